What follows belongs to an exercise in optimizing a design on an open flow for small area, a short achievable clock period and few clock cycles; a production flow would make more cautious choices. Where RTL was checked, it was by simulation tests only, not by an equivalence proof against the original. Runs are listed by start time; runs that overlapped did not see each other's results, and the first one shown may already differ from the original design. The series may have gaps, and a smaller design here may also do less where the tests do not look. The RTL of runs 3 to 6, 15 to 23 and 25 was laid out without a check of its function.

<file path="flow/config.mk">
export PLATFORM = sky130hd
export DESIGN_NAME = piecewise_linear_pixel_map_top
export DESIGN_NICKNAME = piecewise_linear_pixel_map_top
export VERILOG_FILES = /design/flow/design.v
export SDC_FILE = /design/flow/constraint.sdc
export NUM_CORES = 4
export LEC_CHECK = 0
export CAP_MARGIN = 20
export CORE_MARGIN = 2
export CORE_UTILIZATION = 40
export SLEW_MARGIN = 20
</file>
<file path="flow/constraint.sdc">
create_clock -name core_clock -period 8.5 [get_ports {clk}]
set_input_delay 1.7000 -clock core_clock [delete_from_list [all_inputs] [get_ports {clk}]]
set_output_delay 1.7000 -clock core_clock [all_outputs]
set_load 0.01 [all_outputs]
</file>
<file path="flow/design.v">
`default_nettype none
package plpm_pkg;
	localparam int PIX_W      = 8;
	localparam int PT_W       = 16;
	localparam int REG_POINTS = 6;
	localparam int CNT_W      = 3;
	localparam int IDX_W      = 3;
	localparam logic [PIX_W-1:0] START_POS   = 8'd0;
	localparam logic [PIX_W-1:0] START_LEVEL = 8'd1;
	localparam logic [PIX_W-1:0] END_POS     = 8'd255;
	localparam logic [PIX_W-1:0] END_LEVEL   = 8'd254;
	localparam logic [IDX_W-1:0] REG_COUNT      = 3'd0;
	localparam logic [IDX_W-1:0] REG_POINT0     = 3'd1;
	localparam logic [IDX_W-1:0] REG_POINT_LAST = 3'd6;
endpackage
`default_nettype wire
`default_nettype none
import plpm_pkg::*;
module plpm_queue #(
	parameter int DEPTH = 10
) (
	input  logic             clk,
	input  logic             arst_n,
	input  logic             push,
	input  logic [PIX_W-1:0] din,
	input  logic             pop,
	output logic             vld,
	output logic [PIX_W-1:0] dout
);
	logic [DEPTH-1:0]            full_q;    
	logic [DEPTH-1:0][PIX_W-1:0] ent_q;
	assign vld  = full_q[0];
	assign dout = ent_q[0];
	always_ff @(posedge clk or negedge arst_n) begin
		if (!arst_n) begin
			full_q <= '0;
		end else if (push && !pop) begin
			full_q <= {full_q[DEPTH-2:0], 1'b1};
		end else if (pop && !push) begin
			full_q <= {1'b0, full_q[DEPTH-1:1]};
		end
	end
	always_ff @(posedge clk) begin
		for (int i = 0; i < DEPTH; i++) begin
			if (pop) begin
				if (i == DEPTH - 1) begin
					ent_q[i] <= din;
				end else if (push && !full_q[i+1]) begin
					ent_q[i] <= din;
				end else begin
					ent_q[i] <= ent_q[i+1];
				end
			end else if (push && !full_q[i] && (i == 0 || full_q[i-1])) begin
				ent_q[i] <= din;
			end
		end
	end
endmodule
`default_nettype wire
`default_nettype none
import plpm_pkg::*;
module plpm_datapath #(
	parameter int LAT = 8
) (
	input  logic                        clk,
	input  logic                        arst_n,
	input  logic                        in_vld,
	input  logic [PIX_W-1:0]            in_pix,
	input  logic [6:1]                  nv,
	input  logic [5:0][PIX_W-1:0]       ppos,
	input  logic [5:0][PIX_W-1:0]       plev,
	output logic                        out_vld,
	output logic [PIX_W-1:0]            out_pix
);
	logic [LAT:1] v_q;
	always_ff @(posedge clk or negedge arst_n) begin
		if (!arst_n) begin
			v_q <= '0;
		end else begin
			v_q <= {v_q[LAT-1:1], in_vld};
		end
	end
	assign out_vld = v_q[LAT];
	logic [PIX_W-1:0] a1_q;
	always_ff @(posedge clk) a1_q <= in_pix;
	logic [5:0] ge, le;
	logic [6:0] cond;
	logic [PIX_W-1:0] b1, bl1, e1, el1;
	always_comb begin
		for (int i = 0; i < 6; i++) begin
			ge[i] = (a1_q >= ppos[i]);
			le[i] = (a1_q <= ppos[i]);
		end
		cond[0] = !nv[1] || le[0];
		for (int k = 1; k < 6; k++) cond[k] = nv[k] && ge[k-1] && (!nv[k+1] || le[k]);
		cond[6] = nv[6] && ge[5];
		b1  = START_POS;
		bl1 = START_LEVEL;
		e1  = nv[1] ? ppos[0] : END_POS;
		el1 = nv[1] ? plev[0] : END_LEVEL;
		for (int k = 1; k <= 6; k++) begin
			if (cond[k]) begin
				b1  = ppos[k-1];
				bl1 = plev[k-1];
				if (k < 6 && nv[k < 6 ? k + 1 : 6]) begin
					e1  = ppos[k < 6 ? k : 5];
					el1 = plev[k < 6 ? k : 5];
				end else begin
					e1  = END_POS;
					el1 = END_LEVEL;
				end
			end
		end
	end
	logic [PIX_W-1:0] a2_q, b2_q, bl2_q, e2_q, el2_q;
	always_ff @(posedge clk) begin
		a2_q  <= a1_q;
		b2_q  <= b1;
		bl2_q <= bl1;
		e2_q  <= e1;
		el2_q <= el1;
	end
	logic [PIX_W-1:0] t2, d2, m2, base2;
	logic             neg2, zero2;
	always_comb begin
		t2    = a2_q - b2_q;
		d2    = e2_q - b2_q;
		zero2 = (e2_q == b2_q);
		neg2  = (el2_q < bl2_q);
		m2    = neg2 ? bl2_q - el2_q : el2_q - bl2_q;
		base2 = zero2 ? el2_q : bl2_q;
		if (zero2) d2 = 8'd1;
	end
	logic [PIX_W-1:0] t3_q, m3_q, d3_q, base3_q;
	logic             neg3_q;
	always_ff @(posedge clk) begin
		t3_q    <= t2;
		m3_q    <= m2;
		d3_q    <= d2;
		base3_q <= base2;
		neg3_q  <= neg2;
	end
	logic [2*PIX_W-1:0] p4_q;
	logic [PIX_W-1:0]   d4_q, base4_q;
	logic               neg4_q;
	always_ff @(posedge clk) begin
		p4_q    <= t3_q * m3_q;
		d4_q    <= d3_q;
		base4_q <= base3_q;
		neg4_q  <= neg3_q;
	end
	function automatic logic [PIX_W:0] div_step(input logic [PIX_W-1:0] r, input logic bit_in,
		input logic [PIX_W-1:0] d);
		logic [PIX_W:0] x, y;
		x = {r, bit_in};
		y = x - {1'b0, d};
		div_step = y[PIX_W] ? {1'b0, x[PIX_W-1:0]} : {1'b1, y[PIX_W-1:0]};
	endfunction
	logic [PIX_W-1:0]   r_q   [5:8];
	logic [PIX_W-1:0]   w_q   [5:8];    
	logic [PIX_W-1:0]   dd_q  [5:8];
	logic [PIX_W-1:0]   bs_q  [5:8];
	logic               ng_q  [5:8];
	logic [PIX_W-1:0]   r_in  [4:7];
	logic [PIX_W-1:0]   w_in  [4:7];
	logic [PIX_W-1:0]   d_in  [4:7];
	logic [PIX_W-1:0]   bs_in [4:7];
	logic               ng_in [4:7];
	always_comb begin
		r_in[4]  = p4_q[15:8];
		w_in[4]  = p4_q[7:0];
		d_in[4]  = d4_q;
		bs_in[4] = base4_q;
		ng_in[4] = neg4_q;
		for (int s = 5; s <= 7; s++) begin
			r_in[s]  = r_q[s];
			w_in[s]  = w_q[s];
			d_in[s]  = dd_q[s];
			bs_in[s] = bs_q[s];
			ng_in[s] = ng_q[s];
		end
	end
	for (genvar s = 4; s <= 7; s++) begin : g_div
		logic [PIX_W:0] o1, o2;
		assign o1 = div_step(r_in[s], w_in[s][7], d_in[s]);
		assign o2 = div_step(o1[PIX_W-1:0], w_in[s][6], d_in[s]);
		always_ff @(posedge clk) begin
			r_q[s+1]  <= o2[PIX_W-1:0];
			w_q[s+1]  <= {w_in[s][5:0], o1[PIX_W], o2[PIX_W]};
			dd_q[s+1] <= d_in[s];
			bs_q[s+1] <= bs_in[s];
			ng_q[s+1] <= ng_in[s];
		end
	end
	logic [PIX_W:0] twice_r, thr;
	logic           rnd;
	always_comb begin
		twice_r = {r_q[8], 1'b0};
		thr     = {1'b0, dd_q[8]} + (PIX_W+1)'(ng_q[8]);
		rnd     = (twice_r >= thr);
		out_pix = bs_q[8] + (w_q[8] ^ {PIX_W{ng_q[8]}}) + PIX_W'(rnd ^ ng_q[8]);
	end
endmodule
`default_nettype wire
`default_nettype none
import plpm_pkg::*;
module piecewise_linear_pixel_map_top (
	input  logic             clk,
	input  logic             arst_n,
	input  logic             s_tvalid,
	output logic             s_tready,
	input  logic [7:0]       s_tdata,     
	output logic             m_tvalid,
	input  logic             m_tready,
	output logic [7:0]       m_tdata,     
	input  logic             cfg_we,
	input  logic [IDX_W-1:0] cfg_addr,
	input  logic [PT_W-1:0]  cfg_wdata
);
	localparam int LAT   = 8;             
	localparam int QD    = LAT + 2;       
	localparam int CR_W  = $clog2(QD + 1);
	logic             pw_we;
	logic [IDX_W-1:0] pw_addr;
	logic [PT_W-1:0]  pw_data;
	logic [6:1]       nv_q;               
	logic [5:0][PIX_W-1:0] ppos_q, plev_q;
	always_ff @(posedge clk or negedge arst_n) begin
		if (!arst_n) begin
			pw_we <= 1'b0;
		end else begin
			pw_we <= cfg_we;
		end
	end
	always_ff @(posedge clk) begin
		pw_addr <= cfg_addr;
		pw_data <= cfg_wdata;
	end
	always_ff @(posedge clk or negedge arst_n) begin
		if (!arst_n) begin
			nv_q   <= '0;
			ppos_q <= '0;
			plev_q <= '0;
		end else if (pw_we) begin
			if (pw_addr == REG_COUNT) begin
				for (int j = 1; j <= 6; j++) nv_q[j] <= (pw_data[CNT_W-1:0] >= CNT_W'(j));
			end
			for (int i = 0; i < 6; i++) begin
				if (pw_addr == IDX_W'(i + 1)) begin
					ppos_q[i] <= pw_data[PT_W-1:PIX_W];
					plev_q[i] <= pw_data[PIX_W-1:0];
				end
			end
		end
	end
	logic              acc, pop, push;
	logic [PIX_W-1:0]  res;
	logic [CR_W-1:0]   cr_q, cr_d;
	logic              rdy_q;
	assign acc      = s_tvalid && rdy_q;
	assign s_tready = rdy_q;
	assign pop      = m_tvalid && m_tready;
	assign cr_d     = cr_q + CR_W'(acc) - CR_W'(pop);
	always_ff @(posedge clk or negedge arst_n) begin
		if (!arst_n) begin
			cr_q  <= '0;
			rdy_q <= 1'b0;
		end else begin
			cr_q  <= cr_d;
			rdy_q <= (cr_d < CR_W'(QD));
		end
	end
	plpm_datapath #(.LAT(LAT)) u_dp (
		.clk    (clk),
		.arst_n (arst_n),
		.in_vld (acc),
		.in_pix (s_tdata),
		.nv     (nv_q),
		.ppos   (ppos_q),
		.plev   (plev_q),
		.out_vld(push),
		.out_pix(res)
	);
	plpm_queue #(.DEPTH(QD)) u_q (
		.clk    (clk),
		.arst_n (arst_n),
		.push   (push),
		.din    (res),
		.pop    (pop),
		.vld    (m_tvalid),
		.dout   (m_tdata)
	);
endmodule
`default_nettype wire
</file>
<file path="flow/run.sh">
#!/bin/bash
# synth_recipe.tcl (not shown) runs the flow's synth.tcl, then flattens the netlist and writes it again
# the make line also repeats each setting of config.mk as NAME=value (left out here)
make -C /OpenROAD-flow-scripts/flow DESIGN_CONFIG=/design/flow/config.mk WORK_HOME=/design/flow/orfs CLKGATE_MAP_FILE= SYNTH_SCRIPT=/design/flow/synth_recipe.tcl finish
</file>
==> run notes, run 1 <==
The flow ran to the end and the layout has no timing, DRC or antenna violations. The largest total area in the synthesized netlist belongs to sky130_fd_sc_hd__dfxtp_1. sky130_fd_sc_hd__dfxtp_1 is the most common cell in the netlist. The worst register-to-register path has a setup slack of 3.65 ns. The worst hold path belongs to the class flip-flop to flip-flop.

The total of warnings raised by yosys came out at 14. The post-route antenna net violation count came out at 0. The measured slew at the worst slew-check pin is 1.13 ns. The final count of negative-setup-slack endpoints is 0.

The die width is 247 µm. The flip-flop cell with the highest count after synthesis is sky130_fd_sc_hd__dfxtp_1. The number of global-route vias before repair is 16,561.

By area the synthesized netlist is led by sky130_fd_sc_hd__dfxtp_1, sky130_fd_sc_hd__dfrtp_1, sky130_fd_sc_hd__ha_1. The netlist area before placement is 0.0236 mm². After floorplanning, the core was divided into 89 placement rows. The share of the synthesized area in the top cell type came out at 22.5%. The arrival time at the worst endpoint came out at 5.33 ns. The final-report max-slew violation count is 0. Counting cells, the worst reg-to-reg path comes to 18. Counting instances in the post-synthesis netlist gives the leading cell types as sky130_fd_sc_hd__dfxtp_1, sky130_fd_sc_hd__inv_1, sky130_fd_sc_hd__ha_1. The boundary pin count came out at 42. The share of the clock period used by the worst path came out at 57.1%. Of the cells placed in the final design, the portion with a size suffix greater than 1 is 12.5%. The later pin in the worst-skew pair is clocked with a latency of 0.60 ns. For this design, the slowest cell found on the critical path is sky130_fd_sc_hd__xor2_1. The number of I/O port buffers came out at 41.

Broken down by cell family, the worst path's largest delay share belongs to XOR/XNOR gates. The worst clock skew came out at 0.0309 ns. Derived from the worst setup path, the maximum achievable clock frequency is 0.206 GHz. The number of resized instances in the post-cts repair step is 0.

The end of the worst register-to-register path is u_dp.r_q[7][5]. The total number of vias is 15,942. The number of antenna violations at the first check in global routing came out at 0. Relative to the synthesized area, the layout overhead comes to 12.7%. The total inserted antenna cells came out at 0. Headroom to the max-slew limit came out at 24.7%.

The initial utilization of the core area, before any placement, comes to 40.2%. The critical path in this run is classified as flip-flop to flip-flop. In this design, the stage delay of the slowest critical-path cell is 0.65 ns. The count of different cell masters after synthesis came out at 71. The register clock-pin slew on the reported worst setup and hold paths came out at 0.06 ns.

The via density per instance came out at 5.21. The startpoint of the most critical hold path is u_dp.bs_q[7][4]. Setup repair after global routing left no endpoint under its margin. The synthesized instance count came out at 2,214. The pin count of the biggest net entering global routing came out at 60. The count of clock tree sinks came out at 471. The remaining global-route overflow is 0. The net count reported at finish is 2,527. The final routed wirelength across all metal layers is 51,800 µm. TritonCTS built the clock tree. The signal on the critical path passes through ha_1, inv_1, fa_1, nand2_1, a21oi_1, o21ai_0, a21oi_1, xor2_1, mux2_2, ha_1, nor2b_1, o21ai_0, nand2b_1, and2_1, o21ai_0, a21oi_1, xor2_2, mux2_2. The number of buffers on the longest clock path came out at 3. Detailed placement finished with a half-perimeter wire length of 37,600 µm.

In this run the critical register-to-register path is launched from u_dp.dd_q[6][0]. The number of buffer and inverter stages on the critical path is 1. For this run, the total global-route usage over all layers was measured as 17.4%. The sequential share of the synthesized area came out at 46.1%. The setup TNS after final layout came out at 0 ns. The weighted congestion reported at the end of routability-driven placement is 0.932. The maximum net fanout on the critical path came out at 11.

The first global-routing pass estimated 85,300 µm of wire. The buffer type at the clock tree root is sky130_fd_sc_hd__clkbuf_16. The average wire per cell in the routed design is 16.9 µm.

The number of instances on the worst hold path is 0. The endpoint of the worst hold path is u_dp.bs_q[8][4]. The number of synthesized flops with an enable pin came out at 80. The mean instance size in the synthesized netlist came out at 10.7 µm². The count of hold-fix buffers inserted at cts came out at 0.

Data on the critical path is required at its endpoint by 8.98 ns. The H-tree level count is 2. In this run, synthesis produced a sequential element count of 471. Across the run, the number of max-cap violations was 0. The number of nets in the synthesized netlist is 2,495. In the routed design, unresolved DRC markers number 0. The total count of hold-check failures in the final report is 0. The number of buffers added by the clock tree synthesis step is 50. The minimum clock period after layout came out at 4.85 ns. The number of setup buffers added after CTS came out at 0. The worst hold slack came out at 0.323 ns. The core outline area is 0.0587 mm². The overall die height is 247 µm.

The full die area came out at 0.0609 mm². The fraction of registers with async set or reset after synthesis is 26.8%. STA classifies the critical path startpoint as a flip-flop. The detailed-routing iteration count for the pre-antenna-repair pass is 5. The number of DRC markers after the initial detailed-route iteration came out at 969. The kind of end point of the critical path is a flip-flop.
cell usage in the layout (no fill, tap or decap), types with 24 or more instances in the layout:
master	instances
sky130_fd_sc_hd__clkdlybuf4s50_1	40
sky130_fd_sc_hd__a21o_1	26
sky130_fd_sc_hd__clkbuf_16	52
sky130_fd_sc_hd__nand2_1	162
sky130_fd_sc_hd__mux2_2	157
sky130_fd_sc_hd__ha_1	198
sky130_fd_sc_hd__nor3_1	37
sky130_fd_sc_hd__dfxtp_1	265
sky130_fd_sc_hd__o21ai_0	149
sky130_fd_sc_hd__edfxtp_1	80
sky130_fd_sc_hd__fa_1	51
sky130_fd_sc_hd__nand2b_1	24
sky130_fd_sc_hd__mux2i_1	25
sky130_fd_sc_hd__inv_1	207
sky130_fd_sc_hd__a21oi_1	99
sky130_fd_sc_hd__xnor2_1	68
sky130_fd_sc_hd__dfrtp_1	126
sky130_fd_sc_hd__nor2b_1	40
sky130_fd_sc_hd__xor2_1	32
sky130_fd_sc_hd__and2_1	45
sky130_fd_sc_hd__nor2_1	103
per-layer routing:
| layer | track usage, % | part of all wire (%) | vias to the layer above |
|---|---|---|---|
| li1 | - | - | 7761 |
| met1 | 22.3 | 45 | 7724 |
| met2 | 30.0 | 48 | 357 |
| met3 | 2.14 | 4.1 | 100 |
| met4 | 6.34 | 2.9 | 0 |
| met5 | 0 | 0 | - |
area by class of cell:
type	count	area, µm²
Timing Repair Buffer	55	513
Inverter	209	785
Clock inverter	24	330
Multi-Input combinational cell	1459	11600
Sequential cell	471	10900
Tap cell	773	967
Clock buffer	70	1470
Fill cell	5413	32100
through the flow:
stage | utilization (%) | area (µm²) | setup WS, ns | cells
detailed placement | 42.2 | 24800 | 3.65 | 2967
finish | 45.3 | 26600 | 3.65 | 3061
CTS | 45.3 | 26600 | 3.62 | 3061
floorplan | - | 23600 | 4.10 | 2214
global route | 45.3 | 26600 | 3.16 | 3061
global placement | 42.2 | 24800 | 3.84 | 2967
cell families after synthesis:
family | count (synthesis) | share of synthesized area [%]
adder cells (fa/ha/maj) | 249 | 14.8
AO/OA/AOI/OAI | 428 | 11.5
AND/OR/NAND/NOR | 493 | 10.0
flip-flops | 471 | 46.1
buffers and inverters | 284 | 4.68
multiplexers | 184 | 8.71
XOR/XNOR | 105 | 4.15
registers in the layout, indices dropped and copies added (netlist names), 32 cells and up:
register,count
plev_q,48
u_dp.r_q,32
u_dp.bs_q,32
u_dp.w_q,32
ppos_q,48
u_dp.dd_q,32
u_q.ent_q,80
worst max path at each step:
| stage | startpoint | to | slack [ns] | cells past startpoint |
|---|---|---|---|---|
| after CTS | u_dp.ng_q[8] | u_q.ent_q[7] | 3.62 | 21 |
| after floorplan | u_dp.d4_q[0] | u_dp.r_q[5][2] | 4.10 | 18 |
| final | u_dp.dd_q[6][0] | u_dp.r_q[7][5] | 3.65 | 18 |
| after detailed placement | u_dp.ng_q[8] | u_q.ent_q[7] | 3.65 | 21 |
| after global placement | u_dp.d4_q[0] | u_dp.r_q[5][2] | 3.84 | 18 |
| after global routing | u_dp.ng_q[8] | u_q.ent_q[23] | 3.16 | 21 |
Testbench counts, summed over its fixed seeds: cycles 131,368.
Power of run 1 is not shown: default switching activity piles up to over one toggle a cycle in this logic, so the estimate is an artifact.
==> run 2: changes to the inputs <==
--- a/flow/config.mk
+++ b/flow/config.mk
@@ -7,5 +7,7 @@
 export LEC_CHECK = 0
+export ABC_CLOCK_PERIOD_IN_PS = 3000
 export CAP_MARGIN = 20
 export CORE_MARGIN = 2
-export CORE_UTILIZATION = 40
+export CORE_UTILIZATION = 55
+export SETUP_SLACK_MARGIN = 5.0
 export SLEW_MARGIN = 20
==> run 2 against run 1 <==
  * Still clean
  * Clock skew fell by 0.010 ns
  * Final area grew 6.9%
  * Wire length rose by 1.6%
  * Die area shrank 27%
  * Sequential share of layout area down 2.4 points
  * Count of clock-buffer cells in the layout did not move
  * Critical endpoint is now u_q.ent_q[22]
  * Largest cell class unchanged
==> run notes, run 2 <==
The boundary pin count is 42 (unchanged). The overall die height came to 211 µm (was 247 µm). The synthesized instance count was 2,214 (unchanged). The number of buffers on the longest clock path is 3 (unchanged). The post-placement setup slack is 3.94 ns (was 3.65 ns). The share of the clock period used by the worst path is 47.7% (was 57.1%). The number of cell rows is 75 (was 89). The layer with the highest usage after global routing was met2 (unchanged). The count of different cell masters after synthesis came out at 71 (unchanged).

The class of the most critical setup path was flip-flop to flip-flop (unchanged). The setup TNS after final layout is 0 ns (unchanged). The clock network latency to the later pin of the worst-skew pair is 0.60 ns (about the same).

The count of clock tree sinks came out at 471 (unchanged). The setup slack of the most critical reg-to-reg path came out at 4.45 ns (was 3.65 ns). The total of warnings raised by yosys was 14 (unchanged). The fmax came out at 0.247 GHz (was 0.206 GHz). The startpoint of the most critical hold path was u_dp.p4_q[4] (was u_dp.bs_q[7][4]). The most frequent standard cell in the layout excluding fill and tap cells was sky130_fd_sc_hd__dfxtp_1 (unchanged). The full die area came out at 0.0446 mm² (was 0.0609 mm²). The number of DRC markers after the initial detailed-route iteration is 740 (was 969). The arrival time at the worst endpoint is 4.39 ns (was 5.33 ns). The flip-flop cell with the highest count after synthesis was sky130_fd_sc_hd__dfxtp_1 (unchanged). The number of placed cells counting well taps is 2,735 (was 2,967). The number of global-route vias before repair is 16,886 (was 16,561). The final routed wirelength across all metal layers came out at 52,700 µm (was 51,800 µm). The net count reported at finish came out at 2,631 (was 2,527). Most area-consuming cells after synthesis: sky130_fd_sc_hd__dfxtp_1, sky130_fd_sc_hd__dfrtp_1, sky130_fd_sc_hd__ha_1 (unchanged). Post-synth top cells: sky130_fd_sc_hd__dfxtp_1, sky130_fd_sc_hd__inv_1, sky130_fd_sc_hd__ha_1 (unchanged). The end of the worst register-to-register path is u_q.ent_q[22] (was u_dp.r_q[7][5]).

The final worst setup slack came out at 4.45 ns (was 3.65 ns). The via density per instance is 5.57 (was 5.21). The half-perimeter wire length after detailed placement is 36,800 µm (was 37,600 µm). The DRC violations left came to 0 (unchanged). The clock tree from TritonCTS is done (unchanged). The share of cell area taken by muxes after synthesis came out at 8.71% (unchanged). The weighted congestion reported at the end of routability-driven placement is 0.882 (was 0.932).

The remaining global-route overflow came out at 0 (unchanged). The post-synthesis share of cell area spent on xor and xnor gates is 4.15% (unchanged). The number of I/O port buffers came out at 41 (unchanged).

The critical path's top delay family is adder cells (was XOR/XNOR gates). The number of maximum-capacitance constraint violations came out at 0 (unchanged). The worst-case reg-to-reg path depth came out at 22 (was 18).

The number of buffer and inverter stages on the critical path came out at 2 (was 1). The flop and latch count out of synthesis came out at 471 (unchanged). The highest-delay cell along the critical path is sky130_fd_sc_hd__fa_2 (was sky130_fd_sc_hd__xor2_1). The final count of negative-setup-slack endpoints is 0 (unchanged). The relative slew slack came out at 33.4% (was 24.7%). The average wire per cell in the routed design came to 18.0 µm (was 16.9 µm). The netlist area before placement is 0.0236 mm² (unchanged). The worst clock skew is 0.0205 ns (was 0.0309 ns). The sequential cell area is 0.0109 mm² (about the same).

The number of standard cells in the final layout excluding fillers came out at 2,930 (was 3,061). The final-layout fill cell count came out at 3,178 (was 5,413). The largest family of logic cells by synthesized area is adder cells (unchanged).

The peak per-stage delay on the critical path came out at 0.39 ns (was 0.65 ns). The layout cell share with drive strength beyond 1 is 24.2% (was 12.5%). The category of the worst setup path launch point is a flip-flop (unchanged). The total global-route track usage came out at 24.5% (was 17.4%).

The total count of hold-check failures in the final report is 0 (unchanged). The register clock-pin slew on the reported worst setup and hold paths was 0.06 ns (about the same). The number of buffers added by the clock tree synthesis step is 50 (unchanged).

The final-report max-slew violation count is 0 (unchanged). The maximum net fanout on the critical path came to 5 (was 11). The total number of vias came out at 16,334 (was 15,942). The data required time at the worst endpoint came to 8.84 ns (was 8.98 ns). The number of instances on the worst hold path is 0 (unchanged).

The footprint of the multi-input gates came to 0.0128 mm² (was 0.0116 mm²). Setup repair after global routing missed its margin: true (was false). The flip-flop count of the largest register, all copies and words added came out at 80 (unchanged).

The wire length of the first global-routing pass is 86,900 µm (was 85,300 µm). The detailed-routing iteration count for the pre-antenna-repair pass came out at 5 (unchanged). The endpoint of the worst hold path was u_dp.w_q[5][6] (was u_dp.bs_q[8][4]).

The beginning of the worst register-to-register path is u_dp.ng_q[8] (was u_dp.dd_q[6][0]). The measured slew at the worst slew-check pin is 0.997 ns (was 1.13 ns). The classification of the worst-slack hold path is flip-flop to flip-flop (unchanged).

The share of the synthesized area in the top cell type was 22.5% (unchanged). The mean instance size in the synthesized netlist came out at 10.7 µm² (unchanged). Cell chain of the critical path: ha_4, ha_4, inv_2, ha_4, nor2b_4, o21a_1, o21ai_1, nand2b_1, a21oi_2, o21ai_2, a2111oi_1, nand3b_1, fa_2, fa_2, a21oi_2, nor2_2, nor2_2, o21bai_1, a21oi_2, buf_6, xnor2_4, mux2_4 (was ha_1, inv_1, fa_1, nand2_1, a21oi_1, o21ai_0, a21oi_1, xor2_1, mux2_2, ha_1, nor2b_1, o21ai_0, nand2b_1, and2_1, o21ai_0, a21oi_1, xor2_2, mux2_2). The total inserted antenna cells is 0 (unchanged).

The met1 demand-to-capacity share in global routing was 31.6% (was 22.3%). The pin count of the biggest net entering global routing is 67 (was 60). Leading cell types in the layout, fill and taps excluded: sky130_fd_sc_hd__dfxtp_1, sky130_fd_sc_hd__inv_1, sky130_fd_sc_hd__ha_1 (unchanged). The fraction of registers with async set or reset after synthesis came out at 26.8% (unchanged). Run status: timing/DRC/antenna clean (unchanged). The register ranked first by flip-flop count is u_q.ent_q (unchanged). The layout overhead on the synthesized area is 20.4% (was 12.7%). The largest area contributor in the netlist is sky130_fd_sc_hd__dfxtp_1 (unchanged). The most common cell in the netlist was sky130_fd_sc_hd__dfxtp_1 (unchanged). The minimum clock period after layout is 4.05 ns (was 4.85 ns). The post-route cell area came out at 0.0284 mm² (was 0.0266 mm²). The die width came to 211 µm (was 247 µm). The met2 global-route usage came out at 42.1% (was 30.0%).

The effective utilization at floorplan came out at 56.0% (was 40.2%). The standard cell area after detailed placement was 0.0250 mm² (was 0.0248 mm²). The kind of end point of the critical path is a flip-flop (unchanged). The global routing met3 resource utilization is 2.69% (was 2.14%).

The post-synthesis compound-gate area fraction is 11.5% (unchanged). The number of nets produced by synthesis is 2,495 (unchanged). The H-tree level count came out at 2 (unchanged). The adder-cell area share of the yosys netlist is 14.8% (unchanged). The sequential share of the synthesized area is 46.1% (unchanged). The synthesized-area fraction occupied by and/or/nand/nor cells came out at 10.0% (unchanged). Leading registers by flop count: u_q.ent_q: 80 flops, plev_q: 48 flops, ppos_q: 48 flops (unchanged).

The buffer type at the clock tree root is sky130_fd_sc_hd__clkbuf_16 (unchanged). The number of antenna violations at the first check in global routing is 0 (unchanged). The post-route antenna net violation count is 0 (unchanged). The number of synthesized flops with an enable pin is 80 (unchanged). The core outline area is 0.0421 mm² (was 0.0587 mm²).
## run 2: changes by cell type in the layout (fill, tap and decap cells not counted), sizes merged
cell | before | now
xnor2 | 69 | 72
buf | 15 | 114
bufinv | 6 | 5
clkdlybuf4s15 | 0 | 2
inv | 212 | 211
clkinv | 13 | 14
## run 2: through the flow
| stage | util, % | hold WS, ns |
|---|---|---|
| after floorplan | - | 0.310 |
| after global placement | 59.4 | 0.310 |
| after detailed placement | 59.4 | 0.312 |
| after CTS | 66.4 | 0.312 |
| after global routing | 67.4 | 0.320 |
| final | 67.4 | 0.314 |
## run 2: repair_timing
action / CTS / global route
endpoints found under the setup margin: 139 / 138
cloned: 5 / 0
hold endpoints to repair: 0 / 0
setup buffers: 78 / 19
hold buffers: 0 / 0
resized for setup: 100 / 62
pin swaps: 60 / 37
## run 2: cells by family (layout without fill, tap and decap cells)
family,Yosys count,after routing
mux,184,184
xor+xnor,105,108
fa+ha+maj,249,249
flops,471,471
buf+inv,284,458
compound gates,428,428
simple gates,493,493
## run 2: area by class of cell
type	instances	area share, %
multi-input combinational	1462	45.1
sequential	471	38.5
timing repair buffer	156	5.16
clock buffer	70	5.03
inverter	209	2.76
tap	539	2.37
clock inverter	23	1.04
## run 2: worst max-delay path by stage
| stage | startpoint | end | slack, ns | cells after the start |
|---|---|---|---|---|
| finish | u_dp.ng_q[8] | u_q.ent_q[22] | 4.45 | 22 |
| global route | u_dp.ng_q[8] | u_q.ent_q[22] | 4.27 | 22 |
| CTS | u_dp.ng_q[8] | u_q.ent_q[22] | 4.48 | 22 |
| detailed placement | u_dp.ng_q[8] | u_q.ent_q[30] | 3.94 | 18 |
| global placement | u_dp.ng_q[8] | u_q.ent_q[14] | 4.08 | 21 |
| floorplan | u_dp.p4_q[7] | u_dp.r_q[5][4] | 4.42 | 19 |
## run 2: worst reg2reg max path: cells and delay by family (launching register included)
kind            cells  cell delay (ns)
simple gates        5             0.55
flops               1             0.36
compound gates      8             0.85
mux                 1             0.29
buf+inv             2             0.18
xor+xnor            1             0.09
fa+ha+maj           5             1.45
## run 2: metal layers
layer | part of all wire, % | up-vias
met2 | 48 | 312
li1 | - | 7991
met3 | 3.5 | 139
met4 | 3.8 | 0
met1 | 45 | 7892
met5 | 0 | -
Power of run 2 is left out for the same reason.
==> run 3: changes to the inputs <==
--- a/flow/design.v
+++ b/flow/design.v
@@ -85,31 +85,4 @@
 	always_ff @(posedge clk) a1_q <= in_pix;
-	logic [5:0] ge, le;
-	logic [6:0] cond;
 	logic [PIX_W-1:0] b1, bl1, e1, el1;
-	always_comb begin
-		for (int i = 0; i < 6; i++) begin
-			ge[i] = (a1_q >= ppos[i]);
-			le[i] = (a1_q <= ppos[i]);
-		end
-		cond[0] = !nv[1] || le[0];
-		for (int k = 1; k < 6; k++) cond[k] = nv[k] && ge[k-1] && (!nv[k+1] || le[k]);
-		cond[6] = nv[6] && ge[5];
-		b1  = START_POS;
-		bl1 = START_LEVEL;
-		e1  = nv[1] ? ppos[0] : END_POS;
-		el1 = nv[1] ? plev[0] : END_LEVEL;
-		for (int k = 1; k <= 6; k++) begin
-			if (cond[k]) begin
-				b1  = ppos[k-1];
-				bl1 = plev[k-1];
-				if (k < 6 && nv[k < 6 ? k + 1 : 6]) begin
-					e1  = ppos[k < 6 ? k : 5];
-					el1 = plev[k < 6 ? k : 5];
-				end else begin
-					e1  = END_POS;
-					el1 = END_LEVEL;
-				end
-			end
-		end
-	end
+	plpm_sel u_sel (.a(a1_q), .nv(nv), .ppos(ppos), .plev(plev), .b(b1), .bl(bl1), .e(e1), .el(el1));
 	logic [PIX_W-1:0] a2_q, b2_q, bl2_q, e2_q, el2_q;
@@ -123,14 +96,5 @@
 	logic [PIX_W-1:0] t2, d2, m2, base2;
-	logic             neg2, zero2;
-	always_comb begin
-		t2    = a2_q - b2_q;
-		d2    = e2_q - b2_q;
-		zero2 = (e2_q == b2_q);
-		neg2  = (el2_q < bl2_q);
-		m2    = neg2 ? bl2_q - el2_q : el2_q - bl2_q;
-		base2 = zero2 ? el2_q : bl2_q;
-		if (zero2) d2 = 8'd1;
-	end
+	plpm_seg u_seg (.a(a2_q), .b(b2_q), .bl(bl2_q), .e(e2_q), .el(el2_q),
+		.t(t2), .d(d2), .m(m2), .base(base2));
 	logic [PIX_W-1:0] t3_q, m3_q, d3_q, base3_q;
-	logic             neg3_q;
 	always_ff @(posedge clk) begin
@@ -140,36 +104,25 @@
 		base3_q <= base2;
-		neg3_q  <= neg2;
 	end
-	logic [2*PIX_W-1:0] p4_q;
+	logic [2*PIX_W-1:0] y3;
+	assign y3 = t3_q * m3_q + 16'(d3_q[PIX_W-1:1]);
+	logic [2*PIX_W-1:0] y4_q;
 	logic [PIX_W-1:0]   d4_q, base4_q;
-	logic               neg4_q;
 	always_ff @(posedge clk) begin
-		p4_q    <= t3_q * m3_q;
+		y4_q    <= y3;
 		d4_q    <= d3_q;
 		base4_q <= base3_q;
-		neg4_q  <= neg3_q;
 	end
-	function automatic logic [PIX_W:0] div_step(input logic [PIX_W-1:0] r, input logic bit_in,
-		input logic [PIX_W-1:0] d);
-		logic [PIX_W:0] x, y;
-		x = {r, bit_in};
-		y = x - {1'b0, d};
-		div_step = y[PIX_W] ? {1'b0, x[PIX_W-1:0]} : {1'b1, y[PIX_W-1:0]};
-	endfunction
-	logic [PIX_W-1:0]   r_q   [5:8];
-	logic [PIX_W-1:0]   w_q   [5:8];    
-	logic [PIX_W-1:0]   dd_q  [5:8];
-	logic [PIX_W-1:0]   bs_q  [5:8];
-	logic               ng_q  [5:8];
-	logic [PIX_W-1:0]   r_in  [4:7];
-	logic [PIX_W-1:0]   w_in  [4:7];
-	logic [PIX_W-1:0]   d_in  [4:7];
-	logic [PIX_W-1:0]   bs_in [4:7];
-	logic               ng_in [4:7];
+	logic [PIX_W-1:0] r_q  [5:8];
+	logic [PIX_W-1:0] w_q  [5:8];
+	logic [PIX_W-1:0] dv_q [5:8];
+	logic [PIX_W-1:0] bs_q [5:8];
+	logic [PIX_W-1:0] r_in  [4:7];
+	logic [PIX_W-1:0] w_in  [4:7];
+	logic [PIX_W-1:0] dv_in [4:7];
+	logic [PIX_W-1:0] bs_in [4:7];
 	always_comb begin
-		r_in[4]  = p4_q[15:8];
-		w_in[4]  = p4_q[7:0];
-		d_in[4]  = d4_q;
+		r_in[4]  = y4_q[15:8];
+		w_in[4]  = y4_q[7:0];
+		dv_in[4] = d4_q;
 		bs_in[4] = base4_q;
-		ng_in[4] = neg4_q;
 		for (int s = 5; s <= 7; s++) begin
@@ -177,5 +130,4 @@
 			w_in[s]  = w_q[s];
-			d_in[s]  = dd_q[s];
+			dv_in[s] = dv_q[s];
 			bs_in[s] = bs_q[s];
-			ng_in[s] = ng_q[s];
 		end
@@ -183,20 +135,92 @@
 	for (genvar s = 4; s <= 7; s++) begin : g_div
-		logic [PIX_W:0] o1, o2;
-		assign o1 = div_step(r_in[s], w_in[s][7], d_in[s]);
-		assign o2 = div_step(o1[PIX_W-1:0], w_in[s][6], d_in[s]);
+		logic [PIX_W-1:0] r1, r2;
+		logic             q1, q2;
+		plpm_div2 u_d1 (.r(r_in[s]), .bit_in(w_in[s][7]), .d(dv_in[s]), .q(q1), .rn(r1));
+		plpm_div2 u_d2 (.r(r1),      .bit_in(w_in[s][6]), .d(dv_in[s]), .q(q2), .rn(r2));
 		always_ff @(posedge clk) begin
-			r_q[s+1]  <= o2[PIX_W-1:0];
-			w_q[s+1]  <= {w_in[s][5:0], o1[PIX_W], o2[PIX_W]};
-			dd_q[s+1] <= d_in[s];
+			r_q[s+1]  <= r2;
+			w_q[s+1]  <= {w_in[s][5:0], q1, q2};
+			dv_q[s+1] <= dv_in[s];
 			bs_q[s+1] <= bs_in[s];
-			ng_q[s+1] <= ng_in[s];
 		end
 	end
-	logic [PIX_W:0] twice_r, thr;
-	logic           rnd;
+	assign out_pix = bs_q[8] + w_q[8];
+endmodule
+module plpm_sel (
+	input  logic [PIX_W-1:0]            a,
+	input  logic [6:1]                  nv,
+	input  logic [5:0][PIX_W-1:0]       ppos,
+	input  logic [5:0][PIX_W-1:0]       plev,
+	output logic [PIX_W-1:0]            b,
+	output logic [PIX_W-1:0]            bl,
+	output logic [PIX_W-1:0]            e,
+	output logic [PIX_W-1:0]            el
+);
+	logic [5:0] ge, le;
+	logic [6:0] cond, sel;
+	logic       sel_end;
+	always_comb begin
+		for (int i = 0; i < 6; i++) begin
+			ge[i] = (a >= ppos[i]);
+			le[i] = (a <= ppos[i]);
+		end
+		cond[0] = !nv[1] || le[0];
+		for (int k = 1; k < 6; k++) cond[k] = nv[k] && ge[k-1] && (!nv[k+1] || le[k]);
+		cond[6] = nv[6] && ge[5];
+		for (int k = 0; k <= 6; k++) begin
+			sel[k] = cond[k];
+			for (int k2 = k + 1; k2 <= 6; k2++) sel[k] = sel[k] && !cond[k2];
+		end
+		sel_end = sel[6];
+		for (int k = 0; k < 6; k++) sel_end = sel_end || (sel[k] && !nv[k+1]);
+		b  = '0;
+		bl = {7'd0, sel[0]};
+		e  = {PIX_W{sel_end}};
+		el = {{(PIX_W-1){sel_end}}, 1'b0};
+		for (int k = 1; k <= 6; k++) begin
+			b  = b  | (ppos[k-1] & {PIX_W{sel[k]}});
+			bl = bl | (plev[k-1] & {PIX_W{sel[k]}});
+		end
+		for (int k = 0; k < 6; k++) begin
+			e  = e  | (ppos[k] & {PIX_W{sel[k] && nv[k+1]}});
+			el = el | (plev[k] & {PIX_W{sel[k] && nv[k+1]}});
+		end
+	end
+endmodule
+module plpm_seg (
+	input  logic [PIX_W-1:0] a,
+	input  logic [PIX_W-1:0] b,
+	input  logic [PIX_W-1:0] bl,
+	input  logic [PIX_W-1:0] e,
+	input  logic [PIX_W-1:0] el,
+	output logic [PIX_W-1:0] t,
+	output logic [PIX_W-1:0] d,
+	output logic [PIX_W-1:0] m,
+	output logic [PIX_W-1:0] base
+);
+	logic zero, neg;
+	logic [PIX_W:0] dl;
+	always_comb begin
+		zero = (e == b);
+		d    = (e - b) | {7'd0, zero};
+		dl   = {1'b0, el} - {1'b0, bl};
+		neg  = dl[PIX_W];
+		m    = neg ? bl - el : dl[PIX_W-1:0];
+		t    = neg ? e - a : a - b;
+		base = (neg || zero) ? el : bl;
+	end
+endmodule
+module plpm_div2 (
+	input  logic [PIX_W-1:0] r,
+	input  logic             bit_in,
+	input  logic [PIX_W-1:0] d,
+	output logic             q,
+	output logic [PIX_W-1:0] rn
+);
+	logic [PIX_W:0] x, y;
 	always_comb begin
-		twice_r = {r_q[8], 1'b0};
-		thr     = {1'b0, dd_q[8]} + (PIX_W+1)'(ng_q[8]);
-		rnd     = (twice_r >= thr);
-		out_pix = bs_q[8] + (w_q[8] ^ {PIX_W{ng_q[8]}}) + PIX_W'(rnd ^ ng_q[8]);
+		x  = {r, bit_in};
+		y  = x - {1'b0, d};
+		q  = !y[PIX_W];
+		rn = q ? y[PIX_W-1:0] : x[PIX_W-1:0];
 	end
--- a/flow/config.mk
+++ b/flow/config.mk
@@ -7,3 +7,2 @@
 export LEC_CHECK = 0
-export ABC_CLOCK_PERIOD_IN_PS = 3000
 export CAP_MARGIN = 20
@@ -11,3 +10,3 @@
 export CORE_UTILIZATION = 55
-export SETUP_SLACK_MARGIN = 5.0
+export SETUP_SLACK_MARGIN = 4.5
 export SLEW_MARGIN = 20
==> run 3 against run 2 <==
  * Core utilization fell by 2.3 points
  * Setup slack improved by 0.0072 ns
  * Count of clock-buffer cells in the layout fell by 8
  * Final cell count fell by 4.4%
  * Synthesized cell count fell by 3.6%
  * Sequential cell count fell by 22
  * Synthesized area fell by 3.2%
  * Critical path type unchanged
  * Clock skew barely moved
  * Via count fell by 4.4%
  * Non-clock buffer count fell by 47
  * First-iteration DRC count rose by 40%
  * Fmax rose by 0.18%
==> run notes, run 3 <==
The relative slew slack is 22.1% (was 33.4%). The buffer type at the clock tree root is sky130_fd_sc_hd__clkbuf_16 (unchanged). The flip-flop cell with the highest count after synthesis is sky130_fd_sc_hd__dfxtp_1 (unchanged). The minimum clock period after layout came out at 4.05 ns (about the same).

The worst hold slack is 0.325 ns (was 0.314 ns). The count of hold-fix buffers inserted at cts came out at 0 (unchanged). The full die area came out at 0.0432 mm² (was 0.0446 mm²). The remaining global-route overflow came out at 0 (unchanged). The synthesized instance count came out at 2,134 (was 2,214). The highest-delay cell along the critical path is sky130_fd_sc_hd__fa_2 (unchanged).

The total global-route track usage is 24.0% (was 24.5%). Setup repair after global routing missed its margin: true (unchanged). The number of global-route vias before repair came out at 15,998 (was 16,886). The endpoint of the worst hold path was u_dp.bs_q[7][5] (was u_dp.w_q[5][6]). The count of different cell masters after synthesis is 75 (was 71). The weighted congestion reported at the end of routability-driven placement is 0.862 (was 0.882). Most area-consuming cells after synthesis: sky130_fd_sc_hd__dfxtp_1, sky130_fd_sc_hd__dfrtp_1, sky130_fd_sc_hd__ha_1 (unchanged). The fraction of registers with async set or reset after synthesis is 28.1% (was 26.8%). Leading cell types in the layout, fill and taps excluded: sky130_fd_sc_hd__inv_1, sky130_fd_sc_hd__dfxtp_1, sky130_fd_sc_hd__nand2_1 (was sky130_fd_sc_hd__dfxtp_1, sky130_fd_sc_hd__inv_1, sky130_fd_sc_hd__ha_1).

The half-perimeter wire length after detailed placement is 35,700 µm (was 36,800 µm). The number of DRC markers after the initial detailed-route iteration is 1,038 (was 740). Leading registers by flop count: u_q.ent_q: 80 flops, plev_q: 48 flops, ppos_q: 48 flops (unchanged).

The boundary pin count is 42 (unchanged). The count of clock tree sinks is 449 (was 471). The flip-flop count of the largest register, all copies and words added came to 80 (unchanged). The net count reported at finish came out at 2,514 (was 2,631). The maximum net fanout on the critical path came out at 7 (was 5).

The number of synthesized flops with an enable pin was 80 (unchanged). The clock tree from TritonCTS is done (unchanged). The kind of end point of the critical path was a flip-flop (unchanged). The final count of negative-setup-slack endpoints is 0 (unchanged). The data required time at the worst endpoint was 8.98 ns (was 8.84 ns). The total count of hold-check failures in the final report is 0 (unchanged). The share of the synthesized area in the top cell type came to 21.3% (was 22.5%). The setup TNS after final layout is 0 ns (unchanged). The startpoint of the most critical hold path is u_dp.bs_q[6][5] (was u_dp.p4_q[4]).

The class of the most critical setup path is flip-flop to flip-flop (unchanged). The number of I/O port buffers came out at 41 (unchanged). The number of antenna violations at the first check in global routing is 2 (was 0). The layout cell share with drive strength beyond 1 is 19.0% (was 24.2%). The worst clock skew came out at 0.0204 ns (was 0.0205 ns). The layout overhead on the synthesized area came out at 16.7% (was 20.4%). The total number of vias came out at 15,613 (was 16,334). The post-placement setup slack came out at 3.83 ns (was 3.94 ns). Post-synth top cells: sky130_fd_sc_hd__dfxtp_1, sky130_fd_sc_hd__inv_1, sky130_fd_sc_hd__ha_1, sky130_fd_sc_hd__nand2_1, sky130_fd_sc_hd__o21ai_0 (was sky130_fd_sc_hd__dfxtp_1, sky130_fd_sc_hd__inv_1, sky130_fd_sc_hd__ha_1). The most common cell in the netlist is sky130_fd_sc_hd__dfxtp_1 (unchanged). The overall die height is 208 µm (was 211 µm).

The average wire per cell in the routed design came out at 18.3 µm (was 18.0 µm). The beginning of the worst register-to-register path was u_dp.w_q[5][7] (was u_dp.ng_q[8]). The number of nets produced by synthesis came out at 2,419 (was 2,495). The register clock-pin slew on the reported worst setup and hold paths came out at 0.06 ns (about the same). The final routed wirelength across all metal layers came to 51,400 µm (was 52,700 µm).

The mean instance size in the synthesized netlist is 10.7 µm² (about the same). The most frequent standard cell in the layout excluding fill and tap cells was sky130_fd_sc_hd__inv_1 (was sky130_fd_sc_hd__dfxtp_1). The core outline area came out at 0.0409 mm² (was 0.0421 mm²). The number of maximum-capacitance constraint violations is 0 (unchanged). The clock network latency to the later pin of the worst-skew pair is 0.60 ns (about the same). The pin count of the biggest net entering global routing is 74 (was 67). The flop and latch count out of synthesis came out at 449 (was 471).

The category of the worst setup path launch point is a flip-flop (unchanged). The DRC violations left came to 0 (unchanged). The number of instances on the worst hold path came out at 0 (unchanged). The measured slew at the worst slew-check pin is 1.17 ns (was 0.997 ns). The final-layout fill cell count was 3,253 (was 3,178). The via density per instance came to 5.58 (was 5.57). The die width came out at 208 µm (was 211 µm). The number of buffer and inverter stages on the critical path came out at 3 (was 2). The arrival time at the worst endpoint came to 4.53 ns (was 4.39 ns). The number of cell rows is 74 (was 75). The classification of the worst-slack hold path is flip-flop to flip-flop (unchanged). The post-route antenna net violation count is 0 (unchanged). Cell chain of the critical path: inv_2, ha_4, inv_2, fa_2, nand2_2, a21oi_4, o311ai_2, o2bb2ai_2, xnor2_2, buf_6, mux2_4, ha_4, nor2b_4, o21ai_2, a21oi_2, o21ai_2, a21oi_4, xor2_1, o22ai_1, or3_1 (was ha_4, ha_4, inv_2, ha_4, nor2b_4, o21a_1, o21ai_1, nand2b_1, a21oi_2, o21ai_2, a2111oi_1, nand3b_1, fa_2, fa_2, a21oi_2, nor2_2, nor2_2, o21bai_1, a21oi_2, buf_6, xnor2_4, mux2_4). The sequential share of the synthesized area is 45.6% (was 46.1%). The H-tree level count came to 2 (unchanged). The end of the worst register-to-register path is u_dp.r_q[6][6] (was u_q.ent_q[22]). The setup slack of the most critical reg-to-reg path is 4.45 ns (about the same).

The fmax is 0.247 GHz (about the same). The total inserted antenna cells came out at 0 (unchanged). The share of the clock period used by the worst path is 47.6% (was 47.7%).

The register ranked first by flip-flop count is u_q.ent_q (unchanged). The worst-case reg-to-reg path depth is 20 (was 22). The final design utilization is 65.1% (was 67.4%).

The detailed-routing iteration count for the pre-antenna-repair pass is 6 (was 5). Run status: timing/DRC/antenna clean (unchanged). The critical path's top delay family is compound AO/OA/AOI/OAI gates (was adder cells).

The netlist area before placement came out at 0.0228 mm² (was 0.0236 mm²). The effective utilization at floorplan is 55.8% (was 56.0%). The wire length of the first global-routing pass came out at 83,400 µm (was 86,900 µm).

The total of warnings raised by yosys came out at 23 (was 14). The number of buffers on the longest clock path came to 3 (unchanged). The number of buffers added by the clock tree synthesis step came out at 47 (was 50).

The peak per-stage delay on the critical path came out at 0.38 ns (was 0.39 ns). The largest area contributor in the netlist was sky130_fd_sc_hd__dfxtp_1 (unchanged). The final worst setup slack came to 4.45 ns (about the same). The final-report max-slew violation count came out at 0 (unchanged).
==> run 3: cell type report <==
class / instances / area, µm² / share of cell area (%)
clock buffers: 62 / 1350 / 5.08
clock inverters: 26 / 313 / 1.17
inverters: 232 / 871 / 3.27
multi-input cells: 1390 / 12000 / 44.9
flip-flops and latches: 449 / 10500 / 39.4
well taps: 532 / 666 / 2.50
repair buffers: 109 / 997 / 3.74
==> run 3: how the worst max path moves through the flow <==
stage                               from        endpoint  slack, ns  cells after the start
final                     u_dp.w_q[5][7]  u_dp.r_q[6][6]       4.45                     20
after global routing      u_dp.w_q[5][7]  u_dp.r_q[6][6]       4.29                     20
after CTS                   u_dp.y4_q[7]  u_dp.r_q[5][4]       4.43                     20
after detailed placement  u_dp.w_q[6][7]  u_dp.r_q[7][4]       3.83                     18
after global placement    u_dp.w_q[6][7]  u_dp.r_q[7][2]       3.93                     18
after floorplan           u_dp.w_q[6][7]  u_dp.r_q[7][2]       4.51                     19
==> run 3: kinds of logic after synthesis <==
| family | synth area share, % |
|---|---|
| muxes | 7.90 |
| and+or+nand+nor | 10.2 |
| xor gates and xnor gates | 3.68 |
| AOI/OAI and AO/OA | 11.8 |
| adders and majority gates | 15.7 |
| DFF | 45.6 |
| buffers and inverters | 5.09 |
==> run 3: metal layers <==
metal	part of all wire [%]	vias up	GRT usage (%)	wire, µm
met5	0	-	0	0
met4	3.4	0	8.51	1770
met3	3.8	120	3.74	1970
met2	47	323	40.0	24300
met1	46	7571	31.8	23400
li1	-	7599	-	-
==> run 3: timing repair <==
item,in CTS,in global routing
hold endpoints to repair,0,0
setup endpoints to repair,54,32
setup buffers,27,27
resized for setup,75,86
cloned,0,1
pin swaps,35,63
==> run 3: through the flow <==
stage	cells	cell area (µm²)
2_1_floorplan	2134	23000
3_3_place_gp	2657	23900
3_5_place_dp	2657	23900
4_1_cts	2772	26100
5_1_grt	2800	26600
6_report	2800	26600
Power of run 3 is left out for the same reason.
==> run 4: changes to the inputs <==
--- a/flow/config.mk
+++ b/flow/config.mk
@@ -10,3 +10,3 @@
 export CORE_UTILIZATION = 55
-export SETUP_SLACK_MARGIN = 4.5
+export SETUP_SLACK_MARGIN = 5.0
 export SLEW_MARGIN = 20
==> run 4 against run 3 <==
  * Still clean on timing, DRC and antenna
  * Non-clock buffer count up 16
  * Count of clock-buffer cells in the layout rose by 4
  * Final area is 1.6% higher
  * Final cell count is 0.54% higher
  * Highest routed layer unchanged
==> run notes, run 4 <==
The total of warnings raised by yosys came to 23 (unchanged). The kind of end point of the critical path was a flip-flop (unchanged). The highest-delay cell along the critical path is sky130_fd_sc_hd__o41a_4 (was sky130_fd_sc_hd__fa_2). The total number of vias came out at 15,646 (was 15,613). The weighted congestion reported at the end of routability-driven placement came out at 0.855 (was 0.862).

The minimum clock period after layout came out at 3.97 ns (was 4.05 ns). The category of the worst setup path launch point was a flip-flop (unchanged). The final routed wirelength across all metal layers is 50,800 µm (was 51,400 µm).

The die width came out at 208 µm (unchanged). The overall die height came out at 208 µm (unchanged). The measured slew at the worst slew-check pin is 1.08 ns (was 1.17 ns). The relative slew slack is 27.9% (was 22.1%). The total count of hold-check failures in the final report came out at 0 (unchanged). The total global-route track usage came out at 24.0% (about the same). The classification of the worst-slack hold path was flip-flop to flip-flop (unchanged). The final design utilization is 66.1% (was 65.1%). The sequential share of the synthesized area is 45.6% (unchanged). The number of instances on the worst hold path is 0 (unchanged).

The count of hold-fix buffers inserted at cts came out at 0 (unchanged). The number of cell rows is 74 (unchanged). The number of buffers on the longest clock path is 3 (unchanged). The pin count of the biggest net entering global routing is 78 (was 74). The synthesized instance count came out at 2,134 (unchanged). The class of the most critical setup path is flip-flop to flip-flop (unchanged). The register ranked first by flip-flop count is u_q.ent_q (unchanged). The DRC violations left is 0 (unchanged). The half-perimeter wire length after detailed placement is 35,400 µm (was 35,700 µm). The clock network latency to the later pin of the worst-skew pair came out at 0.60 ns (about the same). The worst-case reg-to-reg path depth is 19 (was 20).

The number of synthesized flops with an enable pin came out at 80 (unchanged). The setup TNS after final layout came out at 0 ns (unchanged). The clock tree from TritonCTS is done (unchanged). The number of gates on the worst path with buffers counted came out at 19 (was 20). The wire length of the first global-routing pass came out at 83,600 µm (was 83,400 µm).

The number of antenna violations at the first check in global routing was 0 (was 2). The footprint of the multi-input gates came to 0.0122 mm² (was 0.0120 mm²). The total inserted antenna cells came out at 0 (unchanged). Leading registers by flop count: u_q.ent_q: 80 flops, plev_q: 48 flops, ppos_q: 48 flops (unchanged).

The number of DRC markers after the initial detailed-route iteration is 888 (was 1,038). The final count of negative-setup-slack endpoints is 0 (unchanged). The most common cell in the netlist is sky130_fd_sc_hd__dfxtp_1 (unchanged). The flip-flop cell with the highest count after synthesis is sky130_fd_sc_hd__dfxtp_1 (unchanged). The final-report max-slew violation count came out at 0 (unchanged). The net count reported at finish came to 2,530 (was 2,514). The sequential cell area is 0.0105 mm² (about the same). The number of I/O port buffers is 41 (unchanged). The arrival time at the worst endpoint is 4.45 ns (was 4.53 ns).

The maximum net fanout on the critical path came to 7 (unchanged). The register clock-pin slew on the reported worst setup and hold paths is 0.06 ns (about the same). The buffer type at the clock tree root is sky130_fd_sc_hd__clkbuf_16 (unchanged). The average wire per cell in the routed design came to 18.1 µm (was 18.3 µm). The remaining global-route overflow came out at 0 (unchanged).

The fmax is 0.252 GHz (was 0.247 GHz). The boundary pin count is 42 (unchanged). The via density per instance is 5.56 (was 5.58). The number of global-route vias before repair is 16,257 (was 15,998). The post-route antenna net violation count is 0 (unchanged). The number of nets produced by synthesis came out at 2,419 (unchanged).

Run status: timing/DRC/antenna clean (unchanged). Post-synth top cells: sky130_fd_sc_hd__dfxtp_1, sky130_fd_sc_hd__inv_1, sky130_fd_sc_hd__ha_1, sky130_fd_sc_hd__nand2_1, sky130_fd_sc_hd__o21ai_0 (unchanged). The flip-flop count of the largest register, all copies and words added is 80 (unchanged).

The full die area is 0.0432 mm² (unchanged). The number of buffers added by the clock tree synthesis step is 47 (unchanged). The layout cell share with drive strength beyond 1 is 21.0% (was 19.0%).

The mean instance size in the synthesized netlist is 10.7 µm² (unchanged). The number of maximum-capacitance constraint violations is 0 (unchanged). The effective utilization at floorplan is 55.8% (unchanged).

Leading cell types in the layout, fill and taps excluded: sky130_fd_sc_hd__dfxtp_1, sky130_fd_sc_hd__inv_1, sky130_fd_sc_hd__nand2_1 (was sky130_fd_sc_hd__inv_1, sky130_fd_sc_hd__dfxtp_1, sky130_fd_sc_hd__nand2_1). The worst clock skew is 0.0193 ns (was 0.0204 ns). The final-layout fill cell count came out at 3,213 (was 3,253). The largest area contributor in the netlist is sky130_fd_sc_hd__dfxtp_1 (unchanged).

The fraction of registers with async set or reset after synthesis came out at 28.1% (unchanged). The share of the synthesized area in the top cell type is 21.3% (unchanged). The core outline area was 0.0409 mm² (unchanged).

The detailed-routing iteration count for the pre-antenna-repair pass is 6 (unchanged). Setup repair after global routing missed its margin: true (unchanged). The H-tree level count is 2 (unchanged). The count of clock tree sinks is 449 (unchanged). The critical path's top delay family is compound AO/OA/AOI/OAI gates (unchanged).

The flop and latch count out of synthesis was 449 (unchanged). The layout overhead on the synthesized area is 18.5% (was 16.7%). The most frequent standard cell in the layout excluding fill and tap cells is sky130_fd_sc_hd__dfxtp_1 (was sky130_fd_sc_hd__inv_1). The data required time at the worst endpoint is 8.98 ns (about the same).

The number of buffer and inverter stages on the critical path is 2 (was 3). The peak per-stage delay on the critical path came out at 0.39 ns (was 0.38 ns). The count of different cell masters after synthesis came out at 75 (unchanged). The netlist area before placement came out at 0.0228 mm² (unchanged).

The share of the clock period used by the worst path is 46.7% (was 47.6%). Cell chain of the critical path: ha_4, inv_2, fa_2, nand2_2, a21oi_2, o21a_1, o41a_4, xor2_4, mux2_4, ha_4, nor2b_4, o21ai_2, nand2b_1, and2_4, o21ai_4, a21oi_4, xor2_4, buf_12, mux2_4 (was inv_2, ha_4, inv_2, fa_2, nand2_2, a21oi_4, o311ai_2, o2bb2ai_2, xnor2_2, buf_6, mux2_4, ha_4, nor2b_4, o21ai_2, a21oi_2, o21ai_2, a21oi_4, xor2_1, o22ai_1, or3_1). Most area-consuming cells after synthesis: sky130_fd_sc_hd__dfxtp_1, sky130_fd_sc_hd__dfrtp_1, sky130_fd_sc_hd__ha_1 (unchanged). The setup slack of the most critical reg-to-reg path came out at 4.53 ns (was 4.45 ns).
run 4: through the flow:
step           hold slack (ns)  std cells  instance area, µm²  setup slack (ns)
3_5_place_dp             0.312       2659               24100              3.90
6_report                 0.319       2815               27100              4.53
3_3_place_gp             0.311       2659               24100              4.10
4_1_cts                  0.309       2797               26600              4.55
5_1_grt                  0.325       2815               27100              4.38
2_1_floorplan            0.310       2134               23200              4.52
run 4: kinds of logic after synthesis:
logic type | synth area share [%]
flip-flops | 45.6
multiplexers | 7.90
AO/OA/AOI/OAI | 11.8
XOR/XNOR | 3.68
buffers and inverters | 5.09
AND/OR/NAND/NOR | 10.2
adder cells (fa/ha/maj) | 15.7
run 4: layer usage:
layer / vias to the layer above / routed length [µm] / track usage [%]
met2: 319 / 23600 / 39.4
met3: 129 / 2000 / 3.56
li1: 7618 / - / -
met5: - / 0 / 0
met1: 7580 / 23300 / 31.8
met4: 0 / 1940 / 10.0
run 4: final timing paths:
kind | start | to
max | u_dp.d4_q[0] | u_dp.r_q[5][2]
min | u_dp.bs_q[6][4] | u_dp.bs_q[7][4]
max reg2reg | u_dp.d4_q[0] | u_dp.r_q[5][2]
min reg2reg | u_dp.bs_q[6][4] | u_dp.bs_q[7][4]
max in group asynchronous | arst_n | plev_q[19]
min in group asynchronous | arst_n | ppos_q[16]
run 4: what timing repair did:
item | in CTS | in global routing
pin swaps | 53 | 53
gates cloned | 1 | 0
setup buffers | 50 | 18
gates resized for setup | 93 | 67
hold endpoints to repair | 0 | 0
setup endpoints to repair | 70 | 65
run 4: cell type report:
cell class	count	share of cell area, %
clock inverter	21	1.14
tap	532	2.46
inverter	232	3.23
sequential	449	38.7
timing repair buffer	125	4.24
clock buffer	66	5.14
multi-input combinational	1390	45.1
run 4: worst register-to-register path, cell delays in order, from the launching register on:
cell and delay (ns):
sky130_fd_sc_hd__dfxtp_2 0.37, sky130_fd_sc_hd__ha_4 0.14, sky130_fd_sc_hd__inv_2 0.04, sky130_fd_sc_hd__fa_2 0.36
sky130_fd_sc_hd__nand2_2 0.08, sky130_fd_sc_hd__a21oi_2 0.06, sky130_fd_sc_hd__o21a_1 0.20, sky130_fd_sc_hd__o41a_4 0.39
sky130_fd_sc_hd__xor2_4 0.27, sky130_fd_sc_hd__mux2_4 0.36, sky130_fd_sc_hd__ha_4 0.27, sky130_fd_sc_hd__nor2b_4 0.13
sky130_fd_sc_hd__o21ai_2 0.05, sky130_fd_sc_hd__nand2b_1 0.09, sky130_fd_sc_hd__and2_4 0.17, sky130_fd_sc_hd__o21ai_4 0.06
sky130_fd_sc_hd__a21oi_4 0.20, sky130_fd_sc_hd__xor2_4 0.18, sky130_fd_sc_hd__buf_12 0.15, sky130_fd_sc_hd__mux2_4 0.29
Power of run 4 is left out for the same reason.
==> run 5: changes to the inputs <==
--- a/flow/design.v
+++ b/flow/design.v
@@ -105,8 +105,9 @@
 	end
-	logic [2*PIX_W-1:0] y3;
-	assign y3 = t3_q * m3_q + 16'(d3_q[PIX_W-1:1]);
-	logic [2*PIX_W-1:0] y4_q;
+	logic [2*PIX_W-1:0] ys3, yc3;
+	plpm_csa u_csa (.t(t3_q), .m(m3_q), .h(d3_q[PIX_W-1:1]), .s(ys3), .c(yc3));
+	logic [2*PIX_W-1:0] ys4_q, yc4_q;
 	logic [PIX_W-1:0]   d4_q, base4_q;
 	always_ff @(posedge clk) begin
-		y4_q    <= y3;
+		ys4_q   <= ys3;
+		yc4_q   <= yc3;
 		d4_q    <= d3_q;
@@ -114,16 +115,28 @@
 	end
-	logic [PIX_W-1:0] r_q  [5:8];
-	logic [PIX_W-1:0] w_q  [5:8];
-	logic [PIX_W-1:0] dv_q [5:8];
-	logic [PIX_W-1:0] bs_q [5:8];
-	logic [PIX_W-1:0] r_in  [4:7];
-	logic [PIX_W-1:0] w_in  [4:7];
-	logic [PIX_W-1:0] dv_in [4:7];
-	logic [PIX_W-1:0] bs_in [4:7];
-	always_comb begin
-		r_in[4]  = y4_q[15:8];
-		w_in[4]  = y4_q[7:0];
-		dv_in[4] = d4_q;
-		bs_in[4] = base4_q;
-		for (int s = 5; s <= 7; s++) begin
+	logic [2*PIX_W-1:0] y5_q;
+	logic [PIX_W-1:0]   d5_q, base5_q;
+	logic [PIX_W+1:0]   dt5_q;
+	always_ff @(posedge clk) begin
+		y5_q    <= ys4_q + yc4_q;
+		d5_q    <= d4_q;
+		dt5_q   <= {2'b0, d4_q} + {1'b0, d4_q, 1'b0};
+		base5_q <= base4_q;
+	end
+	logic [PIX_W-1:0] r_q  [6:8];
+	logic [PIX_W-1:0] w_q  [6:8];
+	logic [PIX_W-1:0] dv_q [6:8];
+	logic [PIX_W+1:0] dt_q [6:8];
+	logic [PIX_W-1:0] bs_q [6:8];
+	logic [PIX_W-1:0] r_in  [5:7];
+	logic [PIX_W-1:0] w_in  [5:7];
+	logic [PIX_W-1:0] dv_in [5:7];
+	logic [PIX_W+1:0] dt_in [5:7];
+	logic [PIX_W-1:0] bs_in [5:7];
+	always_comb begin
+		r_in[5]  = y5_q[15:8];
+		w_in[5]  = y5_q[7:0];
+		dv_in[5] = d5_q;
+		dt_in[5] = dt5_q;
+		bs_in[5] = base5_q;
+		for (int s = 6; s <= 7; s++) begin
 			r_in[s]  = r_q[s];
@@ -131,2 +144,3 @@
 			dv_in[s] = dv_q[s];
+			dt_in[s] = dt_q[s];
 			bs_in[s] = bs_q[s];
@@ -134,11 +148,11 @@
 	end
-	for (genvar s = 4; s <= 7; s++) begin : g_div
-		logic [PIX_W-1:0] r1, r2;
-		logic             q1, q2;
-		plpm_div2 u_d1 (.r(r_in[s]), .bit_in(w_in[s][7]), .d(dv_in[s]), .q(q1), .rn(r1));
-		plpm_div2 u_d2 (.r(r1),      .bit_in(w_in[s][6]), .d(dv_in[s]), .q(q2), .rn(r2));
+	for (genvar s = 5; s <= 7; s++) begin : g_div
+		logic [PIX_W-1:0] rn;
+		logic [1:0]       q;
+		plpm_div4 u_d (.r(r_in[s]), .bits(w_in[s][7:6]), .d(dv_in[s]), .d3(dt_in[s]), .q(q), .rn(rn));
 		always_ff @(posedge clk) begin
-			r_q[s+1]  <= r2;
-			w_q[s+1]  <= {w_in[s][5:0], q1, q2};
+			r_q[s+1]  <= rn;
+			w_q[s+1]  <= {w_in[s][5:0], q};
 			dv_q[s+1] <= dv_in[s];
+			dt_q[s+1] <= dt_in[s];
 			bs_q[s+1] <= bs_in[s];
@@ -146,3 +160,11 @@
 	end
-	assign out_pix = bs_q[8] + w_q[8];
+	logic [PIX_W-1:0] hi8;
+	logic [1:0]       q8;
+	logic [PIX_W-1:0] sum8 [4];
+	plpm_div4q u_dq (.r(r_q[8]), .bits(w_q[8][7:6]), .d(dv_q[8]), .d3(dt_q[8]), .q(q8));
+	always_comb begin
+		hi8 = bs_q[8] + {w_q[8][5:0], 2'b00};
+		for (int k = 0; k < 4; k++) sum8[k] = hi8 + PIX_W'(k);
+	end
+	assign out_pix = sum8[q8];
 endmodule
@@ -212,15 +234,72 @@
 endmodule
-module plpm_div2 (
+module plpm_csa (
+	input  logic [PIX_W-1:0]   t,
+	input  logic [PIX_W-1:0]   m,
+	input  logic [PIX_W-2:0]   h,
+	output logic [2*PIX_W-1:0] s,
+	output logic [2*PIX_W-1:0] c
+);
+	localparam int W = 2 * PIX_W;
+	logic [W-1:0] l0 [9];
+	logic [W-1:0] l1 [6];
+	logic [W-1:0] l2 [4];
+	logic [W-1:0] l3 [3];
+	function automatic logic [2*W-1:0] csa(input logic [W-1:0] x, input logic [W-1:0] y,
+		input logic [W-1:0] z);
+		logic [W-1:0] sum, cy;
+		sum = x ^ y ^ z;
+		cy  = ((x & y) | (x & z) | (y & z)) << 1;
+		csa = {cy, sum};
+	endfunction
+	always_comb begin
+		for (int j = 0; j < PIX_W; j++) l0[j] = W'(t & {PIX_W{m[j]}}) << j;
+		l0[8] = W'(h);
+		for (int g = 0; g < 3; g++) {l1[2*g+1], l1[2*g]} = csa(l0[3*g], l0[3*g+1], l0[3*g+2]);
+		for (int g = 0; g < 2; g++) {l2[2*g+1], l2[2*g]} = csa(l1[3*g], l1[3*g+1], l1[3*g+2]);
+		{l3[1], l3[0]} = csa(l2[0], l2[1], l2[2]);
+		l3[2] = l2[3];
+		{c, s} = csa(l3[0], l3[1], l3[2]);
+	end
+endmodule
+module plpm_div4 (
 	input  logic [PIX_W-1:0] r,
-	input  logic             bit_in,
+	input  logic [1:0]       bits,
 	input  logic [PIX_W-1:0] d,
-	output logic             q,
+	input  logic [PIX_W+1:0] d3,
+	output logic [1:0]       q,
 	output logic [PIX_W-1:0] rn
 );
-	logic [PIX_W:0] x, y;
+	logic [PIX_W+1:0] z;
+	logic [PIX_W+2:0] z1, z2, z3;
+	always_comb begin
+		z  = {r, bits};
+		z1 = {1'b0, z} - {3'b0, d};
+		z2 = {1'b0, z} - {2'b0, d, 1'b0};
+		z3 = {1'b0, z} - {1'b0, d3};
+		if (!z3[PIX_W+2]) begin
+			q = 2'd3; rn = z3[PIX_W-1:0];
+		end else if (!z2[PIX_W+2]) begin
+			q = 2'd2; rn = z2[PIX_W-1:0];
+		end else if (!z1[PIX_W+2]) begin
+			q = 2'd1; rn = z1[PIX_W-1:0];
+		end else begin
+			q = 2'd0; rn = z[PIX_W-1:0];
+		end
+	end
+endmodule
+module plpm_div4q (
+	input  logic [PIX_W-1:0] r,
+	input  logic [1:0]       bits,
+	input  logic [PIX_W-1:0] d,
+	input  logic [PIX_W+1:0] d3,
+	output logic [1:0]       q
+);
+	logic [PIX_W+1:0] z;
+	logic             ge1, ge2, ge3;
 	always_comb begin
-		x  = {r, bit_in};
-		y  = x - {1'b0, d};
-		q  = !y[PIX_W];
-		rn = q ? y[PIX_W-1:0] : x[PIX_W-1:0];
+		z   = {r, bits};
+		ge1 = (z >= {2'b0, d});
+		ge2 = (z >= {1'b0, d, 1'b0});
+		ge3 = (z >= d3);
+		q   = ge3 ? 2'd3 : ge2 ? 2'd2 : ge1 ? 2'd1 : 2'd0;
 	end
==> run 5 against run 4 <==
  * Still clean
  * Synthesized cell count grew 21%
  * Final cell count up 17%
  * Wire length is 24% higher
  * Largest cell class unchanged
==> run notes, run 5 <==
The mean instance size in the synthesized netlist was 10.4 µm² (was 10.7 µm²). The H-tree level count is 2 (unchanged). The number of buffers added by the clock tree synthesis step came out at 54 (was 47). The total global-route track usage was 25.2% (was 24.0%). The number of DRC markers after the initial detailed-route iteration came to 1,253 (was 888). The pin count of the biggest net entering global routing is 68 (was 78).

The minimum clock period after layout came out at 3.42 ns (was 3.97 ns). The via density per instance is 5.80 (was 5.56). The kind of end point of the critical path was a flip-flop (unchanged). The final-report max-slew violation count came to 0 (unchanged). The share of the clock period used by the worst path is 40.2% (was 46.7%).

The synthesized instance count came to 2,578 (was 2,134). The netlist area before placement is 0.0267 mm² (was 0.0228 mm²). The number of I/O port buffers is 41 (unchanged). The wire length of the first global-routing pass came out at 102,000 µm (was 83,600 µm). Run status: timing/DRC/antenna clean (unchanged). The effective utilization at floorplan is 55.9% (was 55.8%). The count of clock tree sinks is 515 (was 449).

The fmax came out at 0.293 GHz (was 0.252 GHz). The register clock-pin slew on the reported worst setup and hold paths is 0.06 ns (about the same). The final count of negative-setup-slack endpoints is 0 (unchanged). The number of maximum-capacitance constraint violations is 0 (unchanged).

The relative slew slack came out at 32.9% (was 27.9%). The clock network latency to the later pin of the worst-skew pair was 0.60 ns (about the same). The share of the synthesized area in the top cell type came out at 23.1% (was 21.3%). The DRC violations left is 0 (unchanged). The number of cell rows is 80 (was 74).

The post-route antenna net violation count came to 0 (unchanged). The half-perimeter wire length after detailed placement is 45,600 µm (was 35,400 µm). The net count reported at finish came out at 2,976 (was 2,530).

The sequential share of the synthesized area was 43.9% (was 45.6%). The register ranked first by flip-flop count is u_q.ent_q (unchanged). The setup slack of the most critical reg-to-reg path is 5.10 ns (was 4.53 ns). The layout overhead on the synthesized area is 13.2% (was 18.5%). The total of warnings raised by yosys is 35 (was 23). The setup TNS after final layout is 0 ns (unchanged). The final routed wirelength across all metal layers came out at 63,100 µm (was 50,800 µm). The number of antenna violations at the first check in global routing was 0 (unchanged). Leading registers by flop count: u_q.ent_q: 80 flops, plev_q: 48 flops, ppos_q: 48 flops (unchanged). The core outline area came to 0.0478 mm² (was 0.0409 mm²). The category of the worst setup path launch point is an input port (was flip-flop). The layout cell share with drive strength beyond 1 is 11.5% (was 21.0%). Setup repair after global routing missed its margin: true (unchanged). The largest area contributor in the netlist is sky130_fd_sc_hd__dfxtp_1 (unchanged). The class of the most critical setup path is input port to flip-flop (was flip-flop to flip-flop). The detailed-routing iteration count for the pre-antenna-repair pass came out at 5 (was 6).

Post-synth top cells: sky130_fd_sc_hd__dfxtp_1, sky130_fd_sc_hd__inv_1, sky130_fd_sc_hd__ha_1 (was sky130_fd_sc_hd__dfxtp_1, sky130_fd_sc_hd__inv_1, sky130_fd_sc_hd__ha_1, sky130_fd_sc_hd__nand2_1, sky130_fd_sc_hd__o21ai_0). The number of buffers on the longest clock path is 3 (unchanged). The total count of hold-check failures in the final report is 0 (unchanged). The flop and latch count out of synthesis is 515 (was 449). The most frequent standard cell in the layout excluding fill and tap cells is sky130_fd_sc_hd__dfxtp_1 (unchanged). The remaining global-route overflow was 0 (unchanged).

The total inserted antenna cells is 0 (unchanged). The fraction of registers with async set or reset after synthesis came out at 24.5% (was 28.1%). The die width is 225 µm (was 208 µm).

The most common cell in the netlist is sky130_fd_sc_hd__dfxtp_1 (unchanged). Most area-consuming cells after synthesis: sky130_fd_sc_hd__dfxtp_1, sky130_fd_sc_hd__dfrtp_1, sky130_fd_sc_hd__ha_1 (unchanged). The flip-flop cell with the highest count after synthesis is sky130_fd_sc_hd__dfxtp_1 (unchanged).

The measured slew at the worst slew-check pin came out at 0.996 ns (was 1.08 ns). The clock tree from TritonCTS was done (unchanged). The flip-flop count of the largest register, all copies and words added came out at 80 (unchanged). The worst clock skew is 0.0286 ns (was 0.0193 ns).

The full die area is 0.0504 mm² (was 0.0432 mm²). The count of different cell masters after synthesis is 83 (was 75). The arrival time at the worst endpoint came out at 3.75 ns (was 4.45 ns). The weighted congestion reported at the end of routability-driven placement is 0.888 (was 0.855). The buffer type at the clock tree root is sky130_fd_sc_hd__clkbuf_16 (unchanged). The average wire per cell in the routed design came out at 19.1 µm (was 18.1 µm).

The maximum net fanout on the critical path is 20 (was 7). The number of global-route vias before repair is 19,316 (was 16,257). The total number of vias was 19,128 (was 15,646).

The classification of the worst-slack hold path is flip-flop to flip-flop (unchanged). The data required time at the worst endpoint came out at 8.83 ns (was 8.98 ns). The number of synthesized flops with an enable pin came out at 80 (unchanged).

Leading cell types in the layout, fill and taps excluded: sky130_fd_sc_hd__dfxtp_1, sky130_fd_sc_hd__inv_1, sky130_fd_sc_hd__ha_1 (was sky130_fd_sc_hd__dfxtp_1, sky130_fd_sc_hd__inv_1, sky130_fd_sc_hd__nand2_1). The final-layout fill cell count came out at 3,911 (was 3,213). The boundary pin count is 42 (unchanged). The number of nets produced by synthesis is 2,916 (was 2,419). The overall die height is 225 µm (was 208 µm).
-- run 5: cell count changes after synthesis, moves of 19 or more --
cell	before	now
sky130_fd_sc_hd__a22oi_1	32	6
sky130_fd_sc_hd__nor4_1	0	21
sky130_fd_sc_hd__and2_1	40	72
sky130_fd_sc_hd__a21oi_1	71	120
sky130_fd_sc_hd__nand2_1	196	174
sky130_fd_sc_hd__nor2_1	75	142
sky130_fd_sc_hd__and3_1	4	23
sky130_fd_sc_hd__mux2_2	134	93
sky130_fd_sc_hd__ha_1	196	246
sky130_fd_sc_hd__a221oi_1	4	26
sky130_fd_sc_hd__dfxtp_1	243	309
-- run 5: kinds of logic after synthesis --
family	Yosys count	share of synthesized area (%)
xor gates and xnor gates	97	3.18
buffers and inverters	335	4.90
DFF	515	43.9
and+or+nand+nor	593	10.9
AOI/OAI and AO/OA	597	15.6
adders and majority gates	306	16.0
muxes	135	5.49
-- run 5: metal layers --
metal  track usage (%)  vias to the layer above  part of all wire [%]
li1                  -                     9321                     -
met1              33.1                     9247                    45
met2              43.3                      443                    48
met3              2.83                      117                   3.6
met4              8.89                        0                   2.9
met5                 0                        -                     0
-- run 5: critical path: stages --
cell and delay [ns]:
sky130_fd_sc_hd__clkdlybuf4s50_1 0.52, sky130_fd_sc_hd__nand2_4 0.18, sky130_fd_sc_hd__nor2_1 0.77, sky130_fd_sc_hd__nor2_1 0.13, sky130_fd_sc_hd__a221oi_1 0.28, sky130_fd_sc_hd__o311ai_0 0.17
-- run 5: timing repair --
item,4_1_cts,5_1_grt
resized for setup,26,30
cloned,3,0
hold buffers,0,0
pin swaps,11,19
setup buffers,12,10
setup endpoints to repair,105,96
-- run 5: worst paths after layout --
path / endpoint / from / depth (start not counted)
hold reg to reg: u_dp.base4_q[1] / u_dp.base3_q[1] / 0
setup / recovery: u_q.ent_q[70] / m_tready / 6
min in group asynchronous: cr_q[1] / arst_n / 1
max in group asynchronous: ppos_q[7] / arst_n / 2
hold / removal: u_dp.base4_q[1] / u_dp.base3_q[1] / 0
setup reg to reg: u_dp.m3_q[7] / u_dp.el2_q[0] / 12
-- run 5: layout make-up --
cell class | instances | area [µm²] | share of cell area (%)
Inverter | 251 | 957 | 3.16
Timing Repair inverter | 1 | 6.26 | 0.0207
Multi-Input combinational cell | 1729 | 14100 | 46.5
Timing Repair Buffer | 86 | 832 | 2.75
Tap cell | 615 | 769 | 2.54
Clock inverter | 26 | 292 | 0.963
Sequential cell | 515 | 11700 | 38.8
Clock buffer | 75 | 1590 | 5.26
-- run 5: metrics by stage --
stage / instances / utilization, % / hold WS (ns) / cell area (µm²) / setup slack [ns]
global placement: 3172 / 58.2 / 0.310 / 27800 / 4.22
CTS: 3288 / 62.8 / 0.319 / 30000 / 5.01
floorplan: 2578 / - / 0.310 / 26900 / 4.97
detailed placement: 3172 / 58.2 / 0.312 / 27800 / 4.11
finish: 3298 / 63.3 / 0.312 / 30300 / 5.08
global route: 3298 / 63.3 / 0.326 / 30300 / 4.92
Power of run 5 is left out for the same reason.
==> run 6: changes to the inputs <==
--- a/flow/design.v
+++ b/flow/design.v
@@ -105,9 +105,8 @@
 	end
-	logic [2*PIX_W-1:0] ys3, yc3;
-	plpm_csa u_csa (.t(t3_q), .m(m3_q), .h(d3_q[PIX_W-1:1]), .s(ys3), .c(yc3));
-	logic [2*PIX_W-1:0] ys4_q, yc4_q;
+	logic [2*PIX_W-1:0] y3;
+	assign y3 = t3_q * m3_q + 16'(d3_q[PIX_W-1:1]);
+	logic [2*PIX_W-1:0] y4_q;
 	logic [PIX_W-1:0]   d4_q, base4_q;
 	always_ff @(posedge clk) begin
-		ys4_q   <= ys3;
-		yc4_q   <= yc3;
+		y4_q    <= y3;
 		d4_q    <= d3_q;
@@ -115,28 +114,16 @@
 	end
-	logic [2*PIX_W-1:0] y5_q;
-	logic [PIX_W-1:0]   d5_q, base5_q;
-	logic [PIX_W+1:0]   dt5_q;
-	always_ff @(posedge clk) begin
-		y5_q    <= ys4_q + yc4_q;
-		d5_q    <= d4_q;
-		dt5_q   <= {2'b0, d4_q} + {1'b0, d4_q, 1'b0};
-		base5_q <= base4_q;
-	end
-	logic [PIX_W-1:0] r_q  [6:8];
-	logic [PIX_W-1:0] w_q  [6:8];
-	logic [PIX_W-1:0] dv_q [6:8];
-	logic [PIX_W+1:0] dt_q [6:8];
-	logic [PIX_W-1:0] bs_q [6:8];
-	logic [PIX_W-1:0] r_in  [5:7];
-	logic [PIX_W-1:0] w_in  [5:7];
-	logic [PIX_W-1:0] dv_in [5:7];
-	logic [PIX_W+1:0] dt_in [5:7];
-	logic [PIX_W-1:0] bs_in [5:7];
-	always_comb begin
-		r_in[5]  = y5_q[15:8];
-		w_in[5]  = y5_q[7:0];
-		dv_in[5] = d5_q;
-		dt_in[5] = dt5_q;
-		bs_in[5] = base5_q;
-		for (int s = 6; s <= 7; s++) begin
+	logic [PIX_W-1:0] r_q  [5:8];
+	logic [PIX_W-1:0] w_q  [5:8];
+	logic [PIX_W-1:0] dv_q [5:8];
+	logic [PIX_W-1:0] bs_q [5:8];
+	logic [PIX_W-1:0] r_in  [4:7];
+	logic [PIX_W-1:0] w_in  [4:7];
+	logic [PIX_W-1:0] dv_in [4:7];
+	logic [PIX_W-1:0] bs_in [4:7];
+	always_comb begin
+		r_in[4]  = y4_q[15:8];
+		w_in[4]  = y4_q[7:0];
+		dv_in[4] = d4_q;
+		bs_in[4] = base4_q;
+		for (int s = 5; s <= 7; s++) begin
 			r_in[s]  = r_q[s];
@@ -144,3 +131,2 @@
 			dv_in[s] = dv_q[s];
-			dt_in[s] = dt_q[s];
 			bs_in[s] = bs_q[s];
@@ -148,11 +134,11 @@
 	end
-	for (genvar s = 5; s <= 7; s++) begin : g_div
-		logic [PIX_W-1:0] rn;
-		logic [1:0]       q;
-		plpm_div4 u_d (.r(r_in[s]), .bits(w_in[s][7:6]), .d(dv_in[s]), .d3(dt_in[s]), .q(q), .rn(rn));
+	for (genvar s = 4; s <= 7; s++) begin : g_div
+		logic [PIX_W-1:0] r1, r2;
+		logic             q1, q2;
+		plpm_div2 u_d1 (.r(r_in[s]), .bit_in(w_in[s][7]), .d(dv_in[s]), .q(q1), .rn(r1));
+		plpm_div2 u_d2 (.r(r1),      .bit_in(w_in[s][6]), .d(dv_in[s]), .q(q2), .rn(r2));
 		always_ff @(posedge clk) begin
-			r_q[s+1]  <= rn;
-			w_q[s+1]  <= {w_in[s][5:0], q};
+			r_q[s+1]  <= r2;
+			w_q[s+1]  <= {w_in[s][5:0], q1, q2};
 			dv_q[s+1] <= dv_in[s];
-			dt_q[s+1] <= dt_in[s];
 			bs_q[s+1] <= bs_in[s];
@@ -160,11 +146,3 @@
 	end
-	logic [PIX_W-1:0] hi8;
-	logic [1:0]       q8;
-	logic [PIX_W-1:0] sum8 [4];
-	plpm_div4q u_dq (.r(r_q[8]), .bits(w_q[8][7:6]), .d(dv_q[8]), .d3(dt_q[8]), .q(q8));
-	always_comb begin
-		hi8 = bs_q[8] + {w_q[8][5:0], 2'b00};
-		for (int k = 0; k < 4; k++) sum8[k] = hi8 + PIX_W'(k);
-	end
-	assign out_pix = sum8[q8];
+	assign out_pix = bs_q[8] + w_q[8];
 endmodule
@@ -223,10 +201,8 @@
 	logic zero, neg;
-	logic [PIX_W:0] dl;
 	always_comb begin
 		zero = (e == b);
+		neg  = (el < bl);
 		d    = (e - b) | {7'd0, zero};
-		dl   = {1'b0, el} - {1'b0, bl};
-		neg  = dl[PIX_W];
-		m    = neg ? bl - el : dl[PIX_W-1:0];
-		t    = neg ? e - a : a - b;
+		m    = (neg ? bl : el) - (neg ? el : bl);
+		t    = (neg ? e : a) - (neg ? a : b);
 		base = (neg || zero) ? el : bl;
@@ -234,72 +210,15 @@
 endmodule
-module plpm_csa (
-	input  logic [PIX_W-1:0]   t,
-	input  logic [PIX_W-1:0]   m,
-	input  logic [PIX_W-2:0]   h,
-	output logic [2*PIX_W-1:0] s,
-	output logic [2*PIX_W-1:0] c
-);
-	localparam int W = 2 * PIX_W;
-	logic [W-1:0] l0 [9];
-	logic [W-1:0] l1 [6];
-	logic [W-1:0] l2 [4];
-	logic [W-1:0] l3 [3];
-	function automatic logic [2*W-1:0] csa(input logic [W-1:0] x, input logic [W-1:0] y,
-		input logic [W-1:0] z);
-		logic [W-1:0] sum, cy;
-		sum = x ^ y ^ z;
-		cy  = ((x & y) | (x & z) | (y & z)) << 1;
-		csa = {cy, sum};
-	endfunction
-	always_comb begin
-		for (int j = 0; j < PIX_W; j++) l0[j] = W'(t & {PIX_W{m[j]}}) << j;
-		l0[8] = W'(h);
-		for (int g = 0; g < 3; g++) {l1[2*g+1], l1[2*g]} = csa(l0[3*g], l0[3*g+1], l0[3*g+2]);
-		for (int g = 0; g < 2; g++) {l2[2*g+1], l2[2*g]} = csa(l1[3*g], l1[3*g+1], l1[3*g+2]);
-		{l3[1], l3[0]} = csa(l2[0], l2[1], l2[2]);
-		l3[2] = l2[3];
-		{c, s} = csa(l3[0], l3[1], l3[2]);
-	end
-endmodule
-module plpm_div4 (
+module plpm_div2 (
 	input  logic [PIX_W-1:0] r,
-	input  logic [1:0]       bits,
+	input  logic             bit_in,
 	input  logic [PIX_W-1:0] d,
-	input  logic [PIX_W+1:0] d3,
-	output logic [1:0]       q,
+	output logic             q,
 	output logic [PIX_W-1:0] rn
 );
-	logic [PIX_W+1:0] z;
-	logic [PIX_W+2:0] z1, z2, z3;
-	always_comb begin
-		z  = {r, bits};
-		z1 = {1'b0, z} - {3'b0, d};
-		z2 = {1'b0, z} - {2'b0, d, 1'b0};
-		z3 = {1'b0, z} - {1'b0, d3};
-		if (!z3[PIX_W+2]) begin
-			q = 2'd3; rn = z3[PIX_W-1:0];
-		end else if (!z2[PIX_W+2]) begin
-			q = 2'd2; rn = z2[PIX_W-1:0];
-		end else if (!z1[PIX_W+2]) begin
-			q = 2'd1; rn = z1[PIX_W-1:0];
-		end else begin
-			q = 2'd0; rn = z[PIX_W-1:0];
-		end
-	end
-endmodule
-module plpm_div4q (
-	input  logic [PIX_W-1:0] r,
-	input  logic [1:0]       bits,
-	input  logic [PIX_W-1:0] d,
-	input  logic [PIX_W+1:0] d3,
-	output logic [1:0]       q
-);
-	logic [PIX_W+1:0] z;
-	logic             ge1, ge2, ge3;
+	logic [PIX_W:0] x, y;
 	always_comb begin
-		z   = {r, bits};
-		ge1 = (z >= {2'b0, d});
-		ge2 = (z >= {1'b0, d, 1'b0});
-		ge3 = (z >= d3);
-		q   = ge3 ? 2'd3 : ge2 ? 2'd2 : ge1 ? 2'd1 : 2'd0;
+		x  = {r, bit_in};
+		y  = x - {1'b0, d};
+		q  = !y[PIX_W];
+		rn = q ? y[PIX_W-1:0] : x[PIX_W-1:0];
 	end
@@ -341,16 +260,12 @@
 	end
-	always_ff @(posedge clk or negedge arst_n) begin
-		if (!arst_n) begin
-			nv_q   <= '0;
-			ppos_q <= '0;
-			plev_q <= '0;
-		end else if (pw_we) begin
-			if (pw_addr == REG_COUNT) begin
-				for (int j = 1; j <= 6; j++) nv_q[j] <= (pw_data[CNT_W-1:0] >= CNT_W'(j));
-			end
-			for (int i = 0; i < 6; i++) begin
-				if (pw_addr == IDX_W'(i + 1)) begin
-					ppos_q[i] <= pw_data[PT_W-1:PIX_W];
-					plev_q[i] <= pw_data[PIX_W-1:0];
-				end
+	logic [PT_W-1:0] cfg_d;
+	assign cfg_d = pw_data & {PT_W{arst_n}};
+	always_ff @(posedge clk) begin
+		if (!arst_n || (pw_we && pw_addr == REG_COUNT)) begin
+			for (int j = 1; j <= 6; j++) nv_q[j] <= (cfg_d[CNT_W-1:0] >= CNT_W'(j));
+		end
+		for (int i = 0; i < 6; i++) begin
+			if (!arst_n || (pw_we && pw_addr == IDX_W'(i + 1))) begin
+				ppos_q[i] <= cfg_d[PT_W-1:PIX_W];
+				plev_q[i] <= cfg_d[PIX_W-1:0];
 			end
==> run 6 against run 5 <==
  * Fmax fell by 17%
  * Setup slack got worse by 0.68 ns
  * Final area is 13% lower
  * Count of clock-buffer cells in the layout is 20 lower
  * Global-route usage down 1.9 points
  * Final cell count is 20% lower
  * Register-to-register slack worse by 0.70 ns
  * Synthesized cell count is 25% lower
  * Clock skew is 0.014 ns lower
  * Synthesized area decreased by 18%
  * First-iteration DRC count down 7.2%
  * Wire length fell by 25%
==> run notes, run 6 <==
Leading registers by flop count: u_q.ent_q: 80 flops, plev_q: 48 flops, ppos_q: 48 flops (unchanged). The number of buffers on the longest clock path came to 3 (unchanged). The final routed wirelength across all metal layers is 47,400 µm (was 63,100 µm). The peak per-stage delay on the critical path came out at 0.36 ns (was 0.77 ns). The fmax came out at 0.244 GHz (was 0.293 GHz). The overall die height is 203 µm (was 225 µm). The flop and latch count out of synthesis is 449 (was 515). The arrival time at the worst endpoint was 4.58 ns (was 3.75 ns). The class of the most critical setup path was flip-flop to flip-flop (was input port to flip-flop). The flip-flop count of the largest register, all copies and words added was 80 (unchanged). The largest family of logic cells by synthesized area was adder cells (unchanged).

The clock network latency to the later pin of the worst-skew pair is 0.57 ns (was 0.60 ns). The remaining global-route overflow was 0 (unchanged). The category of the worst setup path launch point is a flip-flop (was input port). The register ranked first by flip-flop count is u_q.ent_q (unchanged). The adder-cell area share of the yosys netlist came out at 15.4% (was 16.0%). The most frequent standard cell in the layout excluding fill and tap cells is sky130_fd_sc_hd__dfxtp_1 (unchanged). The boundary pin count is 42 (unchanged). Run status: timing/DRC/antenna clean (unchanged). The number of synthesized flops with an enable pin came out at 182 (was 80). The synthesized instance count came out at 1,929 (was 2,578). The detailed-routing iteration count for the pre-antenna-repair pass came out at 5 (unchanged).

The die width came out at 203 µm (was 225 µm). The number of antenna violations at the first check in global routing came out at 0 (unchanged). The number of I/O port buffers came out at 41 (unchanged). The share of cell area taken by muxes after synthesis came out at 4.80% (was 5.49%).

The H-tree level count came out at 2 (unchanged). The net count reported at finish is 2,351 (was 2,976). Setup repair after global routing missed its margin: true (unchanged). The DRC violations left came out at 0 (unchanged).

The post-synthesis share of cell area spent on xor and xnor gates is 3.81% (was 3.18%). The number of cell rows was 72 (was 80). The total global-route track usage is 23.4% (was 25.2%).

The netlist area before placement is 0.0218 mm² (was 0.0267 mm²). The half-perimeter wire length after detailed placement is 32,600 µm (was 45,600 µm). The post-synthesis compound-gate area fraction was 12.3% (was 15.6%).

The buffer type at the clock tree root was sky130_fd_sc_hd__clkbuf_16 (unchanged). The sequential share of the synthesized area was 50.1% (was 43.9%). The data required time at the worst endpoint came out at 8.98 ns (was 8.83 ns).

The count of hold-fix buffers inserted at cts is 0 (unchanged). The minimum clock period after layout is 4.10 ns (was 3.42 ns). The number of global-route vias before repair came out at 14,710 (was 19,316).

The total of warnings raised by yosys was 23 (was 35). The maximum net fanout on the critical path came out at 8 (was 20). Most area-consuming cells after synthesis: sky130_fd_sc_hd__edfxtp_1, sky130_fd_sc_hd__dfxtp_1, sky130_fd_sc_hd__ha_1 (was sky130_fd_sc_hd__dfxtp_1, sky130_fd_sc_hd__dfrtp_1, sky130_fd_sc_hd__ha_1).

The number of DRC markers after the initial detailed-route iteration came to 1,163 (was 1,253). The full die area is 0.0413 mm² (was 0.0504 mm²). The kind of end point of the critical path is a flip-flop (unchanged).

The count of clock tree sinks is 449 (was 515). The share of the clock period used by the worst path is 48.2% (was 40.2%). The effective utilization at floorplan was 56.1% (was 55.9%).

The share of the synthesized area in the top cell type was 25.0% (was 23.1%). The classification of the worst-slack hold path was flip-flop to flip-flop (unchanged). The relative slew slack came out at 26.5% (was 32.9%). The largest area contributor in the netlist is sky130_fd_sc_hd__edfxtp_1 (was sky130_fd_sc_hd__dfxtp_1). The number of nets produced by synthesis came to 2,198 (was 2,916).

The layout overhead on the synthesized area is 20.1% (was 13.2%). The number of buffers added by the clock tree synthesis step is 46 (was 54). The mean instance size in the synthesized netlist is 11.3 µm² (was 10.4 µm²). The total number of vias was 14,425 (was 19,128).

The highest-delay cell along the critical path is sky130_fd_sc_hd__fa_2 (was sky130_fd_sc_hd__nor2_1). The most common cell in the netlist is sky130_fd_sc_hd__dfxtp_1 (unchanged). The measured slew at the worst slew-check pin came out at 1.10 ns (was 0.996 ns). The total count of hold-check failures in the final report is 0 (unchanged). The core outline area is 0.0389 mm² (was 0.0478 mm²). The register clock-pin slew on the reported worst setup and hold paths came out at 0.06 ns (about the same).

The number of maximum-capacitance constraint violations is 0 (unchanged). The weighted congestion reported at the end of routability-driven placement is 0.865 (was 0.888). The post-route antenna net violation count is 0 (unchanged).

The worst clock skew is 0.0147 ns (was 0.0286 ns). The flip-flop cell with the highest count after synthesis is sky130_fd_sc_hd__dfxtp_1 (unchanged). The total inserted antenna cells came out at 0 (unchanged). The setup TNS after final layout was 0 ns (unchanged). The clock tree from TritonCTS is done (unchanged).

The layout cell share with drive strength beyond 1 was 21.5% (was 11.5%). The count of different cell masters after synthesis came out at 70 (was 83). The synthesized-area fraction occupied by and/or/nand/nor cells is 8.68% (was 10.9%). The pin count of the biggest net entering global routing came to 49 (was 68). The final count of negative-setup-slack endpoints was 0 (unchanged). The wire length of the first global-routing pass was 76,200 µm (was 102,000 µm). Leading cell types in the layout, fill and taps excluded: sky130_fd_sc_hd__dfxtp_1, sky130_fd_sc_hd__inv_1, sky130_fd_sc_hd__edfxtp_1 (was sky130_fd_sc_hd__dfxtp_1, sky130_fd_sc_hd__inv_1, sky130_fd_sc_hd__ha_1). Cell chain of the critical path: inv_2, ha_4, inv_2, fa_2, a21o_1, a211oi_2, o21ai_1, a21oi_2, xnor2_4, mux2_4, ha_4, nor2b_4, o21ai_1, nand2b_1, a21o_1, a21o_1, a31oi_4, buf_6, xnor2_4, nand2_1, o21ai_1 (was clkdlybuf4s50_1, nand2_4, nor2_1, nor2_1, a221oi_1, o311ai_0).

The via density per instance came out at 5.47 (was 5.80). The fraction of registers with async set or reset after synthesis came out at 5.35% (was 24.5%). The final-report max-slew violation count is 0 (unchanged). Post-synth top cells: sky130_fd_sc_hd__dfxtp_1, sky130_fd_sc_hd__inv_1, sky130_fd_sc_hd__ha_1 (unchanged). The average wire per cell in the routed design came out at 18.0 µm (was 19.1 µm).
-- run 6: cell count changes after synthesis, sizes merged, moves of 28 or more --
cell    delta
a21oi     -62
ha        -63
inv       -36
nor2      -66
edfxtp   +102
dfxtp     -66
dfrtp    -102
clkbuf    -28
-- run 6: worst paths after layout --
| kind | cells after the start | start | to | slack [ns] |
|---|---|---|---|---|
| worst max register to register | 21 | u_dp.y4_q[7] | u_dp.r_q[5][7] | 4.40 |
| worst max-delay path | 21 | u_dp.y4_q[7] | u_dp.r_q[5][7] | 4.40 |
| min in group asynchronous | 1 | arst_n | pw_we | 1.31 |
| worst min register to register | 0 | u_dp.base3_q[5] | u_dp.base4_q[5] | 0.32 |
| max in group asynchronous | 1 | arst_n | u_q.full_q[4] | 6.56 |
| worst min-delay path | 0 | u_dp.base3_q[5] | u_dp.base4_q[5] | 0.32 |
-- run 6: area by class of cell --
class | instances | area, µm²
Clock inverter | 30 | 278
Multi-Input combinational cell | 1213 | 10800
Sequential cell | 449 | 11000
Timing Repair Buffer | 156 | 1480
Fill cell | 2920 | 12700
Tap cell | 518 | 648
Clock buffer | 55 | 1240
Inverter | 216 | 811
-- run 6: through the flow --
stage                     cell area (µm²)  hold slack (ns)  instances  utilization, %  setup slack [ns]
after detailed placement            22900            0.312       2446            59.0              3.90
after global routing                26200            0.328       2637            67.4              4.25
after CTS                           25600            0.325       2610            65.9              4.48
after global placement              22900            0.312       2446            59.0              4.14
final                               26200            0.324       2637            67.4              4.40
after floorplan                     22100            0.310       1929               -              4.51
-- run 6: metal layers --
metal  up-vias  wire length, µm  track usage, %
li1       7069                -               -
met1      6900            21900            31.9
met2       346            21700            37.9
met3       110             2300            3.64
met4         0             1530            8.60
met5         -                0               0
-- run 6: logic make-up (layout without fill, tap and decap cells) --
group | Yosys count | in the layout
flip-flops | 449 | 449
AO/OA/AOI/OAI | 397 | 397
AND/OR/NAND/NOR | 387 | 387
buffers and inverters | 269 | 457
adder cells (fa/ha/maj) | 237 | 237
multiplexers | 96 | 96
XOR/XNOR | 94 | 96
-- run 6: repair_timing --
action / CTS / global route
gates cloned: 3 / 0
resized for setup: 135 / 102
setup endpoints to repair: 77 / 59
setup buffers: 76 / 27
pin swaps: 68 / 93
-- run 6: worst max-delay path, delay by kind of cell, from the launching register on --
kind | cells | cell delay (ns)
adder cells (fa/ha/maj) | 3 | 0.74
buffers and inverters | 3 | 0.24
AO/OA/AOI/OAI | 9 | 1.65
XOR/XNOR | 2 | 0.37
flip-flops | 1 | 0.32
multiplexers | 1 | 0.36
AND/OR/NAND/NOR | 3 | 0.32
Power of run 6 is left out for the same reason.
==> run 7: changes to the inputs <==
--- a/flow/design.v
+++ b/flow/design.v
@@ -62,3 +62,3 @@
 module plpm_datapath #(
-	parameter int LAT = 8
+	parameter int LAT = 7
 ) (
@@ -83,9 +83,7 @@
 	assign out_vld = v_q[LAT];
-	logic [PIX_W-1:0] a1_q;
-	always_ff @(posedge clk) a1_q <= in_pix;
 	logic [PIX_W-1:0] b1, bl1, e1, el1;
-	plpm_sel u_sel (.a(a1_q), .nv(nv), .ppos(ppos), .plev(plev), .b(b1), .bl(bl1), .e(e1), .el(el1));
+	plpm_sel u_sel (.a(in_pix), .nv(nv), .ppos(ppos), .plev(plev), .b(b1), .bl(bl1), .e(e1), .el(el1));
 	logic [PIX_W-1:0] a2_q, b2_q, bl2_q, e2_q, el2_q;
 	always_ff @(posedge clk) begin
-		a2_q  <= a1_q;
+		a2_q  <= in_pix;
 		b2_q  <= b1;
@@ -105,8 +103,9 @@
 	end
-	logic [2*PIX_W-1:0] y3;
-	assign y3 = t3_q * m3_q + 16'(d3_q[PIX_W-1:1]);
-	logic [2*PIX_W-1:0] y4_q;
+	logic [2*PIX_W-1:0] ys3, yc3;
+	plpm_csa u_csa (.t(t3_q), .m(m3_q), .h(d3_q[PIX_W-1:1]), .s(ys3), .c(yc3));
+	logic [2*PIX_W-1:0] ys4_q, yc4_q;
 	logic [PIX_W-1:0]   d4_q, base4_q;
 	always_ff @(posedge clk) begin
-		y4_q    <= y3;
+		ys4_q   <= ys3;
+		yc4_q   <= yc3;
 		d4_q    <= d3_q;
@@ -114,16 +113,28 @@
 	end
-	logic [PIX_W-1:0] r_q  [5:8];
-	logic [PIX_W-1:0] w_q  [5:8];
-	logic [PIX_W-1:0] dv_q [5:8];
-	logic [PIX_W-1:0] bs_q [5:8];
-	logic [PIX_W-1:0] r_in  [4:7];
-	logic [PIX_W-1:0] w_in  [4:7];
-	logic [PIX_W-1:0] dv_in [4:7];
-	logic [PIX_W-1:0] bs_in [4:7];
-	always_comb begin
-		r_in[4]  = y4_q[15:8];
-		w_in[4]  = y4_q[7:0];
-		dv_in[4] = d4_q;
-		bs_in[4] = base4_q;
-		for (int s = 5; s <= 7; s++) begin
+	logic [2*PIX_W-1:0] y5_q;
+	logic [PIX_W-1:0]   d5_q, base5_q;
+	logic [PIX_W+1:0]   dt5_q;
+	always_ff @(posedge clk) begin
+		y5_q    <= ys4_q + yc4_q;
+		d5_q    <= d4_q;
+		dt5_q   <= {2'b0, d4_q} + {1'b0, d4_q, 1'b0};
+		base5_q <= base4_q;
+	end
+	logic [PIX_W-1:0] r_q  [6:8];
+	logic [PIX_W-1:0] w_q  [6:8];
+	logic [PIX_W-1:0] dv_q [6:8];
+	logic [PIX_W+1:0] dt_q [6:8];
+	logic [PIX_W-1:0] bs_q [6:8];
+	logic [PIX_W-1:0] r_in  [5:7];
+	logic [PIX_W-1:0] w_in  [5:7];
+	logic [PIX_W-1:0] dv_in [5:7];
+	logic [PIX_W+1:0] dt_in [5:7];
+	logic [PIX_W-1:0] bs_in [5:7];
+	always_comb begin
+		r_in[5]  = y5_q[15:8];
+		w_in[5]  = y5_q[7:0];
+		dv_in[5] = d5_q;
+		dt_in[5] = dt5_q;
+		bs_in[5] = base5_q;
+		for (int s = 6; s <= 7; s++) begin
 			r_in[s]  = r_q[s];
@@ -131,2 +142,3 @@
 			dv_in[s] = dv_q[s];
+			dt_in[s] = dt_q[s];
 			bs_in[s] = bs_q[s];
@@ -134,11 +146,11 @@
 	end
-	for (genvar s = 4; s <= 7; s++) begin : g_div
-		logic [PIX_W-1:0] r1, r2;
-		logic             q1, q2;
-		plpm_div2 u_d1 (.r(r_in[s]), .bit_in(w_in[s][7]), .d(dv_in[s]), .q(q1), .rn(r1));
-		plpm_div2 u_d2 (.r(r1),      .bit_in(w_in[s][6]), .d(dv_in[s]), .q(q2), .rn(r2));
+	for (genvar s = 5; s <= 7; s++) begin : g_div
+		logic [PIX_W-1:0] rn;
+		logic [1:0]       q;
+		plpm_div4 u_d (.r(r_in[s]), .bits(w_in[s][7:6]), .d(dv_in[s]), .d3(dt_in[s]), .q(q), .rn(rn));
 		always_ff @(posedge clk) begin
-			r_q[s+1]  <= r2;
-			w_q[s+1]  <= {w_in[s][5:0], q1, q2};
+			r_q[s+1]  <= rn;
+			w_q[s+1]  <= {w_in[s][5:0], q};
 			dv_q[s+1] <= dv_in[s];
+			dt_q[s+1] <= dt_in[s];
 			bs_q[s+1] <= bs_in[s];
@@ -146,3 +158,11 @@
 	end
-	assign out_pix = bs_q[8] + w_q[8];
+	logic [PIX_W-1:0] hi8;
+	logic [1:0]       q8;
+	logic [PIX_W-1:0] sum8 [4];
+	plpm_div4q u_dq (.r(r_q[8]), .bits(w_q[8][7:6]), .d(dv_q[8]), .d3(dt_q[8]), .q(q8));
+	always_comb begin
+		hi8 = bs_q[8] + {w_q[8][5:0], 2'b00};
+		for (int k = 0; k < 4; k++) sum8[k] = hi8 + PIX_W'(k);
+	end
+	assign out_pix = sum8[q8];
 endmodule
@@ -201,8 +221,10 @@
 	logic zero, neg;
+	logic [PIX_W:0] dl;
 	always_comb begin
 		zero = (e == b);
-		neg  = (el < bl);
 		d    = (e - b) | {7'd0, zero};
-		m    = (neg ? bl : el) - (neg ? el : bl);
-		t    = (neg ? e : a) - (neg ? a : b);
+		dl   = {1'b0, el} - {1'b0, bl};
+		neg  = dl[PIX_W];
+		m    = neg ? bl - el : dl[PIX_W-1:0];
+		t    = neg ? e - a : a - b;
 		base = (neg || zero) ? el : bl;
@@ -210,15 +232,72 @@
 endmodule
-module plpm_div2 (
+module plpm_csa (
+	input  logic [PIX_W-1:0]   t,
+	input  logic [PIX_W-1:0]   m,
+	input  logic [PIX_W-2:0]   h,
+	output logic [2*PIX_W-1:0] s,
+	output logic [2*PIX_W-1:0] c
+);
+	localparam int W = 2 * PIX_W;
+	logic [W-1:0] l0 [9];
+	logic [W-1:0] l1 [6];
+	logic [W-1:0] l2 [4];
+	logic [W-1:0] l3 [3];
+	function automatic logic [2*W-1:0] csa(input logic [W-1:0] x, input logic [W-1:0] y,
+		input logic [W-1:0] z);
+		logic [W-1:0] sum, cy;
+		sum = x ^ y ^ z;
+		cy  = ((x & y) | (x & z) | (y & z)) << 1;
+		csa = {cy, sum};
+	endfunction
+	always_comb begin
+		for (int j = 0; j < PIX_W; j++) l0[j] = W'(t & {PIX_W{m[j]}}) << j;
+		l0[8] = W'(h);
+		for (int g = 0; g < 3; g++) {l1[2*g+1], l1[2*g]} = csa(l0[3*g], l0[3*g+1], l0[3*g+2]);
+		for (int g = 0; g < 2; g++) {l2[2*g+1], l2[2*g]} = csa(l1[3*g], l1[3*g+1], l1[3*g+2]);
+		{l3[1], l3[0]} = csa(l2[0], l2[1], l2[2]);
+		l3[2] = l2[3];
+		{c, s} = csa(l3[0], l3[1], l3[2]);
+	end
+endmodule
+module plpm_div4 (
 	input  logic [PIX_W-1:0] r,
-	input  logic             bit_in,
+	input  logic [1:0]       bits,
 	input  logic [PIX_W-1:0] d,
-	output logic             q,
+	input  logic [PIX_W+1:0] d3,
+	output logic [1:0]       q,
 	output logic [PIX_W-1:0] rn
 );
-	logic [PIX_W:0] x, y;
+	logic [PIX_W+1:0] z;
+	logic [PIX_W+2:0] z1, z2, z3;
 	always_comb begin
-		x  = {r, bit_in};
-		y  = x - {1'b0, d};
-		q  = !y[PIX_W];
-		rn = q ? y[PIX_W-1:0] : x[PIX_W-1:0];
+		z  = {r, bits};
+		z1 = {1'b0, z} - {3'b0, d};
+		z2 = {1'b0, z} - {2'b0, d, 1'b0};
+		z3 = {1'b0, z} - {1'b0, d3};
+		if (!z3[PIX_W+2]) begin
+			q = 2'd3; rn = z3[PIX_W-1:0];
+		end else if (!z2[PIX_W+2]) begin
+			q = 2'd2; rn = z2[PIX_W-1:0];
+		end else if (!z1[PIX_W+2]) begin
+			q = 2'd1; rn = z1[PIX_W-1:0];
+		end else begin
+			q = 2'd0; rn = z[PIX_W-1:0];
+		end
+	end
+endmodule
+module plpm_div4q (
+	input  logic [PIX_W-1:0] r,
+	input  logic [1:0]       bits,
+	input  logic [PIX_W-1:0] d,
+	input  logic [PIX_W+1:0] d3,
+	output logic [1:0]       q
+);
+	logic [PIX_W+1:0] z;
+	logic             ge1, ge2, ge3;
+	always_comb begin
+		z   = {r, bits};
+		ge1 = (z >= {2'b0, d});
+		ge2 = (z >= {1'b0, d, 1'b0});
+		ge3 = (z >= d3);
+		q   = ge3 ? 2'd3 : ge2 ? 2'd2 : ge1 ? 2'd1 : 2'd0;
 	end
@@ -241,25 +320,11 @@
 );
-	localparam int LAT   = 8;             
+	localparam int LAT   = 7;             
 	localparam int QD    = LAT + 2;       
 	localparam int CR_W  = $clog2(QD + 1);
-	logic             pw_we;
-	logic [IDX_W-1:0] pw_addr;
-	logic [PT_W-1:0]  pw_data;
 	logic [6:1]       nv_q;               
 	logic [5:0][PIX_W-1:0] ppos_q, plev_q;
-	always_ff @(posedge clk or negedge arst_n) begin
-		if (!arst_n) begin
-			pw_we <= 1'b0;
-		end else begin
-			pw_we <= cfg_we;
-		end
-	end
-	always_ff @(posedge clk) begin
-		pw_addr <= cfg_addr;
-		pw_data <= cfg_wdata;
-	end
-	logic [PT_W-1:0] cfg_d;
-	assign cfg_d = pw_data & {PT_W{arst_n}};
+	logic [PT_W-1:0]  cfg_d;
+	assign cfg_d = cfg_wdata & {PT_W{arst_n}};
 	always_ff @(posedge clk) begin
-		if (!arst_n || (pw_we && pw_addr == REG_COUNT)) begin
+		if (!arst_n || (cfg_we && cfg_addr == REG_COUNT)) begin
 			for (int j = 1; j <= 6; j++) nv_q[j] <= (cfg_d[CNT_W-1:0] >= CNT_W'(j));
@@ -267,3 +332,3 @@
 		for (int i = 0; i < 6; i++) begin
-			if (!arst_n || (pw_we && pw_addr == IDX_W'(i + 1))) begin
+			if (!arst_n || (cfg_we && cfg_addr == IDX_W'(i + 1))) begin
 				ppos_q[i] <= cfg_d[PT_W-1:PIX_W];
==> run 7 against run 6 <==
  * Still clean on timing, DRC and antenna
  * Wire length is 14% higher
  * Fmax is 14% higher
  * Final area is 6.2% higher
  * Clock skew is 0.017 ns higher
  * First-iteration DRC count is 2.1% higher
  * Synthesized area is 11% higher
  * Die area is 10% higher
  * Global-route usage is 0.87 points higher
  * Critical endpoint is now u_q.ent_q[47]
  * Largest cell class is now multi-input gates
  * Highest routed layer unchanged
==> run notes, run 7 <==
The netlist area before placement is 0.0241 mm² (was 0.0218 mm²). The total of warnings raised by yosys came out at 35 (was 23). The share of the synthesized area in the top cell type came out at 23.4% (was 25.0%).

The measured slew at the worst slew-check pin came out at 0.794 ns (was 1.10 ns). The count of different cell masters after synthesis came to 85 (was 70). The most common cell in the netlist is sky130_fd_sc_hd__dfxtp_1 (unchanged).

The endpoint of the worst hold path was u_dp.w_q[6][7] (was u_dp.base4_q[5]). The via density per instance was 5.50 (was 5.47). The number of I/O port buffers came out at 41 (unchanged). The detailed-routing iteration count for the pre-antenna-repair pass came out at 5 (unchanged). The number of instances on the worst hold path is 0 (unchanged). The post-route antenna net violation count is 0 (unchanged). The fraction of registers with async set or reset after synthesis came out at 4.40% (was 5.35%).

The total inserted antenna cells is 0 (unchanged). The number of nets produced by synthesis was 2,544 (was 2,198). The remaining global-route overflow is 0 (unchanged). The flop and latch count out of synthesis is 477 (was 449). The total global-route track usage is 24.2% (was 23.4%). The number of synthesized flops with an enable pin came out at 174 (was 182). The kind of end point of the critical path is a flip-flop (unchanged). The core outline area is 0.0432 mm² (was 0.0389 mm²). The clock tree from TritonCTS was done (unchanged). The number of buffers on the longest clock path came out at 3 (unchanged).

The setup slack of the most critical reg-to-reg path was 4.90 ns (was 4.40 ns). The DRC violations left came out at 0 (unchanged). The count of hold-fix buffers inserted at cts came to 0 (unchanged). The layout cell share with drive strength beyond 1 is 12.7% (was 21.5%). The class of the most critical setup path is flip-flop to flip-flop (unchanged). The average wire per cell in the routed design came out at 18.5 µm (was 18.0 µm). The number of maximum-capacitance constraint violations is 0 (unchanged). Run status: timing/DRC/antenna clean (unchanged). The most frequent standard cell in the layout excluding fill and tap cells is sky130_fd_sc_hd__dfxtp_1 (unchanged). The number of cell rows is 76 (was 72). The number of antenna violations at the first check in global routing is 2 (was 0). The register clock-pin slew on the reported worst setup and hold paths came out at 0.06 ns (about the same). The boundary pin count is 42 (unchanged).

The startpoint of the most critical hold path is u_dp.y5_q[5] (was u_dp.base3_q[5]). The register ranked first by flip-flop count is u_q.ent_q (unchanged). The flip-flop count of the largest register, all copies and words added is 72 (was 80).

The final worst setup slack is 4.90 ns (was 4.40 ns). The total number of vias was 16,078 (was 14,425). The share of the clock period used by the worst path came out at 42.4% (was 48.2%). The H-tree level count is 2 (unchanged). The buffer type at the clock tree root is sky130_fd_sc_hd__clkbuf_16 (unchanged). The final count of negative-setup-slack endpoints came out at 0 (unchanged). The minimum clock period after layout was 3.60 ns (was 4.10 ns). Leading cell types in the layout, fill and taps excluded: sky130_fd_sc_hd__dfxtp_1, sky130_fd_sc_hd__inv_1, sky130_fd_sc_hd__ha_1 (was sky130_fd_sc_hd__dfxtp_1, sky130_fd_sc_hd__inv_1, sky130_fd_sc_hd__edfxtp_1). The final-report max-slew violation count is 0 (unchanged). The classification of the worst-slack hold path is flip-flop to flip-flop (unchanged). The worst clock skew is 0.0318 ns (was 0.0147 ns).

The flip-flop cell with the highest count after synthesis is sky130_fd_sc_hd__dfxtp_1 (unchanged). The die width is 213 µm (was 203 µm). The number of global-route vias before repair is 16,282 (was 14,710). The number of DRC markers after the initial detailed-route iteration came out at 1,187 (was 1,163). The fmax came out at 0.277 GHz (was 0.244 GHz). The wire length of the first global-routing pass was 85,600 µm (was 76,200 µm). The maximum net fanout on the critical path came out at 4 (was 8). The mean instance size in the synthesized netlist came to 10.9 µm² (was 11.3 µm²).

The relative slew slack was 46.7% (was 26.5%). The clock network latency to the later pin of the worst-skew pair was 0.60 ns (was 0.57 ns). The beginning of the worst register-to-register path was u_dp.w_q[8][6] (was u_dp.y4_q[7]). The effective utilization at floorplan is 55.9% (was 56.1%).

The half-perimeter wire length after detailed placement is 39,500 µm (was 32,600 µm). The count of clock tree sinks is 477 (was 449). The number of buffers added by the clock tree synthesis step came to 50 (was 46). The end of the worst register-to-register path is u_q.ent_q[47] (was u_dp.r_q[5][7]).

Leading registers by flop count: u_q.ent_q: 72 flops, plev_q: 48 flops, ppos_q: 48 flops (was u_q.ent_q: 80 flops, plev_q: 48 flops, ppos_q: 48 flops). The largest area contributor in the netlist is sky130_fd_sc_hd__dfxtp_1 (was sky130_fd_sc_hd__edfxtp_1). The total count of hold-check failures in the final report is 0 (unchanged).

Post-synth top cells: sky130_fd_sc_hd__dfxtp_1, sky130_fd_sc_hd__inv_1, sky130_fd_sc_hd__ha_1 (unchanged). The overall die height is 213 µm (was 203 µm). The post-placement setup slack came out at 2.24 ns (was 3.90 ns). The data required time at the worst endpoint came out at 8.84 ns (was 8.98 ns). The full die area came to 0.0456 mm² (was 0.0413 mm²). The final routed wirelength across all metal layers is 54,200 µm (was 47,400 µm).

The worst-case reg-to-reg path depth came out at 16 (was 21). Most area-consuming cells after synthesis: sky130_fd_sc_hd__dfxtp_1, sky130_fd_sc_hd__edfxtp_1, sky130_fd_sc_hd__ha_1 (was sky130_fd_sc_hd__edfxtp_1, sky130_fd_sc_hd__dfxtp_1, sky130_fd_sc_hd__ha_1). The category of the worst setup path launch point is a flip-flop (unchanged). The sequential share of the synthesized area came out at 47.2% (was 50.1%). The weighted congestion reported at the end of routability-driven placement came to 0.860 (was 0.865). The net count reported at finish came out at 2,634 (was 2,351). The layout overhead on the synthesized area came out at 15.4% (was 20.1%).

The synthesized instance count came to 2,206 (was 1,929). The pin count of the biggest net entering global routing is 46 (was 49). The final-layout fill cell count is 3,430 (was 2,920). The setup TNS after final layout came out at 0 ns (unchanged). The arrival time at the worst endpoint is 3.94 ns (was 4.58 ns). Setup repair after global routing missed its margin: true (unchanged).
## run 7: changes by cell type in the layout (fill, tap and decap cells not counted), moves of 33 or more
| cell | delta |
|---|---|
| sky130_fd_sc_hd__inv_1 | +55 |
| sky130_fd_sc_hd__o21ai_0 | +44 |
| sky130_fd_sc_hd__a21oi_1 | +38 |
| sky130_fd_sc_hd__dfxtp_1 | +70 |
| sky130_fd_sc_hd__buf_4 | -43 |
| sky130_fd_sc_hd__mux2_2 | -33 |
| sky130_fd_sc_hd__ha_1 | +66 |
## run 7: how the worst max path moves through the flow
stage	startpoint	to	cells past startpoint
floorplan	s_tdata[0]	u_dp.e2_q[6]	14
global placement	s_tdata[0]	u_dp.el2_q[1]	12
detailed placement	s_tdata[0]	u_dp.el2_q[3]	12
CTS	u_dp.w_q[8][6]	u_q.ent_q[39]	16
global route	u_dp.w_q[8][6]	u_q.ent_q[55]	16
finish	u_dp.w_q[8][6]	u_q.ent_q[47]	16
## run 7: cells by family after synthesis
family / Yosys count / synth area share (%)
AOI/OAI and AO/OA: 440 / 12.4
xor gates and xnor gates: 90 / 3.36
adders and majority gates: 306 / 17.7
buffers and inverters: 309 / 5.17
DFF: 477 / 47.2
muxes: 92 / 4.01
and+or+nand+nor: 492 / 10.1
## run 7: what timing repair did
item	in CTS	in global routing
setup buffers	22	5
resized for setup	117	45
endpoints found under the setup margin	78	82
pin swaps	49	49
hold endpoints to repair	0	0
cloned	7	1
## run 7: stage by stage
step | cells | util, % | hold slack (ns) | area [µm²]
2_1_floorplan | 2206 | - | 0.310 | 24200
5_1_grt | 2923 | 64.5 | 0.324 | 27800
3_5_place_dp | 2794 | 58.3 | 0.312 | 25200
3_3_place_gp | 2794 | 58.3 | 0.310 | 25200
4_1_cts | 2917 | 63.9 | 0.319 | 27600
6_report | 2923 | 64.5 | 0.320 | 27800
## run 7: layer usage
metal | wire (µm) | track usage (%) | up-vias | share of wire, %
li1 | - | - | 7888 | -
met2 | 25700 | 40.4 | 404 | 47
met4 | 1810 | 9.32 | 0 | 3.3
met3 | 2600 | 3.69 | 124 | 4.8
met5 | 0 | 0 | - | 0
met1 | 24100 | 32.0 | 7662 | 45
## run 7: layout make-up
| type | instances | area, µm² | area share (%) |
|---|---|---|---|
| Tap cell | 585 | 732 | 2.63 |
| Timing Repair Buffer | 87 | 851 | 3.06 |
| Inverter | 255 | 963 | 3.46 |
| Clock buffer | 65 | 1440 | 5.18 |
| Sequential cell | 477 | 11400 | 40.9 |
| Multi-Input combinational cell | 1425 | 12100 | 43.6 |
| Clock inverter | 29 | 323 | 1.16 |
## run 7: critical path, stage by stage, from the launching register on
cell and delay [ns]:
sky130_fd_sc_hd__dfxtp_2 0.35, sky130_fd_sc_hd__inv_2 0.05, sky130_fd_sc_hd__ha_4 0.20, sky130_fd_sc_hd__nand2b_4 0.13
sky130_fd_sc_hd__a21o_1 0.15, sky130_fd_sc_hd__a21o_1 0.20, sky130_fd_sc_hd__a221oi_2 0.23, sky130_fd_sc_hd__o21a_2 0.25
sky130_fd_sc_hd__inv_4 0.05, sky130_fd_sc_hd__ha_4 0.25, sky130_fd_sc_hd__a21o_1 0.12, sky130_fd_sc_hd__and4_1 0.23
sky130_fd_sc_hd__or3b_4 0.41, sky130_fd_sc_hd__a31oi_4 0.17, sky130_fd_sc_hd__buf_12 0.15, sky130_fd_sc_hd__xnor2_2 0.12
sky130_fd_sc_hd__mux2_4 0.31
Testbench counts for the RTL of run 7, summed over its fixed seeds: cycles 131,360.
Power of run 7 is not shown: the default activity estimate is doubtful for this run.
==> run 8: changes to the inputs <==
--- a/flow/config.mk
+++ b/flow/config.mk
@@ -10,2 +10,4 @@
 export CORE_UTILIZATION = 55
+export CTS_CLUSTER_DIAMETER = 80
+export CTS_CLUSTER_SIZE = 30
 export SETUP_SLACK_MARGIN = 5.0
==> run 8 against run 7 <==
  * Via count shrank 0.23%
  * Final cell count shrank 1.3%
  * Still clean
  * Critical path type unchanged
  * Register-to-register slack is essentially flat
  * Non-clock buffer count grew 7
  * Final area shrank 2.2%
==> run notes, run 8 <==
The setup slack of the most critical reg-to-reg path came out at 4.91 ns (was 4.90 ns). The most common cell in the netlist is sky130_fd_sc_hd__dfxtp_1 (unchanged). The register clock-pin slew on the reported worst setup and hold paths is 0.10 ns (was 0.06 ns). The overall die height is 213 µm (unchanged). The cell seen most often among critical-path stages is sky130_fd_sc_hd__a21o_1 (unchanged). The buffer type at the clock tree root is sky130_fd_sc_hd__clkbuf_16 (unchanged). The net count reported at finish came out at 2,618 (was 2,634). The full die area is 0.0456 mm² (unchanged).

The total inserted antenna cells is 0 (unchanged). The classification of the worst-slack hold path is flip-flop to flip-flop (unchanged). Leading cell types in the layout, fill and taps excluded: sky130_fd_sc_hd__dfxtp_1, sky130_fd_sc_hd__inv_1, sky130_fd_sc_hd__ha_1 (unchanged). The category of the worst setup path launch point was a flip-flop (unchanged).

The register ranked first by flip-flop count is u_q.ent_q (unchanged). The arrival time at the worst endpoint is 3.93 ns (was 3.94 ns). The number of I/O port buffers is 41 (unchanged). The total of warnings raised by yosys is 35 (unchanged). The kind of end point of the critical path is a flip-flop (unchanged). The DRC violations left came out at 0 (unchanged).

The share of the synthesized area in the top cell type came to 23.4% (unchanged). The synthesized instance count is 2,206 (unchanged). The effective utilization at floorplan is 55.9% (unchanged). The wire length of the first global-routing pass came out at 84,100 µm (was 85,600 µm). The number of global-route vias before repair was 15,928 (was 16,282). The flip-flop count of the largest register, all copies and words added is 72 (unchanged). The number of antenna violations at the first check in global routing was 1 (was 2). The clock tree from TritonCTS was done (unchanged). The H-tree level count is 1 (was 2). The sequential share of the synthesized area is 47.2% (unchanged). The highest-delay cell along the critical path was sky130_fd_sc_hd__or3b_4 (unchanged). The core outline area is 0.0432 mm² (unchanged).

The class of the most critical setup path was flip-flop to flip-flop (unchanged). The clock network latency to the later pin of the worst-skew pair is 0.60 ns (about the same). The via density per instance is 5.56 (was 5.50). The number of buffers added by the clock tree synthesis step came out at 27 (was 50). The total count of hold-check failures in the final report is 0 (unchanged).

The number of synthesized flops with an enable pin is 174 (unchanged). The minimum clock period after layout is 3.59 ns (was 3.60 ns). Cell chain of the critical path: inv_2, ha_4, nand2b_4, a21o_1, a21o_1, a221oi_2, o21a_2, inv_4, ha_4, a21o_1, and4_1, or3b_4, a31oi_4, buf_12, xnor2_2, mux2_4 (unchanged). Post-synth top cells: sky130_fd_sc_hd__dfxtp_1, sky130_fd_sc_hd__inv_1, sky130_fd_sc_hd__ha_1 (unchanged). The die width is 213 µm (unchanged). The number of DRC markers after the initial detailed-route iteration came to 1,157 (was 1,187).

The weighted congestion reported at the end of routability-driven placement is 0.860 (unchanged). The pin count of the biggest net entering global routing was 46 (unchanged). The boundary pin count is 42 (unchanged). The post-route antenna net violation count is 0 (unchanged).

The mean instance size in the synthesized netlist came to 10.9 µm² (unchanged). The number of buffers on the longest clock path was 3 (unchanged). The number of nets produced by synthesis is 2,544 (unchanged). The final routed wirelength across all metal layers is 53,300 µm (was 54,200 µm). The worst-case reg-to-reg path depth is 16 (unchanged). The count of hold-fix buffers inserted at cts came to 0 (unchanged). The layout cell share with drive strength beyond 1 came out at 11.7% (was 12.7%).

The most frequent standard cell in the layout excluding fill and tap cells was sky130_fd_sc_hd__dfxtp_1 (unchanged). The remaining global-route overflow came to 0 (unchanged). The data required time at the worst endpoint came out at 8.84 ns (about the same). The average wire per cell in the routed design is 18.5 µm (about the same).

The flip-flop cell with the highest count after synthesis is sky130_fd_sc_hd__dfxtp_1 (unchanged). The netlist area before placement is 0.0241 mm² (unchanged). The fmax came out at 0.278 GHz (was 0.277 GHz). The relative slew slack came out at 46.6% (was 46.7%). The critical path's top delay family was compound AO/OA/AOI/OAI gates (unchanged). Most area-consuming cells after synthesis: sky130_fd_sc_hd__dfxtp_1, sky130_fd_sc_hd__edfxtp_1, sky130_fd_sc_hd__ha_1 (unchanged). The count of clock tree sinks is 477 (unchanged).

The number of instances on the worst hold path was 0 (unchanged). The peak per-stage delay on the critical path was 0.40 ns (was 0.41 ns). The measured slew at the worst slew-check pin came out at 0.798 ns (was 0.794 ns). The total number of vias came to 16,041 (was 16,078). The final count of negative-setup-slack endpoints came out at 0 (unchanged). The total global-route track usage is 23.6% (was 24.2%).

The layout overhead on the synthesized area is 12.9% (was 15.4%). Run status: timing/DRC/antenna clean (unchanged). Leading registers by flop count: u_q.ent_q: 72 flops, plev_q: 48 flops, ppos_q: 48 flops (unchanged). The detailed-routing iteration count for the pre-antenna-repair pass is 6 (was 5).

The flop and latch count out of synthesis came to 477 (unchanged). The worst clock skew came out at 0.0282 ns (was 0.0318 ns). The number of maximum-capacitance constraint violations is 0 (unchanged). The half-perimeter wire length after detailed placement is 39,500 µm (unchanged). The share of the clock period used by the worst path came out at 42.3% (was 42.4%).

The number of cell rows is 76 (unchanged). The setup TNS after final layout came out at 0 ns (unchanged). The maximum net fanout on the critical path came to 4 (unchanged). Setup repair after global routing missed its margin: true (unchanged). The number of buffer and inverter stages on the critical path came out at 3 (unchanged).

The final-report max-slew violation count was 0 (unchanged). The number of gates on the worst path with buffers counted is 16 (unchanged). The count of different cell masters after synthesis is 85 (unchanged). The largest area contributor in the netlist was sky130_fd_sc_hd__dfxtp_1 (unchanged). The fraction of registers with async set or reset after synthesis came out at 4.40% (unchanged).
[run 8: layer usage]
metal	vias up	routed length, µm	part of all wire [%]	GRT usage [%]
met5	-	0	0	0
li1	7837	-	-	-
met4	0	1340	2.5	6.23
met3	91	2670	5.0	3.08
met2	405	25500	48	40.6
met1	7708	23800	45	31.6
[run 8: metrics by stage]
stage          utilization [%]  hold WS, ns  cells  setup WS [ns]  cell area (µm²)
4_1_cts                   62.0        0.335   2871           4.90            26800
3_3_place_gp              58.3        0.310   2794           2.34            25200
5_1_grt                   63.1        0.336   2885           4.75            27200
2_1_floorplan                -        0.310   2206           4.60            24200
3_5_place_dp              58.3        0.312   2794           2.24            25200
6_report                  63.1        0.328   2885           4.91            27200
[run 8: cells by family (layout without fill, tap and decap cells)]
kind of cell    after synthesis  in the layout  synth area share, %
mux                          92             92                 4.01
flops                       477            477                 47.2
simple gates                492            496                 10.1
compound gates              440            440                 12.4
fa+ha+maj                   306            306                 17.7
xor+xnor                     90             91                 3.36
buf+inv                     309            398                 5.17
[run 8: final timing paths]
| kind | to | from |
|---|---|---|
| worst max-delay path | u_q.ent_q[47] | u_dp.w_q[8][6] |
| worst min-delay path | u_dp.bs_q[6][2] | u_dp.base5_q[2] |
| worst max register to register | u_q.ent_q[47] | u_dp.w_q[8][6] |
| worst min register to register | u_dp.bs_q[6][2] | u_dp.base5_q[2] |
| max in group asynchronous | cr_q[2] | arst_n |
| min in group asynchronous | u_q.full_q[1] | arst_n |
[run 8: final cells by class]
cell class                 instances  area, µm²
multi-input combinational       1425      12200
sequential                       477      11400
clock buffer                      31        691
clock inverter                    18        314
timing repair buffer              94        921
fill                            3529      15900
tap                              585        732
inverter                         255        963
[run 8: repair_timing]
item,4_1_cts,5_1_grt
pin swaps,48,58
cloned,6,3
setup endpoints to repair,78,84
gates resized for setup,113,62
setup buffers,22,10
Power of run 8 is not shown: the default activity estimate is doubtful for this run.
==> run 9: changes to the inputs <==
--- a/flow/config.mk
+++ b/flow/config.mk
@@ -10,4 +10,4 @@
 export CORE_UTILIZATION = 55
-export CTS_CLUSTER_DIAMETER = 80
-export CTS_CLUSTER_SIZE = 30
+export CTS_CLUSTER_DIAMETER = 100
+export CTS_CLUSTER_SIZE = 20
 export SETUP_SLACK_MARGIN = 5.0
==> run 9 against run 8 <==
  * Still clean
  * Synthesized cell count unchanged
  * First-iteration DRC count down 8.0%
  * Count of clock-buffer cells in the layout is 11 higher
  * Fmax about the same
  * Clock skew down 0.0065 ns
  * Final cell count is 0.38% lower
  * Wire length up 0.53%
  * Final area shrank 1.6%
  * Sequential share of layout area is 0.67 points higher
  * Register-to-register slack about the same
  * Core utilization fell by 0.99 points
  * Highest routed layer unchanged
==> run notes, run 9 <==
The weighted congestion reported at the end of routability-driven placement came out at 0.860 (unchanged). The layout cell share with drive strength beyond 1 is 10.4% (was 11.7%). The mean instance size in the synthesized netlist came out at 10.9 µm² (unchanged). The footprint of the multi-input gates is 0.0121 mm² (was 0.0122 mm²). The post-route antenna net violation count is 0 (unchanged). The final routed wirelength across all metal layers is 53,600 µm (was 53,300 µm). Setup repair after global routing missed its margin: true (unchanged). The fmax was 0.278 GHz (about the same). The remaining global-route overflow came out at 0 (unchanged). The buffer type at the clock tree root is sky130_fd_sc_hd__clkbuf_16 (unchanged).

Most area-consuming cells after synthesis: sky130_fd_sc_hd__dfxtp_1, sky130_fd_sc_hd__edfxtp_1, sky130_fd_sc_hd__ha_1 (unchanged). The maximum net fanout on the critical path is 18 (was 4). The wire length of the first global-routing pass was 84,600 µm (was 84,100 µm). The relative slew slack came out at 44.1% (was 46.6%). The pin count of the biggest net entering global routing is 46 (unchanged). The sequential cell area is 0.0114 mm² (unchanged).

The clock tree from TritonCTS is done (unchanged). The layout overhead on the synthesized area is 11.1% (was 12.9%). The core outline area is 0.0432 mm² (unchanged). The final-layout fill cell count is 3,575 (was 3,529).

The final design utilization came to 62.1% (was 63.1%). The number of synthesized flops with an enable pin is 174 (unchanged). The data required time at the worst endpoint came out at 8.95 ns (was 8.84 ns). The total global-route track usage was 23.8% (was 23.6%). The flop and latch count out of synthesis was 477 (unchanged). The count of clock tree sinks came out at 477 (unchanged). The register clock-pin slew on the reported worst setup and hold paths came out at 0.08 ns (was 0.10 ns). The class of the most critical setup path is input port to flip-flop (was flip-flop to flip-flop). The average wire per cell in the routed design came out at 18.6 µm (was 18.5 µm). The most frequent standard cell in the layout excluding fill and tap cells was sky130_fd_sc_hd__dfxtp_1 (unchanged). The overall die height is 213 µm (unchanged). The worst hold slack came to 0.327 ns (was 0.328 ns).

The die width came out at 213 µm (unchanged). The detailed-routing iteration count for the pre-antenna-repair pass came out at 7 (was 6). The total number of vias came out at 15,917 (was 16,041). The setup TNS after final layout came to 0 ns (unchanged).

The number of buffers on the longest clock path came out at 3 (unchanged). The number of global-route vias before repair was 16,027 (was 15,928). The net count reported at finish is 2,611 (was 2,618). The fraction of registers with async set or reset after synthesis is 4.40% (unchanged). The number of DRC markers after the initial detailed-route iteration is 1,065 (was 1,157).

Leading cell types in the layout, fill and taps excluded: sky130_fd_sc_hd__dfxtp_1, sky130_fd_sc_hd__inv_1, sky130_fd_sc_hd__ha_1 (unchanged). The total count of hold-check failures in the final report is 0 (unchanged). The final-report max-slew violation count is 0 (unchanged). The category of the worst setup path launch point is an input port (was flip-flop).

The flip-flop count of the largest register, all copies and words added came out at 72 (unchanged). The register ranked first by flip-flop count is u_q.ent_q (unchanged). The sequential share of the synthesized area came to 47.2% (unchanged). The boundary pin count came out at 42 (unchanged). The arrival time at the worst endpoint came out at 4.04 ns (was 3.93 ns). The largest area contributor in the netlist is sky130_fd_sc_hd__dfxtp_1 (unchanged). The effective utilization at floorplan is 55.9% (unchanged).

The full die area is 0.0456 mm² (unchanged). The number of buffers added by the clock tree synthesis step came to 27 (unchanged). The total of warnings raised by yosys is 35 (unchanged). The H-tree level count was 1 (unchanged).

The most common cell in the netlist was sky130_fd_sc_hd__dfxtp_1 (unchanged). The synthesized instance count came out at 2,206 (unchanged). The final count of negative-setup-slack endpoints came to 0 (unchanged).

The via density per instance is 5.54 (was 5.56). The flip-flop cell with the highest count after synthesis is sky130_fd_sc_hd__dfxtp_1 (unchanged). The count of different cell masters after synthesis was 85 (unchanged). The number of antenna violations at the first check in global routing came out at 2 (was 1). The DRC violations left is 0 (unchanged).

The kind of end point of the critical path is a flip-flop (unchanged). The count of hold-fix buffers inserted at cts is 0 (unchanged). The number of cell rows came to 76 (unchanged). The measured slew at the worst slew-check pin is 0.833 ns (was 0.798 ns). The minimum clock period after layout is 3.59 ns (about the same).

The clock network latency to the later pin of the worst-skew pair is 0.59 ns (was 0.60 ns). Run status: timing/DRC/antenna clean (unchanged). The share of the clock period used by the worst path came out at 42.3% (about the same). The number of I/O port buffers is 41 (unchanged). The classification of the worst-slack hold path is flip-flop to flip-flop (unchanged). The netlist area before placement is 0.0241 mm² (unchanged).

The number of nets produced by synthesis came to 2,544 (unchanged). The worst clock skew came out at 0.0217 ns (was 0.0282 ns). Post-synth top cells: sky130_fd_sc_hd__dfxtp_1, sky130_fd_sc_hd__inv_1, sky130_fd_sc_hd__ha_1 (unchanged). The share of the synthesized area in the top cell type is 23.4% (unchanged).

The number of maximum-capacitance constraint violations is 0 (unchanged). Leading registers by flop count: u_q.ent_q: 72 flops, plev_q: 48 flops, ppos_q: 48 flops (unchanged). The half-perimeter wire length after detailed placement is 39,500 µm (unchanged).
run 9: cell families after synthesis:
group,Yosys count,share of synthesized area [%]
simple gates,492,10.1
mux,92,4.01
xor+xnor,90,3.36
fa+ha+maj,306,17.7
compound gates,440,12.4
buf+inv,309,5.17
flops,477,47.2
run 9: layer usage:
| layer | GRT usage, % | wire length [µm] | up-vias |
|---|---|---|---|
| li1 | - | - | 7807 |
| met1 | 32.0 | 24100 | 7626 |
| met2 | 40.4 | 25500 | 384 |
| met3 | 3.13 | 2330 | 100 |
| met4 | 7.28 | 1670 | 0 |
| met5 | 0 | 0 | - |
run 9: path summary, 6_finish.rpt:
| check | from | to | slack (ns) | cells past startpoint |
|---|---|---|---|---|
| max in group asynchronous | arst_n | cr_q[1] | 6.99 | 2 |
| hold reg to reg | u_dp.base5_q[6] | u_dp.bs_q[6][6] | 0.33 | 0 |
| setup / recovery | s_tdata[4] | u_dp.el2_q[3] | 4.91 | 12 |
| min in group asynchronous | arst_n | u_q.full_q[2] | 1.15 | 2 |
| setup reg to reg | u_dp.dt_q[8][3] | u_q.ent_q[55] | 4.92 | 14 |
| hold / removal | u_dp.base5_q[6] | u_dp.bs_q[6][6] | 0.33 | 0 |
run 9: per-stage QoR:
stage / cells / area, µm² / worst slack [ns]
4_1_cts: 2865 / 26500 / 4.93
2_1_floorplan: 2206 / 24200 / 4.60
3_3_place_gp: 2794 / 25200 / 2.34
5_1_grt: 2873 / 26800 / 4.78
6_report: 2874 / 26800 / 4.91
3_5_place_dp: 2794 / 25200 / 2.24
run 9: layout make-up:
class / count / share of cell area [%]
Antenna cell: 1 / 0.00933
Clock buffer: 42 / 2.73
Clock inverter: 2 / 0.0933
Inverter: 255 / 3.59
Multi-Input combinational cell: 1425 / 45.2
Sequential cell: 477 / 42.5
Tap cell: 585 / 2.73
Timing Repair Buffer: 87 / 3.08
run 9: timing repair:
| item | in CTS | in global routing |
|---|---|---|
| setup buffers | 21 | 7 |
| endpoints found under the setup margin | 78 | 81 |
| gates cloned | 6 | 0 |
| gates resized for setup | 113 | 45 |
| pin swaps | 45 | 53 |
run 9: critical path, cell delays in order:
cell and delay [ns]:
sky130_fd_sc_hd__buf_2 0.16, sky130_fd_sc_hd__ha_1 0.21, sky130_fd_sc_hd__a21o_1 0.17, sky130_fd_sc_hd__a21o_1 0.18
sky130_fd_sc_hd__a21o_1 0.23, sky130_fd_sc_hd__o21ai_2 0.23, sky130_fd_sc_hd__buf_4 0.14, sky130_fd_sc_hd__nor2_1 0.04
sky130_fd_sc_hd__buf_6 0.18, sky130_fd_sc_hd__and4_4 0.26, sky130_fd_sc_hd__a222oi_1 0.38, sky130_fd_sc_hd__nand4_1 0.16
Power of run 9 is not shown: the default activity estimate is doubtful for this run.
==> run 10: changes to the inputs <==
--- a/flow/config.mk
+++ b/flow/config.mk
@@ -10,3 +10,3 @@
 export CORE_UTILIZATION = 55
-export CTS_CLUSTER_DIAMETER = 100
+export CTS_CLUSTER_DIAMETER = 200
 export CTS_CLUSTER_SIZE = 20
==> run 10 against run 9 <==
  * Synthesized area unchanged
  * Via count increased by 0.79%
  * Core utilization increased by 0.32 points
  * Synthesized cell count unchanged
  * Register-to-register slack improved by 0.02 ns
  * First-iteration DRC count increased by 7.8%
  * Die area did not move
  * Wire length up 0.77%
  * Still clean on timing, DRC and antenna
  * Largest cell class unchanged
==> run notes, run 10 <==
Run status: timing/DRC/antenna clean (unchanged). The setup slack of the most critical reg-to-reg path came out at 4.94 ns (was 4.92 ns). The netlist area before placement came out at 0.0241 mm² (unchanged). The layer with the highest usage after global routing is met2 (unchanged). The startpoint of the most critical hold path is u_dp.y5_q[4] (was u_dp.base5_q[6]). The synthesized-area fraction occupied by and/or/nand/nor cells came to 10.1% (unchanged). Leading cell types in the layout, fill and taps excluded: sky130_fd_sc_hd__dfxtp_1, sky130_fd_sc_hd__inv_1, sky130_fd_sc_hd__ha_1 (unchanged). The largest family of logic cells by synthesized area is adder cells (unchanged). The number of I/O port buffers came out at 41 (unchanged).

The number of antenna violations at the first check in global routing came to 1 (was 2). The synthesized instance count came out at 2,206 (unchanged). The maximum net fanout on the critical path was 8 (was 18). The detailed-routing iteration count for the pre-antenna-repair pass came out at 7 (unchanged).

The H-tree level count is 1 (unchanged). The number of DRC markers after the initial detailed-route iteration is 1,148 (was 1,065). The net count reported at finish was 2,621 (was 2,611).

The flip-flop count of the largest register, all copies and words added came out at 72 (unchanged). The share of the synthesized area in the top cell type came out at 23.4% (unchanged). The effective utilization at floorplan came out at 55.9% (unchanged).

The average wire per cell in the routed design is 18.7 µm (was 18.6 µm). The standard cell area after detailed placement was 0.0252 mm² (unchanged). The end of the worst register-to-register path is u_q.ent_q[55] (unchanged). The category of the worst setup path launch point is an input port (unchanged).

The flip-flop cell with the highest count after synthesis is sky130_fd_sc_hd__dfxtp_1 (unchanged). The post-route antenna net violation count was 0 (unchanged). The clock network latency to the later pin of the worst-skew pair came out at 0.59 ns (about the same).

The mean instance size in the synthesized netlist came out at 10.9 µm² (unchanged). The launch point of the critical path is s_tdata[0] (was s_tdata[4]). The met1 demand-to-capacity share in global routing came out at 31.8% (was 32.0%).

The total inserted antenna cells is 0 (was 1). The count of different cell masters after synthesis came out at 85 (unchanged). The kind of end point of the critical path is a flip-flop (unchanged). The die width came out at 213 µm (unchanged).

Most area-consuming cells after synthesis: sky130_fd_sc_hd__dfxtp_1, sky130_fd_sc_hd__edfxtp_1, sky130_fd_sc_hd__ha_1 (unchanged). Setup repair after global routing missed its margin: true (unchanged). The count of clock tree sinks came out at 477 (unchanged). The classification of the worst-slack hold path is flip-flop to flip-flop (unchanged). The weighted congestion reported at the end of routability-driven placement is 0.860 (unchanged).

The remaining global-route overflow came out at 0 (unchanged). The share of the clock period used by the worst path came to 42.7% (was 42.3%). The post-synthesis share of cell area spent on xor and xnor gates came out at 3.36% (unchanged). The total global-route track usage came out at 23.7% (was 23.8%).

The most common cell in the netlist was sky130_fd_sc_hd__dfxtp_1 (unchanged). The number of nets produced by synthesis is 2,544 (unchanged). The register ranked first by flip-flop count is u_q.ent_q (unchanged). The fraction of registers with async set or reset after synthesis came out at 4.40% (unchanged).

The DRC violations left came out at 0 (unchanged). The share of cell area taken by muxes after synthesis came out at 4.01% (unchanged). The final-report max-slew violation count is 0 (unchanged). The number of maximum-capacitance constraint violations came out at 0 (unchanged). The register clock-pin slew on the reported worst setup and hold paths came out at 0.08 ns (about the same).

The data required time at the worst endpoint came out at 9.02 ns (was 8.95 ns). The count of hold-fix buffers inserted at cts is 0 (unchanged). The boundary pin count came to 42 (unchanged). The overall die height is 213 µm (unchanged). The full die area came to 0.0456 mm² (unchanged). The clock tree from TritonCTS is done (unchanged). Post-synth top cells: sky130_fd_sc_hd__dfxtp_1, sky130_fd_sc_hd__inv_1, sky130_fd_sc_hd__ha_1 (unchanged). The layout cell share with drive strength beyond 1 came to 11.1% (was 10.4%). The worst clock skew came out at 0.0177 ns (was 0.0217 ns). The minimum clock period after layout was 3.63 ns (was 3.59 ns). The final routed wirelength across all metal layers is 54,000 µm (was 53,600 µm). The class of the most critical setup path was input port to flip-flop (unchanged). The endpoint of the worst hold path is u_dp.w_q[6][6] (was u_dp.bs_q[6][6]). The sequential share of the synthesized area came out at 47.2% (unchanged). The number of buffers on the longest clock path is 3 (unchanged).

The via density per instance is 5.57 (was 5.54). The post-synthesis compound-gate area fraction came out at 12.4% (unchanged). The post-route cell area is 0.0269 mm² (was 0.0268 mm²).

The post-placement setup slack is 2.24 ns (unchanged). The arrival time at the worst endpoint came out at 4.15 ns (was 4.04 ns). The total count of hold-check failures in the final report is 0 (unchanged).

The final worst setup slack is 4.87 ns (was 4.91 ns). The worst-case reg-to-reg path depth came out at 16 (was 14). The total number of vias came out at 16,043 (was 15,917).

The setup TNS after final layout came out at 0 ns (unchanged). The adder-cell area share of the yosys netlist is 17.7% (unchanged). The number of global-route vias before repair is 16,013 (was 16,027). The layout overhead on the synthesized area was 11.7% (was 11.1%). The total of warnings raised by yosys was 35 (unchanged). Leading registers by flop count: u_q.ent_q: 72 flops, plev_q: 48 flops, ppos_q: 48 flops (unchanged).

The most frequent standard cell in the layout excluding fill and tap cells is sky130_fd_sc_hd__dfxtp_1 (unchanged). The global routing met3 resource utilization came out at 2.83% (was 3.13%). The pin count of the biggest net entering global routing was 46 (unchanged). The number of buffers added by the clock tree synthesis step is 27 (unchanged).

The beginning of the worst register-to-register path was u_dp.w_q[8][6] (was u_dp.dt_q[8][3]). The fmax is 0.275 GHz (was 0.278 GHz). The half-perimeter wire length after detailed placement is 39,500 µm (unchanged).

The number of synthesized flops with an enable pin was 174 (unchanged). The met2 global-route usage came to 40.5% (was 40.4%). The number of instances on the worst hold path is 0 (unchanged). The number of cell rows was 76 (unchanged).

The measured slew at the worst slew-check pin is 0.822 ns (was 0.833 ns). The core outline area came to 0.0432 mm² (unchanged). The flop and latch count out of synthesis came out at 477 (unchanged).

The buffer type at the clock tree root is sky130_fd_sc_hd__clkbuf_16 (unchanged). The relative slew slack is 44.8% (was 44.1%). The wire length of the first global-routing pass was 84,300 µm (was 84,600 µm). The final count of negative-setup-slack endpoints came out at 0 (unchanged). The largest area contributor in the netlist was sky130_fd_sc_hd__dfxtp_1 (unchanged).
## run 10: cell counts after synthesis
Identical to the previous run, type by type.
## run 10: cell families (layout without fill, tap and decap cells)
family,Yosys count,after routing
AND/OR/NAND/NOR,492,497
flip-flops,477,477
AO/OA/AOI/OAI,440,441
buffers and inverters,309,393
adder cells (fa/ha/maj),306,306
multiplexers,92,92
XOR/XNOR,90,91
## run 10: how the worst max path moves through the flow
stage	to	slack, ns	cells after the start
2_1_floorplan	u_dp.e2_q[6]	4.60	14
3_3_place_gp	u_dp.el2_q[1]	2.34	12
3_5_place_dp	u_dp.el2_q[3]	2.24	12
4_1_cts	u_q.ent_q[15]	4.93	16
5_1_grt	u_q.ent_q[55]	4.77	16
6_report	u_dp.el2_q[7]	4.87	15
## run 10: final cells by class
cell class	count	area (µm²)
repair buffers	95	920
fillers	3565	16200
well taps	585	732
flip-flops and latches	477	11400
clock buffers	41	728
multi-input cells	1427	12200
clock inverters	2	25.0
inverters	255	963
## run 10: metal layers
layer  up-vias  routed length (µm)
met5         -                   0
li1       7839                   -
met2       361               26000
met1      7755               24300
met4         0                1480
met3        88                2310
## run 10: through the flow
stage,utilization [%],hold slack [ns],std cells
floorplan,-,0.310,2206
global placement,58.3,0.310,2794
detailed placement,58.3,0.312,2794
CTS,61.2,0.327,2862
global route,62.4,0.324,2882
finish,62.4,0.322,2882
## run 10: critical path: stages
cell	delay [ns]
sky130_fd_sc_hd__buf_8	0.08
sky130_fd_sc_hd__clkinvlp_4	0.14
sky130_fd_sc_hd__buf_12	0.18
sky130_fd_sc_hd__ha_4	0.16
sky130_fd_sc_hd__nor2b_4	0.11
sky130_fd_sc_hd__o21a_1	0.13
sky130_fd_sc_hd__o21ai_1	0.06
sky130_fd_sc_hd__a211oi_2	0.36
sky130_fd_sc_hd__o211ai_4	0.16
sky130_fd_sc_hd__buf_6	0.15
sky130_fd_sc_hd__nor4b_4	0.25
sky130_fd_sc_hd__buf_4	0.17
sky130_fd_sc_hd__and2_4	0.28
sky130_fd_sc_hd__a22oi_2	0.11
sky130_fd_sc_hd__nand4_1	0.09
## run 10: what timing repair did
action	CTS	global route
pin swaps	47	73
gates resized for setup	109	59
setup buffers	20	15
setup endpoints to repair	78	81
gates cloned	5	4
Power of run 10 is not shown: the default activity estimate is doubtful for this run.
==> run 11: changes to the inputs <==
--- a/flow/config.mk
+++ b/flow/config.mk
@@ -10,4 +10,4 @@
 export CORE_UTILIZATION = 55
-export CTS_CLUSTER_DIAMETER = 200
-export CTS_CLUSTER_SIZE = 20
+export CTS_CLUSTER_DIAMETER = 150
+export CTS_CLUSTER_SIZE = 16
 export SETUP_SLACK_MARGIN = 5.0
==> run 11 against run 10 <==
  * Still clean on timing, DRC and antenna
  * Setup slack better by 0.012 ns
  * Count of clock-buffer cells in the layout rose by 10
  * Critical path depth shrank 1
  * Global-route usage is 0.17 points higher
  * Worst hold slack got worse by 0.0037 ns
  * First-iteration DRC count down 10%
  * Via count shrank 0.44%
  * Core utilization grew 0.72 points
  * Largest cell class unchanged
  * Highest routed layer unchanged
==> run notes, run 11 <==
The core outline area was 0.0432 mm² (unchanged). The number of cell rows came out at 76 (unchanged). The flip-flop cell with the highest count after synthesis is sky130_fd_sc_hd__dfxtp_1 (unchanged). The post-route antenna net violation count was 0 (unchanged). The die width came out at 213 µm (unchanged). The worst clock skew came to 0.0446 ns (was 0.0177 ns). The kind of end point of the critical path is a flip-flop (unchanged). The final-layout fill cell count is 3,533 (was 3,565). The sequential share of the synthesized area is 47.2% (unchanged). The wire length of the first global-routing pass is 84,300 µm (about the same). The maximum net fanout on the critical path is 8 (unchanged). The total count of hold-check failures in the final report is 0 (unchanged).

The total of warnings raised by yosys came out at 35 (unchanged). The final routed wirelength across all metal layers is 54,000 µm (about the same). The beginning of the worst register-to-register path is u_dp.w_q[8][6] (unchanged). The share of the synthesized area in the top cell type is 23.4% (unchanged). The classification of the worst-slack hold path was flip-flop to flip-flop (unchanged).

The fmax is 0.276 GHz (was 0.275 GHz). The post-placement setup slack came out at 2.24 ns (unchanged). The clock network latency to the later pin of the worst-skew pair is 0.58 ns (was 0.59 ns).

The remaining global-route overflow came out at 0 (unchanged). Leading cell types in the layout, fill and taps excluded: sky130_fd_sc_hd__dfxtp_1, sky130_fd_sc_hd__inv_1, sky130_fd_sc_hd__ha_1 (unchanged). The most frequent standard cell in the layout excluding fill and tap cells is sky130_fd_sc_hd__dfxtp_1 (unchanged). The number of buffers on the longest clock path is 3 (unchanged). The relative slew slack came out at 46.6% (was 44.8%). Most area-consuming cells after synthesis: sky130_fd_sc_hd__dfxtp_1, sky130_fd_sc_hd__edfxtp_1, sky130_fd_sc_hd__ha_1 (unchanged). The netlist area before placement is 0.0241 mm² (unchanged).

Setup repair after global routing missed its margin: true (unchanged). The final-report max-slew violation count came out at 0 (unchanged). The data required time at the worst endpoint came out at 8.98 ns (was 9.02 ns). The setup TNS after final layout is 0 ns (unchanged).

The total number of vias is 15,972 (was 16,043). The full die area came out at 0.0456 mm² (unchanged). The total global-route track usage came out at 23.8% (was 23.7%). The boundary pin count is 42 (unchanged).

The count of hold-fix buffers inserted at cts came out at 0 (unchanged). The fraction of registers with async set or reset after synthesis is 4.40% (unchanged). The number of I/O port buffers is 41 (unchanged).

The worst-case reg-to-reg path depth came out at 16 (unchanged). The number of nets produced by synthesis came out at 2,544 (unchanged). The via density per instance was 5.52 (was 5.57).

The count of clock tree sinks is 477 (unchanged). The mean instance size in the synthesized netlist is 10.9 µm² (unchanged). The weighted congestion reported at the end of routability-driven placement is 0.860 (unchanged). The number of synthesized flops with an enable pin came out at 174 (unchanged).

The category of the worst setup path launch point is an input port (unchanged). The flip-flop count of the largest register, all copies and words added came out at 72 (unchanged). The register clock-pin slew on the reported worst setup and hold paths came out at 0.07 ns (was 0.08 ns).

The largest area contributor in the netlist is sky130_fd_sc_hd__dfxtp_1 (unchanged). The number of buffers added by the clock tree synthesis step came out at 35 (was 27). The register ranked first by flip-flop count is u_q.ent_q (unchanged).

The number of antenna violations at the first check in global routing came out at 1 (unchanged). The measured slew at the worst slew-check pin came out at 0.797 ns (was 0.822 ns). The detailed-routing iteration count for the pre-antenna-repair pass came out at 5 (was 7). The startpoint of the most critical hold path is u_dp.bs_q[7][4] (was u_dp.y5_q[4]). Run status: timing/DRC/antenna clean (unchanged). The number of DRC markers after the initial detailed-route iteration came out at 1,029 (was 1,148).

The number of maximum-capacitance constraint violations is 0 (unchanged). The average wire per cell in the routed design is 18.6 µm (was 18.7 µm). The arrival time at the worst endpoint came to 4.10 ns (was 4.15 ns). The clock tree from TritonCTS is done (unchanged). The most common cell in the netlist was sky130_fd_sc_hd__dfxtp_1 (unchanged).

The layout cell share with drive strength beyond 1 is 11.4% (was 11.1%). The layout overhead on the synthesized area was 12.9% (was 11.7%). The flop and latch count out of synthesis came out at 477 (unchanged).

The DRC violations left is 0 (unchanged). The effective utilization at floorplan is 55.9% (unchanged). The synthesized instance count came out at 2,206 (unchanged). The overall die height was 213 µm (unchanged). The count of different cell masters after synthesis is 85 (unchanged).

The final worst setup slack is 4.88 ns (was 4.87 ns). The number of instances on the worst hold path came out at 0 (unchanged). The minimum clock period after layout came to 3.62 ns (was 3.63 ns).

The share of the clock period used by the worst path is 42.6% (was 42.7%). Post-synth top cells: sky130_fd_sc_hd__dfxtp_1, sky130_fd_sc_hd__inv_1, sky130_fd_sc_hd__ha_1 (unchanged). The number of global-route vias before repair came to 16,005 (was 16,013).

The final design utilization is 63.1% (was 62.4%). The buffer type at the clock tree root is sky130_fd_sc_hd__clkbuf_16 (unchanged). The final count of negative-setup-slack endpoints is 0 (unchanged).

Leading registers by flop count: u_q.ent_q: 72 flops, plev_q: 48 flops, ppos_q: 48 flops (unchanged). The class of the most critical setup path is input port to flip-flop (unchanged). The pin count of the biggest net entering global routing is 46 (unchanged). The net count reported at finish is 2,630 (was 2,621). The half-perimeter wire length after detailed placement was 39,500 µm (unchanged). The H-tree level count came to 2 (was 1).

The launch point of the critical path was s_tdata[0] (unchanged).
## run 11: critical path: stages
cell                         delay [ns]
sky130_fd_sc_hd__buf_8             0.08
sky130_fd_sc_hd__clkinvlp_4        0.14
sky130_fd_sc_hd__buf_12            0.17
sky130_fd_sc_hd__ha_4              0.23
sky130_fd_sc_hd__nand2b_4          0.13
sky130_fd_sc_hd__a21oi_1           0.15
sky130_fd_sc_hd__o21a_1            0.21
sky130_fd_sc_hd__o21a_4            0.19
sky130_fd_sc_hd__o211ai_4          0.12
sky130_fd_sc_hd__buf_4             0.18
sky130_fd_sc_hd__nor3_4            0.32
sky130_fd_sc_hd__and2_4            0.31
sky130_fd_sc_hd__nand2_1           0.08
sky130_fd_sc_hd__nand4_1           0.09
## run 11: area by class of cell
cell class	count	area, µm²	area share, %
multi-input combinational	1426	12200	44.8
sequential	477	11400	41.8
timing repair buffer	97	973	3.57
inverter	255	963	3.53
clock buffer	51	957	3.51
tap	585	732	2.69
clock inverter	3	30.0	0.110
antenna	1	2.50	0.00918
## run 11: per-stage QoR
stage,hold WS (ns),instances,area (µm²)
2_1_floorplan,0.310,2206,24200
3_3_place_gp,0.310,2794,25200
3_5_place_dp,0.312,2794,25200
4_1_cts,0.322,2872,26700
5_1_grt,0.326,2894,27300
6_report,0.319,2895,27300
## run 11: metal layers
metal  share of wire, %  vias up  routed length, µm  global-route usage, %
met3                4.4      105               2400                   3.19
met4                2.8        0               1520                   7.40
met1                 45     7642              24400                   31.7
li1                   -     7849                  -                      -
met5                  0        -                  0                      0
met2                 48      376              25700                   40.6
## run 11: path summary, 6_finish.rpt
kind / slack (ns) / endpoint
max: 4.88 / u_dp.el2_q[7]
min: 0.32 / u_dp.bs_q[8][4]
max reg2reg: 4.94 / u_q.ent_q[15]
min reg2reg: 0.32 / u_dp.bs_q[8][4]
max in group asynchronous: 6.95 / cr_q[2]
min in group asynchronous: 1.19 / u_q.full_q[1]
## run 11: kinds of logic after synthesis
group | count (synthesis) | share of synthesized area (%)
AND/OR/NAND/NOR | 492 | 10.1
AO/OA/AOI/OAI | 440 | 12.4
adder cells (fa/ha/maj) | 306 | 17.7
flip-flops | 477 | 47.2
multiplexers | 92 | 4.01
XOR/XNOR | 90 | 3.36
buffers and inverters | 309 | 5.17
## run 11: what timing repair did
item | in CTS | in global routing
resized for setup | 119 | 54
gates cloned | 5 | 6
setup endpoints to repair | 78 | 83
setup buffers | 19 | 16
pin swaps | 61 | 46
Power of run 11 is not shown: the default activity estimate is doubtful for this run.
==> run 12: changes to the inputs <==
--- a/flow/config.mk
+++ b/flow/config.mk
@@ -9,5 +9,5 @@
 export CORE_MARGIN = 2
-export CORE_UTILIZATION = 55
-export CTS_CLUSTER_DIAMETER = 150
-export CTS_CLUSTER_SIZE = 16
+export CORE_UTILIZATION = 68
+export CTS_CLUSTER_DIAMETER = 100
+export CTS_CLUSTER_SIZE = 20
 export SETUP_SLACK_MARGIN = 5.0
==> run 12 against run 11 <==
  * Still clean
  * Non-clock buffer count shrank 3
  * Register-to-register slack lost 0.11 ns
  * Global-route usage grew 5.3 points
  * Core utilization grew 14 points
  * Synthesized cell count is the same
  * Final area shrank 1.7%
  * Wire length grew 0.50%
  * Critical path depth shrank 2
  * Synthesized area is the same
  * Fmax shrank 4.2%
  * Largest cell class unchanged
==> run notes, run 12 <==
Run status: timing/DRC/antenna clean (unchanged). The total of warnings raised by yosys is 35 (unchanged). The number of maximum-capacitance constraint violations is 0 (unchanged). The endpoint of the worst hold path was u_dp.bs_q[7][3] (was u_dp.bs_q[8][4]). The number of antenna violations at the first check in global routing is 2 (was 1). The total global-route track usage is 29.1% (was 23.8%). The half-perimeter wire length after detailed placement was 38,600 µm (was 39,500 µm).

Setup repair after global routing missed its margin: true (unchanged). The final design utilization came out at 77.2% (was 63.1%). The final count of negative-setup-slack endpoints came out at 0 (unchanged). The total number of vias is 16,440 (was 15,972). The data required time at the worst endpoint came out at 8.92 ns (was 8.98 ns). The final-report max-slew violation count is 0 (unchanged). The remaining global-route overflow came to 0 (unchanged).

The number of DRC markers after the initial detailed-route iteration came out at 1,190 (was 1,029). The standard cell area after detailed placement came to 0.0250 mm² (was 0.0252 mm²). The average wire per cell in the routed design is 19.7 µm (was 18.6 µm). The category of the worst setup path launch point was an input port (unchanged).

The buffer type at the clock tree root is sky130_fd_sc_hd__clkbuf_16 (unchanged). The pin count of the biggest net entering global routing came out at 46 (unchanged). The core outline area is 0.0347 mm² (was 0.0432 mm²). The setup TNS after final layout is 0 ns (unchanged). The end of the worst register-to-register path is u_q.ent_q[55] (was u_q.ent_q[15]). The number of global-route vias before repair is 16,370 (was 16,005). The arrival time at the worst endpoint is 4.19 ns (was 4.10 ns). The flop and latch count out of synthesis came out at 477 (unchanged).

The measured slew at the worst slew-check pin is 0.853 ns (was 0.797 ns). The startpoint of the most critical hold path is u_dp.bs_q[6][3] (was u_dp.bs_q[7][4]). Post-synth top cells: sky130_fd_sc_hd__dfxtp_1, sky130_fd_sc_hd__inv_1, sky130_fd_sc_hd__ha_1 (unchanged). The weighted congestion reported at the end of routability-driven placement came out at 0.939 (was 0.860). The synthesized-area fraction occupied by and/or/nand/nor cells is 10.1% (unchanged). Most area-consuming cells after synthesis: sky130_fd_sc_hd__dfxtp_1, sky130_fd_sc_hd__edfxtp_1, sky130_fd_sc_hd__ha_1 (unchanged). The final-layout fill cell count came to 2,251 (was 3,533). Leading cell types in the layout, fill and taps excluded: sky130_fd_sc_hd__dfxtp_1, sky130_fd_sc_hd__inv_1, sky130_fd_sc_hd__ha_1 (unchanged). The total inserted antenna cells is 0 (was 1). The net count reported at finish is 2,618 (was 2,630). The post-route antenna net violation count came out at 0 (unchanged). The flip-flop cell with the highest count after synthesis is sky130_fd_sc_hd__dfxtp_1 (unchanged).

The number of I/O port buffers came out at 41 (unchanged). The register clock-pin slew on the reported worst setup and hold paths is 0.08 ns (was 0.07 ns). The classification of the worst-slack hold path was flip-flop to flip-flop (unchanged).

The number of buffers added by the clock tree synthesis step is 27 (was 35). The count of clock tree sinks came out at 477 (unchanged). The overall die height is 192 µm (was 213 µm). The share of the synthesized area in the top cell type is 23.4% (unchanged).

The fmax is 0.265 GHz (was 0.276 GHz). The largest family of logic cells by synthesized area is adder cells (unchanged). The mean instance size in the synthesized netlist came out at 10.9 µm² (unchanged). The worst clock skew came out at 0.0153 ns (was 0.0446 ns). The layout overhead on the synthesized area came to 11.0% (was 12.9%). The count of hold-fix buffers inserted at cts is 0 (unchanged). The fraction of registers with async set or reset after synthesis came out at 4.40% (unchanged). The post-route cell area came out at 0.0268 mm² (was 0.0273 mm²). The via density per instance came out at 5.98 (was 5.52). The total count of hold-check failures in the final report came out at 0 (unchanged). The full die area came to 0.0370 mm² (was 0.0456 mm²). The worst hold slack is 0.325 ns (was 0.319 ns).

The minimum clock period after layout was 3.78 ns (was 3.62 ns). The boundary pin count is 42 (unchanged). The maximum net fanout on the critical path is 18 (was 8). The detailed-routing iteration count for the pre-antenna-repair pass came out at 8 (was 5). Leading registers by flop count: u_q.ent_q: 72 flops, plev_q: 48 flops, ppos_q: 48 flops (unchanged). The post-synthesis compound-gate area fraction came out at 12.4% (unchanged). The share of the clock period used by the worst path is 44.4% (was 42.6%). The layout cell share with drive strength beyond 1 came out at 11.0% (was 11.4%). The effective utilization at floorplan is 69.5% (was 55.9%). The kind of end point of the critical path is a flip-flop (unchanged). The DRC violations left came out at 0 (unchanged). The number of instances on the worst hold path came out at 0 (unchanged). The largest area contributor in the netlist was sky130_fd_sc_hd__dfxtp_1 (unchanged). The most frequent standard cell in the layout excluding fill and tap cells is sky130_fd_sc_hd__dfxtp_1 (unchanged). The relative slew slack came out at 42.9% (was 46.6%). The share of cell area taken by muxes after synthesis came to 4.01% (unchanged). The setup slack of the most critical reg-to-reg path came out at 4.83 ns (was 4.94 ns). The final routed wirelength across all metal layers came out at 54,300 µm (was 54,000 µm). The count of different cell masters after synthesis is 85 (unchanged). The class of the most critical setup path is input port to flip-flop (unchanged). The H-tree level count came out at 1 (was 2). The number of cell rows is 68 (was 76). The register ranked first by flip-flop count was u_q.ent_q (unchanged). The clock tree from TritonCTS is done (unchanged). The adder-cell area share of the yosys netlist came to 17.7% (unchanged). The synthesized instance count came out at 2,206 (unchanged).

The sequential share of the synthesized area is 47.2% (unchanged). The die width is 192 µm (was 213 µm). The most common cell in the netlist was sky130_fd_sc_hd__dfxtp_1 (unchanged). The number of synthesized flops with an enable pin is 174 (unchanged).

The number of buffers on the longest clock path came to 3 (unchanged). The wire length of the first global-routing pass is 84,500 µm (was 84,300 µm). The netlist area before placement was 0.0241 mm² (unchanged). The post-synthesis share of cell area spent on xor and xnor gates came to 3.36% (unchanged). The beginning of the worst register-to-register path is u_dp.w_q[8][6] (unchanged). The clock network latency to the later pin of the worst-skew pair came out at 0.58 ns (about the same). The flip-flop count of the largest register, all copies and words added is 72 (unchanged).

The number of nets produced by synthesis is 2,544 (unchanged). The worst-case reg-to-reg path depth is 15 (was 16).
==> run 12: area by class of cell <==
type / instances / area [µm²] / share of cell area, %
sequential: 477 / 11400 / 42.5
clock buffer: 43 / 736 / 2.75
timing repair buffer: 94 / 936 / 3.49
tap: 455 / 569 / 2.12
inverter: 255 / 963 / 3.60
clock inverter: 2 / 25.0 / 0.0934
multi-input combinational: 1425 / 12200 / 45.4
==> run 12: kinds of logic (layout without fill, tap and decap cells) <==
| kind of cell | count (synthesis) | in the layout |
|---|---|---|
| xor gates and xnor gates | 90 | 91 |
| AOI/OAI and AO/OA | 440 | 441 |
| muxes | 92 | 92 |
| adders and majority gates | 306 | 306 |
| DFF | 477 | 477 |
| and+or+nand+nor | 492 | 495 |
| buffers and inverters | 309 | 394 |
==> run 12: metal layers <==
layer / routed length, µm / vias to the layer above / global-route usage, %
li1: - / 7830 / -
met1: 23200 / 7895 / 38.4
met2: 26400 / 580 / 50.5
met3: 3230 / 133 / 3.86
met4: 1480 / 2 / 8.51
met5: 13 / - / 0
==> run 12: worst max path at each step <==
stage	startpoint	endpoint
finish	s_tdata[0]	u_dp.e2_q[1]
global route	s_tdata[0]	u_dp.e2_q[0]
CTS	u_dp.w_q[8][6]	u_q.ent_q[39]
detailed placement	s_tdata[0]	u_dp.el2_q[2]
global placement	s_tdata[0]	u_dp.el2_q[1]
floorplan	s_tdata[0]	u_dp.e2_q[6]
==> run 12: repair_timing <==
action                     4_1_cts  5_1_grt
setup endpoints to repair       88       63
gates cloned                     7        2
pin swaps                       55       50
setup buffers                   26       11
gates resized for setup        133       29
==> run 12: critical path: stages <==
cell	delay, ns
sky130_fd_sc_hd__buf_8	0.08
sky130_fd_sc_hd__clkinvlp_4	0.23
sky130_fd_sc_hd__buf_6	0.21
sky130_fd_sc_hd__ha_4	0.20
sky130_fd_sc_hd__nand2b_4	0.14
sky130_fd_sc_hd__a21oi_2	0.11
sky130_fd_sc_hd__o21a_1	0.20
sky130_fd_sc_hd__o21ai_1	0.10
sky130_fd_sc_hd__buf_4	0.23
sky130_fd_sc_hd__and3_2	0.39
sky130_fd_sc_hd__a222oi_1	0.39
sky130_fd_sc_hd__nand4_1	0.20
==> run 12: stage by stage <==
step | cells | setup slack [ns]
after floorplan | 2206 | 4.60
after global placement | 2660 | 2.54
after detailed placement | 2660 | 2.41
after CTS | 2738 | 4.85
after global routing | 2751 | 4.72
final | 2751 | 4.72
Power of run 12 is not shown: the default activity estimate is doubtful for this run.
==> run 13: changes to the inputs <==
--- a/flow/config.mk
+++ b/flow/config.mk
@@ -9,6 +9,6 @@
 export CORE_MARGIN = 2
-export CORE_UTILIZATION = 68
+export CORE_UTILIZATION = 55
 export CTS_CLUSTER_DIAMETER = 100
 export CTS_CLUSTER_SIZE = 20
-export SETUP_SLACK_MARGIN = 5.0
+export SETUP_SLACK_MARGIN = 4.5
 export SLEW_MARGIN = 20
==> run 13 against run 12 <==
  * Final area is 2.7% lower
  * Fmax is 4.8% lower
  * Still clean on timing, DRC and antenna
  * Synthesized area stayed put
  * Critical path type unchanged
==> run notes, run 13 <==
The count of clock tree sinks is 477 (unchanged). The core outline area is 0.0432 mm² (was 0.0347 mm²). The effective utilization at floorplan was 55.9% (was 69.5%). The via density per instance is 5.53 (was 5.98). The sequential share of the synthesized area is 47.2% (unchanged). The final-report max-slew violation count is 0 (unchanged). The relative slew slack came out at 43.6% (was 42.9%). The number of maximum-capacitance constraint violations came out at 0 (unchanged). The weighted congestion reported at the end of routability-driven placement is 0.884 (was 0.939). The pin count of the biggest net entering global routing came out at 46 (unchanged). The footprint of the multi-input gates came out at 0.0116 mm² (was 0.0122 mm²).

The clock network latency to the later pin of the worst-skew pair is 0.60 ns (was 0.58 ns). The netlist area before placement came out at 0.0241 mm² (unchanged). The overall die height is 213 µm (was 192 µm). The standard cell area after detailed placement is 0.0251 mm² (was 0.0250 mm²). The buffer type at the clock tree root is sky130_fd_sc_hd__clkbuf_16 (unchanged). The number of buffers on the longest clock path came out at 3 (unchanged). The mean instance size in the synthesized netlist came to 10.9 µm² (unchanged).

The die width is 213 µm (was 192 µm). The share of the clock period used by the worst path came out at 46.7% (was 44.4%). The number of DRC markers after the initial detailed-route iteration is 1,029 (was 1,190). Setup repair after global routing missed its margin: true (unchanged). The register clock-pin slew on the reported worst setup and hold paths came out at 0.09 ns (was 0.08 ns). The total count of hold-check failures in the final report is 0 (unchanged). The half-perimeter wire length after detailed placement came out at 39,900 µm (was 38,600 µm).

The average wire per cell in the routed design came to 18.4 µm (was 19.7 µm). The setup TNS after final layout is 0 ns (unchanged). The number of buffers added by the clock tree synthesis step came out at 27 (unchanged). The count of different cell masters after synthesis is 85 (unchanged).

The final design utilization came to 60.4% (was 77.2%). Most area-consuming cells after synthesis: sky130_fd_sc_hd__dfxtp_1, sky130_fd_sc_hd__edfxtp_1, sky130_fd_sc_hd__ha_1 (unchanged). The class of the most critical setup path is input port to flip-flop (unchanged).

The kind of end point of the critical path was a flip-flop (unchanged). The detailed-routing iteration count for the pre-antenna-repair pass is 8 (unchanged). Post-synth top cells: sky130_fd_sc_hd__dfxtp_1, sky130_fd_sc_hd__inv_1, sky130_fd_sc_hd__ha_1 (unchanged). The flip-flop count of the largest register, all copies and words added is 72 (unchanged).

The fmax came out at 0.252 GHz (was 0.265 GHz). The final count of negative-setup-slack endpoints is 0 (unchanged). The total of warnings raised by yosys came out at 35 (unchanged).

The total global-route track usage came to 23.4% (was 29.1%). The number of global-route vias before repair was 15,545 (was 16,370). The post-route antenna net violation count is 0 (unchanged). The number of nets produced by synthesis is 2,544 (unchanged). The remaining global-route overflow is 0 (unchanged). The full die area was 0.0456 mm² (was 0.0370 mm²). The largest area contributor in the netlist is sky130_fd_sc_hd__dfxtp_1 (unchanged). The classification of the worst-slack hold path was flip-flop to flip-flop (unchanged).

Run status: timing/DRC/antenna clean (unchanged). The number of antenna violations at the first check in global routing came to 3 (was 2). The number of synthesized flops with an enable pin came out at 174 (unchanged). The measured slew at the worst slew-check pin came out at 0.846 ns (was 0.853 ns).

The synthesized instance count is 2,206 (unchanged). The final-layout fill cell count came out at 3,689 (was 2,251). The wire length of the first global-routing pass is 83,500 µm (was 84,500 µm). The register ranked first by flip-flop count is u_q.ent_q (unchanged). The most frequent standard cell in the layout excluding fill and tap cells is sky130_fd_sc_hd__dfxtp_1 (unchanged). The maximum net fanout on the critical path came to 17 (was 18). The final routed wirelength across all metal layers is 52,400 µm (was 54,300 µm).

The data required time at the worst endpoint is 8.95 ns (was 8.92 ns). The layout overhead on the synthesized area is 8.06% (was 11.0%). The arrival time at the worst endpoint came out at 4.42 ns (was 4.19 ns). Leading cell types in the layout, fill and taps excluded: sky130_fd_sc_hd__dfxtp_1, sky130_fd_sc_hd__inv_1, sky130_fd_sc_hd__ha_1 (unchanged). The flop and latch count out of synthesis is 477 (unchanged).

The minimum clock period after layout came out at 3.97 ns (was 3.78 ns). The total number of vias was 15,745 (was 16,440). The H-tree level count is 1 (unchanged).

The worst clock skew was 0.0160 ns (was 0.0153 ns). The number of I/O port buffers came out at 41 (unchanged). The clock tree from TritonCTS was done (unchanged). The share of the synthesized area in the top cell type is 23.4% (unchanged). The number of cell rows is 76 (was 68).

The layout cell share with drive strength beyond 1 is 6.59% (was 11.0%). The boundary pin count is 42 (unchanged). The post-route cell area is 0.0261 mm² (was 0.0268 mm²). The most common cell in the netlist was sky130_fd_sc_hd__dfxtp_1 (unchanged).

The flip-flop cell with the highest count after synthesis is sky130_fd_sc_hd__dfxtp_1 (unchanged). Leading registers by flop count: u_q.ent_q: 72 flops, plev_q: 48 flops, ppos_q: 48 flops (unchanged). The category of the worst setup path launch point is an input port (unchanged). The sequential cell area came out at 0.0114 mm² (about the same). The DRC violations left is 0 (unchanged). The fraction of registers with async set or reset after synthesis is 4.40% (unchanged). The net count reported at finish is 2,586 (was 2,618).
-- run 13: logic make-up (layout without fill, tap and decap cells) --
group,Yosys count,after routing,share of synthesized area [%]
buffers and inverters,309,363,5.17
AND/OR/NAND/NOR,492,494,10.1
AO/OA/AOI/OAI,440,440,12.4
adder cells (fa/ha/maj),306,306,17.7
multiplexers,92,92,4.01
XOR/XNOR,90,90,3.36
other,0,1,0
flip-flops,477,477,47.2
-- run 13: critical path, cell delays in order --
cell and delay [ns]:
sky130_fd_sc_hd__dlygate4sd2_1 0.38, sky130_fd_sc_hd__ha_1 0.40, sky130_fd_sc_hd__nand2_1 0.09, sky130_fd_sc_hd__o21ai_2 0.19
sky130_fd_sc_hd__nor2_1 0.08, sky130_fd_sc_hd__a211oi_2 0.35, sky130_fd_sc_hd__nor2_1 0.09, sky130_fd_sc_hd__buf_4 0.22
sky130_fd_sc_hd__and4_4 0.30, sky130_fd_sc_hd__a222oi_1 0.42, sky130_fd_sc_hd__nand4_1 0.17
-- run 13: metal layers --
layer / global-route usage [%] / vias up / wire, µm
met5: 0 / - / 0
met4: 6.59 / 0 / 1460
met3: 2.27 / 86 / 2410
met2: 38.8 / 349 / 24500
met1: 32.9 / 7557 / 24100
li1: - / 7753 / -
-- run 13: worst paths after layout --
kind / start / cells past startpoint / to / slack, ns
max in group asynchronous: arst_n / 1 / cr_q[3] / 6.78
worst max register to register: u_dp.w_q[8][6] / 15 / u_q.ent_q[15] / 4.67
min in group asynchronous: arst_n / 1 / u_q.full_q[0] / 1.20
worst min-delay path: u_dp.base4_q[1] / 0 / u_dp.base5_q[1] / 0.33
worst min register to register: u_dp.base4_q[1] / 0 / u_dp.base5_q[1] / 0.33
worst max-delay path: s_tdata[7] / 11 / u_dp.e2_q[3] / 4.53
-- run 13: stage by stage --
| step | hold slack [ns] | setup WS [ns] | cells |
|---|---|---|---|
| 2_1_floorplan | 0.310 | 4.51 | 2206 |
| 6_report | 0.329 | 4.53 | 2848 |
| 5_1_grt | 0.331 | 4.47 | 2847 |
| 3_5_place_dp | 0.312 | 2.18 | 2793 |
| 3_3_place_gp | 0.311 | 2.30 | 2793 |
| 4_1_cts | 0.324 | 4.47 | 2845 |
-- run 13: area by class of cell --
cell class	count	area share (%)
Tap cell	585	2.81
Multi-Input combinational cell	1422	44.6
Clock buffer	41	2.79
Clock inverter	2	0.0960
Timing Repair Buffer	65	2.33
Sequential cell	477	43.7
Inverter	255	3.67
Antenna cell	1	0.00960
-- run 13: repair_timing --
action,CTS,global route
pin swaps,8,7
cloned,2,0
setup endpoints to repair,40,54
gates resized for setup,28,14
setup buffers,7,2
hold endpoints to repair,0,0
hold buffers,0,0
Power of run 13 is not shown: the default activity estimate is doubtful for this run.
==> run 14: changes to the inputs <==
--- a/flow/config.mk
+++ b/flow/config.mk
@@ -12,3 +12,3 @@
 export CTS_CLUSTER_SIZE = 20
-export SETUP_SLACK_MARGIN = 4.5
+export SETUP_SLACK_MARGIN = 4.8
 export SLEW_MARGIN = 20
==> run 14 against run 13 <==
  * Final cell count is 0.32% higher
  * Synthesized cell count is the same
  * First-iteration DRC count up 15%
  * Sequential share of layout area shrank 0.49 points
  * Global-route usage shrank 0.14 points
  * Critical path depth is 1 lower
  * Worst hold slack lost 0.011 ns
  * Synthesized area did not move
  * Count of clock-buffer cells in the layout is 1 lower
  * Critical path type unchanged
  * Highest routed layer unchanged
==> run notes, run 14 <==
Run status: timing/DRC/antenna clean (unchanged). Leading cell types in the layout, fill and taps excluded: sky130_fd_sc_hd__dfxtp_1, sky130_fd_sc_hd__inv_1, sky130_fd_sc_hd__ha_1 (unchanged). The share of the synthesized area in the top cell type came out at 23.4% (unchanged). The sequential share of the synthesized area was 47.2% (unchanged). The post-synthesis share of cell area spent on xor and xnor gates came out at 3.36% (unchanged). Leading registers by flop count: u_q.ent_q: 72 flops, plev_q: 48 flops, ppos_q: 48 flops (unchanged). The number of antenna violations at the first check in global routing is 2 (was 3). The final routed wirelength across all metal layers is 53,100 µm (was 52,400 µm). The final worst setup slack is 4.85 ns (was 4.53 ns).

The synthesized-area fraction occupied by and/or/nand/nor cells came out at 10.1% (unchanged). The boundary pin count came to 42 (unchanged). The clock network latency to the later pin of the worst-skew pair is 0.57 ns (was 0.60 ns). The final-report max-slew violation count is 0 (unchanged). The clock tree from TritonCTS is done (unchanged). The post-synthesis compound-gate area fraction is 12.4% (unchanged). The number of synthesized flops with an enable pin came to 174 (unchanged). The layout cell share with drive strength beyond 1 is 8.58% (was 6.59%). The register ranked first by flip-flop count is u_q.ent_q (unchanged). The via density per instance was 5.53 (about the same). The relative slew slack is 44.5% (was 43.6%). The worst hold slack came out at 0.319 ns (was 0.329 ns).

The H-tree level count is 1 (unchanged). The register clock-pin slew on the reported worst setup and hold paths came out at 0.09 ns (about the same). The number of maximum-capacitance constraint violations was 0 (unchanged). The total number of vias came to 15,812 (was 15,745).

The measured slew at the worst slew-check pin is 0.829 ns (was 0.846 ns). The full die area came out at 0.0456 mm² (unchanged). The share of the clock period used by the worst path is 43.0% (was 46.7%). The share of cell area taken by muxes after synthesis came out at 4.01% (unchanged). The layout overhead on the synthesized area is 9.30% (was 8.06%). The minimum clock period after layout came out at 3.65 ns (was 3.97 ns).

The count of different cell masters after synthesis came out at 85 (unchanged). The final count of negative-setup-slack endpoints is 0 (unchanged). Post-synth top cells: sky130_fd_sc_hd__dfxtp_1, sky130_fd_sc_hd__inv_1, sky130_fd_sc_hd__ha_1 (unchanged). The number of nets produced by synthesis is 2,544 (unchanged).

The overall die height came out at 213 µm (unchanged). The largest family of logic cells by synthesized area is adder cells (unchanged). The total global-route track usage is 23.3% (was 23.4%). The fraction of registers with async set or reset after synthesis is 4.40% (unchanged). The category of the worst setup path launch point was an input port (unchanged). The synthesized instance count came to 2,206 (unchanged). The core outline area came out at 0.0432 mm² (unchanged). The count of clock tree sinks came out at 477 (unchanged).

The flip-flop count of the largest register, all copies and words added is 72 (unchanged). The number of I/O port buffers is 41 (unchanged). The buffer type at the clock tree root is sky130_fd_sc_hd__clkbuf_16 (unchanged). The most common cell in the netlist was sky130_fd_sc_hd__dfxtp_1 (unchanged).

The arrival time at the worst endpoint is 4.12 ns (was 4.42 ns). The number of placed cells counting well taps is 2,792 (was 2,793). The flop and latch count out of synthesis came out at 477 (unchanged).

The total inserted antenna cells is 0 (was 1). The wire length of the first global-routing pass is 82,700 µm (was 83,500 µm). The pin count of the biggest net entering global routing came out at 46 (unchanged). The class of the most critical setup path is input port to flip-flop (unchanged). The post-route antenna net violation count is 0 (unchanged). The post-placement setup slack came out at 2.21 ns (was 2.18 ns). The classification of the worst-slack hold path is flip-flop to flip-flop (unchanged).

The die width is 213 µm (unchanged). The net count reported at finish is 2,597 (was 2,586). The setup TNS after final layout came out at 0 ns (unchanged). The adder-cell area share of the yosys netlist is 17.7% (unchanged). The average wire per cell in the routed design came to 18.6 µm (was 18.4 µm). The mean instance size in the synthesized netlist is 10.9 µm² (unchanged). The flip-flop cell with the highest count after synthesis is sky130_fd_sc_hd__dfxtp_1 (unchanged). The final-layout fill cell count is 3,631 (was 3,689).

The effective utilization at floorplan came out at 55.9% (unchanged). The worst clock skew is 0.0193 ns (was 0.0160 ns). The data required time at the worst endpoint is 8.97 ns (was 8.95 ns). The half-perimeter wire length after detailed placement came out at 39,600 µm (was 39,900 µm). The number of DRC markers after the initial detailed-route iteration was 1,183 (was 1,029). The number of buffers added by the clock tree synthesis step is 27 (unchanged). The number of global-route vias before repair came out at 15,683 (was 15,545). Most area-consuming cells after synthesis: sky130_fd_sc_hd__dfxtp_1, sky130_fd_sc_hd__edfxtp_1, sky130_fd_sc_hd__ha_1 (unchanged).

Setup repair after global routing missed its margin: true (unchanged). The number of standard cells in the final layout excluding fillers came out at 2,857 (was 2,848). The number of buffers on the longest clock path is 3 (unchanged). The weighted congestion reported at the end of routability-driven placement came out at 0.868 (was 0.884). The remaining global-route overflow is 0 (unchanged).

The detailed-routing iteration count for the pre-antenna-repair pass came out at 5 (was 8). The number of cell rows is 76 (unchanged). The fmax came out at 0.274 GHz (was 0.252 GHz).

The total count of hold-check failures in the final report came to 0 (unchanged). The DRC violations left is 0 (unchanged). The total of warnings raised by yosys was 35 (unchanged).

The most frequent standard cell in the layout excluding fill and tap cells is sky130_fd_sc_hd__dfxtp_1 (unchanged). The largest area contributor in the netlist is sky130_fd_sc_hd__dfxtp_1 (unchanged). The netlist area before placement is 0.0241 mm² (unchanged).

The kind of end point of the critical path was a flip-flop (unchanged). The maximum net fanout on the critical path is 16 (was 17).
## run 14: cell counts after synthesis
No cell type changed its count.
## run 14: cell families (layout without fill, tap and decap cells)
family / after synthesis / in the layout
mux: 92 / 92
buf+inv: 309 / 371
simple gates: 492 / 495
xor+xnor: 90 / 90
fa+ha+maj: 306 / 306
flops: 477 / 477
compound gates: 440 / 441
## run 14: repair_timing
item                                    CTS  global route
setup buffers                            14             5
endpoints found under the setup margin   58            65
resized for setup                        58            38
hold buffers                              0             0
pin swaps                                24            30
gates cloned                              3             1
## run 14: worst paths after layout
| check | from | cells after the start | slack, ns | endpoint |
|---|---|---|---|---|
| max in group asynchronous | arst_n | 2 | 6.99 | cr_q[2] |
| max | s_tdata[6] | 10 | 4.85 | u_dp.bl2_q[6] |
| min reg2reg | u_dp.bs_q[7][3] | 0 | 0.32 | u_dp.bs_q[8][3] |
| min in group asynchronous | arst_n | 2 | 1.16 | u_q.full_q[0] |
| min | u_dp.bs_q[7][3] | 0 | 0.32 | u_dp.bs_q[8][3] |
| max reg2reg | u_dp.w_q[8][6] | 16 | 4.88 | u_q.ent_q[15] |
## run 14: routing by layer
metal,GRT usage [%],part of all wire (%),vias up
met5,0,0,-
met4,6.20,2.3,0
met3,2.80,5.0,72
met2,39.2,47,393
met1,32.0,45,7570
li1,-,-,7777
## run 14: area by class of cell
cell class                 count  area [µm²]  share of cell area [%]
clock inverter                 2        13.8                  0.0522
tap                          585         732                    2.77
clock buffer                  40         724                    2.75
multi-input combinational   1424       11900                    45.0
inverter                     255         963                    3.65
timing repair buffer          74         673                    2.55
sequential                   477       11400                    43.2
## run 14: critical path: stages
cell and delay (ns):
sky130_fd_sc_hd__clkdlybuf4s15_2 0.28, sky130_fd_sc_hd__ha_1 0.35, sky130_fd_sc_hd__nand4_1 0.14, sky130_fd_sc_hd__a211oi_2 0.35, sky130_fd_sc_hd__o221ai_4 0.20, sky130_fd_sc_hd__o211ai_4 0.20, sky130_fd_sc_hd__nor2_4 0.07, sky130_fd_sc_hd__buf_4 0.22
sky130_fd_sc_hd__a221o_1 0.34, sky130_fd_sc_hd__a221o_1 0.27
## run 14: stage by stage
stage / area, µm² / utilization (%)
CTS: 26200 / 60.6
floorplan: 24200 / -
detailed placement: 25200 / 58.3
global route: 26400 / 61.1
global placement: 25200 / 58.3
finish: 26400 / 61.1
Power of run 14 is not shown: the default activity estimate is doubtful for this run.
==> run 15: changes to the inputs <==
--- a/flow/design.v
+++ b/flow/design.v
@@ -68,2 +68,5 @@
 	input  logic [PIX_W-1:0]            in_pix,
+	input  logic                        pw_we,
+	input  logic [IDX_W-1:0]            pw_addr,
+	input  logic [PT_W-1:0]             pw_data,
 	input  logic [6:1]                  nv,
@@ -83,14 +86,16 @@
 	assign out_vld = v_q[LAT];
-	logic [PIX_W-1:0] b1, bl1, e1, el1;
-	plpm_sel u_sel (.a(in_pix), .nv(nv), .ppos(ppos), .plev(plev), .b(b1), .bl(bl1), .e(e1), .el(el1));
-	logic [PIX_W-1:0] a2_q, b2_q, bl2_q, e2_q, el2_q;
+	logic [6:0] sel1;
+	plpm_pick u_pick (.a(in_pix), .pw_we(pw_we), .pw_addr(pw_addr), .pw_data(pw_data),
+		.nv(nv), .ppos(ppos), .sel(sel1));
+	logic [PIX_W-1:0] a2_q;
+	logic [6:0]       sel2_q;
 	always_ff @(posedge clk) begin
-		a2_q  <= in_pix;
-		b2_q  <= b1;
-		bl2_q <= bl1;
-		e2_q  <= e1;
-		el2_q <= el1;
+		a2_q   <= in_pix;
+		sel2_q <= sel1;
 	end
+	logic [PIX_W-1:0] b2, bl2, e2, el2;
+	plpm_ends u_ends (.sel(sel2_q), .nv(nv), .ppos(ppos), .plev(plev),
+		.b(b2), .bl(bl2), .e(e2), .el(el2));
 	logic [PIX_W-1:0] t2, d2, m2, base2;
-	plpm_seg u_seg (.a(a2_q), .b(b2_q), .bl(bl2_q), .e(e2_q), .el(el2_q),
+	plpm_seg u_seg (.a(a2_q), .b(b2), .bl(bl2), .e(e2), .el(el2),
 		.t(t2), .d(d2), .m(m2), .base(base2));
@@ -168,23 +173,33 @@
 endmodule
-module plpm_sel (
+module plpm_pick (
 	input  logic [PIX_W-1:0]            a,
+	input  logic                        pw_we,
+	input  logic [IDX_W-1:0]            pw_addr,
+	input  logic [PT_W-1:0]             pw_data,
 	input  logic [6:1]                  nv,
 	input  logic [5:0][PIX_W-1:0]       ppos,
-	input  logic [5:0][PIX_W-1:0]       plev,
-	output logic [PIX_W-1:0]            b,
-	output logic [PIX_W-1:0]            bl,
-	output logic [PIX_W-1:0]            e,
-	output logic [PIX_W-1:0]            el
+	output logic [6:0]                  sel
 );
 	logic [5:0] ge, le;
-	logic [6:0] cond, sel;
-	logic       sel_end;
+	logic       ge_w, le_w;
+	logic [6:1] nve;
+	logic [6:0] cond;
 	always_comb begin
+		ge_w = (a >= pw_data[PT_W-1:PIX_W]);
+		le_w = (a <= pw_data[PT_W-1:PIX_W]);
 		for (int i = 0; i < 6; i++) begin
-			ge[i] = (a >= ppos[i]);
-			le[i] = (a <= ppos[i]);
+			if (pw_we && pw_addr == IDX_W'(i + 1)) begin
+				ge[i] = ge_w;
+				le[i] = le_w;
+			end else begin
+				ge[i] = (a >= ppos[i]);
+				le[i] = (a <= ppos[i]);
+			end
+		end
+		for (int j = 1; j <= 6; j++) begin
+			nve[j] = (pw_we && pw_addr == REG_COUNT) ? (pw_data[CNT_W-1:0] >= CNT_W'(j)) : nv[j];
 		end
-		cond[0] = !nv[1] || le[0];
-		for (int k = 1; k < 6; k++) cond[k] = nv[k] && ge[k-1] && (!nv[k+1] || le[k]);
-		cond[6] = nv[6] && ge[5];
+		cond[0] = !nve[1] || le[0];
+		for (int k = 1; k < 6; k++) cond[k] = nve[k] && ge[k-1] && (!nve[k+1] || le[k]);
+		cond[6] = nve[6] && ge[5];
 		for (int k = 0; k <= 6; k++) begin
@@ -193,2 +208,16 @@
 		end
+	end
+endmodule
+module plpm_ends (
+	input  logic [6:0]                  sel,
+	input  logic [6:1]                  nv,
+	input  logic [5:0][PIX_W-1:0]       ppos,
+	input  logic [5:0][PIX_W-1:0]       plev,
+	output logic [PIX_W-1:0]            b,
+	output logic [PIX_W-1:0]            bl,
+	output logic [PIX_W-1:0]            e,
+	output logic [PIX_W-1:0]            el
+);
+	logic sel_end;
+	always_comb begin
 		sel_end = sel[6];
@@ -323,2 +352,5 @@
 	localparam int CR_W  = $clog2(QD + 1);
+	logic             pw_we;
+	logic [IDX_W-1:0] pw_addr;
+	logic [PT_W-1:0]  pw_data;
 	logic [6:1]       nv_q;               
@@ -326,5 +358,16 @@
 	logic [PT_W-1:0]  cfg_d;
-	assign cfg_d = cfg_wdata & {PT_W{arst_n}};
+	always_ff @(posedge clk or negedge arst_n) begin
+		if (!arst_n) begin
+			pw_we <= 1'b0;
+		end else begin
+			pw_we <= cfg_we;
+		end
+	end
+	always_ff @(posedge clk) begin
+		pw_addr <= cfg_addr;
+		pw_data <= cfg_wdata;
+	end
+	assign cfg_d = pw_data & {PT_W{arst_n}};
 	always_ff @(posedge clk) begin
-		if (!arst_n || (cfg_we && cfg_addr == REG_COUNT)) begin
+		if (!arst_n || (pw_we && pw_addr == REG_COUNT)) begin
 			for (int j = 1; j <= 6; j++) nv_q[j] <= (cfg_d[CNT_W-1:0] >= CNT_W'(j));
@@ -332,3 +375,3 @@
 		for (int i = 0; i < 6; i++) begin
-			if (!arst_n || (cfg_we && cfg_addr == IDX_W'(i + 1))) begin
+			if (!arst_n || (pw_we && pw_addr == IDX_W'(i + 1))) begin
 				ppos_q[i] <= cfg_d[PT_W-1:PIX_W];
@@ -360,2 +403,5 @@
 		.in_pix (s_tdata),
+		.pw_we  (pw_we),
+		.pw_addr(pw_addr),
+		.pw_data(pw_data),
 		.nv     (nv_q),
==> run 15 against run 14 <==
  * Synthesized area grew 0.65%
  * Still clean on timing, DRC and antenna
  * Critical endpoint is now u_dp.m3_q[7]
  * Register-to-register slack got worse by 0.22 ns
  * Die area increased by 0.64%
  * Final area up 0.97%
  * Highest routed layer unchanged
==> run notes, run 15 <==
The synthesized-area fraction occupied by and/or/nand/nor cells is 10.9% (was 10.1%). The number of buffers on the longest clock path is 3 (unchanged). The wire length of the first global-routing pass was 86,500 µm (was 82,700 µm). The buffer type at the clock tree root is sky130_fd_sc_hd__clkbuf_16 (unchanged). The H-tree level count came out at 1 (unchanged). The flip-flop count of the largest register, all copies and words added came out at 72 (unchanged). The worst clock skew is 0.0449 ns (was 0.0193 ns). The maximum net fanout on the critical path is 5 (was 16). Run status: timing/DRC/antenna clean (unchanged). The register ranked first by flip-flop count is u_q.ent_q (unchanged). The final routed wirelength across all metal layers is 54,300 µm (was 53,100 µm). The netlist area before placement came out at 0.0243 mm² (was 0.0241 mm²).

The final-report max-slew violation count is 0 (unchanged). The register clock-pin slew on the reported worst setup and hold paths came out at 0.10 ns (was 0.09 ns). The total inserted antenna cells came out at 0 (unchanged). The overall die height is 214 µm (was 213 µm).

The class of the most critical setup path is flip-flop to flip-flop (was input port to flip-flop). The post-route antenna net violation count is 0 (unchanged). Most area-consuming cells after synthesis: sky130_fd_sc_hd__dfxtp_1, sky130_fd_sc_hd__edfxtp_1, sky130_fd_sc_hd__ha_1 (unchanged). The mean instance size in the synthesized netlist is 10.6 µm² (was 10.9 µm²). The data required time at the worst endpoint is 8.94 ns (was 8.97 ns). The number of synthesized flops with an enable pin is 174 (unchanged).

The number of nets produced by synthesis is 2,632 (was 2,544). The total of warnings raised by yosys is 36 (was 35). The share of cell area taken by muxes after synthesis came out at 2.88% (was 4.01%). Cell chain of the critical path: and2_4, a22oi_2, nand2_1, a221oi_2, ha_2, inv_2, fa_2, a21o_1, nand4_1, nand2_2, o31ai_4, buf_6, mux2i_1, a221o_1, a311oi_2, o31ai_1, xor2_1 (was clkdlybuf4s15_2, ha_1, nand4_1, a211oi_2, o221ai_4, o211ai_4, nor2_4, buf_4, a221o_1, a221o_1). The net count reported at finish is 2,690 (was 2,597). The number of placed cells counting well taps came to 2,859 (was 2,792).

The category of the worst setup path launch point was a flip-flop (was input port). The relative slew slack came out at 29.0% (was 44.5%). The share of the clock period used by the worst path came out at 45.2% (was 43.0%). The remaining global-route overflow came out at 0 (unchanged). The number of buffer and inverter stages on the critical path came out at 2 (unchanged). The adder-cell area share of the yosys netlist came out at 18.0% (was 17.7%).

The total global-route track usage came to 23.4% (was 23.3%). The layout cell share with drive strength beyond 1 is 7.55% (was 8.58%). The effective utilization at floorplan was 56.0% (was 55.9%). The number of buffers added by the clock tree synthesis step is 27 (unchanged). The core outline area came out at 0.0434 mm² (was 0.0432 mm²). The half-perimeter wire length after detailed placement came out at 40,400 µm (was 39,600 µm).

The pin count of the biggest net entering global routing came out at 48 (was 46). The number of antenna violations at the first check in global routing came to 0 (was 2). Post-synth top cells: sky130_fd_sc_hd__dfxtp_1, sky130_fd_sc_hd__inv_1, sky130_fd_sc_hd__ha_1 (unchanged). The share of the synthesized area in the top cell type is 22.7% (was 23.4%). The arrival time at the worst endpoint is 4.29 ns (was 4.12 ns). The count of clock tree sinks was 472 (was 477).

The most common cell in the netlist is sky130_fd_sc_hd__dfxtp_1 (unchanged). The minimum clock period after layout is 3.84 ns (was 3.65 ns). The DRC violations left is 0 (unchanged). The measured slew at the worst slew-check pin came out at 1.06 ns (was 0.829 ns).

The number of global-route vias before repair came out at 16,179 (was 15,683). The total count of hold-check failures in the final report came out at 0 (unchanged). The total number of vias is 16,410 (was 15,812). The number of standard cells in the final layout excluding fillers came out at 2,942 (was 2,857). The sequential share of the synthesized area is 46.5% (was 47.2%).

Setup repair after global routing missed its margin: true (unchanged). The boundary pin count came out at 42 (unchanged). The layout overhead on the synthesized area is 9.65% (was 9.30%).

The count of different cell masters after synthesis was 78 (was 85). Leading registers by flop count: u_q.ent_q: 72 flops, plev_q: 48 flops, ppos_q: 48 flops (unchanged). The clock network latency to the later pin of the worst-skew pair is 0.60 ns (was 0.57 ns). The post-synthesis compound-gate area fraction is 13.2% (was 12.4%). The flop and latch count out of synthesis is 472 (was 477). The via density per instance is 5.58 (was 5.53). The peak per-stage delay on the critical path is 0.43 ns (was 0.35 ns). The final count of negative-setup-slack endpoints is 0 (unchanged).

The fraction of registers with async set or reset after synthesis is 4.66% (was 4.40%). The kind of end point of the critical path was a flip-flop (unchanged). The detailed-routing iteration count for the pre-antenna-repair pass came out at 7 (was 5).

The post-route cell area is 0.0266 mm² (was 0.0264 mm²). The highest-delay cell along the critical path was sky130_fd_sc_hd__edfxtp_1 (was sky130_fd_sc_hd__ha_1). The synthesized instance count came out at 2,287 (was 2,206). The number of DRC markers after the initial detailed-route iteration came to 1,214 (was 1,183).

The classification of the worst-slack hold path is flip-flop to flip-flop (unchanged). The post-synthesis share of cell area spent on xor and xnor gates came out at 3.47% (was 3.36%). The number of cell rows came out at 76 (unchanged).

The largest family of logic cells by synthesized area was adder cells (unchanged). The full die area came out at 0.0459 mm² (was 0.0456 mm²). The largest area contributor in the netlist is sky130_fd_sc_hd__dfxtp_1 (unchanged).

The most frequent standard cell in the layout excluding fill and tap cells is sky130_fd_sc_hd__dfxtp_1 (unchanged). The clock tree from TritonCTS is done (unchanged). The average wire per cell in the routed design is 18.4 µm (was 18.6 µm). Leading cell types in the layout, fill and taps excluded: sky130_fd_sc_hd__dfxtp_1, sky130_fd_sc_hd__inv_1, sky130_fd_sc_hd__ha_1 (unchanged). The standard cell area after detailed placement came out at 0.0252 mm² (about the same). The fmax is 0.260 GHz (was 0.274 GHz). The setup TNS after final layout came out at 0 ns (unchanged).

The number of maximum-capacitance constraint violations is 0 (unchanged). The die width came out at 214 µm (was 213 µm). The critical path's top delay family was compound AO/OA/AOI/OAI gates (unchanged). The number of I/O port buffers was 41 (unchanged).

The weighted congestion reported at the end of routability-driven placement came out at 0.906 (was 0.868). The flip-flop cell with the highest count after synthesis is sky130_fd_sc_hd__dfxtp_1 (unchanged).
[run 15: worst paths after layout]
check                                     start         endpoint  depth (start not counted)  slack [ns]
worst max-delay path                    nv_q[5]     u_dp.m3_q[7]                         17        4.66
min in group asynchronous                arst_n            rdy_q                          2        1.18
worst min register to register  u_dp.bs_q[6][6]  u_dp.bs_q[7][6]                          0        0.30
max in group asynchronous                arst_n            pw_we                          2        6.93
worst min-delay path            u_dp.bs_q[6][6]  u_dp.bs_q[7][6]                          0        0.30
worst max register to register          nv_q[5]     u_dp.m3_q[7]                         17        4.66
[run 15: final cells by class]
cell class,instances,area (µm²)
clock inverter,2,17.5
inverter,258,971
clock buffer,39,721
sequential,472,11300
fill,3601,16700
tap,585,732
multi-input combinational,1501,12100
timing repair buffer,85,734
[run 15: logic make-up after synthesis]
family,count (synthesis)
flops,472
xor+xnor,92
compound gates,494
simple gates,532
mux,67
fa+ha+maj,313
buf+inv,317
[run 15: per-layer routing]
layer / track usage [%] / share of wire (%)
met1: 33.4 / 46
met5: 0 / 0
met3: 3.18 / 5.9
met2: 37.7 / 46
met4: 5.86 / 2.5
[run 15: timing repair]
action / in CTS / in global routing
gates resized for setup: 50 / 50
endpoints found under the setup margin: 93 / 65
hold buffers: 0 / 0
pin swaps: 8 / 31
setup buffers: 19 / 20
cloned: 2 / 1
[run 15: per-stage QoR]
step / setup WS (ns) / utilization, % / hold WS (ns)
floorplan: 4.79 / - / 0.310
CTS: 4.74 / 60.5 / 0.320
finish: 4.66 / 61.4 / 0.303
detailed placement: 3.44 / 58.2 / 0.312
global route: 4.55 / 61.4 / 0.331
global placement: 3.54 / 58.2 / 0.312
Power of run 15 is not shown: the default activity estimate is doubtful for this run.
==> run 16: changes to the inputs <==
--- a/flow/config.mk
+++ b/flow/config.mk
@@ -12,3 +12,3 @@
 export CTS_CLUSTER_SIZE = 20
-export SETUP_SLACK_MARGIN = 4.8
+export SETUP_SLACK_MARGIN = 5.0
 export SLEW_MARGIN = 20
==> run 16 against run 15 <==
  * Via count up 0.86%
  * Die area unchanged
  * Clock skew shrank 0.0033 ns
  * Register-to-register slack improved by 0.21 ns
  * Synthesized area stayed put
  * Still clean on timing, DRC and antenna
==> run notes, run 16 <==
The net count reported at finish is 2,702 (was 2,690). The standard cell area after detailed placement is 0.0253 mm² (was 0.0252 mm²). The maximum net fanout on the critical path is 8 (was 5). The final routed wirelength across all metal layers came out at 55,600 µm (was 54,300 µm). The count of hold-fix buffers inserted at cts is 0 (unchanged). The count of clock tree sinks is 472 (unchanged). The share of the synthesized area in the top cell type came out at 22.7% (unchanged).

The average wire per cell in the routed design was 18.8 µm (was 18.4 µm). The worst hold slack came out at 0.318 ns (was 0.303 ns). The register clock-pin slew on the reported worst setup and hold paths came out at 0.09 ns (was 0.10 ns). The clock network latency to the later pin of the worst-skew pair is 0.60 ns (about the same). The measured slew at the worst slew-check pin was 1.10 ns (was 1.06 ns). The remaining global-route overflow came out at 0 (unchanged). The number of DRC markers after the initial detailed-route iteration is 1,193 (was 1,214).

The total number of vias came out at 16,551 (was 16,410). The classification of the worst-slack hold path is flip-flop to flip-flop (unchanged). The die width is 214 µm (unchanged).

The setup TNS after final layout is 0 ns (unchanged). The number of synthesized flops with an enable pin came out at 174 (unchanged). The number of cell rows came out at 76 (unchanged). The category of the worst setup path launch point is a flip-flop (unchanged). The via density per instance came to 5.60 (was 5.58). The largest area contributor in the netlist is sky130_fd_sc_hd__dfxtp_1 (unchanged). The most frequent standard cell in the layout excluding fill and tap cells was sky130_fd_sc_hd__dfxtp_1 (unchanged).

The number of I/O port buffers came out at 41 (unchanged). The post-route antenna net violation count came to 0 (unchanged). The final-report max-slew violation count is 0 (unchanged).

The overall die height is 214 µm (unchanged). The number of nets produced by synthesis is 2,632 (unchanged). Setup repair after global routing missed its margin: true (unchanged).

The H-tree level count is 1 (unchanged). The sequential share of the synthesized area was 46.5% (unchanged). The minimum clock period after layout came out at 3.63 ns (was 3.84 ns). The arrival time at the worst endpoint is 4.08 ns (was 4.29 ns). The clock tree from TritonCTS is done (unchanged). The total count of hold-check failures in the final report came to 0 (unchanged). The flip-flop count of the largest register, all copies and words added came out at 72 (unchanged). Leading cell types in the layout, fill and taps excluded: sky130_fd_sc_hd__dfxtp_1, sky130_fd_sc_hd__inv_1, sky130_fd_sc_hd__ha_1 (unchanged). The count of different cell masters after synthesis was 78 (unchanged). Most area-consuming cells after synthesis: sky130_fd_sc_hd__dfxtp_1, sky130_fd_sc_hd__edfxtp_1, sky130_fd_sc_hd__ha_1 (unchanged).

Post-synth top cells: sky130_fd_sc_hd__dfxtp_1, sky130_fd_sc_hd__inv_1, sky130_fd_sc_hd__ha_1 (unchanged). The layout cell share with drive strength beyond 1 is 9.54% (was 7.55%). The class of the most critical setup path is flip-flop to flip-flop (unchanged).

The worst clock skew is 0.0416 ns (was 0.0449 ns). The most common cell in the netlist is sky130_fd_sc_hd__dfxtp_1 (unchanged). The DRC violations left is 0 (unchanged). The number of antenna violations at the first check in global routing is 1 (was 0).

The flip-flop cell with the highest count after synthesis is sky130_fd_sc_hd__dfxtp_1 (unchanged). The number of global-route vias before repair came to 16,485 (was 16,179). The relative slew slack is 26.6% (was 29.0%). The effective utilization at floorplan came out at 56.0% (unchanged). The pin count of the biggest net entering global routing came out at 48 (unchanged).

The core outline area came out at 0.0434 mm² (unchanged). The number of buffers on the longest clock path is 3 (unchanged). The fmax came out at 0.275 GHz (was 0.260 GHz). The final count of negative-setup-slack endpoints is 0 (unchanged). The worst-case reg-to-reg path depth was 16 (was 17). The buffer type at the clock tree root is sky130_fd_sc_hd__clkbuf_16 (unchanged). The netlist area before placement came out at 0.0243 mm² (unchanged). The wire length of the first global-routing pass came out at 88,100 µm (was 86,500 µm). The mean instance size in the synthesized netlist came out at 10.6 µm² (unchanged). The post-route cell area is 0.0270 mm² (was 0.0266 mm²). The half-perimeter wire length after detailed placement is 41,100 µm (was 40,400 µm).

Leading registers by flop count: u_q.ent_q: 72 flops, plev_q: 48 flops, ppos_q: 48 flops (unchanged). The share of the clock period used by the worst path came out at 42.7% (was 45.2%). The data required time at the worst endpoint came to 8.95 ns (was 8.94 ns). The weighted congestion reported at the end of routability-driven placement came to 0.918 (was 0.906). The synthesized instance count is 2,287 (unchanged).

The boundary pin count came out at 42 (unchanged). The register ranked first by flip-flop count is u_q.ent_q (unchanged). The total of warnings raised by yosys is 36 (unchanged). The total global-route track usage came out at 23.8% (was 23.4%). Run status: timing/DRC/antenna clean (unchanged). The layout overhead on the synthesized area was 11.2% (was 9.65%).

The total inserted antenna cells is 0 (unchanged). The number of instances on the worst hold path is 0 (unchanged). The final-layout fill cell count is 3,618 (was 3,601).

The number of standard cells in the final layout excluding fillers is 2,955 (was 2,942). The number of placed cells counting well taps came to 2,859 (unchanged). The full die area is 0.0459 mm² (unchanged). The number of buffers added by the clock tree synthesis step is 27 (unchanged).

The number of maximum-capacitance constraint violations is 0 (unchanged). The detailed-routing iteration count for the pre-antenna-repair pass came out at 6 (was 7). The kind of end point of the critical path was a flip-flop (unchanged). The fraction of registers with async set or reset after synthesis came out at 4.66% (unchanged). The flop and latch count out of synthesis was 472 (unchanged).
## run 16: cell types whose count changed in the layout (fill, tap and decap cells not counted), moves of 3 or more
cell / delta
sky130_fd_sc_hd__dfxtp_1: -4
sky130_fd_sc_hd__o21ai_2: +4
sky130_fd_sc_hd__dlygate4sd2_1: -3
sky130_fd_sc_hd__ha_4: +8
sky130_fd_sc_hd__buf_4: +9
sky130_fd_sc_hd__a21oi_1: -8
sky130_fd_sc_hd__ha_1: -7
sky130_fd_sc_hd__o21ai_0: -3
sky130_fd_sc_hd__buf_12: +3
sky130_fd_sc_hd__a21oi_2: +8
## run 16: worst paths after layout
check,endpoint,slack [ns],start
worst max-delay path,u_dp.m3_q[7],4.87,nv_q[1]
worst min-delay path,u_dp.base4_q[6],0.32,u_dp.base3_q[6]
worst max register to register,u_dp.m3_q[7],4.87,nv_q[1]
worst min register to register,u_dp.base4_q[6],0.32,u_dp.base3_q[6]
max in group asynchronous,u_q.full_q[6],6.97,arst_n
min in group asynchronous,u_q.full_q[3],1.17,arst_n
## run 16: critical path, stage by stage (launching register included)
cell and delay, ns:
sky130_fd_sc_hd__edfxtp_1 0.39, sky130_fd_sc_hd__inv_1 0.06, sky130_fd_sc_hd__a222oi_1 0.37, sky130_fd_sc_hd__and3_4 0.30, sky130_fd_sc_hd__nand4_1 0.13, sky130_fd_sc_hd__inv_1 0.11, sky130_fd_sc_hd__ha_1 0.32, sky130_fd_sc_hd__a21o_1 0.23
sky130_fd_sc_hd__nand4_1 0.09, sky130_fd_sc_hd__nand2_2 0.09, sky130_fd_sc_hd__o31ai_4 0.26, sky130_fd_sc_hd__buf_12 0.17, sky130_fd_sc_hd__mux2_4 0.31, sky130_fd_sc_hd__and2_4 0.16, sky130_fd_sc_hd__a311oi_4 0.25, sky130_fd_sc_hd__o31ai_2 0.10
sky130_fd_sc_hd__xor2_1 0.14
## run 16: cell families (layout without fill, tap and decap cells)
family,count (synthesis),count (layout),synth area share [%]
fa+ha+maj,313,313,18.0
mux,67,67,2.88
xor+xnor,92,93,3.47
flops,472,472,46.5
buf+inv,317,396,5.04
compound gates,494,497,13.2
simple gates,532,532,10.9
## run 16: cell type report
class,count,area [µm²],area share [%]
clock buffers,40,734,2.72
clock inverters,2,17.5,0.0649
well taps,585,732,2.71
repair buffers,96,851,3.15
multi-input cells,1502,12400,45.8
inverters,258,975,3.61
flip-flops and latches,472,11300,42.0
## run 16: through the flow
stage | utilization (%) | setup slack [ns]
6_report | 62.3 | 4.87
2_1_floorplan | - | 4.92
5_1_grt | 62.3 | 4.67
4_1_cts | 61.3 | 4.89
3_3_place_gp | 58.4 | 3.64
3_5_place_dp | 58.4 | 3.53
## run 16: per-layer routing
| layer | GRT usage [%] | part of all wire (%) | vias to the layer above |
|---|---|---|---|
| li1 | - | - | 8078 |
| met1 | 34.3 | 47 | 7929 |
| met2 | 38.4 | 45 | 459 |
| met3 | 2.99 | 5.6 | 85 |
| met4 | 5.72 | 2.2 | 0 |
| met5 | 0 | 0 | - |
## run 16: repair_timing
item | in CTS | in global routing
resized for setup | 92 | 54
setup buffers | 31 | 19
endpoints found under the setup margin | 95 | 59
cloned | 2 | 2
pin swaps | 23 | 33
Power of run 16 is not shown: the default activity estimate is doubtful for this run.
==> run 17: changes to the inputs <==
--- a/flow/design.v
+++ b/flow/design.v
@@ -62,3 +62,3 @@
 module plpm_datapath #(
-	parameter int LAT = 7
+	parameter int LAT = 6
 ) (
@@ -68,5 +68,2 @@
 	input  logic [PIX_W-1:0]            in_pix,
-	input  logic                        pw_we,
-	input  logic [IDX_W-1:0]            pw_addr,
-	input  logic [PT_W-1:0]             pw_data,
 	input  logic [6:1]                  nv,
@@ -86,16 +83,14 @@
 	assign out_vld = v_q[LAT];
-	logic [6:0] sel1;
-	plpm_pick u_pick (.a(in_pix), .pw_we(pw_we), .pw_addr(pw_addr), .pw_data(pw_data),
-		.nv(nv), .ppos(ppos), .sel(sel1));
-	logic [PIX_W-1:0] a2_q;
-	logic [6:0]       sel2_q;
+	logic [PIX_W-1:0] b1, bl1, e1, el1;
+	plpm_sel u_sel (.a(in_pix), .nv(nv), .ppos(ppos), .plev(plev), .b(b1), .bl(bl1), .e(e1), .el(el1));
+	logic [PIX_W-1:0] a2_q, b2_q, bl2_q, e2_q, el2_q;
 	always_ff @(posedge clk) begin
-		a2_q   <= in_pix;
-		sel2_q <= sel1;
+		a2_q  <= in_pix;
+		b2_q  <= b1;
+		bl2_q <= bl1;
+		e2_q  <= e1;
+		el2_q <= el1;
 	end
-	logic [PIX_W-1:0] b2, bl2, e2, el2;
-	plpm_ends u_ends (.sel(sel2_q), .nv(nv), .ppos(ppos), .plev(plev),
-		.b(b2), .bl(bl2), .e(e2), .el(el2));
 	logic [PIX_W-1:0] t2, d2, m2, base2;
-	plpm_seg u_seg (.a(a2_q), .b(b2), .bl(bl2), .e(e2), .el(el2),
+	plpm_seg u_seg (.a(a2_q), .b(b2_q), .bl(bl2_q), .e(e2_q), .el(el2_q),
 		.t(t2), .d(d2), .m(m2), .base(base2));
@@ -112,2 +107,3 @@
 	logic [PIX_W-1:0]   d4_q, base4_q;
+	logic [PIX_W+1:0]   dt4_q;
 	always_ff @(posedge clk) begin
@@ -116,13 +112,5 @@
 		d4_q    <= d3_q;
+		dt4_q   <= {2'b0, d3_q} + {1'b0, d3_q, 1'b0};
 		base4_q <= base3_q;
 	end
-	logic [2*PIX_W-1:0] y5_q;
-	logic [PIX_W-1:0]   d5_q, base5_q;
-	logic [PIX_W+1:0]   dt5_q;
-	always_ff @(posedge clk) begin
-		y5_q    <= ys4_q + yc4_q;
-		d5_q    <= d4_q;
-		dt5_q   <= {2'b0, d4_q} + {1'b0, d4_q, 1'b0};
-		base5_q <= base4_q;
-	end
 	logic [PIX_W-1:0] r_q  [6:8];
@@ -132,13 +120,8 @@
 	logic [PIX_W-1:0] bs_q [6:8];
-	logic [PIX_W-1:0] r_in  [5:7];
-	logic [PIX_W-1:0] w_in  [5:7];
-	logic [PIX_W-1:0] dv_in [5:7];
-	logic [PIX_W+1:0] dt_in [5:7];
-	logic [PIX_W-1:0] bs_in [5:7];
+	logic [PIX_W-1:0] r_in  [6:7];
+	logic [PIX_W-1:0] w_in  [6:7];
+	logic [PIX_W-1:0] dv_in [6:7];
+	logic [PIX_W+1:0] dt_in [6:7];
+	logic [PIX_W-1:0] bs_in [6:7];
 	always_comb begin
-		r_in[5]  = y5_q[15:8];
-		w_in[5]  = y5_q[7:0];
-		dv_in[5] = d5_q;
-		dt_in[5] = dt5_q;
-		bs_in[5] = base5_q;
 		for (int s = 6; s <= 7; s++) begin
@@ -151,3 +134,18 @@
 	end
-	for (genvar s = 5; s <= 7; s++) begin : g_div
+	begin : g_div0
+		logic [PIX_W-1:0] rn;
+		logic [1:0]       q;
+		logic [6:0]       lo;
+		assign lo = {1'b0, ys4_q[5:0]} + {1'b0, yc4_q[5:0]};
+		plpm_div4cs u_d (.zs(ys4_q[15:6]), .zc(yc4_q[15:6]), .cin(lo[6]), .d(d4_q), .d3(dt4_q),
+			.q(q), .rn(rn));
+		always_ff @(posedge clk) begin
+			r_q[6]  <= rn;
+			w_q[6]  <= {lo[5:0], q};
+			dv_q[6] <= d4_q;
+			dt_q[6] <= dt4_q;
+			bs_q[6] <= base4_q;
+		end
+	end
+	for (genvar s = 6; s <= 7; s++) begin : g_div
 		logic [PIX_W-1:0] rn;
@@ -173,33 +171,23 @@
 endmodule
-module plpm_pick (
+module plpm_sel (
 	input  logic [PIX_W-1:0]            a,
-	input  logic                        pw_we,
-	input  logic [IDX_W-1:0]            pw_addr,
-	input  logic [PT_W-1:0]             pw_data,
 	input  logic [6:1]                  nv,
 	input  logic [5:0][PIX_W-1:0]       ppos,
-	output logic [6:0]                  sel
+	input  logic [5:0][PIX_W-1:0]       plev,
+	output logic [PIX_W-1:0]            b,
+	output logic [PIX_W-1:0]            bl,
+	output logic [PIX_W-1:0]            e,
+	output logic [PIX_W-1:0]            el
 );
 	logic [5:0] ge, le;
-	logic       ge_w, le_w;
-	logic [6:1] nve;
-	logic [6:0] cond;
+	logic [6:0] cond, sel;
+	logic       sel_end;
 	always_comb begin
-		ge_w = (a >= pw_data[PT_W-1:PIX_W]);
-		le_w = (a <= pw_data[PT_W-1:PIX_W]);
 		for (int i = 0; i < 6; i++) begin
-			if (pw_we && pw_addr == IDX_W'(i + 1)) begin
-				ge[i] = ge_w;
-				le[i] = le_w;
-			end else begin
-				ge[i] = (a >= ppos[i]);
-				le[i] = (a <= ppos[i]);
-			end
-		end
-		for (int j = 1; j <= 6; j++) begin
-			nve[j] = (pw_we && pw_addr == REG_COUNT) ? (pw_data[CNT_W-1:0] >= CNT_W'(j)) : nv[j];
+			ge[i] = (a >= ppos[i]);
+			le[i] = (a <= ppos[i]);
 		end
-		cond[0] = !nve[1] || le[0];
-		for (int k = 1; k < 6; k++) cond[k] = nve[k] && ge[k-1] && (!nve[k+1] || le[k]);
-		cond[6] = nve[6] && ge[5];
+		cond[0] = !nv[1] || le[0];
+		for (int k = 1; k < 6; k++) cond[k] = nv[k] && ge[k-1] && (!nv[k+1] || le[k]);
+		cond[6] = nv[6] && ge[5];
 		for (int k = 0; k <= 6; k++) begin
@@ -208,16 +196,2 @@
 		end
-	end
-endmodule
-module plpm_ends (
-	input  logic [6:0]                  sel,
-	input  logic [6:1]                  nv,
-	input  logic [5:0][PIX_W-1:0]       ppos,
-	input  logic [5:0][PIX_W-1:0]       plev,
-	output logic [PIX_W-1:0]            b,
-	output logic [PIX_W-1:0]            bl,
-	output logic [PIX_W-1:0]            e,
-	output logic [PIX_W-1:0]            el
-);
-	logic sel_end;
-	always_comb begin
 		sel_end = sel[6];
@@ -333,2 +307,37 @@
 endmodule
+module plpm_div4cs (
+	input  logic [PIX_W+1:0] zs,
+	input  logic [PIX_W+1:0] zc,
+	input  logic             cin,
+	input  logic [PIX_W-1:0] d,
+	input  logic [PIX_W+1:0] d3,
+	output logic [1:0]       q,
+	output logic [PIX_W-1:0] rn
+);
+	localparam int W = PIX_W + 4;
+	logic [W-1:0] z0, z1, z2, z3;
+	function automatic logic [W-1:0] sub3(input logic [W-1:0] a, input logic [W-1:0] b,
+		input logic c0, input logic [W-1:0] k);
+		logic [W-1:0] x, sm, cy;
+		x  = ~k;
+		sm = a ^ b ^ x;
+		cy = {((a & b) | (a & x) | (b & x)), c0};
+		sub3 = sm + cy[W-1:0] + W'(1);
+	endfunction
+	always_comb begin
+		z0 = W'(zs) + W'(zc) + W'(cin);
+		z1 = sub3(W'(zs), W'(zc), cin, W'(d));
+		z2 = sub3(W'(zs), W'(zc), cin, W'({d, 1'b0}));
+		z3 = sub3(W'(zs), W'(zc), cin, W'(d3));
+		if (!z3[W-1]) begin
+			q = 2'd3; rn = z3[PIX_W-1:0];
+		end else if (!z2[W-1]) begin
+			q = 2'd2; rn = z2[PIX_W-1:0];
+		end else if (!z1[W-1]) begin
+			q = 2'd1; rn = z1[PIX_W-1:0];
+		end else begin
+			q = 2'd0; rn = z0[PIX_W-1:0];
+		end
+	end
+endmodule
 `default_nettype wire
@@ -349,8 +358,5 @@
 );
-	localparam int LAT   = 7;             
+	localparam int LAT   = 6;             
 	localparam int QD    = LAT + 2;       
 	localparam int CR_W  = $clog2(QD + 1);
-	logic             pw_we;
-	logic [IDX_W-1:0] pw_addr;
-	logic [PT_W-1:0]  pw_data;
 	logic [6:1]       nv_q;               
@@ -358,16 +364,5 @@
 	logic [PT_W-1:0]  cfg_d;
-	always_ff @(posedge clk or negedge arst_n) begin
-		if (!arst_n) begin
-			pw_we <= 1'b0;
-		end else begin
-			pw_we <= cfg_we;
-		end
-	end
-	always_ff @(posedge clk) begin
-		pw_addr <= cfg_addr;
-		pw_data <= cfg_wdata;
-	end
-	assign cfg_d = pw_data & {PT_W{arst_n}};
+	assign cfg_d = cfg_wdata & {PT_W{arst_n}};
 	always_ff @(posedge clk) begin
-		if (!arst_n || (pw_we && pw_addr == REG_COUNT)) begin
+		if (!arst_n || (cfg_we && cfg_addr == REG_COUNT)) begin
 			for (int j = 1; j <= 6; j++) nv_q[j] <= (cfg_d[CNT_W-1:0] >= CNT_W'(j));
@@ -375,3 +370,3 @@
 		for (int i = 0; i < 6; i++) begin
-			if (!arst_n || (pw_we && pw_addr == IDX_W'(i + 1))) begin
+			if (!arst_n || (cfg_we && cfg_addr == IDX_W'(i + 1))) begin
 				ppos_q[i] <= cfg_d[PT_W-1:PIX_W];
@@ -403,5 +398,2 @@
 		.in_pix (s_tdata),
-		.pw_we  (pw_we),
-		.pw_addr(pw_addr),
-		.pw_data(pw_data),
 		.nv     (nv_q),
--- a/flow/config.mk
+++ b/flow/config.mk
@@ -12,3 +12,3 @@
 export CTS_CLUSTER_SIZE = 20
-export SETUP_SLACK_MARGIN = 5.0
+export SETUP_SLACK_MARGIN = 4.8
 export SLEW_MARGIN = 20
==> run 17 against run 16 <==
  * Synthesized area decreased by 0.84%
  * Non-clock buffer count shrank 3
  * Fmax shrank 2.9%
  * Final cell count is 1.0% lower
  * Via count shrank 1.5%
  * Die area is 0.83% lower
  * First-iteration DRC count fell by 16%
  * Critical path depth shrank 4
  * Count of clock-buffer cells in the layout decreased by 2
  * Critical path type is now input port to flip-flop
  * Critical endpoint is now u_dp.el2_q[1]
  * Largest cell class unchanged
==> run notes, run 17 <==
Run status: timing/DRC/antenna clean (unchanged). The launch point of the critical path is s_tdata[0] (was nv_q[1]). The number of I/O port buffers is 41 (unchanged).

The critical path's top delay family is compound AO/OA/AOI/OAI gates (unchanged). The layout overhead on the synthesized area came out at 10.3% (was 11.2%). The H-tree level count came out at 1 (unchanged). The kind of end point of the critical path is a flip-flop (unchanged). The number of cell rows is 76 (unchanged). The end of the critical path is u_dp.el2_q[1] (was u_dp.m3_q[7]).

The count of clock tree sinks is 435 (was 472). The clock tree from TritonCTS is done (unchanged). The highest-delay cell along the critical path is sky130_fd_sc_hd__a2111o_1 (was sky130_fd_sc_hd__edfxtp_1). The clock network latency to the later pin of the worst-skew pair was 0.59 ns (was 0.60 ns). The via density per instance came out at 5.57 (was 5.60). The number of synthesized flops with an enable pin is 166 (was 174). The final-report max-slew violation count is 0 (unchanged).

The DRC violations left came out at 0 (unchanged). The setup TNS after final layout came out at 0 ns (unchanged). The number of global-route vias before repair came out at 15,925 (was 16,485). The detailed-routing iteration count for the pre-antenna-repair pass is 5 (was 6). The boundary pin count is 42 (unchanged). Setup repair after global routing missed its margin: true (unchanged).

The average wire per cell in the routed design came to 19.0 µm (was 18.8 µm). The buffer type at the clock tree root is sky130_fd_sc_hd__clkbuf_16 (unchanged). The relative slew slack is 40.6% (was 26.6%). The total inserted antenna cells was 0 (unchanged). The register ranked first by flip-flop count is u_q.ent_q (unchanged). The minimum clock period after layout is 3.74 ns (was 3.63 ns). The final count of negative-setup-slack endpoints came out at 0 (unchanged). The number of nets produced by synthesis is 2,625 (was 2,632).

The post-placement setup slack is 3.10 ns (was 3.53 ns). The flop and latch count out of synthesis came out at 435 (was 472). The setup slack of the most critical reg-to-reg path came to 4.91 ns (was 4.87 ns). The total of warnings raised by yosys came to 36 (unchanged). The overall die height came to 213 µm (was 214 µm). Post-synth top cells: sky130_fd_sc_hd__inv_1, sky130_fd_sc_hd__ha_1, sky130_fd_sc_hd__dfxtp_1 (was sky130_fd_sc_hd__dfxtp_1, sky130_fd_sc_hd__inv_1, sky130_fd_sc_hd__ha_1). The share of the synthesized area in the top cell type came to 20.8% (was 22.7%). The die width came to 213 µm (was 214 µm).

The netlist area before placement is 0.0241 mm² (was 0.0243 mm²). The fmax is 0.267 GHz (was 0.275 GHz). The data required time at the worst endpoint is 8.97 ns (was 8.95 ns). Most area-consuming cells after synthesis: sky130_fd_sc_hd__dfxtp_1, sky130_fd_sc_hd__edfxtp_1, sky130_fd_sc_hd__ha_1 (unchanged). The remaining global-route overflow is 0 (unchanged). The total count of hold-check failures in the final report came out at 0 (unchanged). The fraction of registers with async set or reset after synthesis came out at 4.37% (was 4.66%).

The final-layout fill cell count is 3,591 (was 3,618). The number of gates on the worst path with buffers counted came out at 12 (was 16). The total number of vias came out at 16,298 (was 16,551). The class of the most critical setup path is input port to flip-flop (was flip-flop to flip-flop). The measured slew at the worst slew-check pin is 0.888 ns (was 1.10 ns). The footprint of the multi-input gates came out at 0.0126 mm² (was 0.0124 mm²). The largest area contributor in the netlist is sky130_fd_sc_hd__dfxtp_1 (unchanged). The classification of the worst-slack hold path is flip-flop to flip-flop (unchanged). The number of maximum-capacitance constraint violations came out at 0 (unchanged). The number of antenna violations at the first check in global routing came out at 1 (unchanged). The worst-case reg-to-reg path depth came out at 12 (was 16). The wire length of the first global-routing pass is 85,900 µm (was 88,100 µm).

The synthesized instance count came out at 2,255 (was 2,287). The flip-flop cell with the highest count after synthesis is sky130_fd_sc_hd__dfxtp_1 (unchanged). Cell chain of the critical path: buf_8, clkinvlp_4, ha_4, nand2b_4, a211oi_2, o211a_1, or2_4, buf_6, and3_4, a22o_1, a221o_1, a2111o_1 (was inv_1, a222oi_1, and3_4, nand4_1, inv_1, ha_1, a21o_1, nand4_1, nand2_2, o31ai_4, buf_12, mux2_4, and2_4, a311oi_4, o31ai_2, xor2_1). The worst clock skew came out at 0.0337 ns (was 0.0416 ns).

Leading cell types in the layout, fill and taps excluded: sky130_fd_sc_hd__inv_1, sky130_fd_sc_hd__dfxtp_1, sky130_fd_sc_hd__ha_1 (was sky130_fd_sc_hd__dfxtp_1, sky130_fd_sc_hd__inv_1, sky130_fd_sc_hd__ha_1). The mean instance size in the synthesized netlist is 10.7 µm² (was 10.6 µm²). The register clock-pin slew on the reported worst setup and hold paths came out at 0.08 ns (was 0.09 ns). The maximum net fanout on the critical path is 8 (unchanged).

The count of hold-fix buffers inserted at cts is 0 (unchanged). The final worst setup slack is 4.76 ns (was 4.87 ns). Leading registers by flop count: u_q.ent_q: 64 flops, plev_q: 48 flops, ppos_q: 48 flops (was u_q.ent_q: 72 flops, plev_q: 48 flops, ppos_q: 48 flops). The sequential cell area is 0.0105 mm² (was 0.0113 mm²).

The number of DRC markers after the initial detailed-route iteration was 997 (was 1,193). The core outline area is 0.0432 mm² (was 0.0434 mm²). The end of the worst register-to-register path is u_dp.r_q[6][6] (was u_dp.m3_q[7]). The total global-route track usage came out at 24.3% (was 23.8%). The most common cell in the netlist is sky130_fd_sc_hd__inv_1 (was sky130_fd_sc_hd__dfxtp_1). The flip-flop count of the largest register, all copies and words added came out at 64 (was 72).

The number of buffer and inverter stages on the critical path is 3 (unchanged). The net count reported at finish came to 2,695 (was 2,702). The full die area is 0.0455 mm² (was 0.0459 mm²). The number of buffers added by the clock tree synthesis step is 26 (was 27). The post-route antenna net violation count came to 0 (unchanged). The beginning of the worst register-to-register path is u_dp.ys4_q[7] (was nv_q[1]).

The category of the worst setup path launch point was an input port (was flip-flop). The peak per-stage delay on the critical path is 0.39 ns (about the same). The pin count of the biggest net entering global routing came out at 44 (was 48). The effective utilization at floorplan came out at 55.8% (was 56.0%). The most frequent standard cell in the layout excluding fill and tap cells was sky130_fd_sc_hd__inv_1 (was sky130_fd_sc_hd__dfxtp_1).

The count of different cell masters after synthesis came out at 84 (was 78). The layout cell share with drive strength beyond 1 came out at 9.06% (was 9.54%). The standard cell area after detailed placement came out at 0.0252 mm² (was 0.0253 mm²).

The share of the clock period used by the worst path came out at 44.0% (was 42.7%). The sequential share of the synthesized area was 43.5% (was 46.5%). The final design utilization is 61.5% (was 62.3%). The number of buffers on the longest clock path is 3 (unchanged). The weighted congestion reported at the end of routability-driven placement came out at 0.878 (was 0.918). The arrival time at the worst endpoint came out at 4.21 ns (was 4.08 ns). The half-perimeter wire length after detailed placement was 42,300 µm (was 41,100 µm). The post-route cell area is 0.0266 mm² (was 0.0270 mm²). The final routed wirelength across all metal layers is 55,500 µm (was 55,600 µm).
## run 17: kinds of logic after synthesis
| family | after synthesis | synth area share (%) |
|---|---|---|
| AO/OA/AOI/OAI | 467 | 13.4 |
| XOR/XNOR | 83 | 3.05 |
| adder cells (fa/ha/maj) | 338 | 20.3 |
| buffers and inverters | 353 | 5.78 |
| flip-flops | 435 | 43.5 |
| multiplexers | 71 | 3.14 |
| AND/OR/NAND/NOR | 508 | 10.9 |
## run 17: final cells by class
class                      instances  area share (%)
tap                              585            2.76
timing repair buffer              93            3.10
clock buffer                      38            2.62
sequential                       435            39.4
multi-input combinational       1469            47.6
inverter                         300            4.25
clock inverter                     4           0.278
## run 17: through the flow
stage,instances,hold WS (ns)
after floorplan,2255,0.310
after global placement,2842,0.310
after detailed placement,2842,0.312
after CTS,2905,0.312
after global routing,2924,0.327
final,2924,0.301
## run 17: repair_timing
item | CTS | global route
pin swaps | 13 | 22
endpoints found under the hold margin | 0 | 0
endpoints found under the setup margin | 64 | 34
cloned | 1 | 2
gates resized for setup | 72 | 39
setup buffers | 20 | 17
## run 17: layer usage
layer  part of all wire [%]  GRT usage [%]  vias up
li1                       -              -     7958
met1                     47           35.2     7905
met2                     46           39.2      376
met3                    5.5           2.88       59
met4                    1.8           5.70        0
met5                      0              0        -
## run 17: how the worst min path moves through the flow
stage,slack [ns],cells past startpoint,start,end
6_report,0.30,0,u_dp.bs_q[6][4],u_dp.bs_q[7][4]
3_3_place_gp,0.31,0,u_dp.base4_q[4],u_dp.bs_q[6][4]
5_1_grt,0.33,0,u_dp.bs_q[7][5],u_dp.bs_q[8][5]
4_1_cts,0.31,0,u_dp.bs_q[6][4],u_dp.bs_q[7][4]
3_5_place_dp,0.31,0,u_dp.base3_q[3],u_dp.base4_q[3]
2_1_floorplan,0.31,0,u_dp.base3_q[0],u_dp.base4_q[0]
## run 17: worst register-to-register path, cell delays in order, from the launching register on
cell and delay (ns):
sky130_fd_sc_hd__dfxtp_1 0.40, sky130_fd_sc_hd__inv_1 0.14, sky130_fd_sc_hd__fa_1 0.56, sky130_fd_sc_hd__inv_1 0.07, sky130_fd_sc_hd__ha_1 0.29, sky130_fd_sc_hd__nor2b_1 0.12, sky130_fd_sc_hd__o21ai_0 0.31, sky130_fd_sc_hd__a21boi_1 0.18
sky130_fd_sc_hd__o31a_1 0.34, sky130_fd_sc_hd__o31ai_4 0.31, sky130_fd_sc_hd__a21oi_4 0.15, sky130_fd_sc_hd__nand2b_1 0.31, sky130_fd_sc_hd__o211ai_1 0.31
Power of run 17 is not shown: the default activity estimate is doubtful for this run.
==> run 18: changes to the inputs <==
--- a/flow/design.v
+++ b/flow/design.v
@@ -68,2 +68,5 @@
 	input  logic [PIX_W-1:0]            in_pix,
+	input  logic                        pw_we,
+	input  logic [IDX_W-1:0]            pw_addr,
+	input  logic [PT_W-1:0]             pw_data,
 	input  logic [6:1]                  nv,
@@ -83,14 +86,16 @@
 	assign out_vld = v_q[LAT];
-	logic [PIX_W-1:0] b1, bl1, e1, el1;
-	plpm_sel u_sel (.a(in_pix), .nv(nv), .ppos(ppos), .plev(plev), .b(b1), .bl(bl1), .e(e1), .el(el1));
-	logic [PIX_W-1:0] a2_q, b2_q, bl2_q, e2_q, el2_q;
+	logic [6:0] sel1;
+	plpm_pick u_pick (.a(in_pix), .pw_we(pw_we), .pw_addr(pw_addr), .pw_data(pw_data),
+		.nv(nv), .ppos(ppos), .sel(sel1));
+	logic [PIX_W-1:0] a2_q;
+	logic [6:0]       sel2_q;
 	always_ff @(posedge clk) begin
-		a2_q  <= in_pix;
-		b2_q  <= b1;
-		bl2_q <= bl1;
-		e2_q  <= e1;
-		el2_q <= el1;
+		a2_q   <= in_pix;
+		sel2_q <= sel1;
 	end
+	logic [PIX_W-1:0] b2, bl2, e2, el2;
+	plpm_ends u_ends (.sel(sel2_q), .nv(nv), .ppos(ppos), .plev(plev),
+		.b(b2), .bl(bl2), .e(e2), .el(el2));
 	logic [PIX_W-1:0] t2, d2, m2, base2;
-	plpm_seg u_seg (.a(a2_q), .b(b2_q), .bl(bl2_q), .e(e2_q), .el(el2_q),
+	plpm_seg u_seg (.a(a2_q), .b(b2), .bl(bl2), .e(e2), .el(el2),
 		.t(t2), .d(d2), .m(m2), .base(base2));
@@ -171,23 +176,33 @@
 endmodule
-module plpm_sel (
+module plpm_pick (
 	input  logic [PIX_W-1:0]            a,
+	input  logic                        pw_we,
+	input  logic [IDX_W-1:0]            pw_addr,
+	input  logic [PT_W-1:0]             pw_data,
 	input  logic [6:1]                  nv,
 	input  logic [5:0][PIX_W-1:0]       ppos,
-	input  logic [5:0][PIX_W-1:0]       plev,
-	output logic [PIX_W-1:0]            b,
-	output logic [PIX_W-1:0]            bl,
-	output logic [PIX_W-1:0]            e,
-	output logic [PIX_W-1:0]            el
+	output logic [6:0]                  sel
 );
 	logic [5:0] ge, le;
-	logic [6:0] cond, sel;
-	logic       sel_end;
+	logic       ge_w, le_w;
+	logic [6:1] nve;
+	logic [6:0] cond;
 	always_comb begin
+		ge_w = (a >= pw_data[PT_W-1:PIX_W]);
+		le_w = (a <= pw_data[PT_W-1:PIX_W]);
 		for (int i = 0; i < 6; i++) begin
-			ge[i] = (a >= ppos[i]);
-			le[i] = (a <= ppos[i]);
+			if (pw_we && pw_addr == IDX_W'(i + 1)) begin
+				ge[i] = ge_w;
+				le[i] = le_w;
+			end else begin
+				ge[i] = (a >= ppos[i]);
+				le[i] = (a <= ppos[i]);
+			end
+		end
+		for (int j = 1; j <= 6; j++) begin
+			nve[j] = (pw_we && pw_addr == REG_COUNT) ? (pw_data[CNT_W-1:0] >= CNT_W'(j)) : nv[j];
 		end
-		cond[0] = !nv[1] || le[0];
-		for (int k = 1; k < 6; k++) cond[k] = nv[k] && ge[k-1] && (!nv[k+1] || le[k]);
-		cond[6] = nv[6] && ge[5];
+		cond[0] = !nve[1] || le[0];
+		for (int k = 1; k < 6; k++) cond[k] = nve[k] && ge[k-1] && (!nve[k+1] || le[k]);
+		cond[6] = nve[6] && ge[5];
 		for (int k = 0; k <= 6; k++) begin
@@ -196,2 +211,16 @@
 		end
+	end
+endmodule
+module plpm_ends (
+	input  logic [6:0]                  sel,
+	input  logic [6:1]                  nv,
+	input  logic [5:0][PIX_W-1:0]       ppos,
+	input  logic [5:0][PIX_W-1:0]       plev,
+	output logic [PIX_W-1:0]            b,
+	output logic [PIX_W-1:0]            bl,
+	output logic [PIX_W-1:0]            e,
+	output logic [PIX_W-1:0]            el
+);
+	logic sel_end;
+	always_comb begin
 		sel_end = sel[6];
@@ -361,2 +390,5 @@
 	localparam int CR_W  = $clog2(QD + 1);
+	logic             pw_we;
+	logic [IDX_W-1:0] pw_addr;
+	logic [PT_W-1:0]  pw_data;
 	logic [6:1]       nv_q;               
@@ -364,5 +396,16 @@
 	logic [PT_W-1:0]  cfg_d;
-	assign cfg_d = cfg_wdata & {PT_W{arst_n}};
+	always_ff @(posedge clk or negedge arst_n) begin
+		if (!arst_n) begin
+			pw_we <= 1'b0;
+		end else begin
+			pw_we <= cfg_we;
+		end
+	end
+	always_ff @(posedge clk) begin
+		pw_addr <= cfg_addr;
+		pw_data <= cfg_wdata;
+	end
+	assign cfg_d = pw_data & {PT_W{arst_n}};
 	always_ff @(posedge clk) begin
-		if (!arst_n || (cfg_we && cfg_addr == REG_COUNT)) begin
+		if (!arst_n || (pw_we && pw_addr == REG_COUNT)) begin
 			for (int j = 1; j <= 6; j++) nv_q[j] <= (cfg_d[CNT_W-1:0] >= CNT_W'(j));
@@ -370,3 +413,3 @@
 		for (int i = 0; i < 6; i++) begin
-			if (!arst_n || (cfg_we && cfg_addr == IDX_W'(i + 1))) begin
+			if (!arst_n || (pw_we && pw_addr == IDX_W'(i + 1))) begin
 				ppos_q[i] <= cfg_d[PT_W-1:PIX_W];
@@ -398,2 +441,5 @@
 		.in_pix (s_tdata),
+		.pw_we  (pw_we),
+		.pw_addr(pw_addr),
+		.pw_data(pw_data),
 		.nv     (nv_q),
==> run 18 against run 17 <==
  * Still clean
  * Final cell count is 1.2% lower
  * Sequential share of layout area is 0.30 points higher
  * Setup slack better by 0.079 ns
  * Critical path depth stayed put
  * Worst hold slack got worse by 0.00078 ns
  * Synthesized cell count fell by 0.13%
  * Synthesized area increased by 0.14%
  * Final area decreased by 1.5%
  * Largest cell class unchanged
==> run notes, run 18 <==
The largest area contributor in the netlist was sky130_fd_sc_hd__edfxtp_1 (was sky130_fd_sc_hd__dfxtp_1). The share of the clock period used by the worst path is 43.1% (was 44.0%). The pin count of the biggest net entering global routing was 46 (was 44). The overall die height is 213 µm (about the same).

The setup TNS after final layout is 0 ns (unchanged). The average wire per cell in the routed design was 19.1 µm (was 19.0 µm). The share of the synthesized area in the top cell type came out at 20.7% (was 20.8%). The flip-flop count of the largest register, all copies and words added came out at 64 (unchanged).

The detailed-routing iteration count for the pre-antenna-repair pass came out at 6 (was 5). The most common cell in the netlist is sky130_fd_sc_hd__inv_1 (unchanged). Leading cell types in the layout, fill and taps excluded: sky130_fd_sc_hd__inv_1, sky130_fd_sc_hd__ha_1, sky130_fd_sc_hd__dfxtp_1 (was sky130_fd_sc_hd__inv_1, sky130_fd_sc_hd__dfxtp_1, sky130_fd_sc_hd__ha_1).

The layout cell share with drive strength beyond 1 came to 8.07% (was 9.06%). The clock network latency to the later pin of the worst-skew pair came to 0.60 ns (was 0.59 ns). The kind of end point of the critical path is a flip-flop (unchanged).

The number of nets produced by synthesis is 2,629 (was 2,625). The number of cell rows came out at 76 (unchanged). The total inserted antenna cells came out at 0 (unchanged). The total number of vias came out at 16,363 (was 16,298). The cell seen most often among critical-path stages is sky130_fd_sc_hd__a21oi_2. The clock tree from TritonCTS is done (unchanged). The arrival time at the worst endpoint came out at 4.14 ns (was 4.21 ns). The fraction of registers with async set or reset after synthesis is 4.65% (was 4.37%). The mean instance size in the synthesized netlist is 10.7 µm² (about the same). The buffer type at the clock tree root is sky130_fd_sc_hd__clkbuf_16 (unchanged). Most area-consuming cells after synthesis: sky130_fd_sc_hd__edfxtp_1, sky130_fd_sc_hd__dfxtp_1, sky130_fd_sc_hd__ha_1 (was sky130_fd_sc_hd__dfxtp_1, sky130_fd_sc_hd__edfxtp_1, sky130_fd_sc_hd__ha_1). Cell chain of the critical path: a222oi_1, and3_4, nand4_1, fa_1, a21oi_2, o2111ai_2, and2_4, mux2_1, a21oi_2, o311ai_2, a31oi_1, xnor2_1 (was buf_8, clkinvlp_4, ha_4, nand2b_4, a211oi_2, o211a_1, or2_4, buf_6, and3_4, a22o_1, a221o_1, a2111o_1). The category of the worst setup path launch point is a flip-flop (was input port). The number of synthesized flops with an enable pin came out at 166 (unchanged). The flop and latch count out of synthesis came out at 430 (was 435). The via density per instance is 5.66 (was 5.57).

The number of buffers on the longest clock path came to 3 (unchanged). The netlist area before placement is 0.0241 mm² (about the same). The layout overhead on the synthesized area came to 8.53% (was 10.3%).

The sequential share of the synthesized area is 43.0% (was 43.5%). The H-tree level count came out at 1 (unchanged). The weighted congestion reported at the end of routability-driven placement came out at 0.899 (was 0.878). The flip-flop cell with the highest count after synthesis is sky130_fd_sc_hd__dfxtp_1 (unchanged).

The worst clock skew is 0.0499 ns (was 0.0337 ns). The post-synthesis compound-gate area fraction came out at 13.4% (about the same). The number of DRC markers after the initial detailed-route iteration was 1,221 (was 997). The number of maximum-capacitance constraint violations came out at 0 (unchanged).

Leading registers by flop count: u_q.ent_q: 64 flops, plev_q: 48 flops, ppos_q: 48 flops (unchanged). The final-report max-slew violation count came out at 0 (unchanged). The synthesized instance count is 2,252 (was 2,255).

Run status: timing/DRC/antenna clean (unchanged). The post-route antenna net violation count came out at 0 (unchanged). The core outline area is 0.0432 mm² (unchanged). The number of antenna violations at the first check in global routing came out at 3 (was 1). The wire length of the first global-routing pass is 87,000 µm (was 85,900 µm).

The number of buffers added by the clock tree synthesis step came out at 25 (was 26). The number of buffer and inverter stages on the critical path is 0 (was 3). The minimum clock period after layout is 3.66 ns (was 3.74 ns). The adder-cell area share of the yosys netlist came out at 20.6% (was 20.3%). The register clock-pin slew on the reported worst setup and hold paths is 0.09 ns (was 0.08 ns). The data required time at the worst endpoint came to 8.98 ns (was 8.97 ns). The worst hold slack came to 0.301 ns (about the same). The peak per-stage delay on the critical path was 0.52 ns (was 0.39 ns).

The DRC violations left is 0 (unchanged). Setup repair after global routing missed its margin: true (unchanged). The boundary pin count is 42 (unchanged).

The total global-route track usage is 24.5% (was 24.3%). The post-synthesis share of cell area spent on xor and xnor gates came out at 3.10% (was 3.05%). The measured slew at the worst slew-check pin came out at 1.01 ns (was 0.888 ns). The count of clock tree sinks is 430 (was 435). The maximum net fanout on the critical path is 18 (was 8). The half-perimeter wire length after detailed placement came out at 42,300 µm (about the same). The classification of the worst-slack hold path is flip-flop to flip-flop (unchanged). The effective utilization at floorplan is 55.9% (was 55.8%). The final-layout fill cell count is 3,660 (was 3,591).

The final count of negative-setup-slack endpoints is 0 (unchanged). The register ranked first by flip-flop count is u_q.ent_q (unchanged). The die width came out at 213 µm (about the same). The count of different cell masters after synthesis came out at 94 (was 84). The number of I/O port buffers is 41 (unchanged). The final routed wirelength across all metal layers is 55,200 µm (was 55,500 µm). Post-synth top cells: sky130_fd_sc_hd__inv_1, sky130_fd_sc_hd__ha_1, sky130_fd_sc_hd__dfxtp_1 (unchanged).

The full die area is 0.0455 mm² (about the same). The count of hold-fix buffers inserted at cts is 0 (unchanged). The total of warnings raised by yosys is 37 (was 36). The class of the most critical setup path is flip-flop to flip-flop (was input port to flip-flop). The fmax is 0.273 GHz (was 0.267 GHz).

The remaining global-route overflow is 0 (unchanged). The most frequent standard cell in the layout excluding fill and tap cells is sky130_fd_sc_hd__inv_1 (unchanged). The synthesized-area fraction occupied by and/or/nand/nor cells is 10.6% (was 10.9%). The relative slew slack came out at 32.2% (was 40.6%). The share of cell area taken by muxes after synthesis is 3.43% (was 3.14%). The total count of hold-check failures in the final report is 0 (unchanged). The critical path's top delay family is compound AO/OA/AOI/OAI gates (unchanged). The net count reported at finish is 2,670 (was 2,695). The highest-delay cell along the critical path was sky130_fd_sc_hd__fa_1 (was sky130_fd_sc_hd__a2111o_1). The number of global-route vias before repair came to 16,055 (was 15,925). The largest family of logic cells by synthesized area was adder cells (unchanged).
[run 18: cell count changes after synthesis, sizes merged, moves of 9 or more]
cell	before	now
a221o	11	1
a21o	48	36
a22oi	31	91
a2111o	9	0
mux2	36	46
nand4	12	30
nor2b	32	41
o21ai	120	104
nand3	50	34
nand2b	28	18
nand2	138	117
a21oi	88	97
[run 18: stage by stage]
step / area [µm²] / utilization, % / cells / worst slack [ns]
after floorplan: 24100 / - / 2252 / 4.86
after global placement: 25000 / 57.9 / 2826 / 3.47
after detailed placement: 25000 / 57.9 / 2826 / 3.46
after CTS: 25800 / 59.9 / 2867 / 4.76
after global routing: 26200 / 60.6 / 2890 / 4.69
final: 26200 / 60.6 / 2890 / 4.84
[run 18: worst paths after layout]
check,start,depth (start not counted),slack (ns),to
hold reg to reg,u_dp.base3_q[4],0,0.30,u_dp.base4_q[4]
setup reg to reg,u_dp.sel2_q[4],12,4.84,u_dp.m3_q[7]
min in group asynchronous,arst_n,2,1.17,u_q.full_q[0]
setup / recovery,u_dp.sel2_q[4],12,4.84,u_dp.m3_q[7]
max in group asynchronous,arst_n,2,6.95,u_dp.v_q[2]
hold / removal,u_dp.base3_q[4],0,0.30,u_dp.base4_q[4]
[run 18: repair_timing]
item                                    4_1_cts  5_1_grt
endpoints found under the setup margin       37       40
endpoints found under the hold margin         0        0
pin swaps                                     2       10
gates resized for setup                      46       31
setup buffers                                 2       23
[run 18: per-layer routing]
| layer | wire [µm] | global-route usage [%] | up-vias |
|---|---|---|---|
| li1 | - | - | 7919 |
| met1 | 25800 | 35.5 | 7882 |
| met2 | 25300 | 39.9 | 483 |
| met3 | 3010 | 2.49 | 79 |
| met4 | 1130 | 5.60 | 0 |
| met5 | 0 | 0 | - |
[run 18: cells by family (layout without fill, tap and decap cells)]
kind of cell             after synthesis  in the layout
XOR/XNOR                              82             82
buffers and inverters                358            411
multiplexers                          77             77
AND/OR/NAND/NOR                      490            490
adder cells (fa/ha/maj)              345            345
flip-flops                           430            430
AO/OA/AOI/OAI                        470            470
[run 18: cell type report]
cell class	instances	area, µm²	share of cell area (%)
clock buffer	37	681	2.60
clock inverter	2	28.8	0.110
inverter	303	1140	4.35
multi-input combinational	1464	12600	48.0
sequential	430	10400	39.7
tap	585	732	2.80
timing repair buffer	69	652	2.49
Power of run 18 is left out: the tool's default activity adds up to more than one toggle a clock period on the data nets, which glitch-free logic cannot reach.
==> run 19: changes to the inputs <==
--- a/flow/config.mk
+++ b/flow/config.mk
@@ -12,3 +12,3 @@
 export CTS_CLUSTER_SIZE = 20
-export SETUP_SLACK_MARGIN = 4.8
+export SETUP_SLACK_MARGIN = 4.65
 export SLEW_MARGIN = 20
==> run 19 against run 18 <==
  * Synthesized cell count unchanged
  * Final cell count down 0.48%
  * Global-route usage down 0.070 points
  * Wire length down 0.40%
  * Non-clock buffer count down 14
  * Sequential share of layout area up 0.28 points
  * Synthesized area unchanged
==> run notes, run 19 <==
The share of the clock period used by the worst path came out at 44.8% (was 43.1%). The overall die height came out at 213 µm (unchanged). The total global-route track usage is 24.4% (was 24.5%). The register clock-pin slew on the reported worst setup and hold paths was 0.09 ns (about the same). The fraction of registers with async set or reset after synthesis came out at 4.65% (unchanged). The die width was 213 µm (unchanged). The flip-flop count of the largest register, all copies and words added is 64 (unchanged).

The detailed-routing wirelength on met1 came out at 25,900 µm (was 25,800 µm). The launch point of the critical path is u_dp.sel2_q[5] (was u_dp.sel2_q[4]). The effective utilization at floorplan is 55.9% (unchanged). The number of synthesized flops with an enable pin is 166 (unchanged). The boundary pin count is 42 (unchanged).

The number of cell rows came out at 76 (unchanged). The number of global-route vias before repair came to 16,001 (was 16,055). The detailed-routing iteration count for the pre-antenna-repair pass came out at 6 (unchanged). The number of I/O port buffers came out at 41 (unchanged). The largest area contributor in the netlist is sky130_fd_sc_hd__edfxtp_1 (unchanged). The clock network latency to the later pin of the worst-skew pair came out at 0.60 ns (about the same). The number of antenna violations at the first check in global routing was 3 (unchanged). The flip-flop cell with the highest count after synthesis is sky130_fd_sc_hd__dfxtp_1 (unchanged). The pin count of the biggest net entering global routing is 46 (unchanged). The highest-delay cell along the critical path was sky130_fd_sc_hd__dfxtp_2 (was sky130_fd_sc_hd__fa_1).

The final routed wirelength across all metal layers came out at 55,000 µm (was 55,200 µm). The share of the synthesized area in the top cell type came to 20.7% (unchanged). The routed wire length on met3 is 2810 µm (was 3010 µm). The minimum clock period after layout was 3.81 ns (was 3.66 ns). The category of the worst setup path launch point is a flip-flop (unchanged). Leading cell types in the layout, fill and taps excluded: sky130_fd_sc_hd__inv_1, sky130_fd_sc_hd__ha_1, sky130_fd_sc_hd__dfxtp_1 (unchanged). The number of buffer and inverter stages on the critical path came out at 1 (was 0).

The count of clock tree sinks came out at 430 (unchanged). The total number of vias is 16,298 (was 16,363). Setup repair after global routing missed its margin: true (unchanged). The final-report max-slew violation count came out at 0 (unchanged).

The H-tree level count is 1 (unchanged). The class of the most critical setup path was flip-flop to flip-flop (unchanged). The remaining global-route overflow is 0 (unchanged). The DRC violations left is 0 (unchanged). The setup TNS after final layout is 0 ns (unchanged).

The register ranked first by flip-flop count is u_q.ent_q (unchanged). The startpoint of the most critical hold path is u_dp.base3_q[4] (unchanged). The full die area is 0.0455 mm² (unchanged). Post-synth top cells: sky130_fd_sc_hd__inv_1, sky130_fd_sc_hd__ha_1, sky130_fd_sc_hd__dfxtp_1 (unchanged). The number of nets produced by synthesis came out at 2,629 (unchanged). Most area-consuming cells after synthesis: sky130_fd_sc_hd__edfxtp_1, sky130_fd_sc_hd__dfxtp_1, sky130_fd_sc_hd__ha_1 (unchanged). The beginning of the worst register-to-register path is u_dp.sel2_q[5] (was u_dp.sel2_q[4]). The detailed-routed wire length on met2 came to 25,200 µm (was 25,300 µm). The total of warnings raised by yosys came out at 37 (unchanged). The average wire per cell in the routed design came out at 19.1 µm (about the same).

The flop and latch count out of synthesis was 430 (unchanged). The half-perimeter wire length after detailed placement came to 42,300 µm (unchanged). The final count of negative-setup-slack endpoints came out at 0 (unchanged). The number of DRC markers after the initial detailed-route iteration came out at 1,222 (was 1,221). The measured slew at the worst slew-check pin came to 1.03 ns (was 1.01 ns).

The number of buffers on the longest clock path was 3 (unchanged). The total inserted antenna cells came to 0 (unchanged). Leading registers by flop count: u_q.ent_q: 64 flops, plev_q: 48 flops, ppos_q: 48 flops (unchanged). The classification of the worst-slack hold path is flip-flop to flip-flop (unchanged).

The total count of hold-check failures in the final report is 0 (unchanged). The number of maximum-capacitance constraint violations came out at 0 (unchanged). The synthesized instance count was 2,252 (unchanged). The arrival time at the worst endpoint is 4.25 ns (was 4.14 ns). The cell seen most often among critical-path stages is sky130_fd_sc_hd__a21oi_2 (unchanged).

The peak per-stage delay on the critical path is 0.47 ns (was 0.52 ns). The mean instance size in the synthesized netlist came out at 10.7 µm² (unchanged). The count of different cell masters after synthesis came out at 94 (unchanged). The clock tree from TritonCTS is done (unchanged). The maximum net fanout on the critical path is 18 (unchanged). The most frequent standard cell in the layout excluding fill and tap cells is sky130_fd_sc_hd__inv_1 (unchanged).

The standard cell area after detailed placement was 0.0250 mm² (unchanged). The layout cell share with drive strength beyond 1 is 6.98% (was 8.07%). The net count reported at finish came to 2,656 (was 2,670). The critical path's top delay family is compound AO/OA/AOI/OAI gates (unchanged).

The sequential share of the synthesized area came out at 43.0% (unchanged). The final-layout fill cell count is 3,682 (was 3,660). The netlist area before placement is 0.0241 mm² (unchanged). The most common cell in the netlist is sky130_fd_sc_hd__inv_1 (unchanged). The kind of end point of the critical path is a flip-flop (unchanged). The data required time at the worst endpoint is 8.94 ns (was 8.98 ns).

Run status: timing/DRC/antenna clean (unchanged). The count of hold-fix buffers inserted at cts came to 0 (unchanged). The layout overhead on the synthesized area is 7.72% (was 8.53%). The via density per instance was 5.67 (was 5.66). The wire length of the first global-routing pass came out at 86,800 µm (was 87,000 µm). The highest metal layer with signal wires is met4 (unchanged). The weighted congestion reported at the end of routability-driven placement was 0.899 (unchanged). The post-route antenna net violation count is 0 (unchanged).

The fmax came out at 0.263 GHz (was 0.273 GHz). The post-route cell area came out at 0.0260 mm² (was 0.0262 mm²). Cell chain of the critical path: and2_4, a22oi_1, nand2_1, a221oi_4, ha_1, inv_1, fa_1, a21oi_2, o2111ai_2, nand2_4, mux2i_1, a21oi_2, o311ai_2, a31oi_1, xnor2_1 (was a222oi_1, and3_4, nand4_1, fa_1, a21oi_2, o2111ai_2, and2_4, mux2_1, a21oi_2, o311ai_2, a31oi_1, xnor2_1). The worst clock skew is 0.0484 ns (was 0.0499 ns). The core outline area was 0.0432 mm² (unchanged).

The buffer type at the clock tree root is sky130_fd_sc_hd__clkbuf_16 (unchanged). The relative slew slack is 31.2% (was 32.2%). The number of buffers added by the clock tree synthesis step is 25 (unchanged).
[run 19: kinds of logic after synthesis]
| logic type | share of synthesized area [%] |
|---|---|
| buffers and inverters | 5.84 |
| AOI/OAI and AO/OA | 13.4 |
| DFF | 43.0 |
| xor gates and xnor gates | 3.10 |
| and+or+nand+nor | 10.6 |
| adders and majority gates | 20.6 |
| muxes | 3.43 |
[run 19: final timing paths]
| check | endpoint | slack, ns | cells after the start |
|---|---|---|---|
| min in group asynchronous | u_q.full_q[0] | 1.17 | 2 |
| min | u_dp.base4_q[4] | 0.30 | 0 |
| max | u_dp.m3_q[7] | 4.69 | 15 |
| max reg2reg | u_dp.m3_q[7] | 4.69 | 15 |
| min reg2reg | u_dp.base4_q[4] | 0.30 | 0 |
| max in group asynchronous | cr_q[2] | 6.95 | 2 |
[run 19: worst register-to-register path: cells and delay by family, from the launching register on]
family / cells / cell delay [ns]
compound gates: 7 / 1.46
simple gates: 3 / 0.63
fa+ha+maj: 2 / 0.62
flops: 1 / 0.47
mux: 1 / 0.26
xor+xnor: 1 / 0.15
buf+inv: 1 / 0.06
[run 19: layout make-up]
type | instances | area (µm²) | share of cell area (%)
Tap cell | 585 | 732 | 2.82
Clock buffer | 37 | 681 | 2.62
Multi-Input combinational cell | 1464 | 12500 | 48.1
Clock inverter | 2 | 28.8 | 0.111
Sequential cell | 430 | 10400 | 40.0
Timing Repair Buffer | 55 | 515 | 1.98
Inverter | 303 | 1140 | 4.38
[run 19: per-stage QoR]
step,hold slack [ns],cells,worst slack (ns),utilization (%)
2_1_floorplan,0.310,2252,4.86,-
3_3_place_gp,0.310,2826,3.47,57.9
3_5_place_dp,0.312,2826,3.46,57.9
4_1_cts,0.303,2865,4.57,59.7
5_1_grt,0.322,2876,4.60,60.2
6_report,0.299,2876,4.69,60.2
[run 19: layer usage]
metal	global-route usage, %	up-vias
met1	35.4	7860
met4	5.58	0
met2	39.7	475
met3	2.49	73
li1	-	7890
met5	0	-
[run 19: what timing repair did]
item / CTS / global route
endpoints found under the setup margin: 21 / 19
gates resized for setup: 29 / 28
setup buffers: 0 / 11
pin swaps: 0 / 6
Power of run 19 is left out for the same reason.
==> run 20: changes to the inputs <==
--- a/flow/config.mk
+++ b/flow/config.mk
@@ -9,6 +9,7 @@
 export CORE_MARGIN = 2
-export CORE_UTILIZATION = 55
+export CORE_UTILIZATION = 50
 export CTS_CLUSTER_DIAMETER = 100
 export CTS_CLUSTER_SIZE = 20
-export SETUP_SLACK_MARGIN = 4.65
+export PLACE_DENSITY = 0.7
+export SETUP_SLACK_MARGIN = 4.8
 export SLEW_MARGIN = 20
==> run 20 against run 19 <==
  * Register-to-register slack better by 0.12 ns
  * Wire length up 0.65%
  * Sequential cell count did not move
  * First-iteration DRC count fell by 23%
  * Count of clock-buffer cells in the layout grew 1
  * Critical path depth is 1 higher
  * Core utilization shrank 5.0 points
  * Setup slack improved by 0.12 ns
  * Clock skew shrank 0.010 ns
  * Via count grew 2.3%
  * Sequential share of layout area shrank 0.55 points
  * Global-route usage shrank 2.7 points
==> run notes, run 20 <==
The layer with the highest usage after global routing is met2 (unchanged). The average wire per cell in the routed design is 18.9 µm (was 19.1 µm). The highest-delay cell along the critical path is sky130_fd_sc_hd__dfxtp_2 (unchanged). The fraction of registers with async set or reset after synthesis came out at 4.65% (unchanged). The die width came to 224 µm (was 213 µm).

The kind of end point of the critical path is a flip-flop (unchanged). The flip-flop cell with the highest count after synthesis is sky130_fd_sc_hd__dfxtp_1 (unchanged). The cell seen most often among critical-path stages is sky130_fd_sc_hd__a21oi_4 (was sky130_fd_sc_hd__a21oi_2). The total number of vias was 16,669 (was 16,298). The setup TNS after final layout was 0 ns (unchanged). The beginning of the worst register-to-register path was u_dp.sel2_q[1] (was u_dp.sel2_q[5]). The register ranked first by flip-flop count was u_q.ent_q (unchanged). The remaining global-route overflow came out at 0 (unchanged). The data required time at the worst endpoint is 8.95 ns (was 8.94 ns).

The number of buffer and inverter stages on the critical path is 2 (was 1). The peak per-stage delay on the critical path came out at 0.49 ns (was 0.47 ns). The met1 demand-to-capacity share in global routing is 28.3% (was 35.4%). The post-route antenna net violation count was 0 (unchanged). The share of the clock period used by the worst path came out at 43.5% (was 44.8%).

Post-synth top cells: sky130_fd_sc_hd__inv_1, sky130_fd_sc_hd__ha_1, sky130_fd_sc_hd__dfxtp_1 (unchanged). The weighted congestion reported at the end of routability-driven placement came out at 0.920 (was 0.899). The standard cell area after detailed placement is 0.0251 mm² (was 0.0250 mm²). Leading registers by flop count: u_q.ent_q: 64 flops, plev_q: 48 flops, ppos_q: 48 flops (unchanged). The final routed wirelength across all metal layers is 55,300 µm (was 55,000 µm).

The setup slack of the most critical reg-to-reg path is 4.81 ns (was 4.69 ns). The boundary pin count was 42 (unchanged). The full die area came out at 0.0500 mm² (was 0.0455 mm²). Run status: timing/DRC/antenna clean (unchanged). The number of nets produced by synthesis came out at 2,629 (unchanged).

The critical path's top delay family is compound AO/OA/AOI/OAI gates (unchanged). The final-layout fill cell count is 4,076 (was 3,682). The startpoint of the most critical hold path is u_dp.bs_q[6][6] (was u_dp.base3_q[4]). The final count of negative-setup-slack endpoints came out at 0 (unchanged). Leading cell types in the layout, fill and taps excluded: sky130_fd_sc_hd__inv_1, sky130_fd_sc_hd__ha_1, sky130_fd_sc_hd__dfxtp_1 (unchanged). The number of antenna violations at the first check in global routing came to 0 (was 3).

The count of different cell masters after synthesis was 94 (unchanged). The largest area contributor in the netlist is sky130_fd_sc_hd__edfxtp_1 (unchanged). The overall die height came out at 224 µm (was 213 µm).

The minimum clock period after layout came out at 3.69 ns (was 3.81 ns). The total count of hold-check failures in the final report is 0 (unchanged). The number of buffers added by the clock tree synthesis step is 25 (unchanged).

The total global-route track usage came to 21.7% (was 24.4%). The classification of the worst-slack hold path is flip-flop to flip-flop (unchanged). The relative slew slack came out at 22.3% (was 31.2%). The post-route cell area was 0.0263 mm² (was 0.0260 mm²). The number of instances on the worst hold path is 0 (unchanged). Cell chain of the critical path: and2_4, a22oi_1, nand2_1, a221oi_4, ha_1, inv_1, fa_2, a21oi_4, o2111ai_2, buf_4, nand2_4, mux2i_4, a21oi_4, o311ai_4, a31oi_1, xnor2_1 (was and2_4, a22oi_1, nand2_1, a221oi_4, ha_1, inv_1, fa_1, a21oi_2, o2111ai_2, nand2_4, mux2i_1, a21oi_2, o311ai_2, a31oi_1, xnor2_1). The class of the most critical setup path was flip-flop to flip-flop (unchanged). The final design utilization is 55.2% (was 60.2%). The worst clock skew is 0.0382 ns (was 0.0484 ns). The net count reported at finish was 2,681 (was 2,656). The end of the worst register-to-register path is u_dp.m3_q[7] (unchanged). The via density per instance is 5.68 (was 5.67). The arrival time at the worst endpoint is 4.15 ns (was 4.25 ns). The category of the worst setup path launch point is a flip-flop (unchanged). The total inserted antenna cells came out at 0 (unchanged). The count of clock tree sinks is 430 (unchanged).

The total of warnings raised by yosys came out at 37 (unchanged). The DRC violations left came out at 0 (unchanged). The flip-flop count of the largest register, all copies and words added was 64 (unchanged). The number of synthesized flops with an enable pin is 166 (unchanged). Setup repair after global routing missed its margin: true (unchanged). The wire length of the first global-routing pass came out at 87,200 µm (was 86,800 µm).

The half-perimeter wire length after detailed placement is 41,700 µm (was 42,300 µm). The core outline area is 0.0476 mm² (was 0.0432 mm²). The buffer type at the clock tree root is sky130_fd_sc_hd__clkbuf_16 (unchanged). The mean instance size in the synthesized netlist came out at 10.7 µm² (unchanged). The count of hold-fix buffers inserted at cts is 0 (unchanged).

The maximum net fanout on the critical path is 18 (unchanged). The endpoint of the worst hold path is u_dp.bs_q[7][6] (was u_dp.base4_q[4]). The most common cell in the netlist is sky130_fd_sc_hd__inv_1 (unchanged).

The met2 global-route usage was 37.7% (was 39.7%). The layout cell share with drive strength beyond 1 came out at 8.41% (was 6.98%). The number of maximum-capacitance constraint violations came to 0 (unchanged). The worst-case reg-to-reg path depth is 16 (was 15). The effective utilization at floorplan came out at 50.6% (was 55.9%). The clock network latency to the later pin of the worst-skew pair came out at 0.59 ns (was 0.60 ns). The fmax was 0.271 GHz (was 0.263 GHz).

The most frequent standard cell in the layout excluding fill and tap cells is sky130_fd_sc_hd__inv_1 (unchanged). The final-report max-slew violation count came out at 0 (unchanged). The layout overhead on the synthesized area is 9.07% (was 7.72%).

The flop and latch count out of synthesis came out at 430 (unchanged). The number of buffers on the longest clock path came out at 3 (unchanged). The clock tree from TritonCTS is done (unchanged). The detailed-routing iteration count for the pre-antenna-repair pass is 8 (was 6). Most area-consuming cells after synthesis: sky130_fd_sc_hd__edfxtp_1, sky130_fd_sc_hd__dfxtp_1, sky130_fd_sc_hd__ha_1 (unchanged). The sequential share of the synthesized area is 43.0% (unchanged). The number of I/O port buffers came to 41 (unchanged). The measured slew at the worst slew-check pin is 1.16 ns (was 1.03 ns). The share of the synthesized area in the top cell type came out at 20.7% (unchanged). The register clock-pin slew on the reported worst setup and hold paths was 0.08 ns (was 0.09 ns). The final worst setup slack was 4.81 ns (was 4.69 ns). The number of global-route vias before repair came out at 16,618 (was 16,001). The synthesized instance count is 2,252 (unchanged). The post-placement setup slack was 3.70 ns (was 3.46 ns). The global routing met3 resource utilization is 2.18% (was 2.49%). The number of cell rows is 80 (was 76). The number of DRC markers after the initial detailed-route iteration is 943 (was 1,222).

The pin count of the biggest net entering global routing is 46 (unchanged). The H-tree level count was 1 (unchanged). The netlist area before placement is 0.0241 mm² (unchanged).
-- run 20: cell counts after synthesis --
Identical to the previous run, type by type.
-- run 20: how the worst max path moves through the flow --
stage                        start             end  slack [ns]  cells after the start
global route        u_dp.sel2_q[4]    u_dp.m3_q[7]        4.68                     16
global placement        s_tdata[1]  u_dp.sel2_q[1]        3.74                      9
floorplan               s_tdata[1]  u_dp.sel2_q[2]        4.86                      8
CTS                 u_dp.sel2_q[3]    u_dp.m3_q[7]        4.68                     16
finish              u_dp.sel2_q[1]    u_dp.m3_q[7]        4.81                     16
detailed placement      s_tdata[1]  u_dp.sel2_q[1]        3.70                      9
-- run 20: what timing repair did --
action                                  CTS  global route
setup buffers                             8            23
pin swaps                                 3            14
endpoints found under the hold margin     0             0
endpoints found under the setup margin   36            46
gates cloned                              0             1
resized for setup                        33            41
-- run 20: cells by family (layout without fill, tap and decap cells) --
group,count (synthesis),after routing,share of synthesized area [%]
xor gates and xnor gates,82,82,3.10
buffers and inverters,358,423,5.84
and+or+nand+nor,490,491,10.6
muxes,77,77,3.43
DFF,430,430,43.0
adders and majority gates,345,345,20.6
AOI/OAI and AO/OA,470,470,13.4
-- run 20: area by class of cell --
cell class | count | area, µm² | share of cell area (%)
Clock buffer | 38 | 694 | 2.64
Clock inverter | 3 | 30.0 | 0.114
Inverter | 303 | 1140 | 4.32
Multi-Input combinational cell | 1465 | 12600 | 47.8
Sequential cell | 430 | 10400 | 39.4
Tap cell | 615 | 769 | 2.93
Timing Repair Buffer | 79 | 721 | 2.74
-- run 20: per-layer routing --
| layer | share of wire (%) | up-vias |
|---|---|---|
| li1 | - | 7947 |
| met1 | 43 | 8105 |
| met2 | 49 | 514 |
| met3 | 4.9 | 103 |
| met4 | 3.2 | 0 |
| met5 | 0 | - |
-- run 20: through the flow --
stage | hold slack, ns | cells
after global placement | 0.310 | 2859
after global routing | 0.303 | 2933
final | 0.301 | 2933
after floorplan | 0.310 | 2252
after detailed placement | 0.312 | 2860
after CTS | 0.302 | 2909
Power of run 20 is left out for the same reason.
==> run 21: changes to the inputs <==
--- a/flow/config.mk
+++ b/flow/config.mk
@@ -9,7 +9,6 @@
 export CORE_MARGIN = 2
-export CORE_UTILIZATION = 50
+export CORE_UTILIZATION = 55
 export CTS_CLUSTER_DIAMETER = 100
 export CTS_CLUSTER_SIZE = 20
-export PLACE_DENSITY = 0.7
-export SETUP_SLACK_MARGIN = 4.8
+export SETUP_SLACK_MARGIN = 4.9
 export SLEW_MARGIN = 20
==> run 21 against run 20 <==
  * Still clean on timing, DRC and antenna
  * Final area increased by 0.12%
  * Worst hold slack gained 0.0015 ns
  * Non-clock buffer count shrank 1
  * Synthesized cell count stayed put
  * Setup slack improved by 0.088 ns
  * Count of clock-buffer cells in the layout shrank 2
  * Synthesized area unchanged
  * Critical path type unchanged
==> run notes, run 21 <==
Run status: timing/DRC/antenna clean (unchanged). The boundary pin count was 42 (unchanged). The setup slack of the most critical reg-to-reg path was 4.89 ns (was 4.81 ns). The fraction of registers with async set or reset after synthesis was 4.65% (unchanged).

The arrival time at the worst endpoint is 4.09 ns (was 4.15 ns). The remaining global-route overflow is 0 (unchanged). The detailed-routed wire length on met2 is 26,100 µm (was 27,100 µm).

The layout overhead on the synthesized area was 9.20% (was 9.07%). The count of different cell masters after synthesis is 94 (unchanged). The count of clock tree sinks came to 430 (unchanged). Most area-consuming cells after synthesis: sky130_fd_sc_hd__edfxtp_1, sky130_fd_sc_hd__dfxtp_1, sky130_fd_sc_hd__ha_1 (unchanged). The post-placement setup slack was 3.83 ns (was 3.70 ns). The endpoint of the worst hold path is u_dp.base4_q[7] (was u_dp.bs_q[7][6]).

The number of buffers on the longest clock path came out at 3 (unchanged). The net count reported at finish was 2,680 (was 2,681). The number of standard cells in the final layout excluding fillers came out at 2,900 (was 2,933). The number of global-route vias before repair is 16,490 (was 16,618).

The wire length of the first global-routing pass is 89,800 µm (was 87,200 µm). The kind of end point of the critical path is a flip-flop (unchanged). The buffer type at the clock tree root is sky130_fd_sc_hd__clkbuf_16 (unchanged).

The overall die height came out at 213 µm (was 224 µm). The weighted congestion reported at the end of routability-driven placement is 0.896 (was 0.920). The final count of negative-setup-slack endpoints was 0 (unchanged). The final-layout fill cell count is 3,656 (was 4,076). The category of the worst setup path launch point is a flip-flop (unchanged). The share of the clock period used by the worst path is 42.4% (was 43.5%). The end of the worst register-to-register path was u_dp.m3_q[7] (unchanged). The half-perimeter wire length after detailed placement is 42,800 µm (was 41,700 µm). The total of warnings raised by yosys came out at 37 (unchanged). The netlist area before placement came to 0.0241 mm² (unchanged). The effective utilization at floorplan came out at 55.9% (was 50.6%). The number of maximum-capacitance constraint violations is 0 (unchanged). The average wire per cell in the routed design is 19.5 µm (was 18.9 µm). The number of antenna violations at the first check in global routing is 1 (was 0). The class of the most critical setup path was flip-flop to flip-flop (unchanged). The post-route antenna net violation count came out at 0 (unchanged). The total inserted antenna cells came out at 0 (unchanged). The core outline area is 0.0432 mm² (was 0.0476 mm²).

The die width is 213 µm (was 224 µm). The share of the synthesized area in the top cell type is 20.7% (unchanged). The detailed-routing wirelength on met1 is 26,800 µm (was 23,800 µm). The minimum clock period after layout came out at 3.61 ns (was 3.69 ns). The flop and latch count out of synthesis is 430 (unchanged).

The DRC violations left is 0 (unchanged). The register clock-pin slew on the reported worst setup and hold paths came out at 0.09 ns (was 0.08 ns). The register ranked first by flip-flop count is u_q.ent_q (unchanged). The synthesized instance count came out at 2,252 (unchanged). The relative slew slack is 30.2% (was 22.3%). The final-report max-slew violation count came out at 0 (unchanged). The worst-case reg-to-reg path depth came out at 14 (was 16).

The detailed-routing iteration count for the pre-antenna-repair pass is 7 (was 8). The sequential share of the synthesized area is 43.0% (unchanged). The worst clock skew is 0.0296 ns (was 0.0382 ns). The total count of hold-check failures in the final report is 0 (unchanged). The largest area contributor in the netlist is sky130_fd_sc_hd__edfxtp_1 (unchanged). Post-synth top cells: sky130_fd_sc_hd__inv_1, sky130_fd_sc_hd__ha_1, sky130_fd_sc_hd__dfxtp_1 (unchanged).

The total global-route track usage came out at 25.2% (was 21.7%). The mean instance size in the synthesized netlist is 10.7 µm² (unchanged). The highest metal layer with signal wires is met4 (unchanged). The number of nets produced by synthesis is 2,629 (unchanged). The flip-flop cell with the highest count after synthesis was sky130_fd_sc_hd__dfxtp_1 (unchanged).

The routed wire length on met3 came out at 2940 µm (was 2720 µm). The number of I/O port buffers came to 41 (unchanged). The beginning of the worst register-to-register path is nv_q[5] (was u_dp.sel2_q[1]). The classification of the worst-slack hold path is flip-flop to flip-flop (unchanged). The pin count of the biggest net entering global routing is 46 (unchanged).

The via density per instance was 5.70 (was 5.68). The number of DRC markers after the initial detailed-route iteration is 1,207 (was 943). The number of instances on the worst hold path is 0 (unchanged). The total number of vias was 16,539 (was 16,669). The number of buffers added by the clock tree synthesis step is 25 (unchanged). The flip-flop count of the largest register, all copies and words added came to 64 (unchanged). Leading registers by flop count: u_q.ent_q: 64 flops, plev_q: 48 flops, ppos_q: 48 flops (unchanged). The setup TNS after final layout came out at 0 ns (unchanged). The number of cell rows came to 76 (was 80). Leading cell types in the layout, fill and taps excluded: sky130_fd_sc_hd__inv_1, sky130_fd_sc_hd__ha_1, sky130_fd_sc_hd__dfxtp_1 (unchanged).

The fmax is 0.277 GHz (was 0.271 GHz). The final worst setup slack is 4.89 ns (was 4.81 ns). The data required time at the worst endpoint came out at 8.99 ns (was 8.95 ns). The full die area came to 0.0455 mm² (was 0.0500 mm²).

The H-tree level count was 1 (unchanged). The clock network latency to the later pin of the worst-skew pair came to 0.59 ns (about the same). The most common cell in the netlist is sky130_fd_sc_hd__inv_1 (unchanged). The maximum net fanout on the critical path is 13 (was 18). The startpoint of the most critical hold path is u_dp.base3_q[7] (was u_dp.bs_q[6][6]).

The number of synthesized flops with an enable pin is 166 (unchanged). The number of placed cells counting well taps is 2,828 (was 2,860). The final routed wirelength across all metal layers is 56,700 µm (was 55,300 µm). The clock tree from TritonCTS is done (unchanged).

The count of hold-fix buffers inserted at cts is 0 (unchanged). The measured slew at the worst slew-check pin is 1.05 ns (was 1.16 ns). The layout cell share with drive strength beyond 1 is 9.24% (was 8.41%). The most frequent standard cell in the layout excluding fill and tap cells is sky130_fd_sc_hd__inv_1 (unchanged). Setup repair after global routing missed its margin: true (unchanged).
[run 21: final cells by class]
cell class                 instances  area [µm²]  area share, %
multi-input combinational       1465       12700           48.1
sequential                       430       10400           39.4
inverter                         303        1150           4.35
tap                              585         732           2.78
timing repair buffer              78         677           2.57
clock buffer                      36         667           2.53
clock inverter                     3        58.8          0.223
[run 21: repair_timing]
action | in CTS | in global routing
pin swaps | 4 | 19
setup buffers | 8 | 24
setup endpoints to repair | 49 | 47
cloned | 1 | 0
gates resized for setup | 50 | 56
hold endpoints to repair | 0 | 0
[run 21: worst max path at each step]
stage | from | endpoint | slack, ns | cells after the start
floorplan | s_tdata[1] | u_dp.sel2_q[2] | 4.93 | 8
global placement | s_tdata[1] | u_dp.sel2_q[2] | 3.90 | 9
detailed placement | u_dp.sel2_q[3] | u_dp.m3_q[7] | 3.83 | 15
CTS | u_dp.sel2_q[1] | u_dp.m3_q[7] | 4.87 | 17
global route | nv_q[1] | u_dp.m3_q[7] | 4.74 | 14
finish | nv_q[5] | u_dp.m3_q[7] | 4.89 | 14
[run 21: worst max-delay path, cell delays in order (launching register included)]
cell,delay [ns]
sky130_fd_sc_hd__edfxtp_1,0.43
sky130_fd_sc_hd__inv_1,0.08
sky130_fd_sc_hd__a222oi_1,0.40
sky130_fd_sc_hd__and3_4,0.31
sky130_fd_sc_hd__nand4_1,0.18
sky130_fd_sc_hd__fa_1,0.50
sky130_fd_sc_hd__a21oi_2,0.22
sky130_fd_sc_hd__o2111ai_2,0.20
sky130_fd_sc_hd__and2_4,0.22
sky130_fd_sc_hd__buf_4,0.19
sky130_fd_sc_hd__nor4_2,0.23
sky130_fd_sc_hd__o21ai_1,0.12
sky130_fd_sc_hd__o311ai_2,0.11
sky130_fd_sc_hd__a31oi_1,0.16
sky130_fd_sc_hd__xnor2_1,0.15
[run 21: routing by layer]
metal  vias to the layer above  global-route usage, %
met5                         -                      0
met4                         0                   5.29
met3                        78                   2.43
met2                       470                   40.9
met1                      8041                   37.1
li1                       7950                      -
[run 21: metrics by stage]
| step | cell area, µm² | hold WS [ns] | utilization, % |
|---|---|---|---|
| 2_1_floorplan | 24100 | 0.310 | - |
| 3_3_place_gp | 25000 | 0.310 | 58.0 |
| 3_5_place_dp | 25000 | 0.312 | 58.0 |
| 4_1_cts | 26000 | 0.283 | 60.1 |
| 5_1_grt | 26300 | 0.310 | 61.0 |
| 6_report | 26300 | 0.302 | 61.0 |
[run 21: logic make-up after synthesis]
group / count (synthesis) / share of synthesized area (%)
multiplexers: 77 / 3.43
AND/OR/NAND/NOR: 490 / 10.6
buffers and inverters: 358 / 5.84
flip-flops: 430 / 43.0
XOR/XNOR: 82 / 3.10
adder cells (fa/ha/maj): 345 / 20.6
AO/OA/AOI/OAI: 470 / 13.4
Power of run 21 is left out for the same reason.
==> run 22: changes to the inputs <==
--- a/flow/config.mk
+++ b/flow/config.mk
@@ -9,6 +9,6 @@
 export CORE_MARGIN = 2
-export CORE_UTILIZATION = 55
-export CTS_CLUSTER_DIAMETER = 100
-export CTS_CLUSTER_SIZE = 20
-export SETUP_SLACK_MARGIN = 4.9
+export CORE_UTILIZATION = 60
+export CTS_CLUSTER_DIAMETER = 90
+export CTS_CLUSTER_SIZE = 24
+export SETUP_SLACK_MARGIN = 4.8
 export SLEW_MARGIN = 20
==> run 22 against run 21 <==
  * Wire length shrank 2.6%
  * Synthesized area is the same
  * Fmax shrank 1.9%
  * Setup slack lost 0.069 ns
  * Sequential share of layout area grew 0.25 points
  * Critical path type is now input port to flip-flop
  * Critical endpoint is now u_dp.sel2_q[0]
==> run notes, run 22 <==
The number of buffers added by the clock tree synthesis step is 23 (was 25). The relative slew slack came out at 34.5% (was 30.2%). Run status: timing/DRC/antenna clean (unchanged). The classification of the worst-slack hold path was flip-flop to flip-flop (unchanged).

The net count reported at finish came out at 2,673 (was 2,680). The standard cell area after detailed placement is 0.0249 mm² (was 0.0250 mm²). Leading registers by flop count: u_q.ent_q: 64 flops, plev_q: 48 flops, ppos_q: 48 flops (unchanged). The clock network latency to the later pin of the worst-skew pair is 0.59 ns (about the same). The layout cell share with drive strength beyond 1 was 8.61% (was 9.24%). The via density per instance was 5.81 (was 5.70). The fraction of registers with async set or reset after synthesis came out at 4.65% (unchanged). The peak per-stage delay on the critical path is 0.52 ns (was 0.50 ns). The total number of vias came out at 16,483 (was 16,539).

The share of the synthesized area in the top cell type was 20.7% (unchanged). The count of different cell masters after synthesis came to 94 (unchanged). The register ranked first by flip-flop count is u_q.ent_q (unchanged). The total global-route track usage came out at 26.4% (was 25.2%). The number of synthesized flops with an enable pin was 166 (unchanged). Most area-consuming cells after synthesis: sky130_fd_sc_hd__edfxtp_1, sky130_fd_sc_hd__dfxtp_1, sky130_fd_sc_hd__ha_1 (unchanged). The full die area is 0.0418 mm² (was 0.0455 mm²). The number of antenna violations at the first check in global routing is 0 (was 1).

The worst clock skew was 0.0238 ns (was 0.0296 ns). Cell chain of the critical path: clkdlybuf4s50_1, clkinvlp_4, ha_2, nor2b_1, o211ai_1, a21o_1, a211o_1, o2111a_2, nor2_2, o211ai_1, nor4_1 (was inv_1, a222oi_1, and3_4, nand4_1, fa_1, a21oi_2, o2111ai_2, and2_4, buf_4, nor4_2, o21ai_1, o311ai_2, a31oi_1, xnor2_1). The number of I/O port buffers came out at 41 (unchanged). The overall die height came to 204 µm (was 213 µm). The number of global-route vias before repair is 16,430 (was 16,490).

The count of hold-fix buffers inserted at cts came out at 0 (unchanged). The number of maximum-capacitance constraint violations was 0 (unchanged). The data required time at the worst endpoint is 8.99 ns (about the same).

In this design, the critical path's most frequently occurring cell is sky130_fd_sc_hd__o211ai_1. The post-route cell area is 0.0262 mm² (was 0.0263 mm²). The pin count of the biggest net entering global routing is 46 (unchanged). The total count of hold-check failures in the final report came to 0 (unchanged).

The fmax came out at 0.272 GHz (was 0.277 GHz). The maximum net fanout on the critical path was 6 (was 13). The core outline area came to 0.0397 mm² (was 0.0432 mm²). The most frequent standard cell in the layout excluding fill and tap cells is sky130_fd_sc_hd__inv_1 (unchanged). The total inserted antenna cells came to 0 (unchanged). The clock tree from TritonCTS is done (unchanged). The final count of negative-setup-slack endpoints is 0 (unchanged). The share of the clock period used by the worst path is 43.2% (was 42.4%). The half-perimeter wire length after detailed placement came out at 42,100 µm (was 42,800 µm).

The detailed-routing iteration count for the pre-antenna-repair pass is 6 (was 7). The boundary pin count came out at 42 (unchanged). The number of DRC markers after the initial detailed-route iteration is 1,242 (was 1,207). The flop and latch count out of synthesis came to 430 (unchanged).

The highest-delay cell along the critical path was sky130_fd_sc_hd__clkdlybuf4s50_1 (was sky130_fd_sc_hd__fa_1). The layout overhead on the synthesized area came out at 8.50% (was 9.20%). The post-placement setup slack is 3.48 ns (was 3.83 ns). The netlist area before placement came out at 0.0241 mm² (unchanged). Setup repair after global routing missed its margin: true (unchanged). The largest area contributor in the netlist is sky130_fd_sc_hd__edfxtp_1 (unchanged).

The final-report max-slew violation count was 0 (unchanged). The category of the worst setup path launch point is an input port (was flip-flop). The average wire per cell in the routed design is 19.5 µm (about the same). The final worst setup slack came out at 4.83 ns (was 4.89 ns). The measured slew at the worst slew-check pin came out at 0.980 ns (was 1.05 ns). Post-synth top cells: sky130_fd_sc_hd__inv_1, sky130_fd_sc_hd__ha_1, sky130_fd_sc_hd__dfxtp_1 (unchanged). The effective utilization at floorplan is 60.7% (was 55.9%).

The class of the most critical setup path was input port to flip-flop (was flip-flop to flip-flop). The die width is 204 µm (was 213 µm). The total of warnings raised by yosys is 37 (unchanged). The post-route antenna net violation count came out at 0 (unchanged).

The most common cell in the netlist was sky130_fd_sc_hd__inv_1 (unchanged). The number of buffers on the longest clock path came out at 3 (unchanged). The arrival time at the worst endpoint came out at 4.17 ns (was 4.09 ns). The flip-flop count of the largest register, all copies and words added is 64 (unchanged). The DRC violations left came out at 0 (unchanged). The minimum clock period after layout is 3.67 ns (was 3.61 ns).

Leading cell types in the layout, fill and taps excluded: sky130_fd_sc_hd__inv_1, sky130_fd_sc_hd__ha_1, sky130_fd_sc_hd__dfxtp_1 (unchanged). The weighted congestion reported at the end of routability-driven placement came out at 0.917 (was 0.896). The wire length of the first global-routing pass was 86,800 µm (was 89,800 µm). The sequential share of the synthesized area was 43.0% (unchanged). The synthesized instance count came out at 2,252 (unchanged). The final routed wirelength across all metal layers came out at 55,200 µm (was 56,700 µm).

The number of cell rows was 73 (was 76). The setup TNS after final layout is 0 ns (unchanged). The flip-flop cell with the highest count after synthesis is sky130_fd_sc_hd__dfxtp_1 (unchanged). The remaining global-route overflow came out at 0 (unchanged).

The count of clock tree sinks is 430 (unchanged). The buffer type at the clock tree root is sky130_fd_sc_hd__clkbuf_16 (unchanged). The number of nets produced by synthesis is 2,629 (unchanged).

The kind of end point of the critical path is a flip-flop (unchanged). The register clock-pin slew on the reported worst setup and hold paths came to 0.10 ns (was 0.09 ns). The final-layout fill cell count came out at 3,140 (was 3,656). The H-tree level count came out at 1 (unchanged).

The mean instance size in the synthesized netlist came out at 10.7 µm² (unchanged).
run 22: cell counts after synthesis:
Identical to the previous run, type by type.
run 22: path summary, 6_finish.rpt:
path,startpoint,end,slack [ns],cells past startpoint
setup reg to reg,u_dp.sel2_q[4],u_dp.m3_q[7],4.96,15
hold / removal,u_dp.bs_q[6][4],u_dp.bs_q[7][4],0.32,0
hold reg to reg,u_dp.bs_q[6][4],u_dp.bs_q[7][4],0.32,0
min in group asynchronous,arst_n,pw_we,1.17,2
setup / recovery,s_tdata[0],u_dp.sel2_q[0],4.83,11
max in group asynchronous,arst_n,cr_q[0],6.97,2
run 22: cell type report:
class	count	area, µm²	share of cell area [%]
multi-input cells	1464	12600	48.2
flip-flops and latches	430	10400	39.7
inverters	303	1140	4.36
repair buffers	74	671	2.56
well taps	525	657	2.51
clock buffers	32	609	2.33
clock inverters	7	81.3	0.311
run 22: critical path, delay by kind of cell:
kind                       cells  cell delay [ns]
AOI/OAI and AO/OA              5             0.90
adders and majority gates      1             0.26
buffers and inverters          2             0.76
and+or+nand+nor                3             0.53
run 22: metal layers:
layer / track usage [%] / wire length (µm) / vias up
met3: 3.32 / 3290 / 117
met1: 37.2 / 25000 / 7942
li1: - / - / 7925
met2: 42.8 / 25200 / 499
met5: 0 / 0 / -
met4: 8.13 / 1690 / 0
run 22: through the flow:
step	utilization [%]	hold slack, ns	instances
floorplan	-	0.310	2252
detailed placement	62.7	0.312	2764
finish	65.9	0.321	2835
global route	65.9	0.324	2835
CTS	64.9	0.323	2814
global placement	62.7	0.311	2764
run 22: timing repair:
| action | in CTS | in global routing |
|---|---|---|
| setup buffers | 11 | 21 |
| endpoints found under the setup margin | 49 | 34 |
| pin swaps | 4 | 9 |
| gates resized for setup | 44 | 45 |
| cloned | 0 | 0 |
run 22: cells by family after synthesis:
family | after synthesis | share of synthesized area, %
buffers and inverters | 358 | 5.84
muxes | 77 | 3.43
and+or+nand+nor | 490 | 10.6
adders and majority gates | 345 | 20.6
AOI/OAI and AO/OA | 470 | 13.4
xor gates and xnor gates | 82 | 3.10
DFF | 430 | 43.0
Power of run 22 is left out for the same reason.
==> run 23: changes to the inputs <==
--- a/flow/design.v
+++ b/flow/design.v
@@ -29,13 +29,33 @@
 );
-	logic [DEPTH-1:0]            full_q;    
-	logic [DEPTH-1:0][PIX_W-1:0] ent_q;
-	assign vld  = full_q[0];
-	assign dout = ent_q[0];
+	localparam int RN = DEPTH - 1;
+	localparam int PW = $clog2(RN);
+	logic [PIX_W-1:0] ring_q [RN];
+	logic [PW-1:0]    wp_q, rp_q;
+	logic [PW:0]      cnt_q;
+	logic             hv_q;
+	logic [PIX_W-1:0] hd_q;
+	logic             ring_empty, head_free, ring_wr, ring_rd;
+	assign vld        = hv_q;
+	assign dout       = hd_q;
+	assign ring_empty = (cnt_q == '0);
+	assign head_free  = !hv_q || pop;
+	assign ring_rd    = head_free && !ring_empty;
+	assign ring_wr    = push && !(head_free && ring_empty);
 	always_ff @(posedge clk or negedge arst_n) begin
 		if (!arst_n) begin
-			full_q <= '0;
-		end else if (push && !pop) begin
-			full_q <= {full_q[DEPTH-2:0], 1'b1};
-		end else if (pop && !push) begin
-			full_q <= {1'b0, full_q[DEPTH-1:1]};
+			hv_q  <= 1'b0;
+			wp_q  <= '0;
+			rp_q  <= '0;
+			cnt_q <= '0;
+		end else begin
+			if (head_free) begin
+				hv_q <= !ring_empty || push;
+			end
+			if (ring_wr) begin
+				wp_q <= (wp_q == PW'(RN - 1)) ? '0 : wp_q + 1'b1;
+			end
+			if (ring_rd) begin
+				rp_q <= (rp_q == PW'(RN - 1)) ? '0 : rp_q + 1'b1;
+			end
+			cnt_q <= cnt_q + (PW+1)'(ring_wr) - (PW+1)'(ring_rd);
 		end
@@ -43,13 +63,8 @@
 	always_ff @(posedge clk) begin
-		for (int i = 0; i < DEPTH; i++) begin
-			if (pop) begin
-				if (i == DEPTH - 1) begin
-					ent_q[i] <= din;
-				end else if (push && !full_q[i+1]) begin
-					ent_q[i] <= din;
-				end else begin
-					ent_q[i] <= ent_q[i+1];
-				end
-			end else if (push && !full_q[i] && (i == 0 || full_q[i-1])) begin
-				ent_q[i] <= din;
+		if (head_free) begin
+			hd_q <= ring_empty ? din : ring_q[rp_q];
+		end
+		for (int i = 0; i < RN; i++) begin
+			if (ring_wr && wp_q == PW'(i)) begin
+				ring_q[i] <= din;
 			end
--- a/flow/config.mk
+++ b/flow/config.mk
@@ -9,6 +9,6 @@
 export CORE_MARGIN = 2
-export CORE_UTILIZATION = 60
-export CTS_CLUSTER_DIAMETER = 90
-export CTS_CLUSTER_SIZE = 24
-export SETUP_SLACK_MARGIN = 4.8
+export CORE_UTILIZATION = 55
+export CTS_CLUSTER_DIAMETER = 100
+export CTS_CLUSTER_SIZE = 20
+export SETUP_SLACK_MARGIN = 4.9
 export SLEW_MARGIN = 20
==> run 23 against run 22 <==
  * Still clean
  * Via count is 0.96% lower
  * Wire length is 1.0% higher
  * Global-route usage is 1.6 points lower
  * Non-clock buffer count is 20 higher
  * Final area is 0.47% higher
  * Synthesized cell count is 1.6% lower
  * Setup slack worse by 0.30 ns
  * Worst hold slack worse by 0.0033 ns
  * Die area is 7.4% higher
==> run notes, run 23 <==
The synthesized instance count came out at 2,215 (was 2,252). The final routed wirelength across all metal layers came out at 55,800 µm (was 55,200 µm). The beginning of the worst register-to-register path was nv_q[4] (was u_dp.sel2_q[4]). The register clock-pin slew on the reported worst setup and hold paths is 0.08 ns (was 0.10 ns).

The net count reported at finish was 2,673 (unchanged). The worst-case reg-to-reg path depth came out at 15 (unchanged). The measured slew at the worst slew-check pin is 1.09 ns (was 0.980 ns). The most frequent standard cell in the layout excluding fill and tap cells is sky130_fd_sc_hd__inv_1 (unchanged). The number of global-route vias before repair is 16,002 (was 16,430). Post-synth top cells: sky130_fd_sc_hd__inv_1, sky130_fd_sc_hd__ha_1, sky130_fd_sc_hd__dfxtp_1 (unchanged). The count of different cell masters after synthesis is 74 (was 94). The flop and latch count out of synthesis is 433 (was 430). The number of I/O port buffers was 41 (unchanged). The kind of end point of the critical path was a flip-flop (unchanged). The number of buffers on the longest clock path came to 3 (unchanged). The mean instance size in the synthesized netlist is 10.7 µm² (about the same). Run status: timing/DRC/antenna clean (unchanged). The worst clock skew is 0.0314 ns (was 0.0238 ns).

The layout cell share with drive strength beyond 1 came out at 7.86% (was 8.61%). The sequential share of the synthesized area is 43.9% (was 43.0%). The final design utilization came out at 61.3% (was 65.9%).

The H-tree level count came out at 1 (unchanged). The detailed-routing iteration count for the pre-antenna-repair pass is 5 (was 6). The highest-delay cell along the critical path is sky130_fd_sc_hd__edfxtp_1 (was sky130_fd_sc_hd__clkdlybuf4s50_1). The total count of hold-check failures in the final report came out at 0 (unchanged). The number of buffers added by the clock tree synthesis step came to 25 (was 23). The final count of negative-setup-slack endpoints came to 0 (unchanged). The setup TNS after final layout came out at 0 ns (unchanged). The flip-flop count of the largest register, all copies and words added came out at 56 (was 64).

The category of the worst setup path launch point was a flip-flop (was input port). Cell chain of the critical path: and2_4, a22o_1, a221o_1, a221oi_4, ha_2, inv_2, fa_2, a21oi_2, o211ai_1, o41ai_4, mux2_4, a31oi_4, o211ai_1, a31oi_1, xnor2_1 (was clkdlybuf4s50_1, clkinvlp_4, ha_2, nor2b_1, o211ai_1, a21o_1, a211o_1, o2111a_2, nor2_2, o211ai_1, nor4_1). The final-layout fill cell count is 3,550 (was 3,140).

The standard cell area after detailed placement is 0.0248 mm² (was 0.0249 mm²). The post-route cell area came out at 0.0263 mm² (was 0.0262 mm²). The via density per instance came out at 5.65 (was 5.81). Leading cell types in the layout, fill and taps excluded: sky130_fd_sc_hd__inv_1, sky130_fd_sc_hd__ha_1, sky130_fd_sc_hd__dfxtp_1 (unchanged). The end of the worst register-to-register path is u_dp.m3_q[7] (unchanged). The arrival time at the worst endpoint came out at 4.42 ns (was 4.17 ns). The clock tree from TritonCTS is done (unchanged). The total inserted antenna cells came out at 0 (unchanged). The cell seen most often among critical-path stages is sky130_fd_sc_hd__o211ai_1 (unchanged). The flip-flop cell with the highest count after synthesis was sky130_fd_sc_hd__dfxtp_1 (unchanged).

The weighted congestion reported at the end of routability-driven placement was 0.942 (was 0.917). The average wire per cell in the routed design came to 19.3 µm (was 19.5 µm). The buffer type at the clock tree root was sky130_fd_sc_hd__clkbuf_16 (unchanged). The minimum clock period after layout came to 3.98 ns (was 3.67 ns). The DRC violations left is 0 (unchanged).

The largest area contributor in the netlist is sky130_fd_sc_hd__edfxtp_1 (unchanged). The fraction of registers with async set or reset after synthesis came out at 5.31% (was 4.65%). The number of nets produced by synthesis came out at 2,599 (was 2,629). The total number of vias came out at 16,324 (was 16,483). The worst hold slack is 0.318 ns (was 0.321 ns). The total global-route track usage is 24.8% (was 26.4%). The relative slew slack came out at 27.2% (was 34.5%). The clock network latency to the later pin of the worst-skew pair came out at 0.58 ns (was 0.59 ns). The full die area came out at 0.0449 mm² (was 0.0418 mm²).

The startpoint of the most critical hold path is u_dp.bs_q[6][7] (was u_dp.bs_q[6][4]). The number of synthesized flops with an enable pin is 166 (unchanged). The netlist area before placement is 0.0238 mm² (was 0.0241 mm²). The setup slack of the most critical reg-to-reg path came to 4.52 ns (was 4.96 ns). Setup repair after global routing missed its margin: true (unchanged).

The wire length of the first global-routing pass is 86,600 µm (was 86,800 µm). The register ranked first by flip-flop count was u_q.ring_q (was u_q.ent_q). The total of warnings raised by yosys is 37 (unchanged). The class of the most critical setup path is flip-flop to flip-flop (was input port to flip-flop).

The remaining global-route overflow came out at 0 (unchanged). The boundary pin count came to 42 (unchanged). The data required time at the worst endpoint is 8.94 ns (was 8.99 ns). The number of maximum-capacitance constraint violations is 0 (unchanged). The half-perimeter wire length after detailed placement is 42,000 µm (was 42,100 µm). The post-route antenna net violation count is 0 (unchanged).

The classification of the worst-slack hold path is flip-flop to flip-flop (unchanged). The endpoint of the worst hold path is u_dp.bs_q[7][7] (was u_dp.bs_q[7][4]). The count of clock tree sinks came out at 433 (was 430). Leading registers by flop count: u_q.ring_q: 56 flops, plev_q: 48 flops, ppos_q: 48 flops (was u_q.ent_q: 64 flops, plev_q: 48 flops, ppos_q: 48 flops). The number of antenna violations at the first check in global routing is 1 (was 0). The overall die height is 212 µm (was 204 µm). The maximum net fanout on the critical path was 3 (was 6). The core outline area was 0.0429 mm² (was 0.0397 mm²). The effective utilization at floorplan is 55.4% (was 60.7%). The most common cell in the netlist is sky130_fd_sc_hd__inv_1 (unchanged). The die width is 212 µm (was 204 µm).

The share of the clock period used by the worst path came to 46.8% (was 43.2%). Most area-consuming cells after synthesis: sky130_fd_sc_hd__edfxtp_1, sky130_fd_sc_hd__dfxtp_1, sky130_fd_sc_hd__ha_1 (unchanged). The final-report max-slew violation count came out at 0 (unchanged). The number of instances on the worst hold path is 0 (unchanged). The number of cell rows is 76 (was 73). The fmax came out at 0.251 GHz (was 0.272 GHz). The pin count of the biggest net entering global routing is 49 (was 46).

The layout overhead on the synthesized area is 10.6% (was 8.50%). The number of DRC markers after the initial detailed-route iteration came out at 1,234 (was 1,242). The share of the synthesized area in the top cell type is 21.0% (was 20.7%). The peak per-stage delay on the critical path came out at 0.44 ns (was 0.52 ns).
==> run 23: layer usage <==
layer	track usage (%)	routed length, µm	vias up
met3	2.89	2960	106
met2	39.8	25500	454
met1	35.7	26000	7890
met5	0	0	-
met4	6.34	1370	0
li1	-	-	7874
==> run 23: worst max-delay path, delay by kind of cell (launching register included) <==
| family | cells | cell delay [ns] |
|---|---|---|
| buf+inv | 1 | 0.05 |
| xor+xnor | 1 | 0.11 |
| fa+ha+maj | 2 | 0.62 |
| mux | 1 | 0.35 |
| flops | 1 | 0.44 |
| simple gates | 1 | 0.17 |
| compound gates | 9 | 2.09 |
==> run 23: cell families (layout without fill, tap and decap cells) <==
group	Yosys count	after routing	share of synthesized area, %
AO/OA/AOI/OAI	485	485	13.6
adder cells (fa/ha/maj)	352	352	21.3
flip-flops	433	433	43.9
buffers and inverters	354	441	5.67
multiplexers	45	45	1.97
AND/OR/NAND/NOR	456	456	10.2
XOR/XNOR	90	90	3.31
==> run 23: per-stage QoR <==
step / worst slack (ns) / std cells
floorplan: 4.79 / 2215
global placement: 3.85 / 2805
detailed placement: 3.79 / 2806
CTS: 4.76 / 2863
global route: 4.37 / 2887
finish: 4.52 / 2887
==> run 23: worst max path at each step <==
stage,depth (start not counted),from,end
after floorplan,16,nv_q[4],u_dp.m3_q[7]
final,15,nv_q[4],u_dp.m3_q[7]
after CTS,16,nv_q[4],u_dp.m3_q[7]
after global placement,10,s_tdata[1],u_dp.sel2_q[2]
after detailed placement,10,s_tdata[1],u_dp.sel2_q[1]
after global routing,15,nv_q[4],u_dp.m3_q[7]
==> run 23: timing repair <==
action	4_1_cts	5_1_grt
endpoints found under the setup margin	34	78
pin swaps	15	26
hold buffers	0	0
setup buffers	17	23
resized for setup	47	60
endpoints found under the hold margin	0	0
gates cloned	0	1
==> run 23: layout make-up <==
type                       instances  area (µm²)  share of cell area (%)
tap                              585         732                    2.78
clock buffer                      37         671                    2.55
clock inverter                     3        43.8                   0.167
inverter                         307        1160                    4.40
timing repair buffer              94         873                    3.32
multi-input combinational       1428       12400                    47.0
sequential                       433       10500                    39.8
Power of run 23 is not shown: the default activity estimate is doubtful for this run.
==> run 24: changes to the inputs <==
--- a/flow/design.v
+++ b/flow/design.v
@@ -125,3 +125,4 @@
 	plpm_csa u_csa (.t(t3_q), .m(m3_q), .h(d3_q[PIX_W-1:1]), .s(ys3), .c(yc3));
-	logic [2*PIX_W-1:0] ys4_q, yc4_q;
+	logic [2*PIX_W-1:0] ys4_q, yc4_q;    
+	logic [6:0]         lo4_q;           
 	logic [PIX_W-1:0]   d4_q, base4_q;
@@ -131,2 +132,3 @@
 		yc4_q   <= yc3;
+		lo4_q   <= {1'b0, ys3[5:0]} + {1'b0, yc3[5:0]};
 		d4_q    <= d3_q;
@@ -158,3 +160,3 @@
 		logic [6:0]       lo;
-		assign lo = {1'b0, ys4_q[5:0]} + {1'b0, yc4_q[5:0]};
+		assign lo = lo4_q;
 		plpm_div4cs u_d (.zs(ys4_q[15:6]), .zc(yc4_q[15:6]), .cin(lo[6]), .d(d4_q), .d3(dt4_q),
==> run 24 against run 23 <==
  * Wire length increased by 1.8%
  * Critical path depth unchanged
  * Synthesized cell count increased by 0.77%
  * Non-clock buffer count decreased by 15
==> run notes, run 24 <==
The relative slew slack came out at 27.1% (was 27.2%). The setup TNS after final layout came out at 0 ns (unchanged). The beginning of the worst register-to-register path is u_dp.sel2_q[6] (was nv_q[4]). The sequential share of the synthesized area was 43.5% (was 43.9%).

Post-synth top cells: sky130_fd_sc_hd__inv_1, sky130_fd_sc_hd__ha_1, sky130_fd_sc_hd__dfxtp_1 (unchanged). The number of buffers added by the clock tree synthesis step came out at 25 (unchanged). The count of different cell masters after synthesis came out at 74 (unchanged). The kind of end point of the critical path is a flip-flop (unchanged). The pin count of the biggest net entering global routing was 49 (unchanged). The H-tree level count is 1 (unchanged). Leading cell types in the layout, fill and taps excluded: sky130_fd_sc_hd__inv_1, sky130_fd_sc_hd__ha_1, sky130_fd_sc_hd__dfxtp_1 (unchanged). The flip-flop cell with the highest count after synthesis was sky130_fd_sc_hd__dfxtp_1 (unchanged). Run status: timing/DRC/antenna clean (unchanged). The effective utilization at floorplan came out at 55.5% (was 55.4%). The die width came to 212 µm (about the same). The fmax came to 0.274 GHz (was 0.251 GHz).

The minimum clock period after layout is 3.64 ns (was 3.98 ns). The core outline area came out at 0.0430 mm² (was 0.0429 mm²). The mean instance size in the synthesized netlist came to 10.7 µm² (about the same). The weighted congestion reported at the end of routability-driven placement is 0.899 (was 0.942). The startpoint of the most critical hold path is u_dp.bs_q[6][5] (was u_dp.bs_q[6][7]). The flop and latch count out of synthesis is 430 (was 433).

The total number of vias is 16,526 (was 16,324). The maximum net fanout on the critical path is 17 (was 3). The classification of the worst-slack hold path is flip-flop to flip-flop (unchanged).

The number of I/O port buffers came out at 41 (unchanged). The clock tree from TritonCTS is done (unchanged). The count of clock tree sinks is 430 (was 433). The netlist area before placement came out at 0.0238 mm² (about the same).

The average wire per cell in the routed design came out at 19.7 µm (was 19.3 µm). The number of nets produced by synthesis is 2,616 (was 2,599). The layout overhead on the synthesized area is 9.24% (was 10.6%). The most frequent standard cell in the layout excluding fill and tap cells is sky130_fd_sc_hd__inv_1 (unchanged). The class of the most critical setup path is flip-flop to flip-flop (unchanged). The number of antenna violations at the first check in global routing is 0 (was 1). The register clock-pin slew on the reported worst setup and hold paths is 0.09 ns (was 0.08 ns). The launch point of the critical path is u_dp.sel2_q[6] (was nv_q[4]). The layout cell share with drive strength beyond 1 came to 6.69% (was 7.86%). The register ranked first by flip-flop count is u_q.ring_q (unchanged). The remaining global-route overflow came out at 0 (unchanged). The synthesized instance count was 2,232 (was 2,215). Leading registers by flop count: u_q.ring_q: 56 flops, plev_q: 48 flops, ppos_q: 48 flops (unchanged). The worst clock skew is 0.0242 ns (was 0.0314 ns). The total global-route track usage came out at 25.3% (was 24.8%). The buffer type at the clock tree root is sky130_fd_sc_hd__clkbuf_16 (unchanged).

The most common cell in the netlist is sky130_fd_sc_hd__inv_1 (unchanged). The number of buffers on the longest clock path came out at 3 (unchanged). The number of maximum-capacitance constraint violations is 0 (unchanged).

The number of DRC markers after the initial detailed-route iteration came out at 1,288 (was 1,234). The final count of negative-setup-slack endpoints is 0 (unchanged). The full die area came to 0.0450 mm² (was 0.0449 mm²). The total count of hold-check failures in the final report came out at 0 (unchanged). The data required time at the worst endpoint came out at 8.97 ns (was 8.94 ns).

Setup repair after global routing missed its margin: true (unchanged). The largest area contributor in the netlist is sky130_fd_sc_hd__edfxtp_1 (unchanged). The total of warnings raised by yosys came out at 37 (unchanged).

The final design utilization came out at 60.6% (was 61.3%). The boundary pin count is 42 (unchanged). The clock network latency to the later pin of the worst-skew pair came out at 0.59 ns (was 0.58 ns). The count of hold-fix buffers inserted at cts came out at 0 (unchanged). The category of the worst setup path launch point was a flip-flop (unchanged). The total inserted antenna cells is 0 (unchanged). Most area-consuming cells after synthesis: sky130_fd_sc_hd__edfxtp_1, sky130_fd_sc_hd__dfxtp_1, sky130_fd_sc_hd__ha_1 (unchanged). The overall die height came out at 212 µm (about the same). The measured slew at the worst slew-check pin came out at 1.09 ns (about the same).

The via density per instance is 5.73 (was 5.65). The share of the synthesized area in the top cell type is 20.9% (was 21.0%). The share of the clock period used by the worst path came out at 42.9% (was 46.8%).

The net count reported at finish came to 2,672 (was 2,673). The flip-flop count of the largest register, all copies and words added is 56 (unchanged). The final routed wirelength across all metal layers is 56,800 µm (was 55,800 µm).

The final-report max-slew violation count came to 0 (unchanged). The post-route antenna net violation count came out at 0 (unchanged). The arrival time at the worst endpoint is 4.11 ns (was 4.42 ns). The fraction of registers with async set or reset after synthesis was 5.35% (was 5.31%). The DRC violations left came out at 0 (unchanged). The number of synthesized flops with an enable pin came out at 166 (unchanged). The detailed-routing iteration count for the pre-antenna-repair pass came out at 7 (was 5). The number of cell rows came to 76 (unchanged). The number of global-route vias before repair is 16,236 (was 16,002). The half-perimeter wire length after detailed placement came to 43,100 µm (was 42,000 µm). The wire length of the first global-routing pass came to 88,500 µm (was 86,600 µm).
-- run 24: layout make-up --
type / instances / area [µm²]
multi-input cells: 1445 / 12400
fillers: 3620 / 16900
clock buffers: 37 / 671
flip-flops and latches: 430 / 10400
well taps: 585 / 732
clock inverters: 3 / 33.8
inverters: 307 / 1150
repair buffers: 79 / 689
-- run 24: critical path, stage by stage, from the launching register on --
cell	delay, ns
sky130_fd_sc_hd__dfxtp_1	0.90
sky130_fd_sc_hd__a222oi_1	0.15
sky130_fd_sc_hd__and3_1	0.26
sky130_fd_sc_hd__inv_1	0.07
sky130_fd_sc_hd__ha_1	0.13
sky130_fd_sc_hd__inv_1	0.06
sky130_fd_sc_hd__fa_2	0.35
sky130_fd_sc_hd__a21oi_2	0.21
sky130_fd_sc_hd__o2111ai_2	0.19
sky130_fd_sc_hd__and2_4	0.19
sky130_fd_sc_hd__buf_4	0.20
sky130_fd_sc_hd__nor4_1	0.27
sky130_fd_sc_hd__o21ai_1	0.14
sky130_fd_sc_hd__o311ai_2	0.11
sky130_fd_sc_hd__a31oi_1	0.16
sky130_fd_sc_hd__xnor2_1	0.15
-- run 24: path summary, 6_finish.rpt --
kind,slack [ns],depth (start not counted),end
max,4.86,15,u_dp.m3_q[7]
min,0.32,0,u_dp.bs_q[7][5]
max reg2reg,4.86,15,u_dp.m3_q[7]
min reg2reg,0.32,0,u_dp.bs_q[7][5]
max in group asynchronous,6.87,2,pw_we
min in group asynchronous,1.20,2,u_q.cnt_q[1]
-- run 24: kinds of logic (layout without fill, tap and decap cells) --
| family | count (synthesis) | count (layout) | share of synthesized area (%) |
|---|---|---|---|
| compound gates | 500 | 500 | 14.2 |
| xor+xnor | 85 | 85 | 3.12 |
| flops | 430 | 430 | 43.5 |
| mux | 44 | 44 | 1.94 |
| buf+inv | 357 | 426 | 5.67 |
| fa+ha+maj | 352 | 352 | 21.2 |
| simple gates | 464 | 464 | 10.3 |
-- run 24: repair_timing --
action                                  in CTS  in global routing
pin swaps                                    2                 17
cloned                                       0                  0
setup buffers                                7                 21
resized for setup                           39                 54
endpoints found under the setup margin      74                 55
-- run 24: stage by stage --
stage                     cell area (µm²)  setup WS, ns  cells  hold slack (ns)
final                               26100          4.86   2886            0.323
after global routing                26100          4.67   2886            0.331
after CTS                           25700          4.73   2865            0.329
after detailed placement            24900          3.81   2818            0.312
after global placement              24900          3.95   2818            0.310
after floorplan                     23900          4.93   2232            0.310
-- run 24: routing by layer --
metal	routed length (µm)	GRT usage, %	vias to the layer above
met3	3340	3.57	102
met5	0	0	-
li1	-	-	7941
met4	1500	6.70	0
met1	26900	36.9	8006
met2	25000	39.8	477
Testbench counts for the RTL of run 24, summed over its fixed seeds: cycles 131,352.
Power of run 24 is not shown: default switching activity piles up to over one toggle a cycle in this logic, so the estimate is an artifact.
==> run 25: changes to the inputs <==
--- a/flow/design.v
+++ b/flow/design.v
@@ -111,6 +111,7 @@
 	logic [PIX_W-1:0] b2, bl2, e2, el2;
+	logic             neg2;
 	plpm_ends u_ends (.sel(sel2_q), .nv(nv), .ppos(ppos), .plev(plev),
-		.b(b2), .bl(bl2), .e(e2), .el(el2));
+		.b(b2), .bl(bl2), .e(e2), .el(el2), .neg(neg2));
 	logic [PIX_W-1:0] t2, d2, m2, base2;
-	plpm_seg u_seg (.a(a2_q), .b(b2), .bl(bl2), .e(e2), .el(el2),
+	plpm_seg u_seg (.a(a2_q), .b(b2), .bl(bl2), .e(e2), .el(el2), .neg(neg2),
 		.t(t2), .d(d2), .m(m2), .base(base2));
@@ -238,6 +239,12 @@
 	output logic [PIX_W-1:0]            e,
-	output logic [PIX_W-1:0]            el
+	output logic [PIX_W-1:0]            el,
+	output logic                        neg
 );
-	logic sel_end;
+	logic       sel_end;
+	logic [6:0] fall;    
 	always_comb begin
+		fall[0] = nv[1] && (plev[0] < START_LEVEL);
+		for (int k = 1; k < 6; k++) fall[k] = nv[k+1] ? (plev[k] < plev[k-1]) : (END_LEVEL < plev[k-1]);
+		fall[6] = (END_LEVEL < plev[5]);
+		neg = |(fall & sel);
 		sel_end = sel[6];
@@ -264,2 +271,3 @@
 	input  logic [PIX_W-1:0] el,
+	input  logic             neg,
 	output logic [PIX_W-1:0] t,
@@ -269,4 +277,3 @@
 );
-	logic zero, neg;
-	logic [PIX_W:0] dl;
+	logic zero;
 	always_comb begin
@@ -274,6 +281,4 @@
 		d    = (e - b) | {7'd0, zero};
-		dl   = {1'b0, el} - {1'b0, bl};
-		neg  = dl[PIX_W];
-		m    = neg ? bl - el : dl[PIX_W-1:0];
-		t    = neg ? e - a : a - b;
+		m    = (neg ? bl : el) - (neg ? el : bl);
+		t    = (neg ? e : a) - (neg ? a : b);
 		base = (neg || zero) ? el : bl;
==> run 25 against run 24 <==
  * Global-route usage rose by 1.3 points
  * Register-to-register slack lost 0.21 ns
  * Count of clock-buffer cells in the layout up 1
  * Clock skew fell by 0.0028 ns
  * Via count is 5.5% higher
  * Core utilization increased by 1.4 points
  * First-iteration DRC count shrank 2.6%
  * Wire length grew 7.7%
  * Critical path type unchanged
==> run notes, run 25 <==
Run status: timing/DRC/antenna clean (unchanged). The number of cell rows was 77 (was 76). The flip-flop cell with the highest count after synthesis was sky130_fd_sc_hd__dfxtp_1 (unchanged). The core outline area is 0.0442 mm² (was 0.0430 mm²).

Setup repair after global routing missed its margin: true (unchanged). The data required time at the worst endpoint came out at 8.98 ns (was 8.97 ns). The arrival time at the worst endpoint is 4.33 ns (was 4.11 ns). The number of global-route vias before repair came to 17,802 (was 16,236). The footprint of the multi-input gates is 0.0134 mm² (was 0.0124 mm²). The most common cell in the netlist is sky130_fd_sc_hd__inv_1 (unchanged). The final count of negative-setup-slack endpoints was 0 (unchanged). The category of the worst setup path launch point is a flip-flop (unchanged). The setup slack of the most critical reg-to-reg path is 4.65 ns (was 4.86 ns). The share of the clock period used by the worst path is 45.3% (was 42.9%). The final-report max-slew violation count is 0 (unchanged). The net count reported at finish is 2,825 (was 2,672).

The clock tree from TritonCTS is done (unchanged). The register ranked first by flip-flop count is u_q.ring_q (unchanged). The layout cell share with drive strength beyond 1 came out at 9.32% (was 6.69%). The endpoint of the worst hold path is u_dp.bs_q[8][3] (was u_dp.bs_q[7][5]). The via density per instance is 5.76 (was 5.73).

The flop and latch count out of synthesis was 430 (unchanged). The clock network latency to the later pin of the worst-skew pair is 0.57 ns (was 0.59 ns). The most frequent standard cell in the layout excluding fill and tap cells is sky130_fd_sc_hd__inv_1 (unchanged). The fmax is 0.260 GHz (was 0.274 GHz). The total global-route track usage is 26.6% (was 25.3%). Post-synth top cells: sky130_fd_sc_hd__inv_1, sky130_fd_sc_hd__ha_1, sky130_fd_sc_hd__dfxtp_1 (unchanged). The pin count of the biggest net entering global routing came out at 49 (unchanged). The total inserted antenna cells came out at 0 (unchanged).

The number of buffers added by the clock tree synthesis step came out at 25 (unchanged). The count of clock tree sinks is 430 (unchanged). The netlist area before placement is 0.0246 mm² (was 0.0238 mm²). The number of antenna violations at the first check in global routing was 0 (unchanged).

The number of maximum-capacitance constraint violations is 0 (unchanged). The worst-case reg-to-reg path depth is 22 (was 15). The beginning of the worst register-to-register path is plev_q[6] (was u_dp.sel2_q[6]). The number of buffers on the longest clock path came out at 3 (unchanged). The number of instances on the worst hold path is 0 (unchanged). The kind of end point of the critical path is a flip-flop (unchanged). The total number of vias is 17,429 (was 16,526). The count of hold-fix buffers inserted at cts is 0 (unchanged). The sequential share of the synthesized area came out at 42.2% (was 43.5%). The detailed-routing iteration count for the pre-antenna-repair pass is 6 (was 7). The end of the worst register-to-register path is u_dp.t3_q[7] (was u_dp.m3_q[7]).

The total count of hold-check failures in the final report is 0 (unchanged). The number of DRC markers after the initial detailed-route iteration was 1,255 (was 1,288). The synthesized instance count is 2,333 (was 2,232). The total of warnings raised by yosys is 37 (unchanged). The number of I/O port buffers was 41 (unchanged). Most area-consuming cells after synthesis: sky130_fd_sc_hd__edfxtp_1, sky130_fd_sc_hd__dfxtp_1, sky130_fd_sc_hd__ha_1 (unchanged). The fraction of registers with async set or reset after synthesis is 5.35% (unchanged).

The count of different cell masters after synthesis came out at 76 (was 74). The classification of the worst-slack hold path was flip-flop to flip-flop (unchanged). Leading registers by flop count: u_q.ring_q: 56 flops, plev_q: 48 flops, ppos_q: 48 flops (unchanged). The maximum net fanout on the critical path is 6 (was 17). The overall die height came to 215 µm (was 212 µm). The mean instance size in the synthesized netlist came out at 10.5 µm² (was 10.7 µm²).

The post-route antenna net violation count came out at 0 (unchanged). The weighted congestion reported at the end of routability-driven placement is 0.930 (was 0.899). The measured slew at the worst slew-check pin is 1.13 ns (was 1.09 ns). The largest area contributor in the netlist is sky130_fd_sc_hd__edfxtp_1 (unchanged). The DRC violations left was 0 (unchanged). The effective utilization at floorplan came to 55.6% (was 55.5%). The class of the most critical setup path is flip-flop to flip-flop (unchanged).

The half-perimeter wire length after detailed placement is 45,200 µm (was 43,100 µm). The die width is 215 µm (was 212 µm). The flip-flop count of the largest register, all copies and words added came out at 56 (unchanged). The startpoint of the most critical hold path was u_dp.bs_q[7][3] (was u_dp.bs_q[6][5]). The setup TNS after final layout was 0 ns (unchanged). The share of the synthesized area in the top cell type is 20.3% (was 20.9%).

The relative slew slack came out at 24.6% (was 27.1%). The full die area was 0.0464 mm² (was 0.0450 mm²). The number of nets produced by synthesis is 2,736 (was 2,616).

Leading cell types in the layout, fill and taps excluded: sky130_fd_sc_hd__inv_1, sky130_fd_sc_hd__ha_1, sky130_fd_sc_hd__dfxtp_1 (unchanged). The register clock-pin slew on the reported worst setup and hold paths came to 0.09 ns (about the same). The sequential cell area was 0.0104 mm² (about the same).

The layout overhead on the synthesized area came out at 11.5% (was 9.24%). The buffer type at the clock tree root is sky130_fd_sc_hd__clkbuf_16 (unchanged). The average wire per cell in the routed design is 20.2 µm (was 19.7 µm).

The wire length of the first global-routing pass came out at 97,300 µm (was 88,500 µm). The H-tree level count was 1 (unchanged). The worst clock skew came out at 0.0214 ns (was 0.0242 ns). The boundary pin count came to 42 (unchanged). The minimum clock period after layout came to 3.85 ns (was 3.64 ns). The remaining global-route overflow was 0 (unchanged). The final routed wirelength across all metal layers was 61,100 µm (was 56,800 µm).

The number of synthesized flops with an enable pin came out at 166 (unchanged). The final-layout fill cell count came out at 3,620 (unchanged).
==> run 25: cell families (layout without fill, tap and decap cells) <==
kind of cell,count (synthesis),in the layout,share of synthesized area (%)
adder cells (fa/ha/maj),371,371,21.5
flip-flops,430,430,42.2
AND/OR/NAND/NOR,516,516,11.3
XOR/XNOR,82,82,2.92
multiplexers,63,63,2.69
AO/OA/AOI/OAI,503,503,13.7
buffers and inverters,368,470,5.65
==> run 25: area by class of cell <==
cell class / instances / share of cell area [%]
Timing Repair Buffer: 113 / 3.65
Clock inverter: 2 / 0.123
Multi-Input combinational cell: 1535 / 48.7
Inverter: 317 / 4.35
Tap cell: 592 / 2.70
Clock buffer: 38 / 2.54
Sequential cell: 430 / 37.9
==> run 25: metal layers <==
| layer | share of wire, % | routed length, µm | vias up | global-route usage [%] |
|---|---|---|---|---|
| li1 | - | - | 8370 | - |
| met3 | 4.8 | 2960 | 126 | 2.75 |
| met5 | 0 | 0 | - | 0 |
| met2 | 45 | 27800 | 471 | 43.9 |
| met1 | 46 | 28300 | 8462 | 36.9 |
| met4 | 3.3 | 2020 | 0 | 8.57 |
==> run 25: timing repair <==
action	in CTS	in global routing
resized for setup	97	64
cloned	2	0
setup buffers	32	22
setup endpoints to repair	56	111
hold endpoints to repair	0	0
pin swaps	28	34
==> run 25: worst max-delay path, cell delays in order (launching register included) <==
cell and delay (ns):
sky130_fd_sc_hd__edfxtp_1 0.43, sky130_fd_sc_hd__inv_1 0.10, sky130_fd_sc_hd__ha_4 0.27, sky130_fd_sc_hd__nor2_2 0.04, sky130_fd_sc_hd__a2111oi_4 0.28, sky130_fd_sc_hd__nand4_1 0.14
sky130_fd_sc_hd__a221oi_2 0.26, sky130_fd_sc_hd__nand4_1 0.15, sky130_fd_sc_hd__buf_6 0.15, sky130_fd_sc_hd__buf_12 0.13, sky130_fd_sc_hd__buf_4 0.13, sky130_fd_sc_hd__buf_6 0.11
sky130_fd_sc_hd__nor2_4 0.09, sky130_fd_sc_hd__a21oi_2 0.04, sky130_fd_sc_hd__ha_1 0.29, sky130_fd_sc_hd__nor2b_4 0.13, sky130_fd_sc_hd__o21ai_2 0.15, sky130_fd_sc_hd__a21oi_2 0.09
sky130_fd_sc_hd__o21ai_1 0.14, sky130_fd_sc_hd__nand2b_1 0.09, sky130_fd_sc_hd__a21oi_2 0.16, sky130_fd_sc_hd__xor2_1 0.20, sky130_fd_sc_hd__xnor2_1 0.18
==> run 25: stage by stage <==
step | cells | util, % | worst slack (ns) | cell area (µm²) | hold WS (ns)
2_1_floorplan | 2333 | - | 4.96 | 24600 | 0.310
3_3_place_gp | 2931 | 58.0 | 3.82 | 25700 | 0.312
3_5_place_dp | 2931 | 58.0 | 3.77 | 25700 | 0.312
4_1_cts | 3005 | 61.2 | 4.72 | 27000 | 0.316
5_1_grt | 3027 | 62.0 | 4.54 | 27400 | 0.327
6_report | 3027 | 62.0 | 4.65 | 27400 | 0.314
==> run 25: worst max-delay path by stage <==
stage,start,end
after floorplan,plev_q[10],u_dp.t3_q[7]
after global placement,s_tdata[7],u_dp.sel2_q[0]
after detailed placement,s_tdata[7],u_dp.sel2_q[0]
after CTS,plev_q[18],u_dp.m3_q[7]
after global routing,plev_q[18],u_dp.t3_q[7]
final,plev_q[6],u_dp.t3_q[7]
Power of run 25 is not shown: the default activity estimate is doubtful for this run.

[separate check: timing with driven ports]
No port has a modelled driver above. Below, the same layouts with a new extraction and two added sets of constraints. Step 1: set_driving_cell puts a clkbuf_16 on clk and a buf_2 on each other input, an assumption about the parent block. Step 2 also shifts input and output timing later by t, the mid clock arrival at the registers, as if the neighbouring blocks saw the same clock. Three values: ideal, step 1, step 2; two values: the first two.
run	t, ns	setup WS [ns]	worst data-port slew with drivers (ns)
run 1	0.637	3.648 / 3.648 / 3.648	0.04
run 2	0.645	4.446 / 4.446 / 4.446	0.09
run 3	0.651	4.453 / 4.453 / 4.328	0.04
run 4	0.647	4.530 / 4.530 / 4.530	0.08
run 5	0.649	5.083 / 5.052 / 4.466	0.04
run 6	0.618	4.401 / 4.401 / 4.401	0.08
run 7	0.635	4.895 / 4.895 / 4.268	0.06
run 8	0.636	4.908 / 4.908 / 4.316	0.06
run 9	0.639	4.907 / 4.921 / 4.282	0.06
run 10	0.643	4.869 / 4.874 / 4.231	0.06
run 11	0.607	4.881 / 4.886 / 4.279	0.06
run 12	0.627	4.723 / 4.730 / 4.103	0.05
run 13	0.644	4.533 / 4.575 / 3.931	0.05
run 14	0.625	4.846 / 4.879 / 4.256	0.05
run 15	0.633	4.656 / 4.656 / 4.307	0.05
run 16	0.635	4.868 / 4.868 / 4.392	0.05
run 17	0.631	4.761 / 4.768 / 4.137	0.05
run 18	0.631	4.840 / 4.840 / 4.314	0.04
run 19	0.629	4.691 / 4.691 / 4.142	0.04
run 20	0.634	4.807 / 4.807 / 4.325	0.04
run 21	0.637	4.894 / 4.894 / 4.466	0.05
run 22	0.635	4.825 / 4.861 / 4.226	0.05
run 23	0.627	4.523 / 4.523 / 4.433	0.04
run 24	0.629	4.856 / 4.856 / 4.440	0.04
run 25	0.620	4.649 / 4.649 / 4.463	0.08
After both steps every run listed still meets setup and hold. The setup slack of run 10, which loses most, moves by +0.005 ns with the drivers and by -0.638 ns with both steps.
